What follows belongs to an exercise in optimizing a design on an open flow for small area, a short achievable clock period and few clock cycles per item; a production flow would make more cautious choices.
Where RTL was checked, it was by simulation tests only, not by an equivalence proof against the original.
The runs stand in the order in which they began. Some may have run side by side, so a run need not build on the results above it, and the first need not be the original design.
Some runs may be left out. An edit can pass the tests and still lose a function that they never use.
For runs 1 to 3, 6, 8, 9, 13 to 23, 26, 29 to 32, 37, 38, 41 to 43, 46, 48 to 51 and 56, only the layout was checked, not whether the RTL still works.
Power and IR drop assume default switching activity.

==> flow/design.v <==
`timescale 1ns/1ps
module fp_add_stage1 (
    input  logic [31:0] a,
    input  logic [31:0] b,
    input  logic        op,
    output logic [23:0] x,
    output logic [26:0] y,
    output logic [7:0]  e,
    output logic        sub,
    output logic        s,
    output logic [1:0]  cls,
    output logic        is
);
    logic [7:0]  ea, eb;
    logic [22:0] fa, fb;
    logic        sa, sb;
    logic        za, zb;
    logic [23:0] ma, mb;
    logic        maxa, maxb;
    logic        nan_a, nan_b, inf_a, inf_b;
    logic        a_lt;
    logic        mag_eq;
    logic [8:0]  dab, dba;
    logic [7:0]  shift;
    logic [23:0] small_m;
    assign sa = a[31];
    assign sb = b[31] ^ op;
    assign ea = a[30:23];
    assign eb = b[30:23];
    assign fa = a[22:0];
    assign fb = b[22:0];
    assign za = (ea == 8'd0);
    assign zb = (eb == 8'd0);
    assign ma = za ? 24'd0 : {1'b1, fa};
    assign mb = zb ? 24'd0 : {1'b1, fb};
    assign maxa  = (ea == 8'hFF);
    assign maxb  = (eb == 8'hFF);
    assign nan_a = maxa & (fa != 23'd0);
    assign nan_b = maxb & (fb != 23'd0);
    assign inf_a = maxa & (fa == 23'd0);
    assign inf_b = maxb & (fb == 23'd0);
    assign sub    = sa ^ sb;
    assign a_lt   = {ea, fa} < {eb, fb};
    assign mag_eq = {ea, fa} == {eb, fb};
    always_comb begin
        if (nan_a | nan_b | (inf_a & inf_b & sub)) begin
            cls = 2'd3;
        end else if (inf_a | inf_b) begin
            cls = 2'd2;
        end else if ((za & zb) | (sub & mag_eq)) begin
            cls = 2'd1;
        end else begin
            cls = 2'd0;
        end
    end
    assign is = inf_a ? sa : sb;
    assign dab   = {1'b0, ea} - {1'b0, eb};
    assign dba   = {1'b0, eb} - {1'b0, ea};
    assign shift = dab[8] ? dba[7:0] : dab[7:0];
    assign x       = a_lt ? mb : ma;
    assign small_m = a_lt ? ma : mb;
    assign e       = a_lt ? eb : ea;
    assign s       = a_lt ? sb : sa;
    always_comb begin
        logic [49:0] wide;
        wide = {small_m, 26'd0} >> shift[4:0];
        if (shift[7:5] != 3'd0) begin
            y = {26'd0, |small_m};
        end else begin
            y = {wide[49:24], |wide[23:0]};
        end
    end
endmodule
`timescale 1ns/1ps
module fp_add_stage2 (
    input  logic [23:0] x,
    input  logic [26:0] y,
    input  logic [7:0]  e,
    input  logic        sub,
    input  logic        s,
    input  logic [1:0]  cls,
    input  logic        is,
    output logic [31:0] result
);
    logic [27:0] sum;
    logic [4:0]  lz;
    logic [27:0] norm;
    logic [22:0] frac;
    logic        guard, rest, rnd;
    logic [9:0]  exp_pre;
    logic [30:0] packed_inc;
    assign sum = sub ? ({1'b0, x, 3'b000} - {1'b0, y}) : ({1'b0, x, 3'b000} + {1'b0, y});
    always_comb begin
        lz = 5'd27;
        for (int i = 0; i <= 27; i++) begin
            if (sum[i]) lz = 5'(27 - i);
        end
    end
    assign norm  = sum << lz;
    assign frac  = norm[26:4];
    assign guard = norm[3];
    assign rest  = |norm[2:0];
    assign rnd   = guard & (rest | frac[0]);
    assign exp_pre    = {2'b00, e} + 10'd1 - {5'd0, lz};
    assign packed_inc = {exp_pre[7:0], frac} + {30'd0, rnd};
    always_comb begin
        if (cls == 2'd3) begin
            result = 32'hFFFF_FFFF;
        end else if (cls == 2'd2) begin
            result = {is, 8'hFF, 23'd0};
        end else if (cls == 2'd1) begin
            result = 32'd0;
        end else if (~exp_pre[9] & (exp_pre[8] | (exp_pre[7:0] == 8'hFF)
                                    | (packed_inc[30:23] == 8'hFF))) begin
            result = {s, 8'hFF, 23'd0};
        end else if (exp_pre[9] | (packed_inc[30:23] == 8'd0)) begin
            result = {s, 31'd0};
        end else begin
            result = {s, packed_inc};
        end
    end
endmodule
`timescale 1ns/1ps
module fp_add_top (
    input  logic        sys_clk,
    input  logic        sys_rst_n,
    input  logic [31:0] data1_in,
    input  logic [31:0] data2_in,
    input  logic        op,
    input  logic        trig,
    output logic [31:0] data_out,
    output logic        vld
);
    logic        busy;
    logic        accept;
    logic [23:0] x_d, x_q;         
    logic [26:0] y_d, y_q;         
    logic [7:0]  e_d, e_q;         
    logic        sub_d, sub_q;     
    logic        s_d, s_q;         
    logic [1:0]  cls_d, cls_q;     
    logic        is_d, is_q;       
    logic [31:0] result;
    assign accept = trig & ~busy;
    fp_add_stage1 u_s1 (
        .a   (data1_in),
        .b   (data2_in),
        .op  (op),
        .x   (x_d),
        .y   (y_d),
        .e   (e_d),
        .sub (sub_d),
        .s   (s_d),
        .cls (cls_d),
        .is  (is_d)
    );
    always_ff @(posedge sys_clk) begin
        x_q   <= x_d;
        y_q   <= y_d;
        e_q   <= e_d;
        sub_q <= sub_d;
        s_q   <= s_d;
        cls_q <= cls_d;
        is_q  <= is_d;
    end
    fp_add_stage2 u_s2 (
        .x      (x_q),
        .y      (y_q),
        .e      (e_q),
        .sub    (sub_q),
        .s      (s_q),
        .cls    (cls_q),
        .is     (is_q),
        .result (result)
    );
    always_ff @(posedge sys_clk or negedge sys_rst_n) begin
        if (!sys_rst_n) begin
            busy     <= 1'b0;
            vld      <= 1'b0;
            data_out <= '0;
        end else begin
            busy <= accept;
            vld  <= busy;
            if (busy) begin
                data_out <= result;
            end
        end
    end
endmodule
==> flow/run.sh <==
#!/bin/bash
# synth_recipe.tcl (not shown) runs the flow's synth.tcl, then flattens the netlist and writes it again
# the make line also repeats each setting of config.mk as NAME=value (left out here)
make -C /OpenROAD-flow-scripts/flow DESIGN_CONFIG=/design/flow/config.mk WORK_HOME=/design/flow/orfs CLKGATE_MAP_FILE= SYNTH_SCRIPT=/design/flow/synth_recipe.tcl finish
==> flow/config.mk <==
export PLATFORM = sky130hd
export DESIGN_NAME = fp_add_top
export DESIGN_NICKNAME = fp_add_top
export VERILOG_FILES = /design/flow/design.v
export SDC_FILE = /design/flow/constraint.sdc
export NUM_CORES = 4
export LEC_CHECK = 0
export CAP_MARGIN = 20
export CORE_MARGIN = 2
export CORE_UTILIZATION = 40
export SLEW_MARGIN = 20
==> flow/constraint.sdc <==
create_clock -name core_clock -period 6.0 [get_ports {sys_clk}]
set_input_delay 1.2000 -clock core_clock [delete_from_list [all_inputs] [get_ports {sys_clk}]]
set_output_delay 1.2000 -clock core_clock [all_outputs]
set_load 0.01 [all_outputs]
==> results.json, run 1 <==
{
  "yosysUniqueCellTypes": 120,
  "drtAntennaViolNets": 0,
  "drt-pass1-iter-count": 7,
  "wl_per_cell_um": 19.8,
  "yosys.area.top_type": "dfxtp_1",
  "finalHoldViolations": 0,
  "holdBufCountCts": 0,
  "drtIter0Drc": 1197,
  "fin_area_um2": 21300,
  "cts_tree": "built",
  "drv_slew": 0,
  "required_ns": 6.27,
  "grt_overflow": 0,
  "gp_congestion": 1.03,
  "slowest_stage": "or4b_4",
  "avgViaCountPerCell": 5.79,
  "endpoint": "data_out[22]$_DFFE_PN0P_",
  "io_pins": 101,
  "routed_wl_um": 56600,
  "avgSynthCellArea_um2": 7.78,
  "reg2reg_depth": 26,
  "critical_path.top_delay_family": "simple AND/OR/NAND/NOR gates",
  "async_reset_ff_share_pct": 34.7,
  "r2r_start": "x_q[10]$_DFF_P_",
  "layout.core_utilization_pct": 64.0,
  "num_rows": 67,
  "grt_pass1_vias": 16458,
  "grt_pass1_wl_um": 88300,
  "fin_nets": 2571,
  "die_area_um2": 35000,
  "fmax_mhz": 153,
  "crit_arrival_ns": 6.80,
  "die_h_um": 187,
  "place_area_um2": 19300,
  "synth_ff_type": "dfxtp_1",
  "criticalPathCategory": "reg -> reg",
  "layout_min_cycle_time_ns": 6.53,
  "grt_max_degree": 35,
  "syn_nets": 1888,
  "clk_latency_ns": 0.37,
  "synthesis.area_um2": 13400,
  "cpPeakStageDelay_ns": 0.58,
  "drc": 0,
  "reg2reg_slack_ns": -0.53,
  "n_antenna_cell": 0,
  "status": "complete, but fails checks",
  "crit_path_end_kind": "register",
  "ir_worst_vdd_mv": 0.243,
  "synth_top_area_share_pct": 9.57,
  "worst_pin_slew_ns": 0.969,
  "ys_seq_area_share_pct": 15.9,
  "hold_path.class": "reg -> reg",
  "ys_warn_count": 3,
  "cts_buffer_depth": 2,
  "io_buffers": 100,
  "cts_made_buffers": 9,
  "setup_violations": 31,
  "timing.rr.end": "data_out[22]$_DFFE_PN0P_",
  "regArea_um2": 2150,
  "cp_max_fo": 14,
  "timing.final.ws_setup_ns": -0.527,
  "whs_ns": 0.510,
  "synth-seq-cells": 98,
  "slew_headroom_pct": 34.8,
  "die_x_um": 187,
  "crit_buf_inv": 4,
  "synth_edf_count": 0,
  "start_util_pct": 40.2,
  "synthCells": 1722,
  "power_density_nw_per_um2": 449,
  "cp.depth": 26,
  "dp.cells": 2781,
  "start_kind": "register",
  "via_count": 16541,
  "drive_gt1_share_pct": 40.1,
  "clk_pin_slew_worst_paths_ns": 0.08,
  "finalCritPeriodShare_pct": 109,
  "grt_util_all_layers_pct": 31.3,
  "ys_top_cells_by_count": "135 x nor2_1, 121 x nand2_1, 98 x inv_1",
  "coreArea_um2": 33300,
  "cts_num_sinks": 98,
  "dp_hpwl_um": 46200,
  "htreeDepth": 3,
  "check.faults": "negative setup slack",
  "antenna_found_initial": 1,
  "multi_input_area_um2": 11700,
  "rsz0062_at_grt": "true",
  "cts-root-buf": "clkbuf_16",
  "layout.cells.non_filler": 2858,
  "critPathLaunch": "x_q[10]$_DFF_P_",
  "synth_most_common_cell": "nor2_1",
  "cap_viol_max_count": 0,
  "clock_skew_ns": 0.0153,
  "area_growth_pct": 59.0,
  "synthTopCellsByArea": "dfxtp_1 9.6%, ha_1 8.8%, dfrtp_1 6.4%",
  "fill_cells": 2835,
  "pre_cts_ws_ns": -0.863,
  "p_leak_nw": 9.35
}
## placed cells by master, fill, tap and decap left out, types with 14 or more instances in the layout
| master | Yosys | layout |
|---|---|---|
| inv_1 | 98 | 94 |
| o21ai_0 | 73 | 63 |
| nor2_2 | 18 | 17 |
| nor2_1 | 135 | 132 |
| nor2b_1 | 21 | 18 |
| clkdlybuf4s50_1 | 0 | 97 |
| nand2_1 | 121 | 116 |
| buf_4 | 6 | 638 |
| a22o_1 | 47 | 47 |
| a211oi_1 | 28 | 23 |
| and2_1 | 17 | 14 |
| nand3_1 | 62 | 60 |
| o211ai_1 | 37 | 37 |
| o21a_1 | 14 | 14 |
| xor2_1 | 33 | 30 |
| nand4_1 | 34 | 34 |
| mux2_2 | 16 | 16 |
| and3_1 | 14 | 14 |
| nand2b_1 | 21 | 19 |
| ha_1 | 94 | 74 |
| mux2i_1 | 63 | 55 |
| a21oi_1 | 76 | 62 |
| a21o_1 | 32 | 32 |
| o22ai_1 | 33 | 32 |
| dfrtp_1 | 34 | 34 |
| ha_4 | 0 | 18 |
| dfxtp_1 | 64 | 54 |
| xnor2_1 | 41 | 34 |
| nor4_1 | 30 | 21 |
| nor3_1 | 49 | 40 |
## layout make-up
class                           count  area share, %
Tap cell                          448           2.63
Timing Repair Buffer              764           29.2
Sequential cell                    98           10.1
Inverter                          105           1.88
Multi-Input combinational cell   1427           54.9
Clock buffer                       11           1.14
Clock inverter                      5          0.218
## through the flow
stage	TNS [ns]	total power, mW
after floorplan	-12.37	4.47
after global placement	-24.26	7.92
after detailed placement	-25.23	7.96
after CTS	-11.10	9.04
after global routing	-20.42	10.1
final	-14.04	9.55
## power breakdown
group	switching (mW)	internal, mW
registers	0.118	0.824
clock network	0.268	0.300
logic	4.11	3.93
total	4.50	5.06
## per-layer routing
layer | part of all wire (%) | GRT usage, % | up-vias
li1 | - | - | 7906
met1 | 43 | 39.5 | 7917
met2 | 48 | 54.5 | 571
met3 | 5.1 | 3.43 | 145
met4 | 4.0 | 12.6 | 2
met5 | 0.025 | 0 | -
## cell families after synthesis
family	after synthesis	synth area share [%]
AO/OA/AOI/OAI	554	31.2
XOR/XNOR	77	5.29
adder cells (fa/ha/maj)	98	9.38
buffers and inverters	197	6.32
flip-flops	98	15.9
multiplexers	86	7.23
AND/OR/NAND/NOR	612	24.7
## worst min path at each step
stage / endpoint / slack, ns / cells past startpoint / start
after floorplan: vld$_DFF_PN0_ / 0.40 / 0 / busy$_DFF_PN0_
after global placement: data_out[31]$_DFFE_PN0P_ / 0.49 / 1 / data_out[31]$_DFFE_PN0P_
after detailed placement: data_out[31]$_DFFE_PN0P_ / 0.50 / 1 / data_out[31]$_DFFE_PN0P_
after CTS: data_out[31]$_DFFE_PN0P_ / 0.51 / 1 / data_out[31]$_DFFE_PN0P_
after global routing: data_out[31]$_DFFE_PN0P_ / 0.52 / 1 / data_out[31]$_DFFE_PN0P_
final: data_out[31]$_DFFE_PN0P_ / 0.51 / 1 / data_out[31]$_DFFE_PN0P_
## flip-flops by register name (all words and copies together) (netlist names)
register and cells:
data_out 32, vld 1, s_q 1, is_q 1
x_q 24, e_q 8, y_q 27, sub_q 1
busy 1, cls_q 2
## what timing repair did
action | CTS | global route
cloned | 2 | 3
resized for setup | 133 | 106
setup buffers | 32 | 26
pin swaps | 51 | 45
endpoints found under the setup margin | 32 | 33
==> run 2: changes to the inputs <==
--- a/flow/design.v
+++ b/flow/design.v
@@ -83,26 +83,47 @@
     output logic [31:0] result
 );
     logic [27:0] sum;
+    logic [22:0] f_frac;
+    logic        f_g, f_st, f_rnd;
+    logic [9:0]  f_exp;
+    logic [30:0] f_inc;
+    logic        f_ovf, f_unf;
+    logic        near;
     logic [4:0]  lz;
-    logic [27:0] norm;
-    logic [22:0] frac;
-    logic        guard, rest, rnd;
-    logic [9:0]  exp_pre;
-    logic [30:0] packed_inc;
+    logic [24:0] n_sh;
+    logic [9:0]  n_exp;
     assign sum = sub ? ({1'b0, x, 3'b000} - {1'b0, y}) : ({1'b0, x, 3'b000} + {1'b0, y});
     always_comb begin
-        lz = 5'd27;
-        for (int i = 0; i <= 27; i++) begin
-            if (sum[i]) lz = 5'(27 - i);
-        end
-    end
-    assign norm  = sum << lz;
-    assign frac  = norm[26:4];
-    assign guard = norm[3];
-    assign rest  = |norm[2:0];
-    assign rnd   = guard & (rest | frac[0]);
-    assign exp_pre    = {2'b00, e} + 10'd1 - {5'd0, lz};
-    assign packed_inc = {exp_pre[7:0], frac} + {30'd0, rnd};
+        if (sum[27]) begin
+            f_frac = sum[26:4];
+            f_g    = sum[3];
+            f_st   = |sum[2:0];
+            f_exp  = {2'b00, e} + 10'd1;
+        end else if (sum[26]) begin
+            f_frac = sum[25:3];
+            f_g    = sum[2];
+            f_st   = |sum[1:0];
+            f_exp  = {2'b00, e};
+        end else begin
+            f_frac = sum[24:2];
+            f_g    = sum[1];
+            f_st   = sum[0];
+            f_exp  = {2'b00, e} - 10'd1;
+        end
+    end
+    assign f_rnd = f_g & (f_st | f_frac[0]);
+    assign f_inc = {f_exp[7:0], f_frac} + {30'd0, f_rnd};
+    assign f_ovf = ~f_exp[9] & (f_exp[8] | (f_exp[7:0] == 8'hFF) | (f_inc[30:23] == 8'hFF));
+    assign f_unf = f_exp[9] | (f_inc[30:23] == 8'd0);
+    assign near = ~(sum[27] | sum[26] | sum[25]);
+    always_comb begin
+        lz = 5'd24;
+        for (int i = 0; i <= 24; i++) begin
+            if (sum[i]) lz = 5'(24 - i);
+        end
+    end
+    assign n_sh  = sum[24:0] << lz;
+    assign n_exp = {2'b00, e} - 10'd2 - {5'd0, lz};
     always_comb begin
         if (cls == 2'd3) begin
             result = 32'hFFFF_FFFF;
@@ -110,13 +131,18 @@
             result = {is, 8'hFF, 23'd0};
         end else if (cls == 2'd1) begin
             result = 32'd0;
-        end else if (~exp_pre[9] & (exp_pre[8] | (exp_pre[7:0] == 8'hFF)
-                                    | (packed_inc[30:23] == 8'hFF))) begin
+        end else if (near) begin
+            if (n_exp[9] | (n_exp[7:0] == 8'd0)) begin
+                result = {s, 31'd0};
+            end else begin
+                result = {s, n_exp[7:0], n_sh[23:1]};
+            end
+        end else if (f_ovf) begin
             result = {s, 8'hFF, 23'd0};
-        end else if (exp_pre[9] | (packed_inc[30:23] == 8'd0)) begin
+        end else if (f_unf) begin
             result = {s, 31'd0};
         end else begin
-            result = {s, packed_inc};
+            result = {s, f_inc};
         end
     end
 endmodule
==> run 2 against run 1 <==
Against the previous run: the layout still fails its checks (negative setup slack); sequential power is 0.4% lower; final cell count is 3.5% lower; sequential share of layout area is 1.1 points higher; clock-buffer cell count is 1 higher; maximum frequency is 7.6% higher; global-route usage is 0.33 points higher; hold slack better by 0.0021 ns; largest cell class unchanged.
==> results.json, run 2 <==
{
  "dp.cells": 2717,
  "start_util_pct": 40.3,
  "drt-pass1-iter-count": 8,
  "via_count": 17241,
  "synth-seq-cells": 98,
  "drv_slew": 0,
  "routed_wl_um": 59900,
  "place_area_um2": 18000,
  "grtUsageMet1_pct": 43.4,
  "clock_skew_ns": 0.0146,
  "grt_max_degree": 43,
  "finalHoldViolations": 0,
  "finalSetupTns_ns": -0.149,
  "start_kind": "register",
  "check.faults": "negative setup slack",
  "whs_ns": 0.512,
  "grt_pass1_wl_um": 91700,
  "finalCritPeriodShare_pct": 101,
  "ys_warn_count": 3,
  "die_area_um2": 37000,
  "holdBufCountCts": 0,
  "synthesis.area_um2": 14200,
  "wl_per_cell_um": 21.7,
  "multi_input_area_um2": 12000,
  "synth_top_area_share_pct": 9.02,
  "hold_path.class": "reg -> reg",
  "p_total_mw": 6.53,
  "required_ns": 6.32,
  "syn_nets": 2123,
  "synth_ff_type": "dfxtp_1",
  "criticalPathCategory": "reg -> reg",
  "dp_hpwl_um": 48400,
  "timing.final.ws_setup_ns": -0.0661,
  "yosysUniqueCellTypes": 109,
  "clk_latency_ns": 0.38,
  "synthTopCellsByArea": "dfxtp_1 9.0%, ha_1 8.8%, dfrtp_1 6.0%",
  "crit_path_end_kind": "register",
  "coreArea_um2": 35200,
  "slowest_stage": "or4_4",
  "layout.cells.non_filler": 2757,
  "drtIter0Drc": 1955,
  "status": "complete, but fails checks",
  "cts-root-buf": "clkbuf_16",
  "fmax_mhz": 165,
  "slew_headroom_pct": 36.1,
  "pre_cts_ws_ns": -0.204,
  "io_pins": 101,
  "cp_max_fo": 5,
  "cp_common_cell": "inv_2",
  "drtAntennaViolNets": 0,
  "yosys.area.top_type": "dfxtp_1",
  "grt_pass1_vias": 16479,
  "fin_nets": 2463,
  "setup_violations": 4,
  "synth_edf_count": 0,
  "avgSynthCellArea_um2": 7.28,
  "met2_usage_pct": 50.0,
  "grt_util_all_layers_pct": 31.7,
  "drc": 0,
  "n_antenna_cell": 0,
  "cap_viol_max_count": 0,
  "cts_buffer_depth": 2,
  "num_rows": 69,
  "async_reset_ff_share_pct": 34.7,
  "p_leak_nw": 8.14,
  "io_buffers": 100,
  "reg2reg_depth": 27,
  "area_growth_pct": 35.2,
  "worst_pin_slew_ns": 0.934,
  "avgViaCountPerCell": 6.25,
  "top_usage_layer": "met2",
  "layout.core_utilization_pct": 54.5,
  "ir_worst_vdd_mv": 0.217,
  "min_path_cells": 2,
  "fin_area_um2": 19200,
  "layout_common_cells": "324 x buf_4, 188 x nand2_1, 162 x nor2_1",
  "cts_tree": "built",
  "cpPeakStageDelay_ns": 0.56,
  "drive_gt1_share_pct": 25.1,
  "final_common_cell": "buf_4",
  "rsz0062_at_grt": "true",
  "clk_pin_slew_worst_paths_ns": 0.07,
  "largest_register_ffs": 32,
  "cts_num_sinks": 98,
  "die_h_um": 192,
  "power_density_nw_per_um2": 340,
  "grt_util_met3_pct": 6.82,
  "top_register": "data_out",
  "synth_most_common_cell": "nand2_1",
  "ys_seq_area_share_pct": 15.0,
  "die_x_um": 192,
  "antenna_found_initial": 2,
  "cts_made_buffers": 9,
  "fill_cells": 3480,
  "synthCells": 1951,
  "ys_top_cells_by_count": "196 x nand2_1, 168 x nor2_1, 136 x o21ai_0",
  "top_regs": "data_out x32, y_q x27, x_q x24",
  "gp_congestion": 0.989,
  "regArea_um2": 2150,
  "crit_arrival_ns": 6.39,
  "htreeDepth": 3,
  "grt_overflow": 0,
  "layout_min_cycle_time_ns": 6.07
}
-- run 2: worst paths after layout --
kind,startpoint,endpoint,slack [ns]
max,y_q[3]$_SDFF_PP0_,data_out[10]$_DFFE_PN0P_,-0.07
min in group asynchronous,sys_rst_n,data_out[2]$_DFFE_PN0P_,0.90
max reg2reg,y_q[3]$_SDFF_PP0_,data_out[10]$_DFFE_PN0P_,-0.07
min reg2reg,data_out[26]$_DFFE_PN0P_,data_out[26]$_DFFE_PN0P_,0.51
max in group asynchronous,sys_rst_n,busy$_DFF_PN0_,4.59
min,data_out[26]$_DFFE_PN0P_,data_out[26]$_DFFE_PN0P_,0.51
-- run 2: layer usage --
layer | share of wire [%] | vias to the layer above
met5 | 0 | -
met4 | 2.4 | 0
met3 | 8.7 | 107
met2 | 44 | 797
met1 | 45 | 8304
li1 | - | 8033
-- run 2: cell families after synthesis --
kind of cell | Yosys count | share of synthesized area [%]
compound gates | 686 | 34.5
simple gates | 678 | 23.9
buf+inv | 243 | 6.67
fa+ha+maj | 104 | 9.37
flops | 98 | 15.0
mux | 82 | 6.85
xor+xnor | 60 | 3.70
-- run 2: cell type report --
type | count | share of cell area, %
inverter | 131 | 2.57
clock inverter | 4 | 0.261
tap | 461 | 3.00
timing repair buffer | 440 | 19.3
multi-input combinational | 1611 | 62.5
sequential | 98 | 11.2
clock buffer | 12 | 1.23
-- run 2: where the power goes --
| group | internal [mW] | switching [mW] |
|---|---|---|
| combinational | 2.16 | 2.84 |
| clock | 0.325 | 0.269 |
| sequential | 0.805 | 0.132 |
| total | 3.29 | 3.24 |
-- run 2: what timing repair did --
item / 4_1_cts / 5_1_grt
gates resized for setup: 13 / 134
cloned: 0 / 1
setup endpoints to repair: 20 / 30
setup buffers: 1 / 24
pin swaps: 6 / 74
-- run 2: critical path, delay by kind of cell (launching register included) --
family,cells,cell delay (ns)
AO/OA/AOI/OAI,14,2.94
buffers and inverters,4,0.34
adder cells (fa/ha/maj),2,0.49
flip-flops,1,0.36
AND/OR/NAND/NOR,7,1.85
==> run 3: changes to the inputs <==
--- a/flow/design.v
+++ b/flow/design.v
@@ -4,7 +4,9 @@
     input  logic [31:0] b,
     input  logic        op,
     output logic [23:0] x,
-    output logic [26:0] y,
+    output logic [23:0] m,
+    output logic [4:0]  sh,
+    output logic        far,
     output logic [7:0]  e,
     output logic        sub,
     output logic        s,
@@ -22,7 +24,6 @@
     logic        mag_eq;
     logic [8:0]  dab, dba;
     logic [7:0]  shift;
-    logic [23:0] small_m;
     assign sa = a[31];
     assign sb = b[31] ^ op;
     assign ea = a[30:23];
@@ -57,32 +58,43 @@
     assign dab   = {1'b0, ea} - {1'b0, eb};
     assign dba   = {1'b0, eb} - {1'b0, ea};
     assign shift = dab[8] ? dba[7:0] : dab[7:0];
-    assign x       = a_lt ? mb : ma;
-    assign small_m = a_lt ? ma : mb;
-    assign e       = a_lt ? eb : ea;
-    assign s       = a_lt ? sb : sa;
-    always_comb begin
-        logic [49:0] wide;
-        wide = {small_m, 26'd0} >> shift[4:0];
-        if (shift[7:5] != 3'd0) begin
-            y = {26'd0, |small_m};
-        end else begin
-            y = {wide[49:24], |wide[23:0]};
-        end
-    end
+    assign sh    = shift[4:0];
+    assign far   = shift[7:5] != 3'd0;
+    assign x = a_lt ? mb : ma;
+    assign m = a_lt ? ma : mb;
+    assign e = a_lt ? eb : ea;
+    assign s = a_lt ? sb : sa;
 endmodule
 `timescale 1ns/1ps
 module fp_add_stage2 (
     input  logic [23:0] x,
-    input  logic [26:0] y,
+    input  logic [23:0] m,
+    input  logic [4:0]  sh,
+    input  logic        far,
+    input  logic        sub,
+    output logic [27:0] sum
+);
+    logic [26:0] y;
+    always_comb begin
+        logic [49:0] wide;
+        wide = {m, 26'd0} >> sh;
+        if (far) begin
+            y = {26'd0, |m};
+        end else begin
+            y = {wide[49:24], |wide[23:0]};
+        end
+    end
+    assign sum = sub ? ({1'b0, x, 3'b000} - {1'b0, y}) : ({1'b0, x, 3'b000} + {1'b0, y});
+endmodule
+`timescale 1ns/1ps
+module fp_add_stage3 (
+    input  logic [27:0] sum,
     input  logic [7:0]  e,
-    input  logic        sub,
     input  logic        s,
     input  logic [1:0]  cls,
     input  logic        is,
     output logic [31:0] result
 );
-    logic [27:0] sum;
     logic [22:0] f_frac;
     logic        f_g, f_st, f_rnd;
     logic [9:0]  f_exp;
@@ -92,7 +104,6 @@
     logic [4:0]  lz;
     logic [24:0] n_sh;
     logic [9:0]  n_exp;
-    assign sum = sub ? ({1'b0, x, 3'b000} - {1'b0, y}) : ({1'b0, x, 3'b000} + {1'b0, y});
     always_comb begin
         if (sum[27]) begin
             f_frac = sum[26:4];
@@ -157,57 +168,85 @@
     output logic [31:0] data_out,
     output logic        vld
 );
-    logic        busy;
+    logic [1:0]  step;             
     logic        accept;
     logic [23:0] x_d, x_q;         
-    logic [26:0] y_d, y_q;         
-    logic [7:0]  e_d, e_q;         
+    logic [23:0] m_d, m_q;         
+    logic [4:0]  sh_d, sh_q;       
+    logic        far_d, far_q;     
+    logic [7:0]  e1_d, e1_q;       
     logic        sub_d, sub_q;     
-    logic        s_d, s_q;         
-    logic [1:0]  cls_d, cls_q;     
-    logic        is_d, is_q;       
+    logic        s1_d, s1_q;       
+    logic [1:0]  c1_d, c1_q;       
+    logic        i1_d, i1_q;       
+    logic [27:0] sum_d, sum_q;
+    logic [7:0]  e2_q;
+    logic        s2_q;
+    logic [1:0]  c2_q;
+    logic        i2_q;
     logic [31:0] result;
-    assign accept = trig & ~busy;
+    assign accept = trig & (step == 2'd0);
     fp_add_stage1 u_s1 (
         .a   (data1_in),
         .b   (data2_in),
         .op  (op),
         .x   (x_d),
-        .y   (y_d),
-        .e   (e_d),
+        .m   (m_d),
+        .sh  (sh_d),
+        .far (far_d),
+        .e   (e1_d),
         .sub (sub_d),
-        .s   (s_d),
-        .cls (cls_d),
-        .is  (is_d)
+        .s   (s1_d),
+        .cls (c1_d),
+        .is  (i1_d)
+    );
+    fp_add_stage2 u_s2 (
+        .x   (x_q),
+        .m   (m_q),
+        .sh  (sh_q),
+        .far (far_q),
+        .sub (sub_q),
+        .sum (sum_d)
+    );
+    fp_add_stage3 u_s3 (
+        .sum    (sum_q),
+        .e      (e2_q),
+        .s      (s2_q),
+        .cls    (c2_q),
+        .is     (i2_q),
+        .result (result)
     );
     always_ff @(posedge sys_clk) begin
         x_q   <= x_d;
-        y_q   <= y_d;
-        e_q   <= e_d;
+        m_q   <= m_d;
+        sh_q  <= sh_d;
+        far_q <= far_d;
+        e1_q  <= e1_d;
         sub_q <= sub_d;
-        s_q   <= s_d;
-        cls_q <= cls_d;
-        is_q  <= is_d;
-    end
-    fp_add_stage2 u_s2 (
-        .x      (x_q),
-        .y      (y_q),
-        .e      (e_q),
-        .sub    (sub_q),
-        .s      (s_q),
-        .cls    (cls_q),
-        .is     (is_q),
-        .result (result)
-    );
+        s1_q  <= s1_d;
+        c1_q  <= c1_d;
+        i1_q  <= i1_d;
+        sum_q <= sum_d;
+        e2_q  <= e1_q;
+        s2_q  <= s1_q;
+        c2_q  <= c1_q;
+        i2_q  <= i1_q;
+    end
     always_ff @(posedge sys_clk or negedge sys_rst_n) begin
         if (!sys_rst_n) begin
-            busy     <= 1'b0;
+            step     <= 2'd0;
             vld      <= 1'b0;
             data_out <= '0;
         end else begin
-            busy <= accept;
-            vld  <= busy;
-            if (busy) begin
+            vld <= (step == 2'd2);
+            if (accept) begin
+                step <= 2'd1;
+            end else if (step == 2'd1) begin
+                step <= 2'd2;
+            end else begin
+                step <= 2'd0;
+            end
+            if (step == 2'd2) begin
                 data_out <= result;
             end
         end
==> run 3 against run 2 <==
Against the previous run: the run now finishes clean; largest power group unchanged; clock-buffer cell count rose by 7; critical path type unchanged; sequential power rose by 78%; sequential share of layout area rose by 7.4 points; design area fell by 15%; via count fell by 20%; non-clock buffer count fell by 318; synthesized cell count fell by 6.5%.
==> results.json, run 3 <==
{
  "avgViaCountPerCell": 5.92,
  "rsz0062_at_grt": "false",
  "largest_register_ffs": 32,
  "setup_violations": 0,
  "finalCritPeriodShare_pct": 90.3,
  "drc": 0,
  "crit_path_end_kind": "register",
  "crit_buf_inv": 2,
  "grt_max_degree": 57,
  "status": "finished clean",
  "synthesis.area_um2": 14300,
  "top_register": "data_out",
  "drv_slew": 0,
  "routed_wl_um": 44700,
  "die_area_um2": 37400,
  "synth_edf_count": 0,
  "syn_nets": 1997,
  "whs_ns": 0.326,
  "worst_pin_slew_ns": 1.02,
  "grt_util_all_layers_pct": 23.3,
  "layout_common_cells": "183 x nand2_1, 143 x mux2i_1, 130 x a21oi_1",
  "drtAntennaViolNets": 0,
  "synth_ff_type": "dfxtp_1",
  "dp_hpwl_um": 35000,
  "holdBufCountCts": 0,
  "grt_overflow": 0,
  "cts_buffer_depth": 2,
  "cap_viol_max_count": 0,
  "fill_cells": 3564,
  "cp_common_cell": "nand2_1",
  "grt_pass1_wl_um": 71000,
  "io_pins": 101,
  "cts_resized": 0,
  "criticalPathCategory": "reg -> reg",
  "cpPeakStageDelay_ns": 0.78,
  "drtIter0Drc": 1010,
  "cts_made_buffers": 17,
  "htreeDepth": 4,
  "top_usage_layer": "met2",
  "top_regs": "data_out x32, sum_q x28",
  "yosysUniqueCellTypes": 87,
  "grt_pass1_vias": 12910,
  "post-cts-setup-buffers": 0,
  "start_kind": "register",
  "synthCells": 1825,
  "coreArea_um2": 35400,
  "clk_latency_ns": 0.44,
  "gp_congestion": 0.969,
  "n_antenna_cell": 0,
  "slowest_stage": "dfxtp_2",
  "fmax_mhz": 184,
  "slew_headroom_pct": 31.7,
  "synthTopCellsByArea": "dfxtp_1 15%, mux2i_1 10%, ha_1 8.7%",
  "die_x_um": 193,
  "via_count": 13748,
  "cp_max_fo": 34,
  "cts_tree": "built",
  "cp_cell_sequence": "buf_12 -> mux4_2 -> mux4_2 -> or4_1 -> o41ai_2 -> a31oi_2 -> inv_1 -> ha_1 -> nand2_1 -> nor2_1 -> nand4_1 -> a2111o_1 -> a31oi_1 -> a221o_1 -> nand2_1 -> o41ai_1 -> nand2_1 -> xnor2_1",
  "grt_util_met3_pct": 2.65,
  "start_util_pct": 40.5,
  "synth-seq-cells": 142,
  "cts-root-buf": "clkbuf_16",
  "ir_worst_vdd_mv": 0.244,
  "synth_most_common_cell": "nand2_1",
  "clock_skew_ns": 0.0156,
  "critical_path.top_delay_family": "compound AO/OA/AOI/OAI gates",
  "drive_gt1_share_pct": 7.42,
  "die_h_um": 193,
  "power_density_nw_per_um2": 375,
  "ys_warn_count": 4,
  "io_buffers": 100,
  "crit_arrival_ns": 5.73,
  "met2_usage_pct": 37.3,
  "drt-pass1-iter-count": 5,
  "ys_top_cells_by_count": "183 x nand2_1, 143 x mux2i_1, 131 x a21oi_1",
  "cts_num_sinks": 142,
  "finalHoldViolations": 0,
  "area_growth_pct": 13.2,
  "synth_top_area_share_pct": 14.9,
  "yosys.area.top_type": "dfxtp_1",
  "layout_min_cycle_time_ns": 5.42,
  "antenna_found_initial": 0,
  "num_rows": 69,
  "final_common_cell": "nand2_1",
  "fin_nets": 2020,
  "wl_per_cell_um": 19.3,
  "finalSetupTns_ns": 0,
  "p_leak_nw": 7.04,
  "ys_seq_area_share_pct": 21.1,
  "grtUsageMet1_pct": 33.0,
  "async_reset_ff_share_pct": 24.6,
  "avgSynthCellArea_um2": 7.85,
  "hold_path.class": "reg -> reg",
  "required_ns": 6.31,
  "clk_pin_slew_worst_paths_ns": 0.06
}
[run 3: cell families after synthesis]
logic type                 count (synthesis)  share of synthesized area [%]
DFF                                      142                           21.1
adders and majority gates                105                           9.36
buffers and inverters                    240                           6.63
xor gates and xnor gates                  78                           4.77
muxes                                    203                           17.1
and+or+nand+nor                          591                           20.2
AOI/OAI and AO/OA                        466                           20.9
[run 3: path summary, 6_finish.rpt]
path	from	end	slack [ns]	cells after the start
setup / recovery	sh_q[1]$_DFF_P_	sum_q[24]$_DFF_P_	0.58	18
min in group asynchronous	sys_rst_n	data_out[29]$_DFFE_PN0P_	1.17	2
setup reg to reg	sh_q[1]$_DFF_P_	sum_q[24]$_DFF_P_	0.58	18
hold reg to reg	e1_q[2]$_DFF_P_	e2_q[2]$_DFF_P_	0.33	0
max in group asynchronous	sys_rst_n	data_out[22]$_DFFE_PN0P_	4.50	2
hold / removal	e1_q[2]$_DFF_P_	e2_q[2]$_DFF_P_	0.33	0
[run 3: report_power, final]
part           internal, mW  switching, mW  leakage, nW
combinational          1.46           1.87         5.45
clock                 0.632          0.446        0.286
sequential             1.21          0.458         1.31
[run 3: stage by stage]
step                utilization [%]  cell area [um^2]  worst slack (ns)  total power, mW  cells
floorplan                         -             14300              1.10             3.90   1825
global placement               44.1             15600             0.701             4.95   2290
detailed placement             44.1             15600             0.665             4.96   2290
CTS                            45.8             16200             0.626             6.06   2322
global route                   45.8             16200             0.246             6.51   2322
finish                         45.8             16200             0.580             6.08   2322
[run 3: cell type report]
type                       count  area (um^2)  area share [%]
clock inverter                13          154           0.949
inverter                     122          458            2.82
timing repair buffer         122         1180            7.26
multi-input combinational   1443        10400            64.0
sequential                   142         3020            18.6
tap                          461          577            3.56
clock buffer                  19          443            2.73
[run 3: metal layers]
layer | part of all wire, % | vias up | wire [um]
met5 | 0 | - | 0
met4 | 2.0 | 0 | 902
met3 | 5.7 | 62 | 2540
li1 | - | 6653 | -
met1 | 47 | 6559 | 20800
met2 | 46 | 474 | 20500
==> run 4: changes to the inputs <==
--- a/flow/design.v
+++ b/flow/design.v
@@ -4,9 +4,7 @@
     input  logic [31:0] b,
     input  logic        op,
     output logic [23:0] x,
-    output logic [23:0] m,
-    output logic [4:0]  sh,
-    output logic        far,
+    output logic [26:0] y,         
     output logic [7:0]  e,
     output logic        sub,
     output logic        s,
@@ -24,6 +22,7 @@
     logic        mag_eq;
     logic [8:0]  dab, dba;
     logic [7:0]  shift;
+    logic [23:0] small_m;
     assign sa = a[31];
     assign sb = b[31] ^ op;
     assign ea = a[30:23];
@@ -58,43 +57,36 @@
     assign dab   = {1'b0, ea} - {1'b0, eb};
     assign dba   = {1'b0, eb} - {1'b0, ea};
     assign shift = dab[8] ? dba[7:0] : dab[7:0];
-    assign sh    = shift[4:0];
-    assign far   = shift[7:5] != 3'd0;
-    assign x = a_lt ? mb : ma;
-    assign m = a_lt ? ma : mb;
-    assign e = a_lt ? eb : ea;
-    assign s = a_lt ? sb : sa;
+    assign x       = a_lt ? mb : ma;
+    assign small_m = a_lt ? ma : mb;
+    assign e       = a_lt ? eb : ea;
+    assign s       = a_lt ? sb : sa;
+    logic [25:0] y_sh;
+    logic [23:0] lost;
+    logic        sticky;
+    logic        far;
+    assign far = shift[7:5] != 3'd0;
+    always_comb begin
+        for (int j = 0; j < 24; j++) begin
+            lost[j] = far | (shift[4:0] > 5'(j + 2));
+        end
+    end
+    assign y_sh   = far ? 26'd0 : ({small_m, 2'b00} >> shift[4:0]);
+    assign sticky = |(small_m & lost);
+    assign y      = {y_sh, sticky} ^ {27{sub}};
 endmodule
 `timescale 1ns/1ps
 module fp_add_stage2 (
     input  logic [23:0] x,
-    input  logic [23:0] m,
-    input  logic [4:0]  sh,
-    input  logic        far,
+    input  logic [26:0] y,         
+    input  logic [7:0]  e,
     input  logic        sub,
-    output logic [27:0] sum
-);
-    logic [26:0] y;
-    always_comb begin
-        logic [49:0] wide;
-        wide = {m, 26'd0} >> sh;
-        if (far) begin
-            y = {26'd0, |m};
-        end else begin
-            y = {wide[49:24], |wide[23:0]};
-        end
-    end
-    assign sum = sub ? ({1'b0, x, 3'b000} - {1'b0, y}) : ({1'b0, x, 3'b000} + {1'b0, y});
-endmodule
-`timescale 1ns/1ps
-module fp_add_stage3 (
-    input  logic [27:0] sum,
-    input  logic [7:0]  e,
     input  logic        s,
     input  logic [1:0]  cls,
     input  logic        is,
     output logic [31:0] result
 );
+    logic [27:0] sum;
     logic [22:0] f_frac;
     logic        f_g, f_st, f_rnd;
     logic [9:0]  f_exp;
@@ -104,6 +96,7 @@
     logic [4:0]  lz;
     logic [24:0] n_sh;
     logic [9:0]  n_exp;
+    assign sum = {1'b0, x, 3'b000} + {sub, y} + {27'd0, sub};
     always_comb begin
         if (sum[27]) begin
             f_frac = sum[26:4];
@@ -168,85 +161,57 @@
     output logic [31:0] data_out,
     output logic        vld
 );
-    logic [1:0]  step;             
+    logic        busy;
     logic        accept;
     logic [23:0] x_d, x_q;         
-    logic [23:0] m_d, m_q;         
-    logic [4:0]  sh_d, sh_q;       
-    logic        far_d, far_q;     
-    logic [7:0]  e1_d, e1_q;       
+    logic [26:0] y_d, y_q;         
+    logic [7:0]  e_d, e_q;         
     logic        sub_d, sub_q;     
-    logic        s1_d, s1_q;       
-    logic [1:0]  c1_d, c1_q;       
-    logic        i1_d, i1_q;       
-    logic [27:0] sum_d, sum_q;
-    logic [7:0]  e2_q;
-    logic        s2_q;
-    logic [1:0]  c2_q;
-    logic        i2_q;
+    logic        s_d, s_q;         
+    logic [1:0]  cls_d, cls_q;     
+    logic        is_d, is_q;       
     logic [31:0] result;
-    assign accept = trig & (step == 2'd0);
+    assign accept = trig & ~busy;
     fp_add_stage1 u_s1 (
         .a   (data1_in),
         .b   (data2_in),
         .op  (op),
         .x   (x_d),
-        .m   (m_d),
-        .sh  (sh_d),
-        .far (far_d),
-        .e   (e1_d),
+        .y   (y_d),
+        .e   (e_d),
         .sub (sub_d),
-        .s   (s1_d),
-        .cls (c1_d),
-        .is  (i1_d)
-    );
-    fp_add_stage2 u_s2 (
-        .x   (x_q),
-        .m   (m_q),
-        .sh  (sh_q),
-        .far (far_q),
-        .sub (sub_q),
-        .sum (sum_d)
-    );
-    fp_add_stage3 u_s3 (
-        .sum    (sum_q),
-        .e      (e2_q),
-        .s      (s2_q),
-        .cls    (c2_q),
-        .is     (i2_q),
-        .result (result)
+        .s   (s_d),
+        .cls (cls_d),
+        .is  (is_d)
     );
     always_ff @(posedge sys_clk) begin
         x_q   <= x_d;
-        m_q   <= m_d;
-        sh_q  <= sh_d;
-        far_q <= far_d;
-        e1_q  <= e1_d;
+        y_q   <= y_d;
+        e_q   <= e_d;
         sub_q <= sub_d;
-        s1_q  <= s1_d;
-        c1_q  <= c1_d;
-        i1_q  <= i1_d;
-        sum_q <= sum_d;
-        e2_q  <= e1_q;
-        s2_q  <= s1_q;
-        c2_q  <= c1_q;
-        i2_q  <= i1_q;
-    end
+        s_q   <= s_d;
+        cls_q <= cls_d;
+        is_q  <= is_d;
+    end
+    fp_add_stage2 u_s2 (
+        .x      (x_q),
+        .y      (y_q),
+        .e      (e_q),
+        .sub    (sub_q),
+        .s      (s_q),
+        .cls    (cls_q),
+        .is     (is_q),
+        .result (result)
+    );
     always_ff @(posedge sys_clk or negedge sys_rst_n) begin
         if (!sys_rst_n) begin
-            step     <= 2'd0;
+            busy     <= 1'b0;
             vld      <= 1'b0;
             data_out <= '0;
         end else begin
-            vld <= (step == 2'd2);
-            if (accept) begin
-                step <= 2'd1;
-            end else if (step == 2'd1) begin
-                step <= 2'd2;
-            end else begin
-                step <= 2'd0;
-            end
-            if (step == 2'd2) begin
+            busy <= accept;
+            vld  <= busy;
+            if (busy) begin
                 data_out <= result;
             end
         end
--- a/flow/config.mk
+++ b/flow/config.mk
@@ -5,6 +5,7 @@
 export SDC_FILE = /design/flow/constraint.sdc
 export NUM_CORES = 4
 export LEC_CHECK = 0
+export ABC_CLOCK_PERIOD_IN_PS = 4500
 export CAP_MARGIN = 20
 export CORE_MARGIN = 2
 export CORE_UTILIZATION = 40
==> run 4 against run 3 <==
Against the previous run: largest cell class unchanged; hold slack better by 0.16 ns; wire length up 11%; non-clock buffer count up 156; flip-flop and latch count down 44; critical path depth up 1; setup slack worse by 0.37 ns; maximum frequency down 6.4%.
==> results.json, run 4 <==
{
  "status": "finished clean",
  "met3_length_um": 3750,
  "worst_pin_slew_ns": 1.01,
  "dp_hpwl_um": 40100,
  "finalCritPeriodShare_pct": 96.5,
  "top_register": "data_out",
  "n_antenna_cell": 0,
  "area_growth_pct": 22.8,
  "min_path_cells": 1,
  "drtAntennaViolNets": 0,
  "slew_headroom_pct": 31.9,
  "crit_path_end_kind": "register",
  "grtUsageMet1_pct": 42.4,
  "synth_most_common_cell": "nor2_1",
  "die_h_um": 183,
  "drive_gt1_share_pct": 15.9,
  "p_leak_nw": 6.46,
  "coreArea_um2": 31600,
  "yosysUniqueCellTypes": 107,
  "grt_max_degree": 35,
  "drc": 0,
  "cts_num_sinks": 98,
  "cap_viol_max_count": 0,
  "io_buffers": 100,
  "synthCells": 1726,
  "fin_area_um2": 15800,
  "power_density_nw_per_um2": 501,
  "routed_wl_um": 49800,
  "clock_skew_ns": 0.0190,
  "layout_common_cells": "176 x buf_4, 160 x nor2_1, 138 x nand2_1",
  "hold_path.class": "reg -> reg",
  "cts_tree": "built",
  "synth-seq-cells": 98,
  "cts-root-buf": "clkbuf_16",
  "layout.core_utilization_pct": 49.9,
  "final_common_cell": "buf_4",
  "layout_min_cycle_time_ns": 5.79,
  "crit_arrival_ns": 6.04,
  "cp_max_fo": 10,
  "drtIter0Drc": 1333,
  "antenna_found_initial": 2,
  "grt_util_all_layers_pct": 29.4,
  "place_area_um2": 15200,
  "grt_pass1_vias": 13662,
  "ir_worst_vdd_mv": 0.212,
  "reg2reg_slack_ns": 0.25,
  "drt-pass1-iter-count": 5,
  "top_regs": "data_out x32, y_q x27, x_q x24",
  "top_usage_layer": "met2",
  "r2r_start": "y_q[11]$_DFF_P_",
  "timing.rr.end": "data_out[27]$_DFFE_PN0P_",
  "grt_overflow": 0,
  "finalHoldViolations": 0,
  "fill_cells": 3148,
  "synth_edf_count": 0,
  "largest_register_ffs": 32,
  "synth_ff_type": "dfxtp_1",
  "wl_per_cell_um": 21.5,
  "routed.top_layer": "met4",
  "criticalPathCategory": "in -> reg",
  "grt_util_met3_pct": 4.73,
  "critPathLaunch": "data2_in[15]",
  "start_kind": "input port",
  "via_count": 14362,
  "ys_seq_area_share_pct": 16.6,
  "regArea_um2": 2130,
  "cts_made_buffers": 9,
  "met2_usage_pct": 45.6,
  "fin_nets": 2052,
  "holdCritStartpoint": "data_out[30]$_DFFE_PN0P_",
  "clk_latency_ns": 0.37,
  "start_util_pct": 40.6,
  "dr_wl_met2_um": 22000,
  "setup_violations": 0,
  "drv_slew": 0,
  "endpoint": "y_q[0]$_DFF_P_",
  "whs_ns": 0.484,
  "wl_met1_um": 23100,
  "io_pins": 101,
  "cts_buffer_depth": 2,
  "syn_nets": 1873,
  "clk_pin_slew_worst_paths_ns": 0.08,
  "yosys.area.top_type": "dfxtp_1",
  "async_reset_ff_share_pct": 34.7,
  "die_area_um2": 33600,
  "grt_pass1_wl_um": 78000,
  "htreeDepth": 3,
  "avgViaCountPerCell": 6.21,
  "die_x_um": 183,
  "required_ns": 6.25,
  "synthesis.area_um2": 12900,
  "multi_input_area_um2": 10300,
  "holdBufCountCts": 0,
  "synth_top_area_share_pct": 9.97,
  "synthTopCellsByArea": "dfxtp_1 10%, ha_1 7.4%, dfrtp_1 6.6%",
  "num_rows": 65,
  "holdPathEnd": "data_out[30]$_DFFE_PN0P_",
  "ys_top_cells_by_count": "162 x nor2_1, 141 x a21oi_1, 139 x nand2_1",
  "gp_congestion": 1.00,
  "ys_warn_count": 3,
  "avgSynthCellArea_um2": 7.45,
  "reg2reg_depth": 18,
  "fmax_mhz": 173
}
## run 4: changes by cell type in the layout (fill, tap and decap cells not counted), moves of 34 or more
cell | before | now
dfxtp_1 | 103 | 64
a22o_1 | 0 | 34
buf_4 | 21 | 176
mux2i_1 | 143 | 83
nand2_1 | 183 | 138
inv_1 | 117 | 60
## run 4: stage by stage
step	instances	setup TNS [ns]	total power, mW	setup slack [ns]
after detailed placement	2290	-0.388	6.98	-0.388
final	2312	0	7.90	0.211
after global routing	2312	-0.187	8.44	-0.103
after global placement	2290	-0.500	6.98	-0.500
after CTS	2306	0	7.62	0.0104
after floorplan	1726	0	4.84	0.0110
## run 4: power by group
group / switching, mW / internal [mW] / total [mW]
Sequential: 0.118 / 0.837 / 0.955
Clock: 0.305 / 0.303 / 0.608
Combinational: 3.82 / 2.52 / 6.34
Total: 4.24 / 3.66 / 7.90
## run 4: kinds of logic after synthesis
| group | Yosys count | synth area share, % |
|---|---|---|
| compound gates | 585 | 31.2 |
| mux | 107 | 9.18 |
| simple gates | 575 | 22.3 |
| xor+xnor | 106 | 7.28 |
| buf+inv | 175 | 5.55 |
| fa+ha+maj | 80 | 7.94 |
| flops | 98 | 16.6 |
## run 4: cell type report
class                      instances  share of cell area [%]
timing repair buffer             278                    14.9
inverter                          65                    1.55
clock buffer                      10                    1.51
multi-input combinational       1453                    65.0
sequential                        98                    13.5
clock inverter                     6                   0.349
tap                              402                    3.19
## run 4: repair_timing
| item | 4_1_cts | 5_1_grt |
|---|---|---|
| endpoints found under the setup margin | 1 | 31 |
| endpoints found under the hold margin | 0 | 0 |
| pin swaps | 0 | 6 |
| setup buffers | 0 | 6 |
| resized for setup | 1 | 48 |
## run 4: critical path, stage by stage
cell and delay (ns):
clkdlybuf4s50_1 0.58, inv_1 0.08, ha_1 0.18, a21o_1 0.17
a21o_1 0.17, a21o_1 0.17, a21o_1 0.17, a21oi_1 0.14
nor2_1 0.09, o41ai_2 0.45, nand2_2 0.22, buf_4 0.21
mux2i_1 0.13, or2_2 0.35, a2111oi_1 0.47, a31oi_1 0.15
a2111oi_1 0.39, o2111ai_1 0.33, xnor2_1 0.37
Testbench counts for the RTL of run 4, summed over its fixed seeds: cycles 16,000, items 8,000.
==> run 5: changes to the inputs <==
--- a/flow/config.mk
+++ b/flow/config.mk
@@ -5,7 +5,6 @@
 export SDC_FILE = /design/flow/constraint.sdc
 export NUM_CORES = 4
 export LEC_CHECK = 0
-export ABC_CLOCK_PERIOD_IN_PS = 4500
 export CAP_MARGIN = 20
 export CORE_MARGIN = 2
 export CORE_UTILIZATION = 40
==> run 5 against run 4 <==
Against the previous run: total power did not move; sequential share of layout area did not move; still clean; first-iteration DRC count did not move; clock-buffer cell count did not move; highest routed layer unchanged; largest power group unchanged.
==> results.json, run 5 <==
{
  "cp_common_cell": "a21o_1",
  "seq_power_share_pct": 12.1,
  "cts_tree": "built",
  "timing.rr.end": "data_out[27]$_DFFE_PN0P_",
  "cts_made_buffers": 9,
  "fmax_mhz": 173,
  "dp_hpwl_um": 40100,
  "hold_path.class": "reg -> reg",
  "p_leak_nw": 6.46,
  "met2_usage_pct": 45.6,
  "p_total_mw": 7.90,
  "start_kind": "input port",
  "reg2reg_depth": 18,
  "io_pins": 101,
  "drtAntennaViolNets": 0,
  "crit_path_end_kind": "register",
  "drtIter0Drc": 1333,
  "n_antenna_cell": 0,
  "layout_min_cycle_time_ns": 5.79,
  "largest_register_ffs": 32,
  "final_common_cell": "buf_4",
  "grtUsageMet1_pct": 42.4,
  "synthTopCellsByArea": "dfxtp_1 10%, ha_1 7.4%, dfrtp_1 6.6%",
  "timing.final.ws_setup_ns": 0.211,
  "area_growth_pct": 22.8,
  "status": "finished clean",
  "coreArea_um2": 31600,
  "holdCritStartpoint": "data_out[30]$_DFFE_PN0P_",
  "power_density_nw_per_um2": 501,
  "synth_most_common_cell": "nor2_1",
  "die_h_um": 183,
  "synthesis.area_um2": 12900,
  "drive_gt1_share_pct": 15.9,
  "gp_congestion": 1.00,
  "routed_wl_um": 49800,
  "avgViaCountPerCell": 6.21,
  "synth_ff_type": "dfxtp_1",
  "synth_edf_count": 0,
  "drv_slew": 0,
  "start_util_pct": 40.6,
  "syn_nets": 1873,
  "fill_cells": 3148,
  "drt-pass1-iter-count": 5,
  "finalSetupTns_ns": 0,
  "top_usage_layer": "met2",
  "grt_pass1_vias": 13662,
  "clk_pin_slew_worst_paths_ns": 0.08,
  "cts-root-buf": "clkbuf_16",
  "pre_cts_ws_ns": -0.388,
  "synth-seq-cells": 98,
  "crit_arrival_ns": 6.04,
  "ys_top_cells_by_count": "162 x nor2_1, 141 x a21oi_1, 139 x nand2_1",
  "clk_latency_ns": 0.37,
  "power_frac_comb_pct": 80.2,
  "wl_met1_um": 23100,
  "antenna_found_initial": 2,
  "grt_util_all_layers_pct": 29.4,
  "min_path_cells": 1,
  "worst_pin_slew_ns": 1.01,
  "cts_buffer_depth": 2,
  "finalHoldViolations": 0,
  "via_count": 14362,
  "setup_violations": 0,
  "drc": 0,
  "layout.cells.non_filler": 2312,
  "cpPeakStageDelay_ns": 0.58,
  "p_sw_share_pct": 53.7,
  "ys_seq_area_share_pct": 16.6,
  "routed.top_layer": "met4",
  "num_rows": 65,
  "cp_cell_sequence": "clkdlybuf4s50_1 -> inv_1 -> ha_1 -> a21o_1 -> a21o_1 -> a21o_1 -> a21o_1 -> a21oi_1 -> nor2_1 -> o41ai_2 -> nand2_2 -> buf_4 -> mux2i_1 -> or2_2 -> a2111oi_1 -> a31oi_1 -> a2111oi_1 -> o2111ai_1 -> xnor2_1",
  "synth_top_area_share_pct": 9.97,
  "criticalPathCategory": "in -> reg",
  "slew_headroom_pct": 31.9,
  "finalCritPeriodShare_pct": 96.5,
  "grt_util_met3_pct": 4.73,
  "r2r_start": "y_q[11]$_DFF_P_",
  "cts_num_sinks": 98,
  "synthCells": 1726,
  "internal_power_mw": 3.66,
  "layout_common_cells": "176 x buf_4, 160 x nor2_1, 138 x nand2_1",
  "io_buffers": 100,
  "holdPathEnd": "data_out[30]$_DFFE_PN0P_",
  "top_regs": "data_out x32, y_q x27, x_q x24",
  "yosysUniqueCellTypes": 107,
  "avgSynthCellArea_um2": 7.45,
  "clock_power_share_pct": 7.7,
  "reg2reg_slack_ns": 0.25,
  "met3_length_um": 3750,
  "holdBufCountCts": 0,
  "ys_warn_count": 3,
  "top_register": "data_out",
  "slowest_stage": "clkdlybuf4s50_1",
  "grt_pass1_wl_um": 78000,
  "cap_viol_max_count": 0,
  "clock_skew_ns": 0.0190,
  "fin_nets": 2052,
  "async_reset_ff_share_pct": 34.7,
  "cp_max_fo": 10,
  "wl_per_cell_um": 21.5,
  "grt_overflow": 0,
  "grt_max_degree": 35,
  "ir_worst_vdd_mv": 0.212,
  "die_x_um": 183,
  "required_ns": 6.25,
  "yosys.area.top_type": "dfxtp_1",
  "switchingPower_mw": 4.24,
  "dr_wl_met2_um": 22000,
  "dp.cells": 2290,
  "htreeDepth": 3,
  "die_area_um2": 33600
}
==> run 5: cell counts after synthesis <==
No cell type changed its count.
==> run 5: kinds of logic (layout without fill, tap and decap cells) <==
group,count (synthesis),in the layout,share of synthesized area (%)
AO/OA/AOI/OAI,585,585,31.2
XOR/XNOR,106,106,7.28
adder cells (fa/ha/maj),80,80,7.94
buffers and inverters,175,359,5.55
flip-flops,98,98,16.6
multiplexers,107,107,9.18
AND/OR/NAND/NOR,575,575,22.3
==> run 5: worst max path at each step <==
stage	startpoint	endpoint	slack, ns
floorplan	y_q[7]$_DFF_P_	data_out[16]$_DFFE_PN0P_	0.01
global route	data1_in[1]	y_q[0]$_DFF_P_	-0.10
CTS	y_q[7]$_DFF_P_	data_out[5]$_DFFE_PN0P_	0.01
finish	data2_in[15]	y_q[0]$_DFF_P_	0.21
global placement	data2_in[22]	y_q[0]$_DFF_P_	-0.50
detailed placement	data2_in[22]	y_q[0]$_DFF_P_	-0.39
==> run 5: critical path: cells and delay by family <==
| kind | cells | cell delay (ns) |
|---|---|---|
| buffers and inverters | 3 | 0.87 |
| and+or+nand+nor | 3 | 0.66 |
| adders and majority gates | 1 | 0.18 |
| AOI/OAI and AO/OA | 10 | 2.61 |
| muxes | 1 | 0.13 |
| xor gates and xnor gates | 1 | 0.37 |
==> run 5: power groups by stage <==
stage	combinational [mW]	clock [mW]	sequential [mW]
CTS	6.04	0.616	0.956
detailed placement	6.01	0	0.968
global route	6.82	0.644	0.976
finish	6.34	0.608	0.955
floorplan	3.87	0	0.975
global placement	6.01	0	0.965
==> run 5: cell type report <==
class,instances,area [um^2],share of cell area [%]
repair buffers,278,2340,14.9
clock buffers,10,239,1.51
flip-flops and latches,98,2130,13.5
well taps,402,503,3.19
multi-input cells,1453,10300,65.0
clock inverters,6,55.1,0.349
inverters,65,245,1.55
==> run 5: stage by stage <==
stage                     hold slack (ns)  utilization, %  instance area [um^2]
after global placement              0.466            48.1                 15200
after detailed placement            0.473            48.2                 15200
after global routing                0.516            49.9                 15800
after CTS                           0.490            49.1                 15500
after floorplan                     0.352               -                 12900
final                               0.484            49.9                 15800
==> run 5: what timing repair did <==
item,CTS,global route
setup endpoints to repair,1,31
pin swaps,0,6
gates resized for setup,1,48
setup buffers,0,6
==> run 6: changes to the inputs <==
--- a/flow/design.v
+++ b/flow/design.v
@@ -8,8 +8,8 @@
     output logic [7:0]  e,
     output logic        sub,
     output logic        s,
-    output logic [1:0]  cls,
-    output logic        is
+    output logic        inf,
+    output logic        nan
 );
     logic [7:0]  ea, eb;
     logic [22:0] fa, fb;
@@ -19,10 +19,13 @@
     logic        maxa, maxb;
     logic        nan_a, nan_b, inf_a, inf_b;
     logic        a_lt;
-    logic        mag_eq;
     logic [8:0]  dab, dba;
     logic [7:0]  shift;
     logic [23:0] small_m;
+    logic [25:0] y_sh;
+    logic [23:0] lost;
+    logic        sticky;
+    logic        far;
     assign sa = a[31];
     assign sb = b[31] ^ op;
     assign ea = a[30:23];
@@ -39,32 +42,17 @@
     assign nan_b = maxb & (fb != 23'd0);
     assign inf_a = maxa & (fa == 23'd0);
     assign inf_b = maxb & (fb == 23'd0);
-    assign sub    = sa ^ sb;
-    assign a_lt   = {ea, fa} < {eb, fb};
-    assign mag_eq = {ea, fa} == {eb, fb};
-    always_comb begin
-        if (nan_a | nan_b | (inf_a & inf_b & sub)) begin
-            cls = 2'd3;
-        end else if (inf_a | inf_b) begin
-            cls = 2'd2;
-        end else if ((za & zb) | (sub & mag_eq)) begin
-            cls = 2'd1;
-        end else begin
-            cls = 2'd0;
-        end
-    end
-    assign is = inf_a ? sa : sb;
+    assign sub  = sa ^ sb;
+    assign a_lt = {ea, fa} < {eb, fb};
+    assign nan = nan_a | nan_b | (inf_a & inf_b & sub);
+    assign inf = inf_a | inf_b;
+    assign s   = inf ? (inf_a ? sa : sb) : (a_lt ? sb : sa);
     assign dab   = {1'b0, ea} - {1'b0, eb};
     assign dba   = {1'b0, eb} - {1'b0, ea};
     assign shift = dab[8] ? dba[7:0] : dab[7:0];
     assign x       = a_lt ? mb : ma;
     assign small_m = a_lt ? ma : mb;
     assign e       = a_lt ? eb : ea;
-    assign s       = a_lt ? sb : sa;
-    logic [25:0] y_sh;
-    logic [23:0] lost;
-    logic        sticky;
-    logic        far;
     assign far = shift[7:5] != 3'd0;
     always_comb begin
         for (int j = 0; j < 24; j++) begin
@@ -82,8 +70,8 @@
     input  logic [7:0]  e,
     input  logic        sub,
     input  logic        s,
-    input  logic [1:0]  cls,
-    input  logic        is,
+    input  logic        inf,
+    input  logic        nan,
     output logic [31:0] result
 );
     logic [27:0] sum;
@@ -129,14 +117,14 @@
     assign n_sh  = sum[24:0] << lz;
     assign n_exp = {2'b00, e} - 10'd2 - {5'd0, lz};
     always_comb begin
-        if (cls == 2'd3) begin
+        if (nan) begin
             result = 32'hFFFF_FFFF;
-        end else if (cls == 2'd2) begin
-            result = {is, 8'hFF, 23'd0};
-        end else if (cls == 2'd1) begin
-            result = 32'd0;
+        end else if (inf) begin
+            result = {s, 8'hFF, 23'd0};
         end else if (near) begin
-            if (n_exp[9] | (n_exp[7:0] == 8'd0)) begin
+            if (sum[24:0] == 25'd0) begin
+                result = 32'd0;
+            end else if (n_exp[9] | (n_exp[7:0] == 8'd0)) begin
                 result = {s, 31'd0};
             end else begin
                 result = {s, n_exp[7:0], n_sh[23:1]};
@@ -168,8 +156,8 @@
     logic [7:0]  e_d, e_q;         
     logic        sub_d, sub_q;     
     logic        s_d, s_q;         
-    logic [1:0]  cls_d, cls_q;     
-    logic        is_d, is_q;       
+    logic        inf_d, inf_q;     
+    logic        nan_d, nan_q;     
     logic [31:0] result;
     assign accept = trig & ~busy;
     fp_add_stage1 u_s1 (
@@ -181,8 +169,8 @@
         .e   (e_d),
         .sub (sub_d),
         .s   (s_d),
-        .cls (cls_d),
-        .is  (is_d)
+        .inf (inf_d),
+        .nan (nan_d)
     );
     always_ff @(posedge sys_clk) begin
         x_q   <= x_d;
@@ -190,8 +178,8 @@
         e_q   <= e_d;
         sub_q <= sub_d;
         s_q   <= s_d;
-        cls_q <= cls_d;
-        is_q  <= is_d;
+        inf_q <= inf_d;
+        nan_q <= nan_d;
     end
     fp_add_stage2 u_s2 (
         .x      (x_q),
@@ -199,8 +187,8 @@
         .e      (e_q),
         .sub    (sub_q),
         .s      (s_q),
-        .cls    (cls_q),
-        .is     (is_q),
+        .inf    (inf_q),
+        .nan    (nan_q),
         .result (result)
     );
     always_ff @(posedge sys_clk or negedge sys_rst_n) begin
==> run 6 against run 5 <==
Against the previous run: largest power group unchanged; sequential share of layout area fell by 0.81 points; critical path depth rose by 7; die area rose by 4.1%; via count rose by 3.0%; final cell count rose by 4.5%; non-clock buffer count rose by 20; sequential power fell by 0.6%; clock-buffer cell count fell by 1; synthesized cell count rose by 2.9%; setup slack got worse by 0.043 ns; maximum frequency fell by 0.74%; clock power barely moved; still clean; highest routed layer unchanged.
==> results.json, run 6 <==
{
  "drt-pass1-iter-count": 5,
  "start_kind": "register",
  "reg2reg_slack_ns": 0.17,
  "die_x_um": 187,
  "r2r_start": "y_q[3]$_DFF_P_",
  "dp_hpwl_um": 41400,
  "ys_seq_area_share_pct": 15.8,
  "clock_skew_ns": 0.0146,
  "antenna_found_initial": 0,
  "synth_most_common_cell": "nor2_1",
  "io_buffers": 100,
  "clk_pin_slew_worst_paths_ns": 0.09,
  "cap_viol_max_count": 0,
  "synth_edf_count": 0,
  "crit_path_end_kind": "register",
  "slew_headroom_pct": 43.0,
  "synthTopCellsByArea": "dfxtp_1 9.4%, ha_1 7.0%, dfrtp_1 6.4%",
  "layout_common_cells": "195 x buf_4, 154 x nand2_1, 154 x nor2_1",
  "grt_overflow": 0,
  "fmax_mhz": 171,
  "drtAntennaViolNets": 0,
  "rsz0062_at_grt": "true",
  "required_ns": 6.21,
  "hold_path.class": "reg -> reg",
  "crit_buf_inv": 2,
  "crit_arrival_ns": 6.04,
  "drv_slew": 0,
  "area_growth_pct": 24.2,
  "status": "finished clean",
  "critical_path.top_delay_family": "compound AO/OA/AOI/OAI gates",
  "whs_ns": 0.511,
  "io_pins": 101,
  "grt_pass1_vias": 14174,
  "htreeDepth": 3,
  "layout.core_utilization_pct": 50.7,
  "cts_tree": "built",
  "clk_latency_ns": 0.37,
  "finalCritPeriodShare_pct": 97.2,
  "routed_wl_um": 50500,
  "cts_made_buffers": 9,
  "cts_buffer_depth": 2,
  "finalSetupTns_ns": 0,
  "syn_nets": 1922,
  "pre_cts_ws_ns": -0.333,
  "fin_nets": 2115,
  "synthesis.area_um2": 13400,
  "p_total_mw": 8.33,
  "synth_top_area_share_pct": 9.42,
  "synth-seq-cells": 97,
  "grt_pass1_wl_um": 78900,
  "n_antenna_cell": 0,
  "cp.depth": 26,
  "finalHoldViolations": 0,
  "worst_pin_slew_ns": 0.852,
  "setup_violations": 0,
  "p_leak_nw": 6.83,
  "critPathLaunch": "y_q[3]$_DFF_P_",
  "drive_gt1_share_pct": 18.0,
  "cts_num_sinks": 97,
  "num_rows": 66,
  "top_register": "data_out",
  "min_path_cells": 2,
  "die_area_um2": 35000,
  "criticalPathCategory": "reg -> reg",
  "ys_top_cells_by_count": "157 x nor2_1, 154 x nand2_1, 121 x a21oi_1",
  "drc": 0,
  "slowest_stage": "o41ai_2",
  "holdBufCountCts": 0,
  "ir_worst_vdd_mv": 0.221,
  "die_h_um": 187,
  "ys_warn_count": 3,
  "yosys.area.top_type": "dfxtp_1",
  "power_density_nw_per_um2": 501,
  "timing.rr.end": "data_out[17]$_DFFE_PN0P_",
  "cts-root-buf": "clkbuf_16",
  "holdPathEnd": "data_out[24]$_DFFE_PN0P_",
  "avgSynthCellArea_um2": 7.54,
  "synth_ff_type": "dfxtp_1",
  "drtIter0Drc": 1239,
  "start_util_pct": 40.8,
  "final_common_cell": "buf_4",
  "reg2reg_depth": 26,
  "coreArea_um2": 32800,
  "async_reset_ff_share_pct": 35.1,
  "top_regs": "data_out x32, y_q x27, x_q x24",
  "endpoint": "data_out[17]$_DFFE_PN0P_",
  "layout_min_cycle_time_ns": 5.83,
  "cpPeakStageDelay_ns": 0.43,
  "via_count": 14797,
  "cp_max_fo": 13,
  "timing.final.ws_setup_ns": 0.168,
  "largest_register_ffs": 32,
  "wl_per_cell_um": 20.9,
  "yosysUniqueCellTypes": 114,
  "grt_max_degree": 47,
  "grt_util_all_layers_pct": 27.9,
  "synthCells": 1776,
  "avgViaCountPerCell": 6.12,
  "holdCritStartpoint": "data_out[24]$_DFFE_PN0P_",
  "gp_congestion": 1.03
}
-- run 6: cell types whose count changed after synthesis, moves of 12 or more --
cell,change
buf_2,+14
a21oi_1,-20
o21ai_0,-25
nand3_1,+28
nor3_1,-12
nand2_1,+15
-- run 6: final cells by class --
class	instances	area (um^2)
Fill cell	3211	16200
Multi-Input combinational cell	1491	10900
Timing Repair Buffer	298	2520
Sequential cell	97	2110
Tap cell	442	553
Inverter	72	270
Clock buffer	9	225
Clock inverter	7	72.6
-- run 6: timing repair --
item | CTS | global route
pin swaps | 0 | 15
setup buffers | 0 | 8
resized for setup | 5 | 54
cloned | 0 | 0
endpoints found under the setup margin | 29 | 30
-- run 6: logic make-up after synthesis --
logic type	Yosys count	synth area share, %
adder cells (fa/ha/maj)	79	7.53
multiplexers	103	8.92
buffers and inverters	188	6.00
AO/OA/AOI/OAI	607	32.8
AND/OR/NAND/NOR	600	22.2
flip-flops	97	15.8
XOR/XNOR	102	6.73
-- run 6: metal layers --
| metal | global-route usage [%] | wire length [um] | vias to the layer above | part of all wire (%) |
|---|---|---|---|---|
| li1 | - | - | 7102 | - |
| met1 | 33.9 | 20800 | 6911 | 41 |
| met2 | 48.1 | 23900 | 639 | 47 |
| met3 | 2.33 | 2630 | 145 | 5.2 |
| met4 | 16.9 | 3160 | 0 | 6.3 |
| met5 | 0 | 0 | - | 0 |
-- run 6: stage by stage --
stage / std cells / cell area [um^2]
global route: 2416 / 16600
finish: 2416 / 16600
detailed placement: 2392 / 15900
global placement: 2392 / 15900
floorplan: 1776 / 13500
CTS: 2408 / 16300
-- run 6: power breakdown --
group | internal [mW] | switching (mW) | total, mW
Combinational | 2.73 | 4.04 | 6.77
Clock | 0.295 | 0.315 | 0.610
Sequential | 0.831 | 0.118 | 0.949
Total | 3.86 | 4.47 | 8.33
-- run 6: worst reg2reg max path, delay by kind of cell, from the launching register on --
kind,cells,cell delay [ns]
AND/OR/NAND/NOR,8,1.16
flip-flops,1,0.31
buffers and inverters,2,0.39
AO/OA/AOI/OAI,14,3.22
adder cells (fa/ha/maj),2,0.62
==> run 7: changes to the inputs <==
==> flow/design.v: back to that of run 4 <==
--- a/flow/config.mk
+++ b/flow/config.mk
@@ -5,6 +5,7 @@
 export SDC_FILE = /design/flow/constraint.sdc
 export NUM_CORES = 4
 export LEC_CHECK = 0
+export ABC_AREA = 1
 export CAP_MARGIN = 20
 export CORE_MARGIN = 2
 export CORE_UTILIZATION = 40
==> run 7 against run 6 <==
Against the previous run: critical endpoint is now data_out[22]$_DFFE_PN0P_; critical path type unchanged; maximum frequency up 5.9%; global-route usage up 1.3 points; combinational power down 17%; register-to-register slack better by 0.33 ns; setup slack better by 0.33 ns; clock skew up 0.0053 ns; critical path depth up 6; synthesized cell count up 23%; largest cell class unchanged; clock-buffer cell count up 1; design area down 12%; die area down 4.7%.
==> results.json, run 7 <==
{
  "synth_compound_area_share_pct": 18.0,
  "clock_power_share_pct": 9.5,
  "drv_slew": 0,
  "grt_util_met3_pct": 6.21,
  "cts-root-buf": "clkbuf_16",
  "grt_util_all_layers_pct": 29.2,
  "grtUsageMet1_pct": 42.5,
  "largest_register_ffs": 32,
  "drc": 0,
  "muxShareOfSynthArea_pct": 0.236,
  "cpPeakStageDelay_ns": 0.57,
  "p_leak_nw": 7.10,
  "synth_comb_area_leader": "simple AND/OR/NAND/NOR gates",
  "synthAdderAreaFrac_pct": 7.94,
  "ir_worst_vdd_mv": 0.192,
  "holdBufCountCts": 0,
  "dp.cells": 2646,
  "drtIter0Drc": 1453,
  "antenna_found_initial": 3,
  "synthCells": 2186,
  "clock_skew_ns": 0.0199,
  "switchingPower_mw": 4.23,
  "async_reset_ff_share_pct": 34.7,
  "die_h_um": 182,
  "met2_usage_pct": 44.1,
  "io_pins": 101,
  "yosys.area_share.simple_pct": 41.2,
  "start_util_pct": 40.5,
  "synthTopCellsByArea": "nand2_1 19%, dfxtp_1 10%, nand3_1 9.7%",
  "slew_headroom_pct": 37.1,
  "gp_congestion": 0.962,
  "cts_buffer_depth": 2,
  "critical_path.top_delay_family": "simple AND/OR/NAND/NOR gates",
  "ys_seq_area_share_pct": 16.7,
  "crit_arrival_ns": 5.75,
  "internal_power_mw": 3.05,
  "synth_edf_count": 0,
  "avgSynthCellArea_um2": 5.83,
  "num_rows": 65,
  "avgViaCountPerCell": 5.55,
  "min_path_cells": 2,
  "cts_num_sinks": 98,
  "die_x_um": 182,
  "wl_per_cell_um": 18.2,
  "n_antenna_cell": 0,
  "power_clock_mw": 0.690,
  "synth_top_area_share_pct": 19.0,
  "timing.rr.end": "data_out[22]$_DFFE_PN0P_",
  "fin_nets": 2402,
  "drtAntennaViolNets": 0,
  "synth_most_common_cell": "nand2_1",
  "slowest_stage": "or4_1",
  "coreArea_um2": 31500,
  "synth-seq-cells": 98,
  "cp_common_cell": "nand2_1",
  "final_common_cell": "nand2_1",
  "finalHoldViolations": 0,
  "drt-pass1-iter-count": 5,
  "dp_hpwl_um": 39700,
  "yosysUniqueCellTypes": 64,
  "grt_pass1_wl_um": 76400,
  "grt_pass1_vias": 14003,
  "r2r_start": "x_q[7]$_DFF_P_",
  "finalCritPeriodShare_pct": 91.8,
  "die_area_um2": 33300,
  "reg2reg_slack_ns": 0.49,
  "setup_violations": 0,
  "cap_viol_max_count": 0,
  "io_buffers": 100,
  "layout.cells.non_filler": 2662,
  "layout_min_cycle_time_ns": 5.51,
  "fill_cells": 3432,
  "yosys.area.top_type": "nand2_1",
  "ys_top_cells_by_count": "646 x nand2_1, 247 x nand3_1, 232 x inv_1",
  "via_count": 14767,
  "layout.core_utilization_pct": 46.4,
  "seq_power_mw": 0.951,
  "top_register": "data_out",
  "clk_pin_slew_worst_paths_ns": 0.07,
  "seq_power_share_pct": 13.1,
  "reg2reg_depth": 32,
  "htreeDepth": 3,
  "holdCritStartpoint": "data_out[30]$_DFFE_PN0P_",
  "cp_max_fo": 8,
  "area_growth_pct": 14.6,
  "fmax_mhz": 182,
  "syn_nets": 2333,
  "grt_overflow": 0,
  "crit_path_end_kind": "register",
  "cts_tree": "built",
  "ys_warn_count": 3,
  "crit_buf_inv": 5,
  "powerComb_mw": 5.64,
  "start_kind": "register",
  "top_usage_layer": "met2",
  "grt_max_degree": 38,
  "cts_made_buffers": 9,
  "clk_latency_ns": 0.38,
  "top_regs": "data_out x32, y_q x27, x_q x24",
  "synth_ff_type": "dfxtp_1",
  "worst_pin_slew_ns": 0.934,
  "drive_gt1_share_pct": 6.86,
  "power_density_nw_per_um2": 499,
  "required_ns": 6.24,
  "hold_path.class": "reg -> reg",
  "layout_common_cells": "642 x nand2_1, 247 x nand3_1, 232 x inv_1",
  "p_sw_share_pct": 58.1,
  "power_frac_comb_pct": 77.5,
  "synthesis.area_um2": 12700,
  "synth-xor-area-share_pct": 5.56,
  "holdPathEnd": "data_out[30]$_DFFE_PN0P_",
  "criticalPathCategory": "reg -> reg",
  "maxPowerGroup": "combinational cells",
  "status": "finished clean",
  "routed_wl_um": 48400
}
run 7: per-layer routing:
layer | vias to the layer above | part of all wire [%]
met5 | - | 0
met4 | 0 | 1.7
met3 | 47 | 8.1
met2 | 543 | 42
met1 | 6823 | 48
li1 | 7354 | -
run 7: worst max-delay path by stage:
stage | from | to | slack (ns) | depth (start not counted)
2_1_floorplan | y_q[5]$_DFF_P_ | data_out[18]$_DFFE_PN0P_ | 0.84 | 37
3_3_place_gp | y_q[12]$_DFF_P_ | data_out[12]$_DFFE_PN0P_ | 0.23 | 31
3_5_place_dp | y_q[12]$_DFF_P_ | data_out[13]$_DFFE_PN0P_ | 0.17 | 31
4_1_cts | y_q[12]$_DFF_P_ | data_out[13]$_DFFE_PN0P_ | 0.13 | 31
5_1_grt | y_q[6]$_DFF_P_ | data_out[21]$_DFFE_PN0P_ | -0.10 | 34
6_report | x_q[7]$_DFF_P_ | data_out[22]$_DFFE_PN0P_ | 0.49 | 32
run 7: through the flow:
stage	power (mW)	setup slack [ns]	cell area, um^2	TNS (ns)	hold slack, ns
floorplan	4.79	0.835	12700	0	0.352
global placement	6.44	0.233	14200	0	0.495
detailed placement	6.45	0.166	14200	0	0.501
CTS	7.17	0.131	14500	0	0.519
global route	8.01	-0.104	14600	-0.494	0.549
finish	7.28	0.493	14600	0	0.524
run 7: layout make-up:
| class | count | area (um^2) | share of cell area [%] |
|---|---|---|---|
| flip-flops and latches | 98 | 2130 | 14.6 |
| repair buffers | 140 | 1310 | 9.00 |
| clock inverters | 6 | 88.8 | 0.609 |
| clock buffers | 10 | 250 | 1.71 |
| inverters | 249 | 935 | 6.40 |
| multi-input cells | 1757 | 9370 | 64.2 |
| well taps | 402 | 503 | 3.45 |
run 7: worst reg2reg max path: cells and delay by family, from the launching register on:
family	cells	cell delay [ns]
AND/OR/NAND/NOR	20	2.93
adder cells (fa/ha/maj)	2	0.72
XOR/XNOR	1	0.52
AO/OA/AOI/OAI	4	0.47
buffers and inverters	5	0.44
flip-flops	1	0.31
run 7: timing repair:
item / CTS / global route
setup endpoints to repair: 0 / 25
setup buffers: 0 / 0
resized for setup: 0 / 16
Testbench counts for the RTL of run 7, summed over its fixed seeds: cycles 16,000, items 8,000.
--- run 8: outline of the changes from run 7 ---
flow/design.v: 219 -> 220 lines; modules unchanged: 0
  fp_add_stage1: edited, 76 -> 66 lines, not shown
  fp_add_stage2: edited, 74 -> 85 lines, shown in part
  fp_add_top: edited, 66 -> 66 lines, not shown
==> module fp_add_stage2, changes in run 8, first 48 of 126 lines <==
@@ -1,74 +1,85 @@
 module fp_add_stage2 (
-    input  logic [23:0] x,
-    input  logic [26:0] y,         
+    input  logic [24:0] x,
+    input  logic [27:0] y,
     input  logic [7:0]  e,
     input  logic        sub,
     input  logic        s,
-    input  logic [1:0]  cls,
-    input  logic        is,
+    input  logic        inf,
+    input  logic        nan,
     output logic [31:0] result
 );
     logic [27:0] sum;
+    logic        top;              
+    logic        rnd_t, rnd_u;     
+    logic [24:0] ones;             
+    logic [23:0] inc_t, inc_u;     
+    logic        cy_t, cy_u;       
     logic [22:0] f_frac;
-    logic        f_g, f_st, f_rnd;
+    logic        f_cy;
     logic [9:0]  f_exp;
-    logic [30:0] f_inc;
     logic        f_ovf, f_unf;
     logic        near;
     logic [4:0]  lz;
-    logic [24:0] n_sh;
+    logic [25:0] n_sh;
     logic [9:0]  n_exp;
-    assign sum = {1'b0, x, 3'b000} + {sub, y} + {27'd0, sub};
+    assign sum = {x, 3'b000} + y + {27'd0, sub};
+    assign top   = sum[27];
+    assign rnd_t = sum[3] & (sum[4] | sum[2] | sum[1] | sum[0]);
+    assign rnd_u = sum[2] & (sum[3] | sum[1] | sum[0]);
+    logic [23:0] ones4;            
     always_comb begin
-        if (sum[27]) begin
-            f_frac = sum[26:4];
-            f_g    = sum[3];
-            f_st   = |sum[2:0];
-            f_exp  = {2'b00, e} + 10'd1;
-        end else if (sum[26]) begin
-            f_frac = sum[25:3];
-            f_g    = sum[2];
-            f_st   = |sum[1:0];
--- a/flow/config.mk
+++ b/flow/config.mk
@@ -5,7 +5,6 @@
 export SDC_FILE = /design/flow/constraint.sdc
 export NUM_CORES = 4
 export LEC_CHECK = 0
-export ABC_AREA = 1
 export CAP_MARGIN = 20
 export CORE_MARGIN = 2
 export CORE_UTILIZATION = 40
==> run 8 against run 7 <==
Against the previous run: global-route usage grew 0.92 points; clock power fell by 13%; still clean; critical path type unchanged; critical path depth shrank 6; hold slack got worse by 0.022 ns; via count is 3.7% higher.
==> results.json, run 8 <==
{
  "wl_per_cell_um": 22.8,
  "routed_wl_um": 53900,
  "cts_tree": "built",
  "drive_gt1_share_pct": 17.0,
  "synth_edf_count": 0,
  "ys_seq_area_share_pct": 15.9,
  "wl_met1_um": 23700,
  "layout_min_cycle_time_ns": 5.79,
  "coreArea_um2": 33400,
  "finalCritPeriodShare_pct": 96.4,
  "synth-seq-cells": 99,
  "grt_pass1_vias": 14775,
  "io_buffers": 100,
  "top_usage_layer": "met2",
  "synth_comb_area_leader": "compound AO/OA/AOI/OAI gates",
  "routed.top_layer": "met4",
  "ys_warn_count": 3,
  "power_density_nw_per_um2": 518,
  "synth_most_common_cell": "nand2_1",
  "drv_slew": 0,
  "grt_util_all_layers_pct": 30.1,
  "avgViaCountPerCell": 6.47,
  "layout.core_utilization_pct": 49.2,
  "cp_max_fo": 18,
  "ir_worst_vdd_mv": 0.246,
  "clock_skew_ns": 0.0169,
  "syn_nets": 1909,
  "drtAntennaViolNets": 0,
  "yosys.area_share.simple_pct": 21.7,
  "met2_usage_pct": 48.0,
  "grt_max_degree": 41,
  "criticalPathCategory": "reg -> reg",
  "hold_path.class": "reg -> reg",
  "finalHoldViolations": 0,
  "drtIter0Drc": 1473,
  "grt_util_met3_pct": 6.12,
  "area_growth_pct": 21.5,
  "required_ns": 6.24,
  "muxShareOfSynthArea_pct": 8.63,
  "cts-root-buf": "clkbuf_16",
  "drc": 0,
  "clk_latency_ns": 0.37,
  "cts_made_buffers": 9,
  "via_count": 15317,
  "yosys.area.top_type": "dfxtp_1",
  "synth-xor-area-share_pct": 3.61,
  "fin_area_um2": 16400,
  "p_leak_nw": 6.46,
  "final_common_cell": "buf_4",
  "num_rows": 67,
  "crit_arrival_ns": 6.03,
  "die_area_um2": 35200,
  "n_antenna_cell": 0,
  "ys_top_cells_by_count": "134 x nand2_1, 127 x nor2_1, 117 x a21oi_1, 117 x o21ai_0, 81 x inv_1",
  "layout.cells.non_filler": 2369,
  "async_reset_ff_share_pct": 34.3,
  "whs_ns": 0.502,
  "synth_top_area_share_pct": 9.64,
  "dr_wl_met2_um": 24000,
  "top_regs": "data_out x32, y_q x28, x_q x25",
  "synthTopCellsByArea": "dfxtp_1 9.6%, ha_1 6.8%, dfrtp_1 6.3%",
  "dp.cells": 2340,
  "worst_pin_slew_ns": 0.898,
  "largest_register_ffs": 32,
  "cts_num_sinks": 99,
  "synth_compound_area_share_pct": 36.7,
  "synthesis.area_um2": 13500,
  "setup_violations": 0,
  "cts_buffer_depth": 2,
  "antenna_found_initial": 0,
  "cap_viol_max_count": 0,
  "fin_nets": 2061,
  "fmax_mhz": 173,
  "gp_congestion": 0.973,
  "start_util_pct": 40.5,
  "holdBufCountCts": 0,
  "clk_pin_slew_worst_paths_ns": 0.08,
  "die_x_um": 188,
  "yosysUniqueCellTypes": 124,
  "synthAdderAreaFrac_pct": 7.51,
  "drt-pass1-iter-count": 8,
  "start_kind": "register",
  "io_pins": 101,
  "grt_overflow": 0,
  "layout_common_cells": "142 x buf_4, 134 x nand2_1, 125 x nor2_1",
  "slew_headroom_pct": 40.1,
  "synthCells": 1764,
  "status": "finished clean",
  "grtUsageMet1_pct": 40.9,
  "met3_length_um": 4620,
  "htreeDepth": 3,
  "fill_cells": 3375,
  "dp_hpwl_um": 43200,
  "grt_pass1_wl_um": 84500,
  "pre_cts_ws_ns": -0.177,
  "crit_path_end_kind": "register",
  "top_register": "data_out",
  "place_area_um2": 15700,
  "synth_ff_type": "dfxtp_1",
  "avgSynthCellArea_um2": 7.65,
  "die_h_um": 188,
  "timing.final.ws_setup_ns": 0.214
}
## run 8: repair_timing
item / in CTS / in global routing
setup buffers: 0 / 12
setup endpoints to repair: 4 / 29
pin swaps: 0 / 23
gates resized for setup: 4 / 54
## run 8: layout make-up
cell class	instances	area, um^2	area share (%)
tap	448	561	3.42
sequential	99	2150	13.1
timing repair buffer	250	2190	13.3
multi-input combinational	1470	10900	66.3
clock inverter	6	56.3	0.343
clock buffer	10	239	1.46
inverter	86	328	2.00
## run 8: report_power, final
part	total (mW)	switching, mW	internal, mW	leakage (nW)
registers	0.956	0.106	0.850	0.923
logic	6.94	4.26	2.69	5.39
clock network	0.599	0.298	0.302	0.143
total	8.50	4.66	3.84	6.46
## run 8: metrics by stage
step           total power, mW  TNS, ns
6_report                  8.50        0
4_1_cts                   8.15        0
5_1_grt                   9.07  -0.0843
3_5_place_dp              7.50   -0.309
3_3_place_gp              7.50        0
2_1_floorplan             5.25        0
## run 8: critical path, stage by stage, from the launching register on
cell,delay (ns)
dfxtp_1,0.31
ha_1,0.31
a21o_1,0.22
or3_4,0.40
o21a_4,0.25
a21oi_1,0.23
and3_1,0.35
nand4_2,0.20
nor4_4,0.32
and2_4,0.19
o2111a_2,0.27
fa_2,0.23
ha_2,0.19
inv_1,0.04
a211o_1,0.27
nor3_4,0.20
buf_4,0.16
xnor2_1,0.06
or4_1,0.45
nor3_2,0.18
nor3_2,0.08
nand2_1,0.13
buf_12,0.17
buf_4,0.14
a21oi_1,0.03
o221ai_1,0.18
o21ai_0,0.11
## run 8: final timing paths
path / startpoint / endpoint / slack [ns] / cells past startpoint
setup / recovery: y_q[8]$_DFF_P_ / data_out[2]$_DFFE_PN0P_ / 0.21 / 26
hold / removal: data_out[30]$_DFFE_PN0P_ / data_out[30]$_DFFE_PN0P_ / 0.50 / 2
setup reg to reg: y_q[8]$_DFF_P_ / data_out[2]$_DFFE_PN0P_ / 0.21 / 26
hold reg to reg: data_out[30]$_DFFE_PN0P_ / data_out[30]$_DFFE_PN0P_ / 0.50 / 2
max in group asynchronous: sys_rst_n / data_out[31]$_DFFE_PN0P_ / 4.45 / 2
min in group asynchronous: sys_rst_n / data_out[22]$_DFFE_PN0P_ / 1.23 / 2
==> run 9: changes to the inputs <==
--- a/flow/config.mk
+++ b/flow/config.mk
@@ -5,6 +5,7 @@
 export SDC_FILE = /design/flow/constraint.sdc
 export NUM_CORES = 4
 export LEC_CHECK = 0
+export ABC_AREA = 1
 export CAP_MARGIN = 20
 export CORE_MARGIN = 2
 export CORE_UTILIZATION = 40
==> run 9 against run 8 <==
Against the previous run: clock skew about the same; register-to-register slack better by 0.12 ns; setup slack better by 0.12 ns; largest power group unchanged; critical path depth up 19; critical path type unchanged; still clean on timing, DRC and antenna.
==> results.json, run 9 <==
{
  "status": "finished clean",
  "whs_ns": 0.471,
  "routed_wl_um": 44600,
  "fmax_mhz": 177,
  "n_antenna_cell": 0,
  "min_path_cells": 2,
  "ir_worst_vdd_mv": 0.197,
  "p_leak_nw": 7.07,
  "synth_most_common_cell": "nand2_1",
  "power_density_nw_per_um2": 534,
  "grt_util_all_layers_pct": 28.2,
  "start_util_pct": 40.6,
  "htreeDepth": 3,
  "start_kind": "register",
  "antenna_found_initial": 0,
  "holdBufCountCts": 0,
  "pre_cts_ws_ns": -0.0333,
  "cts_made_buffers": 9,
  "crit_buf_inv": 8,
  "finalHoldViolations": 0,
  "critical_path.top_delay_family": "simple AND/OR/NAND/NOR gates",
  "via_count": 13850,
  "io_buffers": 100,
  "layout_min_cycle_time_ns": 5.66,
  "crit_arrival_ns": 5.90,
  "layout.core_utilization_pct": 48.6,
  "layout_common_cells": "590 x nand2_1, 214 x inv_1, 178 x nand3_1",
  "avgSynthCellArea_um2": 5.97,
  "finalCritPeriodShare_pct": 94.4,
  "avgViaCountPerCell": 5.46,
  "die_area_um2": 31500,
  "gp_congestion": 1.00,
  "dp.cells": 2509,
  "cts_tree": "built",
  "clock_skew_ns": 0.0168,
  "die_x_um": 178,
  "cts_buffer_depth": 2,
  "cts-root-buf": "clkbuf_16",
  "drt-pass1-iter-count": 8,
  "async_reset_ff_share_pct": 34.3,
  "drv_slew": 0,
  "grt_overflow": 0,
  "grt_max_degree": 53,
  "finalSetupTns_ns": 0,
  "die_h_um": 178,
  "cap_viol_max_count": 0,
  "synth_top_area_share_pct": 18.4,
  "hold_path.class": "reg -> reg",
  "cp.depth": 45,
  "final_common_cell": "nand2_1",
  "synthCells": 2018,
  "fill_cells": 3226,
  "reg2reg_depth": 45,
  "criticalPathCategory": "reg -> reg",
  "ys_seq_area_share_pct": 17.9,
  "synthTopCellsByArea": "nand2_1 18%, dfxtp_1 11%, ha_1 7.6%",
  "cpPeakStageDelay_ns": 0.41,
  "drc": 0,
  "top_regs": "data_out x32, y_q x28, x_q x25",
  "drive_gt1_share_pct": 11.1,
  "slew_headroom_pct": 40.7,
  "layout.cells.non_filler": 2536,
  "clk_pin_slew_worst_paths_ns": 0.07,
  "p_total_mw": 7.69,
  "coreArea_um2": 29600,
  "synthesis.area_um2": 12000,
  "io_pins": 101,
  "largest_register_ffs": 32,
  "required_ns": 6.24,
  "crit_path_end_kind": "register",
  "synth-seq-cells": 99,
  "area_growth_pct": 19.5,
  "cp_max_fo": 5,
  "dp_hpwl_um": 36600,
  "regArea_um2": 2150,
  "top_register": "data_out",
  "num_rows": 63,
  "drtIter0Drc": 1117,
  "fin_nets": 2286,
  "grt_pass1_wl_um": 69600,
  "cp_common_cell": "nand2_2",
  "place_area_um2": 13800,
  "yosys.area.top_type": "nand2_1",
  "yosysUniqueCellTypes": 62,
  "timing.final.ws_setup_ns": 0.337,
  "synth_ff_type": "dfxtp_1",
  "worst_pin_slew_ns": 0.883,
  "ys_warn_count": 3,
  "clk_latency_ns": 0.37,
  "drtAntennaViolNets": 0,
  "fin_area_um2": 14400,
  "syn_nets": 2163,
  "setup_violations": 0,
  "ys_top_cells_by_count": "591 x nand2_1, 216 x inv_1, 178 x nand3_1",
  "grt_pass1_vias": 12938,
  "cts_num_sinks": 99,
  "multi_input_area_um2": 8820,
  "wl_per_cell_um": 17.6,
  "slowest_stage": "or4_1",
  "synth_edf_count": 0
}
## run 9: cell types whose count changed after synthesis, moves of 33 or more
cell	delta
nor3_1	-39
mux2i_1	-51
nand3_1	+112
nor2_1	+33
inv_1	+135
nand2_1	+457
## run 9: what timing repair did
item | CTS | global route
setup buffers | 0 | 11
gates resized for setup | 1 | 40
pin swaps | 0 | 6
setup endpoints to repair | 10 | 31
## run 9: routing by layer
metal	vias up	wire, um	track usage (%)
met5	-	0	0
met4	0	2170	14.0
met3	102	2230	2.55
met2	513	21800	49.5
met1	6280	18400	34.3
li1	6955	-	-
## run 9: final cells by class
cell class	count	share of cell area [%]
Clock buffer	9	1.56
Clock inverter	7	0.565
Inverter	243	6.39
Multi-Input combinational cell	1598	61.3
Sequential cell	99	15.0
Tap cell	390	3.39
Timing Repair Buffer	190	11.8
## run 9: worst reg2reg max path, delay by kind of cell (launching register included)
family          cells  cell delay (ns)
compound gates      5             0.47
xor+xnor            1             0.18
fa+ha+maj           4             0.72
buf+inv             8             0.66
flops               1             0.34
simple gates       27             3.17
## run 9: power by group
part | total (mW) | internal [mW] | leakage [nW] | switching [mW]
Clock | 0.607 | 0.330 | 0.147 | 0.277
Sequential | 0.970 | 0.857 | 0.922 | 0.112
Combinational | 6.12 | 2.16 | 6.00 | 3.96
## run 9: cells by family (layout without fill, tap and decap cells)
family | Yosys count | count (layout) | synth area share (%)
xor+xnor | 41 | 41 | 3.92
buf+inv | 321 | 449 | 10.6
simple gates | 1061 | 1061 | 38.7
fa+ha+maj | 77 | 77 | 8.25
flops | 99 | 99 | 17.9
compound gates | 411 | 411 | 20.0
mux | 8 | 8 | 0.665
## run 9: worst paths after layout
path	from	end	slack (ns)
max in group asynchronous	sys_rst_n	data_out[9]$_DFFE_PN0P_	4.44
max	sub_q$_DFF_P_	data_out[6]$_DFFE_PN0P_	0.34
min in group asynchronous	sys_rst_n	busy$_DFF_PN0_	1.24
min reg2reg	s_q$_DFF_P_	data_out[31]$_DFFE_PN0P_	0.47
max reg2reg	sub_q$_DFF_P_	data_out[6]$_DFFE_PN0P_	0.34
min	s_q$_DFF_P_	data_out[31]$_DFFE_PN0P_	0.47
==> run 10: changes to the inputs <==
==> flow/design.v: back to that of run 4 <==
==> flow/flow/run.sh (new file) <==
#!/bin/bash
# Standard layout, with plain buffers on the ports instead of the delay
# cells the port buffering picks by default.
set -euo pipefail
bash standard.sh BUFFER_PORTS_ARGS="-buffer_cell sky130_fd_sc_hd__buf_1" finish > standard.log 2>&1
==> flow/standard.sh (new file) <==
#!/bin/bash
# synth_recipe.tcl (not shown) runs the flow's synth.tcl, then flattens the netlist and writes it again
# the make line also repeats each setting of config.mk as NAME=value (left out here)
make -C /OpenROAD-flow-scripts/flow DESIGN_CONFIG=/design/flow/config.mk WORK_HOME=/design/flow/orfs CLKGATE_MAP_FILE= SYNTH_SCRIPT=/design/flow/synth_recipe.tcl "${@:-finish}"
removed: flow/run.sh
==> run 10 against run 9 <==
Against the previous run: still clean on timing, DRC and antenna; flip-flop and latch count down 1; utilization shrank 4.3 points; final cell count grew 4.9%; setup slack improved by 0.13 ns; design area shrank 3.2%; hold slack improved by 0.050 ns; critical path type is now in -> reg.
==> results.json, run 10 <==
{
  "status": "finished clean",
  "inverters": 249,
  "cts_made_buffers": 9,
  "cpPeakStageDelay_ns": 0.71,
  "top_usage_layer": "met2",
  "multi_input_gates": 1757,
  "syn_nets": 2333,
  "nonClkBufAreaFrac_pct": 4.75,
  "fin_nets": 2400,
  "reg2reg_slack_ns": 0.47,
  "clock_area_share_pct": 2.28,
  "n_antenna_cell": 0,
  "timing.rr.end": "data_out[22]$_DFFE_PN0P_",
  "slew_headroom_pct": 30.7,
  "ys_warn_count": 3,
  "synth_edf_count": 0,
  "die_area_um2": 33300,
  "grt_pass1_wl_um": 74400,
  "r2r_start": "y_q[4]$_DFF_P_",
  "wl_met1_um": 22500,
  "finalCritPeriodShare_pct": 92.2,
  "multi_input_area_share_pct": 67.3,
  "clock_skew_ns": 0.0133,
  "synth_ff_type": "dfxtp_1",
  "dp_hpwl_um": 38900,
  "synthTopCellsByArea": "nand2_1 19%, dfxtp_1 10%, nand3_1 9.7%",
  "avgViaCountPerCell": 5.57,
  "cap_viol_max_count": 0,
  "synth_top_area_share_pct": 19.0,
  "drc": 0,
  "seq-cell-share_pct": 15.3,
  "ir_worst_vdd_mv": 0.252,
  "met2_usage_pct": 43.1,
  "synth_most_common_cell": "nand2_1",
  "post-cts-setup-buffers": 0,
  "top_regs": "data_out x32, y_q x27, x_q x24",
  "criticalPathCategory": "in -> reg",
  "cts-root-buf": "clkbuf_16",
  "multi_input_area_um2": 9390,
  "cts_buffer_depth": 2,
  "routed.top_layer": "met5",
  "avgSynthCellArea_um2": 5.83,
  "holdCritStartpoint": "data_out[6]$_DFFE_PN0P_",
  "grtUsageMet1_pct": 41.2,
  "hold_path.class": "reg -> reg",
  "drtIter0Drc": 1415,
  "cp_max_fo": 8,
  "yosys.area.top_type": "nand2_1",
  "finalHoldViolations": 0,
  "async_reset_ff_share_pct": 34.7,
  "dr_wl_met2_um": 19700,
  "crit_path_end_kind": "register",
  "largest_class": "multi-input gates",
  "slowest_stage": "o21ai_0",
  "via_count": 14812,
  "grt_util_all_layers_pct": 28.3,
  "met3_length_um": 4030,
  "p_leak_nw": 6.80,
  "coreArea_um2": 31500,
  "worst_pin_slew_ns": 1.04,
  "clk_pin_slew_worst_paths_ns": 0.07,
  "num_rows": 65,
  "finalSetupTns_ns": 0,
  "die_x_um": 182,
  "grt_util_met3_pct": 5.05,
  "synthesis.area_um2": 12700,
  "antenna_found_initial": 6,
  "synthCells": 2186,
  "cp_cell_sequence": "buf_1 -> inv_1 -> ha_1 -> nand2_1 -> nor3_1 -> inv_1 -> o21ai_0 -> buf_4 -> mux2i_1 -> or2_2 -> a21oi_1 -> nand2_1 -> nor2_1 -> nand2_1 -> nor2_1 -> nor2_1 -> a211oi_1 -> o2111ai_1 -> nor2_1 -> nand2_1 -> nand2_1 -> nand2_1",
  "io_pins": 101,
  "area_growth_pct": 9.39,
  "holdPathEnd": "data_out[6]$_DFFE_PN0P_",
  "layout_min_cycle_time_ns": 5.53,
  "io_buffers": 100,
  "drtAntennaViolNets": 0,
  "regArea_um2": 2130,
  "min_path_cells": 2,
  "drv_slew": 0,
  "die_h_um": 182,
  "top_register": "data_out",
  "start_util_pct": 40.5,
  "cts_num_sinks": 98,
  "nClkBuffers": 9,
  "ys_top_cells_by_count": "646 x nand2_1, 247 x nand3_1, 232 x inv_1",
  "grt_max_degree": 38,
  "routed_wl_um": 47000,
  "layout_common_cells": "642 x nand2_1, 247 x nand3_1, 232 x inv_1",
  "tap_cells": 402,
  "ys_seq_area_share_pct": 16.7,
  "largest_register_ffs": 32,
  "fill_cells": 3471,
  "drive_gt1_share_pct": 6.86,
  "wl_per_cell_um": 17.7,
  "reg2reg_depth": 40,
  "setup_violations": 0,
  "yosysUniqueCellTypes": 64,
  "grt_pass1_vias": 13789,
  "final_common_cell": "nand2_1",
  "layout.cells.non_filler": 2660,
  "drt-pass1-iter-count": 6,
  "synth-seq-cells": 98,
  "crit_arrival_ns": 5.74,
  "dp.cells": 2644,
  "cp_common_cell": "nand2_1",
  "power_density_nw_per_um2": 505,
  "htreeDepth": 3,
  "clk_latency_ns": 0.37,
  "cts_tree": "built",
  "grt_overflow": 0,
  "gp_congestion": 0.980,
  "required_ns": 6.20,
  "fmax_mhz": 181,
  "start_kind": "input port",
  "design.seq.count": 98,
  "nNonClkBuffers": 138
}
## run 10: cell types whose count changed after synthesis, sizes merged, moves of 11 or more
cell | previous run | this run
xor2 | 34 | 63
a22oi | 20 | 6
o32ai | 0 | 16
nor2 | 175 | 223
a31oi | 25 | 11
o211ai | 8 | 19
o21ai | 171 | 147
nand3 | 184 | 252
nand2 | 619 | 662
## run 10: worst max-delay path by stage
stage                         start                       end  slack, ns  cells after the start
floorplan            y_q[5]$_DFF_P_  data_out[18]$_DFFE_PN0P_       0.84                     37
detailed placement  y_q[12]$_DFF_P_  data_out[14]$_DFFE_PN0P_       0.11                     31
finish                 data1_in[28]            y_q[0]$_DFF_P_       0.47                     22
global route         y_q[4]$_DFF_P_  data_out[22]$_DFFE_PN0P_    -0.0001                     37
CTS                 y_q[12]$_DFF_P_  data_out[14]$_DFFE_PN0P_       0.07                     31
global placement    y_q[12]$_DFF_P_   data_out[8]$_DFFE_PN0P_       0.14                     31
## run 10: metrics by stage
step / cell area [um^2] / worst slack (ns) / hold WS, ns / util, % / total power, mW
final: 13900 / 0.466 / 0.521 / 44.3 / 7.04
after global routing: 13900 / -0.000118 / 0.542 / 44.3 / 7.76
after CTS: 13900 / 0.0693 / 0.525 / 44.0 / 6.93
after detailed placement: 13500 / 0.110 / 0.506 / 43.0 / 6.26
after global placement: 13500 / 0.138 / 0.493 / 43.0 / 6.26
after floorplan: 12700 / 0.835 / 0.352 / - / 4.79
## run 10: cells by family after synthesis
kind of cell	Yosys count	share of synthesized area, %
and+or+nand+nor	1218	41.2
AOI/OAI and AO/OA	377	18.0
buffers and inverters	331	10.4
DFF	98	16.7
xor gates and xnor gates	80	5.56
adders and majority gates	79	7.94
muxes	3	0.236
## run 10: where the power goes
part	total, mW	internal, mW	switching (mW)
Sequential	0.945	0.836	0.109
Combinational	5.45	1.69	3.76
Clock	0.641	0.335	0.305
## run 10: timing repair
action                                  4_1_cts  5_1_grt
endpoints found under the setup margin        0       23
resized for setup                             0       16
hold buffers                                  0        0
## run 10: critical path: cells and delay by family
kind,cells,cell delay (ns)
AND/OR/NAND/NOR,12,2.17
AO/OA/AOI/OAI,4,1.26
buffers and inverters,4,0.62
adder cells (fa/ha/maj),1,0.39
multiplexers,1,0.09
Testbench counts for the RTL of run 10, summed over its fixed seeds: cycles 16,000, items 8,000.
==> run 11: too many edits to list; what changed since run 10 <==
flow/design.v: 219 -> 266 lines; modules unchanged: 0
  fp_add_stage1: edited, 76 -> 66 lines, not shown
  fp_add_stage2: edited, 74 -> 131 lines, shown in part
  fp_add_top: edited, 66 -> 66 lines, not shown
==> module fp_add_stage2, changes in run 11, first 48 of 172 lines <==
@@ -1,74 +1,131 @@
 module fp_add_stage2 (
-    input  logic [23:0] x,
-    input  logic [26:0] y,         
+    input  logic [24:0] x,
+    input  logic [27:0] y,
     input  logic [7:0]  e,
     input  logic        sub,
     input  logic        s,
-    input  logic [1:0]  cls,
-    input  logic        is,
+    input  logic        inf,
+    input  logic        nan,
     output logic [31:0] result
 );
     logic [27:0] sum;
+    logic        top;              
+    logic        rnd_t, rnd_u;     
+    logic [24:0] ones;             
+    logic [23:0] inc_t, inc_u;     
+    logic        cy_t, cy_u;       
     logic [22:0] f_frac;
-    logic        f_g, f_st, f_rnd;
+    logic        f_cy;
     logic [9:0]  f_exp;
-    logic [30:0] f_inc;
     logic        f_ovf, f_unf;
     logic        near;
     logic [4:0]  lz;
-    logic [24:0] n_sh;
+    logic [25:0] n_sh;
     logic [9:0]  n_exp;
-    assign sum = {1'b0, x, 3'b000} + {sub, y} + {27'd0, sub};
+    logic [27:0] xa;
+    logic [27:0] gen, prop;        
+    logic [27:0] gg, gp;           
+    logic [27:0] cin;              
+    assign xa   = {x, 3'b000};
+    assign gen  = xa & y;
+    assign prop = xa ^ y;
     always_comb begin
-        if (sum[27]) begin
-            f_frac = sum[26:4];
-            f_g    = sum[3];
-            f_st   = |sum[2:0];
-            f_exp  = {2'b00, e} + 10'd1;
-        end else if (sum[26]) begin
-            f_frac = sum[25:3];
removed: flow/flow/run.sh
removed: flow/standard.sh
==> flow/run.sh (new file) <==
#!/bin/bash
# synth_recipe.tcl (not shown) runs the flow's synth.tcl, then flattens the netlist and writes it again
# the make line also repeats each setting of config.mk as NAME=value (left out here)
make -C /OpenROAD-flow-scripts/flow DESIGN_CONFIG=/design/flow/config.mk WORK_HOME=/design/flow/orfs CLKGATE_MAP_FILE= SYNTH_SCRIPT=/design/flow/synth_recipe.tcl finish
==> run 11 against run 10 <==
Against the previous run: critical path type is now reg -> reg; hold slack got worse by 0.035 ns; first-iteration DRC count shrank 15%; highest routed layer unchanged; largest power group unchanged; still clean; final cell count shrank 1.9%; largest cell class unchanged.
==> results.json, run 11 <==
{
  "fin_nets": 2358,
  "p_leak_nw": 7.08,
  "die_area_um2": 31800,
  "cap_viol_max_count": 0,
  "antenna_found_initial": 3,
  "criticalPathCategory": "reg -> reg",
  "clk_latency_ns": 0.37,
  "drv_slew": 0,
  "area_growth_pct": 17.2,
  "start_kind": "register",
  "multi_input_gates": 1685,
  "synth_top_area_share_pct": 18.8,
  "drtIter0Drc": 1200,
  "layout_common_cells": "596 x nand2_1, 263 x nand3_1, 237 x inv_1",
  "final_common_cell": "nand2_1",
  "grt_overflow": 0,
  "cp_common_cell": "nor2_2",
  "multi_input_area_um2": 8890,
  "finalSetupTns_ns": 0,
  "inverters": 257,
  "io_buffers": 100,
  "setup_violations": 0,
  "cts_buffer_depth": 2,
  "yosysUniqueCellTypes": 63,
  "hold_path.class": "reg -> reg",
  "die_h_um": 178,
  "crit_arrival_ns": 5.94,
  "p_total_mw": 6.53,
  "clk_pin_slew_worst_paths_ns": 0.08,
  "htreeDepth": 3,
  "clock_skew_ns": 0.0119,
  "clock_area_share_pct": 2.05,
  "grt_pass1_vias": 13764,
  "routed_wl_um": 46400,
  "nonClkBufAreaFrac_pct": 10.3,
  "finalHoldViolations": 0,
  "layout.cells.non_filler": 2610,
  "slowest_stage": "o41ai_1",
  "drc": 0,
  "multi_input_area_share_pct": 62.3,
  "power_density_nw_per_um2": 458,
  "via_count": 14371,
  "num_rows": 63,
  "grt_util_all_layers_pct": 29.4,
  "nNonClkBuffers": 162,
  "ir_worst_vdd_mv": 0.191,
  "ys_seq_area_share_pct": 17.7,
  "top_regs": "data_out x32, y_q x28, x_q x25",
  "synth_most_common_cell": "nand2_1",
  "seq-cell-share_pct": 15.1,
  "synthCells": 2119,
  "synthesis.area_um2": 12200,
  "fin_area_um2": 14300,
  "synth-seq-cells": 99,
  "io_pins": 101,
  "avgSynthCellArea_um2": 5.74,
  "ys_top_cells_by_count": "609 x nand2_1, 264 x nand3_1, 240 x inv_1",
  "synth_ff_type": "dfxtp_1",
  "drt-pass1-iter-count": 6,
  "coreArea_um2": 29800,
  "fill_cells": 3238,
  "n_antenna_cell": 1,
  "dp.cells": 2583,
  "cts_tree": "built",
  "finalCritPeriodShare_pct": 93.8,
  "tap_cells": 390,
  "nClkBuffers": 10,
  "largest_register_ffs": 32,
  "layout_min_cycle_time_ns": 5.63,
  "cts-root-buf": "clkbuf_16",
  "yosys.area.top_type": "nand2_1",
  "drtAntennaViolNets": 0,
  "place_area_um2": 13700,
  "cpPeakStageDelay_ns": 0.32,
  "grt_max_degree": 52,
  "start_util_pct": 40.8,
  "syn_nets": 2263,
  "drive_gt1_share_pct": 8.70,
  "gp_congestion": 1.03,
  "grt_pass1_wl_um": 73400,
  "fmax_mhz": 178,
  "largest_class": "multi-input gates",
  "synth_edf_count": 0,
  "cts_num_sinks": 99,
  "async_reset_ff_share_pct": 34.3,
  "synthTopCellsByArea": "nand2_1 19%, nand3_1 11%, dfxtp_1 11%",
  "status": "finished clean",
  "worst_pin_slew_ns": 0.920,
  "cp_max_fo": 13,
  "avgViaCountPerCell": 5.51,
  "required_ns": 6.31,
  "top_register": "data_out",
  "die_x_um": 178,
  "ys_warn_count": 3,
  "design.seq.count": 99,
  "slew_headroom_pct": 38.1,
  "regArea_um2": 2150,
  "wl_per_cell_um": 17.8,
  "crit_path_end_kind": "register",
  "dp_hpwl_um": 38800,
  "cts_made_buffers": 9
}
run 11: logic make-up after synthesis:
logic type                 after synthesis  share of synthesized area (%)
and+or+nand+nor                       1191                           43.0
AOI/OAI and AO/OA                      384                           17.8
buffers and inverters                  335                           10.8
DFF                                     99                           17.7
adders and majority gates               76                           8.06
xor gates and xnor gates                31                           2.45
muxes                                    3                          0.247
run 11: worst max-delay path, delay by kind of cell, from the launching register on:
kind,cells,cell delay [ns]
AOI/OAI and AO/OA,3,0.71
xor gates and xnor gates,1,0.16
adders and majority gates,3,0.72
buffers and inverters,1,0.17
DFF,1,0.31
and+or+nand+nor,24,3.49
run 11: timing repair:
action                     in CTS  in global routing
setup endpoints to repair       1                 31
resized for setup               1                 43
hold endpoints to repair        0                  0
pin swaps                       0                 16
setup buffers                   0                 10
hold buffers                    0                  0
run 11: per-layer routing:
metal	up-vias	routed length (um)	share of wire [%]	GRT usage, %
met1	6547	18800	41	34.1
met4	2	2540	5.5	16.1
met5	-	13	0.028	0
li1	7233	-	-	-
met3	109	2140	4.6	3.15
met2	480	22900	49	52.7
run 11: per-stage QoR:
| step | util [%] | setup WS, ns | hold slack [ns] |
|---|---|---|---|
| final | 47.9 | 0.375 | 0.486 |
| after floorplan | - | 0.689 | 0.352 |
| after global placement | 46.1 | 0.220 | 0.451 |
| after detailed placement | 46.1 | 0.00475 | 0.473 |
| after CTS | 47.1 | 0.0765 | 0.485 |
| after global routing | 47.9 | -0.115 | 0.521 |
run 11: path summary, 6_finish.rpt:
check	startpoint	to	slack (ns)	cells past startpoint
worst max register to register	y_q[3]$_DFF_P_	data_out[0]$_DFFE_PN0P_	0.37	32
max in group asynchronous	sys_rst_n	data_out[20]$_DFFE_PN0P_	4.44	2
worst min register to register	s_q$_DFF_P_	data_out[31]$_DFFE_PN0P_	0.49	2
worst min-delay path	s_q$_DFF_P_	data_out[31]$_DFFE_PN0P_	0.49	2
worst max-delay path	y_q[3]$_DFF_P_	data_out[0]$_DFFE_PN0P_	0.37	32
min in group asynchronous	sys_rst_n	data_out[1]$_DFFE_PN0P_	1.24	2
run 11: where the power goes:
group / internal, mW / switching (mW)
clock: 0.302 / 0.299
combinational: 1.69 / 3.27
sequential: 0.854 / 0.122
Testbench counts for the RTL of run 11, summed over its fixed seeds: cycles 16,000, items 8,000.
==> run 12: changes to the inputs <==
==> flow/flow/run.sh (new file) <==
#!/bin/bash
# Standard layout, with plain buffers on the ports instead of the delay
# cells the port buffering picks by default.
set -euo pipefail
bash standard.sh BUFFER_PORTS_ARGS="-buffer_cell sky130_fd_sc_hd__buf_1" finish > standard.log 2>&1
==> flow/standard.sh (new file) <==
#!/bin/bash
# synth_recipe.tcl (not shown) runs the flow's synth.tcl, then flattens the netlist and writes it again
# the make line also repeats each setting of config.mk as NAME=value (left out here)
make -C /OpenROAD-flow-scripts/flow DESIGN_CONFIG=/design/flow/config.mk WORK_HOME=/design/flow/orfs CLKGATE_MAP_FILE= SYNTH_SCRIPT=/design/flow/synth_recipe.tcl "${@:-finish}"
removed: flow/run.sh
==> run 12 against run 11 <==
Against the previous run: critical endpoint is now data_out[4]$_DFFE_PN0P_; hold slack improved by 0.026 ns; still clean; design area down 5.6%; first-iteration DRC count grew 8.6%; setup slack lost 0.0017 ns; synthesized cell count unchanged.
==> results.json, run 12 <==
{
  "status": "finished clean",
  "antenna_found_initial": 1,
  "power_frac_comb_pct": 74.8,
  "dp_hpwl_um": 36300,
  "synthCells": 2119,
  "ys_top_cells_by_count": "609 x nand2_1, 264 x nand3_1, 240 x inv_1",
  "cts_buffer_depth": 2,
  "htreeDepth": 3,
  "clock_power_share_pct": 9.7,
  "synthTopCellsByArea": "nand2_1 19%, nand3_1 11%, dfxtp_1 11%",
  "grt_overflow": 0,
  "finalCritPeriodShare_pct": 93.8,
  "start_kind": "register",
  "die_area_um2": 31800,
  "die_h_um": 178,
  "finalHoldViolations": 0,
  "cts_tree": "built",
  "clk_latency_ns": 0.37,
  "ir_worst_vdd_mv": 0.192,
  "async_reset_ff_share_pct": 34.3,
  "routed_wl_um": 44000,
  "grt_util_met3_pct": 2.73,
  "grt_pass1_wl_um": 69500,
  "num_rows": 63,
  "drive_gt1_share_pct": 7.69,
  "avgSynthCellArea_um2": 5.74,
  "layout_common_cells": "597 x nand2_1, 262 x nand3_1, 238 x inv_1",
  "avgViaCountPerCell": 5.49,
  "synthesis.area_um2": 12200,
  "slowest_stage": "ha_2",
  "drt-pass1-iter-count": 8,
  "grt_max_degree": 53,
  "ys_seq_area_share_pct": 17.7,
  "start_util_pct": 40.8,
  "top_usage_layer": "met2",
  "yosys.area.top_type": "nand2_1",
  "cp_common_cell": "nand4_1",
  "fmax_mhz": 178,
  "wl_per_cell_um": 17.0,
  "whs_ns": 0.512,
  "layout.cells.non_filler": 2589,
  "area_growth_pct": 10.6,
  "slew_headroom_pct": 33.6,
  "via_count": 14218,
  "reg2reg_slack_ns": 0.37,
  "ys_warn_count": 3,
  "regArea_um2": 2150,
  "fin_area_um2": 13500,
  "pre_cts_ws_ns": -0.0930,
  "timing.final.ws_setup_ns": 0.373,
  "synth_edf_count": 0,
  "p_sw_share_pct": 57.9,
  "finalSetupTns_ns": 0,
  "io_buffers": 100,
  "layout.core_utilization_pct": 45.2,
  "crit_path_end_kind": "register",
  "cap_viol_max_count": 0,
  "synth_ff_type": "dfxtp_1",
  "final_common_cell": "nand2_1",
  "layout_min_cycle_time_ns": 5.63,
  "required_ns": 6.30,
  "place_area_um2": 13000,
  "largest_register_ffs": 32,
  "grt_util_all_layers_pct": 27.7,
  "cts-root-buf": "clkbuf_16",
  "yosysUniqueCellTypes": 63,
  "die_x_um": 178,
  "coreArea_um2": 29800,
  "dp.cells": 2565,
  "gp_congestion": 1.01,
  "cts_num_sinks": 99,
  "drc": 0,
  "setup_violations": 0,
  "criticalPathCategory": "reg -> reg",
  "seq_power_share_pct": 15.5,
  "io_pins": 101,
  "top_register": "data_out",
  "crit_arrival_ns": 5.93,
  "cpPeakStageDelay_ns": 0.38,
  "worst_pin_slew_ns": 0.995,
  "multi_input_area_um2": 8880,
  "p_total_mw": 6.24,
  "drtIter0Drc": 1303,
  "fill_cells": 3287,
  "internal_power_mw": 2.63,
  "clock_skew_ns": 0.0147,
  "top_regs": "data_out x32, y_q x28, x_q x25",
  "drtAntennaViolNets": 0,
  "drv_slew": 0,
  "fin_nets": 2337,
  "cp_max_fo": 7,
  "cts_made_buffers": 9,
  "syn_nets": 2263,
  "grt_pass1_vias": 13278,
  "hold_path.class": "reg -> reg",
  "clk_pin_slew_worst_paths_ns": 0.08,
  "synth_most_common_cell": "nand2_1",
  "synth-seq-cells": 99,
  "p_leak_nw": 6.70,
  "power_density_nw_per_um2": 463,
  "grtUsageMet1_pct": 33.5,
  "met2_usage_pct": 48.5,
  "switchingPower_mw": 3.61,
  "synth_top_area_share_pct": 18.8
}
[run 12: cell counts after synthesis]
Identical to the previous run, type by type.
[run 12: worst paths after layout]
kind	start	cells after the start	endpoint
min in group asynchronous	sys_rst_n	1	data_out[7]$_DFFE_PN0P_
setup reg to reg	x_q[1]$_DFF_P_	34	data_out[4]$_DFFE_PN0P_
max in group asynchronous	sys_rst_n	1	data_out[28]$_DFFE_PN0P_
hold reg to reg	s_q$_DFF_P_	2	data_out[31]$_DFFE_PN0P_
setup / recovery	x_q[1]$_DFF_P_	34	data_out[4]$_DFFE_PN0P_
hold / removal	s_q$_DFF_P_	2	data_out[31]$_DFFE_PN0P_
[run 12: layer usage]
layer / vias up / routed length (um)
met2: 452 / 20900
li1: 7201 / -
met3: 101 / 1800
met4: 0 / 2350
met1: 6464 / 18900
met5: - / 0
[run 12: kinds of logic after synthesis]
kind of cell / after synthesis / synth area share (%)
simple gates: 1191 / 43.0
compound gates: 384 / 17.8
buf+inv: 335 / 10.8
flops: 99 / 17.7
fa+ha+maj: 76 / 8.06
xor+xnor: 31 / 2.45
mux: 3 / 0.247
[run 12: timing repair]
item	in CTS	in global routing
pin swaps	0	12
hold buffers	0	0
endpoints found under the setup margin	13	30
setup buffers	0	7
hold endpoints to repair	0	0
gates resized for setup	2	37
[run 12: power groups by stage]
stage	registers [mW]	logic, mW	clock network, mW
finish	0.966	4.67	0.607
global route	0.989	5.23	0.644
CTS	0.968	4.53	0.622
detailed placement	0.982	4.50	0
global placement	0.978	4.52	0
floorplan	0.993	3.32	0
[run 12: critical path: cells and delay by family (launching register included)]
kind	cells	cell delay, ns
and+or+nand+nor	23	3.39
buffers and inverters	2	0.25
AOI/OAI and AO/OA	5	0.68
xor gates and xnor gates	1	0.17
adders and majority gates	3	0.79
DFF	1	0.30
[run 12: final cells by class]
type,instances,area share [%]
well taps,390,3.62
repair buffers,141,5.08
clock inverters,5,0.334
clock buffers,11,1.88
inverters,257,7.18
flip-flops and latches,99,16.0
multi-input cells,1685,65.9
diodes,1,0.0186
==> run 13: changes to the inputs <==
--- a/flow/design.v
+++ b/flow/design.v
@@ -1,3 +1,49 @@
+`timescale 1ns/1ps
+module fp_prefix_add #(
+    parameter int W = 28
+) (
+    input  logic [W-1:0] a,
+    input  logic [W-1:0] b,
+    input  logic         cin,
+    output logic [W-1:0] s
+);
+    localparam int L = $clog2(W);
+    logic [W-1:0] p, g, gg, gp;
+    assign p = a ^ b;
+    assign g = a & b;
+    always_comb begin
+        gg    = g;
+        gp    = p;
+        gg[0] = g[0] | (p[0] & cin);
+        for (int l = 0; l < L; l++) begin
+            for (int i = 0; i < W; i++) begin
+                if (i[l]) begin
+                    gg[i] = gg[i] | (gp[i] & gg[((i >> l) << l) - 1]);
+                    gp[i] = gp[i] & gp[((i >> l) << l) - 1];
+                end
+            end
+        end
+    end
+    assign s = p ^ {gg[W-2:0], cin};
+endmodule
+module fp_prefix_and #(
+    parameter int W = 24
+) (
+    input  logic [W-1:0] a,
+    output logic [W-1:0] y
+);
+    localparam int L = $clog2(W);
+    always_comb begin
+        y = a;
+        for (int l = 0; l < L; l++) begin
+            for (int i = 0; i < W; i++) begin
+                if (i[l]) begin
+                    y[i] = y[i] & y[((i >> l) << l) - 1];
+                end
+            end
+        end
+    end
+endmodule
 `timescale 1ns/1ps
 module fp_add_stage1 (
     input  logic [31:0] a,
@@ -90,41 +136,22 @@
     logic [4:0]  lz;
     logic [25:0] n_sh;
     logic [9:0]  n_exp;
-    logic [27:0] xa;
-    logic [27:0] gen, prop;        
-    logic [27:0] gg, gp;           
-    logic [27:0] cin;              
-    assign xa   = {x, 3'b000};
-    assign gen  = xa & y;
-    assign prop = xa ^ y;
-    always_comb begin
-        gg = gen;
-        gp = prop;
-        for (int l = 0; l < 5; l++) begin
-            for (int i = 0; i < 28; i++) begin
-                if (i[l]) begin
-                    gg[i] = gg[i] | (gp[i] & gg[((i >> l) << l) - 1]);
-                    gp[i] = gp[i] & gp[((i >> l) << l) - 1];
-                end
-            end
-        end
-    end
-    assign cin = {gg[26:0] | (gp[26:0] & {27{sub}}), sub};
-    assign sum = prop ^ cin;
+    fp_prefix_add #(.W(28)) u_add (
+        .a   ({x, 3'b000}),
+        .b   (y),
+        .cin (sub),
+        .s   (sum)
+    );
     assign top   = sum[27];
     assign rnd_t = sum[3] & (sum[4] | sum[2] | sum[1] | sum[0]);
     assign rnd_u = sum[2] & (sum[3] | sum[1] | sum[0]);
     logic [23:0] ones4;            
-    always_comb begin
-        ones[0]  = sum[3];
-        ones4[0] = sum[4];
-        for (int i = 1; i < 25; i++) begin
-            ones[i] = ones[i-1] & sum[i+3];
-        end
-        for (int i = 1; i < 24; i++) begin
-            ones4[i] = ones4[i-1] & sum[i+4];
-        end
-    end
+    fp_prefix_and #(.W(24)) u_ones (
+        .a (sum[27:4]),
+        .y (ones4)
+    );
+    assign ones[0] = sum[3];
+    assign ones[24:1] = ones4 & {24{sum[3]}};
     always_comb begin
         inc_t[0] = sum[4] ^ rnd_t;
         inc_u[0] = sum[3] ^ rnd_u;
@@ -137,9 +164,20 @@
     assign cy_u = rnd_u & ones[23];
     assign f_frac = top ? inc_t[22:0] : inc_u[22:0];
     assign f_cy   = top ? cy_t : cy_u;
-    assign f_exp  = {2'b00, e} - {9'd0, sub} + {9'd0, top} + {9'd0, f_cy};
-    assign f_ovf  = ~f_exp[9] & (f_exp[8] | (f_exp[7:0] == 8'hFF));
-    assign f_unf  = f_exp[9] | (f_exp == 10'd0);
+    logic [9:0] eb0, eb1, eb2;
+    logic [2:0] ov, un;
+    assign eb0 = {2'b00, e} - {9'd0, sub};
+    assign eb1 = eb0 + 10'd1;
+    assign eb2 = eb0 + 10'd2;
+    assign ov  = {eb2 >= 10'd255, eb1 >= 10'd255, eb0 >= 10'd255};
+    assign un  = {eb2 == 10'd0, eb1 == 10'd0, (eb0 == 10'd0) | eb0[9]};
+    always_comb begin
+        case ({top, f_cy})
+            2'b00:   begin f_exp = eb0; f_ovf = ov[0]; f_unf = un[0]; end
+            2'b11:   begin f_exp = eb2; f_ovf = ov[2]; f_unf = un[2]; end
+            default: begin f_exp = eb1; f_ovf = ov[1]; f_unf = un[1]; end
+        endcase
+    end
     assign near = ~(sum[27] | sum[26]);
     logic [31:0] lz_in;
     logic [15:0] v1;
==> run 13 against run 12 <==
Against the previous run: still clean on timing, DRC and antenna; maximum frequency grew 3.5%; clock-buffer cell count shrank 1; wire length grew 1.8%; hold slack lost 0.012 ns; clock power shrank 4.6%; flip-flop and latch count is the same; sequential power shrank 0.4%; total power grew 9.6%; combinational power grew 13%; critical endpoint is now data_out[29]$_DFFE_PN0P_.
==> results.json, run 13 <==
{
  "status": "finished clean",
  "clk_latency_ns": 0.36,
  "multi_input_gates": 1806,
  "n_antenna_cell": 0,
  "cts_num_sinks": 99,
  "grt_pass1_vias": 14076,
  "pre_cts_ws_ns": 0.438,
  "finalSetupTns_ns": 0,
  "reg2reg_depth": 30,
  "finalHoldViolations": 0,
  "largest_register_ffs": 32,
  "reg2reg_slack_ns": 0.56,
  "criticalPathCategory": "reg -> reg",
  "synthesis.area_um2": 12900,
  "cts_tree": "built",
  "cts_resized": 0,
  "top_regs": "data_out x32, y_q x28, x_q x25",
  "htreeDepth": 3,
  "drtAntennaViolNets": 0,
  "layout_min_cycle_time_ns": 5.44,
  "fin_nets": 2484,
  "worst_pin_slew_ns": 0.865,
  "rsz0062_at_grt": "false",
  "hold_path.class": "reg -> reg",
  "synth_edf_count": 0,
  "place_area_um2": 13600,
  "die_area_um2": 33700,
  "whs_ns": 0.499,
  "num_rows": 65,
  "area_growth_pct": 8.09,
  "timing.rr.end": "data_out[29]$_DFFE_PN0P_",
  "fill_cells": 3541,
  "yosys.area.top_type": "nand2_1",
  "die_x_um": 183,
  "fmax_mhz": 184,
  "r2r_start": "x_q[6]$_DFF_P_",
  "yosysUniqueCellTypes": 56,
  "grt_max_degree": 61,
  "tap_cells": 402,
  "seq-cell-share_pct": 15.5,
  "gp_congestion": 0.977,
  "synth_top_area_share_pct": 19.5,
  "nNonClkBuffers": 129,
  "post-cts-setup-buffers": 0,
  "wl_per_cell_um": 16.3,
  "async_reset_ff_share_pct": 34.3,
  "clk_pin_slew_worst_paths_ns": 0.07,
  "layout.cells.non_filler": 2736,
  "grt_pass1_wl_um": 72100,
  "grt_overflow": 0,
  "synthCells": 2273,
  "cpPeakStageDelay_ns": 0.41,
  "cts_made_buffers": 9,
  "crit_path_end_kind": "register",
  "cts_buffer_depth": 2,
  "ys_top_cells_by_count": "670 x nand2_1, 300 x nand3_1, 267 x inv_1",
  "routed_wl_um": 44700,
  "die_h_um": 183,
  "clock_skew_ns": 0.00851,
  "syn_nets": 2428,
  "dp.cells": 2720,
  "finalCritPeriodShare_pct": 90.6,
  "critPathLaunch": "x_q[6]$_DFF_P_",
  "avgSynthCellArea_um2": 5.67,
  "top_register": "data_out",
  "synth-seq-cells": 99,
  "ir_worst_vdd_mv": 0.215,
  "layout.core_utilization_pct": 44.0,
  "inverters": 284,
  "drt-pass1-iter-count": 6,
  "slowest_stage": "fa_1",
  "ys_warn_count": 5,
  "ys_seq_area_share_pct": 16.7,
  "holdBufCountCts": 0,
  "synth_most_common_cell": "nand2_1",
  "required_ns": 6.24,
  "io_buffers": 100,
  "design.seq.count": 99,
  "synth_ff_type": "dfxtp_1",
  "fin_area_um2": 13900,
  "synthTopCellsByArea": "nand2_1 20%, nand3_1 12%, dfxtp_1 10%",
  "cts-root-buf": "clkbuf_16",
  "dp_hpwl_um": 36600,
  "regArea_um2": 2150,
  "setup_violations": 0,
  "clock_area_share_pct": 2.10,
  "drc": 0,
  "cp_max_fo": 24,
  "nonClkBufAreaFrac_pct": 4.27,
  "drtIter0Drc": 1271,
  "endpoint": "data_out[29]$_DFFE_PN0P_",
  "via_count": 15095,
  "crit_arrival_ns": 5.68,
  "multi_input_area_share_pct": 66.9,
  "start_util_pct": 40.7,
  "start_kind": "register",
  "timing.final.ws_setup_ns": 0.561,
  "multi_input_area_um2": 9320,
  "p_leak_nw": 7.09,
  "grt_util_all_layers_pct": 26.6,
  "power_density_nw_per_um2": 491,
  "p_total_mw": 6.84,
  "slew_headroom_pct": 42.3,
  "nClkBuffers": 10,
  "cp_common_cell": "nand2_1",
  "layout_common_cells": "669 x nand2_1, 300 x nand3_1, 267 x inv_1",
  "drive_gt1_share_pct": 5.31,
  "coreArea_um2": 31600,
  "largest_class": "multi-input gates",
  "drv_slew": 0,
  "final_common_cell": "nand2_1",
  "avgViaCountPerCell": 5.52,
  "io_pins": 101,
  "cap_viol_max_count": 0,
  "antenna_found_initial": 0
}
[run 13: changes by cell type after synthesis, sizes merged, moves of 6 or more]
| cell | previous run | this run |
|---|---|---|
| nand2 | 632 | 699 |
| nor4 | 10 | 16 |
| ha | 72 | 82 |
| a31oi | 15 | 7 |
| nand3b | 1 | 10 |
| xor2 | 22 | 33 |
| o21ai | 164 | 170 |
| inv | 251 | 275 |
| clkbuf | 54 | 62 |
| nor2 | 189 | 200 |
| nand4 | 49 | 41 |
| nand3 | 270 | 305 |
| a21oi | 126 | 113 |
[run 13: per-layer routing]
layer	global-route usage [%]	up-vias	part of all wire, %
met2	45.4	511	46
met4	11.7	0	4.4
met1	33.8	6901	44
met5	0	-	0
met3	2.87	102	5.0
li1	-	7581	-
[run 13: worst max-delay path, delay by kind of cell, from the launching register on]
kind,cells,cell delay [ns]
AOI/OAI and AO/OA,2,0.31
adders and majority gates,4,1.25
DFF,1,0.32
buffers and inverters,5,0.59
and+or+nand+nor,18,2.47
xor gates and xnor gates,1,0.35
[run 13: power by group]
group	leakage, nW	switching, mW	internal, mW
Combinational	6.03	3.62	1.67
Clock	0.144	0.277	0.302
Sequential	0.924	0.104	0.858
[run 13: how the worst min path moves through the flow]
stage | start | end | cells past startpoint
finish | data_out[30]$_DFFE_PN0P_ | data_out[30]$_DFFE_PN0P_ | 2
global placement | data_out[30]$_DFFE_PN0P_ | data_out[30]$_DFFE_PN0P_ | 2
CTS | data_out[30]$_DFFE_PN0P_ | data_out[30]$_DFFE_PN0P_ | 2
floorplan | busy$_DFF_PN0_ | vld$_DFF_PN0_ | 0
detailed placement | data_out[30]$_DFFE_PN0P_ | data_out[30]$_DFFE_PN0P_ | 2
global route | data_out[17]$_DFFE_PN0P_ | data_out[17]$_DFFE_PN0P_ | 2
[run 13: cells by family after synthesis]
| group | Yosys count | synth area share [%] |
|---|---|---|
| fa+ha+maj | 87 | 8.74 |
| compound gates | 358 | 15.3 |
| xor+xnor | 43 | 2.98 |
| flops | 99 | 16.7 |
| buf+inv | 368 | 11.2 |
| simple gates | 1315 | 44.8 |
| mux | 3 | 0.233 |
==> run 14: changes to the inputs <==
--- a/flow/config.mk
+++ b/flow/config.mk
@@ -9,4 +9,5 @@
 export CAP_MARGIN = 20
 export CORE_MARGIN = 2
 export CORE_UTILIZATION = 40
+export SETUP_SLACK_MARGIN = 0.3
 export SLEW_MARGIN = 20
==> run 14 against run 13 <==
Against the previous run: flip-flop and latch count is the same; largest cell class unchanged; maximum frequency increased by 1.2%; still clean on timing, DRC and antenna; register-to-register slack better by 0.14 ns; critical path type is now in -> reg; synthesized area stayed put.
==> results.json, run 14 <==
{
  "htreeDepth": 3,
  "grt_util_all_layers_pct": 26.6,
  "rsz0062_at_grt": "false",
  "drtAntennaViolNets": 0,
  "synth_most_common_cell": "nand2_1",
  "die_h_um": 183,
  "synth_top_area_share_pct": 19.5,
  "synth_ff_type": "dfxtp_1",
  "finalHoldViolations": 0,
  "top_register": "data_out",
  "drive_gt1_share_pct": 5.31,
  "seq_power_share_pct": 14.1,
  "yosys.area.top_type": "nand2_1",
  "synthesis.area_um2": 12900,
  "ys_warn_count": 5,
  "antenna_found_initial": 0,
  "p_sw_share_pct": 58.5,
  "min_path_cells": 2,
  "pre_cts_ws_ns": 0.438,
  "status": "finished clean",
  "synth-seq-cells": 99,
  "synthTopCellsByArea": "nand2_1 20%, nand3_1 12%, dfxtp_1 10%",
  "grt_pass1_wl_um": 72100,
  "synth_edf_count": 0,
  "layout.cells.non_filler": 2736,
  "via_count": 15022,
  "cp_common_cell": "nand2_1",
  "synthCells": 2273,
  "start_util_pct": 40.7,
  "crit_path_end_kind": "register",
  "required_ns": 6.29,
  "p_total_mw": 6.84,
  "dp_hpwl_um": 36600,
  "cts_tree": "built",
  "cp_cell_sequence": "buf_1 -> inv_1 -> ha_1 -> a21oi_1 -> nor3_1 -> nor3_1 -> nand2_2 -> or2_2 -> o211ai_1 -> xnor2_1 -> nand2_1 -> nor2_2 -> buf_4 -> nand2_1 -> inv_1 -> o21ai_0 -> nand3_1 -> nand2_1 -> nor2_1 -> nand2_1 -> nor2_1 -> nand3_1 -> nand2_1",
  "critical_path.top_delay_family": "simple AND/OR/NAND/NOR gates",
  "switchingPower_mw": 4.00,
  "start_kind": "input port",
  "internal_power_mw": 2.84,
  "holdPathEnd": "data_out[30]$_DFFE_PN0P_",
  "n_antenna_cell": 0,
  "criticalPathCategory": "in -> reg",
  "finalCritPeriodShare_pct": 89.6,
  "wl_per_cell_um": 16.4,
  "timing.final.ws_setup_ns": 0.625,
  "avgSynthCellArea_um2": 5.67,
  "fin_nets": 2484,
  "reg2reg_depth": 30,
  "drtIter0Drc": 1221,
  "avgViaCountPerCell": 5.49,
  "layout_min_cycle_time_ns": 5.38,
  "hold_path.class": "reg -> reg",
  "fin_area_um2": 13900,
  "grt_overflow": 0,
  "io_buffers": 100,
  "post-cts-setup-buffers": 0,
  "cts_buffer_depth": 2,
  "timing.rr.end": "data_out[29]$_DFFE_PN0P_",
  "ir_worst_vdd_mv": 0.216,
  "area_growth_pct": 8.25,
  "ys_seq_area_share_pct": 16.7,
  "fmax_mhz": 186,
  "worst_pin_slew_ns": 0.879,
  "whs_ns": 0.499,
  "p_leak_nw": 7.10,
  "async_reset_ff_share_pct": 34.3,
  "cts_num_sinks": 99,
  "routed_wl_um": 44800,
  "io_pins": 101,
  "final_common_cell": "nand2_1",
  "grt_max_degree": 61,
  "syn_nets": 2428,
  "grt_pass1_vias": 14076,
  "power_density_nw_per_um2": 491,
  "clk_latency_ns": 0.36,
  "num_rows": 65,
  "die_x_um": 183,
  "drc": 0,
  "crit_buf_inv": 4,
  "clock_power_share_pct": 8.4,
  "gp_congestion": 0.977,
  "die_area_um2": 33700,
  "fill_cells": 3531,
  "r2r_start": "x_q[6]$_DFF_P_",
  "clock_skew_ns": 0.00816,
  "yosysUniqueCellTypes": 56,
  "clk_pin_slew_worst_paths_ns": 0.07,
  "coreArea_um2": 31600,
  "setup_violations": 0,
  "largest_register_ffs": 32,
  "cap_viol_max_count": 0,
  "dp.cells": 2720,
  "slowest_stage": "nand2_1",
  "slew_headroom_pct": 41.4,
  "layout_common_cells": "669 x nand2_1, 300 x nand3_1, 267 x inv_1",
  "drt-pass1-iter-count": 8,
  "finalSetupTns_ns": 0,
  "drv_slew": 0,
  "cts-root-buf": "clkbuf_16",
  "ys_top_cells_by_count": "670 x nand2_1, 300 x nand3_1, 267 x inv_1",
  "power_frac_comb_pct": 77.5,
  "top_regs": "data_out x32, y_q x28, x_q x25",
  "reg2reg_slack_ns": 0.70,
  "layout.core_utilization_pct": 44.1,
  "crit_arrival_ns": 5.67,
  "place_area_um2": 13600,
  "cts_made_buffers": 9,
  "cp_max_fo": 17,
  "cpPeakStageDelay_ns": 0.42,
  "holdCritStartpoint": "data_out[30]$_DFFE_PN0P_"
}
## run 14: cell counts after synthesis
Identical to the previous run, type by type.
## run 14: power groups by stage
stage / Clock (mW) / Combinational [mW] / Sequential, mW
5_1_grt: 0.613 / 6.01 / 0.983
3_3_place_gp: 0 / 5.16 / 0.970
2_1_floorplan: 0 / 3.84 / 1.00
3_5_place_dp: 0 / 5.18 / 0.979
6_report: 0.578 / 5.30 / 0.962
4_1_cts: 0.591 / 5.21 / 0.965
## run 14: per-layer routing
metal	GRT usage, %	wire length [um]	part of all wire (%)	vias to the layer above
met5	0	0	0	-
met4	11.7	2000	4.5	0
met3	2.87	2250	5.0	105
met2	45.4	20700	46	494
met1	33.8	19800	44	6839
li1	-	-	-	7584
## run 14: final cells by class
cell class	count	area [um^2]	area share, %
tap	402	503	3.61
clock buffer	10	239	1.71
clock inverter	6	53.8	0.386
multi-input combinational	1806	9340	67.0
timing repair buffer	129	594	4.26
sequential	99	2150	15.4
inverter	284	1070	7.64
## run 14: timing repair
action                                  4_1_cts  5_1_grt
resized for setup                             0        5
endpoints found under the setup margin        0       31
hold buffers                                  0        0
## run 14: logic make-up (layout without fill, tap and decap cells)
| kind of cell | count (synthesis) | count (layout) | synth area share, % |
|---|---|---|---|
| adders and majority gates | 87 | 87 | 8.74 |
| xor gates and xnor gates | 43 | 43 | 2.98 |
| AOI/OAI and AO/OA | 358 | 358 | 15.3 |
| DFF | 99 | 99 | 16.7 |
| and+or+nand+nor | 1315 | 1315 | 44.8 |
| buffers and inverters | 368 | 429 | 11.2 |
| muxes | 3 | 3 | 0.233 |
## run 14: worst max path at each step
stage	start	endpoint	slack [ns]	cells after the start
after floorplan	x_q[6]$_DFF_P_	data_out[0]$_DFFE_PN0P_	1.49	31
after global placement	data1_in[28]	y_q[0]$_SDFF_PN1_	0.44	21
after detailed placement	sub_q$_DFF_P_	data_out[29]$_DFFE_PN0P_	0.44	31
after CTS	sub_q$_DFF_P_	data_out[29]$_DFFE_PN0P_	0.40	31
after global routing	sub_q$_DFF_P_	data_out[26]$_DFFE_PN0P_	0.31	27
final	data1_in[28]	y_q[1]$_DFF_P_	0.62	23
==> run 15: changes to the inputs <==
--- a/flow/design.v
+++ b/flow/design.v
@@ -55,13 +55,13 @@
     output logic        sub,
     output logic        s,
     output logic        inf,
-    output logic        nan
+    output logic        nan,
+    output logic        zero       
 );
     logic [7:0]  ea, eb;
     logic [22:0] fa, fb;
     logic        sa, sb;
     logic        za, zb;
-    logic [23:0] ma, mb;
     logic        maxa, maxb;
     logic        nan_a, nan_b, inf_a, inf_b;
     logic        a_lt;
@@ -73,6 +73,8 @@
     logic [23:0] lost;
     logic        sticky;
     logic        far;
+    logic        z_small;
+    logic        kill;
     assign sa = a[31];
     assign sb = b[31] ^ op;
     assign ea = a[30:23];
@@ -81,8 +83,6 @@
     assign fb = b[22:0];
     assign za = (ea == 8'd0);
     assign zb = (eb == 8'd0);
-    assign ma = za ? 24'd0 : {1'b1, fa};
-    assign mb = zb ? 24'd0 : {1'b1, fb};
     assign maxa  = (ea == 8'hFF);
     assign maxb  = (eb == 8'hFF);
     assign nan_a = maxa & (fa != 23'd0);
@@ -90,15 +90,17 @@
     assign inf_a = maxa & (fa == 23'd0);
     assign inf_b = maxb & (fb == 23'd0);
     assign sub  = sa ^ sb;
-    assign a_lt = {ea, fa} < {eb, fb};
     assign nan = nan_a | nan_b | (inf_a & inf_b & sub);
     assign inf = inf_a | inf_b;
     assign s   = inf ? (inf_a ? sa : sb) : (a_lt ? sb : sa);
     assign dab   = {1'b0, ea} - {1'b0, eb};
     assign dba   = {1'b0, eb} - {1'b0, ea};
     assign shift = dab[8] ? dba[7:0] : dab[7:0];
-    assign big_m   = a_lt ? mb : ma;
-    assign small_m = a_lt ? ma : mb;
+    assign a_lt  = dab[8] | ((dab[7:0] == 8'd0) & (fa < fb));
+    assign zero    = za & zb;
+    assign big_m   = {1'b1, a_lt ? fb : fa};
+    assign small_m = {1'b1, a_lt ? fa : fb};
+    assign z_small = a_lt ? za : zb;
     assign e       = a_lt ? eb : ea;
     assign far = shift[7:5] != 3'd0;
     always_comb begin
@@ -106,8 +108,9 @@
             lost[j] = far | (shift[4:0] > 5'(j + 2));
         end
     end
-    assign y_sh   = far ? 26'd0 : ({small_m, 2'b00} >> shift[4:0]);
-    assign sticky = |(small_m & lost);
+    assign kill   = far | z_small;
+    assign y_sh   = kill ? 26'd0 : ({small_m, 2'b00} >> shift[4:0]);
+    assign sticky = ~z_small & (|(small_m & lost));
     assign x = sub ? {big_m, 1'b0} : {1'b0, big_m};
     assign y = sub ? ~{y_sh, sticky, 1'b0} : {1'b0, y_sh, sticky};
 endmodule
@@ -120,6 +123,7 @@
     input  logic        s,
     input  logic        inf,
     input  logic        nan,
+    input  logic        zero,
     output logic [31:0] result
 );
     logic [27:0] sum;
@@ -218,6 +222,8 @@
             result = 32'hFFFF_FFFF;
         end else if (inf) begin
             result = {s, 8'hFF, 23'd0};
+        end else if (zero) begin
+            result = 32'd0;
         end else if (near) begin
             if (sum[25:0] == 26'd0) begin
                 result = 32'd0;
@@ -255,6 +261,7 @@
     logic        s_d, s_q;         
     logic        inf_d, inf_q;     
     logic        nan_d, nan_q;     
+    logic        zero_d, zero_q;   
     logic [31:0] result;
     assign accept = trig & ~busy;
     fp_add_stage1 u_s1 (
@@ -267,7 +274,8 @@
         .sub (sub_d),
         .s   (s_d),
         .inf (inf_d),
-        .nan (nan_d)
+        .nan (nan_d),
+        .zero(zero_d)
     );
     always_ff @(posedge sys_clk) begin
         x_q   <= x_d;
@@ -277,6 +285,7 @@
         s_q   <= s_d;
         inf_q <= inf_d;
         nan_q <= nan_d;
+        zero_q <= zero_d;
     end
     fp_add_stage2 u_s2 (
         .x      (x_q),
@@ -286,6 +295,7 @@
         .s      (s_q),
         .inf    (inf_q),
         .nan    (nan_q),
+        .zero   (zero_q),
         .result (result)
     );
     always_ff @(posedge sys_clk or negedge sys_rst_n) begin
--- a/flow/config.mk
+++ b/flow/config.mk
@@ -9,5 +9,4 @@
 export CAP_MARGIN = 20
 export CORE_MARGIN = 2
 export CORE_UTILIZATION = 40
-export SETUP_SLACK_MARGIN = 0.3
 export SLEW_MARGIN = 20
==> run 15 against run 14 <==
Against the previous run: clock power increased by 5.4%; first-iteration DRC count rose by 11%; hold slack gained 0.019 ns; setup slack lost 0.038 ns; synthesized area grew 0.52%; clock skew increased by 0.0022 ns; design area is the same; total power is 0.40% lower; global-route usage fell by 1.6 points; critical path depth is 7 higher; flip-flop and latch count unchanged; non-clock buffer count is 2 lower; critical path type is now reg -> reg.
==> results.json, run 15 <==
{
  "die_area_um2": 33800,
  "p_total_mw": 6.82,
  "dp.cells": 2667,
  "status": "finished clean",
  "ir_worst_vdd_mv": 0.193,
  "clock_skew_ns": 0.0104,
  "p_leak_nw": 6.91,
  "yosys.area.top_type": "nand2_1",
  "grt_util_all_layers_pct": 25.0,
  "ys_seq_area_share_pct": 16.6,
  "final_common_cell": "nand2_1",
  "grt_overflow": 0,
  "yosysUniqueCellTypes": 64,
  "cp_max_fo": 40,
  "drtAntennaViolNets": 0,
  "fin_nets": 2431,
  "layout.cells.non_filler": 2683,
  "criticalPathCategory": "reg -> reg",
  "routed_wl_um": 42300,
  "seq_power_share_pct": 14.0,
  "gp_congestion": 0.986,
  "p_sw_share_pct": 57.6,
  "synth-seq-cells": 99,
  "ys_warn_count": 5,
  "dp_hpwl_um": 34600,
  "holdBufCountCts": 0,
  "avgViaCountPerCell": 5.41,
  "drive_gt1_share_pct": 6.75,
  "post-cts-setup-buffers": 0,
  "synthesis.area_um2": 13000,
  "drc": 0,
  "syn_nets": 2384,
  "fmax_mhz": 185,
  "cts_num_sinks": 99,
  "hold_path.class": "reg -> reg",
  "crit_buf_inv": 5,
  "crit_path_end_kind": "register",
  "required_ns": 6.23,
  "htreeDepth": 3,
  "num_rows": 65,
  "cpPeakStageDelay_ns": 0.42,
  "clock_power_share_pct": 8.9,
  "wl_per_cell_um": 15.8,
  "die_h_um": 184,
  "slowest_stage": "fa_1",
  "async_reset_ff_share_pct": 34.3,
  "grt_pass1_wl_um": 68100,
  "drt-pass1-iter-count": 6,
  "grt_pass1_vias": 13082,
  "finalSetupTns_ns": 0,
  "cts_resized": 0,
  "cts_made_buffers": 9,
  "coreArea_um2": 31700,
  "drv_slew": 0,
  "synth_ff_type": "dfxtp_1",
  "start_util_pct": 40.8,
  "area_growth_pct": 7.69,
  "clk_pin_slew_worst_paths_ns": 0.07,
  "cp_common_cell": "nand2_1",
  "cts-root-buf": "clkbuf_16",
  "top_regs": "data_out x32, y_q x28, x_q x25",
  "avgSynthCellArea_um2": 5.81,
  "layout.core_utilization_pct": 44.0,
  "via_count": 14510,
  "ys_top_cells_by_count": "672 x nand2_1, 237 x inv_1, 227 x nand3_1",
  "synthCells": 2229,
  "synth_top_area_share_pct": 19.5,
  "cap_viol_max_count": 0,
  "power_density_nw_per_um2": 489,
  "start_kind": "register",
  "crit_arrival_ns": 5.65,
  "fill_cells": 3523,
  "cts_tree": "built",
  "rsz0062_at_grt": "false",
  "layout_common_cells": "671 x nand2_1, 237 x inv_1, 227 x nand3_1",
  "power_frac_comb_pct": 77.1,
  "synthTopCellsByArea": "nand2_1 19%, dfxtp_1 10%, nand3_1 8.8%",
  "synth_edf_count": 0,
  "layout_min_cycle_time_ns": 5.41,
  "antenna_found_initial": 1,
  "switchingPower_mw": 3.92,
  "top_register": "data_out",
  "setup_violations": 0,
  "finalHoldViolations": 0,
  "largest_register_ffs": 32,
  "cts_buffer_depth": 2,
  "die_x_um": 184,
  "drtIter0Drc": 1359,
  "io_buffers": 100,
  "whs_ns": 0.518,
  "internal_power_mw": 2.89,
  "worst_pin_slew_ns": 0.907,
  "finalCritPeriodShare_pct": 90.2,
  "synth_most_common_cell": "nand2_1",
  "critical_path.top_delay_family": "simple AND/OR/NAND/NOR gates",
  "grt_max_degree": 93,
  "io_pins": 101,
  "clk_latency_ns": 0.36,
  "slew_headroom_pct": 39.4,
  "n_antenna_cell": 0
}
run 15: changes by cell type after synthesis, sizes merged, moves of 10 or more:
cell	before	now
o22ai	22	2
o211ai	19	29
nand2	699	716
inv	275	249
nor2	200	171
buf	22	37
o21ai	170	230
nand3	305	240
run 15: per-stage QoR:
step | setup slack, ns | instance area [um^2]
global route | 0.0192 | 13900
finish | 0.586 | 13900
CTS | 0.509 | 13900
detailed placement | 0.533 | 13600
floorplan | 1.19 | 13000
global placement | 0.686 | 13600
run 15: layout make-up:
cell class / instances / area (um^2) / area share (%)
sequential: 99 / 2150 / 15.4
multi-input combinational: 1788 / 9450 / 67.7
clock buffer: 11 / 254 / 1.82
clock inverter: 5 / 57.6 / 0.413
timing repair buffer: 127 / 592 / 4.24
inverter: 251 / 945 / 6.77
tap: 402 / 503 / 3.61
run 15: power groups by stage:
stage               combinational [mW]  sequential [mW]  clock (mW)
global placement                  5.13            0.964           0
global route                      5.92            0.977       0.649
detailed placement                5.15            0.970           0
CTS                               5.17            0.957       0.623
finish                            5.25            0.955       0.609
floorplan                         3.85            0.997           0
run 15: cell families after synthesis:
kind of cell / share of synthesized area, %
buffers and inverters: 10.6
adders and majority gates: 8.69
DFF: 16.6
AOI/OAI and AO/OA: 17.7
xor gates and xnor gates: 2.97
and+or+nand+nor: 43.4
run 15: final timing paths:
kind	from	depth (start not counted)	slack [ns]	end
worst max-delay path	x_q[8]$_DFF_P_	30	0.59	data_out[19]$_DFFE_PN0P_
worst min-delay path	data_out[29]$_DFFE_PN0P_	2	0.52	data_out[29]$_DFFE_PN0P_
worst max register to register	x_q[8]$_DFF_P_	30	0.59	data_out[19]$_DFFE_PN0P_
worst min register to register	data_out[29]$_DFFE_PN0P_	2	0.52	data_out[29]$_DFFE_PN0P_
max in group asynchronous	sys_rst_n	1	4.54	data_out[14]$_DFFE_PN0P_
min in group asynchronous	sys_rst_n	1	0.93	data_out[27]$_DFFE_PN0P_
run 15: layer usage:
metal / vias up / track usage [%] / part of all wire [%]
met5: - / 0 / 0.026
met2: 421 / 41.7 / 46
li1: 7456 / - / -
met1: 6553 / 33.1 / 46
met3: 78 / 2.56 / 4.5
met4: 2 / 9.70 / 3.9
==> run 16: changes to the inputs <==
==> flow/design.v: back to that of run 13 <==
--- a/flow/config.mk
+++ b/flow/config.mk
@@ -9,4 +9,5 @@
 export CAP_MARGIN = 20
 export CORE_MARGIN = 2
 export CORE_UTILIZATION = 40
+export SETUP_SLACK_MARGIN = 1.0
 export SLEW_MARGIN = 20
==> run 16 against run 15 <==
Against the previous run: die area fell by 0.51%; clock skew fell by 0.0023 ns; critical path depth rose by 1; via count rose by 6.1%; design area rose by 3.5%; total power rose by 4.5%; combinational power rose by 6.3%; synthesized area fell by 0.52%; flip-flop and latch count did not move; register-to-register slack improved by 0.64 ns; final cell count rose by 3.1%; critical path type unchanged; critical endpoint is now data_out[22]$_DFFE_PN0P_; largest power group unchanged.
==> results.json, run 16 <==
{
  "status": "finished clean",
  "async_reset_ff_share_pct": 34.3,
  "power_frac_comb_pct": 78.3,
  "grt_pass1_wl_um": 72900,
  "clock_skew_ns": 0.00808,
  "ys_seq_area_share_pct": 16.7,
  "synth_most_common_cell": "nand2_1",
  "regArea_um2": 2150,
  "synth-xor-area-share_pct": 2.98,
  "p_leak_nw": 7.28,
  "layout_common_cells": "660 x nand2_1, 298 x nand3_1, 260 x inv_1",
  "hold_path.class": "reg -> reg",
  "clk_latency_ns": 0.36,
  "holdCritStartpoint": "data_out[30]$_DFFE_PN0P_",
  "rsz0062_at_grt": "false",
  "synthCells": 2273,
  "avgViaCountPerCell": 5.57,
  "start_util_pct": 40.7,
  "cts_resized": 14,
  "drv_slew": 0,
  "synth_comb_area_leader": "simple AND/OR/NAND/NOR gates",
  "worst_pin_slew_ns": 0.896,
  "layout_min_cycle_time_ns": 4.78,
  "drtAntennaViolNets": 0,
  "yosysUniqueCellTypes": 56,
  "setup_violations": 0,
  "criticalPathCategory": "reg -> reg",
  "timing.rr.end": "data_out[22]$_DFFE_PN0P_",
  "synth_edf_count": 0,
  "ir_worst_vdd_mv": 0.201,
  "crit_arrival_ns": 5.01,
  "finalSetupTns_ns": 0,
  "slew_headroom_pct": 39.8,
  "top_register": "data_out",
  "clk_pin_slew_worst_paths_ns": 0.07,
  "cts_made_buffers": 9,
  "drive_gt1_share_pct": 8.25,
  "ys_top_cells_by_count": "670 x nand2_1, 300 x nand3_1, 267 x inv_1",
  "io_buffers": 100,
  "grt_overflow": 0,
  "n_antenna_cell": 0,
  "die_x_um": 183,
  "wl_per_cell_um": 16.7,
  "min_path_cells": 2,
  "num_rows": 65,
  "fin_area_um2": 14400,
  "reg2reg_depth": 31,
  "drt-pass1-iter-count": 6,
  "internal_power_mw": 2.97,
  "yosys.area_share.simple_pct": 44.8,
  "p_total_mw": 7.12,
  "holdPathEnd": "data_out[30]$_DFFE_PN0P_",
  "reg2reg_slack_ns": 1.22,
  "muxShareOfSynthArea_pct": 0.233,
  "p_sw_share_pct": 58.3,
  "drtIter0Drc": 1294,
  "final_common_cell": "nand2_1",
  "layout.cells.non_filler": 2765,
  "r2r_start": "x_q[4]$_DFF_P_",
  "whs_ns": 0.499,
  "required_ns": 6.23,
  "grt_util_all_layers_pct": 26.9,
  "synth_ff_type": "dfxtp_1",
  "grt_max_degree": 61,
  "top_regs": "data_out x32, y_q x28, x_q x25",
  "synth_top_area_share_pct": 19.5,
  "start_kind": "register",
  "cp_max_fo": 9,
  "antenna_found_initial": 0,
  "cts_tree": "built",
  "post-cts-setup-buffers": 5,
  "power_density_nw_per_um2": 493,
  "drc": 0,
  "grt_pass1_vias": 14175,
  "dp.cells": 2720,
  "cpPeakStageDelay_ns": 0.41,
  "layout.core_utilization_pct": 45.6,
  "largest_register_ffs": 32,
  "synthTopCellsByArea": "nand2_1 20%, nand3_1 12%, dfxtp_1 10%",
  "via_count": 15400,
  "routed_wl_um": 46300,
  "timing.final.ws_setup_ns": 1.22,
  "multi_input_area_um2": 9620,
  "die_area_um2": 33700,
  "cts-root-buf": "clkbuf_16",
  "htreeDepth": 3,
  "finalHoldViolations": 0,
  "fin_nets": 2513,
  "fmax_mhz": 209,
  "fill_cells": 3490,
  "dp_hpwl_um": 36600,
  "synthAdderAreaFrac_pct": 8.74,
  "switchingPower_mw": 4.15,
  "synthesis.area_um2": 12900,
  "cap_viol_max_count": 0,
  "seq_power_share_pct": 13.5,
  "synth-seq-cells": 99,
  "syn_nets": 2428,
  "coreArea_um2": 31600,
  "die_h_um": 183,
  "avgSynthCellArea_um2": 5.67,
  "io_pins": 101,
  "finalCritPeriodShare_pct": 79.6,
  "yosys.area.top_type": "nand2_1",
  "gp_congestion": 0.977,
  "pre_cts_ws_ns": 0.438,
  "ys_warn_count": 5,
  "cts_buffer_depth": 2,
  "place_area_um2": 13600,
  "synth_compound_area_share_pct": 15.3,
  "slowest_stage": "fa_2",
  "clock_power_share_pct": 8.1,
  "area_growth_pct": 12.0,
  "crit_path_end_kind": "register",
  "holdBufCountCts": 0,
  "cts_num_sinks": 99
}
-- run 16: cell count changes after synthesis, moves of 20 or more --
cell and delta:
inv_1 +30, o22ai_1 +20, nor2_1 +29, nand3_1 +73
o21ai_0 -58
-- run 16: final cells by class --
cell class              instances  share of cell area, %
multi-input cells            1812                   66.6
flip-flops and latches         99                   14.9
inverters                     284                   7.45
repair buffers                151                   5.46
well taps                     402                   3.48
clock buffers                  10                   1.66
clock inverters                 6                  0.373
repair inverters                1                 0.0520
-- run 16: per-layer routing --
| layer | track usage (%) | vias up | share of wire [%] |
|---|---|---|---|
| met3 | 2.99 | 120 | 5.3 |
| met1 | 33.8 | 7075 | 43 |
| met5 | 0 | - | 0 |
| met4 | 12.7 | 0 | 5.1 |
| met2 | 46.1 | 544 | 47 |
| li1 | - | 7661 | - |
-- run 16: how the worst max path moves through the flow --
stage	cells after the start	start	end
after floorplan	31	x_q[6]$_DFF_P_	data_out[0]$_DFFE_PN0P_
after global placement	21	data1_in[28]	y_q[0]$_SDFF_PN1_
after detailed placement	31	sub_q$_DFF_P_	data_out[29]$_DFFE_PN0P_
after CTS	31	sub_q$_DFF_P_	data_out[20]$_DFFE_PN0P_
after global routing	24	x_q[4]$_DFF_P_	data_out[11]$_DFFE_PN0P_
final	31	x_q[4]$_DFF_P_	data_out[22]$_DFFE_PN0P_
-- run 16: power groups by stage --
stage / combinational [mW] / clock [mW] / sequential, mW
4_1_cts: 5.28 / 0.591 / 0.966
3_5_place_dp: 5.18 / 0 / 0.979
2_1_floorplan: 3.84 / 0 / 1.00
5_1_grt: 6.28 / 0.612 / 0.985
3_3_place_gp: 5.16 / 0 / 0.970
6_report: 5.58 / 0.579 / 0.965
-- run 16: worst max-delay path, delay by kind of cell (launching register included) --
kind / cells / cell delay [ns]
and+or+nand+nor: 19 / 2.21
buffers and inverters: 6 / 0.57
DFF: 1 / 0.34
AOI/OAI and AO/OA: 1 / 0.07
xor gates and xnor gates: 1 / 0.18
adders and majority gates: 4 / 1.24
-- run 16: cell families after synthesis --
kind of cell,Yosys count
XOR/XNOR,43
flip-flops,99
adder cells (fa/ha/maj),87
AND/OR/NAND/NOR,1315
AO/OA/AOI/OAI,358
buffers and inverters,368
multiplexers,3
==> run 17: changes to the inputs <==
--- a/flow/config.mk
+++ b/flow/config.mk
@@ -8,6 +8,5 @@
 export ABC_AREA = 1
 export CAP_MARGIN = 20
 export CORE_MARGIN = 2
-export CORE_UTILIZATION = 40
-export SETUP_SLACK_MARGIN = 1.0
+export CORE_UTILIZATION = 65
 export SLEW_MARGIN = 20
==> run 17 against run 16 <==
Against the previous run: still clean; synthesized cell count stayed put; synthesized area stayed put; maximum frequency is 13% lower; die area is 38% lower; total power is 2.8% lower; critical path depth is 1 lower; setup slack worse by 0.73 ns; clock-buffer cell count is 1 lower; utilization is 25 points higher; sequential share of layout area is 0.74 points higher; design area is 4.8% lower; sequential power hardly changed.
==> results.json, run 17 <==
{
  "drtIter0Drc": 1819,
  "setup_violations": 0,
  "coreArea_um2": 19500,
  "area_growth_pct": 6.66,
  "layout_common_cells": "669 x nand2_1, 300 x nand3_1, 267 x inv_1",
  "routed_wl_um": 42500,
  "die_x_um": 145,
  "synth_ff_type": "dfxtp_1",
  "top_register": "data_out",
  "cts_made_buffers": 9,
  "holdBufCountCts": 0,
  "synth-seq-cells": 99,
  "cts_resized": 0,
  "ys_seq_area_share_pct": 16.7,
  "start_util_pct": 66.2,
  "finalCritPeriodShare_pct": 91.7,
  "cts_num_sinks": 99,
  "fin_area_um2": 13700,
  "crit_arrival_ns": 5.74,
  "clk_latency_ns": 0.36,
  "worst_pin_slew_ns": 1.08,
  "drtAntennaViolNets": 0,
  "synth_edf_count": 0,
  "cp_max_fo": 24,
  "power_density_nw_per_um2": 504,
  "criticalPathCategory": "reg -> reg",
  "grt_overflow": 0,
  "cpPeakStageDelay_ns": 0.42,
  "grt_pass1_wl_um": 68300,
  "layout_min_cycle_time_ns": 5.50,
  "pre_cts_ws_ns": 0.380,
  "avgSynthCellArea_um2": 5.67,
  "drt-pass1-iter-count": 8,
  "synth_top_area_share_pct": 19.5,
  "slowest_stage": "fa_1",
  "ys_warn_count": 5,
  "syn_nets": 2428,
  "ir_worst_vdd_mv": 0.271,
  "cp_common_cell": "nand2_1",
  "die_h_um": 145,
  "wl_per_cell_um": 16.4,
  "fill_cells": 1807,
  "grt_pass1_vias": 14246,
  "cap_viol_max_count": 0,
  "synthCells": 2273,
  "holdCritStartpoint": "data_out[30]$_DFFE_PN0P_",
  "gp_congestion": 1.08,
  "place_area_um2": 13400,
  "avgViaCountPerCell": 6.04,
  "num_rows": 51,
  "drive_gt1_share_pct": 5.07,
  "die_area_um2": 21000,
  "critPathLaunch": "x_q[6]$_DFF_P_",
  "required_ns": 6.24,
  "hold_path.class": "reg -> reg",
  "yosysUniqueCellTypes": 56,
  "status": "finished clean",
  "dp_hpwl_um": 33900,
  "drv_slew": 0,
  "async_reset_ff_share_pct": 34.3,
  "largest_register_ffs": 32,
  "clk_pin_slew_worst_paths_ns": 0.08,
  "yosys.area.top_type": "nand2_1",
  "p_leak_nw": 7.08,
  "slew_headroom_pct": 27.8,
  "clock_skew_ns": 0.0136,
  "ys_top_cells_by_count": "670 x nand2_1, 300 x nand3_1, 267 x inv_1",
  "crit_path_end_kind": "register",
  "p_total_mw": 6.92,
  "n_antenna_cell": 0,
  "post-cts-setup-buffers": 0,
  "synthTopCellsByArea": "nand2_1 20%, nand3_1 12%, dfxtp_1 10%",
  "io_buffers": 100,
  "synthesis.area_um2": 12900,
  "rsz0062_at_grt": "false",
  "fin_nets": 2478,
  "via_count": 15672,
  "drc": 0,
  "timing.final.ws_setup_ns": 0.499,
  "antenna_found_initial": 0,
  "cts_tree": "built",
  "r2r_start": "x_q[6]$_DFF_P_",
  "top_regs": "data_out x32, y_q x28, x_q x25",
  "finalSetupTns_ns": 0,
  "start_kind": "register",
  "htreeDepth": 3,
  "fmax_mhz": 182,
  "final_common_cell": "nand2_1",
  "finalHoldViolations": 0,
  "cts-root-buf": "clkbuf_16",
  "synth_most_common_cell": "nand2_1",
  "grt_util_all_layers_pct": 40.4,
  "io_pins": 101,
  "layout.core_utilization_pct": 70.6,
  "grt_max_degree": 57,
  "cts_buffer_depth": 2
}
run 17: routing by layer:
layer | wire length, um | track usage, % | share of wire [%]
met3 | 3610 | 6.02 | 8.5
met5 | 0 | 0 | 0
met2 | 20000 | 69.0 | 47
met4 | 2430 | 22.1 | 5.7
met1 | 16500 | 48.8 | 39
run 17: cell type report:
| class | instances | area [um^2] | area share [%] |
|---|---|---|---|
| Timing Repair Buffer | 123 | 582 | 4.23 |
| Inverter | 284 | 1070 | 7.76 |
| Clock inverter | 7 | 67.6 | 0.492 |
| Tap cell | 265 | 332 | 2.41 |
| Multi-Input combinational cell | 1806 | 9320 | 67.8 |
| Clock buffer | 9 | 225 | 1.64 |
| Sequential cell | 99 | 2150 | 15.7 |
run 17: logic make-up (layout without fill, tap and decap cells):
kind of cell	count (synthesis)	in the layout	synth area share, %
adder cells (fa/ha/maj)	87	87	8.74
AO/OA/AOI/OAI	358	358	15.3
flip-flops	99	99	16.7
XOR/XNOR	43	43	2.98
AND/OR/NAND/NOR	1315	1315	44.8
buffers and inverters	368	423	11.2
multiplexers	3	3	0.233
run 17: stage by stage:
stage	hold slack [ns]	instances
2_1_floorplan	0.352	2273
3_3_place_gp	0.489	2576
3_5_place_dp	0.498	2576
4_1_cts	0.516	2592
5_1_grt	0.535	2593
6_report	0.518	2593
run 17: power by group:
group | internal [mW] | switching (mW) | total, mW
logic | 1.68 | 3.71 | 5.38
registers | 0.857 | 0.105 | 0.962
clock network | 0.292 | 0.286 | 0.579
total | 2.83 | 4.10 | 6.92
run 17: final timing paths:
check,end,cells past startpoint,slack (ns)
max,data_out[12]$_DFFE_PN0P_,30,0.50
min,data_out[30]$_DFFE_PN0P_,2,0.52
max reg2reg,data_out[12]$_DFFE_PN0P_,30,0.50
min reg2reg,data_out[30]$_DFFE_PN0P_,2,0.52
max in group asynchronous,data_out[0]$_DFFE_PN0P_,1,4.59
min in group asynchronous,data_out[25]$_DFFE_PN0P_,1,0.91
run 17: worst max-delay path: cells and delay by family, from the launching register on:
kind	cells	cell delay, ns
and+or+nand+nor	19	2.76
xor gates and xnor gates	1	0.32
buffers and inverters	4	0.42
adders and majority gates	4	1.23
DFF	1	0.31
AOI/OAI and AO/OA	2	0.33
==> run 18: changes to the inputs <==
--- a/flow/config.mk
+++ b/flow/config.mk
@@ -8,5 +8,6 @@
 export ABC_AREA = 1
 export CAP_MARGIN = 20
 export CORE_MARGIN = 2
-export CORE_UTILIZATION = 65
+export CORE_UTILIZATION = 40
+export SETUP_SLACK_MARGIN = 1.5
 export SLEW_MARGIN = 20
==> run 18 against run 17 <==
Against the previous run: still clean; wire length up 12%; global-route usage is 13 points lower; combinational power is 15% higher; first-iteration DRC count decreased by 23%; flip-flop and latch count stayed put; highest routed layer is now met5.
==> results.json, run 18 <==
{
  "cts_tree": "built",
  "criticalPathCategory": "reg -> reg",
  "synthAdderAreaFrac_pct": 8.74,
  "coreArea_um2": 31600,
  "ir_worst_vdd_mv": 0.211,
  "via_count": 15591,
  "antenna_found_initial": 0,
  "yosysUniqueCellTypes": 56,
  "setup_violations": 0,
  "die_area_um2": 33700,
  "status": "finished clean",
  "fin_nets": 2550,
  "worst_pin_slew_ns": 1.01,
  "grt_overflow": 0,
  "pre_cts_ws_ns": 0.527,
  "clk_latency_ns": 0.36,
  "final_common_cell": "nand2_1",
  "avgSynthCellArea_um2": 5.67,
  "layout.core_utilization_pct": 48.8,
  "yosys.area_share.simple_pct": 44.8,
  "die_x_um": 183,
  "timing.final.ws_setup_ns": 1.56,
  "top_regs": "data_out x32, y_q x28, x_q x25",
  "drive_gt1_share_pct": 14.2,
  "layout_common_cells": "646 x nand2_1, 275 x nand3_1, 247 x inv_1",
  "synth_edf_count": 0,
  "slowest_stage": "dfxtp_1",
  "rsz0062_at_grt": "true",
  "layout.cells.non_filler": 2802,
  "critical_path.top_delay_family": "simple AND/OR/NAND/NOR gates",
  "synth_top_area_share_pct": 19.5,
  "wl_per_cell_um": 17.0,
  "async_reset_ff_share_pct": 34.3,
  "whs_ns": 0.516,
  "layout_min_cycle_time_ns": 4.44,
  "ys_seq_area_share_pct": 16.7,
  "dp.cells": 2718,
  "cts_buffer_depth": 2,
  "cts_num_sinks": 99,
  "dp_hpwl_um": 36400,
  "cts-root-buf": "clkbuf_16",
  "drt-pass1-iter-count": 6,
  "p_leak_nw": 7.54,
  "cp_max_fo": 6,
  "routed_wl_um": 47700,
  "yosys.area.top_type": "nand2_1",
  "clk_pin_slew_worst_paths_ns": 0.07,
  "drtAntennaViolNets": 0,
  "cpPeakStageDelay_ns": 0.37,
  "fmax_mhz": 225,
  "synthCells": 2273,
  "fill_cells": 3390,
  "p_total_mw": 7.74,
  "drv_slew": 0,
  "grt_max_degree": 61,
  "clock_skew_ns": 0.0107,
  "io_pins": 101,
  "synth-seq-cells": 99,
  "synth_comb_area_leader": "simple AND/OR/NAND/NOR gates",
  "start_kind": "register",
  "num_rows": 65,
  "muxShareOfSynthArea_pct": 0.233,
  "area_growth_pct": 19.9,
  "io_buffers": 100,
  "grt_pass1_vias": 14352,
  "hold_path.class": "reg -> reg",
  "gp_congestion": 0.969,
  "synth_ff_type": "dfxtp_1",
  "htreeDepth": 3,
  "ys_top_cells_by_count": "670 x nand2_1, 300 x nand3_1, 267 x inv_1",
  "n_antenna_cell": 0,
  "fin_area_um2": 15400,
  "crit_arrival_ns": 4.68,
  "synth_compound_area_share_pct": 15.3,
  "finalHoldViolations": 0,
  "finalCritPeriodShare_pct": 74.0,
  "drtIter0Drc": 1409,
  "cts_made_buffers": 9,
  "synth_most_common_cell": "nand2_1",
  "slew_headroom_pct": 32.4,
  "synth-xor-area-share_pct": 2.98,
  "avgViaCountPerCell": 5.56,
  "crit_path_end_kind": "register",
  "start_util_pct": 40.7,
  "power_density_nw_per_um2": 501,
  "grt_pass1_wl_um": 74000,
  "cap_viol_max_count": 0,
  "largest_register_ffs": 32,
  "syn_nets": 2428,
  "synthTopCellsByArea": "nand2_1 20%, nand3_1 12%, dfxtp_1 10%",
  "finalSetupTns_ns": 0,
  "ys_warn_count": 5,
  "synthesis.area_um2": 12900,
  "drc": 0,
  "required_ns": 6.24,
  "grt_util_all_layers_pct": 27.4,
  "die_h_um": 183,
  "crit_buf_inv": 6,
  "place_area_um2": 13600,
  "top_register": "data_out"
}
[run 18: path summary, 6_finish.rpt]
path / start / to / slack, ns / cells past startpoint
max: x_q[12]$_DFF_P_ / data_out[18]$_DFFE_PN0P_ / 1.56 / 31
min in group asynchronous: sys_rst_n / data_out[30]$_DFFE_PN0P_ / 0.93 / 1
min reg2reg: data_out[29]$_DFFE_PN0P_ / data_out[29]$_DFFE_PN0P_ / 0.52 / 2
max reg2reg: x_q[12]$_DFF_P_ / data_out[18]$_DFFE_PN0P_ / 1.56 / 31
max in group asynchronous: sys_rst_n / data_out[2]$_DFFE_PN0P_ / 4.54 / 1
min: data_out[29]$_DFFE_PN0P_ / data_out[29]$_DFFE_PN0P_ / 0.52 / 2
[run 18: layout make-up]
| cell class | count | area, um^2 | area share, % |
|---|---|---|---|
| Timing Repair inverter | 4 | 25.0 | 0.162 |
| Clock inverter | 7 | 61.3 | 0.397 |
| Sequential cell | 99 | 2160 | 14.0 |
| Tap cell | 402 | 503 | 3.26 |
| Clock buffer | 9 | 225 | 1.46 |
| Inverter | 284 | 1110 | 7.18 |
| Timing Repair Buffer | 186 | 1150 | 7.42 |
| Multi-Input combinational cell | 1811 | 10200 | 66.2 |
[run 18: logic make-up (layout without fill, tap and decap cells)]
logic type      count (synthesis)  after routing
mux                             3              3
flops                          99             99
fa+ha+maj                      87             87
compound gates                358            359
simple gates                 1315           1319
xor+xnor                       43             43
buf+inv                       368            490
[run 18: repair_timing]
item | CTS | global route
setup buffers | 23 | 36
gates resized for setup | 82 | 173
cloned | 5 | 4
pin swaps | 29 | 76
hold buffers | 0 | 0
setup endpoints to repair | 50 | 54
[run 18: report_power, final]
part / internal (mW) / switching (mW) / leakage [nW]
clock network: 0.289 / 0.284 / 0.136
logic: 2.09 / 4.09 / 6.48
registers: 0.859 / 0.116 / 0.925
total: 3.24 / 4.49 / 7.54
[run 18: layer usage]
layer	vias up	GRT usage (%)	share of wire, %
met5	-	0	0.025
met4	2	13.1	4.6
met3	111	4.36	6.3
met2	593	45.7	47
met1	7162	34.4	42
li1	7723	-	-
--- run 19: outline of the changes from run 18 ---
flow/design.v: 304 -> 344 lines; modules unchanged: 2
  fp_lzc32: new, 35 lines, not shown
  fp_add_stage1: edited, 66 -> 86 lines, not shown
  fp_add_stage2: edited, 123 -> 104 lines, shown in part
  fp_add_top: edited, 66 -> 70 lines
==> module fp_add_stage2, changes in run 19, first 34 of 72 lines <==
@@ -6,6 +6,7 @@
     input  logic        s,
     input  logic        inf,
     input  logic        nan,
+    input  logic        zero,
     output logic [31:0] result
 );
     logic [27:0] sum;
@@ -65,49 +66,29 @@
         endcase
     end
     assign near = ~(sum[27] | sum[26]);
-    logic [31:0] lz_in;
-    logic [15:0] v1;
-    logic [7:0]  v2;
-    logic [3:0]  v3;
-    logic [1:0]  v4;
-    logic [15:0] z1;
-    logic [15:0] z2;
-    logic [11:0] z3;
-    logic [7:0]  z4;
-    assign lz_in = {sum[25:0], 6'b111111};
-    always_comb begin
-        for (int g = 0; g < 16; g++) begin
-            v1[g] = lz_in[2*g+1] | lz_in[2*g];
-            z1[g] = ~lz_in[2*g+1];
-        end
-        for (int g = 0; g < 8; g++) begin
-            v2[g]          = v1[2*g+1] | v1[2*g];
-            z2[2*g+1]      = ~v1[2*g+1];
-            z2[2*g]        = v1[2*g+1] ? z1[2*g+1] : z1[2*g];
-        end
-        for (int g = 0; g < 4; g++) begin
-            v3[g]          = v2[2*g+1] | v2[2*g];
==> module fp_add_top, changes in run 19 <==
@@ -17,6 +17,7 @@
     logic        s_d, s_q;         
     logic        inf_d, inf_q;     
     logic        nan_d, nan_q;     
+    logic        zero_d, zero_q;   
     logic [31:0] result;
     assign accept = trig & ~busy;
     fp_add_stage1 u_s1 (
@@ -29,7 +30,8 @@
         .sub (sub_d),
         .s   (s_d),
         .inf (inf_d),
-        .nan (nan_d)
+        .nan (nan_d),
+        .zero(zero_d)
     );
     always_ff @(posedge sys_clk) begin
         x_q   <= x_d;
@@ -39,6 +41,7 @@
         s_q   <= s_d;
         inf_q <= inf_d;
         nan_q <= nan_d;
+        zero_q <= zero_d;
     end
     fp_add_stage2 u_s2 (
         .x      (x_q),
@@ -48,6 +51,7 @@
         .s      (s_q),
         .inf    (inf_q),
         .nan    (nan_q),
+        .zero   (zero_q),
         .result (result)
     );
     always_ff @(posedge sys_clk or negedge sys_rst_n) begin
==> run 19 against run 18 <==
Against the previous run: setup slack got worse by 0.12 ns; clock-buffer cell count up 4; combinational power grew 0.6%; die area fell by 0.88%; clock power grew 7.0%; critical path type is now in -> reg; largest cell class unchanged; largest power group unchanged.
==> results.json, run 19 <==
{
  "synth_ff_type": "dfxtp_1",
  "syn_nets": 2373,
  "cap_viol_max_count": 0,
  "top_register": "data_out",
  "slew_headroom_pct": 38.8,
  "clk_pin_slew_worst_paths_ns": 0.07,
  "n_antenna_cell": 0,
  "synthCells": 2208,
  "die_h_um": 183,
  "finalHoldViolations": 0,
  "holdBufCountCts": 0,
  "cp_common_cell": "nand2_1",
  "final_common_cell": "nand2_1",
  "layout_min_cycle_time_ns": 4.56,
  "num_rows": 65,
  "cts-root-buf": "clkbuf_16",
  "io_buffers": 100,
  "synth-seq-cells": 99,
  "clk_latency_ns": 0.37,
  "power_density_nw_per_um2": 496,
  "ys_top_cells_by_count": "655 x nand2_1, 333 x nand3_1, 244 x inv_1",
  "cts_made_buffers": 9,
  "drc": 0,
  "fin_nets": 2541,
  "async_reset_ff_share_pct": 34.3,
  "hold_path.class": "reg -> reg",
  "drtIter0Drc": 1579,
  "synth_top_area_share_pct": 19.3,
  "die_x_um": 183,
  "cpPeakStageDelay_ns": 0.43,
  "timing.rr.end": "data_out[30]$_DFFE_PN0P_",
  "grt_max_degree": 83,
  "grt_pass1_wl_um": 74800,
  "crit_arrival_ns": 4.83,
  "drtAntennaViolNets": 0,
  "setup_violations": 0,
  "synthTopCellsByArea": "nand2_1 19%, nand3_1 13%, dfxtp_1 10%",
  "grt_pass1_vias": 14202,
  "r2r_start": "y_q[7]$_DFF_P_",
  "top_regs": "data_out x32, y_q x28, x_q x25",
  "drt-pass1-iter-count": 7,
  "whs_ns": 0.491,
  "holdPathEnd": "data_out[31]$_DFFE_PN0P_",
  "start_util_pct": 40.6,
  "cts_buffer_depth": 2,
  "layout_common_cells": "609 x nand2_1, 315 x nand3_1, 225 x inv_1",
  "fmax_mhz": 219,
  "cts_tree": "built",
  "gp_congestion": 0.959,
  "criticalPathCategory": "in -> reg",
  "clock_skew_ns": 0.0147,
  "layout.cells.non_filler": 2783,
  "critical_path.top_delay_family": "adder cells",
  "crit_buf_inv": 4,
  "wl_per_cell_um": 17.4,
  "die_area_um2": 33400,
  "avgSynthCellArea_um2": 5.78,
  "coreArea_um2": 31500,
  "ir_worst_vdd_mv": 0.198,
  "fill_cells": 3302,
  "required_ns": 6.27,
  "worst_pin_slew_ns": 0.910,
  "cp_max_fo": 6,
  "reg2reg_depth": 30,
  "reg2reg_slack_ns": 1.55,
  "grt_util_all_layers_pct": 28.3,
  "slowest_stage": "fa_1",
  "ys_warn_count": 8,
  "synth_most_common_cell": "nand2_1",
  "drv_slew": 0,
  "cts_num_sinks": 99,
  "yosysUniqueCellTypes": 59,
  "via_count": 15498,
  "rsz0062_at_grt": "true",
  "yosys.area.top_type": "nand2_1",
  "drive_gt1_share_pct": 18.0,
  "largest_register_ffs": 32,
  "start_kind": "input port",
  "crit_path_end_kind": "register",
  "finalCritPeriodShare_pct": 76.0,
  "p_leak_nw": 7.72,
  "finalSetupTns_ns": 0,
  "p_total_mw": 7.85,
  "synth_edf_count": 0,
  "area_growth_pct": 24.1,
  "grt_overflow": 0,
  "status": "finished clean",
  "routed_wl_um": 48400,
  "avgViaCountPerCell": 5.57,
  "io_pins": 101,
  "antenna_found_initial": 0,
  "htreeDepth": 3,
  "synthesis.area_um2": 12800,
  "dp.cells": 2663,
  "dp_hpwl_um": 37500,
  "holdCritStartpoint": "s_q$_DFF_P_",
  "min_path_cells": 2,
  "ys_seq_area_share_pct": 16.9
}
## run 19: how the worst max path moves through the flow
stage	start	endpoint	slack [ns]	cells past startpoint
6_report	data1_in[23]	y_q[1]$_DFF_P_	1.44	28
5_1_grt	data1_in[23]	y_q[1]$_DFF_P_	1.16	28
4_1_cts	data1_in[23]	y_q[1]$_DFF_P_	1.41	28
3_5_place_dp	data1_in[23]	y_q[17]$_DFF_P_	0.31	22
3_3_place_gp	data1_in[23]	y_q[17]$_DFF_P_	0.47	22
2_1_floorplan	data1_in[23]	y_q[1]$_DFF_P_	1.12	29
## run 19: layer usage
metal / wire [um] / share of wire, % / vias up / track usage, %
li1: - / - / 7627 / -
met1: 22200 / 46 / 7151 / 39.8
met2: 21500 / 44 / 621 / 43.9
met3: 3250 / 6.7 / 99 / 4.39
met4: 1510 / 3.1 / 0 / 9.87
met5: 0 / 0 / - / 0
## run 19: where the power goes
part,internal (mW),switching (mW)
registers,0.868,0.145
clock network,0.343,0.270
logic,2.15,4.08
## run 19: through the flow
| step | utilization, % | cell area, um^2 | worst slack (ns) |
|---|---|---|---|
| 5_1_grt | 50.3 | 15800 | 1.16 |
| 3_3_place_gp | 43.5 | 13700 | 0.466 |
| 6_report | 50.3 | 15800 | 1.44 |
| 3_5_place_dp | 43.5 | 13700 | 0.313 |
| 4_1_cts | 47.1 | 14800 | 1.41 |
| 2_1_floorplan | - | 13000 | 1.12 |
## run 19: cells by family after synthesis
group,synth area share (%)
and+or+nand+nor,44.3
AOI/OAI and AO/OA,15.2
buffers and inverters,10.6
DFF,16.9
adders and majority gates,10.2
xor gates and xnor gates,2.87
## run 19: repair_timing
action | 4_1_cts | 5_1_grt
setup buffers | 48 | 52
hold endpoints to repair | 0 | 0
gates cloned | 1 | 3
setup endpoints to repair | 62 | 58
pin swaps | 56 | 89
gates resized for setup | 103 | 166
## run 19: final cells by class
| type | instances | area [um^2] | share of cell area [%] |
|---|---|---|---|
| multi-input cells | 1768 | 10200 | 64.6 |
| flip-flops and latches | 99 | 2180 | 13.8 |
| repair buffers | 236 | 1590 | 10.0 |
| inverters | 262 | 1020 | 6.44 |
| well taps | 402 | 503 | 3.17 |
| clock buffers | 13 | 292 | 1.84 |
| clock inverters | 3 | 25.0 | 0.158 |
==> run 20: changes to the inputs <==
==> flow/design.v: back to that of run 13 <==
--- a/flow/config.mk
+++ b/flow/config.mk
@@ -9,5 +9,5 @@
 export CAP_MARGIN = 20
 export CORE_MARGIN = 2
 export CORE_UTILIZATION = 40
-export SETUP_SLACK_MARGIN = 1.5
+export SETUP_SLACK_MARGIN = 2.0
 export SLEW_MARGIN = 20
==> run 20 against run 19 <==
Against the previous run: still clean; critical path depth up 3; setup slack improved by 0.25 ns; maximum frequency increased by 5.9%; critical endpoint is now data_out[21]$_DFFE_PN0P_; largest power group unchanged.
==> results.json, run 20 <==
{
  "status": "finished clean",
  "layout_common_cells": "603 x nand2_1, 260 x nand3_1, 228 x inv_1",
  "timing.rr.end": "data_out[21]$_DFFE_PN0P_",
  "finalHoldViolations": 0,
  "ys_seq_area_share_pct": 16.7,
  "start_kind": "register",
  "via_count": 16200,
  "yosysUniqueCellTypes": 56,
  "drc": 0,
  "crit_arrival_ns": 4.55,
  "coreArea_um2": 31600,
  "drtIter0Drc": 1769,
  "synth-xor-area-share_pct": 2.98,
  "die_h_um": 183,
  "endpoint": "data_out[21]$_DFFE_PN0P_",
  "grt_overflow": 0,
  "layout_min_cycle_time_ns": 4.31,
  "clk_pin_slew_worst_paths_ns": 0.08,
  "fmax_mhz": 232,
  "clock_skew_ns": 0.0133,
  "critPathLaunch": "x_q[7]$_DFF_P_",
  "muxShareOfSynthArea_pct": 0.233,
  "holdCritStartpoint": "data_out[6]$_DFFE_PN0P_",
  "cts_num_sinks": 99,
  "top_regs": "data_out x32, y_q x28, x_q x25",
  "die_area_um2": 33700,
  "grt_max_degree": 47,
  "regArea_um2": 2160,
  "final_common_cell": "nand2_1",
  "htreeDepth": 3,
  "routed_wl_um": 50700,
  "avgSynthCellArea_um2": 5.67,
  "cap_viol_max_count": 0,
  "dp_hpwl_um": 37500,
  "clk_latency_ns": 0.37,
  "layout.core_utilization_pct": 53.2,
  "grt_pass1_vias": 14946,
  "required_ns": 6.24,
  "area_growth_pct": 30.5,
  "synth-seq-cells": 99,
  "yosys.area_share.simple_pct": 44.8,
  "finalCritPeriodShare_pct": 71.8,
  "setup_violations": 0,
  "switchingPower_mw": 4.69,
  "finalSetupTns_ns": 0,
  "cts_buffer_depth": 2,
  "crit_path_end_kind": "register",
  "slew_headroom_pct": 35.2,
  "synth_most_common_cell": "nand2_1",
  "hold_path.class": "reg -> reg",
  "synth_edf_count": 0,
  "largest_register_ffs": 32,
  "fin_nets": 2610,
  "synthTopCellsByArea": "nand2_1 20%, nand3_1 12%, dfxtp_1 10%",
  "worst_pin_slew_ns": 0.973,
  "reg2reg_depth": 31,
  "synth_compound_area_share_pct": 15.3,
  "drtAntennaViolNets": 0,
  "drt-pass1-iter-count": 7,
  "wl_per_cell_um": 17.7,
  "cpPeakStageDelay_ns": 0.43,
  "r2r_start": "x_q[7]$_DFF_P_",
  "num_rows": 65,
  "p_leak_nw": 8.06,
  "avgViaCountPerCell": 5.66,
  "ys_top_cells_by_count": "670 x nand2_1, 300 x nand3_1, 267 x inv_1",
  "ir_worst_vdd_mv": 0.197,
  "min_path_cells": 2,
  "antenna_found_initial": 0,
  "clock_power_share_pct": 7.7,
  "synth_ff_type": "dfxtp_1",
  "holdPathEnd": "data_out[6]$_DFFE_PN0P_",
  "criticalPathCategory": "reg -> reg",
  "multi_input_area_um2": 10900,
  "async_reset_ff_share_pct": 34.3,
  "drive_gt1_share_pct": 23.0,
  "cts-root-buf": "clkbuf_16",
  "io_pins": 101,
  "internal_power_mw": 3.52,
  "cp_max_fo": 6,
  "p_sw_share_pct": 57.2,
  "slowest_stage": "fa_2",
  "power_frac_comb_pct": 80.3,
  "yosys.area.top_type": "nand2_1",
  "seq_power_share_pct": 12.0,
  "grt_util_all_layers_pct": 29.6,
  "power_density_nw_per_um2": 488,
  "io_buffers": 100,
  "fill_cells": 3239,
  "die_x_um": 183,
  "synth_comb_area_leader": "simple AND/OR/NAND/NOR gates",
  "gp_congestion": 0.981,
  "syn_nets": 2428,
  "synthAdderAreaFrac_pct": 8.74,
  "ys_warn_count": 5,
  "cts_made_buffers": 9,
  "synthCells": 2273,
  "rsz0062_at_grt": "true",
  "reg2reg_slack_ns": 1.69,
  "start_util_pct": 40.7,
  "synth_top_area_share_pct": 19.5,
  "drv_slew": 0,
  "top_register": "data_out",
  "synthesis.area_um2": 12900,
  "n_antenna_cell": 0,
  "cts_tree": "built",
  "grt_pass1_wl_um": 79300
}
-- run 20: cell types whose count changed after synthesis, sizes merged, moves of 6 or more --
| cell | delta |
|---|---|
| nor2 | +20 |
| fa | -7 |
| xor2 | +10 |
| a221oi | -6 |
| o22ai | +15 |
| o21ai | -11 |
| or2 | +6 |
| xnor2 | -8 |
| nand4 | +12 |
| inv | +20 |
| nand3 | -30 |
| nand2 | +18 |
-- run 20: critical path, delay by kind of cell, from the launching register on --
| family | cells | cell delay, ns |
|---|---|---|
| buffers and inverters | 6 | 0.46 |
| XOR/XNOR | 1 | 0.16 |
| flip-flops | 1 | 0.37 |
| AO/OA/AOI/OAI | 2 | 0.27 |
| adder cells (fa/ha/maj) | 4 | 1.00 |
| AND/OR/NAND/NOR | 18 | 1.93 |
-- run 20: power groups by stage --
stage          Clock [mW]  Combinational, mW  Sequential [mW]
2_1_floorplan           0               3.97             1.00
3_3_place_gp            0               5.37            0.972
3_5_place_dp            0               5.37            0.976
4_1_cts             0.647               5.96            0.984
5_1_grt             0.669               7.25             1.00
6_report            0.633               6.59            0.983
-- run 20: layer usage --
metal  GRT usage [%]  wire, um
met5               0         0
met4            9.18      1460
met1            41.1     22200
met2            46.3     22400
met3            5.53      4590
-- run 20: layout make-up --
type | count | share of cell area, %
clock inverters | 7 | 0.551
inverters | 284 | 6.78
well taps | 402 | 2.99
flip-flops and latches | 99 | 12.9
repair buffers | 245 | 10.3
clock buffers | 9 | 1.34
repair inverters | 3 | 0.134
multi-input cells | 1813 | 65.0
-- run 20: stage by stage --
stage | hold slack, ns | cell area, um^2 | total power [mW] | instances | setup WS (ns)
2_1_floorplan | 0.352 | 13100 | 4.98 | 2273 | 1.93
3_3_place_gp | 0.498 | 13800 | 6.34 | 2713 | 0.565
3_5_place_dp | 0.508 | 13800 | 6.34 | 2713 | 0.610
4_1_cts | 0.525 | 15600 | 7.59 | 2803 | 1.72
5_1_grt | 0.547 | 16800 | 8.92 | 2862 | 1.46
6_report | 0.515 | 16800 | 8.21 | 2862 | 1.69
-- run 20: what timing repair did --
action,4_1_cts,5_1_grt
endpoints found under the setup margin,84,66
cloned,11,2
pin swaps,80,101
gates resized for setup,246,210
hold buffers,0,0
setup buffers,63,57
==> run 21: changes to the inputs <==
--- a/flow/config.mk
+++ b/flow/config.mk
@@ -9,5 +9,5 @@
 export CAP_MARGIN = 20
 export CORE_MARGIN = 2
 export CORE_UTILIZATION = 40
-export SETUP_SLACK_MARGIN = 2.0
+export SETUP_SLACK_MARGIN = 1.25
 export SLEW_MARGIN = 20
==> run 21 against run 20 <==
Against the previous run: first-iteration DRC count down 30%; via count fell by 4.7%; synthesized area unchanged; sequential share of layout area is 1.7 points higher; non-clock buffer count down 86; critical path depth fell by 7; die area is the same; critical endpoint is now y_q[1]$_DFF_P_; highest routed layer unchanged; critical path type is now in -> reg; utilization is 6.2 points lower.
==> results.json, run 21 <==
{
  "synth_edf_count": 0,
  "cts_num_sinks": 99,
  "antenna_found_initial": 0,
  "cpPeakStageDelay_ns": 0.38,
  "rsz0062_at_grt": "true",
  "die_area_um2": 33700,
  "clk_latency_ns": 0.37,
  "io_buffers": 100,
  "synth_most_common_cell": "nand2_1",
  "dp_hpwl_um": 36600,
  "ys_top_cells_by_count": "670 x nand2_1, 300 x nand3_1, 267 x inv_1",
  "cts_made_buffers": 9,
  "avgSynthCellArea_um2": 5.67,
  "routed_wl_um": 47200,
  "start_util_pct": 40.7,
  "gp_congestion": 0.977,
  "fin_nets": 2522,
  "finalSetupTns_ns": 0,
  "drv_slew": 0,
  "power_density_nw_per_um2": 498,
  "drc": 0,
  "htreeDepth": 3,
  "final_common_cell": "nand2_1",
  "coreArea_um2": 31600,
  "die_h_um": 183,
  "wl_per_cell_um": 17.0,
  "die_x_um": 183,
  "top_register": "data_out",
  "synthTopCellsByArea": "nand2_1 20%, nand3_1 12%, dfxtp_1 10%",
  "largest_register_ffs": 32,
  "cts_buffer_depth": 2,
  "drtIter0Drc": 1231,
  "avgViaCountPerCell": 5.57,
  "synth_top_area_share_pct": 19.5,
  "layout_min_cycle_time_ns": 4.60,
  "ys_seq_area_share_pct": 16.7,
  "required_ns": 6.30,
  "via_count": 15440,
  "synth_ff_type": "dfxtp_1",
  "synthesis.area_um2": 12900,
  "hold_path.class": "reg -> reg",
  "grt_overflow": 0,
  "post-cts-setup-buffers": 11,
  "p_leak_nw": 7.33,
  "slowest_stage": "ha_1",
  "crit_path_end_kind": "register",
  "cp_common_cell": "nand2_1",
  "layout.cells.non_filler": 2774,
  "slew_headroom_pct": 38.9,
  "num_rows": 65,
  "drtAntennaViolNets": 0,
  "top_regs": "data_out x32, y_q x28, x_q x25",
  "cts-root-buf": "clkbuf_16",
  "drt-pass1-iter-count": 6,
  "status": "finished clean",
  "drive_gt1_share_pct": 10.9,
  "criticalPathCategory": "in -> reg",
  "holdBufCountCts": 0,
  "ys_warn_count": 5,
  "cap_viol_max_count": 0,
  "cp_cell_sequence": "buf_1 -> inv_1 -> ha_1 -> inv_1 -> nor3_4 -> nand2_1 -> nand2_2 -> inv_1 -> or2_2 -> o211ai_1 -> xnor2_1 -> nand2_1 -> nor2_2 -> buf_6 -> nand2_4 -> inv_2 -> o21ai_0 -> nand3_1 -> nand2_1 -> nor2_1 -> nand2_1 -> nor2_2 -> nand3_1 -> nand2_1",
  "clock_skew_ns": 0.0119,
  "layout_common_cells": "652 x nand2_1, 289 x nand3_1, 255 x inv_1",
  "ir_worst_vdd_mv": 0.202,
  "crit_arrival_ns": 4.89,
  "grt_pass1_vias": 14291,
  "worst_pin_slew_ns": 0.909,
  "syn_nets": 2428,
  "crit_buf_inv": 6,
  "critical_path.top_delay_family": "simple AND/OR/NAND/NOR gates",
  "area_growth_pct": 15.4,
  "cts_resized": 43,
  "cts_tree": "built",
  "grt_max_degree": 61,
  "yosysUniqueCellTypes": 56,
  "io_pins": 101,
  "cp_max_fo": 17,
  "start_kind": "input port",
  "finalHoldViolations": 0,
  "setup_violations": 0,
  "async_reset_ff_share_pct": 34.3,
  "fmax_mhz": 218,
  "grt_pass1_wl_um": 73300,
  "finalCritPeriodShare_pct": 76.6,
  "dp.cells": 2720,
  "grt_util_all_layers_pct": 27.1,
  "yosys.area.top_type": "nand2_1",
  "n_antenna_cell": 0,
  "synthCells": 2273,
  "clk_pin_slew_worst_paths_ns": 0.07,
  "synth-seq-cells": 99
}
==> run 21: cell families after synthesis <==
kind of cell / count (synthesis) / synth area share [%]
AO/OA/AOI/OAI: 358 / 15.3
XOR/XNOR: 43 / 2.98
adder cells (fa/ha/maj): 87 / 8.74
buffers and inverters: 368 / 11.2
flip-flops: 99 / 16.7
multiplexers: 3 / 0.233
AND/OR/NAND/NOR: 1315 / 44.8
==> run 21: worst paths after layout <==
check,from,to,slack (ns),cells after the start
max in group asynchronous,sys_rst_n,data_out[18]$_DFFE_PN0P_,4.55,1
setup reg to reg,sub_q$_DFF_P_,data_out[17]$_DFFE_PN0P_,1.41,32
min in group asynchronous,sys_rst_n,data_out[25]$_DFFE_PN0P_,0.92,1
setup / recovery,data1_in[29],y_q[1]$_DFF_P_,1.40,24
hold / removal,data_out[30]$_DFFE_PN0P_,data_out[30]$_DFFE_PN0P_,0.50,2
hold reg to reg,data_out[30]$_DFFE_PN0P_,data_out[30]$_DFFE_PN0P_,0.50,2
==> run 21: cell type report <==
cell class	count	area (um^2)
Clock inverter	6	53.8
Fill cell	3432	16800
Inverter	284	1080
Clock buffer	10	239
Timing Repair inverter	1	7.51
Tap cell	402	503
Multi-Input combinational cell	1813	9950
Sequential cell	99	2160
Timing Repair Buffer	159	880
==> run 21: report_power, final <==
part	switching [mW]	leakage [nW]	internal, mW
sequential	0.120	0.924	0.860
combinational	3.89	6.26	1.95
clock	0.281	0.144	0.302
==> run 21: worst min-delay path, cell delays in order (launching register included) <==
cell	delay (ns)
dfrtp_1	0.35
o22ai_1	0.07
inv_1	0.04
==> run 21: routing by layer <==
layer	track usage, %	part of all wire [%]
met4	13.0	5.5
met5	0	0
met1	33.9	42
met3	2.93	5.2
met2	46.6	47
==> run 21: stage by stage <==
step	power (mW)	setup WS [ns]	utilization (%)	hold WS, ns	cell area (um^2)
floorplan	4.84	1.49	-	0.352	12900
global placement	6.13	0.436	43.1	0.474	13600
detailed placement	6.16	0.438	43.1	0.492	13600
CTS	6.92	1.25	45.0	0.509	14200
global route	8.15	1.19	47.0	0.551	14900
finish	7.41	1.40	47.0	0.500	14900
==> run 22: changes to the inputs <==
==> flow/flow/run.sh (replaced) <==
#!/bin/bash
# Standard layout, with plain buffers on the ports instead of the delay
# cells the port buffering picks by default, and ORFS's power recovery
# (downsizing gates off the critical paths) after global routing.
set -euo pipefail
bash standard.sh BUFFER_PORTS_ARGS="-buffer_cell sky130_fd_sc_hd__buf_1" RECOVER_POWER=100 finish > standard.log 2>&1
--- a/flow/config.mk
+++ b/flow/config.mk
@@ -9,5 +9,5 @@
 export CAP_MARGIN = 20
 export CORE_MARGIN = 2
 export CORE_UTILIZATION = 40
-export SETUP_SLACK_MARGIN = 1.25
+export SETUP_SLACK_MARGIN = 1.5
 export SLEW_MARGIN = 20
==> run 22 against run 21 <==
Against the previous run: largest power group unchanged; total power grew 3.6%; highest routed layer unchanged; the layout now fails its checks (max-capacitance violations, max-slew violations); clock skew about the same; utilization rose by 1.4 points; critical path type is now reg -> reg; non-clock buffer count grew 27; sequential share of layout area shrank 0.45 points; global-route usage increased by 0.25 points.
==> results.json, run 22 <==
{
  "top_regs": "data_out x32, y_q x28, x_q x25",
  "synth_comb_area_leader": "simple AND/OR/NAND/NOR gates",
  "criticalPathCategory": "reg -> reg",
  "internal_power_mw": 3.22,
  "synth_compound_area_share_pct": 15.3,
  "layout_min_cycle_time_ns": 5.11,
  "layout.cells.non_filler": 2802,
  "top_register": "data_out",
  "dp.cells": 2718,
  "hold_path.class": "reg -> reg",
  "coreArea_um2": 31600,
  "holdBufCountCts": 0,
  "finalHoldViolations": 0,
  "ir_worst_vdd_mv": 0.211,
  "ys_warn_count": 5,
  "routed_wl_um": 47600,
  "grt_overflow": 0,
  "io_buffers": 100,
  "avgViaCountPerCell": 5.57,
  "cts_made_buffers": 9,
  "p_sw_share_pct": 58.1,
  "yosys.area_share.simple_pct": 44.8,
  "layout_common_cells": "649 x nand2_1, 276 x nand3_1, 247 x inv_1",
  "synth-seq-cells": 99,
  "syn_nets": 2428,
  "rsz0062_at_grt": "true",
  "drtIter0Drc": 1411,
  "dp_hpwl_um": 36400,
  "fill_cells": 3421,
  "check.faults": "max-capacitance violations, max-slew violations",
  "fmax_mhz": 196,
  "drtAntennaViolNets": 0,
  "drive_gt1_share_pct": 13.5,
  "power_frac_comb_pct": 79.9,
  "grt_util_all_layers_pct": 27.4,
  "required_ns": 6.25,
  "grt_max_degree": 61,
  "wl_per_cell_um": 17.0,
  "yosysUniqueCellTypes": 56,
  "status": "complete, but fails checks",
  "synth_edf_count": 0,
  "finalSetupTns_ns": 0,
  "grt_pass1_vias": 14352,
  "via_count": 15610,
  "synthAdderAreaFrac_pct": 8.74,
  "worst_pin_slew_ns": 1.83,
  "slowest_stage": "fa_1",
  "seq_power_share_pct": 12.7,
  "n_antenna_cell": 0,
  "p_leak_nw": 7.50,
  "gp_congestion": 0.969,
  "muxShareOfSynthArea_pct": 0.233,
  "post-cts-setup-buffers": 23,
  "clk_pin_slew_worst_paths_ns": 0.08,
  "synthCells": 2273,
  "cts-root-buf": "clkbuf_16",
  "synth-xor-area-share_pct": 2.98,
  "drt-pass1-iter-count": 7,
  "power_density_nw_per_um2": 501,
  "avgSynthCellArea_um2": 5.67,
  "yosys.area.top_type": "nand2_1",
  "cts_resized": 82,
  "start_kind": "register",
  "largest_register_ffs": 32,
  "die_x_um": 183,
  "crit_arrival_ns": 5.36,
  "clk_latency_ns": 0.36,
  "htreeDepth": 3,
  "antenna_found_initial": 0,
  "ys_seq_area_share_pct": 16.7,
  "cp_common_cell": "nand2_1",
  "fin_nets": 2550,
  "cts_tree": "built",
  "die_h_um": 183,
  "area_growth_pct": 18.8,
  "cts_num_sinks": 99,
  "cp_max_fo": 6,
  "slew_headroom_pct": -21.8,
  "start_util_pct": 40.7,
  "clock_power_share_pct": 7.4,
  "crit_path_end_kind": "register",
  "cap_viol_max_count": 3,
  "setup_violations": 0,
  "synth_ff_type": "dfxtp_1",
  "drc": 0,
  "cpPeakStageDelay_ns": 0.38,
  "p_total_mw": 7.67,
  "cts_buffer_depth": 2,
  "whs_ns": 0.513,
  "synthesis.area_um2": 12900,
  "io_pins": 101,
  "finalCritPeriodShare_pct": 85.2,
  "drv_slew": 114,
  "final_common_cell": "nand2_1",
  "die_area_um2": 33700,
  "ys_top_cells_by_count": "670 x nand2_1, 300 x nand3_1, 267 x inv_1",
  "synth_most_common_cell": "nand2_1",
  "synth_top_area_share_pct": 19.5,
  "async_reset_ff_share_pct": 34.3,
  "synthTopCellsByArea": "nand2_1 20%, nand3_1 12%, dfxtp_1 10%",
  "num_rows": 65,
  "grt_pass1_wl_um": 74000,
  "layout.core_utilization_pct": 48.4,
  "switchingPower_mw": 4.46,
  "clock_skew_ns": 0.0115
}
run 22: cell counts after synthesis:
Identical to the previous run, type by type.
run 22: power groups by stage:
stage | combinational (mW) | sequential, mW | clock [mW]
2_1_floorplan | 3.85 | 1.00 | 0
3_3_place_gp | 5.25 | 0.968 | 0
3_5_place_dp | 5.26 | 0.973 | 0
4_1_cts | 5.56 | 0.966 | 0.582
5_1_grt | 6.78 | 0.995 | 0.610
6_report | 6.13 | 0.974 | 0.570
run 22: layout make-up:
cell class	count	area (um^2)	area share, %
Timing Repair Buffer	186	1110	7.25
Sequential cell	99	2160	14.1
Clock inverter	7	61.3	0.400
Multi-Input combinational cell	1811	10100	66.1
Tap cell	402	503	3.29
Clock buffer	9	225	1.47
Inverter	284	1100	7.22
Timing Repair inverter	4	25.0	0.163
run 22: critical path, delay by kind of cell, from the launching register on:
family	cells	cell delay (ns)
fa+ha+maj	4	1.13
compound gates	2	0.25
simple gates	18	2.27
flops	1	0.37
buf+inv	6	0.65
xor+xnor	1	0.31
run 22: path summary, 6_finish.rpt:
path | end | slack, ns | cells past startpoint | from
worst max-delay path | data_out[24]$_DFFE_PN0P_ | 0.89 | 31 | x_q[12]$_DFF_P_
worst min-delay path | data_out[27]$_DFFE_PN0P_ | 0.51 | 2 | data_out[27]$_DFFE_PN0P_
worst max register to register | data_out[24]$_DFFE_PN0P_ | 0.89 | 31 | x_q[12]$_DFF_P_
worst min register to register | data_out[27]$_DFFE_PN0P_ | 0.51 | 2 | data_out[27]$_DFFE_PN0P_
max in group asynchronous | data_out[18]$_DFFE_PN0P_ | 3.62 | 1 | sys_rst_n
min in group asynchronous | data_out[30]$_DFFE_PN0P_ | 1.32 | 1 | sys_rst_n
run 22: metal layers:
metal / global-route usage, % / routed length, um
met5: 0 / 0
met2: 45.7 / 22200
met3: 4.36 / 2800
met1: 34.4 / 20300
met4: 13.1 / 2290
run 22: metrics by stage:
step | setup slack [ns] | area [um^2]
CTS | 1.49 | 14500
floorplan | 1.57 | 12900
global route | 0.624 | 15300
finish | 0.888 | 15300
global placement | 0.612 | 13600
detailed placement | 0.527 | 13600
==> run 23: changes to the inputs <==
--- a/flow/design.v
+++ b/flow/design.v
@@ -212,7 +212,11 @@
         lz = v4[1] ? {1'b0, z4[7:4]} : {1'b1, z4[3:0]};
     end
     assign n_sh  = sum[25:0] << lz;
-    assign n_exp = {2'b00, e} - 10'd2 - {5'd0, lz};
+    logic [9:0] em2;
+    logic       n_unf;
+    assign em2   = {2'b00, e} - 10'd2;
+    assign n_exp = em2 - {5'd0, lz};
+    assign n_unf = em2[9] | ((em2[8:5] == 4'd0) & (em2[4:0] <= lz));
     always_comb begin
         if (nan) begin
             result = 32'hFFFF_FFFF;
@@ -221,7 +225,7 @@
         end else if (near) begin
             if (sum[25:0] == 26'd0) begin
                 result = 32'd0;
-            end else if (n_exp[9] | (n_exp[7:0] == 8'd0)) begin
+            end else if (n_unf) begin
                 result = {s, 31'd0};
             end else begin
                 result = {s, n_exp[7:0], n_sh[24:2]};
==> flow/flow/run.sh (replaced) <==
#!/bin/bash
# Standard layout, with plain buffers on the ports instead of the delay
# cells the port buffering picks by default.
set -euo pipefail
bash standard.sh BUFFER_PORTS_ARGS="-buffer_cell sky130_fd_sc_hd__buf_1" finish > standard.log 2>&1
==> run 23 against run 22 <==
Against the previous run: the run now finishes clean; synthesized area hardly changed; highest routed layer unchanged; combinational power down 3.9%; sequential power about the same; hold slack got worse by 0.011 ns.
==> results.json, run 23 <==
{
  "status": "finished clean",
  "synth_ff_type": "dfxtp_1",
  "synthesis.area_um2": 12900,
  "cpPeakStageDelay_ns": 0.39,
  "rsz0062_at_grt": "true",
  "slowest_stage": "fa_2",
  "yosysUniqueCellTypes": 60,
  "top_register": "data_out",
  "fin_area_um2": 15400,
  "antenna_found_initial": 0,
  "layout_common_cells": "647 x nand2_1, 295 x nand3_1, 245 x inv_1",
  "largest_register_ffs": 32,
  "met2_usage_pct": 46.9,
  "ys_seq_area_share_pct": 16.7,
  "holdBufCountCts": 0,
  "hold_path.class": "reg -> reg",
  "area_growth_pct": 19.7,
  "reg2reg_depth": 37,
  "die_x_um": 184,
  "finalCritPeriodShare_pct": 77.7,
  "criticalPathCategory": "reg -> reg",
  "crit_path_end_kind": "register",
  "drc": 0,
  "n_antenna_cell": 0,
  "die_h_um": 184,
  "yosys.area.top_type": "nand2_1",
  "slew_headroom_pct": 38.3,
  "start_util_pct": 40.8,
  "ys_top_cells_by_count": "677 x nand2_1, 307 x nand3_1, 263 x inv_1",
  "p_leak_nw": 7.72,
  "die_area_um2": 33700,
  "crit_arrival_ns": 4.91,
  "gp_congestion": 0.967,
  "htreeDepth": 3,
  "via_count": 15432,
  "met3_length_um": 2370,
  "top_regs": "data_out x32, y_q x28, x_q x25",
  "dp_hpwl_um": 36900,
  "io_pins": 101,
  "min_path_cells": 2,
  "io_buffers": 100,
  "synth-seq-cells": 99,
  "cp_max_fo": 5,
  "grt_max_degree": 64,
  "cp_common_cell": "nand2_4",
  "num_rows": 65,
  "avgSynthCellArea_um2": 5.72,
  "async_reset_ff_share_pct": 34.3,
  "wl_per_cell_um": 16.7,
  "layout.cells.non_filler": 2799,
  "grt_overflow": 0,
  "synth_edf_count": 0,
  "layout.core_utilization_pct": 48.8,
  "pre_cts_ws_ns": 0.539,
  "cts_num_sinks": 99,
  "ir_worst_vdd_mv": 0.229,
  "drv_slew": 0,
  "top_usage_layer": "met2",
  "finalHoldViolations": 0,
  "fmax_mhz": 215,
  "coreArea_um2": 31600,
  "clk_pin_slew_worst_paths_ns": 0.08,
  "wl_met1_um": 20200,
  "dp.cells": 2711,
  "whs_ns": 0.502,
  "final_common_cell": "nand2_1",
  "avgViaCountPerCell": 5.51,
  "worst_pin_slew_ns": 0.917,
  "power_density_nw_per_um2": 483,
  "timing.final.ws_setup_ns": 1.34,
  "layout_min_cycle_time_ns": 4.66,
  "cts_tree": "built",
  "grt_util_met3_pct": 3.41,
  "clk_latency_ns": 0.37,
  "required_ns": 6.25,
  "start_kind": "register",
  "drt-pass1-iter-count": 6,
  "place_area_um2": 13800,
  "fin_nets": 2548,
  "cts_made_buffers": 9,
  "cts-root-buf": "clkbuf_16",
  "syn_nets": 2411,
  "synthTopCellsByArea": "nand2_1 20%, nand3_1 12%, dfxtp_1 10%",
  "clock_skew_ns": 0.0131,
  "drtIter0Drc": 1317,
  "setup_violations": 0,
  "grt_util_all_layers_pct": 27.1,
  "grt_pass1_vias": 14480,
  "dr_wl_met2_um": 22100,
  "routed.top_layer": "met4",
  "cts_buffer_depth": 2,
  "drive_gt1_share_pct": 15.2,
  "finalSetupTns_ns": 0,
  "routed_wl_um": 46800,
  "p_total_mw": 7.46,
  "grtUsageMet1_pct": 33.6,
  "synthCells": 2255,
  "ys_warn_count": 5,
  "drtAntennaViolNets": 0,
  "synth_most_common_cell": "nand2_1",
  "cap_viol_max_count": 0,
  "synth_top_area_share_pct": 19.7,
  "grt_pass1_wl_um": 73600
}
## run 23: cell types whose count changed in the layout (fill, tap and decap cells not counted), sizes merged, moves of 5 or more
| cell | previous run | this run |
|---|---|---|
| buf | 180 | 201 |
| a22oi | 0 | 5 |
| clkinv | 10 | 5 |
| nor3 | 29 | 22 |
| nand3 | 305 | 313 |
| o21ai | 170 | 144 |
| or2 | 12 | 7 |
| nand2 | 702 | 711 |
| a31oi | 7 | 13 |
## run 23: final cells by class
type	count	area, um^2
Tap cell	402	503
Fill cell	3369	16200
Inverter	280	1080
Timing Repair inverter	1	7.51
Clock inverter	6	56.3
Clock buffer	10	239
Multi-Input combinational cell	1799	10200
Sequential cell	99	2160
Timing Repair Buffer	202	1220
## run 23: final timing paths
| check | start | to | slack (ns) |
|---|---|---|---|
| max | sub_q$_DFF_P_ | data_out[11]$_DFFE_PN0P_ | 1.34 |
| max reg2reg | sub_q$_DFF_P_ | data_out[11]$_DFFE_PN0P_ | 1.34 |
| min reg2reg | data_out[26]$_DFFE_PN0P_ | data_out[26]$_DFFE_PN0P_ | 0.50 |
| min | data_out[26]$_DFFE_PN0P_ | data_out[26]$_DFFE_PN0P_ | 0.50 |
| min in group asynchronous | sys_rst_n | data_out[28]$_DFFE_PN0P_ | 0.92 |
| max in group asynchronous | sys_rst_n | data_out[14]$_DFFE_PN0P_ | 4.57 |
## run 23: worst max-delay path, delay by kind of cell, from the launching register on
kind	cells	cell delay, ns
adder cells (fa/ha/maj)	4	0.92
flip-flops	1	0.34
buffers and inverters	5	0.50
XOR/XNOR	1	0.20
AO/OA/AOI/OAI	6	0.73
AND/OR/NAND/NOR	21	1.84
## run 23: what timing repair did
action                                  4_1_cts  5_1_grt
endpoints found under the setup margin       40       57
gates cloned                                  0        2
pin swaps                                    33       70
setup buffers                                25       45
gates resized for setup                      52      171
## run 23: power breakdown
part / internal [mW] / switching, mW / total (mW)
combinational: 2.01 / 3.88 / 5.89
clock: 0.303 / 0.300 / 0.603
sequential: 0.861 / 0.115 / 0.976
## run 23: cells by family after synthesis
kind of cell,Yosys count,synth area share [%]
simple gates,1331,46.1
flops,99,16.7
mux,1,0.0776
xor+xnor,36,2.45
fa+ha+maj,88,8.89
compound gates,343,14.9
buf+inv,357,11.0
==> run 24: changes to the inputs <==
--- a/flow/design.v
+++ b/flow/design.v
@@ -1,13 +1,13 @@
 `timescale 1ns/1ps
 module fp_prefix_add #(
-    parameter int W = 28
+    parameter int W = 28,
+    parameter int L = 5            
 ) (
     input  logic [W-1:0] a,
     input  logic [W-1:0] b,
     input  logic         cin,
     output logic [W-1:0] s
 );
-    localparam int L = $clog2(W);
     logic [W-1:0] p, g, gg, gp;
     assign p = a ^ b;
     assign g = a & b;
@@ -27,12 +27,12 @@
     assign s = p ^ {gg[W-2:0], cin};
 endmodule
 module fp_prefix_and #(
-    parameter int W = 24
+    parameter int W = 24,
+    parameter int L = 5            
 ) (
     input  logic [W-1:0] a,
     output logic [W-1:0] y
 );
-    localparam int L = $clog2(W);
     always_comb begin
         y = a;
         for (int l = 0; l < L; l++) begin
@@ -212,11 +212,7 @@
         lz = v4[1] ? {1'b0, z4[7:4]} : {1'b1, z4[3:0]};
     end
     assign n_sh  = sum[25:0] << lz;
-    logic [9:0] em2;
-    logic       n_unf;
-    assign em2   = {2'b00, e} - 10'd2;
-    assign n_exp = em2 - {5'd0, lz};
-    assign n_unf = em2[9] | ((em2[8:5] == 4'd0) & (em2[4:0] <= lz));
+    assign n_exp = {2'b00, e} - 10'd2 - {5'd0, lz};
     always_comb begin
         if (nan) begin
             result = 32'hFFFF_FFFF;
@@ -225,7 +221,7 @@
         end else if (near) begin
             if (sum[25:0] == 26'd0) begin
                 result = 32'd0;
-            end else if (n_unf) begin
+            end else if (n_exp[9] | (n_exp[7:0] == 8'd0)) begin
                 result = {s, 31'd0};
             end else begin
                 result = {s, n_exp[7:0], n_sh[24:2]};
==> run 24 against run 23 <==
Against the previous run: die area barely moved; maximum frequency rose by 4.9%; largest cell class unchanged; highest routed layer is now met5; hold slack improved by 0.013 ns; first-iteration DRC count rose by 7.0%; flip-flop and latch count did not move; final cell count rose by 0.11%; still clean; critical path type unchanged; utilization barely moved.
==> results.json, run 24 <==
{
  "cpPeakStageDelay_ns": 0.37,
  "layout.cells.non_filler": 2802,
  "coreArea_um2": 31600,
  "largest_register_ffs": 32,
  "avgViaCountPerCell": 5.56,
  "hold_path.class": "reg -> reg",
  "synth_top_area_share_pct": 19.5,
  "regArea_um2": 2160,
  "finalCritPeriodShare_pct": 74.0,
  "cts_buffer_depth": 2,
  "clk_latency_ns": 0.36,
  "start_kind": "register",
  "layout.core_utilization_pct": 48.8,
  "fin_nets": 2550,
  "cts_tree": "built",
  "yosysUniqueCellTypes": 56,
  "grt_max_degree": 61,
  "cts-root-buf": "clkbuf_16",
  "grt_overflow": 0,
  "n_antenna_cell": 0,
  "whs_ns": 0.516,
  "ys_top_cells_by_count": "670 x nand2_1, 300 x nand3_1, 267 x inv_1",
  "setup_violations": 0,
  "r2r_start": "x_q[12]$_DFF_P_",
  "crit_arrival_ns": 4.68,
  "top_register": "data_out",
  "critical_path.top_delay_family": "simple AND/OR/NAND/NOR gates",
  "drc": 0,
  "met2_usage_pct": 45.7,
  "yosys.area.top_type": "nand2_1",
  "rsz0062_at_grt": "true",
  "wl_per_cell_um": 17.0,
  "fin_area_um2": 15400,
  "via_count": 15591,
  "cap_viol_max_count": 0,
  "synthesis.area_um2": 12900,
  "slowest_stage": "dfxtp_1",
  "drive_gt1_share_pct": 14.2,
  "fmax_mhz": 225,
  "synth_edf_count": 0,
  "timing.final.ws_setup_ns": 1.56,
  "clock_skew_ns": 0.0107,
  "clk_pin_slew_worst_paths_ns": 0.07,
  "layout_common_cells": "646 x nand2_1, 275 x nand3_1, 247 x inv_1",
  "criticalPathCategory": "reg -> reg",
  "top_usage_layer": "met2",
  "timing.rr.end": "data_out[18]$_DFFE_PN0P_",
  "dp.cells": 2718,
  "area_growth_pct": 19.9,
  "async_reset_ff_share_pct": 34.3,
  "crit_path_end_kind": "register",
  "grt_pass1_wl_um": 74000,
  "antenna_found_initial": 0,
  "crit_buf_inv": 6,
  "grt_util_all_layers_pct": 27.4,
  "grt_pass1_vias": 14352,
  "layout_min_cycle_time_ns": 4.44,
  "multi_input_area_um2": 10200,
  "min_path_cells": 2,
  "gp_congestion": 0.969,
  "cts_num_sinks": 99,
  "fill_cells": 3390,
  "finalSetupTns_ns": 0,
  "worst_pin_slew_ns": 1.01,
  "pre_cts_ws_ns": 0.527,
  "drt-pass1-iter-count": 6,
  "reg2reg_slack_ns": 1.56,
  "reg2reg_depth": 31,
  "ys_warn_count": 5,
  "die_h_um": 183,
  "num_rows": 65,
  "syn_nets": 2428,
  "ys_seq_area_share_pct": 16.7,
  "grt_util_met3_pct": 4.36,
  "status": "finished clean",
  "htreeDepth": 3,
  "holdBufCountCts": 0,
  "drtIter0Drc": 1409,
  "cp_max_fo": 6,
  "final_common_cell": "nand2_1",
  "cts_made_buffers": 9,
  "dp_hpwl_um": 36400,
  "holdPathEnd": "data_out[29]$_DFFE_PN0P_",
  "synthCells": 2273,
  "die_area_um2": 33700,
  "slew_headroom_pct": 32.4,
  "synthTopCellsByArea": "nand2_1 20%, nand3_1 12%, dfxtp_1 10%",
  "io_buffers": 100,
  "top_regs": "data_out x32, y_q x28, x_q x25",
  "die_x_um": 183,
  "holdCritStartpoint": "data_out[29]$_DFFE_PN0P_",
  "required_ns": 6.24,
  "synth-seq-cells": 99,
  "p_leak_nw": 7.54,
  "routed_wl_um": 47700,
  "synth_ff_type": "dfxtp_1",
  "grtUsageMet1_pct": 34.4,
  "io_pins": 101,
  "ir_worst_vdd_mv": 0.211,
  "p_total_mw": 7.74,
  "start_util_pct": 40.7,
  "drv_slew": 0,
  "synth_most_common_cell": "nand2_1",
  "power_density_nw_per_um2": 501,
  "finalHoldViolations": 0,
  "drtAntennaViolNets": 0,
  "avgSynthCellArea_um2": 5.67,
  "place_area_um2": 13600
}
-- run 24: routing by layer --
| metal | vias up | routed length [um] |
|---|---|---|
| met5 | - | 12 |
| met4 | 2 | 2190 |
| met3 | 111 | 3020 |
| met2 | 593 | 22300 |
| met1 | 7162 | 20100 |
| li1 | 7723 | - |
-- run 24: kinds of logic after synthesis --
| group | Yosys count | share of synthesized area, % |
|---|---|---|
| simple gates | 1315 | 44.8 |
| buf+inv | 368 | 11.2 |
| compound gates | 358 | 15.3 |
| flops | 99 | 16.7 |
| fa+ha+maj | 87 | 8.74 |
| xor+xnor | 43 | 2.98 |
| mux | 3 | 0.233 |
-- run 24: report_power, final --
part | total [mW] | switching [mW] | internal (mW)
Combinational | 6.19 | 4.09 | 2.09
Sequential | 0.975 | 0.116 | 0.859
Clock | 0.573 | 0.284 | 0.289
Total | 7.74 | 4.49 | 3.24
-- run 24: worst register-to-register path, delay by kind of cell, from the launching register on --
family | cells | cell delay, ns
compound gates | 2 | 0.26
fa+ha+maj | 4 | 1.01
xor+xnor | 1 | 0.23
buf+inv | 6 | 0.58
flops | 1 | 0.37
simple gates | 18 | 1.87
-- run 24: final cells by class --
class                   count  share of cell area [%]
clock buffers               9                    1.46
clock inverters             7                   0.397
inverters                 284                    7.18
multi-input cells        1811                    66.2
flip-flops and latches     99                    14.0
well taps                 402                    3.26
repair buffers            186                    7.42
repair inverters            4                   0.162
-- run 24: worst max path at each step --
stage,start,endpoint,slack (ns),cells past startpoint
after floorplan,x_q[6]$_DFF_P_,data_out[0]$_DFFE_PN0P_,1.57,31
after CTS,sub_q$_DFF_P_,data_out[16]$_DFFE_PN0P_,1.49,26
final,x_q[12]$_DFF_P_,data_out[18]$_DFFE_PN0P_,1.56,31
after global routing,x_q[10]$_DFF_P_,data_out[18]$_DFFE_PN0P_,1.29,31
after global placement,data1_in[28],y_q[0]$_SDFF_PN1_,0.61,22
after detailed placement,x_q[6]$_DFF_P_,data_out[29]$_DFFE_PN0P_,0.53,30
-- run 24: what timing repair did --
item / in CTS / in global routing
endpoints found under the setup margin: 50 / 54
setup buffers: 23 / 36
pin swaps: 29 / 76
resized for setup: 82 / 173
cloned: 5 / 4
Testbench counts for the RTL of run 24, summed over its fixed seeds: cycles 16,000, items 8,000.
==> run 25: changes to the inputs <==
--- a/flow/config.mk
+++ b/flow/config.mk
@@ -5,7 +5,7 @@
 export SDC_FILE = /design/flow/constraint.sdc
 export NUM_CORES = 4
 export LEC_CHECK = 0
-export ABC_AREA = 1
+export ABC_AREA = 0
 export CAP_MARGIN = 20
 export CORE_MARGIN = 2
 export CORE_UTILIZATION = 40
==> run 25 against run 24 <==
Against the previous run: total power rose by 11%; still clean; critical path type unchanged; largest power group unchanged; register-to-register slack got worse by 0.72 ns; highest routed layer is now met4; wire length rose by 9.9%.
==> results.json, run 25 <==
{
  "coreArea_um2": 32500,
  "synthesis.area_um2": 13200,
  "dp.cells": 2244,
  "grt_pass1_vias": 14102,
  "wl_per_cell_um": 21.7,
  "fin_area_um2": 17700,
  "synth_most_common_cell": "nor2_1",
  "drv_slew": 0,
  "gp_congestion": 0.961,
  "p_sw_share_pct": 53.2,
  "area_growth_pct": 34.8,
  "start_kind": "register",
  "yosysUniqueCellTypes": 105,
  "holdBufCountCts": 0,
  "dp_hpwl_um": 38200,
  "clock_skew_ns": 0.0181,
  "avgViaCountPerCell": 6.32,
  "yosys.area.top_type": "dfxtp_1",
  "synth_edf_count": 0,
  "fill_cells": 3044,
  "power_frac_comb_pct": 81.5,
  "worst_pin_slew_ns": 0.970,
  "synthTopCellsByArea": "dfxtp_1 9.9%, ha_1 7.8%, mux2i_1 6.9%",
  "internal_power_mw": 4.01,
  "ys_seq_area_share_pct": 16.4,
  "whs_ns": 0.490,
  "cts_tree": "built",
  "die_h_um": 185,
  "cts-root-buf": "clkbuf_16",
  "cp_max_fo": 6,
  "slew_headroom_pct": 35.2,
  "avgSynthCellArea_um2": 7.53,
  "p_total_mw": 8.57,
  "layout.core_utilization_pct": 54.7,
  "status": "finished clean",
  "drive_gt1_share_pct": 30.1,
  "synth_top_area_share_pct": 9.89,
  "clock_power_share_pct": 7.0,
  "drc": 0,
  "setup_violations": 0,
  "criticalPathCategory": "reg -> reg",
  "synth_ff_type": "dfxtp_1",
  "synthCells": 1746,
  "grt_max_degree": 44,
  "switchingPower_mw": 4.56,
  "seq_power_share_pct": 11.5,
  "required_ns": 6.30,
  "crit_buf_inv": 7,
  "num_rows": 66,
  "synth-seq-cells": 99,
  "io_buffers": 100,
  "cts_made_buffers": 9,
  "antenna_found_initial": 0,
  "grt_overflow": 0,
  "cpPeakStageDelay_ns": 0.37,
  "largest_register_ffs": 32,
  "layout_min_cycle_time_ns": 5.16,
  "drtAntennaViolNets": 0,
  "top_regs": "data_out x32, y_q x28, x_q x25",
  "finalSetupTns_ns": 0,
  "grt_pass1_wl_um": 79500,
  "routed_wl_um": 52400,
  "pre_cts_ws_ns": 0.262,
  "clk_latency_ns": 0.37,
  "ir_worst_vdd_mv": 0.220,
  "crit_path_end_kind": "register",
  "top_register": "data_out",
  "finalCritPeriodShare_pct": 86.0,
  "cts_buffer_depth": 2,
  "critical_path.top_delay_family": "compound AO/OA/AOI/OAI gates",
  "drtIter0Drc": 1437,
  "grt_util_all_layers_pct": 29.3,
  "fmax_mhz": 194,
  "n_antenna_cell": 0,
  "crit_arrival_ns": 5.46,
  "p_leak_nw": 6.95,
  "timing.final.ws_setup_ns": 0.840,
  "die_x_um": 185,
  "io_pins": 101,
  "clk_pin_slew_worst_paths_ns": 0.09,
  "slowest_stage": "or3b_4",
  "drt-pass1-iter-count": 6,
  "finalHoldViolations": 0,
  "cap_viol_max_count": 0,
  "rsz0062_at_grt": "true",
  "hold_path.class": "reg -> reg",
  "layout.cells.non_filler": 2416,
  "fin_nets": 2124,
  "final_common_cell": "buf_4",
  "layout_common_cells": "183 x buf_4, 144 x nand2_1, 143 x nor2_1",
  "htreeDepth": 3,
  "ys_top_cells_by_count": "159 x nor2_1, 153 x nand2_1, 96 x a21oi_1, 96 x o21ai_0, 91 x mux2i_1",
  "power_density_nw_per_um2": 483,
  "start_util_pct": 40.5,
  "async_reset_ff_share_pct": 34.3,
  "cts_num_sinks": 99,
  "die_area_um2": 34400,
  "ys_warn_count": 5,
  "place_area_um2": 14600,
  "syn_nets": 1901,
  "via_count": 15270
}
[run 25: cell families (layout without fill, tap and decap cells)]
kind of cell,Yosys count,in the layout,share of synthesized area (%)
AND/OR/NAND/NOR,597,598,22.6
multiplexers,130,130,11.6
adder cells (fa/ha/maj),88,88,8.64
XOR/XNOR,65,65,4.33
buffers and inverters,192,419,5.74
AO/OA/AOI/OAI,575,575,30.7
flip-flops,99,99,16.4
[run 25: power by group through the flow]
| stage | registers [mW] | logic [mW] | clock network, mW |
|---|---|---|---|
| 2_1_floorplan | 1.00 | 4.08 | 0 |
| 3_3_place_gp | 0.978 | 5.62 | 0 |
| 3_5_place_dp | 0.986 | 5.62 | 0 |
| 4_1_cts | 0.980 | 6.26 | 0.608 |
| 5_1_grt | 1.01 | 7.47 | 0.639 |
| 6_report | 0.983 | 6.99 | 0.600 |
[run 25: repair_timing]
| action | in CTS | in global routing |
|---|---|---|
| cloned | 1 | 3 |
| gates resized for setup | 158 | 210 |
| endpoints found under the setup margin | 58 | 52 |
| pin swaps | 68 | 78 |
| setup buffers | 88 | 64 |
[run 25: cell type report]
type                    count  area, um^2  share of cell area (%)
inverters                  82         333                    1.88
clock buffers              10         239                    1.35
multi-input cells        1456       12000                    67.9
repair buffers            321        2350                    13.3
well taps                 442         553                    3.12
flip-flops and latches     99        2160                    12.2
clock inverters             6        56.3                   0.317
[run 25: path summary, 6_finish.rpt]
check / startpoint / endpoint / slack, ns / cells past startpoint
max in group asynchronous: sys_rst_n / data_out[7]$_DFFE_PN0P_ / 4.56 / 1
min in group asynchronous: sys_rst_n / data_out[26]$_DFFE_PN0P_ / 0.91 / 1
hold reg to reg: data_out[26]$_DFFE_PN0P_ / data_out[26]$_DFFE_PN0P_ / 0.49 / 1
hold / removal: data_out[26]$_DFFE_PN0P_ / data_out[26]$_DFFE_PN0P_ / 0.49 / 1
setup reg to reg: sub_q$_DFF_P_ / data_out[1]$_DFFE_PN0P_ / 0.84 / 27
setup / recovery: sub_q$_DFF_P_ / data_out[1]$_DFFE_PN0P_ / 0.84 / 27
[run 25: routing by layer]
layer | wire (um) | global-route usage (%)
met3 | 2940 | 2.44
met2 | 25300 | 49.9
met5 | 0 | 0
met4 | 2060 | 12.3
met1 | 22100 | 38.0
==> run 26: changes to the inputs <==
--- a/flow/design.v
+++ b/flow/design.v
@@ -55,13 +55,13 @@
     output logic        sub,
     output logic        s,
     output logic        inf,
-    output logic        nan
+    output logic        nan,
+    output logic        zero       
 );
     logic [7:0]  ea, eb;
     logic [22:0] fa, fb;
     logic        sa, sb;
     logic        za, zb;
-    logic [23:0] ma, mb;
     logic        maxa, maxb;
     logic        nan_a, nan_b, inf_a, inf_b;
     logic        a_lt;
@@ -73,6 +73,8 @@
     logic [23:0] lost;
     logic        sticky;
     logic        far;
+    logic        z_small;
+    logic        kill;
     assign sa = a[31];
     assign sb = b[31] ^ op;
     assign ea = a[30:23];
@@ -81,8 +83,6 @@
     assign fb = b[22:0];
     assign za = (ea == 8'd0);
     assign zb = (eb == 8'd0);
-    assign ma = za ? 24'd0 : {1'b1, fa};
-    assign mb = zb ? 24'd0 : {1'b1, fb};
     assign maxa  = (ea == 8'hFF);
     assign maxb  = (eb == 8'hFF);
     assign nan_a = maxa & (fa != 23'd0);
@@ -90,15 +90,17 @@
     assign inf_a = maxa & (fa == 23'd0);
     assign inf_b = maxb & (fb == 23'd0);
     assign sub  = sa ^ sb;
-    assign a_lt = {ea, fa} < {eb, fb};
     assign nan = nan_a | nan_b | (inf_a & inf_b & sub);
     assign inf = inf_a | inf_b;
     assign s   = inf ? (inf_a ? sa : sb) : (a_lt ? sb : sa);
     assign dab   = {1'b0, ea} - {1'b0, eb};
     assign dba   = {1'b0, eb} - {1'b0, ea};
     assign shift = dab[8] ? dba[7:0] : dab[7:0];
-    assign big_m   = a_lt ? mb : ma;
-    assign small_m = a_lt ? ma : mb;
+    assign a_lt  = dab[8] | ((dab[7:0] == 8'd0) & (fa < fb));
+    assign zero    = za & zb;
+    assign big_m   = {1'b1, a_lt ? fb : fa};
+    assign small_m = {1'b1, a_lt ? fa : fb};
+    assign z_small = a_lt ? za : zb;
     assign e       = a_lt ? eb : ea;
     assign far = shift[7:5] != 3'd0;
     always_comb begin
@@ -106,8 +108,9 @@
             lost[j] = far | (shift[4:0] > 5'(j + 2));
         end
     end
-    assign y_sh   = far ? 26'd0 : ({small_m, 2'b00} >> shift[4:0]);
-    assign sticky = |(small_m & lost);
+    assign kill   = far | z_small;
+    assign y_sh   = kill ? 26'd0 : ({small_m, 2'b00} >> shift[4:0]);
+    assign sticky = ~z_small & (|(small_m & lost));
     assign x = sub ? {big_m, 1'b0} : {1'b0, big_m};
     assign y = sub ? ~{y_sh, sticky, 1'b0} : {1'b0, y_sh, sticky};
 endmodule
@@ -120,6 +123,7 @@
     input  logic        s,
     input  logic        inf,
     input  logic        nan,
+    input  logic        zero,
     output logic [31:0] result
 );
     logic [27:0] sum;
@@ -218,6 +222,8 @@
             result = 32'hFFFF_FFFF;
         end else if (inf) begin
             result = {s, 8'hFF, 23'd0};
+        end else if (zero) begin
+            result = 32'd0;
         end else if (near) begin
             if (sum[25:0] == 26'd0) begin
                 result = 32'd0;
@@ -255,6 +261,7 @@
     logic        s_d, s_q;         
     logic        inf_d, inf_q;     
     logic        nan_d, nan_q;     
+    logic        zero_d, zero_q;   
     logic [31:0] result;
     assign accept = trig & ~busy;
     fp_add_stage1 u_s1 (
@@ -267,7 +274,8 @@
         .sub (sub_d),
         .s   (s_d),
         .inf (inf_d),
-        .nan (nan_d)
+        .nan (nan_d),
+        .zero(zero_d)
     );
     always_ff @(posedge sys_clk) begin
         x_q   <= x_d;
@@ -277,6 +285,7 @@
         s_q   <= s_d;
         inf_q <= inf_d;
         nan_q <= nan_d;
+        zero_q <= zero_d;
     end
     fp_add_stage2 u_s2 (
         .x      (x_q),
@@ -286,6 +295,7 @@
         .s      (s_q),
         .inf    (inf_q),
         .nan    (nan_q),
+        .zero   (zero_q),
         .result (result)
     );
     always_ff @(posedge sys_clk or negedge sys_rst_n) begin
--- a/flow/config.mk
+++ b/flow/config.mk
@@ -5,7 +5,7 @@
 export SDC_FILE = /design/flow/constraint.sdc
 export NUM_CORES = 4
 export LEC_CHECK = 0
-export ABC_AREA = 0
+export ABC_AREA = 1
 export CAP_MARGIN = 20
 export CORE_MARGIN = 2
 export CORE_UTILIZATION = 40
==> run 26 against run 25 <==
Against the previous run: via count shrank 1.1%; global-route usage shrank 4.0 points; highest routed layer unchanged; non-clock buffer count shrank 134; critical endpoint is now data_out[15]$_DFFE_PN0P_; largest cell class unchanged; combinational power shrank 16%; utilization shrank 6.7 points; first-iteration DRC count shrank 3.8%; still clean on timing, DRC and antenna; sequential power shrank 1%.
==> results.json, run 26 <==
{
  "synth-seq-cells": 99,
  "synth_ff_type": "dfxtp_1",
  "drtAntennaViolNets": 0,
  "synthCells": 2229,
  "fin_area_um2": 15200,
  "num_rows": 65,
  "layout_min_cycle_time_ns": 4.39,
  "clk_pin_slew_worst_paths_ns": 0.08,
  "start_kind": "register",
  "clock_skew_ns": 0.0152,
  "grt_overflow": 0,
  "p_leak_nw": 7.31,
  "status": "finished clean",
  "final_common_cell": "nand2_1",
  "cp_common_cell": "nand2_2",
  "coreArea_um2": 31700,
  "via_count": 15108,
  "crit_arrival_ns": 4.64,
  "cpPeakStageDelay_ns": 0.64,
  "cp_max_fo": 7,
  "io_pins": 101,
  "holdBufCountCts": 0,
  "cts_buffer_depth": 2,
  "routed_wl_um": 44500,
  "slew_headroom_pct": 44.9,
  "synthesis.area_um2": 13000,
  "synth_top_area_share_pct": 19.5,
  "synth_edf_count": 0,
  "finalSetupTns_ns": 0,
  "dp_hpwl_um": 34500,
  "top_register": "data_out",
  "finalCritPeriodShare_pct": 73.2,
  "endpoint": "data_out[15]$_DFFE_PN0P_",
  "worst_pin_slew_ns": 0.827,
  "die_area_um2": 33800,
  "antenna_found_initial": 0,
  "reg2reg_slack_ns": 1.61,
  "min_path_cells": 2,
  "synthTopCellsByArea": "nand2_1 19%, dfxtp_1 10%, nand3_1 8.8%",
  "fin_nets": 2494,
  "whs_ns": 0.522,
  "grt_pass1_vias": 13479,
  "holdCritStartpoint": "data_out[12]$_DFFE_PN0P_",
  "die_x_um": 184,
  "power_density_nw_per_um2": 488,
  "drt-pass1-iter-count": 7,
  "grt_max_degree": 93,
  "cap_viol_max_count": 0,
  "cts-root-buf": "clkbuf_16",
  "critical_path.top_delay_family": "simple AND/OR/NAND/NOR gates",
  "largest_register_ffs": 32,
  "synth_most_common_cell": "nand2_1",
  "area_growth_pct": 17.5,
  "top_regs": "data_out x32, y_q x28, x_q x25",
  "drv_slew": 0,
  "required_ns": 6.24,
  "grt_pass1_wl_um": 69400,
  "avgViaCountPerCell": 5.50,
  "fmax_mhz": 228,
  "timing.rr.end": "data_out[15]$_DFFE_PN0P_",
  "hold_path.class": "reg -> reg",
  "ys_seq_area_share_pct": 16.6,
  "ir_worst_vdd_mv": 0.194,
  "reg2reg_depth": 32,
  "die_h_um": 184,
  "finalHoldViolations": 0,
  "cts_made_buffers": 9,
  "slowest_stage": "fa_2",
  "wl_per_cell_um": 16.2,
  "ys_top_cells_by_count": "672 x nand2_1, 237 x inv_1, 227 x nand3_1",
  "cts_tree": "built",
  "async_reset_ff_share_pct": 34.3,
  "yosys.area.top_type": "nand2_1",
  "cts_num_sinks": 99,
  "setup_violations": 0,
  "r2r_start": "x_q[24]$_DFF_P_",
  "place_area_um2": 13700,
  "htreeDepth": 3,
  "criticalPathCategory": "reg -> reg",
  "layout_common_cells": "652 x nand2_1, 225 x inv_1, 218 x nand3_1",
  "drive_gt1_share_pct": 14.2,
  "ys_warn_count": 5,
  "critPathLaunch": "x_q[24]$_DFF_P_",
  "yosysUniqueCellTypes": 64,
  "cp.depth": 32,
  "start_util_pct": 40.8,
  "io_buffers": 100,
  "drc": 0,
  "drtIter0Drc": 1383,
  "avgSynthCellArea_um2": 5.81,
  "holdPathEnd": "data_out[12]$_DFFE_PN0P_",
  "crit_buf_inv": 4,
  "n_antenna_cell": 0,
  "syn_nets": 2384,
  "gp_congestion": 1.04,
  "clk_latency_ns": 0.36,
  "grt_util_all_layers_pct": 25.3,
  "rsz0062_at_grt": "true",
  "crit_path_end_kind": "register"
}
-- run 26: power breakdown --
part | total [mW] | internal (mW) | switching, mW
Clock | 0.564 | 0.289 | 0.275
Sequential | 0.972 | 0.858 | 0.114
Combinational | 5.89 | 2.06 | 3.83
Total | 7.43 | 3.21 | 4.22
-- run 26: worst register-to-register path, delay by kind of cell, from the launching register on --
kind | cells | cell delay [ns]
AOI/OAI and AO/OA | 1 | 0.06
xor gates and xnor gates | 1 | 0.17
adders and majority gates | 5 | 1.34
buffers and inverters | 4 | 0.40
DFF | 1 | 0.35
and+or+nand+nor | 21 | 1.99
-- run 26: cell type report --
| cell class | count | area, um^2 |
|---|---|---|
| Sequential cell | 99 | 2160 |
| Fill cell | 3401 | 16500 |
| Multi-Input combinational cell | 1791 | 10100 |
| Clock inverter | 7 | 60.1 |
| Inverter | 251 | 973 |
| Tap cell | 402 | 503 |
| Timing Repair Buffer | 187 | 1160 |
| Clock buffer | 9 | 225 |
-- run 26: routing by layer --
metal / GRT usage [%] / up-vias / part of all wire [%]
met5: 0 / - / 0
met4: 10.6 / 0 / 4.2
met3: 3.29 / 97 / 6.1
met2: 42.4 / 562 / 46
met1: 32.7 / 6861 / 43
li1: - / 7588 / -
-- run 26: kinds of logic (layout without fill, tap and decap cells) --
family,Yosys count,in the layout,share of synthesized area (%)
buf+inv,342,454,10.6
xor+xnor,43,43,2.97
flops,99,99,16.6
compound gates,413,413,17.7
simple gates,1245,1248,43.4
fa+ha+maj,87,87,8.69
-- run 26: repair_timing --
action | 4_1_cts | 5_1_grt
endpoints found under the setup margin | 59 | 59
cloned | 1 | 4
pin swaps | 19 | 46
setup buffers | 16 | 41
gates resized for setup | 44 | 168
-- run 26: through the flow --
| stage | worst slack, ns | total power [mW] | utilization (%) | instances |
|---|---|---|---|---|
| 6_report | 1.61 | 7.43 | 48.0 | 2746 |
| 5_1_grt | 1.41 | 8.17 | 48.0 | 2746 |
| 4_1_cts | 1.49 | 6.91 | 45.0 | 2701 |
| 3_5_place_dp | 0.791 | 6.14 | 43.1 | 2668 |
| 3_3_place_gp | 0.870 | 6.12 | 43.1 | 2668 |
| 2_1_floorplan | 1.51 | 4.87 | - | 2229 |
==> run 27: changes to the inputs <==
--- a/flow/design.v
+++ b/flow/design.v
@@ -55,13 +55,13 @@
     output logic        sub,
     output logic        s,
     output logic        inf,
-    output logic        nan,
-    output logic        zero       
+    output logic        nan
 );
     logic [7:0]  ea, eb;
     logic [22:0] fa, fb;
     logic        sa, sb;
     logic        za, zb;
+    logic [23:0] ma, mb;
     logic        maxa, maxb;
     logic        nan_a, nan_b, inf_a, inf_b;
     logic        a_lt;
@@ -73,8 +73,6 @@
     logic [23:0] lost;
     logic        sticky;
     logic        far;
-    logic        z_small;
-    logic        kill;
     assign sa = a[31];
     assign sb = b[31] ^ op;
     assign ea = a[30:23];
@@ -83,6 +81,8 @@
     assign fb = b[22:0];
     assign za = (ea == 8'd0);
     assign zb = (eb == 8'd0);
+    assign ma = za ? 24'd0 : {1'b1, fa};
+    assign mb = zb ? 24'd0 : {1'b1, fb};
     assign maxa  = (ea == 8'hFF);
     assign maxb  = (eb == 8'hFF);
     assign nan_a = maxa & (fa != 23'd0);
@@ -90,17 +90,15 @@
     assign inf_a = maxa & (fa == 23'd0);
     assign inf_b = maxb & (fb == 23'd0);
     assign sub  = sa ^ sb;
+    assign a_lt = {ea, fa} < {eb, fb};
     assign nan = nan_a | nan_b | (inf_a & inf_b & sub);
     assign inf = inf_a | inf_b;
     assign s   = inf ? (inf_a ? sa : sb) : (a_lt ? sb : sa);
     assign dab   = {1'b0, ea} - {1'b0, eb};
     assign dba   = {1'b0, eb} - {1'b0, ea};
     assign shift = dab[8] ? dba[7:0] : dab[7:0];
-    assign a_lt  = dab[8] | ((dab[7:0] == 8'd0) & (fa < fb));
-    assign zero    = za & zb;
-    assign big_m   = {1'b1, a_lt ? fb : fa};
-    assign small_m = {1'b1, a_lt ? fa : fb};
-    assign z_small = a_lt ? za : zb;
+    assign big_m   = a_lt ? mb : ma;
+    assign small_m = a_lt ? ma : mb;
     assign e       = a_lt ? eb : ea;
     assign far = shift[7:5] != 3'd0;
     always_comb begin
@@ -108,9 +106,8 @@
             lost[j] = far | (shift[4:0] > 5'(j + 2));
         end
     end
-    assign kill   = far | z_small;
-    assign y_sh   = kill ? 26'd0 : ({small_m, 2'b00} >> shift[4:0]);
-    assign sticky = ~z_small & (|(small_m & lost));
+    assign y_sh   = far ? 26'd0 : ({small_m, 2'b00} >> shift[4:0]);
+    assign sticky = |(small_m & lost);
     assign x = sub ? {big_m, 1'b0} : {1'b0, big_m};
     assign y = sub ? ~{y_sh, sticky, 1'b0} : {1'b0, y_sh, sticky};
 endmodule
@@ -123,7 +120,6 @@
     input  logic        s,
     input  logic        inf,
     input  logic        nan,
-    input  logic        zero,
     output logic [31:0] result
 );
     logic [27:0] sum;
@@ -217,17 +213,23 @@
     end
     assign n_sh  = sum[25:0] << lz;
     assign n_exp = {2'b00, e} - 10'd2 - {5'd0, lz};
+    logic [25:0] n_win;
+    logic        n_unf;
+    always_comb begin
+        for (int i = 0; i < 26; i++) begin
+            n_win[i] = ({2'b00, e} > 10'(27 - i));
+        end
+    end
+    assign n_unf = ~|(sum[25:0] & n_win);
     always_comb begin
         if (nan) begin
             result = 32'hFFFF_FFFF;
         end else if (inf) begin
             result = {s, 8'hFF, 23'd0};
-        end else if (zero) begin
-            result = 32'd0;
         end else if (near) begin
             if (sum[25:0] == 26'd0) begin
                 result = 32'd0;
-            end else if (n_exp[9] | (n_exp[7:0] == 8'd0)) begin
+            end else if (n_unf) begin
                 result = {s, 31'd0};
             end else begin
                 result = {s, n_exp[7:0], n_sh[24:2]};
@@ -261,7 +263,6 @@
     logic        s_d, s_q;         
     logic        inf_d, inf_q;     
     logic        nan_d, nan_q;     
-    logic        zero_d, zero_q;   
     logic [31:0] result;
     assign accept = trig & ~busy;
     fp_add_stage1 u_s1 (
@@ -274,8 +275,7 @@
         .sub (sub_d),
         .s   (s_d),
         .inf (inf_d),
-        .nan (nan_d),
-        .zero(zero_d)
+        .nan (nan_d)
     );
     always_ff @(posedge sys_clk) begin
         x_q   <= x_d;
@@ -285,7 +285,6 @@
         s_q   <= s_d;
         inf_q <= inf_d;
         nan_q <= nan_d;
-        zero_q <= zero_d;
     end
     fp_add_stage2 u_s2 (
         .x      (x_q),
@@ -295,7 +294,6 @@
         .s      (s_q),
         .inf    (inf_q),
         .nan    (nan_q),
-        .zero   (zero_q),
         .result (result)
     );
     always_ff @(posedge sys_clk or negedge sys_rst_n) begin
--- a/flow/config.mk
+++ b/flow/config.mk
@@ -9,5 +9,5 @@
 export CAP_MARGIN = 20
 export CORE_MARGIN = 2
 export CORE_UTILIZATION = 40
-export SETUP_SLACK_MARGIN = 1.5
+export SETUP_SLACK_MARGIN = 1.75
 export SLEW_MARGIN = 20
==> run 27 against run 26 <==
Against the previous run: largest power group unchanged; critical endpoint is now data_out[30]$_DFFE_PN0P_; clock skew is 0.0010 ns lower; combinational power increased by 2%; register-to-register slack gained 0.06 ns; die area is 0.79% lower; sequential share of layout area is 0.29 points lower.
==> results.json, run 27 <==
{
  "layout_min_cycle_time_ns": 4.33,
  "top_usage_layer": "met2",
  "yosys.area_share.simple_pct": 42.5,
  "routed_wl_um": 50400,
  "cts_resized": 81,
  "crit_buf_inv": 3,
  "layout.core_utilization_pct": 49.4,
  "gp_congestion": 1.01,
  "cts_tree": "built",
  "met2_usage_pct": 52.2,
  "synth_top_area_share_pct": 20.0,
  "finalHoldViolations": 0,
  "largest_register_ffs": 32,
  "io_buffers": 100,
  "ys_seq_area_share_pct": 16.7,
  "synth_most_common_cell": "nand2_1",
  "yosys.area.top_type": "nand2_1",
  "die_area_um2": 33600,
  "drive_gt1_share_pct": 14.4,
  "htreeDepth": 3,
  "p_leak_nw": 7.71,
  "area_growth_pct": 21.3,
  "synthesis.area_um2": 12800,
  "cp_common_cell": "ha_4",
  "post-cts-setup-buffers": 36,
  "finalSetupTns_ns": 0,
  "rsz0062_at_grt": "true",
  "wl_met1_um": 20900,
  "clock_skew_ns": 0.0142,
  "start_kind": "register",
  "crit_arrival_ns": 4.59,
  "top_regs": "data_out x32, y_q x28, x_q x25",
  "drt-pass1-iter-count": 6,
  "place_area_um2": 13800,
  "drtIter0Drc": 1518,
  "holdCritStartpoint": "data_out[9]$_DFFE_PN0P_",
  "grtUsageMet1_pct": 35.2,
  "synth_compound_area_share_pct": 16.9,
  "fin_area_um2": 15600,
  "final_common_cell": "nand2_1",
  "grt_util_met3_pct": 3.08,
  "hold_path.class": "reg -> reg",
  "cp_max_fo": 6,
  "die_h_um": 183,
  "clk_latency_ns": 0.37,
  "drtAntennaViolNets": 0,
  "critPathLaunch": "sub_q$_DFF_P_",
  "avgSynthCellArea_um2": 5.63,
  "synthAdderAreaFrac_pct": 9.21,
  "grt_pass1_wl_um": 78500,
  "coreArea_um2": 31600,
  "cpPeakStageDelay_ns": 0.43,
  "crit_path_end_kind": "register",
  "synth_edf_count": 0,
  "required_ns": 6.26,
  "power_density_nw_per_um2": 486,
  "met3_length_um": 2580,
  "finalCritPeriodShare_pct": 72.1,
  "top_register": "data_out",
  "p_total_mw": 7.57,
  "avgViaCountPerCell": 5.58,
  "cts_made_buffers": 9,
  "fmax_mhz": 231,
  "yosysUniqueCellTypes": 60,
  "r2r_start": "sub_q$_DFF_P_",
  "dr_wl_met2_um": 24000,
  "synth-xor-area-share_pct": 2.59,
  "start_util_pct": 40.7,
  "async_reset_ff_share_pct": 34.3,
  "muxShareOfSynthArea_pct": 0.234,
  "holdBufCountCts": 0,
  "layout_common_cells": "653 x nand2_1, 264 x nand3_1, 263 x inv_1",
  "die_x_um": 183,
  "dp_hpwl_um": 38700,
  "ir_worst_vdd_mv": 0.199,
  "grt_overflow": 0,
  "n_antenna_cell": 0,
  "grt_max_degree": 50,
  "setup_violations": 0,
  "num_rows": 65,
  "io_pins": 101,
  "worst_pin_slew_ns": 0.800,
  "criticalPathCategory": "reg -> reg",
  "cap_viol_max_count": 0,
  "cts_num_sinks": 99,
  "synthTopCellsByArea": "nand2_1 20%, nand3_1 11%, dfxtp_1 10%",
  "grt_pass1_vias": 14774,
  "synth_comb_area_leader": "simple AND/OR/NAND/NOR gates",
  "synth-seq-cells": 99,
  "ys_top_cells_by_count": "683 x nand2_1, 284 x inv_1, 271 x nand3_1",
  "synth_ff_type": "dfxtp_1",
  "ys_warn_count": 5,
  "drv_slew": 0,
  "via_count": 15806,
  "fin_nets": 2585,
  "clk_pin_slew_worst_paths_ns": 0.08,
  "slew_headroom_pct": 46.7,
  "slowest_stage": "fa_2",
  "synthCells": 2284,
  "cts_buffer_depth": 2,
  "syn_nets": 2443,
  "critical_path.top_delay_family": "simple AND/OR/NAND/NOR gates",
  "status": "finished clean",
  "routed.top_layer": "met4",
  "drc": 0,
  "antenna_found_initial": 0,
  "cts-root-buf": "clkbuf_16",
  "grt_util_all_layers_pct": 29.4,
  "wl_per_cell_um": 17.8
}
## run 27: cell types whose count changed after synthesis, moves of 8 or more
cell,before,now
nand3_1,227,271
o22ai_1,2,25
nor2_1,159,194
o211ai_1,29,21
a21oi_1,103,111
nor4_1,23,15
o21ai_0,213,170
nand2_1,672,683
nand2_2,29,12
nand2_4,14,3
nand3_2,13,1
inv_1,237,284
## run 27: per-stage QoR
stage	setup WS, ns	hold slack, ns	cells
global placement	0.814	0.459	2728
finish	1.67	0.478	2833
CTS	1.72	0.482	2786
detailed placement	0.681	0.464	2728
global route	1.46	0.505	2833
floorplan	1.70	0.352	2284
## run 27: power breakdown
part           internal [mW]  switching, mW
registers              0.864          0.123
logic                   2.07           3.93
clock network          0.289          0.292
total                   3.22           4.35
## run 27: layout make-up
| type | instances | area, um^2 |
|---|---|---|
| Fill cell | 3407 | 16000 |
| Timing Repair inverter | 1 | 5.00 |
| Tap cell | 402 | 503 |
| Multi-Input combinational cell | 1797 | 10100 |
| Timing Repair Buffer | 213 | 1340 |
| Clock buffer | 9 | 225 |
| Inverter | 305 | 1190 |
| Clock inverter | 7 | 58.8 |
| Sequential cell | 99 | 2170 |
## run 27: worst reg2reg max path, cell delays in order, from the launching register on
cell	delay, ns
dfxtp_4	0.36
ha_4	0.16
ha_4	0.16
ha_1	0.18
or2_2	0.27
nand2_1	0.19
inv_1	0.20
nor4_4	0.39
nand2_4	0.12
nor2_1	0.11
nor2_1	0.09
nor2_4	0.14
nor2_4	0.05
buf_12	0.12
ha_4	0.25
inv_2	0.04
ha_4	0.16
fa_2	0.43
a31oi_4	0.19
or2_4	0.15
nand2_2	0.04
xor2_1	0.13
nand2_1	0.07
nand2_1	0.06
a21oi_2	0.13
nor2_1	0.05
## run 27: final timing paths
check	to	slack [ns]	cells past startpoint
setup / recovery	data_out[30]$_DFFE_PN0P_	1.67	25
hold / removal	data_out[9]$_DFFE_PN0P_	0.48	2
setup reg to reg	data_out[30]$_DFFE_PN0P_	1.67	25
hold reg to reg	data_out[9]$_DFFE_PN0P_	0.48	2
max in group asynchronous	data_out[6]$_DFFE_PN0P_	4.58	1
min in group asynchronous	data_out[30]$_DFFE_PN0P_	0.91	1
Testbench counts for the RTL of run 27, summed over its fixed seeds: cycles 16,000, items 8,000.
==> run 28: changes to the inputs <==
--- a/flow/config.mk
+++ b/flow/config.mk
@@ -9,5 +9,5 @@
 export CAP_MARGIN = 20
 export CORE_MARGIN = 2
 export CORE_UTILIZATION = 40
-export SETUP_SLACK_MARGIN = 1.75
+export SETUP_SLACK_MARGIN = 1.5
 export SLEW_MARGIN = 20
==> run 28 against run 27 <==
Against the previous run: still clean on timing, DRC and antenna; hold slack worse by 0.0030 ns; flip-flop and latch count is the same; clock-buffer cell count is 1 higher; synthesized cell count unchanged; die area stayed put; register-to-register slack worse by 0.03 ns; clock power increased by 1%; maximum frequency is 0.62% lower; highest routed layer unchanged.
==> results.json, run 28 <==
{
  "status": "finished clean",
  "yosysUniqueCellTypes": 60,
  "synthTopCellsByArea": "nand2_1 20%, nand3_1 11%, dfxtp_1 10%",
  "cts-root-buf": "clkbuf_16",
  "whs_ns": 0.475,
  "num_rows": 65,
  "drive_gt1_share_pct": 10.8,
  "cts_buffer_depth": 2,
  "drtAntennaViolNets": 0,
  "grt_overflow": 0,
  "grt_pass1_wl_um": 74400,
  "critical_path.top_delay_family": "simple AND/OR/NAND/NOR gates",
  "final_common_cell": "nand2_1",
  "drv_slew": 0,
  "routed_wl_um": 48000,
  "cts_made_buffers": 9,
  "grt_util_all_layers_pct": 27.7,
  "fmax_mhz": 230,
  "htreeDepth": 3,
  "syn_nets": 2443,
  "dp_hpwl_um": 38000,
  "clk_pin_slew_worst_paths_ns": 0.08,
  "async_reset_ff_share_pct": 34.3,
  "setup_violations": 0,
  "cts_tree": "built",
  "die_x_um": 183,
  "holdBufCountCts": 0,
  "grt_pass1_vias": 14232,
  "avgViaCountPerCell": 5.55,
  "die_h_um": 183,
  "via_count": 15544,
  "avgSynthCellArea_um2": 5.63,
  "wl_per_cell_um": 17.2,
  "fin_nets": 2551,
  "slowest_stage": "fa_2",
  "layout_min_cycle_time_ns": 4.36,
  "top_regs": "data_out x32, y_q x28, x_q x25",
  "power_density_nw_per_um2": 486,
  "antenna_found_initial": 0,
  "io_buffers": 100,
  "gp_congestion": 1.03,
  "synth_edf_count": 0,
  "n_antenna_cell": 0,
  "cts_resized": 22,
  "crit_arrival_ns": 4.61,
  "finalCritPeriodShare_pct": 72.6,
  "crit_path_end_kind": "register",
  "required_ns": 6.25,
  "coreArea_um2": 31600,
  "ir_worst_vdd_mv": 0.169,
  "synthCells": 2284,
  "synth_ff_type": "dfxtp_1",
  "synth-seq-cells": 99,
  "crit_buf_inv": 3,
  "ys_top_cells_by_count": "683 x nand2_1, 284 x inv_1, 271 x nand3_1",
  "clk_latency_ns": 0.37,
  "die_area_um2": 33600,
  "drtIter0Drc": 1367,
  "cts_num_sinks": 99,
  "cp_max_fo": 6,
  "finalSetupTns_ns": 0,
  "yosys.area.top_type": "nand2_1",
  "area_growth_pct": 16.7,
  "cap_viol_max_count": 0,
  "clock_skew_ns": 0.0146,
  "ys_warn_count": 5,
  "io_pins": 101,
  "worst_pin_slew_ns": 0.914,
  "p_leak_nw": 7.51,
  "top_register": "data_out",
  "synth_top_area_share_pct": 20.0,
  "ys_seq_area_share_pct": 16.7,
  "slew_headroom_pct": 39.0,
  "start_kind": "register",
  "layout_common_cells": "660 x nand2_1, 276 x inv_1, 266 x nand3_1",
  "start_util_pct": 40.7,
  "drt-pass1-iter-count": 6,
  "grt_max_degree": 47,
  "synthesis.area_um2": 12800,
  "drc": 0,
  "synth_most_common_cell": "nand2_1",
  "fill_cells": 3445,
  "cpPeakStageDelay_ns": 0.52,
  "criticalPathCategory": "reg -> reg",
  "largest_register_ffs": 32,
  "finalHoldViolations": 0,
  "hold_path.class": "reg -> reg",
  "post-cts-setup-buffers": 13,
  "rsz0062_at_grt": "false"
}
-- run 28: logic make-up (layout without fill, tap and decap cells) --
family | Yosys count | in the layout | share of synthesized area, %
and+or+nand+nor | 1271 | 1272 | 42.5
AOI/OAI and AO/OA | 392 | 392 | 16.9
buffers and inverters | 390 | 502 | 11.8
DFF | 99 | 99 | 16.7
adders and majority gates | 91 | 91 | 9.21
xor gates and xnor gates | 38 | 38 | 2.59
muxes | 3 | 3 | 0.234
-- run 28: final cells by class --
type	instances	area [um^2]	share of cell area [%]
Sequential cell	99	2160	14.4
Timing Repair Buffer	180	1040	6.96
Clock buffer	10	239	1.59
Multi-Input combinational cell	1796	9810	65.5
Inverter	305	1170	7.80
Timing Repair inverter	1	5.00	0.0334
Clock inverter	6	56.3	0.376
Tap cell	402	503	3.36
-- run 28: where the power goes --
| group | internal [mW] | switching, mW |
|---|---|---|
| registers | 0.862 | 0.122 |
| logic | 1.91 | 3.80 |
| clock network | 0.302 | 0.287 |
-- run 28: path summary, 6_finish.rpt --
kind / start / to / slack (ns) / cells after the start
worst min register to register: data_out[7]$_DFFE_PN0P_ / data_out[7]$_DFFE_PN0P_ / 0.47 / 2
min in group asynchronous: sys_rst_n / data_out[2]$_DFFE_PN0P_ / 0.92 / 1
worst max-delay path: y_q[9]$_DFF_P_ / data_out[30]$_DFFE_PN0P_ / 1.64 / 27
max in group asynchronous: sys_rst_n / busy$_DFF_PN0_ / 4.52 / 1
worst min-delay path: data_out[7]$_DFFE_PN0P_ / data_out[7]$_DFFE_PN0P_ / 0.47 / 2
worst max register to register: y_q[9]$_DFF_P_ / data_out[30]$_DFFE_PN0P_ / 1.64 / 27
-- run 28: per-layer routing --
metal,GRT usage [%],up-vias,share of wire (%)
met3,2.46,137,5.5
met2,47.8,644,47
met1,34.6,7054,42
met4,13.8,0,5.4
met5,0,-,0
li1,-,7709,-
-- run 28: metrics by stage --
stage	power (mW)	util [%]	std cells	instance area, um^2	worst slack, ns
after global placement	5.93	43.1	2728	13600	0.968
final	7.28	47.5	2799	15000	1.64
after CTS	6.67	44.7	2757	14100	1.41
after detailed placement	5.94	43.1	2728	13600	0.958
after floorplan	4.59	-	2284	12900	1.51
after global routing	7.97	47.5	2799	15000	1.42
==> run 29: changes to the inputs <==
--- a/flow/design.v
+++ b/flow/design.v
@@ -44,6 +44,41 @@
         end
     end
 endmodule
+module fp_lzc32 (
+    input  logic [31:0] a,
+    output logic [4:0]  n
+);
+    logic [15:0] v1;
+    logic [7:0]  v2;
+    logic [3:0]  v3;
+    logic [1:0]  v4;
+    logic [15:0] z1;
+    logic [15:0] z2;
+    logic [11:0] z3;
+    logic [7:0]  z4;
+    always_comb begin
+        for (int g = 0; g < 16; g++) begin
+            v1[g] = a[2*g+1] | a[2*g];
+            z1[g] = ~a[2*g+1];
+        end
+        for (int g = 0; g < 8; g++) begin
+            v2[g]      = v1[2*g+1] | v1[2*g];
+            z2[2*g+1]  = ~v1[2*g+1];
+            z2[2*g]    = v1[2*g+1] ? z1[2*g+1] : z1[2*g];
+        end
+        for (int g = 0; g < 4; g++) begin
+            v3[g]      = v2[2*g+1] | v2[2*g];
+            z3[3*g+2]  = ~v2[2*g+1];
+            z3[3*g+:2] = v2[2*g+1] ? z2[4*g+2+:2] : z2[4*g+:2];
+        end
+        for (int g = 0; g < 2; g++) begin
+            v4[g]      = v3[2*g+1] | v3[2*g];
+            z4[4*g+3]  = ~v3[2*g+1];
+            z4[4*g+:3] = v3[2*g+1] ? z3[6*g+3+:3] : z3[6*g+:3];
+        end
+        n = v4[1] ? {1'b0, z4[7:4]} : {1'b1, z4[3:0]};
+    end
+endmodule
 `timescale 1ns/1ps
 module fp_add_stage1 (
     input  logic [31:0] a,
@@ -70,7 +105,6 @@
     logic [23:0] big_m;
     logic [23:0] small_m;
     logic [25:0] y_sh;
-    logic [23:0] lost;
     logic        sticky;
     logic        far;
     assign sa = a[31];
@@ -100,14 +134,22 @@
     assign big_m   = a_lt ? mb : ma;
     assign small_m = a_lt ? ma : mb;
     assign e       = a_lt ? eb : ea;
-    assign far = shift[7:5] != 3'd0;
+    logic [4:0]  tz_a, tz_b, tz_s;
+    logic [31:0] rev_a, rev_b;
     always_comb begin
+        rev_a = '1;
+        rev_b = '1;
         for (int j = 0; j < 24; j++) begin
-            lost[j] = far | (shift[4:0] > 5'(j + 2));
+            rev_a[31-j] = ma[j];
+            rev_b[31-j] = mb[j];
         end
     end
+    fp_lzc32 u_tz_a (.a(rev_a), .n(tz_a));
+    fp_lzc32 u_tz_b (.a(rev_b), .n(tz_b));
+    assign far  = shift[7:5] != 3'd0;
+    assign tz_s = a_lt ? tz_a : tz_b;
     assign y_sh   = far ? 26'd0 : ({small_m, 2'b00} >> shift[4:0]);
-    assign sticky = |(small_m & lost);
+    assign sticky = (far & (small_m != 24'd0)) | ({1'b0, shift[4:0]} > {1'b0, tz_s} + 6'd2);
     assign x = sub ? {big_m, 1'b0} : {1'b0, big_m};
     assign y = sub ? ~{y_sh, sticky, 1'b0} : {1'b0, y_sh, sticky};
 endmodule
==> run 29 against run 28 <==
Against the previous run: die area up 3.1%; still clean; clock skew down 0.0044 ns; critical path depth is 4 higher; critical path type unchanged.
==> results.json, run 29 <==
{
  "cts-root-buf": "clkbuf_16",
  "synthTopCellsByArea": "nand2_1 19%, nand3_1 12%, dfxtp_1 9.8%",
  "pre_cts_ws_ns": 0.750,
  "synthCells": 2297,
  "avgViaCountPerCell": 5.62,
  "drc": 0,
  "layout_min_cycle_time_ns": 4.39,
  "whs_ns": 0.488,
  "top_regs": "data_out x32, y_q x28, x_q x25",
  "die_x_um": 186,
  "holdBufCountCts": 0,
  "setup_violations": 0,
  "drt-pass1-iter-count": 8,
  "io_pins": 101,
  "dp_hpwl_um": 38700,
  "critPathLaunch": "y_q[9]$_DFF_P_",
  "drtAntennaViolNets": 0,
  "synth_ff_type": "dfxtp_1",
  "layout_common_cells": "663 x nand2_1, 316 x nand3_1, 202 x inv_1",
  "dp.cells": 2785,
  "synthesis.area_um2": 13300,
  "grt_pass1_vias": 14495,
  "grt_max_degree": 72,
  "timing.final.ws_setup_ns": 1.61,
  "cp_max_fo": 3,
  "timing.rr.end": "data_out[30]$_DFFE_PN0P_",
  "holdCritStartpoint": "data_out[4]$_DFFE_PN0P_",
  "r2r_start": "y_q[9]$_DFF_P_",
  "gp_congestion": 0.994,
  "clock_skew_ns": 0.0102,
  "synth_edf_count": 0,
  "grt_util_all_layers_pct": 27.7,
  "finalCritPeriodShare_pct": 73.1,
  "fin_area_um2": 15700,
  "power_density_nw_per_um2": 468,
  "htreeDepth": 3,
  "status": "finished clean",
  "ys_warn_count": 6,
  "wl_per_cell_um": 17.3,
  "cts_made_buffers": 9,
  "place_area_um2": 14100,
  "fin_nets": 2588,
  "layout.core_utilization_pct": 48.1,
  "die_h_um": 186,
  "rsz0062_at_grt": "true",
  "syn_nets": 2462,
  "via_count": 16118,
  "largest_register_ffs": 32,
  "synth_most_common_cell": "nand2_1",
  "routed_wl_um": 49700,
  "num_rows": 66,
  "cp_common_cell": "nand2_1",
  "drv_slew": 0,
  "ir_worst_vdd_mv": 0.206,
  "p_total_mw": 7.34,
  "ys_seq_area_share_pct": 16.2,
  "synth-seq-cells": 99,
  "yosys.area.top_type": "nand2_1",
  "finalSetupTns_ns": 0,
  "start_util_pct": 40.6,
  "slowest_stage": "fa_2",
  "cts_tree": "built",
  "area_growth_pct": 18.2,
  "slew_headroom_pct": 34.8,
  "hold_path.class": "reg -> reg",
  "antenna_found_initial": 2,
  "reg2reg_depth": 31,
  "criticalPathCategory": "reg -> reg",
  "min_path_cells": 2,
  "fill_cells": 3487,
  "synth_top_area_share_pct": 19.2,
  "worst_pin_slew_ns": 0.978,
  "top_usage_layer": "met2",
  "required_ns": 6.25,
  "finalHoldViolations": 0,
  "coreArea_um2": 32600,
  "crit_arrival_ns": 4.64,
  "top_register": "data_out",
  "holdPathEnd": "data_out[4]$_DFFE_PN0P_",
  "ys_top_cells_by_count": "678 x nand2_1, 324 x nand3_1, 224 x inv_1",
  "layout.cells.non_filler": 2870,
  "cts_num_sinks": 99,
  "cap_viol_max_count": 0,
  "avgSynthCellArea_um2": 5.77,
  "cpPeakStageDelay_ns": 0.38,
  "async_reset_ff_share_pct": 34.3,
  "drtIter0Drc": 1482,
  "clk_latency_ns": 0.37,
  "grt_pass1_wl_um": 76200,
  "start_kind": "register",
  "cts_buffer_depth": 2,
  "reg2reg_slack_ns": 1.61,
  "met2_usage_pct": 48.7,
  "drive_gt1_share_pct": 14.8,
  "grt_util_met3_pct": 3.60,
  "grtUsageMet1_pct": 35.2,
  "die_area_um2": 34600,
  "final_common_cell": "nand2_1",
  "fmax_mhz": 228,
  "n_antenna_cell": 0,
  "grt_overflow": 0,
  "yosysUniqueCellTypes": 66,
  "io_buffers": 100,
  "crit_path_end_kind": "register",
  "clk_pin_slew_worst_paths_ns": 0.07,
  "p_leak_nw": 7.59
}
## run 29: repair_timing
| item | in CTS | in global routing |
|---|---|---|
| setup endpoints to repair | 50 | 84 |
| setup buffers | 21 | 41 |
| gates resized for setup | 51 | 134 |
| pin swaps | 21 | 52 |
| cloned | 1 | 6 |
## run 29: cell families (layout without fill, tap and decap cells)
kind of cell	count (synthesis)	after routing	synth area share, %
mux	1	1	0.0755
buf+inv	334	463	9.94
flops	99	99	16.2
simple gates	1368	1370	46.3
xor+xnor	36	36	2.49
compound gates	362	362	15.5
fa+ha+maj	97	97	9.49
## run 29: report_power, final
group / internal, mW / switching, mW / total, mW
combinational: 1.90 / 3.86 / 5.76
sequential: 0.864 / 0.129 / 0.993
clock: 0.294 / 0.290 / 0.585
total: 3.06 / 4.28 / 7.34
## run 29: worst max path at each step
stage | end | slack [ns]
2_1_floorplan | data_out[30]$_DFFE_PN0P_ | 1.50
3_3_place_gp | data_out[30]$_DFFE_PN0P_ | 0.84
3_5_place_dp | data_out[30]$_DFFE_PN0P_ | 0.75
4_1_cts | data_out[30]$_DFFE_PN0P_ | 1.46
5_1_grt | data_out[29]$_DFFE_PN0P_ | 1.41
6_report | data_out[30]$_DFFE_PN0P_ | 1.61
## run 29: final cells by class
cell class | count | area, um^2 | area share (%)
tap | 442 | 553 | 3.53
sequential | 99 | 2170 | 13.9
clock buffer | 9 | 225 | 1.44
timing repair buffer | 189 | 1130 | 7.21
inverter | 257 | 985 | 6.28
multi-input combinational | 1866 | 10500 | 67.2
clock inverter | 7 | 66.3 | 0.423
timing repair inverter | 1 | 7.51 | 0.0479
## run 29: routing by layer
layer | part of all wire (%) | vias to the layer above
met2 | 47 | 678
met3 | 6.1 | 124
li1 | - | 7878
met4 | 3.8 | 4
met5 | 0.052 | -
met1 | 43 | 7434
## run 29: worst max-delay path: cells and delay by family (launching register included)
kind / cells / cell delay (ns)
compound gates: 3 / 0.52
xor+xnor: 2 / 0.32
fa+ha+maj: 5 / 1.39
buf+inv: 4 / 0.30
flops: 1 / 0.37
simple gates: 17 / 1.38
==> run 30: changes to the inputs <==
--- a/flow/design.v
+++ b/flow/design.v
@@ -44,41 +44,6 @@
         end
     end
 endmodule
-module fp_lzc32 (
-    input  logic [31:0] a,
-    output logic [4:0]  n
-);
-    logic [15:0] v1;
-    logic [7:0]  v2;
-    logic [3:0]  v3;
-    logic [1:0]  v4;
-    logic [15:0] z1;
-    logic [15:0] z2;
-    logic [11:0] z3;
-    logic [7:0]  z4;
-    always_comb begin
-        for (int g = 0; g < 16; g++) begin
-            v1[g] = a[2*g+1] | a[2*g];
-            z1[g] = ~a[2*g+1];
-        end
-        for (int g = 0; g < 8; g++) begin
-            v2[g]      = v1[2*g+1] | v1[2*g];
-            z2[2*g+1]  = ~v1[2*g+1];
-            z2[2*g]    = v1[2*g+1] ? z1[2*g+1] : z1[2*g];
-        end
-        for (int g = 0; g < 4; g++) begin
-            v3[g]      = v2[2*g+1] | v2[2*g];
-            z3[3*g+2]  = ~v2[2*g+1];
-            z3[3*g+:2] = v2[2*g+1] ? z2[4*g+2+:2] : z2[4*g+:2];
-        end
-        for (int g = 0; g < 2; g++) begin
-            v4[g]      = v3[2*g+1] | v3[2*g];
-            z4[4*g+3]  = ~v3[2*g+1];
-            z4[4*g+:3] = v3[2*g+1] ? z3[6*g+3+:3] : z3[6*g+:3];
-        end
-        n = v4[1] ? {1'b0, z4[7:4]} : {1'b1, z4[3:0]};
-    end
-endmodule
 `timescale 1ns/1ps
 module fp_add_stage1 (
     input  logic [31:0] a,
@@ -104,7 +69,8 @@
     logic [7:0]  shift;
     logic [23:0] big_m;
     logic [23:0] small_m;
-    logic [25:0] y_sh;
+    logic [27:0] y_sh;
+    logic [23:0] lost;
     logic        sticky;
     logic        far;
     assign sa = a[31];
@@ -134,24 +100,28 @@
     assign big_m   = a_lt ? mb : ma;
     assign small_m = a_lt ? ma : mb;
     assign e       = a_lt ? eb : ea;
-    logic [4:0]  tz_a, tz_b, tz_s;
-    logic [31:0] rev_a, rev_b;
+    assign far = shift[7:5] != 3'd0;
     always_comb begin
-        rev_a = '1;
-        rev_b = '1;
         for (int j = 0; j < 24; j++) begin
-            rev_a[31-j] = ma[j];
-            rev_b[31-j] = mb[j];
+            lost[j] = far | (shift[4:0] > 5'(j + 2));
+        end
+    end
+    assign sticky = |(small_m & lost);
+    logic [27:0] sh_v [6];
+    assign sh_v[0] = sub ? {~small_m, 4'b1111} : {1'b0, small_m, 3'b000};
+    always_comb begin
+        for (int k = 0; k < 5; k++) begin
+            sh_v[k+1] = sh_v[k];
+            if (shift[k]) begin
+                for (int i = 0; i < 28; i++) begin
+                    sh_v[k+1][i] = (i + (1 << k) < 28) ? sh_v[k][(i + (1 << k)) % 28] : sub;
+                end
+            end
         end
     end
-    fp_lzc32 u_tz_a (.a(rev_a), .n(tz_a));
-    fp_lzc32 u_tz_b (.a(rev_b), .n(tz_b));
-    assign far  = shift[7:5] != 3'd0;
-    assign tz_s = a_lt ? tz_a : tz_b;
-    assign y_sh   = far ? 26'd0 : ({small_m, 2'b00} >> shift[4:0]);
-    assign sticky = (far & (small_m != 24'd0)) | ({1'b0, shift[4:0]} > {1'b0, tz_s} + 6'd2);
-    assign x = sub ? {big_m, 1'b0} : {1'b0, big_m};
-    assign y = sub ? ~{y_sh, sticky, 1'b0} : {1'b0, y_sh, sticky};
+    assign y_sh = far ? {28{sub}} : sh_v[5];
+    assign x    = sub ? {big_m, 1'b0} : {1'b0, big_m};
+    assign y    = {y_sh[27:2], sub ? {~sticky, 1'b1} : {y_sh[1], sticky}};
 endmodule
 `timescale 1ns/1ps
 module fp_add_stage2 (
==> run 30 against run 29 <==
Against the previous run: maximum frequency is 0.22% lower; flip-flop and latch count stayed put; combinational power is 9.9% higher; register-to-register slack hardly changed; clock power is 3.4% lower; critical path depth is 3 lower; largest cell class unchanged; largest power group unchanged; highest routed layer is now met4.
==> results.json, run 30 <==
{
  "status": "finished clean",
  "min_path_cells": 2,
  "grt_overflow": 0,
  "syn_nets": 2501,
  "clk_pin_slew_worst_paths_ns": 0.07,
  "grt_util_all_layers_pct": 27.9,
  "die_area_um2": 34700,
  "cts_tree": "built",
  "holdCritStartpoint": "data_out[29]$_DFFE_PN0P_",
  "die_x_um": 186,
  "fmax_mhz": 227,
  "ys_top_cells_by_count": "750 x nand2_1, 339 x nand3_1, 241 x inv_1",
  "drive_gt1_share_pct": 12.3,
  "ir_worst_vdd_mv": 0.216,
  "top_register": "data_out",
  "cts-root-buf": "clkbuf_16",
  "cp_max_fo": 5,
  "p_total_mw": 7.91,
  "whs_ns": 0.499,
  "criticalPathCategory": "reg -> reg",
  "endpoint": "data_out[30]$_DFFE_PN0P_",
  "dp_hpwl_um": 39300,
  "grt_max_degree": 53,
  "synthCells": 2342,
  "coreArea_um2": 32600,
  "clk_latency_ns": 0.37,
  "clock_skew_ns": 0.0122,
  "synthTopCellsByArea": "nand2_1 21%, nand3_1 13%, dfxtp_1 9.8%",
  "setup_violations": 0,
  "die_h_um": 186,
  "start_kind": "register",
  "p_leak_nw": 7.56,
  "holdPathEnd": "data_out[29]$_DFFE_PN0P_",
  "timing.final.ws_setup_ns": 1.60,
  "finalHoldViolations": 0,
  "io_pins": 101,
  "top_regs": "data_out x32, y_q x28, x_q x25",
  "layout_common_cells": "734 x nand2_1, 334 x nand3_1, 232 x inv_1",
  "drt-pass1-iter-count": 6,
  "ys_seq_area_share_pct": 16.2,
  "drv_slew": 0,
  "layout_min_cycle_time_ns": 4.40,
  "async_reset_ff_share_pct": 34.3,
  "drtIter0Drc": 1617,
  "yosys.area.top_type": "nand2_1",
  "io_buffers": 100,
  "ys_warn_count": 6,
  "grt_pass1_vias": 14958,
  "power_density_nw_per_um2": 513,
  "cp_common_cell": "nor2_4",
  "synth_most_common_cell": "nand2_1",
  "timing.rr.end": "data_out[30]$_DFFE_PN0P_",
  "avgViaCountPerCell": 5.55,
  "finalCritPeriodShare_pct": 73.3,
  "critical_path.top_delay_family": "simple AND/OR/NAND/NOR gates",
  "crit_path_end_kind": "register",
  "n_antenna_cell": 0,
  "synth_edf_count": 0,
  "holdBufCountCts": 0,
  "cts_made_buffers": 9,
  "fill_cells": 3507,
  "synth_ff_type": "dfxtp_1",
  "synth_top_area_share_pct": 21.2,
  "routed_wl_um": 50000,
  "rsz0062_at_grt": "true",
  "worst_pin_slew_ns": 1.05,
  "synthesis.area_um2": 13300,
  "crit_arrival_ns": 4.65,
  "cts_buffer_depth": 2,
  "drtAntennaViolNets": 0,
  "fin_nets": 2599,
  "reg2reg_slack_ns": 1.60,
  "grt_pass1_wl_um": 78800,
  "cp.depth": 28,
  "reg2reg_depth": 28,
  "yosysUniqueCellTypes": 65,
  "area_growth_pct": 16.0,
  "required_ns": 6.25,
  "synth-seq-cells": 99,
  "slowest_stage": "fa_2",
  "final_common_cell": "nand2_1",
  "slew_headroom_pct": 30.1,
  "start_util_pct": 40.8,
  "drc": 0,
  "antenna_found_initial": 0,
  "num_rows": 66,
  "pre_cts_ws_ns": 0.525,
  "cap_viol_max_count": 0,
  "wl_per_cell_um": 17.3,
  "cpPeakStageDelay_ns": 0.41,
  "finalSetupTns_ns": 0,
  "largest_register_ffs": 32,
  "hold_path.class": "reg -> reg",
  "critPathLaunch": "y_q[9]$_DFF_P_",
  "gp_congestion": 0.964,
  "via_count": 16031,
  "cts_num_sinks": 99,
  "avgSynthCellArea_um2": 5.68,
  "crit_buf_inv": 3,
  "htreeDepth": 3,
  "r2r_start": "y_q[9]$_DFF_P_"
}
run 30: cell types whose count changed in the layout (fill, tap and decap cells not counted), moves of 16 or more:
| cell | before | now |
|---|---|---|
| nand2_1 | 663 | 734 |
| inv_1 | 202 | 232 |
| nor2_1 | 198 | 169 |
| inv_2 | 44 | 16 |
| o21ai_0 | 115 | 137 |
| nand3_1 | 316 | 334 |
| a21oi_1 | 114 | 98 |
run 30: report_power, final:
group / leakage, nW / total, mW / internal (mW) / switching [mW]
registers: 0.925 / 1.01 / 0.876 / 0.138
logic: 6.49 / 6.33 / 2.05 / 4.27
clock network: 0.140 / 0.565 / 0.297 / 0.269
run 30: layer usage:
metal | vias up | GRT usage, % | share of wire, %
met5 | - | 0 | 0
met4 | 0 | 11.6 | 4.4
met3 | 127 | 2.99 | 5.7
met2 | 642 | 48.2 | 48
met1 | 7342 | 35.5 | 42
li1 | 7920 | - | -
run 30: metrics by stage:
stage,util (%),std cells,instance area (um^2)
final,47.3,2887,15400
after global routing,47.3,2887,15400
after CTS,45.2,2852,14700
after detailed placement,43.3,2820,14100
after global placement,43.3,2820,14100
after floorplan,-,2342,13400
run 30: cells by family (layout without fill, tap and decap cells):
group | count (synthesis) | count (layout) | share of synthesized area, %
AO/OA/AOI/OAI | 349 | 349 | 14.6
XOR/XNOR | 29 | 29 | 1.91
adder cells (fa/ha/maj) | 91 | 91 | 8.90
buffers and inverters | 348 | 450 | 10.4
flip-flops | 99 | 99 | 16.2
multiplexers | 1 | 1 | 0.0753
AND/OR/NAND/NOR | 1425 | 1426 | 47.9
run 30: timing repair:
action | CTS | global route
gates resized for setup | 37 | 117
cloned | 2 | 0
pin swaps | 13 | 49
hold endpoints to repair | 0 | 0
setup buffers | 14 | 35
endpoints found under the setup margin | 39 | 58
run 30: cell type report:
cell class	instances	area, um^2	area share (%)
inverter	259	992	6.43
timing repair buffer	175	972	6.30
clock buffer	10	239	1.55
clock inverter	6	47.5	0.308
tap	442	553	3.59
multi-input combinational	1896	10400	67.7
sequential	99	2180	14.1
==> run 31: changes to the inputs <==
--- a/flow/design.v
+++ b/flow/design.v
@@ -55,13 +55,13 @@
     output logic        sub,
     output logic        s,
     output logic        inf,
-    output logic        nan
+    output logic        nan,
+    output logic        zero       
 );
     logic [7:0]  ea, eb;
     logic [22:0] fa, fb;
     logic        sa, sb;
     logic        za, zb;
-    logic [23:0] ma, mb;
     logic        maxa, maxb;
     logic        nan_a, nan_b, inf_a, inf_b;
     logic        a_lt;
@@ -69,10 +69,12 @@
     logic [7:0]  shift;
     logic [23:0] big_m;
     logic [23:0] small_m;
-    logic [27:0] y_sh;
+    logic [25:0] y_sh;
     logic [23:0] lost;
     logic        sticky;
     logic        far;
+    logic        z_small;
+    logic        kill;
     assign sa = a[31];
     assign sb = b[31] ^ op;
     assign ea = a[30:23];
@@ -81,8 +83,6 @@
     assign fb = b[22:0];
     assign za = (ea == 8'd0);
     assign zb = (eb == 8'd0);
-    assign ma = za ? 24'd0 : {1'b1, fa};
-    assign mb = zb ? 24'd0 : {1'b1, fb};
     assign maxa  = (ea == 8'hFF);
     assign maxb  = (eb == 8'hFF);
     assign nan_a = maxa & (fa != 23'd0);
@@ -90,15 +90,17 @@
     assign inf_a = maxa & (fa == 23'd0);
     assign inf_b = maxb & (fb == 23'd0);
     assign sub  = sa ^ sb;
-    assign a_lt = {ea, fa} < {eb, fb};
     assign nan = nan_a | nan_b | (inf_a & inf_b & sub);
     assign inf = inf_a | inf_b;
     assign s   = inf ? (inf_a ? sa : sb) : (a_lt ? sb : sa);
     assign dab   = {1'b0, ea} - {1'b0, eb};
     assign dba   = {1'b0, eb} - {1'b0, ea};
     assign shift = dab[8] ? dba[7:0] : dab[7:0];
-    assign big_m   = a_lt ? mb : ma;
-    assign small_m = a_lt ? ma : mb;
+    assign a_lt  = dab[8] | ((dab[7:0] == 8'd0) & (fa < fb));
+    assign zero    = za & zb;
+    assign big_m   = {1'b1, a_lt ? fb : fa};
+    assign small_m = {1'b1, a_lt ? fa : fb};
+    assign z_small = a_lt ? za : zb;
     assign e       = a_lt ? eb : ea;
     assign far = shift[7:5] != 3'd0;
     always_comb begin
@@ -106,22 +108,11 @@
             lost[j] = far | (shift[4:0] > 5'(j + 2));
         end
     end
-    assign sticky = |(small_m & lost);
-    logic [27:0] sh_v [6];
-    assign sh_v[0] = sub ? {~small_m, 4'b1111} : {1'b0, small_m, 3'b000};
-    always_comb begin
-        for (int k = 0; k < 5; k++) begin
-            sh_v[k+1] = sh_v[k];
-            if (shift[k]) begin
-                for (int i = 0; i < 28; i++) begin
-                    sh_v[k+1][i] = (i + (1 << k) < 28) ? sh_v[k][(i + (1 << k)) % 28] : sub;
-                end
-            end
-        end
-    end
-    assign y_sh = far ? {28{sub}} : sh_v[5];
-    assign x    = sub ? {big_m, 1'b0} : {1'b0, big_m};
-    assign y    = {y_sh[27:2], sub ? {~sticky, 1'b1} : {y_sh[1], sticky}};
+    assign kill   = far | z_small;
+    assign y_sh   = kill ? 26'd0 : ({small_m, 2'b00} >> shift[4:0]);
+    assign sticky = ~z_small & (|(small_m & lost));
+    assign x = sub ? {big_m, 1'b0} : {1'b0, big_m};
+    assign y = sub ? ~{y_sh, sticky, 1'b0} : {1'b0, y_sh, sticky};
 endmodule
 `timescale 1ns/1ps
 module fp_add_stage2 (
@@ -132,6 +123,7 @@
     input  logic        s,
     input  logic        inf,
     input  logic        nan,
+    input  logic        zero,
     output logic [31:0] result
 );
     logic [27:0] sum;
@@ -238,6 +230,8 @@
             result = 32'hFFFF_FFFF;
         end else if (inf) begin
             result = {s, 8'hFF, 23'd0};
+        end else if (zero) begin
+            result = 32'd0;
         end else if (near) begin
             if (sum[25:0] == 26'd0) begin
                 result = 32'd0;
@@ -275,6 +269,7 @@
     logic        s_d, s_q;         
     logic        inf_d, inf_q;     
     logic        nan_d, nan_q;     
+    logic        zero_d, zero_q;   
     logic [31:0] result;
     assign accept = trig & ~busy;
     fp_add_stage1 u_s1 (
@@ -287,7 +282,8 @@
         .sub (sub_d),
         .s   (s_d),
         .inf (inf_d),
-        .nan (nan_d)
+        .nan (nan_d),
+        .zero(zero_d)
     );
     always_ff @(posedge sys_clk) begin
         x_q   <= x_d;
@@ -297,6 +293,7 @@
         s_q   <= s_d;
         inf_q <= inf_d;
         nan_q <= nan_d;
+        zero_q <= zero_d;
     end
     fp_add_stage2 u_s2 (
         .x      (x_q),
@@ -306,6 +303,7 @@
         .s      (s_q),
         .inf    (inf_q),
         .nan    (nan_q),
+        .zero   (zero_q),
         .result (result)
     );
     always_ff @(posedge sys_clk or negedge sys_rst_n) begin
==> run 31 against run 30 <==
Against the previous run: critical endpoint unchanged; highest routed layer unchanged; maximum frequency fell by 2.1%; largest power group unchanged; setup slack got worse by 0.096 ns; global-route usage rose by 1.4 points; hold slack improved by 0.018 ns; sequential power barely moved; final cell count fell by 1.5%; die area fell by 0.51%; clock-buffer cell count rose by 1; utilization barely moved.
==> results.json, run 31 <==
{
  "crit_path_end_kind": "register",
  "routed.top_layer": "met4",
  "gp_congestion": 0.989,
  "slew_headroom_pct": 29.9,
  "synthTopCellsByArea": "nand2_1 18%, nand3_1 14%, dfxtp_1 9.8%",
  "dr_wl_met2_um": 24400,
  "cts_buffer_depth": 2,
  "hold_path.class": "reg -> reg",
  "place_area_um2": 14100,
  "grt_util_met3_pct": 3.17,
  "dp_hpwl_um": 40900,
  "grt_overflow": 0,
  "largest_register_ffs": 32,
  "grt_util_all_layers_pct": 29.3,
  "top_usage_layer": "met2",
  "synth_most_common_cell": "nand2_1",
  "n_antenna_cell": 0,
  "drt-pass1-iter-count": 7,
  "required_ns": 6.29,
  "avgSynthCellArea_um2": 5.78,
  "num_rows": 66,
  "p_sw_share_pct": 58.2,
  "io_pins": 101,
  "grt_max_degree": 64,
  "crit_arrival_ns": 4.78,
  "antenna_found_initial": 0,
  "cts_made_buffers": 9,
  "clk_latency_ns": 0.37,
  "drtIter0Drc": 1380,
  "io_buffers": 100,
  "die_x_um": 186,
  "coreArea_um2": 32500,
  "synth_ff_type": "dfxtp_1",
  "routed_wl_um": 51400,
  "clock_skew_ns": 0.0188,
  "top_regs": "data_out x32, y_q x28, x_q x25",
  "cts_num_sinks": 99,
  "cp_max_fo": 6,
  "seq_power_share_pct": 12.9,
  "drive_gt1_share_pct": 12.7,
  "synth_edf_count": 0,
  "avgViaCountPerCell": 5.58,
  "power_clock_mw": 0.591,
  "power_density_nw_per_um2": 493,
  "synth_top_area_share_pct": 18.0,
  "die_area_um2": 34500,
  "cp_common_cell": "inv_1",
  "yosysUniqueCellTypes": 71,
  "finalHoldViolations": 0,
  "cts-root-buf": "clkbuf_16",
  "final_common_cell": "nand2_1",
  "async_reset_ff_share_pct": 34.3,
  "switchingPower_mw": 4.42,
  "met3_length_um": 2970,
  "finalCritPeriodShare_pct": 74.9,
  "wl_met1_um": 20900,
  "via_count": 15862,
  "cts_tree": "built",
  "internal_power_mw": 3.17,
  "area_growth_pct": 16.4,
  "drc": 0,
  "grt_pass1_wl_um": 79100,
  "htreeDepth": 3,
  "cpPeakStageDelay_ns": 0.42,
  "die_h_um": 186,
  "wl_per_cell_um": 18.1,
  "setup_violations": 0,
  "start_kind": "register",
  "fmax_mhz": 223,
  "layout_min_cycle_time_ns": 4.49,
  "start_util_pct": 40.7,
  "cap_viol_max_count": 0,
  "clock_power_share_pct": 7.8,
  "top_register": "data_out",
  "maxPowerGroup": "combinational cells",
  "synth-seq-cells": 99,
  "drtAntennaViolNets": 0,
  "clk_pin_slew_worst_paths_ns": 0.07,
  "yosys.area.top_type": "nand2_1",
  "ys_seq_area_share_pct": 16.3,
  "finalSetupTns_ns": 0,
  "slowest_stage": "fa_2",
  "seq_power_mw": 0.983,
  "ys_top_cells_by_count": "636 x nand2_1, 362 x nand3_1, 235 x inv_1",
  "criticalPathCategory": "reg -> reg",
  "met2_usage_pct": 51.4,
  "layout_common_cells": "622 x nand2_1, 357 x nand3_1, 225 x inv_1",
  "fin_area_um2": 15400,
  "power_frac_comb_pct": 79.3,
  "synthCells": 2288,
  "rsz0062_at_grt": "true",
  "p_leak_nw": 7.52,
  "grtUsageMet1_pct": 35.1,
  "ys_warn_count": 5,
  "crit_buf_inv": 8,
  "powerComb_mw": 6.02,
  "drv_slew": 0,
  "synthesis.area_um2": 13200,
  "ir_worst_vdd_mv": 0.205,
  "status": "finished clean",
  "fin_nets": 2556,
  "critical_path.top_delay_family": "adder cells",
  "worst_pin_slew_ns": 1.05,
  "grt_pass1_vias": 14643,
  "syn_nets": 2447
}
==> run 31: cell families after synthesis <==
| kind of cell | synth area share (%) |
|---|---|
| fa+ha+maj | 8.95 |
| mux | 0.0757 |
| flops | 16.3 |
| compound gates | 14.7 |
| buf+inv | 10.3 |
| simple gates | 46.8 |
| xor+xnor | 2.89 |
==> run 31: through the flow <==
| step | util [%] | worst slack (ns) | instances | total power [mW] | hold slack (ns) |
|---|---|---|---|---|---|
| after floorplan | - | 1.50 | 2288 | 4.89 | 0.352 |
| after global placement | 43.3 | 0.824 | 2772 | 6.31 | 0.498 |
| after detailed placement | 43.3 | 0.850 | 2772 | 6.33 | 0.506 |
| after CTS | 45.1 | 1.45 | 2802 | 7.12 | 0.523 |
| after global routing | 47.3 | 1.29 | 2844 | 8.26 | 0.537 |
| final | 47.3 | 1.51 | 2844 | 7.59 | 0.517 |
==> run 31: path summary, 6_finish.rpt <==
| path | start | endpoint | slack (ns) | cells after the start |
|---|---|---|---|---|
| max | x_q[24]$_DFF_P_ | data_out[30]$_DFFE_PN0P_ | 1.51 | 33 |
| min | data_out[21]$_DFFE_PN0P_ | data_out[21]$_DFFE_PN0P_ | 0.52 | 2 |
| max reg2reg | x_q[24]$_DFF_P_ | data_out[30]$_DFFE_PN0P_ | 1.51 | 33 |
| min reg2reg | data_out[21]$_DFFE_PN0P_ | data_out[21]$_DFFE_PN0P_ | 0.52 | 2 |
| max in group asynchronous | sys_rst_n | data_out[0]$_DFFE_PN0P_ | 4.58 | 1 |
| min in group asynchronous | sys_rst_n | data_out[29]$_DFFE_PN0P_ | 0.91 | 1 |
==> run 31: worst min-delay path, stage by stage, from the launching register on <==
cell and delay, ns:
dfrtp_1 0.34, nor2_1 0.04, a21oi_1 0.09
==> run 31: layout make-up <==
type                    count  area (um^2)
inverters                 257          980
well taps                 442          553
clock inverters             5         41.3
repair buffers            184         1120
flip-flops and latches     99         2160
clock buffers              11          254
multi-input cells        1846        10300
fillers                  3590        17100
==> run 31: timing repair <==
item / CTS / global route
gates resized for setup: 34 / 100
pin swaps: 12 / 35
cloned: 0 / 4
hold buffers: 0 / 0
endpoints found under the setup margin: 58 / 70
setup buffers: 14 / 37
==> run 32: changes to the inputs <==
--- a/flow/design.v
+++ b/flow/design.v
@@ -55,13 +55,13 @@
     output logic        sub,
     output logic        s,
     output logic        inf,
-    output logic        nan,
-    output logic        zero       
+    output logic        nan
 );
     logic [7:0]  ea, eb;
     logic [22:0] fa, fb;
     logic        sa, sb;
     logic        za, zb;
+    logic [23:0] ma, mb;
     logic        maxa, maxb;
     logic        nan_a, nan_b, inf_a, inf_b;
     logic        a_lt;
@@ -73,8 +73,6 @@
     logic [23:0] lost;
     logic        sticky;
     logic        far;
-    logic        z_small;
-    logic        kill;
     assign sa = a[31];
     assign sb = b[31] ^ op;
     assign ea = a[30:23];
@@ -83,6 +81,8 @@
     assign fb = b[22:0];
     assign za = (ea == 8'd0);
     assign zb = (eb == 8'd0);
+    assign ma = za ? 24'd0 : {1'b1, fa};
+    assign mb = zb ? 24'd0 : {1'b1, fb};
     assign maxa  = (ea == 8'hFF);
     assign maxb  = (eb == 8'hFF);
     assign nan_a = maxa & (fa != 23'd0);
@@ -90,17 +90,15 @@
     assign inf_a = maxa & (fa == 23'd0);
     assign inf_b = maxb & (fb == 23'd0);
     assign sub  = sa ^ sb;
+    assign a_lt = {ea, fa} < {eb, fb};
     assign nan = nan_a | nan_b | (inf_a & inf_b & sub);
     assign inf = inf_a | inf_b;
     assign s   = inf ? (inf_a ? sa : sb) : (a_lt ? sb : sa);
     assign dab   = {1'b0, ea} - {1'b0, eb};
     assign dba   = {1'b0, eb} - {1'b0, ea};
-    assign shift = dab[8] ? dba[7:0] : dab[7:0];
-    assign a_lt  = dab[8] | ((dab[7:0] == 8'd0) & (fa < fb));
-    assign zero    = za & zb;
-    assign big_m   = {1'b1, a_lt ? fb : fa};
-    assign small_m = {1'b1, a_lt ? fa : fb};
-    assign z_small = a_lt ? za : zb;
+    assign shift = {dab[8] ? dba[7:1] : dab[7:1], ea[0] ^ eb[0]};
+    assign big_m   = a_lt ? mb : ma;
+    assign small_m = a_lt ? ma : mb;
     assign e       = a_lt ? eb : ea;
     assign far = shift[7:5] != 3'd0;
     always_comb begin
@@ -108,9 +106,8 @@
             lost[j] = far | (shift[4:0] > 5'(j + 2));
         end
     end
-    assign kill   = far | z_small;
-    assign y_sh   = kill ? 26'd0 : ({small_m, 2'b00} >> shift[4:0]);
-    assign sticky = ~z_small & (|(small_m & lost));
+    assign y_sh   = far ? 26'd0 : ({small_m, 2'b00} >> shift[4:0]);
+    assign sticky = |(small_m & lost);
     assign x = sub ? {big_m, 1'b0} : {1'b0, big_m};
     assign y = sub ? ~{y_sh, sticky, 1'b0} : {1'b0, y_sh, sticky};
 endmodule
@@ -123,7 +120,6 @@
     input  logic        s,
     input  logic        inf,
     input  logic        nan,
-    input  logic        zero,
     output logic [31:0] result
 );
     logic [27:0] sum;
@@ -215,7 +211,14 @@
         end
         lz = v4[1] ? {1'b0, z4[7:4]} : {1'b1, z4[3:0]};
     end
-    assign n_sh  = sum[25:0] << lz;
+    logic [25:0] n_v [6];
+    assign n_v[0] = sum[25:0];
+    always_comb begin
+        for (int k = 4; k >= 0; k--) begin
+            n_v[5-k] = lz[k] ? (n_v[4-k] << (1 << k)) : n_v[4-k];
+        end
+    end
+    assign n_sh = n_v[5];
     assign n_exp = {2'b00, e} - 10'd2 - {5'd0, lz};
     logic [25:0] n_win;
     logic        n_unf;
@@ -230,8 +233,6 @@
             result = 32'hFFFF_FFFF;
         end else if (inf) begin
             result = {s, 8'hFF, 23'd0};
-        end else if (zero) begin
-            result = 32'd0;
         end else if (near) begin
             if (sum[25:0] == 26'd0) begin
                 result = 32'd0;
@@ -269,7 +270,6 @@
     logic        s_d, s_q;         
     logic        inf_d, inf_q;     
     logic        nan_d, nan_q;     
-    logic        zero_d, zero_q;   
     logic [31:0] result;
     assign accept = trig & ~busy;
     fp_add_stage1 u_s1 (
@@ -282,8 +282,7 @@
         .sub (sub_d),
         .s   (s_d),
         .inf (inf_d),
-        .nan (nan_d),
-        .zero(zero_d)
+        .nan (nan_d)
     );
     always_ff @(posedge sys_clk) begin
         x_q   <= x_d;
@@ -293,7 +292,6 @@
         s_q   <= s_d;
         inf_q <= inf_d;
         nan_q <= nan_d;
-        zero_q <= zero_d;
     end
     fp_add_stage2 u_s2 (
         .x      (x_q),
@@ -303,7 +301,6 @@
         .s      (s_q),
         .inf    (inf_q),
         .nan    (nan_q),
-        .zero   (zero_q),
         .result (result)
     );
     always_ff @(posedge sys_clk or negedge sys_rst_n) begin
==> run 32 against run 31 <==
Against the previous run: still clean on timing, DRC and antenna; via count up 1.6%; design area up 0.80%; critical endpoint is now data_out[29]$_DFFE_PN0P_; global-route usage down 0.43 points; combinational power down 7.1%; largest power group unchanged.
==> results.json, run 32 <==
{
  "status": "finished clean",
  "io_buffers": 100,
  "power_density_nw_per_um2": 462,
  "fmax_mhz": 227,
  "synth-seq-cells": 99,
  "antenna_found_initial": 0,
  "finalCritPeriodShare_pct": 73.6,
  "ys_warn_count": 6,
  "r2r_start": "y_q[9]$_DFF_P_",
  "layout.cells.non_filler": 2919,
  "die_h_um": 187,
  "synthesis.area_um2": 13400,
  "regArea_um2": 2170,
  "rsz0062_at_grt": "true",
  "clock_skew_ns": 0.0193,
  "finalHoldViolations": 0,
  "wl_per_cell_um": 17.8,
  "avgViaCountPerCell": 5.52,
  "grt_pass1_vias": 15442,
  "clk_latency_ns": 0.38,
  "cts-root-buf": "clkbuf_16",
  "drtIter0Drc": 1299,
  "cp_max_fo": 6,
  "timing.rr.end": "data_out[29]$_DFFE_PN0P_",
  "cts_resized": 39,
  "yosysUniqueCellTypes": 65,
  "reg2reg_depth": 28,
  "multi_input_area_um2": 10300,
  "top_register": "data_out",
  "whs_ns": 0.479,
  "start_kind": "register",
  "syn_nets": 2523,
  "coreArea_um2": 33300,
  "finalSetupTns_ns": 0,
  "grt_overflow": 0,
  "p_leak_nw": 7.72,
  "pre_cts_ws_ns": 0.796,
  "grt_pass1_wl_um": 81400,
  "crit_arrival_ns": 4.64,
  "layout_min_cycle_time_ns": 4.41,
  "grt_util_all_layers_pct": 28.9,
  "cts_num_sinks": 99,
  "htreeDepth": 3,
  "routed_wl_um": 51900,
  "ys_seq_area_share_pct": 16.0,
  "final_common_cell": "nand2_1",
  "ys_top_cells_by_count": "731 x nand2_1, 321 x nand3_1, 285 x inv_1",
  "timing.final.ws_setup_ns": 1.59,
  "die_x_um": 187,
  "min_path_cells": 2,
  "cap_viol_max_count": 0,
  "post-cts-setup-buffers": 27,
  "synth_top_area_share_pct": 20.4,
  "via_count": 16117,
  "area_growth_pct": 15.6,
  "fin_area_um2": 15500,
  "synth_edf_count": 0,
  "required_ns": 6.23,
  "setup_violations": 0,
  "criticalPathCategory": "reg -> reg",
  "synthTopCellsByArea": "nand2_1 20%, nand3_1 12%, dfxtp_1 9.7%",
  "crit_path_end_kind": "register",
  "cts_tree": "built",
  "start_util_pct": 40.3,
  "largest_register_ffs": 32,
  "die_area_um2": 35000,
  "dp.cells": 2850,
  "grt_max_degree": 61,
  "slew_headroom_pct": 35.2,
  "holdBufCountCts": 0,
  "drtAntennaViolNets": 0,
  "avgSynthCellArea_um2": 5.68,
  "cts_made_buffers": 9,
  "cts_buffer_depth": 2,
  "dp_hpwl_um": 41000,
  "hold_path.class": "reg -> reg",
  "n_antenna_cell": 0,
  "drv_slew": 0,
  "synthCells": 2364,
  "slowest_stage": "fa_2",
  "fin_nets": 2625,
  "drc": 0,
  "cpPeakStageDelay_ns": 0.41,
  "drt-pass1-iter-count": 5,
  "cp_common_cell": "inv_1",
  "layout.core_utilization_pct": 46.6,
  "num_rows": 67,
  "layout_common_cells": "712 x nand2_1, 318 x nand3_1, 275 x inv_1",
  "place_area_um2": 14200,
  "holdPathEnd": "data_out[28]$_DFFE_PN0P_",
  "worst_pin_slew_ns": 0.968,
  "synth_most_common_cell": "nand2_1",
  "drive_gt1_share_pct": 12.2,
  "ir_worst_vdd_mv": 0.180,
  "async_reset_ff_share_pct": 34.3,
  "reg2reg_slack_ns": 1.59,
  "fill_cells": 3649,
  "p_total_mw": 7.18,
  "io_pins": 101,
  "clk_pin_slew_worst_paths_ns": 0.08,
  "holdCritStartpoint": "data_out[28]$_DFFE_PN0P_",
  "gp_congestion": 0.983,
  "yosys.area.top_type": "nand2_1",
  "synth_ff_type": "dfxtp_1",
  "top_regs": "data_out x32, y_q x28, x_q x25"
}
-- run 32: changes by cell type in the layout (fill, tap and decap cells not counted), sizes merged, moves of 15 or more --
cell / previous run / this run
o22ai: 6 / 22
xor2: 35 / 20
inv: 256 / 298
nand3: 376 / 331
o21ai: 190 / 144
nand2: 678 / 767
-- run 32: per-layer routing --
layer / vias to the layer above / share of wire, % / routed length [um] / GRT usage, %
li1: 7957 / - / - / -
met1: 7384 / 42 / 21700 / 35.3
met2: 622 / 47 / 24400 / 49.9
met3: 154 / 5.4 / 2820 / 3.15
met4: 0 / 5.8 / 3020 / 15.3
met5: - / 0 / 0 / 0
-- run 32: logic make-up after synthesis --
group                      Yosys count  synth area share [%]
AOI/OAI and AO/OA                  341                  14.3
and+or+nand+nor                   1417                  47.3
buffers and inverters              388                  11.6
muxes                                2                 0.149
DFF                                 99                  16.0
xor gates and xnor gates            26                  1.75
adders and majority gates           91                  8.82
-- run 32: layout make-up --
class	instances	area share [%]
Multi-Input combinational cell	1878	66.6
Sequential cell	99	14.0
Inverter	301	7.47
Timing Repair Buffer	174	6.24
Tap cell	448	3.61
Clock buffer	9	1.45
Clock inverter	7	0.572
Timing Repair inverter	3	0.121
-- run 32: worst max path at each step --
stage                         startpoint                       end  depth (start not counted)  slack, ns
after global routing      x_q[3]$_DFF_P_  data_out[29]$_DFFE_PN0P_                         27       1.40
after floorplan           x_q[2]$_DFF_P_  data_out[29]$_DFFE_PN0P_                         30       1.52
final                     y_q[9]$_DFF_P_  data_out[29]$_DFFE_PN0P_                         28       1.59
after CTS                  sub_q$_DFF_P_  data_out[29]$_DFFE_PN0P_                         29       1.48
after global placement    x_q[2]$_DFF_P_  data_out[30]$_DFFE_PN0P_                         28       0.93
after detailed placement   sub_q$_DFF_P_  data_out[29]$_DFFE_PN0P_                         28       0.80
-- run 32: critical path: cells and delay by family, from the launching register on --
family,cells,cell delay [ns]
buffers and inverters,6,0.50
adders and majority gates,4,1.17
and+or+nand+nor,11,1.24
xor gates and xnor gates,1,0.19
AOI/OAI and AO/OA,6,0.81
DFF,1,0.34
-- run 32: power breakdown --
group          switching, mW  internal, mW  total (mW)
Combinational           3.78          1.81        5.59
Clock                  0.305         0.301       0.606
Sequential             0.122         0.858       0.980
==> run 33: changes to the inputs <==
--- a/flow/design.v
+++ b/flow/design.v
@@ -96,7 +96,7 @@
     assign s   = inf ? (inf_a ? sa : sb) : (a_lt ? sb : sa);
     assign dab   = {1'b0, ea} - {1'b0, eb};
     assign dba   = {1'b0, eb} - {1'b0, ea};
-    assign shift = {dab[8] ? dba[7:1] : dab[7:1], ea[0] ^ eb[0]};
+    assign shift = dab[8] ? dba[7:0] : dab[7:0];
     assign big_m   = a_lt ? mb : ma;
     assign small_m = a_lt ? ma : mb;
     assign e       = a_lt ? eb : ea;
@@ -211,14 +211,7 @@
         end
         lz = v4[1] ? {1'b0, z4[7:4]} : {1'b1, z4[3:0]};
     end
-    logic [25:0] n_v [6];
-    assign n_v[0] = sum[25:0];
-    always_comb begin
-        for (int k = 4; k >= 0; k--) begin
-            n_v[5-k] = lz[k] ? (n_v[4-k] << (1 << k)) : n_v[4-k];
-        end
-    end
-    assign n_sh = n_v[5];
+    assign n_sh  = sum[25:0] << lz;
     assign n_exp = {2'b00, e} - 10'd2 - {5'd0, lz};
     logic [25:0] n_win;
     logic        n_unf;
==> flow/flow/run.sh (replaced) <==
#!/bin/bash
# Standard layout with two changes:
#  - synthesis maps the logic with the ABC script in flow/abc_area.script
#    (a copy of ORFS's scripts folder with only that file replaced); the
#    registers are mapped before ABC runs, so they are the standard ones;
#  - plain buffers on the ports instead of the delay cells the port
#    buffering picks by default.
set -euo pipefail
here=$(pwd)
rm -rf "$here/scripts"
cp -r "$FLOW_HOME/scripts" "$here/scripts"
cp "$here/flow/abc_area.script" "$here/scripts/abc_area.script"
bash standard.sh SCRIPTS_DIR="$here/scripts" \
    BUFFER_PORTS_ARGS="-buffer_cell sky130_fd_sc_hd__buf_1" finish > standard.log 2>&1
==> flow/flow/abc_area.script (new file) <==
strash
dch
map -a
topo
stime -c
buffer -c
upsize -c
dnsize -c
==> run 33 against run 32 <==
Against the previous run: register-to-register slack lost 0.23 ns; via count shrank 10%; design area grew 5.8%; largest cell class unchanged; largest power group unchanged.
==> results.json, run 33 <==
{
  "gp_congestion": 0.981,
  "start_kind": "register",
  "drv_slew": 0,
  "avgSynthCellArea_um2": 6.10,
  "crit_arrival_ns": 4.94,
  "hold_path.class": "reg -> reg",
  "p_total_mw": 7.68,
  "finalHoldViolations": 0,
  "cts_buffer_depth": 2,
  "power_density_nw_per_um2": 468,
  "tap_cells": 384,
  "synthesis.area_um2": 11800,
  "synthTopCellsByArea": "nand2_1 12%, dfxtp_1 11%, ha_1 9.0%",
  "clk_pin_slew_worst_paths_ns": 0.08,
  "drt-pass1-iter-count": 6,
  "dp_hpwl_um": 34600,
  "drive_gt1_share_pct": 29.0,
  "cp_max_fo": 6,
  "crit_path_end_kind": "register",
  "grt_max_degree": 43,
  "routed_wl_um": 46700,
  "yosysUniqueCellTypes": 74,
  "worst_pin_slew_ns": 0.840,
  "multi_input_area_share_pct": 60.9,
  "crit_buf_inv": 5,
  "synth_edf_count": 0,
  "cts_made_buffers": 9,
  "setup_violations": 0,
  "clock_power_share_pct": 7.7,
  "clock_skew_ns": 0.0119,
  "syn_nets": 2097,
  "regArea_um2": 2170,
  "num_rows": 62,
  "dp.cells": 2380,
  "place_area_um2": 12800,
  "slowest_stage": "fa_2",
  "synth_top_area_share_pct": 12.2,
  "pre_cts_ws_ns": 0.196,
  "criticalPathCategory": "reg -> reg",
  "coreArea_um2": 28900,
  "seq-cell-share_pct": 13.2,
  "cts_num_sinks": 99,
  "grt_pass1_wl_um": 71800,
  "synth_ff_type": "dfxtp_1",
  "grt_util_all_layers_pct": 29.1,
  "top_register": "data_out",
  "synth-seq-cells": 99,
  "fill_cells": 2816,
  "die_x_um": 176,
  "seq_power_share_pct": 12.5,
  "layout.core_utilization_pct": 56.9,
  "switchingPower_mw": 4.18,
  "nNonClkBuffers": 303,
  "cap_viol_max_count": 0,
  "p_sw_share_pct": 54.5,
  "min_path_cells": 2,
  "ys_seq_area_share_pct": 18.2,
  "timing.rr.end": "data_out[30]$_DFFE_PN0P_",
  "die_h_um": 176,
  "power_frac_comb_pct": 79.8,
  "clk_latency_ns": 0.37,
  "critical_path.top_delay_family": "compound AO/OA/AOI/OAI gates",
  "grt_pass1_vias": 13721,
  "final_common_cell": "nand2_1",
  "wl_per_cell_um": 18.2,
  "io_buffers": 100,
  "largest_class": "multi-input gates",
  "slew_headroom_pct": 44.0,
  "avgViaCountPerCell": 5.65,
  "nClkBuffers": 9,
  "cpPeakStageDelay_ns": 0.37,
  "required_ns": 6.29,
  "holdPathEnd": "data_out[19]$_DFFE_PN0P_",
  "internal_power_mw": 3.50,
  "finalCritPeriodShare_pct": 77.4,
  "holdCritStartpoint": "data_out[19]$_DFFE_PN0P_",
  "async_reset_ff_share_pct": 34.3,
  "via_count": 14497,
  "reg2reg_slack_ns": 1.35,
  "drtAntennaViolNets": 0,
  "ys_top_cells_by_count": "383 x nand2_1, 241 x inv_1, 235 x nor2_1",
  "ir_worst_vdd_mv": 0.231,
  "cts_resized": 219,
  "reg2reg_depth": 28,
  "htreeDepth": 3,
  "top_regs": "data_out x32, y_q x28, x_q x25",
  "layout_common_cells": "359 x nand2_1, 193 x inv_1, 192 x nor2_1",
  "nonClkBufAreaFrac_pct": 14.1,
  "drc": 0,
  "cts_tree": "built",
  "multi_input_area_um2": 9990,
  "layout.cells.non_filler": 2567,
  "whs_ns": 0.513,
  "multi_input_gates": 1486,
  "largest_register_ffs": 32,
  "design.seq.count": 99,
  "status": "finished clean",
  "synthCells": 1938,
  "p_leak_nw": 7.10,
  "die_area_um2": 30900,
  "fmax_mhz": 215,
  "clock_area_share_pct": 1.81,
  "n_antenna_cell": 0,
  "finalSetupTns_ns": 0,
  "antenna_found_initial": 0,
  "area_growth_pct": 38.9,
  "post-cts-setup-buffers": 99,
  "io_pins": 101,
  "drtIter0Drc": 1133,
  "synth_most_common_cell": "nand2_1",
  "rsz0062_at_grt": "true",
  "cts-root-buf": "clkbuf_16",
  "layout_min_cycle_time_ns": 4.65,
  "yosys.area.top_type": "nand2_1",
  "timing.final.ws_setup_ns": 1.35,
  "holdBufCountCts": 0,
  "fin_area_um2": 16400,
  "ys_warn_count": 5,
  "r2r_start": "x_q[10]$_DFF_P_",
  "inverters": 279,
  "fin_nets": 2337,
  "start_util_pct": 40.9,
  "grt_overflow": 0
}
## run 33: cell count changes after synthesis, sizes merged, moves of 11 or more
| cell | change |
|---|---|
| a22oi | +11 |
| a31oi | +19 |
| buf | -22 |
| clkbuf | +12 |
| inv | -24 |
| nand2 | -373 |
| nand3 | -268 |
| nand4 | -33 |
| nor2 | +25 |
| nor3 | +22 |
| nor4 | +12 |
| o21ai | +103 |
| o22ai | +30 |
## run 33: per-layer routing
metal / global-route usage [%] / routed length [um] / part of all wire (%) / vias to the layer above
li1: - / - / - / 7062
met1: 35.3 / 19200 / 41 / 6654
met2: 50.2 / 22200 / 47 / 596
met3: 2.99 / 2450 / 5.3 / 185
met4: 16.2 / 2890 / 6.2 / 0
met5: 0 / 0 / 0 / -
## run 33: cells by family (layout without fill, tap and decap cells)
group                      after synthesis  count (layout)  share of synthesized area, %
and+or+nand+nor                        799             799                          29.0
DFF                                     99              99                          18.2
adders and majority gates               91              91                          10.0
buffers and inverters                  353             598                          11.7
xor gates and xnor gates                34              34                          2.77
AOI/OAI and AO/OA                      555             555                          27.7
muxes                                    7               7                         0.593
## run 33: power by group through the flow
stage | combinational [mW] | sequential (mW) | clock, mW
after floorplan | 3.24 | 0.987 | 0
after global placement | 4.46 | 0.964 | 0
after detailed placement | 4.46 | 0.965 | 0
after CTS | 5.20 | 0.957 | 0.600
after global routing | 6.65 | 0.980 | 0.628
final | 6.13 | 0.959 | 0.590
## run 33: worst max-delay path by stage
stage / cells past startpoint / startpoint / end
after detailed placement: 26 / data1_in[28] / y_q[1]$_DFF_P_
after global placement: 26 / data1_in[28] / y_q[1]$_DFF_P_
final: 28 / x_q[10]$_DFF_P_ / data_out[30]$_DFFE_PN0P_
after CTS: 29 / y_q[0]$_SDFF_PN1_ / data_out[24]$_DFFE_PN0P_
after floorplan: 34 / y_q[11]$_DFF_P_ / data_out[30]$_DFFE_PN0P_
after global routing: 32 / x_q[10]$_DFF_P_ / data_out[30]$_DFFE_PN0P_
## run 33: tightest hold or removal path, delay by kind of cell, from the launching register on
kind / cells / cell delay (ns)
AOI/OAI and AO/OA: 1 / 0.08
and+or+nand+nor: 1 / 0.05
DFF: 1 / 0.34
Testbench counts for the RTL of run 33, summed over its fixed seeds: cycles 16,000, items 8,000.
==> run 34: changes to the inputs <==
==> flow/flow/run.sh (replaced) <==
#!/bin/bash
# Standard layout with three changes:
#  - synthesis maps the logic with the ABC script in flow/abc_area.script;
#  - synthesis leaves the adders to ABC instead of extracting full and half
#    adder cells first (flow/synth_no_fa.py edits a copy of synth.tcl);
#    the registers are mapped before either step, so they are the standard
#    ones;
#  - plain buffers on the ports instead of the delay cells the port
#    buffering picks by default.
# Both script changes go into a copy of ORFS's scripts folder.
set -euo pipefail
here=$(pwd)
rm -rf "$here/scripts"
cp -r "$FLOW_HOME/scripts" "$here/scripts"
cp "$here/flow/abc_area.script" "$here/scripts/abc_area.script"
python3 "$here/flow/synth_no_fa.py" "$here/scripts/synth.tcl" > synth_no_fa.log 2>&1
bash standard.sh SCRIPTS_DIR="$here/scripts" \
    BUFFER_PORTS_ARGS="-buffer_cell sky130_fd_sc_hd__buf_1" finish > standard.log 2>&1
==> flow/flow/synth_no_fa.py (new file) <==
# Removes the full/half adder extraction from a copy of ORFS's synth.tcl.
import sys

path = sys.argv[1]
text = open(path).read()
old = """  # extract the full adders
  extract_fa {*}[dont_use_extract_fa_args]
  dont_use_lower_left_out_adders
  # map full adders
  techmap -map $::env(ADDER_MAP_FILE)
  techmap"""
if old not in text:
    sys.exit("adder extraction block not found in " + path)
open(path, "w").write(text.replace(old, "  techmap"))
print("removed adder extraction from", path)
==> run 34 against run 33 <==
Against the previous run: combinational power fell by 8.6%; final cell count rose by 4.1%; maximum frequency fell by 0.15%; still clean on timing, DRC and antenna; register-to-register slack barely moved; non-clock buffer count fell by 10; first-iteration DRC count rose by 48%; flip-flop and latch count did not move.
==> results.json, run 34 <==
{
  "dp_hpwl_um": 35700,
  "place_area_um2": 12300,
  "start_kind": "register",
  "clk_latency_ns": 0.37,
  "dp.cells": 2493,
  "layout.core_utilization_pct": 56.3,
  "area_growth_pct": 37.5,
  "fmax_mhz": 215,
  "rsz0062_at_grt": "true",
  "ys_top_cells_by_count": "385 x nand2_1, 374 x nor2_1, 270 x inv_1",
  "drv_slew": 0,
  "avgViaCountPerCell": 5.75,
  "yosysUniqueCellTypes": 76,
  "start_util_pct": 40.9,
  "status": "finished clean",
  "antenna_found_initial": 0,
  "htreeDepth": 3,
  "drc": 0,
  "timing.final.ws_setup_ns": 1.35,
  "required_ns": 6.32,
  "layout_common_cells": "357 x nand2_1, 320 x nor2_1, 233 x inv_1",
  "final_common_cell": "nand2_1",
  "layout_min_cycle_time_ns": 4.65,
  "crit_arrival_ns": 4.97,
  "synth-seq-cells": 99,
  "whs_ns": 0.489,
  "critical_path.top_delay_family": "simple AND/OR/NAND/NOR gates",
  "p_leak_nw": 6.93,
  "fin_area_um2": 15800,
  "io_buffers": 100,
  "power_density_nw_per_um2": 457,
  "synth_edf_count": 0,
  "gp_congestion": 1.04,
  "cts_num_sinks": 99,
  "holdBufCountCts": 0,
  "die_area_um2": 30000,
  "crit_path_end_kind": "register",
  "via_count": 15354,
  "grt_overflow": 0,
  "p_sw_share_pct": 55.3,
  "synth_most_common_cell": "nand2_1",
  "die_x_um": 173,
  "slowest_stage": "dfxtp_2",
  "top_regs": "data_out x32, y_q x28, x_q x25",
  "grt_util_all_layers_pct": 30.5,
  "async_reset_ff_share_pct": 34.3,
  "syn_nets": 2122,
  "switchingPower_mw": 3.98,
  "grt_pass1_vias": 13974,
  "synthesis.area_um2": 11500,
  "top_register": "data_out",
  "worst_pin_slew_ns": 0.819,
  "cts_made_buffers": 9,
  "setup_violations": 0,
  "synth_top_area_share_pct": 12.6,
  "layout.cells.non_filler": 2672,
  "cts-root-buf": "clkbuf_16",
  "cp_common_cell": "nor2_4",
  "cpPeakStageDelay_ns": 0.35,
  "fin_nets": 2357,
  "synthTopCellsByArea": "nand2_1 13%, nor2_1 12%, dfxtp_1 11%",
  "routed_wl_um": 48900,
  "num_rows": 61,
  "cp_max_fo": 8,
  "grt_pass1_wl_um": 74100,
  "drt-pass1-iter-count": 6,
  "yosys.area.top_type": "nand2_1",
  "ir_worst_vdd_mv": 0.253,
  "seq_power_share_pct": 13.3,
  "clock_power_share_pct": 9.0,
  "internal_power_mw": 3.22,
  "fill_cells": 2795,
  "grt_max_degree": 56,
  "clk_pin_slew_worst_paths_ns": 0.09,
  "cts_tree": "built",
  "clock_skew_ns": 0.0248,
  "drtIter0Drc": 1679,
  "regArea_um2": 2160,
  "cts_buffer_depth": 2,
  "slew_headroom_pct": 45.4,
  "ys_warn_count": 5,
  "avgSynthCellArea_um2": 5.58,
  "p_total_mw": 7.20,
  "wl_per_cell_um": 18.3,
  "drive_gt1_share_pct": 25.6,
  "largest_register_ffs": 32,
  "cap_viol_max_count": 0,
  "ys_seq_area_share_pct": 18.8,
  "io_pins": 101,
  "criticalPathCategory": "reg -> reg",
  "multi_input_area_um2": 9440,
  "die_h_um": 173,
  "pre_cts_ws_ns": 0.347,
  "power_frac_comb_pct": 77.7,
  "synth_ff_type": "dfxtp_1",
  "hold_path.class": "reg -> reg",
  "finalHoldViolations": 0,
  "coreArea_um2": 28000,
  "crit_buf_inv": 12,
  "finalCritPeriodShare_pct": 77.5,
  "finalSetupTns_ns": 0,
  "n_antenna_cell": 0,
  "drtAntennaViolNets": 0,
  "synthCells": 2054
}
run 34: final timing paths:
| path | from | endpoint | slack [ns] | cells past startpoint |
|---|---|---|---|---|
| min in group asynchronous | sys_rst_n | data_out[27]$_DFFE_PN0P_ | 0.91 | 1 |
| hold / removal | data_out[9]$_DFFE_PN0P_ | data_out[9]$_DFFE_PN0P_ | 0.49 | 1 |
| hold reg to reg | data_out[9]$_DFFE_PN0P_ | data_out[9]$_DFFE_PN0P_ | 0.49 | 1 |
| max in group asynchronous | sys_rst_n | data_out[0]$_DFFE_PN0P_ | 4.56 | 1 |
| setup reg to reg | y_q[0]$_SDFF_PN1_ | data_out[9]$_DFFE_PN0P_ | 1.35 | 38 |
| setup / recovery | y_q[0]$_SDFF_PN1_ | data_out[9]$_DFFE_PN0P_ | 1.35 | 38 |
run 34: power by group through the flow:
stage          logic [mW]  clock network [mW]  registers (mW)
2_1_floorplan        2.78                   0           0.994
3_3_place_gp         3.97                   0           0.966
3_5_place_dp         3.96                   0           0.972
4_1_cts              4.72               0.659           0.958
5_1_grt              5.99               0.681           0.984
6_report             5.60               0.645           0.957
run 34: routing by layer:
layer / GRT usage (%) / up-vias / part of all wire, %
met4: 19.4 / 0 / 6.9
met3: 3.44 / 187 / 6.3
li1: - / 7339 / -
met5: 0 / - / 0
met2: 50.2 / 753 / 46
met1: 37.9 / 7075 / 41
run 34: cell type report:
cell class	count	area share, %
inverters	309	7.77
clock buffers	9	1.43
well taps	378	3.00
clock inverters	7	0.683
flip-flops and latches	99	13.7
repair inverters	2	0.0794
multi-input cells	1575	59.9
repair buffers	293	13.5
run 34: timing repair:
| item | CTS | global route |
|---|---|---|
| setup endpoints to repair | 59 | 74 |
| endpoints found under the hold margin | 0 | 0 |
| resized for setup | 198 | 313 |
| pin swaps | 47 | 126 |
| gates cloned | 5 | 3 |
| setup buffers | 81 | 74 |
run 34: cells by family after synthesis:
kind of cell / synth area share (%)
and+or+nand+nor: 35.6
adders and majority gates: 0.0982
muxes: 0.262
AOI/OAI and AO/OA: 30.2
DFF: 18.8
xor gates and xnor gates: 2.26
buffers and inverters: 12.8
==> run 35: changes to the inputs <==
==> flow/flow/run.sh (replaced) <==
#!/bin/bash
# Standard layout, with plain buffers on the ports instead of the delay
# cells the port buffering picks by default.
set -euo pipefail
bash standard.sh BUFFER_PORTS_ARGS="-buffer_cell sky130_fd_sc_hd__buf_1" SKIP_GATE_CLONING=1 finish > standard.log 2>&1
--- a/flow/config.mk
+++ b/flow/config.mk
@@ -9,5 +9,5 @@
 export CAP_MARGIN = 20
 export CORE_MARGIN = 2
 export CORE_UTILIZATION = 40
-export SETUP_SLACK_MARGIN = 1.5
+export SETUP_SLACK_MARGIN = 1.3
 export SLEW_MARGIN = 20
removed: flow/flow/abc_area.script
removed: flow/flow/synth_no_fa.py
==> run 35 against run 34 <==
Against the previous run: largest power group unchanged; critical endpoint is now data_out[30]$_DFFE_PN0P_; wire length down 1.0%; still clean on timing, DRC and antenna; synthesized area increased by 12%; critical path depth down 9; flip-flop and latch count did not move; hold slack lost 0.0069 ns; register-to-register slack better by 0.13 ns; synthesized cell count up 11%; critical path type unchanged; non-clock buffer count fell by 130; final cell count rose by 4.0%; global-route usage shrank 2.5 points; maximum frequency rose by 2.9%.
==> results.json, run 35 <==
{
  "status": "finished clean",
  "avgViaCountPerCell": 5.50,
  "drtAntennaViolNets": 0,
  "finalCritPeriodShare_pct": 75.4,
  "drt-pass1-iter-count": 8,
  "crit_path_end_kind": "register",
  "holdBufCountCts": 0,
  "drtIter0Drc": 1322,
  "largest_register_ffs": 32,
  "whs_ns": 0.482,
  "top_usage_layer": "met2",
  "layout.core_utilization_pct": 46.4,
  "yosys.area_share.simple_pct": 42.5,
  "area_growth_pct": 14.0,
  "worst_pin_slew_ns": 0.873,
  "grt_util_all_layers_pct": 28.0,
  "finalHoldViolations": 0,
  "slew_headroom_pct": 41.7,
  "grt_pass1_vias": 14250,
  "start_kind": "register",
  "drv_slew": 0,
  "grt_pass1_wl_um": 74800,
  "layout_common_cells": "667 x nand2_1, 278 x inv_1, 267 x nand3_1",
  "grt_util_met3_pct": 2.54,
  "synthCells": 2284,
  "pre_cts_ws_ns": 0.686,
  "layout_min_cycle_time_ns": 4.52,
  "cts-root-buf": "clkbuf_16",
  "die_area_um2": 33600,
  "crit_arrival_ns": 4.78,
  "regArea_um2": 2160,
  "p_total_mw": 7.09,
  "synthAdderAreaFrac_pct": 9.21,
  "cts_num_sinks": 99,
  "hold_path.class": "reg -> reg",
  "p_leak_nw": 7.36,
  "top_regs": "data_out x32, y_q x28, x_q x25",
  "synth-seq-cells": 99,
  "cts_tree": "built",
  "synth_compound_area_share_pct": 16.9,
  "fmax_mhz": 221,
  "die_h_um": 183,
  "yosys.area.top_type": "nand2_1",
  "muxShareOfSynthArea_pct": 0.234,
  "wl_per_cell_um": 17.4,
  "met2_usage_pct": 48.7,
  "cts_buffer_depth": 2,
  "htreeDepth": 3,
  "cts_made_buffers": 9,
  "routed_wl_um": 48400,
  "synthesis.area_um2": 12800,
  "finalSetupTns_ns": 0,
  "cp_max_fo": 4,
  "clk_pin_slew_worst_paths_ns": 0.08,
  "clock_skew_ns": 0.0159,
  "syn_nets": 2443,
  "final_common_cell": "nand2_1",
  "cpPeakStageDelay_ns": 0.42,
  "io_buffers": 100,
  "grt_max_degree": 54,
  "cap_viol_max_count": 0,
  "timing.final.ws_setup_ns": 1.48,
  "drc": 0,
  "criticalPathCategory": "reg -> reg",
  "ys_seq_area_share_pct": 16.7,
  "place_area_um2": 13600,
  "clk_latency_ns": 0.37,
  "via_count": 15292,
  "top_register": "data_out",
  "fill_cells": 3463,
  "n_antenna_cell": 0,
  "gp_congestion": 1.01,
  "synth_ff_type": "dfxtp_1",
  "yosysUniqueCellTypes": 60,
  "fin_area_um2": 14600,
  "setup_violations": 0,
  "grtUsageMet1_pct": 34.6,
  "antenna_found_initial": 0,
  "die_x_um": 183,
  "fin_nets": 2532,
  "required_ns": 6.25,
  "synth_edf_count": 0,
  "async_reset_ff_share_pct": 34.3,
  "avgSynthCellArea_um2": 5.63,
  "ir_worst_vdd_mv": 0.222,
  "slowest_stage": "fa_2",
  "coreArea_um2": 31600,
  "layout.cells.non_filler": 2780,
  "dp.cells": 2726,
  "synth_top_area_share_pct": 20.0,
  "start_util_pct": 40.7,
  "power_density_nw_per_um2": 484,
  "ys_warn_count": 5,
  "rsz0062_at_grt": "false",
  "grt_overflow": 0,
  "synth-xor-area-share_pct": 2.59,
  "dp_hpwl_um": 38500,
  "io_pins": 101,
  "synth_comb_area_leader": "simple AND/OR/NAND/NOR gates",
  "ys_top_cells_by_count": "683 x nand2_1, 284 x inv_1, 271 x nand3_1",
  "multi_input_area_um2": 9630,
  "synthTopCellsByArea": "nand2_1 20%, nand3_1 11%, dfxtp_1 10%",
  "synth_most_common_cell": "nand2_1",
  "num_rows": 65,
  "drive_gt1_share_pct": 8.92
}
==> run 35: final timing paths <==
path	from	cells past startpoint	to	slack, ns
setup / recovery	sub_q$_DFF_P_	29	data_out[30]$_DFFE_PN0P_	1.48
hold / removal	data_out[9]$_DFFE_PN0P_	2	data_out[9]$_DFFE_PN0P_	0.48
setup reg to reg	sub_q$_DFF_P_	29	data_out[30]$_DFFE_PN0P_	1.48
hold reg to reg	data_out[9]$_DFFE_PN0P_	2	data_out[9]$_DFFE_PN0P_	0.48
max in group asynchronous	sys_rst_n	1	busy$_DFF_PN0_	4.52
min in group asynchronous	sys_rst_n	1	data_out[27]$_DFFE_PN0P_	0.92
==> run 35: per-layer routing <==
layer,vias up,routed length [um],part of all wire [%]
li1,7662,-,-
met2,597,23000,48
met4,0,2470,5.1
met5,-,0,0
met1,6909,20400,42
met3,124,2520,5.2
==> run 35: cell type report <==
cell class,count,area share (%)
clock inverters,7,0.572
multi-input cells,1795,65.7
repair buffers,163,5.98
well taps,402,3.43
clock buffers,9,1.54
inverters,305,8.00
flip-flops and latches,99,14.7
==> run 35: cell families after synthesis <==
family | after synthesis
flip-flops | 99
XOR/XNOR | 38
multiplexers | 3
buffers and inverters | 390
adder cells (fa/ha/maj) | 91
AO/OA/AOI/OAI | 392
AND/OR/NAND/NOR | 1271
==> run 35: critical path: cells and delay by family, from the launching register on <==
kind	cells	cell delay (ns)
buf+inv	2	0.14
flops	1	0.33
xor+xnor	2	0.35
simple gates	17	1.62
fa+ha+maj	6	1.67
compound gates	2	0.31
==> run 35: report_power, final <==
group	leakage, nW	switching [mW]	internal, mW
Combinational	6.29	3.71	1.78
Clock	0.154	0.290	0.332
Sequential	0.926	0.123	0.861
Total	7.36	4.12	2.97
==> run 35: timing repair <==
action                                  CTS  global route
setup buffers                             4            34
pin swaps                                 3            27
endpoints found under the setup margin   29            83
resized for setup                        14            92
==> run 36: changes to the inputs <==
--- a/flow/config.mk
+++ b/flow/config.mk
@@ -9,5 +9,5 @@
 export CAP_MARGIN = 20
 export CORE_MARGIN = 2
 export CORE_UTILIZATION = 40
-export SETUP_SLACK_MARGIN = 1.3
+export SETUP_SLACK_MARGIN = 1.6
 export SLEW_MARGIN = 20
==> run 36 against run 35 <==
Against the previous run: hold slack got worse by 0.0092 ns; utilization increased by 1.4 points; largest power group unchanged; die area unchanged; largest cell class unchanged; design area increased by 2.9%; clock-buffer cell count unchanged; first-iteration DRC count decreased by 1.6%.
==> results.json, run 36 <==
{
  "rsz0062_at_grt": "true",
  "drc": 0,
  "seq_power_share_pct": 13.7,
  "holdBufCountCts": 0,
  "die_x_um": 183,
  "grt_util_all_layers_pct": 28.1,
  "slew_headroom_pct": 46.2,
  "cts_buffer_depth": 2,
  "cts-root-buf": "clkbuf_16",
  "timing.rr.end": "data_out[30]$_DFFE_PN0P_",
  "cpPeakStageDelay_ns": 0.39,
  "yosys.area.top_type": "nand2_1",
  "routed_wl_um": 48800,
  "cts_tree": "built",
  "reg2reg_depth": 29,
  "crit_arrival_ns": 4.65,
  "clk_pin_slew_worst_paths_ns": 0.08,
  "yosysUniqueCellTypes": 60,
  "criticalPathCategory": "reg -> reg",
  "clk_latency_ns": 0.36,
  "cts_made_buffers": 9,
  "fmax_mhz": 228,
  "synthesis.area_um2": 12800,
  "gp_congestion": 0.982,
  "grt_pass1_wl_um": 75100,
  "finalCritPeriodShare_pct": 73.2,
  "muxShareOfSynthArea_pct": 0.234,
  "die_h_um": 183,
  "p_leak_nw": 7.51,
  "synthAdderAreaFrac_pct": 9.21,
  "reg2reg_slack_ns": 1.61,
  "synthTopCellsByArea": "nand2_1 20%, nand3_1 11%, dfxtp_1 10%",
  "antenna_found_initial": 0,
  "synth-xor-area-share_pct": 2.59,
  "ir_worst_vdd_mv": 0.166,
  "area_growth_pct": 17.3,
  "crit_path_end_kind": "register",
  "drtAntennaViolNets": 0,
  "cp_common_cell": "nand2_1",
  "start_kind": "register",
  "async_reset_ff_share_pct": 34.3,
  "status": "finished clean",
  "coreArea_um2": 31600,
  "endpoint": "data_out[30]$_DFFE_PN0P_",
  "cp_max_fo": 4,
  "switchingPower_mw": 4.19,
  "ys_seq_area_share_pct": 16.7,
  "r2r_start": "x_q[12]$_DFF_P_",
  "drv_slew": 0,
  "layout_common_cells": "657 x nand2_1, 273 x inv_1, 267 x nand3_1",
  "n_antenna_cell": 0,
  "synth_ff_type": "dfxtp_1",
  "timing.final.ws_setup_ns": 1.61,
  "worst_pin_slew_ns": 0.807,
  "io_buffers": 100,
  "via_count": 15569,
  "synthCells": 2284,
  "io_pins": 101,
  "ys_warn_count": 5,
  "ys_top_cells_by_count": "683 x nand2_1, 284 x inv_1, 271 x nand3_1",
  "synth_compound_area_share_pct": 16.9,
  "largest_register_ffs": 32,
  "finalHoldViolations": 0,
  "power_frac_comb_pct": 78.4,
  "cap_viol_max_count": 0,
  "die_area_um2": 33600,
  "wl_per_cell_um": 17.4,
  "hold_path.class": "reg -> reg",
  "pre_cts_ws_ns": 0.818,
  "synth_comb_area_leader": "simple AND/OR/NAND/NOR gates",
  "clock_skew_ns": 0.0137,
  "avgSynthCellArea_um2": 5.63,
  "top_regs": "data_out x32, y_q x28, x_q x25",
  "synth-seq-cells": 99,
  "grt_max_degree": 58,
  "p_sw_share_pct": 58.0,
  "htreeDepth": 3,
  "synth_edf_count": 0,
  "top_register": "data_out",
  "clock_power_share_pct": 7.9,
  "final_common_cell": "nand2_1",
  "avgViaCountPerCell": 5.57,
  "synth_top_area_share_pct": 20.0,
  "grt_overflow": 0,
  "layout_min_cycle_time_ns": 4.39,
  "internal_power_mw": 3.04,
  "drt-pass1-iter-count": 7,
  "finalSetupTns_ns": 0,
  "holdCritStartpoint": "data_out[9]$_DFFE_PN0P_",
  "slowest_stage": "dfxtp_1",
  "grt_pass1_vias": 14287,
  "critPathLaunch": "x_q[12]$_DFF_P_",
  "cts_num_sinks": 99,
  "yosys.area_share.simple_pct": 42.5,
  "synth_most_common_cell": "nand2_1",
  "start_util_pct": 40.7,
  "setup_violations": 0,
  "required_ns": 6.25,
  "syn_nets": 2443,
  "fin_nets": 2547,
  "drive_gt1_share_pct": 11.5,
  "p_total_mw": 7.23,
  "power_density_nw_per_um2": 479,
  "dp_hpwl_um": 38100,
  "num_rows": 65,
  "drtIter0Drc": 1301
}
[run 36: power groups by stage]
stage | Combinational [mW] | Clock, mW | Sequential [mW]
after floorplan | 3.63 | 0 | 1.00
after global routing | 6.27 | 0.609 | 1.01
final | 5.67 | 0.569 | 0.989
after detailed placement | 5.00 | 0 | 0.985
after CTS | 5.18 | 0.584 | 0.976
after global placement | 4.98 | 0 | 0.980
[run 36: final cells by class]
type                       instances  area (um^2)
tap                              402          503
clock inverter                     6         55.1
fill                            3383        16500
clock buffer                       9          225
sequential                        99         2160
inverter                         305         1170
timing repair buffer             178         1020
multi-input combinational       1795         9940
[run 36: worst min path at each step]
stage	end	slack, ns	cells past startpoint
2_1_floorplan	vld$_DFF_PN0_	0.35	0
3_3_place_gp	data_out[9]$_DFFE_PN0P_	0.46	2
3_5_place_dp	data_out[9]$_DFFE_PN0P_	0.46	2
4_1_cts	data_out[9]$_DFFE_PN0P_	0.48	2
5_1_grt	data_out[7]$_DFFE_PN0P_	0.51	2
6_report	data_out[9]$_DFFE_PN0P_	0.47	2
[run 36: layer usage]
layer,part of all wire [%],track usage (%),wire [um]
met1,42,34.7,20500
met2,48,49.7,23300
met3,5.4,2.56,2650
met4,4.8,12.0,2330
met5,0,0,0
[run 36: cells by family after synthesis]
family	after synthesis
buf+inv	390
mux	3
flops	99
simple gates	1271
compound gates	392
xor+xnor	38
fa+ha+maj	91
[run 36: worst max-delay path: cells and delay by family, from the launching register on]
family          cells  cell delay [ns]
fa+ha+maj           5             1.43
simple gates       15             1.37
compound gates      3             0.48
flops               1             0.39
xor+xnor            2             0.30
buf+inv             4             0.30
[run 36: timing repair]
item                                    4_1_cts  5_1_grt
pin swaps                                    15       47
setup buffers                                20       33
gates resized for setup                      39      135
endpoints found under the setup margin       52       82
[run 36: metrics by stage]
stage | hold slack [ns] | std cells | util (%) | instance area (um^2)
after floorplan | 0.352 | 2284 | - | 12900
after global placement | 0.461 | 2726 | 43.3 | 13700
after detailed placement | 0.465 | 2726 | 43.3 | 13700
after CTS | 0.482 | 2761 | 45.2 | 14300
after global routing | 0.511 | 2794 | 47.8 | 15100
final | 0.473 | 2794 | 47.8 | 15100
==> run 37: changes to the inputs <==
--- a/flow/design.v
+++ b/flow/design.v
@@ -69,7 +69,7 @@
     logic [7:0]  shift;
     logic [23:0] big_m;
     logic [23:0] small_m;
-    logic [25:0] y_sh;
+    logic [27:0] y_sh;
     logic [23:0] lost;
     logic        sticky;
     logic        far;
@@ -106,10 +106,22 @@
             lost[j] = far | (shift[4:0] > 5'(j + 2));
         end
     end
-    assign y_sh   = far ? 26'd0 : ({small_m, 2'b00} >> shift[4:0]);
     assign sticky = |(small_m & lost);
-    assign x = sub ? {big_m, 1'b0} : {1'b0, big_m};
-    assign y = sub ? ~{y_sh, sticky, 1'b0} : {1'b0, y_sh, sticky};
+    logic [27:0] sh_v [6];
+    assign sh_v[0] = sub ? {~small_m, 4'b1111} : {1'b0, small_m, 3'b000};
+    always_comb begin
+        for (int k = 0; k < 5; k++) begin
+            sh_v[k+1] = sh_v[k];
+            if (shift[k]) begin
+                for (int i = 0; i < 28; i++) begin
+                    sh_v[k+1][i] = (i + (1 << k) < 28) ? sh_v[k][(i + (1 << k)) % 28] : sub;
+                end
+            end
+        end
+    end
+    assign y_sh = far ? {28{sub}} : sh_v[5];
+    assign x    = sub ? {big_m, 1'b0} : {1'b0, big_m};
+    assign y    = {y_sh[27:2], sub ? {~sticky, 1'b1} : {y_sh[1], sticky}};
 endmodule
 `timescale 1ns/1ps
 module fp_add_stage2 (
--- a/flow/config.mk
+++ b/flow/config.mk
@@ -9,5 +9,5 @@
 export CAP_MARGIN = 20
 export CORE_MARGIN = 2
 export CORE_UTILIZATION = 40
-export SETUP_SLACK_MARGIN = 1.6
+export SETUP_SLACK_MARGIN = 1.5
 export SLEW_MARGIN = 20
==> run 37 against run 36 <==
Against the previous run: still clean; sequential power is essentially flat; clock-buffer cell count grew 1; via count grew 2.4%; first-iteration DRC count grew 24%; wire length grew 2.4%; flip-flop and latch count is the same; sequential share of layout area shrank 0.15 points; setup slack lost 0.090 ns; synthesized cell count grew 2.5%; maximum frequency shrank 2.0%; largest power group unchanged.
==> results.json, run 37 <==
{
  "status": "finished clean",
  "start_kind": "register",
  "drtIter0Drc": 1609,
  "die_h_um": 186,
  "grt_pass1_wl_um": 78600,
  "antenna_found_initial": 0,
  "io_pins": 101,
  "timing.final.ws_setup_ns": 1.52,
  "r2r_start": "y_q[6]$_DFF_P_",
  "synthCells": 2342,
  "cts_num_sinks": 99,
  "num_rows": 66,
  "ys_top_cells_by_count": "750 x nand2_1, 339 x nand3_1, 241 x inv_1",
  "avgSynthCellArea_um2": 5.68,
  "ir_worst_vdd_mv": 0.216,
  "grt_util_all_layers_pct": 27.9,
  "met2_usage_pct": 48.1,
  "required_ns": 6.30,
  "cts-root-buf": "clkbuf_16",
  "crit_arrival_ns": 4.78,
  "avgViaCountPerCell": 5.53,
  "cpPeakStageDelay_ns": 0.40,
  "syn_nets": 2501,
  "die_x_um": 186,
  "drt-pass1-iter-count": 8,
  "drive_gt1_share_pct": 11.7,
  "gp_congestion": 0.964,
  "met3_length_um": 2870,
  "wl_per_cell_um": 17.3,
  "slowest_stage": "fa_2",
  "synth_ff_type": "dfxtp_1",
  "holdCritStartpoint": "data_out[26]$_DFFE_PN0P_",
  "cts_tree": "built",
  "layout.cells.non_filler": 2883,
  "min_path_cells": 2,
  "whs_ns": 0.506,
  "cts_buffer_depth": 2,
  "p_leak_nw": 7.54,
  "yosysUniqueCellTypes": 65,
  "yosys.area.top_type": "nand2_1",
  "synthesis.area_um2": 13300,
  "p_total_mw": 7.84,
  "timing.rr.end": "data_out[29]$_DFFE_PN0P_",
  "ys_warn_count": 6,
  "dp.cells": 2820,
  "crit_path_end_kind": "register",
  "setup_violations": 0,
  "synth_most_common_cell": "nand2_1",
  "hold_path.class": "reg -> reg",
  "top_register": "data_out",
  "clk_pin_slew_worst_paths_ns": 0.07,
  "routed_wl_um": 49900,
  "fin_area_um2": 15300,
  "synth_edf_count": 0,
  "synthTopCellsByArea": "nand2_1 21%, nand3_1 13%, dfxtp_1 9.8%",
  "fmax_mhz": 223,
  "layout_common_cells": "735 x nand2_1, 335 x nand3_1, 233 x inv_1",
  "grt_pass1_vias": 14927,
  "routed.top_layer": "met4",
  "htreeDepth": 3,
  "start_util_pct": 40.8,
  "wl_met1_um": 21100,
  "top_usage_layer": "met2",
  "finalHoldViolations": 0,
  "cts_made_buffers": 9,
  "grtUsageMet1_pct": 35.4,
  "finalCritPeriodShare_pct": 74.7,
  "rsz0062_at_grt": "true",
  "grt_util_met3_pct": 2.78,
  "via_count": 15941,
  "ys_seq_area_share_pct": 16.2,
  "grt_overflow": 0,
  "synth-seq-cells": 99,
  "n_antenna_cell": 0,
  "layout.core_utilization_pct": 47.0,
  "fin_nets": 2595,
  "coreArea_um2": 32600,
  "finalSetupTns_ns": 0,
  "io_buffers": 100,
  "drtAntennaViolNets": 0,
  "reg2reg_depth": 28,
  "layout_min_cycle_time_ns": 4.48,
  "holdPathEnd": "data_out[26]$_DFFE_PN0P_",
  "drc": 0,
  "drv_slew": 0,
  "place_area_um2": 14100,
  "final_common_cell": "nand2_1",
  "area_growth_pct": 15.3,
  "reg2reg_slack_ns": 1.52,
  "worst_pin_slew_ns": 1.03,
  "cap_viol_max_count": 0,
  "pre_cts_ws_ns": 0.525,
  "die_area_um2": 34700,
  "cp_common_cell": "inv_1",
  "clock_skew_ns": 0.0118,
  "slew_headroom_pct": 31.3,
  "top_regs": "data_out x32, y_q x28, x_q x25",
  "grt_max_degree": 53,
  "dp_hpwl_um": 39300,
  "clk_latency_ns": 0.37,
  "async_reset_ff_share_pct": 34.3,
  "dr_wl_met2_um": 23800,
  "criticalPathCategory": "reg -> reg",
  "largest_register_ffs": 32,
  "synth_top_area_share_pct": 21.2,
  "power_density_nw_per_um2": 512,
  "cp_max_fo": 4
}
==> run 37: changes by cell type after synthesis, sizes merged, moves of 4 or more <==
cell	change
nor2	-10
o211ai	-8
nand3b	+4
o21ai	-26
nand4	-6
a31oi	+4
clkbuf	+4
nand2	+90
or2	-4
inv	-48
xor2	-7
nand3	+77
o22ai	-13
nor3	+4
==> run 37: worst max-delay path: cells and delay by family, from the launching register on <==
family	cells	cell delay, ns
and+or+nand+nor	10	1.10
DFF	1	0.32
buffers and inverters	6	0.52
xor gates and xnor gates	2	0.33
adders and majority gates	4	1.34
AOI/OAI and AO/OA	6	0.76
==> run 37: timing repair <==
item                                    4_1_cts  5_1_grt
endpoints found under the setup margin       39       58
resized for setup                            32      114
setup buffers                                14       33
pin swaps                                    11       44
hold buffers                                  0        0
==> run 37: cell families after synthesis <==
family / share of synthesized area [%]
and+or+nand+nor: 47.9
AOI/OAI and AO/OA: 14.6
buffers and inverters: 10.4
DFF: 16.2
adders and majority gates: 8.90
xor gates and xnor gates: 1.91
muxes: 0.0753
==> run 37: final cells by class <==
| type | count | area (um^2) |
|---|---|---|
| fill | 3528 | 17300 |
| inverter | 259 | 992 |
| clock inverter | 6 | 47.5 |
| clock buffer | 10 | 239 |
| multi-input combinational | 1895 | 10300 |
| timing repair buffer | 172 | 988 |
| tap | 442 | 553 |
| sequential | 99 | 2170 |
==> run 37: worst max path at each step <==
stage | startpoint | to | slack (ns)
CTS | x_q[7]$_DFF_P_ | data_out[29]$_DFFE_PN0P_ | 1.48
floorplan | x_q[6]$_DFF_P_ | data_out[30]$_DFFE_PN0P_ | 1.50
finish | y_q[6]$_DFF_P_ | data_out[29]$_DFFE_PN0P_ | 1.52
global route | x_q[11]$_DFF_P_ | data_out[29]$_DFFE_PN0P_ | 1.29
detailed placement | sub_q$_DFF_P_ | data_out[29]$_DFFE_PN0P_ | 0.52
global placement | sub_q$_DFF_P_ | data_out[29]$_DFFE_PN0P_ | 0.63
==> run 37: report_power, final <==
group	leakage, nW	switching, mW	internal (mW)
registers	0.925	0.135	0.875
logic	6.48	4.25	2.02
clock network	0.140	0.266	0.297
==> run 38: changes to the inputs <==
--- a/flow/design.v
+++ b/flow/design.v
@@ -69,7 +69,7 @@
     logic [7:0]  shift;
     logic [23:0] big_m;
     logic [23:0] small_m;
-    logic [27:0] y_sh;
+    logic [25:0] y_sh;
     logic [23:0] lost;
     logic        sticky;
     logic        far;
@@ -106,22 +106,10 @@
             lost[j] = far | (shift[4:0] > 5'(j + 2));
         end
     end
+    assign y_sh   = far ? 26'd0 : ({small_m, 2'b00} >> shift[4:0]);
     assign sticky = |(small_m & lost);
-    logic [27:0] sh_v [6];
-    assign sh_v[0] = sub ? {~small_m, 4'b1111} : {1'b0, small_m, 3'b000};
-    always_comb begin
-        for (int k = 0; k < 5; k++) begin
-            sh_v[k+1] = sh_v[k];
-            if (shift[k]) begin
-                for (int i = 0; i < 28; i++) begin
-                    sh_v[k+1][i] = (i + (1 << k) < 28) ? sh_v[k][(i + (1 << k)) % 28] : sub;
-                end
-            end
-        end
-    end
-    assign y_sh = far ? {28{sub}} : sh_v[5];
-    assign x    = sub ? {big_m, 1'b0} : {1'b0, big_m};
-    assign y    = {y_sh[27:2], sub ? {~sticky, 1'b1} : {y_sh[1], sticky}};
+    assign x = sub ? {big_m, 1'b0} : {1'b0, big_m};
+    assign y = sub ? ~{y_sh, sticky, 1'b0} : {1'b0, y_sh, sticky};
 endmodule
 `timescale 1ns/1ps
 module fp_add_stage2 (
@@ -224,7 +212,14 @@
         lz = v4[1] ? {1'b0, z4[7:4]} : {1'b1, z4[3:0]};
     end
     assign n_sh  = sum[25:0] << lz;
-    assign n_exp = {2'b00, e} - 10'd2 - {5'd0, lz};
+    logic [9:0] em2;
+    assign em2 = {2'b00, e} - 10'd2;
+    fp_prefix_add #(.W(10), .L(4)) u_nexp (
+        .a   (em2),
+        .b   ({5'h1F, ~lz}),
+        .cin (1'b1),
+        .s   (n_exp)
+    );
     logic [25:0] n_win;
     logic        n_unf;
     always_comb begin
==> run 38 against run 37 <==
Against the previous run: clock power increased by 4.6%; utilization decreased by 0.48 points; combinational power decreased by 9.3%; non-clock buffer count increased by 7; flip-flop and latch count unchanged; final cell count decreased by 1.3%; sequential share of layout area increased by 0.18 points; critical endpoint is now data_out[28]$_DFFE_PN0P_; largest cell class unchanged.
==> results.json, run 38 <==
{
  "yosys.area.top_type": "nand2_1",
  "whs_ns": 0.504,
  "regArea_um2": 2160,
  "n_antenna_cell": 0,
  "cts-root-buf": "clkbuf_16",
  "clk_pin_slew_worst_paths_ns": 0.07,
  "synth-seq-cells": 99,
  "fill_cells": 3540,
  "p_total_mw": 7.25,
  "synthCells": 2290,
  "dr_wl_met2_um": 24000,
  "cts_buffer_depth": 2,
  "fmax_mhz": 230,
  "clk_latency_ns": 0.38,
  "place_area_um2": 13800,
  "synth_compound_area_share_pct": 16.7,
  "yosysUniqueCellTypes": 62,
  "layout.core_utilization_pct": 46.5,
  "pre_cts_ws_ns": 0.688,
  "holdBufCountCts": 0,
  "final_common_cell": "nand2_1",
  "hold_path.class": "reg -> reg",
  "rsz0062_at_grt": "false",
  "grt_pass1_wl_um": 78700,
  "worst_pin_slew_ns": 1.06,
  "start_util_pct": 40.2,
  "multi_input_area_um2": 9910,
  "finalHoldViolations": 0,
  "start_kind": "register",
  "synth_ff_type": "dfxtp_1",
  "largest_register_ffs": 32,
  "criticalPathCategory": "reg -> reg",
  "grt_overflow": 0,
  "layout.cells.non_filler": 2846,
  "wl_per_cell_um": 17.9,
  "grt_pass1_vias": 14877,
  "ys_seq_area_share_pct": 16.6,
  "grt_max_degree": 56,
  "met2_usage_pct": 51.4,
  "top_usage_layer": "met2",
  "clock_skew_ns": 0.0179,
  "via_count": 15778,
  "cts_num_sinks": 99,
  "muxShareOfSynthArea_pct": 0.164,
  "area_growth_pct": 15.6,
  "synth_top_area_share_pct": 19.7,
  "die_area_um2": 33900,
  "drt-pass1-iter-count": 6,
  "power_density_nw_per_um2": 483,
  "ys_top_cells_by_count": "682 x nand2_1, 265 x inv_1, 264 x nand3_1",
  "syn_nets": 2448,
  "num_rows": 66,
  "die_x_um": 184,
  "ys_warn_count": 6,
  "grt_util_all_layers_pct": 29.4,
  "routed_wl_um": 50900,
  "synth_comb_area_leader": "simple AND/OR/NAND/NOR gates",
  "async_reset_ff_share_pct": 34.3,
  "top_register": "data_out",
  "synthTopCellsByArea": "nand2_1 20%, nand3_1 10%, dfxtp_1 10%",
  "cts_tree": "built",
  "drtIter0Drc": 1272,
  "synthAdderAreaFrac_pct": 9.13,
  "setup_violations": 0,
  "ir_worst_vdd_mv": 0.234,
  "layout_common_cells": "668 x nand2_1, 261 x nand3_1, 254 x inv_1",
  "synthesis.area_um2": 13000,
  "cts_made_buffers": 9,
  "met3_length_um": 3070,
  "status": "finished clean",
  "drv_slew": 0,
  "antenna_found_initial": 0,
  "grt_util_met3_pct": 3.83,
  "wl_met1_um": 20700,
  "fin_nets": 2557,
  "fin_area_um2": 15000,
  "coreArea_um2": 32300,
  "routed.top_layer": "met4",
  "layout_min_cycle_time_ns": 4.34,
  "htreeDepth": 3,
  "dp_hpwl_um": 40400,
  "crit_arrival_ns": 4.60,
  "grtUsageMet1_pct": 34.9,
  "top_regs": "data_out x32, y_q x28, x_q x25",
  "cp_max_fo": 6,
  "synth_edf_count": 0,
  "drtAntennaViolNets": 0,
  "io_pins": 101,
  "timing.final.ws_setup_ns": 1.66,
  "yosys.area_share.simple_pct": 43.9,
  "synth_most_common_cell": "nand2_1",
  "gp_congestion": 1.01,
  "crit_path_end_kind": "register",
  "required_ns": 6.25,
  "avgViaCountPerCell": 5.54,
  "finalCritPeriodShare_pct": 72.4,
  "die_h_um": 184,
  "drc": 0,
  "avgSynthCellArea_um2": 5.67,
  "synth-xor-area-share_pct": 2.43,
  "dp.cells": 2774,
  "cap_viol_max_count": 0,
  "io_buffers": 100,
  "p_leak_nw": 7.42,
  "slew_headroom_pct": 29.6,
  "drive_gt1_share_pct": 10.9,
  "finalSetupTns_ns": 0
}
[run 38: cell count changes after synthesis, sizes merged, moves of 5 or more]
cell    previous run  this run
or2                4        10
clkbuf            53        47
nand4             34        51
nand3            350       269
a22oi              1        14
a21oi            114       119
nand2            788       697
o22ai             12        23
nor2             197       226
o21ai            161       169
inv              253       285
xor2              22        28
[run 38: repair_timing]
action / CTS / global route
pin swaps: 13 / 28
endpoints found under the setup margin: 45 / 57
setup buffers: 14 / 42
gates resized for setup: 35 / 96
[run 38: final timing paths]
kind / start / end / slack [ns] / cells past startpoint
max: y_q[10]$_DFF_P_ / data_out[28]$_DFFE_PN0P_ / 1.66 / 27
min: data_out[27]$_DFFE_PN0P_ / data_out[27]$_DFFE_PN0P_ / 0.50 / 2
max reg2reg: y_q[10]$_DFF_P_ / data_out[28]$_DFFE_PN0P_ / 1.66 / 27
min reg2reg: data_out[27]$_DFFE_PN0P_ / data_out[27]$_DFFE_PN0P_ / 0.50 / 2
max in group asynchronous: sys_rst_n / data_out[16]$_DFFE_PN0P_ / 4.59 / 1
min in group asynchronous: sys_rst_n / data_out[1]$_DFFE_PN0P_ / 0.90 / 1
[run 38: power breakdown]
| part | switching, mW | internal [mW] |
|---|---|---|
| Sequential | 0.114 | 0.855 |
| Combinational | 3.90 | 1.79 |
| Clock | 0.296 | 0.293 |
| Total | 4.31 | 2.94 |
[run 38: layout make-up]
type | instances | area share, %
Sequential cell | 99 | 14.3
Tap cell | 442 | 3.68
Inverter | 289 | 7.36
Timing Repair Buffer | 179 | 6.70
Clock buffer | 9 | 1.50
Clock inverter | 7 | 0.466
Multi-Input combinational cell | 1821 | 65.9
[run 38: worst max-delay path, stage by stage (launching register included)]
cell	delay, ns
dfxtp_1	0.33
ha_1	0.33
nand2_1	0.09
inv_2	0.04
nand2_1	0.10
nand2_4	0.08
a21oi_4	0.15
nand2_4	0.11
fa_2	0.36
xnor2_2	0.24
inv_2	0.12
nor2_4	0.12
nand3_2	0.10
nor2_4	0.18
nand4_1	0.17
nand3_2	0.13
clkinv_4	0.07
ha_1	0.18
inv_1	0.07
fa_2	0.19
inv_2	0.05
nor2_2	0.12
a211oi_2	0.07
fa_1	0.38
xor2_1	0.16
o21ai_1	0.08
a21oi_1	0.14
nor2_1	0.05
==> run 39: changes to the inputs <==
--- a/flow/design.v
+++ b/flow/design.v
@@ -212,14 +212,7 @@
         lz = v4[1] ? {1'b0, z4[7:4]} : {1'b1, z4[3:0]};
     end
     assign n_sh  = sum[25:0] << lz;
-    logic [9:0] em2;
-    assign em2 = {2'b00, e} - 10'd2;
-    fp_prefix_add #(.W(10), .L(4)) u_nexp (
-        .a   (em2),
-        .b   ({5'h1F, ~lz}),
-        .cin (1'b1),
-        .s   (n_exp)
-    );
+    assign n_exp = {2'b00, e} - 10'd2 - {5'd0, lz};
     logic [25:0] n_win;
     logic        n_unf;
     always_comb begin
==> run 39 against run 38 <==
Against the previous run: flip-flop and latch count did not move; largest cell class unchanged; maximum frequency increased by 0.24%; non-clock buffer count up 8; register-to-register slack about the same; combinational power hardly changed; total power up 0.30%; wire length is 5.7% lower; synthesized cell count fell by 0.26%; die area decreased by 1.1%.
==> results.json, run 39 <==
{
  "required_ns": 6.25,
  "clk_pin_slew_worst_paths_ns": 0.08,
  "power_density_nw_per_um2": 486,
  "dp_hpwl_um": 38000,
  "cp_max_fo": 4,
  "holdBufCountCts": 0,
  "slowest_stage": "fa_2",
  "clk_latency_ns": 0.37,
  "synth_top_area_share_pct": 20.0,
  "drtAntennaViolNets": 0,
  "synthCells": 2284,
  "io_pins": 101,
  "cpPeakStageDelay_ns": 0.38,
  "synth_edf_count": 0,
  "layout_min_cycle_time_ns": 4.33,
  "p_leak_nw": 7.53,
  "antenna_found_initial": 0,
  "timing.rr.end": "data_out[30]$_DFFE_PN0P_",
  "whs_ns": 0.475,
  "synthTopCellsByArea": "nand2_1 20%, nand3_1 11%, dfxtp_1 10%",
  "top_register": "data_out",
  "top_regs": "data_out x32, y_q x28, x_q x25",
  "io_buffers": 100,
  "die_x_um": 183,
  "routed_wl_um": 48000,
  "multi_input_area_um2": 9770,
  "switchingPower_mw": 4.20,
  "fmax_mhz": 231,
  "coreArea_um2": 31600,
  "cts_made_buffers": 9,
  "drtIter0Drc": 1252,
  "clock_power_share_pct": 8.1,
  "n_antenna_cell": 0,
  "rsz0062_at_grt": "false",
  "cap_viol_max_count": 0,
  "internal_power_mw": 3.07,
  "crit_path_end_kind": "register",
  "die_h_um": 183,
  "drv_slew": 0,
  "cts-root-buf": "clkbuf_16",
  "layout.core_utilization_pct": 47.4,
  "final_common_cell": "nand2_1",
  "crit_arrival_ns": 4.58,
  "ir_worst_vdd_mv": 0.172,
  "start_util_pct": 40.7,
  "fill_cells": 3448,
  "start_kind": "register",
  "gp_congestion": 1.03,
  "drive_gt1_share_pct": 10.8,
  "cts_tree": "built",
  "criticalPathCategory": "reg -> reg",
  "ys_warn_count": 5,
  "avgSynthCellArea_um2": 5.63,
  "largest_register_ffs": 32,
  "synth-seq-cells": 99,
  "seq_power_share_pct": 13.5,
  "area_growth_pct": 16.5,
  "cts_buffer_depth": 2,
  "finalCritPeriodShare_pct": 72.2,
  "synthesis.area_um2": 12800,
  "synth_most_common_cell": "nand2_1",
  "grt_pass1_vias": 14232,
  "finalSetupTns_ns": 0,
  "holdPathEnd": "data_out[7]$_DFFE_PN0P_",
  "setup_violations": 0,
  "finalHoldViolations": 0,
  "wl_per_cell_um": 17.1,
  "holdCritStartpoint": "data_out[7]$_DFFE_PN0P_",
  "cts_num_sinks": 99,
  "reg2reg_depth": 30,
  "synth_ff_type": "dfxtp_1",
  "regArea_um2": 2160,
  "fin_nets": 2556,
  "critPathLaunch": "sub_q$_DFF_P_",
  "async_reset_ff_share_pct": 34.3,
  "yosys.area.top_type": "nand2_1",
  "clock_skew_ns": 0.0158,
  "avgViaCountPerCell": 5.52,
  "grt_max_degree": 47,
  "grt_pass1_wl_um": 74400,
  "reg2reg_slack_ns": 1.67,
  "power_frac_comb_pct": 78.4,
  "grt_util_all_layers_pct": 27.7,
  "drt-pass1-iter-count": 8,
  "r2r_start": "sub_q$_DFF_P_",
  "p_total_mw": 7.27,
  "hold_path.class": "reg -> reg",
  "worst_pin_slew_ns": 0.926,
  "p_sw_share_pct": 57.8,
  "yosysUniqueCellTypes": 60,
  "die_area_um2": 33600,
  "htreeDepth": 3,
  "slew_headroom_pct": 38.2,
  "via_count": 15479,
  "status": "finished clean",
  "min_path_cells": 2,
  "ys_top_cells_by_count": "683 x nand2_1, 284 x inv_1, 271 x nand3_1",
  "syn_nets": 2443,
  "grt_overflow": 0,
  "num_rows": 65,
  "layout_common_cells": "659 x nand2_1, 276 x inv_1, 267 x nand3_1",
  "ys_seq_area_share_pct": 16.7,
  "drc": 0
}
[run 39: how the worst max path moves through the flow]
stage / slack (ns) / end
after CTS: 1.41 / data_out[30]$_DFFE_PN0P_
after global placement: 0.97 / y_q[0]$_SDFF_PN1_
after floorplan: 1.51 / data_out[30]$_DFFE_PN0P_
final: 1.67 / data_out[30]$_DFFE_PN0P_
after detailed placement: 0.96 / y_q[1]$_DFF_P_
after global routing: 1.44 / data_out[30]$_DFFE_PN0P_
[run 39: cell families after synthesis]
logic type / after synthesis / share of synthesized area [%]
buffers and inverters: 390 / 11.8
multiplexers: 3 / 0.234
adder cells (fa/ha/maj): 91 / 9.21
AO/OA/AOI/OAI: 392 / 16.9
AND/OR/NAND/NOR: 1271 / 42.5
flip-flops: 99 / 16.7
XOR/XNOR: 38 / 2.59
[run 39: layout make-up]
cell class | instances | share of cell area [%]
multi-input combinational | 1795 | 65.2
sequential | 99 | 14.4
inverter | 305 | 7.81
timing repair buffer | 187 | 7.19
tap | 402 | 3.36
clock buffer | 10 | 1.60
clock inverter | 6 | 0.376
[run 39: what timing repair did]
item	CTS	global route
hold endpoints to repair	0	0
setup buffers	13	47
pin swaps	11	42
gates resized for setup	22	124
setup endpoints to repair	39	63
[run 39: power by group through the flow]
stage          registers (mW)  logic [mW]  clock network, mW
2_1_floorplan            1.00        3.58                  0
3_3_place_gp            0.976        4.95                  0
3_5_place_dp            0.981        4.96                  0
4_1_cts                 0.968        5.10              0.604
5_1_grt                  1.00        6.33              0.619
6_report                0.981        5.70              0.590
[run 39: worst max-delay path: cells and delay by family (launching register included)]
kind	cells	cell delay (ns)
fa+ha+maj	6	1.53
simple gates	17	1.51
xor+xnor	2	0.33
flops	1	0.32
buf+inv	3	0.26
compound gates	2	0.25
[run 39: routing by layer]
metal | wire length (um) | up-vias | GRT usage [%]
met5 | 0 | - | 0
met4 | 2670 | 0 | 13.8
met3 | 2470 | 140 | 2.46
met2 | 22400 | 563 | 47.8
met1 | 20400 | 7061 | 34.6
li1 | - | 7715 | -
[run 39: metrics by stage]
step	area, um^2	setup slack [ns]	instances
finish	15000	1.67	2804
floorplan	12900	1.51	2284
global route	15000	1.44	2804
detailed placement	13600	0.958	2728
CTS	14100	1.41	2757
global placement	13600	0.968	2728
Testbench counts for the RTL of run 39, summed over its fixed seeds: cycles 16,000, items 8,000.
==> run 40: changes to the inputs <==
--- a/flow/config.mk
+++ b/flow/config.mk
@@ -9,5 +9,5 @@
 export CAP_MARGIN = 20
 export CORE_MARGIN = 2
 export CORE_UTILIZATION = 40
-export SETUP_SLACK_MARGIN = 1.5
+export SETUP_SLACK_MARGIN = 1.4
 export SLEW_MARGIN = 20
==> run 40 against run 39 <==
Against the previous run: clock skew decreased by 0.0057 ns; non-clock buffer count shrank 14; design area decreased by 0.84%; die area did not move; still clean; synthesized area did not move; utilization shrank 0.40 points; global-route usage decreased by 0.16 points; via count decreased by 0.72%; first-iteration DRC count is 1.9% higher.
==> results.json, run 40 <==
{
  "status": "finished clean",
  "synthCells": 2284,
  "ys_top_cells_by_count": "683 x nand2_1, 284 x inv_1, 271 x nand3_1",
  "start_util_pct": 40.7,
  "avgSynthCellArea_um2": 5.63,
  "cp_max_fo": 8,
  "wl_per_cell_um": 17.0,
  "largest_register_ffs": 32,
  "grt_overflow": 0,
  "grt_pass1_vias": 14316,
  "holdBufCountCts": 0,
  "dp_hpwl_um": 38100,
  "clock_skew_ns": 0.0101,
  "start_kind": "register",
  "finalCritPeriodShare_pct": 74.7,
  "internal_power_mw": 3.02,
  "synth_top_area_share_pct": 20.0,
  "fmax_mhz": 223,
  "grt_max_degree": 45,
  "clk_pin_slew_worst_paths_ns": 0.08,
  "ys_warn_count": 5,
  "synthesis.area_um2": 12800,
  "io_buffers": 100,
  "drv_slew": 0,
  "via_count": 15367,
  "p_sw_share_pct": 57.8,
  "yosys.area.top_type": "nand2_1",
  "r2r_start": "sub_q$_DFF_P_",
  "drc": 0,
  "clk_latency_ns": 0.36,
  "cts-root-buf": "clkbuf_16",
  "criticalPathCategory": "reg -> reg",
  "p_leak_nw": 7.45,
  "hold_path.class": "reg -> reg",
  "die_x_um": 183,
  "power_density_nw_per_um2": 482,
  "n_antenna_cell": 0,
  "crit_path_end_kind": "register",
  "finalSetupTns_ns": 0,
  "p_total_mw": 7.16,
  "worst_pin_slew_ns": 0.887,
  "critPathLaunch": "sub_q$_DFF_P_",
  "avgViaCountPerCell": 5.51,
  "htreeDepth": 3,
  "switchingPower_mw": 4.14,
  "drtIter0Drc": 1276,
  "coreArea_um2": 31600,
  "top_regs": "data_out x32, y_q x28, x_q x25",
  "cts_buffer_depth": 2,
  "grt_util_all_layers_pct": 27.6,
  "synth_most_common_cell": "nand2_1",
  "fin_area_um2": 14800,
  "clock_power_share_pct": 8.7,
  "io_pins": 101,
  "place_area_um2": 13600,
  "cts_made_buffers": 9,
  "drt-pass1-iter-count": 8,
  "yosysUniqueCellTypes": 60,
  "slew_headroom_pct": 40.8,
  "synth_edf_count": 0,
  "fin_nets": 2542,
  "layout.core_utilization_pct": 47.0,
  "slowest_stage": "fa_2",
  "rsz0062_at_grt": "true",
  "die_h_um": 183,
  "final_common_cell": "nand2_1",
  "layout_min_cycle_time_ns": 4.48,
  "seq_power_share_pct": 13.8,
  "num_rows": 65,
  "drive_gt1_share_pct": 10.3,
  "area_growth_pct": 15.5,
  "synth-seq-cells": 99,
  "antenna_found_initial": 0,
  "synth_ff_type": "dfxtp_1",
  "crit_arrival_ns": 4.73,
  "async_reset_ff_share_pct": 34.3,
  "setup_violations": 0,
  "top_register": "data_out",
  "ys_seq_area_share_pct": 16.7,
  "routed_wl_um": 47300,
  "layout_common_cells": "660 x nand2_1, 277 x inv_1, 265 x nand3_1",
  "holdCritStartpoint": "data_out[3]$_DFFE_PN0P_",
  "ir_worst_vdd_mv": 0.191,
  "die_area_um2": 33600,
  "synthTopCellsByArea": "nand2_1 20%, nand3_1 11%, dfxtp_1 10%",
  "required_ns": 6.25,
  "gp_congestion": 1.07,
  "finalHoldViolations": 0,
  "syn_nets": 2443,
  "cap_viol_max_count": 0,
  "cts_num_sinks": 99,
  "power_frac_comb_pct": 77.5,
  "grt_pass1_wl_um": 74300,
  "cts_tree": "built",
  "cpPeakStageDelay_ns": 0.40,
  "drtAntennaViolNets": 0
}
run 40: metal layers:
metal	wire length [um]	global-route usage (%)
met1	20300	34.5
met2	22100	46.9
met3	2400	3.04
met4	2560	13.8
met5	0	0
run 40: kinds of logic (layout without fill, tap and decap cells):
kind of cell / Yosys count / count (layout) / synth area share (%)
simple gates: 1271 / 1271 / 42.5
compound gates: 392 / 392 / 16.9
buf+inv: 390 / 494 / 11.8
flops: 99 / 99 / 16.7
fa+ha+maj: 91 / 91 / 9.21
xor+xnor: 38 / 38 / 2.59
mux: 3 / 3 / 0.234
run 40: worst paths after layout:
check | end | slack [ns] | depth (start not counted)
max in group asynchronous | data_out[5]$_DFFE_PN0P_ | 4.57 | 1
hold / removal | data_out[3]$_DFFE_PN0P_ | 0.48 | 2
hold reg to reg | data_out[3]$_DFFE_PN0P_ | 0.48 | 2
setup / recovery | data_out[30]$_DFFE_PN0P_ | 1.52 | 29
setup reg to reg | data_out[30]$_DFFE_PN0P_ | 1.52 | 29
min in group asynchronous | data_out[26]$_DFFE_PN0P_ | 0.92 | 1
run 40: final cells by class:
type                    count  area, um^2
well taps                 402         503
clock buffers               9         225
multi-input cells        1795        9770
flip-flops and latches     99        2170
fillers                  3483       16700
inverters                 305        1160
repair buffers            173         930
clock inverters             7        92.6
run 40: metrics by stage:
stage,instances,hold WS (ns),worst slack [ns]
final,2790,0.475,1.52
after global routing,2790,0.519,1.30
after global placement,2729,0.455,0.847
after floorplan,2284,0.352,1.40
after CTS,2751,0.481,1.33
after detailed placement,2729,0.464,0.859
run 40: repair_timing:
action / CTS / global route
gates resized for setup: 21 / 117
setup endpoints to repair: 33 / 68
pin swaps: 4 / 33
setup buffers: 6 / 39
run 40: power by group through the flow:
stage               combinational (mW)  sequential [mW]  clock, mW
floorplan                         3.58             1.00          0
global placement                  4.94            0.976          0
detailed placement                4.94            0.979          0
CTS                               5.07            0.966      0.638
global route                      6.19             1.01      0.661
finish                            5.55            0.988      0.625
run 40: worst max-delay path: cells and delay by family (launching register included):
kind                     cells  cell delay (ns)
AND/OR/NAND/NOR             17             1.72
adder cells (fa/ha/maj)      6             1.52
XOR/XNOR                     2             0.36
flip-flops                   1             0.34
AO/OA/AOI/OAI                2             0.31
buffers and inverters        2             0.13
==> run 41: changes to the inputs <==
==> flow/design.v: back to that of run 26 <==
--- a/flow/config.mk
+++ b/flow/config.mk
@@ -9,5 +9,5 @@
 export CAP_MARGIN = 20
 export CORE_MARGIN = 2
 export CORE_UTILIZATION = 40
-export SETUP_SLACK_MARGIN = 1.4
+export SETUP_SLACK_MARGIN = 1.5
 export SLEW_MARGIN = 20
==> run 41 against run 40 <==
Against the previous run: first-iteration DRC count increased by 23%; critical endpoint is now data_out[24]$_DFFE_PN0P_; sequential power decreased by 1%; hold slack improved by 0.043 ns; non-clock buffer count increased by 21.
==> results.json, run 41 <==
{
  "setup_violations": 0,
  "cpPeakStageDelay_ns": 0.40,
  "synth-seq-cells": 99,
  "holdCritStartpoint": "data_out[12]$_DFFE_PN0P_",
  "met2_usage_pct": 42.4,
  "crit_arrival_ns": 4.64,
  "cts_made_buffers": 9,
  "final_common_cell": "nand2_1",
  "avgSynthCellArea_um2": 5.81,
  "criticalPathCategory": "reg -> reg",
  "yosys.area.top_type": "nand2_1",
  "die_h_um": 184,
  "synth_edf_count": 0,
  "cts_buffer_depth": 2,
  "crit_path_end_kind": "register",
  "critical_path.top_delay_family": "simple AND/OR/NAND/NOR gates",
  "async_reset_ff_share_pct": 34.3,
  "largest_register_ffs": 32,
  "top_register": "data_out",
  "drtIter0Drc": 1567,
  "yosysUniqueCellTypes": 64,
  "synth_most_common_cell": "nand2_1",
  "syn_nets": 2384,
  "crit_buf_inv": 4,
  "drive_gt1_share_pct": 15.2,
  "layout_common_cells": "646 x nand2_1, 225 x inv_1, 214 x nand3_1",
  "hold_path.class": "reg -> reg",
  "die_x_um": 184,
  "power_density_nw_per_um2": 487,
  "timing.rr.end": "data_out[24]$_DFFE_PN0P_",
  "coreArea_um2": 31700,
  "via_count": 15138,
  "r2r_start": "y_q[11]$_DFF_P_",
  "grt_max_degree": 93,
  "start_util_pct": 40.8,
  "num_rows": 65,
  "finalHoldViolations": 0,
  "holdPathEnd": "data_out[12]$_DFFE_PN0P_",
  "slowest_stage": "fa_2",
  "avgViaCountPerCell": 5.50,
  "grt_util_met3_pct": 3.29,
  "synth_top_area_share_pct": 19.5,
  "synthesis.area_um2": 13000,
  "min_path_cells": 2,
  "p_total_mw": 7.44,
  "cap_viol_max_count": 0,
  "fmax_mhz": 226,
  "finalCritPeriodShare_pct": 73.7,
  "drt-pass1-iter-count": 6,
  "finalSetupTns_ns": 0,
  "critPathLaunch": "y_q[11]$_DFF_P_",
  "p_leak_nw": 7.36,
  "area_growth_pct": 17.9,
  "holdBufCountCts": 0,
  "grt_util_all_layers_pct": 25.2,
  "synthCells": 2229,
  "synthTopCellsByArea": "nand2_1 19%, dfxtp_1 10%, nand3_1 8.8%",
  "gp_congestion": 1.04,
  "endpoint": "data_out[24]$_DFFE_PN0P_",
  "reg2reg_depth": 28,
  "antenna_found_initial": 0,
  "ir_worst_vdd_mv": 0.202,
  "grtUsageMet1_pct": 32.7,
  "drv_slew": 0,
  "cts-root-buf": "clkbuf_16",
  "cts_tree": "built",
  "ys_seq_area_share_pct": 16.6,
  "clock_skew_ns": 0.0148,
  "fin_nets": 2498,
  "layout.cells.non_filler": 2750,
  "ys_top_cells_by_count": "672 x nand2_1, 237 x inv_1, 227 x nand3_1",
  "grt_pass1_vias": 13468,
  "clk_pin_slew_worst_paths_ns": 0.08,
  "io_pins": 101,
  "cp.depth": 28,
  "ys_warn_count": 5,
  "start_kind": "register",
  "top_regs": "data_out x32, y_q x28, x_q x25",
  "whs_ns": 0.518,
  "htreeDepth": 3,
  "die_area_um2": 33800,
  "clk_latency_ns": 0.36,
  "grt_overflow": 0,
  "io_buffers": 100,
  "required_ns": 6.22,
  "slew_headroom_pct": 43.0,
  "top_usage_layer": "met2",
  "layout_min_cycle_time_ns": 4.42,
  "reg2reg_slack_ns": 1.58,
  "drc": 0,
  "status": "finished clean",
  "cts_num_sinks": 99,
  "rsz0062_at_grt": "true",
  "routed_wl_um": 44400,
  "synth_ff_type": "dfxtp_1",
  "wl_per_cell_um": 16.1,
  "grt_pass1_wl_um": 69200,
  "drtAntennaViolNets": 0,
  "dp_hpwl_um": 34500,
  "worst_pin_slew_ns": 0.854,
  "n_antenna_cell": 0,
  "dp.cells": 2668,
  "cp_max_fo": 11
}
## run 41: changes by cell type after synthesis, sizes merged, moves of 9 or more
cell	change
inv	-52
o21ai	+43
nor2	-36
nand3	-33
o22ai	-23
nand2	+18
nor4	+9
## run 41: what timing repair did
action,in CTS,in global routing
gates resized for setup,43,188
pin swaps,20,54
cloned,0,0
setup buffers,18,48
setup endpoints to repair,59,59
## run 41: cell type report
| class | count | area, um^2 |
|---|---|---|
| Clock buffer | 9 | 225 |
| Clock inverter | 7 | 60.1 |
| Fill cell | 3376 | 16400 |
| Inverter | 251 | 973 |
| Multi-Input combinational cell | 1788 | 10100 |
| Sequential cell | 99 | 2170 |
| Tap cell | 402 | 503 |
| Timing Repair Buffer | 194 | 1260 |
## run 41: per-layer routing
metal	share of wire [%]	vias up	wire [um]
li1	-	7590	-
met1	44	6921	19400
met2	46	527	20600
met3	5.8	100	2580
met4	4.1	0	1800
met5	0	-	0
## run 41: worst reg2reg max path, delay by kind of cell (launching register included)
family          cells  cell delay (ns)
simple gates       17             1.97
flops               1             0.34
fa+ha+maj           3             0.87
xor+xnor            1             0.18
compound gates      3             0.45
buf+inv             4             0.45
## run 41: where the power goes
group | internal [mW] | leakage [nW] | switching, mW
clock | 0.289 | 0.144 | 0.276
sequential | 0.861 | 0.923 | 0.114
combinational | 2.07 | 6.30 | 3.83
## run 41: cell families after synthesis
family | Yosys count | synth area share (%)
buffers and inverters | 342 | 10.6
AOI/OAI and AO/OA | 413 | 17.7
xor gates and xnor gates | 43 | 2.97
and+or+nand+nor | 1245 | 43.4
adders and majority gates | 87 | 8.69
DFF | 99 | 16.6
## run 41: metrics by stage
step           setup slack, ns  util, %  cell area, um^2
2_1_floorplan             1.51        -            13000
3_3_place_gp             0.870     43.1            13700
3_5_place_dp             0.791     43.1            13700
4_1_cts                   1.49     44.9            14300
5_1_grt                   1.36     48.2            15300
6_report                  1.58     48.2            15300
==> run 42: changes to the inputs <==
--- a/flow/design.v
+++ b/flow/design.v
@@ -55,13 +55,13 @@
     output logic        sub,
     output logic        s,
     output logic        inf,
-    output logic        nan,
-    output logic        zero       
+    output logic        nan
 );
     logic [7:0]  ea, eb;
     logic [22:0] fa, fb;
     logic        sa, sb;
     logic        za, zb;
+    logic [23:0] ma, mb;
     logic        maxa, maxb;
     logic        nan_a, nan_b, inf_a, inf_b;
     logic        a_lt;
@@ -73,8 +73,6 @@
     logic [23:0] lost;
     logic        sticky;
     logic        far;
-    logic        z_small;
-    logic        kill;
     assign sa = a[31];
     assign sb = b[31] ^ op;
     assign ea = a[30:23];
@@ -83,6 +81,8 @@
     assign fb = b[22:0];
     assign za = (ea == 8'd0);
     assign zb = (eb == 8'd0);
+    assign ma = za ? 24'd0 : {1'b1, fa};
+    assign mb = zb ? 24'd0 : {1'b1, fb};
     assign maxa  = (ea == 8'hFF);
     assign maxb  = (eb == 8'hFF);
     assign nan_a = maxa & (fa != 23'd0);
@@ -90,17 +90,15 @@
     assign inf_a = maxa & (fa == 23'd0);
     assign inf_b = maxb & (fb == 23'd0);
     assign sub  = sa ^ sb;
+    assign a_lt = {ea, fa} < {eb, fb};
     assign nan = nan_a | nan_b | (inf_a & inf_b & sub);
     assign inf = inf_a | inf_b;
     assign s   = inf ? (inf_a ? sa : sb) : (a_lt ? sb : sa);
     assign dab   = {1'b0, ea} - {1'b0, eb};
     assign dba   = {1'b0, eb} - {1'b0, ea};
     assign shift = dab[8] ? dba[7:0] : dab[7:0];
-    assign a_lt  = dab[8] | ((dab[7:0] == 8'd0) & (fa < fb));
-    assign zero    = za & zb;
-    assign big_m   = {1'b1, a_lt ? fb : fa};
-    assign small_m = {1'b1, a_lt ? fa : fb};
-    assign z_small = a_lt ? za : zb;
+    assign big_m   = a_lt ? mb : ma;
+    assign small_m = a_lt ? ma : mb;
     assign e       = a_lt ? eb : ea;
     assign far = shift[7:5] != 3'd0;
     always_comb begin
@@ -108,9 +106,8 @@
             lost[j] = far | (shift[4:0] > 5'(j + 2));
         end
     end
-    assign kill   = far | z_small;
-    assign y_sh   = kill ? 26'd0 : ({small_m, 2'b00} >> shift[4:0]);
-    assign sticky = ~z_small & (|(small_m & lost));
+    assign y_sh   = far ? 26'd0 : ({small_m, 2'b00} >> shift[4:0]);
+    assign sticky = |(small_m & lost);
     assign x = sub ? {big_m, 1'b0} : {1'b0, big_m};
     assign y = sub ? ~{y_sh, sticky, 1'b0} : {1'b0, y_sh, sticky};
 endmodule
@@ -123,7 +120,6 @@
     input  logic        s,
     input  logic        inf,
     input  logic        nan,
-    input  logic        zero,
     output logic [31:0] result
 );
     logic [27:0] sum;
@@ -140,12 +136,9 @@
     logic [4:0]  lz;
     logic [25:0] n_sh;
     logic [9:0]  n_exp;
-    fp_prefix_add #(.W(28)) u_add (
-        .a   ({x, 3'b000}),
-        .b   (y),
-        .cin (sub),
-        .s   (sum)
-    );
+    logic [28:0] sum_w;
+    assign sum_w = {x, 3'b000, 1'b1} + {y, sub};
+    assign sum   = sum_w[28:1];
     assign top   = sum[27];
     assign rnd_t = sum[3] & (sum[4] | sum[2] | sum[1] | sum[0]);
     assign rnd_u = sum[2] & (sum[3] | sum[1] | sum[0]);
@@ -217,17 +210,23 @@
     end
     assign n_sh  = sum[25:0] << lz;
     assign n_exp = {2'b00, e} - 10'd2 - {5'd0, lz};
+    logic [25:0] n_win;
+    logic        n_unf;
+    always_comb begin
+        for (int i = 0; i < 26; i++) begin
+            n_win[i] = ({2'b00, e} > 10'(27 - i));
+        end
+    end
+    assign n_unf = ~|(sum[25:0] & n_win);
     always_comb begin
         if (nan) begin
             result = 32'hFFFF_FFFF;
         end else if (inf) begin
             result = {s, 8'hFF, 23'd0};
-        end else if (zero) begin
-            result = 32'd0;
         end else if (near) begin
             if (sum[25:0] == 26'd0) begin
                 result = 32'd0;
-            end else if (n_exp[9] | (n_exp[7:0] == 8'd0)) begin
+            end else if (n_unf) begin
                 result = {s, 31'd0};
             end else begin
                 result = {s, n_exp[7:0], n_sh[24:2]};
@@ -261,7 +260,6 @@
     logic        s_d, s_q;         
     logic        inf_d, inf_q;     
     logic        nan_d, nan_q;     
-    logic        zero_d, zero_q;   
     logic [31:0] result;
     assign accept = trig & ~busy;
     fp_add_stage1 u_s1 (
@@ -274,8 +272,7 @@
         .sub (sub_d),
         .s   (s_d),
         .inf (inf_d),
-        .nan (nan_d),
-        .zero(zero_d)
+        .nan (nan_d)
     );
     always_ff @(posedge sys_clk) begin
         x_q   <= x_d;
@@ -285,7 +282,6 @@
         s_q   <= s_d;
         inf_q <= inf_d;
         nan_q <= nan_d;
-        zero_q <= zero_d;
     end
     fp_add_stage2 u_s2 (
         .x      (x_q),
@@ -295,7 +291,6 @@
         .s      (s_q),
         .inf    (inf_q),
         .nan    (nan_q),
-        .zero   (zero_q),
         .result (result)
     );
     always_ff @(posedge sys_clk or negedge sys_rst_n) begin
==> run 42 against run 41 <==
Against the previous run: synthesized area grew 6.5%; critical path depth shrank 9; flip-flop and latch count is the same; non-clock buffer count shrank 19; die area grew 6.4%; total power grew 6.5%; critical path type is now in -> reg.
==> results.json, run 42 <==
{
  "area_growth_pct": 16.6,
  "timing.final.ws_setup_ns": 1.66,
  "whs_ns": 0.497,
  "layout.cells.non_filler": 3044,
  "start_util_pct": 40.2,
  "drt-pass1-iter-count": 7,
  "power_density_nw_per_um2": 492,
  "yosys.area.top_type": "nand2_1",
  "yosysUniqueCellTypes": 54,
  "dp_hpwl_um": 45000,
  "synthTopCellsByArea": "nand2_1 21%, nand3_1 12%, dfxtp_1 9.4%",
  "status": "finished clean",
  "coreArea_um2": 34300,
  "syn_nets": 2643,
  "cts_buffer_depth": 2,
  "finalCritPeriodShare_pct": 72.4,
  "reg2reg_depth": 26,
  "worst_pin_slew_ns": 1.00,
  "drive_gt1_share_pct": 12.6,
  "synthesis.area_um2": 13800,
  "die_h_um": 190,
  "min_path_cells": 2,
  "cp_cell_sequence": "buf_1 -> inv_1 -> ha_1 -> nand2_1 -> o21ai_0 -> nand2_1 -> o211ai_1 -> nand2_1 -> o21ai_0 -> xor2_1 -> nand2_4 -> nor2_4 -> clkinvlp_4 -> nand3_1 -> nand2_1 -> nor2_1 -> nand2_1 -> nor2_2 -> nand3_1",
  "drtAntennaViolNets": 0,
  "switchingPower_mw": 4.71,
  "pre_cts_ws_ns": 0.330,
  "start_kind": "input port",
  "slowest_stage": "o21ai_0",
  "clk_pin_slew_worst_paths_ns": 0.08,
  "r2r_start": "x_q[18]$_DFF_P_",
  "cts_made_buffers": 9,
  "grt_pass1_vias": 15718,
  "top_regs": "data_out x32, y_q x28, x_q x25",
  "die_x_um": 190,
  "cp_max_fo": 8,
  "holdBufCountCts": 0,
  "synth_most_common_cell": "nand2_1",
  "drtIter0Drc": 1717,
  "synthCells": 2489,
  "cts_num_sinks": 99,
  "required_ns": 6.21,
  "place_area_um2": 14600,
  "cap_viol_max_count": 0,
  "p_sw_share_pct": 59.5,
  "post-cts-setup-buffers": 12,
  "grt_util_all_layers_pct": 30.7,
  "layout.core_utilization_pct": 46.9,
  "p_total_mw": 7.92,
  "io_pins": 101,
  "ir_worst_vdd_mv": 0.227,
  "finalHoldViolations": 0,
  "finalSetupTns_ns": 0,
  "avgViaCountPerCell": 5.68,
  "htreeDepth": 3,
  "dp.cells": 2989,
  "via_count": 17288,
  "internal_power_mw": 3.21,
  "gp_congestion": 1.02,
  "grt_pass1_wl_um": 86700,
  "cpPeakStageDelay_ns": 0.44,
  "clk_latency_ns": 0.37,
  "avgSynthCellArea_um2": 5.54,
  "fmax_mhz": 230,
  "cts-root-buf": "clkbuf_16",
  "clock_power_share_pct": 8.1,
  "crit_path_end_kind": "register",
  "drv_slew": 0,
  "hold_path.class": "reg -> reg",
  "rsz0062_at_grt": "false",
  "fin_area_um2": 16100,
  "clock_skew_ns": 0.0180,
  "drc": 0,
  "fin_nets": 2738,
  "async_reset_ff_share_pct": 34.3,
  "cts_resized": 65,
  "p_leak_nw": 7.92,
  "final_common_cell": "nand2_1",
  "holdPathEnd": "data_out[31]$_DFFE_PN0P_",
  "top_register": "data_out",
  "seq_power_share_pct": 12.8,
  "reg2reg_slack_ns": 1.73,
  "layout_min_cycle_time_ns": 4.34,
  "power_frac_comb_pct": 79.1,
  "setup_violations": 0,
  "n_antenna_cell": 0,
  "synth-seq-cells": 99,
  "synth_edf_count": 0,
  "criticalPathCategory": "in -> reg",
  "slew_headroom_pct": 33.4,
  "synth_ff_type": "dfxtp_1",
  "io_buffers": 100,
  "cts_tree": "built",
  "largest_register_ffs": 32,
  "grt_overflow": 0,
  "timing.rr.end": "data_out[30]$_DFFE_PN0P_",
  "synth_top_area_share_pct": 20.8,
  "routed_wl_um": 57200,
  "ys_warn_count": 4,
  "wl_per_cell_um": 18.8,
  "layout_common_cells": "718 x nand2_1, 324 x nand3_1, 294 x inv_1",
  "die_area_um2": 36000,
  "ys_top_cells_by_count": "766 x nand2_1, 324 x nand3_1, 304 x inv_1",
  "num_rows": 68,
  "crit_arrival_ns": 4.56,
  "grt_max_degree": 63,
  "cp_common_cell": "nand2_1",
  "ys_seq_area_share_pct": 15.6,
  "antenna_found_initial": 1,
  "holdCritStartpoint": "s_q$_DFF_P_"
}
run 42: changes by cell type in the layout (fill, tap and decap cells not counted), sizes merged, moves of 19 or more:
cell | before | now
inv | 249 | 323
buf | 190 | 171
nand3 | 240 | 329
nor2 | 171 | 208
o21ai | 230 | 176
o22ai | 2 | 23
nand4 | 43 | 78
nand2 | 716 | 783
run 42: power groups by stage:
stage                     Combinational, mW  Clock [mW]  Sequential [mW]
after floorplan                        3.90           0             1.00
after global placement                 5.58           0            0.989
after detailed placement               5.57           0            0.995
after CTS                              5.74       0.658            0.988
after global routing                   6.87       0.676             1.03
final                                  6.26       0.642             1.02
run 42: worst max path at each step:
stage / start / endpoint / slack (ns)
after global placement: data1_in[29] / y_q[1]$_DFF_P_ / 0.22
after global routing: y_q[4]$_DFF_P_ / data_out[30]$_DFFE_PN0P_ / 1.48
after detailed placement: data1_in[29] / y_q[0]$_SDFF_PN1_ / 0.33
after floorplan: y_q[7]$_DFF_P_ / data_out[30]$_DFFE_PN0P_ / 1.94
after CTS: data1_in[28] / y_q[0]$_SDFF_PN1_ / 1.50
final: data1_in[24] / y_q[0]$_SDFF_PN1_ / 1.66
run 42: layout make-up:
type / count / area, um^2
fillers: 3748 / 18200
multi-input cells: 1968 / 10800
flip-flops and latches: 99 / 2160
inverters: 331 / 1280
repair buffers: 175 / 970
well taps: 455 / 569
clock buffers: 10 / 250
clock inverters: 6 / 68.8
run 42: routing by layer:
| layer | up-vias | GRT usage, % | part of all wire (%) |
|---|---|---|---|
| met3 | 129 | 5.13 | 8.7 |
| met1 | 7901 | 43.0 | 45 |
| met2 | 855 | 46.8 | 42 |
| li1 | 8403 | - | - |
| met5 | - | 0 | 0 |
| met4 | 0 | 12.1 | 4.0 |
run 42: worst max-delay path, delay by kind of cell:
family | cells | cell delay, ns
and+or+nand+nor | 11 | 1.36
buffers and inverters | 3 | 0.69
AOI/OAI and AO/OA | 3 | 0.65
adders and majority gates | 1 | 0.33
xor gates and xnor gates | 1 | 0.30
run 42: kinds of logic after synthesis:
family | after synthesis | share of synthesized area, %
compound gates | 387 | 15.6
simple gates | 1460 | 46.4
flops | 99 | 15.6
fa+ha+maj | 86 | 7.96
xor+xnor | 35 | 2.39
buf+inv | 422 | 12.1
==> run 43: changes to the inputs <==
--- a/flow/design.v
+++ b/flow/design.v
@@ -70,7 +70,6 @@
     logic [23:0] big_m;
     logic [23:0] small_m;
     logic [25:0] y_sh;
-    logic [23:0] lost;
     logic        sticky;
     logic        far;
     assign sa = a[31];
@@ -100,14 +99,19 @@
     assign big_m   = a_lt ? mb : ma;
     assign small_m = a_lt ? ma : mb;
     assign e       = a_lt ? eb : ea;
+    logic [23:0] lost_a, lost_b;
+    logic        st_a, st_b;
     assign far = shift[7:5] != 3'd0;
     always_comb begin
         for (int j = 0; j < 24; j++) begin
-            lost[j] = far | (shift[4:0] > 5'(j + 2));
+            lost_b[j] = (dab[7:5] != 3'd0) | (dab[4:0] > 5'(j + 2));
+            lost_a[j] = (dba[7:5] != 3'd0) | (dba[4:0] > 5'(j + 2));
         end
     end
+    assign st_b = |(mb & lost_b);
+    assign st_a = |(ma & lost_a);
     assign y_sh   = far ? 26'd0 : ({small_m, 2'b00} >> shift[4:0]);
-    assign sticky = |(small_m & lost);
+    assign sticky = a_lt ? st_a : st_b;
     assign x = sub ? {big_m, 1'b0} : {1'b0, big_m};
     assign y = sub ? ~{y_sh, sticky, 1'b0} : {1'b0, y_sh, sticky};
 endmodule
@@ -136,9 +140,12 @@
     logic [4:0]  lz;
     logic [25:0] n_sh;
     logic [9:0]  n_exp;
-    logic [28:0] sum_w;
-    assign sum_w = {x, 3'b000, 1'b1} + {y, sub};
-    assign sum   = sum_w[28:1];
+    fp_prefix_add #(.W(28)) u_add (
+        .a   ({x, 3'b000}),
+        .b   (y),
+        .cin (sub),
+        .s   (sum)
+    );
     assign top   = sum[27];
     assign rnd_t = sum[3] & (sum[4] | sum[2] | sum[1] | sum[0]);
     assign rnd_u = sum[2] & (sum[3] | sum[1] | sum[0]);
==> run 43 against run 42 <==
Against the previous run: first-iteration DRC count is 4.0% lower; total power is 6.9% higher; critical path type is now reg -> reg; clock-buffer cell count is 1 lower; design area is 0.21% higher; largest cell class unchanged; still clean; sequential share of layout area hardly changed; synthesized area is 2.4% lower; synthesized cell count is 5.8% lower; setup slack worse by 0.17 ns; utilization is 1.4 points higher; clock power is 6.2% lower; sequential power hardly changed.
==> results.json, run 43 <==
{
  "die_h_um": 188,
  "avgSynthCellArea_um2": 5.74,
  "start_util_pct": 40.4,
  "die_x_um": 188,
  "ir_worst_vdd_mv": 0.224,
  "yosys.area.top_type": "nand2_1",
  "drive_gt1_share_pct": 15.1,
  "met2_usage_pct": 49.2,
  "cts_made_buffers": 9,
  "synth_top_area_share_pct": 18.0,
  "io_buffers": 100,
  "fin_nets": 2624,
  "io_pins": 101,
  "power_density_nw_per_um2": 525,
  "yosysUniqueCellTypes": 63,
  "finalCritPeriodShare_pct": 75.2,
  "synth_edf_count": 0,
  "top_register": "data_out",
  "fmax_mhz": 222,
  "status": "finished clean",
  "grtUsageMet1_pct": 36.2,
  "place_area_um2": 14300,
  "grt_overflow": 0,
  "setup_violations": 0,
  "hold_path.class": "reg -> reg",
  "top_regs": "data_out x32, y_q x28, x_q x25",
  "clock_power_share_pct": 7.1,
  "via_count": 16532,
  "cap_viol_max_count": 0,
  "cts_buffer_depth": 2,
  "fin_area_um2": 16100,
  "synth_ff_type": "dfxtp_1",
  "synthesis.area_um2": 13500,
  "async_reset_ff_share_pct": 34.3,
  "synth_most_common_cell": "nand2_1",
  "start_kind": "register",
  "drc": 0,
  "layout.core_utilization_pct": 48.3,
  "layout_min_cycle_time_ns": 4.51,
  "internal_power_mw": 3.52,
  "p_sw_share_pct": 58.4,
  "cpPeakStageDelay_ns": 0.46,
  "layout_common_cells": "613 x nand2_1, 314 x nand3_1, 262 x inv_1",
  "worst_pin_slew_ns": 0.827,
  "n_antenna_cell": 0,
  "cts_num_sinks": 99,
  "avgViaCountPerCell": 5.67,
  "wl_per_cell_um": 18.2,
  "grt_max_degree": 64,
  "p_leak_nw": 7.79,
  "synth-seq-cells": 99,
  "die_area_um2": 35200,
  "drtAntennaViolNets": 0,
  "whs_ns": 0.484,
  "num_rows": 67,
  "dp_hpwl_um": 40800,
  "clk_pin_slew_worst_paths_ns": 0.08,
  "slowest_stage": "fa_2",
  "drv_slew": 0,
  "met3_length_um": 3740,
  "ys_top_cells_by_count": "646 x nand2_1, 327 x nand3_1, 276 x inv_1",
  "clk_latency_ns": 0.37,
  "cp_common_cell": "buf_4",
  "finalSetupTns_ns": 0,
  "gp_congestion": 0.985,
  "cts_tree": "built",
  "crit_path_end_kind": "register",
  "rsz0062_at_grt": "true",
  "syn_nets": 2505,
  "largest_register_ffs": 32,
  "area_growth_pct": 19.7,
  "ys_warn_count": 5,
  "cp_max_fo": 6,
  "slew_headroom_pct": 44.8,
  "grt_pass1_vias": 15213,
  "clock_skew_ns": 0.0194,
  "holdBufCountCts": 0,
  "finalHoldViolations": 0,
  "grt_util_all_layers_pct": 28.9,
  "cts-root-buf": "clkbuf_16",
  "antenna_found_initial": 0,
  "grt_util_met3_pct": 3.56,
  "htreeDepth": 3,
  "synthTopCellsByArea": "nand2_1 18%, nand3_1 12%, dfxtp_1 9.7%",
  "crit_arrival_ns": 4.81,
  "synthCells": 2345,
  "final_common_cell": "nand2_1",
  "dr_wl_met2_um": 24600,
  "routed_wl_um": 53100,
  "ys_seq_area_share_pct": 16.0,
  "p_total_mw": 8.47,
  "seq_power_share_pct": 11.7,
  "grt_pass1_wl_um": 81700,
  "dp.cells": 2829,
  "wl_met1_um": 21800,
  "required_ns": 6.30,
  "routed.top_layer": "met4",
  "layout.cells.non_filler": 2917,
  "top_usage_layer": "met2",
  "drtIter0Drc": 1648,
  "power_frac_comb_pct": 81.2,
  "post-cts-setup-buffers": 34,
  "switchingPower_mw": 4.95,
  "coreArea_um2": 33400,
  "timing.final.ws_setup_ns": 1.49,
  "drt-pass1-iter-count": 7,
  "criticalPathCategory": "reg -> reg",
  "pre_cts_ws_ns": 0.742,
  "cts_resized": 51
}
==> run 43: cell types whose count changed in the layout (fill, tap and decap cells not counted), sizes merged, moves of 7 or more <==
cell / change
o21ai: -13
nand2: -102
nor2: +11
a31oi: -15
buf: +24
o31ai: +7
nor3: -10
nand4: -35
o211ai: -8
a21oi: +18
inv: -30
==> run 43: critical path: cells and delay by family (launching register included) <==
family	cells	cell delay, ns
AOI/OAI and AO/OA	3	0.36
buffers and inverters	13	1.57
DFF	1	0.33
adders and majority gates	2	0.71
and+or+nand+nor	15	1.47
==> run 43: worst paths after layout <==
kind                                           from                        to  slack [ns]  cells after the start
min reg2reg                data_out[26]$_DFFE_PN0P_  data_out[26]$_DFFE_PN0P_        0.48                      2
max reg2reg                          x_q[2]$_DFF_P_  data_out[14]$_DFFE_PN0P_        1.49                     33
min in group asynchronous                 sys_rst_n  data_out[11]$_DFFE_PN0P_        0.92                      1
max                                  x_q[2]$_DFF_P_  data_out[14]$_DFFE_PN0P_        1.49                     33
max in group asynchronous                 sys_rst_n  data_out[18]$_DFFE_PN0P_        4.56                      1
min                        data_out[26]$_DFFE_PN0P_  data_out[26]$_DFFE_PN0P_        0.48                      2
==> run 43: layout make-up <==
class	count	area, um^2
fillers	3537	17200
flip-flops and latches	99	2170
clock inverters	7	86.3
multi-input cells	1863	10800
repair buffers	198	1190
clock buffers	9	225
well taps	448	561
inverters	293	1140
==> run 43: cell families (layout without fill, tap and decap cells) <==
| kind of cell | count (synthesis) | count (layout) | share of synthesized area, % |
|---|---|---|---|
| AOI/OAI and AO/OA | 391 | 391 | 16.5 |
| and+or+nand+nor | 1334 | 1334 | 44.2 |
| buffers and inverters | 383 | 507 | 11.4 |
| xor gates and xnor gates | 46 | 46 | 3.05 |
| adders and majority gates | 92 | 92 | 8.88 |
| DFF | 99 | 99 | 16.0 |
==> run 43: power by group through the flow <==
stage	Combinational [mW]	Clock, mW	Sequential, mW
global placement	5.44	0	0.976
floorplan	3.93	0	1.01
global route	7.44	0.640	1.01
detailed placement	5.44	0	0.982
CTS	5.79	0.612	0.971
finish	6.88	0.602	0.991
==> run 44: changes to the inputs <==
--- a/flow/design.v
+++ b/flow/design.v
@@ -44,13 +44,38 @@
         end
     end
 endmodule
+module fp_prefix_sum #(
+    parameter int W = 28,
+    parameter int L = 5            
+) (
+    input  logic [W-1:0] p,
+    input  logic [W-1:0] g,
+    input  logic         cin,
+    output logic [W-1:0] s
+);
+    logic [W-1:0] gg, gp;
+    always_comb begin
+        gg    = g;
+        gp    = p;
+        gg[0] = g[0] | (p[0] & cin);
+        for (int l = 0; l < L; l++) begin
+            for (int i = 0; i < W; i++) begin
+                if (i[l]) begin
+                    gg[i] = gg[i] | (gp[i] & gg[((i >> l) << l) - 1]);
+                    gp[i] = gp[i] & gp[((i >> l) << l) - 1];
+                end
+            end
+        end
+    end
+    assign s = p ^ {gg[W-2:0], cin};
+endmodule
 `timescale 1ns/1ps
 module fp_add_stage1 (
     input  logic [31:0] a,
     input  logic [31:0] b,
     input  logic        op,
-    output logic [24:0] x,         
-    output logic [27:0] y,         
+    output logic [27:0] p,         
+    output logic [27:0] g,         
     output logic [7:0]  e,
     output logic        sub,
     output logic        s,
@@ -70,6 +95,7 @@
     logic [23:0] big_m;
     logic [23:0] small_m;
     logic [25:0] y_sh;
+    logic [23:0] lost;
     logic        sticky;
     logic        far;
     assign sa = a[31];
@@ -99,26 +125,25 @@
     assign big_m   = a_lt ? mb : ma;
     assign small_m = a_lt ? ma : mb;
     assign e       = a_lt ? eb : ea;
-    logic [23:0] lost_a, lost_b;
-    logic        st_a, st_b;
     assign far = shift[7:5] != 3'd0;
     always_comb begin
         for (int j = 0; j < 24; j++) begin
-            lost_b[j] = (dab[7:5] != 3'd0) | (dab[4:0] > 5'(j + 2));
-            lost_a[j] = (dba[7:5] != 3'd0) | (dba[4:0] > 5'(j + 2));
+            lost[j] = far | (shift[4:0] > 5'(j + 2));
         end
     end
-    assign st_b = |(mb & lost_b);
-    assign st_a = |(ma & lost_a);
     assign y_sh   = far ? 26'd0 : ({small_m, 2'b00} >> shift[4:0]);
-    assign sticky = a_lt ? st_a : st_b;
+    assign sticky = |(small_m & lost);
+    logic [24:0] x;
+    logic [27:0] y;
     assign x = sub ? {big_m, 1'b0} : {1'b0, big_m};
     assign y = sub ? ~{y_sh, sticky, 1'b0} : {1'b0, y_sh, sticky};
+    assign p = {x, 3'b000} ^ y;
+    assign g = {x, 3'b000} & y;
 endmodule
 `timescale 1ns/1ps
 module fp_add_stage2 (
-    input  logic [24:0] x,
-    input  logic [27:0] y,
+    input  logic [27:0] p,         
+    input  logic [27:0] g,
     input  logic [7:0]  e,
     input  logic        sub,
     input  logic        s,
@@ -140,9 +165,9 @@
     logic [4:0]  lz;
     logic [25:0] n_sh;
     logic [9:0]  n_exp;
-    fp_prefix_add #(.W(28)) u_add (
-        .a   ({x, 3'b000}),
-        .b   (y),
+    fp_prefix_sum #(.W(28)) u_add (
+        .p   (p),
+        .g   (g),
         .cin (sub),
         .s   (sum)
     );
@@ -260,8 +285,8 @@
 );
     logic        busy;
     logic        accept;
-    logic [24:0] x_d, x_q;         
-    logic [27:0] y_d, y_q;         
+    logic [27:0] p_d, p_q;         
+    logic [27:0] g_d, g_q;         
     logic [7:0]  e_d, e_q;         
     logic        sub_d, sub_q;     
     logic        s_d, s_q;         
@@ -273,8 +298,8 @@
         .a   (data1_in),
         .b   (data2_in),
         .op  (op),
-        .x   (x_d),
-        .y   (y_d),
+        .p   (p_d),
+        .g   (g_d),
         .e   (e_d),
         .sub (sub_d),
         .s   (s_d),
@@ -282,8 +307,8 @@
         .nan (nan_d)
     );
     always_ff @(posedge sys_clk) begin
-        x_q   <= x_d;
-        y_q   <= y_d;
+        p_q   <= p_d;
+        g_q   <= g_d;
         e_q   <= e_d;
         sub_q <= sub_d;
         s_q   <= s_d;
@@ -291,8 +316,8 @@
         nan_q <= nan_d;
     end
     fp_add_stage2 u_s2 (
-        .x      (x_q),
-        .y      (y_q),
+        .p      (p_q),
+        .g      (g_q),
         .e      (e_q),
         .sub    (sub_q),
         .s      (s_q),
--- a/flow/config.mk
+++ b/flow/config.mk
@@ -9,5 +9,5 @@
 export CAP_MARGIN = 20
 export CORE_MARGIN = 2
 export CORE_UTILIZATION = 40
-export SETUP_SLACK_MARGIN = 1.5
+export SETUP_SLACK_MARGIN = 1.75
 export SLEW_MARGIN = 20
==> run 44 against run 43 <==
Against the previous run: hold slack worse by 0.0068 ns; synthesized cell count fell by 4.5%; sequential share of layout area down 0.14 points; die area is 4.6% lower; largest cell class unchanged.
==> results.json, run 44 <==
{
  "clock_power_share_pct": 7.8,
  "cpPeakStageDelay_ns": 0.31,
  "top_register": "data_out",
  "grt_overflow": 0,
  "cts_num_sinks": 98,
  "cts-root-buf": "clkbuf_16",
  "via_count": 15969,
  "fill_cells": 3263,
  "cap_viol_max_count": 0,
  "switchingPower_mw": 4.22,
  "clk_pin_slew_worst_paths_ns": 0.07,
  "synth-xor-area-share_pct": 2.04,
  "grt_util_all_layers_pct": 28.2,
  "cts_made_buffers": 9,
  "async_reset_ff_share_pct": 34.7,
  "wl_per_cell_um": 17.7,
  "crit_arrival_ns": 4.50,
  "drc": 0,
  "whs_ns": 0.477,
  "required_ns": 6.24,
  "cp_cell_sequence": "buf_8 -> inv_6 -> ha_4 -> nand2_4 -> nor3_4 -> nand4_1 -> nor4b_2 -> nand3_1 -> nand2_2 -> buf_12 -> buf_16 -> buf_8 -> clkinvlp_4 -> a21oi_4 -> nand2_1 -> o21ai_2 -> nor2_1 -> buf_4 -> nand2_1 -> nand2_1 -> nand2_2 -> nand2_1 -> o21ai_2 -> ha_2",
  "setup_violations": 0,
  "fmax_mhz": 234,
  "drv_slew": 0,
  "drtIter0Drc": 1654,
  "clock_skew_ns": 0.0139,
  "area_growth_pct": 25.1,
  "start_util_pct": 40.7,
  "crit_buf_inv": 7,
  "largest_register_ffs": 32,
  "coreArea_um2": 31600,
  "gp_congestion": 1.00,
  "synthesis.area_um2": 12800,
  "die_h_um": 183,
  "top_regs": "data_out x32, p_q x28, g_q x24",
  "yosys.area.top_type": "nand2_1",
  "drtAntennaViolNets": 0,
  "synth_edf_count": 0,
  "p_leak_nw": 7.73,
  "yosys.area_share.simple_pct": 43.8,
  "synthAdderAreaFrac_pct": 9.04,
  "finalSetupTns_ns": 0,
  "internal_power_mw": 3.04,
  "grt_max_degree": 55,
  "htreeDepth": 3,
  "finalHoldViolations": 0,
  "synth_compound_area_share_pct": 17.1,
  "layout.core_utilization_pct": 50.9,
  "p_sw_share_pct": 58.1,
  "ys_seq_area_share_pct": 16.6,
  "dp_hpwl_um": 37600,
  "criticalPathCategory": "in -> reg",
  "ir_worst_vdd_mv": 0.174,
  "power_frac_comb_pct": 77.5,
  "synth_top_area_share_pct": 18.3,
  "slew_headroom_pct": 39.1,
  "die_area_um2": 33500,
  "grt_pass1_vias": 14574,
  "routed_wl_um": 49700,
  "ys_warn_count": 5,
  "synth-seq-cells": 98,
  "worst_pin_slew_ns": 0.907,
  "holdBufCountCts": 0,
  "start_kind": "input port",
  "timing.final.ws_setup_ns": 1.73,
  "io_buffers": 100,
  "pre_cts_ws_ns": 0.661,
  "cts_buffer_depth": 2,
  "yosysUniqueCellTypes": 57,
  "cp_max_fo": 6,
  "muxShareOfSynthArea_pct": 0.0780,
  "synth_most_common_cell": "nand2_1",
  "clk_latency_ns": 0.36,
  "avgViaCountPerCell": 5.70,
  "io_pins": 101,
  "cp_common_cell": "nand2_1",
  "num_rows": 65,
  "synth_ff_type": "dfxtp_1",
  "power_density_nw_per_um2": 453,
  "fin_nets": 2552,
  "synth_comb_area_leader": "simple AND/OR/NAND/NOR gates",
  "critical_path.top_delay_family": "simple AND/OR/NAND/NOR gates",
  "seq_power_share_pct": 14.7,
  "syn_nets": 2399,
  "ys_top_cells_by_count": "626 x nand2_1, 274 x inv_1, 270 x nand3_1",
  "final_common_cell": "nand2_1",
  "layout_common_cells": "583 x nand2_1, 250 x nand3_1, 238 x inv_1",
  "drt-pass1-iter-count": 8,
  "layout_min_cycle_time_ns": 4.27,
  "hold_path.class": "reg -> reg",
  "slowest_stage": "nor4b_2",
  "synthCells": 2240,
  "crit_path_end_kind": "register",
  "n_antenna_cell": 0,
  "avgSynthCellArea_um2": 5.73,
  "grt_pass1_wl_um": 75800,
  "fin_area_um2": 16100,
  "antenna_found_initial": 0,
  "synthTopCellsByArea": "nand2_1 18%, nand3_1 11%, dfxtp_1 10%",
  "status": "finished clean",
  "drive_gt1_share_pct": 18.3,
  "cts_tree": "built",
  "place_area_um2": 13600,
  "finalCritPeriodShare_pct": 71.1,
  "rsz0062_at_grt": "true",
  "die_x_um": 183
}
-- run 44: per-stage QoR --
stage	instances	total power [mW]
finish	2800	7.27
global route	2800	7.87
CTS	2739	6.66
detailed placement	2689	5.80
global placement	2689	5.79
floorplan	2240	4.47
-- run 44: cell type report --
cell class,instances,area [um^2],share of cell area (%)
Clock buffer,9,225,1.40
Multi-Input combinational cell,1773,10400,65.0
Inverter,293,1160,7.25
Clock inverter,7,57.6,0.358
Sequential cell,98,2140,13.3
Tap cell,402,503,3.13
Timing Repair Buffer,218,1520,9.49
-- run 44: power groups by stage --
stage | combinational (mW) | clock, mW | sequential [mW]
4_1_cts | 5.02 | 0.580 | 1.06
5_1_grt | 6.16 | 0.604 | 1.10
3_5_place_dp | 4.73 | 0 | 1.07
3_3_place_gp | 4.73 | 0 | 1.06
6_report | 5.63 | 0.564 | 1.07
2_1_floorplan | 3.40 | 0 | 1.07
-- run 44: path summary, 6_finish.rpt --
path                                          from                       end  slack [ns]  depth (start not counted)
min in group asynchronous                sys_rst_n  data_out[27]$_DFFE_PN0P_        0.92                          1
max in group asynchronous                sys_rst_n  data_out[10]$_DFFE_PN0P_        4.58                          1
hold / removal             data_out[7]$_DFFE_PN0P_   data_out[7]$_DFFE_PN0P_        0.48                          2
setup / recovery                      data1_in[28]           p_q[18]$_DFF_P_        1.73                         24
hold reg to reg            data_out[7]$_DFFE_PN0P_   data_out[7]$_DFFE_PN0P_        0.48                          2
setup reg to reg                     sub_q$_DFF_P_  data_out[29]$_DFFE_PN0P_        1.84                         30
-- run 44: layer usage --
layer,up-vias,wire (um),track usage [%]
met2,757,22700,46.5
met1,7279,20800,36.3
met3,170,3600,3.44
met5,-,0,0
li1,7763,-,-
met4,0,2550,14.3
-- run 44: worst min-delay path: stages (launching register included) --
cell and delay [ns]:
dfrtp_1 0.35, o21ai_1 0.06, inv_1 0.04
-- run 44: cell families after synthesis --
logic type / Yosys count
multiplexers: 1
buffers and inverters: 369
AND/OR/NAND/NOR: 1251
flip-flops: 98
AO/OA/AOI/OAI: 401
adder cells (fa/ha/maj): 91
XOR/XNOR: 29
-- run 44: timing repair --
item,in CTS,in global routing
setup buffers,34,61
gates resized for setup,104,257
setup endpoints to repair,83,82
pin swaps,24,78
Testbench counts for the RTL of run 44, summed over its fixed seeds: cycles 16,000, items 8,000.
==> run 45: changes to the inputs <==
--- a/flow/config.mk
+++ b/flow/config.mk
@@ -9,5 +9,5 @@
 export CAP_MARGIN = 20
 export CORE_MARGIN = 2
 export CORE_UTILIZATION = 40
-export SETUP_SLACK_MARGIN = 1.75
+export SETUP_SLACK_MARGIN = 1.5
 export SLEW_MARGIN = 20
==> run 45 against run 44 <==
Against the previous run: global-route usage shrank 0.25 points; sequential share of layout area increased by 1.1 points; non-clock buffer count shrank 52; synthesized cell count unchanged; clock power up 11%; via count down 3.3%; synthesized area stayed put; design area fell by 8.0%; highest routed layer unchanged.
==> results.json, run 45 <==
{
  "worst_pin_slew_ns": 0.831,
  "cts_num_sinks": 98,
  "die_x_um": 183,
  "layout.core_utilization_pct": 46.8,
  "synth-seq-cells": 98,
  "holdCritStartpoint": "data_out[13]$_DFFE_PN0P_",
  "yosys.area.top_type": "nand2_1",
  "cap_viol_max_count": 0,
  "criticalPathCategory": "in -> reg",
  "synth_top_area_share_pct": 18.3,
  "top_register": "data_out",
  "synthCells": 2240,
  "io_pins": 101,
  "dp_hpwl_um": 37400,
  "wl_per_cell_um": 17.4,
  "cts_tree": "built",
  "die_h_um": 183,
  "pre_cts_ws_ns": 0.574,
  "required_ns": 6.25,
  "via_count": 15441,
  "syn_nets": 2399,
  "p_total_mw": 6.92,
  "cts_made_buffers": 9,
  "finalSetupTns_ns": 0,
  "setup_violations": 0,
  "fmax_mhz": 233,
  "async_reset_ff_share_pct": 34.7,
  "holdPathEnd": "data_out[13]$_DFFE_PN0P_",
  "ys_seq_area_share_pct": 16.6,
  "avgViaCountPerCell": 5.62,
  "drive_gt1_share_pct": 11.0,
  "reg2reg_slack_ns": 1.75,
  "holdBufCountCts": 0,
  "place_area_um2": 13600,
  "clock_skew_ns": 0.0128,
  "start_kind": "input port",
  "n_antenna_cell": 0,
  "grt_overflow": 0,
  "dp.cells": 2690,
  "min_path_cells": 2,
  "ir_worst_vdd_mv": 0.231,
  "clk_latency_ns": 0.36,
  "synth_edf_count": 0,
  "yosysUniqueCellTypes": 57,
  "cts_buffer_depth": 2,
  "antenna_found_initial": 0,
  "start_util_pct": 40.7,
  "grt_pass1_wl_um": 74900,
  "clk_pin_slew_worst_paths_ns": 0.07,
  "reg2reg_depth": 28,
  "cts-root-buf": "clkbuf_16",
  "ys_top_cells_by_count": "626 x nand2_1, 274 x inv_1, 270 x nand3_1",
  "grt_pass1_vias": 14276,
  "routed_wl_um": 47900,
  "layout_common_cells": "614 x nand2_1, 266 x nand3_1, 262 x inv_1",
  "status": "finished clean",
  "largest_register_ffs": 32,
  "finalHoldViolations": 0,
  "synth_ff_type": "dfxtp_1",
  "synth_most_common_cell": "nand2_1",
  "drc": 0,
  "area_growth_pct": 15.1,
  "cp_max_fo": 22,
  "power_density_nw_per_um2": 469,
  "io_buffers": 100,
  "layout_min_cycle_time_ns": 4.30,
  "htreeDepth": 3,
  "coreArea_um2": 31600,
  "fill_cells": 3494,
  "fin_area_um2": 14800,
  "die_area_um2": 33500,
  "timing.rr.end": "data_out[30]$_DFFE_PN0P_",
  "drtAntennaViolNets": 0,
  "r2r_start": "sub_q$_DFF_P_",
  "ys_warn_count": 5,
  "fin_nets": 2500,
  "grt_util_all_layers_pct": 27.9,
  "avgSynthCellArea_um2": 5.73,
  "crit_path_end_kind": "register",
  "whs_ns": 0.476,
  "rsz0062_at_grt": "true",
  "layout.cells.non_filler": 2748,
  "top_regs": "data_out x32, p_q x28, g_q x24",
  "final_common_cell": "nand2_1",
  "timing.final.ws_setup_ns": 1.70,
  "num_rows": 65,
  "drtIter0Drc": 1464,
  "finalCritPeriodShare_pct": 71.6,
  "p_leak_nw": 7.29,
  "gp_congestion": 0.988,
  "critPathLaunch": "data1_in[28]",
  "drv_slew": 0,
  "grt_max_degree": 55,
  "drt-pass1-iter-count": 6,
  "synthesis.area_um2": 12800,
  "synthTopCellsByArea": "nand2_1 18%, nand3_1 11%, dfxtp_1 10%",
  "slew_headroom_pct": 44.6,
  "crit_arrival_ns": 4.55,
  "hold_path.class": "reg -> reg"
}
[run 45: power breakdown]
part / switching [mW] / internal (mW)
Sequential: 0.170 / 0.880
Combinational: 3.62 / 1.63
Clock: 0.256 / 0.368
[run 45: how the worst max path moves through the flow]
stage | cells after the start | slack [ns] | end
CTS | 22 | 1.50 | p_q[10]$_DFF_P_
detailed placement | 21 | 0.57 | p_q[6]$_DFF_P_
global placement | 22 | 0.56 | p_q[7]$_DFF_P_
finish | 21 | 1.70 | p_q[5]$_DFF_P_
floorplan | 27 | 1.56 | data_out[30]$_DFFE_PN0P_
global route | 31 | 1.45 | data_out[29]$_DFFE_PN0P_
[run 45: area by class of cell]
class	count	area, um^2	area share [%]
multi-input cells	1773	9760	66.0
flip-flops and latches	98	2140	14.5
inverters	293	1140	7.72
repair buffers	166	920	6.22
well taps	402	503	3.40
clock buffers	10	229	1.55
clock inverters	6	88.8	0.601
[run 45: worst max-delay path, stage by stage]
cell,delay [ns]
buf_1,0.15
inv_1,0.12
ha_4,0.31
nand2_1,0.11
nor3_4,0.23
nand4_1,0.17
nor4b_2,0.23
nand3_1,0.16
nand2_4,0.12
nand2_1,0.07
buf_6,0.19
o22ai_1,0.29
nand2_1,0.09
nand2_1,0.10
nand2_1,0.07
nand3_1,0.07
nand3_1,0.09
a21oi_2,0.24
nand3_1,0.10
and2_1,0.17
ha_1,0.26
[run 45: timing repair]
action,in CTS,in global routing
gates resized for setup,55,80
setup buffers,18,24
gates cloned,0,0
pin swaps,11,23
setup endpoints to repair,62,78
[run 45: metal layers]
layer	wire length, um	track usage (%)	vias to the layer above
li1	-	-	7649
met1	20400	35.7	7001
met2	22000	47.3	667
met3	3210	3.49	124
met4	2280	12.2	0
met5	0	0	-
[run 45: kinds of logic after synthesis]
| logic type | after synthesis | share of synthesized area [%] |
|---|---|---|
| multiplexers | 1 | 0.0780 |
| flip-flops | 98 | 16.6 |
| AO/OA/AOI/OAI | 401 | 17.1 |
| AND/OR/NAND/NOR | 1251 | 43.8 |
| buffers and inverters | 369 | 11.3 |
| XOR/XNOR | 29 | 2.04 |
| adder cells (fa/ha/maj) | 91 | 9.04 |
==> run 46: changes to the inputs <==
--- a/flow/design.v
+++ b/flow/design.v
@@ -94,7 +94,7 @@
     logic [7:0]  shift;
     logic [23:0] big_m;
     logic [23:0] small_m;
-    logic [25:0] y_sh;
+    logic [27:0] y_sh;
     logic [23:0] lost;
     logic        sticky;
     logic        far;
@@ -131,12 +131,24 @@
             lost[j] = far | (shift[4:0] > 5'(j + 2));
         end
     end
-    assign y_sh   = far ? 26'd0 : ({small_m, 2'b00} >> shift[4:0]);
     assign sticky = |(small_m & lost);
     logic [24:0] x;
     logic [27:0] y;
-    assign x = sub ? {big_m, 1'b0} : {1'b0, big_m};
-    assign y = sub ? ~{y_sh, sticky, 1'b0} : {1'b0, y_sh, sticky};
+    logic [27:0] sh_v [6];
+    assign sh_v[0] = sub ? {~small_m, 4'b1111} : {1'b0, small_m, 3'b000};
+    always_comb begin
+        for (int k = 0; k < 5; k++) begin
+            sh_v[k+1] = sh_v[k];
+            if (shift[k]) begin
+                for (int i = 0; i < 28; i++) begin
+                    sh_v[k+1][i] = (i + (1 << k) < 28) ? sh_v[k][(i + (1 << k)) % 28] : sub;
+                end
+            end
+        end
+    end
+    assign y_sh = far ? {28{sub}} : sh_v[5];
+    assign x    = sub ? {big_m, 1'b0} : {1'b0, big_m};
+    assign y    = {y_sh[27:2], sub ? {~sticky, 1'b1} : {y_sh[1], sticky}};
     assign p = {x, 3'b000} ^ y;
     assign g = {x, 3'b000} & y;
 endmodule
==> run 46 against run 45 <==
Against the previous run: still clean; utilization grew 0.11 points; combinational power grew 19%; hold slack better by 0.011 ns; first-iteration DRC count shrank 5.0%; clock-buffer cell count shrank 1; synthesized area is 0.82% higher; largest power group unchanged.
==> results.json, run 46 <==
{
  "cts-root-buf": "clkbuf_16",
  "fin_nets": 2516,
  "drive_gt1_share_pct": 11.7,
  "synthesis.area_um2": 12900,
  "cpPeakStageDelay_ns": 0.36,
  "grt_pass1_wl_um": 75100,
  "criticalPathCategory": "reg -> reg",
  "die_h_um": 184,
  "critical_path.top_delay_family": "simple AND/OR/NAND/NOR gates",
  "ys_seq_area_share_pct": 16.5,
  "drtAntennaViolNets": 0,
  "area_growth_pct": 15.0,
  "n_antenna_cell": 0,
  "crit_buf_inv": 5,
  "die_area_um2": 33800,
  "yosys.area.top_type": "nand2_1",
  "clk_latency_ns": 0.37,
  "fill_cells": 3448,
  "cts_buffer_depth": 2,
  "finalHoldViolations": 0,
  "rsz0062_at_grt": "true",
  "avgViaCountPerCell": 5.56,
  "avgSynthCellArea_um2": 5.73,
  "slowest_stage": "dfxtp_4",
  "wl_per_cell_um": 17.2,
  "cts_num_sinks": 98,
  "slew_headroom_pct": 28.4,
  "layout_min_cycle_time_ns": 4.49,
  "top_regs": "data_out x32, p_q x28, g_q x24",
  "drv_slew": 0,
  "layout_common_cells": "655 x nand2_1, 212 x inv_1, 203 x nand3_1",
  "start_util_pct": 40.8,
  "antenna_found_initial": 0,
  "num_rows": 65,
  "syn_nets": 2419,
  "drtIter0Drc": 1391,
  "top_register": "data_out",
  "drc": 0,
  "synth_edf_count": 0,
  "die_x_um": 184,
  "hold_path.class": "reg -> reg",
  "regArea_um2": 2140,
  "crit_path_end_kind": "register",
  "dp_hpwl_um": 37500,
  "ir_worst_vdd_mv": 0.219,
  "grt_overflow": 0,
  "fmax_mhz": 223,
  "multi_input_area_um2": 10000,
  "cap_viol_max_count": 0,
  "holdCritStartpoint": "data_out[0]$_DFFE_PN0P_",
  "status": "finished clean",
  "place_area_um2": 13800,
  "synthCells": 2260,
  "layout.core_utilization_pct": 46.9,
  "clock_skew_ns": 0.0166,
  "crit_arrival_ns": 4.75,
  "cts_tree": "built",
  "routed_wl_um": 47600,
  "fin_area_um2": 14900,
  "power_density_nw_per_um2": 531,
  "coreArea_um2": 31700,
  "grt_util_all_layers_pct": 27.8,
  "worst_pin_slew_ns": 1.07,
  "synthTopCellsByArea": "nand2_1 19%, o21ai_0 10%, dfxtp_1 9.9%",
  "p_leak_nw": 7.10,
  "io_buffers": 100,
  "required_ns": 6.25,
  "ys_top_cells_by_count": "668 x nand2_1, 265 x o21ai_0, 223 x inv_1",
  "critPathLaunch": "sub_q$_DFF_P_",
  "ys_warn_count": 6,
  "synth_top_area_share_pct": 19.4,
  "htreeDepth": 3,
  "yosysUniqueCellTypes": 60,
  "async_reset_ff_share_pct": 34.7,
  "synth_most_common_cell": "nand2_1",
  "io_pins": 101,
  "synth-seq-cells": 98,
  "cts_made_buffers": 9,
  "setup_violations": 0,
  "finalSetupTns_ns": 0,
  "finalCritPeriodShare_pct": 74.9,
  "drt-pass1-iter-count": 6,
  "grt_pass1_vias": 14284,
  "cp_max_fo": 4,
  "gp_congestion": 0.976,
  "r2r_start": "sub_q$_DFF_P_",
  "clk_pin_slew_worst_paths_ns": 0.08,
  "cp_common_cell": "ha_4",
  "start_kind": "register",
  "grt_max_degree": 50,
  "p_total_mw": 7.91,
  "largest_register_ffs": 32,
  "synth_ff_type": "dfxtp_1",
  "whs_ns": 0.488,
  "final_common_cell": "nand2_1",
  "via_count": 15358
}
-- run 46: power by group --
part	internal [mW]	total (mW)	switching [mW]	leakage, nW
registers	0.902	1.09	0.187	0.914
logic	1.98	6.23	4.25	6.04
clock network	0.297	0.595	0.298	0.149
total	3.18	7.91	4.73	7.10
-- run 46: cell families (layout without fill, tap and decap cells) --
family	after synthesis	count (layout)	synth area share, %
AND/OR/NAND/NOR	1209	1209	41.0
flip-flops	98	98	16.5
adder cells (fa/ha/maj)	91	91	8.97
AO/OA/AOI/OAI	488	488	20.4
buffers and inverters	332	434	10.2
XOR/XNOR	31	31	2.16
multiplexers	11	11	0.851
-- run 46: what timing repair did --
| action | CTS | global route |
|---|---|---|
| setup buffers | 19 | 27 |
| resized for setup | 26 | 147 |
| hold buffers | 0 | 0 |
| setup endpoints to repair | 65 | 81 |
| pin swaps | 13 | 34 |
-- run 46: worst paths after layout --
kind                                                 end  slack (ns)  cells past startpoint
worst min-delay path             data_out[0]$_DFFE_PN0P_        0.49                      2
max in group asynchronous       data_out[17]$_DFFE_PN0P_        4.58                      1
worst max register to register  data_out[30]$_DFFE_PN0P_        1.51                     32
worst min register to register   data_out[0]$_DFFE_PN0P_        0.49                      2
worst max-delay path            data_out[30]$_DFFE_PN0P_        1.51                     32
min in group asynchronous       data_out[28]$_DFFE_PN0P_        0.91                      1
-- run 46: layer usage --
layer / GRT usage (%) / vias to the layer above / routed length (um)
met5: 0 / - / 0
met4: 11.7 / 0 / 2110
met3: 2.99 / 102 / 2730
met2: 47.9 / 559 / 22200
met1: 35.2 / 7018 / 20500
li1: - / 7679 / -
-- run 46: stage by stage --
step	setup WS, ns	cells
6_report	1.51	2764
2_1_floorplan	1.51	2260
4_1_cts	1.45	2737
5_1_grt	1.25	2764
3_3_place_gp	0.842	2702
3_5_place_dp	0.819	2702
-- run 46: cell type report --
class                           instances  share of cell area (%)
Multi-Input combinational cell       1830                    67.3
Tap cell                              402                    3.38
Clock buffer                            9                    1.51
Timing Repair Buffer                  175                    6.77
Inverter                              243                    6.23
Sequential cell                        98                    14.3
Clock inverter                          7                   0.513
==> run 47: changes to the inputs <==
--- a/flow/design.v
+++ b/flow/design.v
@@ -94,7 +94,7 @@
     logic [7:0]  shift;
     logic [23:0] big_m;
     logic [23:0] small_m;
-    logic [27:0] y_sh;
+    logic [25:0] y_sh;
     logic [23:0] lost;
     logic        sticky;
     logic        far;
@@ -131,24 +131,12 @@
             lost[j] = far | (shift[4:0] > 5'(j + 2));
         end
     end
+    assign y_sh   = far ? 26'd0 : ({small_m, 2'b00} >> shift[4:0]);
     assign sticky = |(small_m & lost);
     logic [24:0] x;
     logic [27:0] y;
-    logic [27:0] sh_v [6];
-    assign sh_v[0] = sub ? {~small_m, 4'b1111} : {1'b0, small_m, 3'b000};
-    always_comb begin
-        for (int k = 0; k < 5; k++) begin
-            sh_v[k+1] = sh_v[k];
-            if (shift[k]) begin
-                for (int i = 0; i < 28; i++) begin
-                    sh_v[k+1][i] = (i + (1 << k) < 28) ? sh_v[k][(i + (1 << k)) % 28] : sub;
-                end
-            end
-        end
-    end
-    assign y_sh = far ? {28{sub}} : sh_v[5];
-    assign x    = sub ? {big_m, 1'b0} : {1'b0, big_m};
-    assign y    = {y_sh[27:2], sub ? {~sticky, 1'b1} : {y_sh[1], sticky}};
+    assign x = sub ? {big_m, 1'b0} : {1'b0, big_m};
+    assign y = sub ? ~{y_sh, sticky, 1'b0} : {1'b0, y_sh, sticky};
     assign p = {x, 3'b000} ^ y;
     assign g = {x, 3'b000} & y;
 endmodule
--- a/flow/config.mk
+++ b/flow/config.mk
@@ -8,6 +8,6 @@
 export ABC_AREA = 1
 export CAP_MARGIN = 20
 export CORE_MARGIN = 2
-export CORE_UTILIZATION = 40
+export CORE_UTILIZATION = 55
 export SETUP_SLACK_MARGIN = 1.5
 export SLEW_MARGIN = 20
==> run 47 against run 46 <==
Against the previous run: critical path type unchanged; global-route usage rose by 11 points; utilization rose by 18 points; setup slack improved by 0.077 ns; maximum frequency rose by 1.7%; die area fell by 27%; hold slack got worse by 0.015 ns; total power fell by 11%.
==> results.json, run 47 <==
{
  "clk_latency_ns": 0.37,
  "drtAntennaViolNets": 0,
  "grt_pass1_wl_um": 75000,
  "synthesis.area_um2": 12800,
  "top_regs": "data_out x32, p_q x28, g_q x24",
  "criticalPathCategory": "reg -> reg",
  "internal_power_mw": 2.91,
  "muxShareOfSynthArea_pct": 0.0780,
  "drive_gt1_share_pct": 11.8,
  "num_rows": 55,
  "power_frac_comb_pct": 76.2,
  "synthAdderAreaFrac_pct": 9.04,
  "critPathLaunch": "sub_q$_DFF_P_",
  "endpoint": "data_out[2]$_DFFE_PN0P_",
  "grt_max_degree": 55,
  "hold_path.class": "reg -> reg",
  "die_area_um2": 24600,
  "r2r_start": "sub_q$_DFF_P_",
  "ys_seq_area_share_pct": 16.6,
  "switchingPower_mw": 4.15,
  "clock_power_share_pct": 8.8,
  "io_buffers": 100,
  "htreeDepth": 3,
  "via_count": 15993,
  "finalCritPeriodShare_pct": 73.6,
  "slew_headroom_pct": 44.8,
  "avgViaCountPerCell": 5.97,
  "synth_comb_area_leader": "simple AND/OR/NAND/NOR gates",
  "seq_power_share_pct": 15.0,
  "status": "finished clean",
  "yosys.area_share.simple_pct": 43.8,
  "crit_arrival_ns": 4.70,
  "reg2reg_slack_ns": 1.58,
  "clock_skew_ns": 0.0180,
  "avgSynthCellArea_um2": 5.73,
  "cts_made_buffers": 9,
  "die_h_um": 157,
  "holdCritStartpoint": "s_q$_DFF_P_",
  "worst_pin_slew_ns": 0.826,
  "synth_most_common_cell": "nand2_1",
  "ys_warn_count": 5,
  "synthCells": 2240,
  "drtIter0Drc": 1898,
  "yosys.area.top_type": "nand2_1",
  "timing.rr.end": "data_out[2]$_DFFE_PN0P_",
  "coreArea_um2": 22800,
  "cpPeakStageDelay_ns": 0.41,
  "cts_num_sinks": 98,
  "cts_buffer_depth": 2,
  "fill_cells": 2164,
  "cap_viol_max_count": 0,
  "routed_wl_um": 48500,
  "clk_pin_slew_worst_paths_ns": 0.08,
  "power_density_nw_per_um2": 475,
  "synth-seq-cells": 98,
  "start_kind": "register",
  "drt-pass1-iter-count": 7,
  "synth_ff_type": "dfxtp_1",
  "final_common_cell": "nand2_1",
  "gp_congestion": 1.03,
  "cp_common_cell": "nand2_2",
  "io_pins": 101,
  "drv_slew": 0,
  "syn_nets": 2399,
  "place_area_um2": 13500,
  "synth_top_area_share_pct": 18.3,
  "synth_compound_area_share_pct": 17.1,
  "antenna_found_initial": 0,
  "async_reset_ff_share_pct": 34.7,
  "top_register": "data_out",
  "reg2reg_depth": 24,
  "fmax_mhz": 226,
  "ys_top_cells_by_count": "626 x nand2_1, 274 x inv_1, 270 x nand3_1",
  "fin_area_um2": 14900,
  "synthTopCellsByArea": "nand2_1 18%, nand3_1 11%, dfxtp_1 10%",
  "start_util_pct": 56.4,
  "finalSetupTns_ns": 0,
  "grt_pass1_vias": 14581,
  "ir_worst_vdd_mv": 0.209,
  "p_sw_share_pct": 58.8,
  "met2_usage_pct": 64.9,
  "setup_violations": 0,
  "fin_nets": 2519,
  "drc": 0,
  "top_usage_layer": "met2",
  "cts-root-buf": "clkbuf_16",
  "cp_max_fo": 13,
  "layout_min_cycle_time_ns": 4.42,
  "crit_buf_inv": 2,
  "grt_overflow": 0,
  "critical_path.top_delay_family": "simple AND/OR/NAND/NOR gates",
  "layout.core_utilization_pct": 65.3,
  "cts_tree": "built",
  "grt_util_met3_pct": 5.70,
  "holdBufCountCts": 0,
  "required_ns": 6.29,
  "wl_per_cell_um": 18.1,
  "cp_cell_sequence": "ha_4 -> ha_2 -> nand3_2 -> nand2_2 -> nand2_2 -> nand3_4 -> nand2_4 -> nand2_8 -> ha_4 -> nor2_4 -> xnor2_4 -> buf_4 -> inv_2 -> nor2_1 -> nand3_1 -> nor3_4 -> nand3_4 -> nand2_2 -> nor2_1 -> nor2_4 -> nand2_4 -> o31ai_2 -> nand2_1 -> a21oi_1",
  "finalHoldViolations": 0,
  "largest_register_ffs": 32,
  "grt_util_all_layers_pct": 38.4,
  "rsz0062_at_grt": "true",
  "p_leak_nw": 7.38,
  "yosysUniqueCellTypes": 57,
  "synth-xor-area-share_pct": 2.04,
  "area_growth_pct": 15.8,
  "layout.cells.non_filler": 2678,
  "grtUsageMet1_pct": 45.4,
  "dp.cells": 2600,
  "n_antenna_cell": 0,
  "crit_path_end_kind": "register",
  "dp_hpwl_um": 36800,
  "synth_edf_count": 0,
  "die_x_um": 157,
  "layout_common_cells": "612 x nand2_1, 267 x nand3_1, 265 x inv_1",
  "slowest_stage": "o31ai_2",
  "cp.depth": 24
}
==> run 47: cell families after synthesis <==
| family | after synthesis |
|---|---|
| xor+xnor | 29 |
| fa+ha+maj | 91 |
| buf+inv | 369 |
| flops | 98 |
| compound gates | 401 |
| mux | 1 |
| simple gates | 1251 |
==> run 47: power groups by stage <==
stage	clock (mW)	sequential, mW	combinational [mW]
after floorplan	0	1.06	3.35
after global placement	0	1.05	4.65
after detailed placement	0	1.06	4.68
after CTS	0.631	1.05	4.86
after global routing	0.658	1.09	5.88
final	0.623	1.06	5.38
==> run 47: final cells by class <==
type                    count  area (um^2)  area share, %
inverters                 293         1130           7.60
clock inverters             6         65.1          0.437
multi-input cells        1773         9840           66.1
well taps                 313          392           2.63
flip-flops and latches     98         2140           14.4
repair buffers            185         1060           7.13
clock buffers              10          250           1.68
==> run 47: metal layers <==
metal  up-vias  routed length [um]
li1       7696                   -
met1      7185               18400
met2       906               22500
met3       206                4100
met4         0                3530
met5         -                   0
==> run 47: through the flow <==
stage	power, mW	hold slack [ns]	setup slack (ns)
after floorplan	4.42	0.352	1.56
after global placement	5.70	0.454	0.635
after detailed placement	5.74	0.457	0.573
after CTS	6.55	0.473	1.47
after global routing	7.63	0.507	1.42
final	7.07	0.473	1.58
==> run 47: timing repair <==
action	CTS	global route
setup endpoints to repair	74	75
cloned	0	0
gates resized for setup	46	96
pin swaps	9	37
setup buffers	18	44
==> run 47: how the worst min path moves through the flow <==
stage | endpoint | cells past startpoint
CTS | data_out[31]$_DFFE_PN0P_ | 2
floorplan | vld$_DFF_PN0_ | 0
global route | data_out[7]$_DFFE_PN0P_ | 2
detailed placement | data_out[31]$_DFFE_PN0P_ | 2
finish | data_out[31]$_DFFE_PN0P_ | 2
global placement | data_out[31]$_DFFE_PN0P_ | 2
Testbench counts for the RTL of run 47, summed over its fixed seeds: cycles 16,000, items 8,000.
==> run 48: changes to the inputs <==
--- a/flow/design.v
+++ b/flow/design.v
@@ -79,7 +79,6 @@
     output logic [7:0]  e,
     output logic        sub,
     output logic        s,
-    output logic        inf,
     output logic        nan
 );
     logic [7:0]  ea, eb;
@@ -89,6 +88,7 @@
     logic [23:0] ma, mb;
     logic        maxa, maxb;
     logic        nan_a, nan_b, inf_a, inf_b;
+    logic        inf;
     logic        a_lt;
     logic [8:0]  dab, dba;
     logic [7:0]  shift;
@@ -114,11 +114,11 @@
     assign nan_b = maxb & (fb != 23'd0);
     assign inf_a = maxa & (fa == 23'd0);
     assign inf_b = maxb & (fb == 23'd0);
-    assign sub  = sa ^ sb;
+    assign sub  = (sa ^ sb) & ~inf;
     assign a_lt = {ea, fa} < {eb, fb};
-    assign nan = nan_a | nan_b | (inf_a & inf_b & sub);
+    assign nan = nan_a | nan_b | (inf_a & inf_b & (sa ^ sb));
     assign inf = inf_a | inf_b;
-    assign s   = inf ? (inf_a ? sa : sb) : (a_lt ? sb : sa);
+    assign s   = a_lt ? sb : sa;
     assign dab   = {1'b0, ea} - {1'b0, eb};
     assign dba   = {1'b0, eb} - {1'b0, ea};
     assign shift = dab[8] ? dba[7:0] : dab[7:0];
@@ -147,7 +147,6 @@
     input  logic [7:0]  e,
     input  logic        sub,
     input  logic        s,
-    input  logic        inf,
     input  logic        nan,
     output logic [31:0] result
 );
@@ -253,8 +252,6 @@
     always_comb begin
         if (nan) begin
             result = 32'hFFFF_FFFF;
-        end else if (inf) begin
-            result = {s, 8'hFF, 23'd0};
         end else if (near) begin
             if (sum[25:0] == 26'd0) begin
                 result = 32'd0;
@@ -290,7 +287,6 @@
     logic [7:0]  e_d, e_q;         
     logic        sub_d, sub_q;     
     logic        s_d, s_q;         
-    logic        inf_d, inf_q;     
     logic        nan_d, nan_q;     
     logic [31:0] result;
     assign accept = trig & ~busy;
@@ -303,7 +299,6 @@
         .e   (e_d),
         .sub (sub_d),
         .s   (s_d),
-        .inf (inf_d),
         .nan (nan_d)
     );
     always_ff @(posedge sys_clk) begin
@@ -312,7 +307,6 @@
         e_q   <= e_d;
         sub_q <= sub_d;
         s_q   <= s_d;
-        inf_q <= inf_d;
         nan_q <= nan_d;
     end
     fp_add_stage2 u_s2 (
@@ -321,7 +315,6 @@
         .e      (e_q),
         .sub    (sub_q),
         .s      (s_q),
-        .inf    (inf_q),
         .nan    (nan_q),
         .result (result)
     );
--- a/flow/config.mk
+++ b/flow/config.mk
@@ -8,6 +8,6 @@
 export ABC_AREA = 1
 export CAP_MARGIN = 20
 export CORE_MARGIN = 2
-export CORE_UTILIZATION = 55
+export CORE_UTILIZATION = 40
 export SETUP_SLACK_MARGIN = 1.5
 export SLEW_MARGIN = 20
==> run 48 against run 47 <==
Against the previous run: sequential share of layout area is 0.24 points lower; still clean on timing, DRC and antenna; critical path type unchanged; largest cell class unchanged; wire length up 4.3%; setup slack improved by 0.12 ns; hold slack improved by 0.024 ns.
==> results.json, run 48 <==
{
  "synthTopCellsByArea": "nand2_1 20%, nand3_1 11%, dfxtp_1 9.6%",
  "status": "finished clean",
  "start_util_pct": 40.5,
  "layout_common_cells": "676 x nand2_1, 296 x nand3_1, 252 x inv_1",
  "setup_violations": 0,
  "drive_gt1_share_pct": 10.4,
  "largest_register_ffs": 32,
  "critPathLaunch": "sub_q$_DFF_P_",
  "fmax_mhz": 232,
  "gp_congestion": 0.988,
  "drc": 0,
  "r2r_start": "sub_q$_DFF_P_",
  "synth_most_common_cell": "nand2_1",
  "fin_area_um2": 15000,
  "min_path_cells": 2,
  "p_leak_nw": 7.49,
  "via_count": 15742,
  "whs_ns": 0.496,
  "synthesis.area_um2": 13100,
  "power_frac_comb_pct": 76.9,
  "cap_viol_max_count": 0,
  "timing.rr.end": "data_out[30]$_DFFE_PN0P_",
  "holdCritStartpoint": "data_out[30]$_DFFE_PN0P_",
  "routed_wl_um": 50500,
  "coreArea_um2": 32400,
  "drtIter0Drc": 1211,
  "grt_max_degree": 52,
  "p_total_mw": 7.01,
  "ys_top_cells_by_count": "687 x nand2_1, 299 x nand3_1, 259 x inv_1",
  "dp_hpwl_um": 40700,
  "clk_latency_ns": 0.36,
  "power_density_nw_per_um2": 468,
  "area_growth_pct": 14.3,
  "ys_warn_count": 5,
  "drv_slew": 0,
  "syn_nets": 2471,
  "drtAntennaViolNets": 0,
  "grt_pass1_vias": 14841,
  "rsz0062_at_grt": "true",
  "n_antenna_cell": 0,
  "synthCells": 2312,
  "top_register": "data_out",
  "start_kind": "register",
  "async_reset_ff_share_pct": 35.1,
  "layout_min_cycle_time_ns": 4.30,
  "yosysUniqueCellTypes": 62,
  "clock_power_share_pct": 8.0,
  "clock_skew_ns": 0.00955,
  "synth_edf_count": 0,
  "internal_power_mw": 2.85,
  "synth_ff_type": "dfxtp_1",
  "cp_common_cell": "ha_4",
  "cpPeakStageDelay_ns": 0.38,
  "worst_pin_slew_ns": 1.00,
  "p_sw_share_pct": 59.3,
  "avgViaCountPerCell": 5.49,
  "place_area_um2": 13900,
  "yosys.area.top_type": "nand2_1",
  "die_h_um": 185,
  "criticalPathCategory": "reg -> reg",
  "die_x_um": 185,
  "slew_headroom_pct": 33.1,
  "grt_util_all_layers_pct": 29.4,
  "switchingPower_mw": 4.16,
  "crit_arrival_ns": 4.59,
  "synth-seq-cells": 97,
  "final_common_cell": "nand2_1",
  "cts-root-buf": "clkbuf_16",
  "cts_buffer_depth": 2,
  "finalSetupTns_ns": 0,
  "drt-pass1-iter-count": 6,
  "finalHoldViolations": 0,
  "holdPathEnd": "data_out[30]$_DFFE_PN0P_",
  "cts_made_buffers": 9,
  "layout.core_utilization_pct": 46.2,
  "wl_per_cell_um": 17.6,
  "clk_pin_slew_worst_paths_ns": 0.06,
  "hold_path.class": "reg -> reg",
  "seq_power_share_pct": 15.1,
  "avgSynthCellArea_um2": 5.67,
  "htreeDepth": 3,
  "grt_pass1_wl_um": 79300,
  "endpoint": "data_out[30]$_DFFE_PN0P_",
  "io_pins": 101,
  "synth_top_area_share_pct": 19.7,
  "reg2reg_slack_ns": 1.70,
  "ys_seq_area_share_pct": 16.1,
  "cts_num_sinks": 97,
  "slowest_stage": "fa_2",
  "cts_tree": "built",
  "ir_worst_vdd_mv": 0.207,
  "finalCritPeriodShare_pct": 71.7,
  "num_rows": 66,
  "cp_max_fo": 8,
  "required_ns": 6.29,
  "io_buffers": 100,
  "die_area_um2": 34200,
  "top_regs": "data_out x32, p_q x28, g_q x24",
  "grt_overflow": 0,
  "crit_path_end_kind": "register",
  "antenna_found_initial": 0,
  "reg2reg_depth": 30,
  "fin_nets": 2581
}
==> run 48: cell count changes after synthesis, moves of 7 or more <==
cell / before / now
nor2_1: 183 / 255
nand2_1: 626 / 687
a21oi_1: 122 / 81
o22ai_1: 50 / 12
nand3_1: 270 / 299
o21ai_0: 158 / 181
nand4_1: 55 / 34
inv_1: 274 / 259
nand2_4: 3 / 11
o21ai_1: 18 / 10
nor3_1: 25 / 18
xor2_1: 22 / 29
==> run 48: power by group through the flow <==
stage / registers [mW] / clock network [mW] / logic [mW]
6_report: 1.06 / 0.558 / 5.39
5_1_grt: 1.09 / 0.594 / 5.98
4_1_cts: 1.05 / 0.569 / 5.06
3_5_place_dp: 1.06 / 0 / 4.90
3_3_place_gp: 1.06 / 0 / 4.91
2_1_floorplan: 1.07 / 0 / 3.50
==> run 48: what timing repair did <==
action	CTS	global route
setup buffers	21	27
resized for setup	32	94
setup endpoints to repair	78	82
hold buffers	0	0
cloned	0	0
pin swaps	7	32
==> run 48: metrics by stage <==
| stage | instances | worst slack, ns |
|---|---|---|
| floorplan | 2312 | 1.52 |
| global placement | 2805 | 0.420 |
| detailed placement | 2805 | 0.392 |
| CTS | 2842 | 1.43 |
| global route | 2869 | 1.39 |
| finish | 2869 | 1.70 |
==> run 48: area by class of cell <==
cell class / count / area (um^2)
Fill cell: 3560 / 17400
Timing Repair Buffer: 177 / 980
Tap cell: 442 / 553
Sequential cell: 97 / 2110
Inverter: 274 / 1050
Clock buffer: 9 / 225
Clock inverter: 7 / 62.6
Multi-Input combinational cell: 1863 / 9980
==> run 48: worst max-delay path: cells and delay by family (launching register included) <==
family	cells	cell delay (ns)
xor+xnor	2	0.25
simple gates	17	1.72
flops	1	0.34
compound gates	3	0.46
fa+ha+maj	6	1.32
buf+inv	2	0.14
==> run 48: kinds of logic (layout without fill, tap and decap cells) <==
group,after synthesis,count (layout),share of synthesized area [%]
xor+xnor,35,35,2.40
compound gates,343,343,14.4
mux,6,6,0.458
flops,97,97,16.1
fa+ha+maj,91,91,8.86
buf+inv,352,467,10.7
simple gates,1388,1388,47.1
==> run 48: per-layer routing <==
metal	GRT usage, %	routed length (um)	vias to the layer above
met5	0	0	-
met4	14.4	2640	0
met3	3.01	2860	129
met2	51.9	24100	656
met1	35.6	21000	7164
li1	-	-	7793
==> run 49: changes to the inputs <==
--- a/flow/design.v
+++ b/flow/design.v
@@ -79,6 +79,7 @@
     output logic [7:0]  e,
     output logic        sub,
     output logic        s,
+    output logic        inf,
     output logic        nan
 );
     logic [7:0]  ea, eb;
@@ -88,7 +89,6 @@
     logic [23:0] ma, mb;
     logic        maxa, maxb;
     logic        nan_a, nan_b, inf_a, inf_b;
-    logic        inf;
     logic        a_lt;
     logic [8:0]  dab, dba;
     logic [7:0]  shift;
@@ -114,11 +114,11 @@
     assign nan_b = maxb & (fb != 23'd0);
     assign inf_a = maxa & (fa == 23'd0);
     assign inf_b = maxb & (fb == 23'd0);
-    assign sub  = (sa ^ sb) & ~inf;
+    assign sub  = sa ^ sb;
     assign a_lt = {ea, fa} < {eb, fb};
-    assign nan = nan_a | nan_b | (inf_a & inf_b & (sa ^ sb));
+    assign nan = nan_a | nan_b | (inf_a & inf_b & sub);
     assign inf = inf_a | inf_b;
-    assign s   = a_lt ? sb : sa;
+    assign s   = inf ? (inf_a ? sa : sb) : (a_lt ? sb : sa);
     assign dab   = {1'b0, ea} - {1'b0, eb};
     assign dba   = {1'b0, eb} - {1'b0, ea};
     assign shift = dab[8] ? dba[7:0] : dab[7:0];
@@ -147,6 +147,7 @@
     input  logic [7:0]  e,
     input  logic        sub,
     input  logic        s,
+    input  logic        inf,
     input  logic        nan,
     output logic [31:0] result
 );
@@ -240,7 +241,14 @@
         lz = v4[1] ? {1'b0, z4[7:4]} : {1'b1, z4[3:0]};
     end
     assign n_sh  = sum[25:0] << lz;
-    assign n_exp = {2'b00, e} - 10'd2 - {5'd0, lz};
+    logic [9:0] em2;
+    assign em2 = {2'b00, e} - 10'd2;
+    fp_prefix_add #(.W(10), .L(4)) u_nexp (
+        .a   (em2),
+        .b   ({5'h1F, ~lz}),
+        .cin (1'b1),
+        .s   (n_exp)
+    );
     logic [25:0] n_win;
     logic        n_unf;
     always_comb begin
@@ -252,6 +260,8 @@
     always_comb begin
         if (nan) begin
             result = 32'hFFFF_FFFF;
+        end else if (inf) begin
+            result = {s, 8'hFF, 23'd0};
         end else if (near) begin
             if (sum[25:0] == 26'd0) begin
                 result = 32'd0;
@@ -287,6 +297,7 @@
     logic [7:0]  e_d, e_q;         
     logic        sub_d, sub_q;     
     logic        s_d, s_q;         
+    logic        inf_d, inf_q;     
     logic        nan_d, nan_q;     
     logic [31:0] result;
     assign accept = trig & ~busy;
@@ -299,6 +310,7 @@
         .e   (e_d),
         .sub (sub_d),
         .s   (s_d),
+        .inf (inf_d),
         .nan (nan_d)
     );
     always_ff @(posedge sys_clk) begin
@@ -307,6 +319,7 @@
         e_q   <= e_d;
         sub_q <= sub_d;
         s_q   <= s_d;
+        inf_q <= inf_d;
         nan_q <= nan_d;
     end
     fp_add_stage2 u_s2 (
@@ -315,6 +328,7 @@
         .e      (e_q),
         .sub    (sub_q),
         .s      (s_q),
+        .inf    (inf_q),
         .nan    (nan_q),
         .result (result)
     );
==> run 49 against run 48 <==
Against the previous run: still clean on timing, DRC and antenna; sequential share of layout area grew 0.057 points; sequential power barely moved; final cell count shrank 2.4%; total power is 0.78% higher; utilization increased by 1.1 points; design area grew 0.60%; synthesized cell count shrank 2.9%; flip-flop and latch count increased by 1; synthesized area shrank 0.85%; clock-buffer cell count grew 2; hold slack got worse by 0.0095 ns; highest routed layer unchanged.
==> results.json, run 49 <==
{
  "status": "finished clean",
  "clk_latency_ns": 0.37,
  "avgSynthCellArea_um2": 5.78,
  "top_register": "data_out",
  "synth-seq-cells": 98,
  "crit_path_end_kind": "register",
  "final_common_cell": "nand2_1",
  "criticalPathCategory": "in -> reg",
  "cts-root-buf": "clkbuf_16",
  "n_antenna_cell": 0,
  "drt-pass1-iter-count": 7,
  "drtAntennaViolNets": 0,
  "place_area_um2": 13700,
  "cts_made_buffers": 9,
  "cts_tree": "built",
  "cap_viol_max_count": 0,
  "power_density_nw_per_um2": 469,
  "grt_max_degree": 36,
  "finalHoldViolations": 0,
  "io_pins": 101,
  "cpPeakStageDelay_ns": 0.36,
  "rsz0062_at_grt": "true",
  "drive_gt1_share_pct": 12.1,
  "ys_seq_area_share_pct": 16.4,
  "drv_slew": 0,
  "holdBufCountCts": 0,
  "clock_skew_ns": 0.0107,
  "synthesis.area_um2": 13000,
  "critical_path.top_delay_family": "compound AO/OA/AOI/OAI gates",
  "synth_edf_count": 0,
  "setup_violations": 0,
  "worst_pin_slew_ns": 0.977,
  "clk_pin_slew_worst_paths_ns": 0.06,
  "reg2reg_depth": 26,
  "dp_hpwl_um": 39400,
  "async_reset_ff_share_pct": 34.7,
  "multi_input_area_um2": 9880,
  "layout_min_cycle_time_ns": 4.38,
  "crit_arrival_ns": 4.63,
  "drc": 0,
  "antenna_found_initial": 0,
  "via_count": 15387,
  "yosys.area.top_type": "nand2_1",
  "area_growth_pct": 15.9,
  "htreeDepth": 3,
  "finalSetupTns_ns": 0,
  "fmax_mhz": 228,
  "grt_pass1_wl_um": 78300,
  "syn_nets": 2404,
  "p_leak_nw": 7.38,
  "required_ns": 6.25,
  "top_regs": "data_out x32, p_q x28, g_q x24",
  "die_x_um": 184,
  "synthTopCellsByArea": "nand2_1 19%, dfxtp_1 9.9%, nand3_1 8.8%",
  "grt_pass1_vias": 14515,
  "fill_cells": 3449,
  "cp_common_cell": "inv_1",
  "slowest_stage": "fa_1",
  "timing.rr.end": "data_out[27]$_DFFE_PN0P_",
  "largest_register_ffs": 32,
  "avgViaCountPerCell": 5.50,
  "synth_most_common_cell": "nand2_1",
  "r2r_start": "sub_q$_DFF_P_",
  "fin_nets": 2517,
  "min_path_cells": 2,
  "grt_util_all_layers_pct": 29.4,
  "wl_per_cell_um": 17.8,
  "start_util_pct": 40.8,
  "slew_headroom_pct": 34.8,
  "cp_max_fo": 7,
  "hold_path.class": "reg -> reg",
  "gp_congestion": 1.02,
  "ys_top_cells_by_count": "642 x nand2_1, 262 x inv_1, 228 x nand3_1",
  "die_area_um2": 33900,
  "layout_common_cells": "636 x nand2_1, 247 x inv_1, 225 x nand3_1",
  "layout.cells.non_filler": 2799,
  "regArea_um2": 2130,
  "drtIter0Drc": 1527,
  "fin_area_um2": 15100,
  "yosysUniqueCellTypes": 62,
  "ir_worst_vdd_mv": 0.231,
  "synthCells": 2246,
  "holdPathEnd": "data_out[0]$_DFFE_PN0P_",
  "num_rows": 65,
  "start_kind": "input port",
  "cts_num_sinks": 98,
  "reg2reg_slack_ns": 1.75,
  "die_h_um": 184,
  "synth_ff_type": "dfxtp_1",
  "dp.cells": 2719,
  "synth_top_area_share_pct": 18.6,
  "crit_buf_inv": 8,
  "io_buffers": 100,
  "coreArea_um2": 31800,
  "grt_overflow": 0,
  "cts_buffer_depth": 2,
  "cp_cell_sequence": "buf_1 -> inv_2 -> ha_1 -> inv_1 -> fa_1 -> inv_1 -> o21ai_1 -> nand2_1 -> nand2_2 -> buf_2 -> or2_1 -> o21ai_0 -> o21bai_1 -> xnor2_1 -> inv_1 -> a21oi_4 -> nand2_4 -> buf_12 -> clkinvlp_4 -> o21ai_2 -> o21bai_1 -> o21ai_1 -> nand2_1 -> ha_1",
  "holdCritStartpoint": "data_out[0]$_DFFE_PN0P_",
  "routed_wl_um": 49900,
  "finalCritPeriodShare_pct": 72.9,
  "ys_warn_count": 6
}
## run 49: cell types whose count changed in the layout (fill, tap and decap cells not counted), moves of 10 or more
cell     delta
nand2_1    -40
nor2_1     -70
o21ai_1    +19
a21oi_1    +29
nand3_1    -71
o21ai_0    +18
o22ai_2    +10
## run 49: layout make-up
class,instances,share of cell area [%]
repair buffers,185,7.43
flip-flops and latches,98,14.2
inverters,280,7.20
clock buffers,11,1.69
well taps,435,3.61
clock inverters,5,0.282
multi-input cells,1785,65.6
## run 49: worst max path at each step
stage	start	endpoint	slack, ns	depth (start not counted)
6_report	data1_in[23]	p_q[5]$_DFF_P_	1.62	24
5_1_grt	data1_in[29]	p_q[15]$_DFF_P_	1.44	22
4_1_cts	data1_in[28]	p_q[1]$_DFF_P_	1.50	21
3_5_place_dp	data1_in[28]	p_q[1]$_DFF_P_	0.53	23
3_3_place_gp	data1_in[28]	p_q[8]$_DFF_P_	0.50	21
2_1_floorplan	data1_in[23]	p_q[4]$_DFF_P_	1.81	24
## run 49: stage by stage
stage	worst slack [ns]	total power [mW]	util (%)	hold slack (ns)
after floorplan	1.81	4.52	-	0.352
after global placement	0.499	5.96	43.0	0.455
after detailed placement	0.530	5.97	43.0	0.487
after CTS	1.50	6.68	44.9	0.501
after global routing	1.44	7.75	47.4	0.538
final	1.62	7.06	47.4	0.487
## run 49: what timing repair did
| action | CTS | global route |
|---|---|---|
| resized for setup | 42 | 121 |
| setup buffers | 15 | 49 |
| setup endpoints to repair | 83 | 83 |
| pin swaps | 6 | 25 |
| hold endpoints to repair | 0 | 0 |
## run 49: kinds of logic (layout without fill, tap and decap cells)
kind of cell	Yosys count	in the layout	share of synthesized area (%)
multiplexers	12	12	0.925
AND/OR/NAND/NOR	1216	1216	41.8
AO/OA/AOI/OAI	428	428	18.1
flip-flops	98	98	16.4
adder cells (fa/ha/maj)	90	90	8.96
buffers and inverters	363	481	11.2
XOR/XNOR	39	39	2.63
## run 49: metal layers
metal  wire, um  track usage, %
met1      21600            37.4
met2      22700            49.2
met3       2910            3.62
met4       2730            14.0
met5          0               0
## run 49: where the power goes
group | switching [mW] | total, mW | internal (mW)
Combinational | 3.70 | 5.43 | 1.73
Sequential | 0.180 | 1.06 | 0.880
Clock | 0.262 | 0.574 | 0.312
==> run 50: changes to the inputs <==
==> flow/design.v: back to that of run 48 <==
--- a/flow/config.mk
+++ b/flow/config.mk
@@ -9,5 +9,5 @@
 export CAP_MARGIN = 20
 export CORE_MARGIN = 2
 export CORE_UTILIZATION = 40
-export SETUP_SLACK_MARGIN = 1.5
+export SETUP_SLACK_MARGIN = 1.4
 export SLEW_MARGIN = 20
==> run 50 against run 49 <==
Against the previous run: still clean on timing, DRC and antenna; synthesized area grew 0.86%; clock skew grew 0.0015 ns; wire length grew 0.23%; clock-buffer cell count shrank 2; critical path depth grew 6; non-clock buffer count shrank 26; die area grew 0.84%; flip-flop and latch count shrank 1; critical endpoint is now data_out[30]$_DFFE_PN0P_; largest power group unchanged.
==> results.json, run 50 <==
{
  "synth_comb_area_leader": "simple AND/OR/NAND/NOR gates",
  "fmax_mhz": 226,
  "dp_hpwl_um": 40300,
  "drtIter0Drc": 1294,
  "drv_slew": 0,
  "gp_congestion": 1.00,
  "synth_top_area_share_pct": 19.7,
  "layout_common_cells": "675 x nand2_1, 297 x nand3_1, 254 x inv_1",
  "top_register": "data_out",
  "grt_overflow": 0,
  "cts-root-buf": "clkbuf_16",
  "hold_path.class": "reg -> reg",
  "min_path_cells": 2,
  "grt_pass1_wl_um": 77900,
  "fill_cells": 3624,
  "r2r_start": "sub_q$_DFF_P_",
  "finalHoldViolations": 0,
  "cts_buffer_depth": 2,
  "die_h_um": 185,
  "clock_skew_ns": 0.0122,
  "timing.rr.end": "data_out[30]$_DFFE_PN0P_",
  "n_antenna_cell": 0,
  "avgViaCountPerCell": 5.51,
  "cpPeakStageDelay_ns": 0.38,
  "drive_gt1_share_pct": 9.05,
  "status": "finished clean",
  "crit_arrival_ns": 4.73,
  "ys_top_cells_by_count": "687 x nand2_1, 299 x nand3_1, 259 x inv_1",
  "io_buffers": 100,
  "drt-pass1-iter-count": 6,
  "antenna_found_initial": 0,
  "setup_violations": 0,
  "coreArea_um2": 32400,
  "critPathLaunch": "sub_q$_DFF_P_",
  "rsz0062_at_grt": "true",
  "drc": 0,
  "p_total_mw": 7.01,
  "io_pins": 101,
  "criticalPathCategory": "reg -> reg",
  "syn_nets": 2471,
  "ys_seq_area_share_pct": 16.1,
  "p_leak_nw": 7.40,
  "worst_pin_slew_ns": 1.04,
  "cp_common_cell": "nor2_1",
  "reg2reg_depth": 30,
  "synthAdderAreaFrac_pct": 8.86,
  "crit_path_end_kind": "register",
  "grt_pass1_vias": 14685,
  "synth_compound_area_share_pct": 14.4,
  "reg2reg_slack_ns": 1.57,
  "layout_min_cycle_time_ns": 4.43,
  "holdBufCountCts": 0,
  "grt_max_degree": 61,
  "cts_made_buffers": 9,
  "area_growth_pct": 12.6,
  "cp_max_fo": 8,
  "final_common_cell": "nand2_1",
  "finalSetupTns_ns": 0,
  "power_density_nw_per_um2": 475,
  "start_kind": "register",
  "cap_viol_max_count": 0,
  "yosys.area.top_type": "nand2_1",
  "synthesis.area_um2": 13100,
  "ir_worst_vdd_mv": 0.176,
  "endpoint": "data_out[30]$_DFFE_PN0P_",
  "synth-seq-cells": 97,
  "wl_per_cell_um": 17.6,
  "cts_tree": "built",
  "via_count": 15709,
  "htreeDepth": 3,
  "synth-xor-area-share_pct": 2.40,
  "muxShareOfSynthArea_pct": 0.458,
  "yosys.area_share.simple_pct": 47.1,
  "async_reset_ff_share_pct": 35.1,
  "synth_ff_type": "dfxtp_1",
  "cts_num_sinks": 97,
  "num_rows": 66,
  "start_util_pct": 40.5,
  "ys_warn_count": 5,
  "synthTopCellsByArea": "nand2_1 20%, nand3_1 11%, dfxtp_1 9.6%",
  "slew_headroom_pct": 30.7,
  "clk_pin_slew_worst_paths_ns": 0.08,
  "holdPathEnd": "data_out[18]$_DFFE_PN0P_",
  "synth_most_common_cell": "nand2_1",
  "clk_latency_ns": 0.37,
  "grt_util_all_layers_pct": 28.9,
  "fin_nets": 2563,
  "synth_edf_count": 0,
  "top_regs": "data_out x32, p_q x28, g_q x24",
  "avgSynthCellArea_um2": 5.67,
  "finalCritPeriodShare_pct": 73.9,
  "yosysUniqueCellTypes": 62,
  "drtAntennaViolNets": 0,
  "routed_wl_um": 50000,
  "largest_register_ffs": 32,
  "synthCells": 2312,
  "die_area_um2": 34200,
  "slowest_stage": "fa_2",
  "die_x_um": 185,
  "holdCritStartpoint": "data_out[18]$_DFFE_PN0P_",
  "required_ns": 6.29
}
[run 50: cell count changes after synthesis, moves of 6 or more]
cell     before  now
nand2_2      29   19
o21ai_1      20   10
o22ai_1      26   12
nor2_1      187  255
nand2_1     642  687
a21oi_1     109   81
mux2i_1      12    6
o21ai_0     207  181
nand3_1     228  299
nand3_2       2   12
buf_2        21    9
nand4_1      40   34
[run 50: area by class of cell]
cell class / instances / area, um^2 / area share [%]
clock buffer: 9 / 225 / 1.53
tap: 442 / 553 / 3.75
timing repair buffer: 159 / 866 / 5.87
inverter: 274 / 1050 / 7.09
sequential: 97 / 2120 / 14.3
clock inverter: 7 / 97.6 / 0.662
multi-input combinational: 1863 / 9840 / 66.7
[run 50: metrics by stage]
step / area [um^2] / util (%) / std cells / hold WS [ns] / setup WS, ns
6_report: 14700 / 45.6 / 2851 / 0.505 / 1.57
5_1_grt: 14700 / 45.6 / 2851 / 0.529 / 1.35
4_1_cts: 14400 / 44.3 / 2830 / 0.509 / 1.38
3_5_place_dp: 13900 / 42.8 / 2800 / 0.492 / 0.355
3_3_place_gp: 13900 / 42.8 / 2800 / 0.484 / 0.438
2_1_floorplan: 13100 / - / 2312 / 0.352 / 1.42
[run 50: what timing repair did]
item                                    in CTS  in global routing
pin swaps                                    6                 19
gates cloned                                 0                  0
endpoints found under the setup margin      64                 81
gates resized for setup                     26                 62
setup buffers                               14                 21
[run 50: metal layers]
layer	vias to the layer above	part of all wire, %	GRT usage (%)	wire length (um)
met3	159	5.7	3.54	2860
met5	-	0	0	0
met2	639	47	50.7	23400
met1	7152	42	34.2	20800
li1	7759	-	-	-
met4	0	6.0	15.7	3000
[run 50: worst max-delay path, delay by kind of cell (launching register included)]
| family | cells | cell delay, ns |
|---|---|---|
| buffers and inverters | 2 | 0.15 |
| AND/OR/NAND/NOR | 17 | 1.75 |
| AO/OA/AOI/OAI | 3 | 0.51 |
| XOR/XNOR | 2 | 0.25 |
| flip-flops | 1 | 0.35 |
| adder cells (fa/ha/maj) | 6 | 1.33 |
[run 50: power breakdown]
group	leakage, nW	switching [mW]	internal [mW]
logic	6.32	3.68	1.64
registers	0.913	0.175	0.879
clock network	0.159	0.291	0.338
==> run 51: changes to the inputs <==
--- a/flow/design.v
+++ b/flow/design.v
@@ -79,6 +79,7 @@
     output logic [7:0]  e,
     output logic        sub,
     output logic        s,
+    output logic        inf,
     output logic        nan
 );
     logic [7:0]  ea, eb;
@@ -88,7 +89,6 @@
     logic [23:0] ma, mb;
     logic        maxa, maxb;
     logic        nan_a, nan_b, inf_a, inf_b;
-    logic        inf;
     logic        a_lt;
     logic [8:0]  dab, dba;
     logic [7:0]  shift;
@@ -114,11 +114,11 @@
     assign nan_b = maxb & (fb != 23'd0);
     assign inf_a = maxa & (fa == 23'd0);
     assign inf_b = maxb & (fb == 23'd0);
-    assign sub  = (sa ^ sb) & ~inf;
+    assign sub  = sa ^ sb;
     assign a_lt = {ea, fa} < {eb, fb};
-    assign nan = nan_a | nan_b | (inf_a & inf_b & (sa ^ sb));
+    assign nan = nan_a | nan_b | (inf_a & inf_b & sub);
     assign inf = inf_a | inf_b;
-    assign s   = a_lt ? sb : sa;
+    assign s   = inf ? (inf_a ? sa : sb) : (a_lt ? sb : sa);
     assign dab   = {1'b0, ea} - {1'b0, eb};
     assign dba   = {1'b0, eb} - {1'b0, ea};
     assign shift = dab[8] ? dba[7:0] : dab[7:0];
@@ -137,8 +137,8 @@
     logic [27:0] y;
     assign x = sub ? {big_m, 1'b0} : {1'b0, big_m};
     assign y = sub ? ~{y_sh, sticky, 1'b0} : {1'b0, y_sh, sticky};
-    assign p = {x, 3'b000} ^ y;
-    assign g = {x, 3'b000} & y;
+    assign p = {{x, 2'b00} ^ y[27:1], ~sub & y[0]};
+    assign g = {{x, 2'b00} & y[27:1], sub};
 endmodule
 `timescale 1ns/1ps
 module fp_add_stage2 (
@@ -147,6 +147,7 @@
     input  logic [7:0]  e,
     input  logic        sub,
     input  logic        s,
+    input  logic        inf,
     input  logic        nan,
     output logic [31:0] result
 );
@@ -167,7 +168,7 @@
     fp_prefix_sum #(.W(28)) u_add (
         .p   (p),
         .g   (g),
-        .cin (sub),
+        .cin (1'b0),
         .s   (sum)
     );
     assign top   = sum[27];
@@ -252,6 +253,8 @@
     always_comb begin
         if (nan) begin
             result = 32'hFFFF_FFFF;
+        end else if (inf) begin
+            result = {s, 8'hFF, 23'd0};
         end else if (near) begin
             if (sum[25:0] == 26'd0) begin
                 result = 32'd0;
@@ -287,6 +290,7 @@
     logic [7:0]  e_d, e_q;         
     logic        sub_d, sub_q;     
     logic        s_d, s_q;         
+    logic        inf_d, inf_q;     
     logic        nan_d, nan_q;     
     logic [31:0] result;
     assign accept = trig & ~busy;
@@ -299,6 +303,7 @@
         .e   (e_d),
         .sub (sub_d),
         .s   (s_d),
+        .inf (inf_d),
         .nan (nan_d)
     );
     always_ff @(posedge sys_clk) begin
@@ -307,6 +312,7 @@
         e_q   <= e_d;
         sub_q <= sub_d;
         s_q   <= s_d;
+        inf_q <= inf_d;
         nan_q <= nan_d;
     end
     fp_add_stage2 u_s2 (
@@ -315,6 +321,7 @@
         .e      (e_q),
         .sub    (sub_q),
         .s      (s_q),
+        .inf    (inf_q),
         .nan    (nan_q),
         .result (result)
     );
--- a/flow/config.mk
+++ b/flow/config.mk
@@ -9,5 +9,5 @@
 export CAP_MARGIN = 20
 export CORE_MARGIN = 2
 export CORE_UTILIZATION = 40
-export SETUP_SLACK_MARGIN = 1.4
+export SETUP_SLACK_MARGIN = 1.5
 export SLEW_MARGIN = 20
==> run 51 against run 50 <==
Against the previous run: setup slack better by 0.12 ns; critical endpoint is now p_q[3]$_DFF_P_; die area down 1.6%; clock power down 11%; sequential share of layout area up 0.18 points.
==> results.json, run 51 <==
{
  "syn_nets": 2409,
  "via_count": 15322,
  "layout_common_cells": "655 x nand2_1, 250 x inv_1, 220 x nand3_1",
  "ys_warn_count": 5,
  "die_x_um": 184,
  "final_common_cell": "nand2_1",
  "layout.core_utilization_pct": 46.6,
  "layout_min_cycle_time_ns": 4.32,
  "drc": 0,
  "synthTopCellsByArea": "nand2_1 19%, dfxtp_1 9.9%, nand3_1 8.7%",
  "slowest_stage": "ha_2",
  "io_pins": 101,
  "grt_pass1_wl_um": 74200,
  "reg2reg_depth": 27,
  "drv_slew": 0,
  "die_area_um2": 33700,
  "synth-seq-cells": 98,
  "internal_power_mw": 2.88,
  "grt_overflow": 0,
  "cts_num_sinks": 98,
  "cts_buffer_depth": 2,
  "slew_headroom_pct": 39.2,
  "timing.rr.end": "data_out[9]$_DFFE_PN0P_",
  "cts_tree": "built",
  "r2r_start": "g_q[0]$_DFF_P_",
  "top_register": "data_out",
  "p_total_mw": 6.98,
  "worst_pin_slew_ns": 0.908,
  "cts-root-buf": "clkbuf_16",
  "clk_latency_ns": 0.36,
  "endpoint": "p_q[3]$_DFF_P_",
  "synthCells": 2250,
  "finalSetupTns_ns": 0,
  "drt-pass1-iter-count": 6,
  "n_antenna_cell": 0,
  "multi_input_area_um2": 9820,
  "ys_seq_area_share_pct": 16.5,
  "fin_area_um2": 14700,
  "start_kind": "input port",
  "crit_path_end_kind": "register",
  "antenna_found_initial": 1,
  "start_util_pct": 40.8,
  "place_area_um2": 13600,
  "grt_util_all_layers_pct": 27.4,
  "drive_gt1_share_pct": 10.8,
  "drtAntennaViolNets": 0,
  "cpPeakStageDelay_ns": 0.38,
  "ir_worst_vdd_mv": 0.222,
  "dp_hpwl_um": 37000,
  "coreArea_um2": 31600,
  "finalHoldViolations": 0,
  "cp.depth": 24,
  "holdBufCountCts": 0,
  "grt_pass1_vias": 14052,
  "switchingPower_mw": 4.10,
  "cp_common_cell": "nand2_1",
  "synth_top_area_share_pct": 19.4,
  "drtIter0Drc": 1441,
  "synth_most_common_cell": "nand2_1",
  "critPathLaunch": "data1_in[28]",
  "power_frac_comb_pct": 76.7,
  "status": "finished clean",
  "seq_power_share_pct": 15.3,
  "area_growth_pct": 14.3,
  "crit_arrival_ns": 4.56,
  "num_rows": 65,
  "synthesis.area_um2": 12900,
  "clk_pin_slew_worst_paths_ns": 0.07,
  "cap_viol_max_count": 0,
  "top_regs": "data_out x32, p_q x28, g_q x25",
  "routed_wl_um": 46700,
  "cp_max_fo": 23,
  "reg2reg_slack_ns": 1.76,
  "die_h_um": 184,
  "gp_congestion": 0.965,
  "avgSynthCellArea_um2": 5.73,
  "synth_ff_type": "dfxtp_1",
  "wl_per_cell_um": 17.0,
  "htreeDepth": 3,
  "ys_top_cells_by_count": "666 x nand2_1, 259 x inv_1, 224 x nand3_1",
  "async_reset_ff_share_pct": 34.7,
  "criticalPathCategory": "in -> reg",
  "clock_power_share_pct": 8.0,
  "cp_cell_sequence": "buf_1 -> inv_1 -> ha_2 -> nand2_1 -> nor3_4 -> nand4_1 -> nor4_2 -> nand3_1 -> nand2_4 -> buf_12 -> nand2_1 -> o21ai_1 -> nand2_1 -> o21ai_1 -> nand2_1 -> o21ai_2 -> nand2_1 -> o21ai_1 -> nand2_1 -> o211ai_1 -> nand2_1 -> nand3_1 -> nand2_1 -> ha_1",
  "yosysUniqueCellTypes": 60,
  "fill_cells": 3489,
  "required_ns": 6.24,
  "cts_made_buffers": 9,
  "finalCritPeriodShare_pct": 72.0,
  "critical_path.top_delay_family": "simple AND/OR/NAND/NOR gates",
  "rsz0062_at_grt": "true",
  "fin_nets": 2504,
  "largest_register_ffs": 32,
  "setup_violations": 0,
  "regArea_um2": 2140,
  "grt_max_degree": 47,
  "p_leak_nw": 7.27,
  "clock_skew_ns": 0.0123,
  "p_sw_share_pct": 58.8,
  "power_density_nw_per_um2": 474,
  "avgViaCountPerCell": 5.57,
  "synth_edf_count": 0,
  "io_buffers": 100,
  "hold_path.class": "reg -> reg",
  "fmax_mhz": 232,
  "yosys.area.top_type": "nand2_1",
  "crit_buf_inv": 3
}
## run 51: final cells by class
| cell class | instances | share of cell area, % |
|---|---|---|
| clock buffer | 9 | 1.53 |
| clock inverter | 7 | 0.408 |
| inverter | 274 | 7.18 |
| multi-input combinational | 1799 | 66.7 |
| sequential | 98 | 14.5 |
| tap | 402 | 3.41 |
| timing repair buffer | 163 | 6.27 |
## run 51: repair_timing
item                       4_1_cts  5_1_grt
gates resized for setup         35      125
setup buffers                    2       39
pin swaps                        2       22
setup endpoints to repair       82       82
cloned                           0        0
## run 51: metrics by stage
stage / std cells / setup WS [ns] / hold slack (ns)
finish: 2752 / 1.68 / 0.490
global route: 2752 / 1.40 / 0.526
CTS: 2713 / 1.52 / 0.496
detailed placement: 2695 / 0.533 / 0.481
global placement: 2695 / 0.652 / 0.469
floorplan: 2250 / 1.77 / 0.352
## run 51: cell families after synthesis
group                    share of synthesized area, %
XOR/XNOR                                         2.91
adder cells (fa/ha/maj)                          9.01
flip-flops                                       16.5
buffers and inverters                            10.8
AO/OA/AOI/OAI                                    18.0
AND/OR/NAND/NOR                                  42.1
multiplexers                                    0.699
## run 51: power groups by stage
stage	sequential, mW	clock, mW	combinational [mW]
floorplan	1.07	0	3.49
global placement	1.06	0	4.85
detailed placement	1.07	0	4.85
CTS	1.06	0.573	4.93
global route	1.10	0.599	5.94
finish	1.07	0.558	5.36
## run 51: metal layers
layer | up-vias | global-route usage (%) | routed length, um
li1 | 7609 | - | -
met1 | 7051 | 36.0 | 20400
met2 | 560 | 46.3 | 21600
met3 | 100 | 2.77 | 2860
met4 | 2 | 10.1 | 1810
met5 | - | 0 | 18
## run 51: worst min-delay path by stage
stage                              endpoint  slack, ns                     from  cells past startpoint
floorplan                     vld$_DFF_PN0_       0.35           busy$_DFF_PN0_                      0
global placement    data_out[9]$_DFFE_PN0P_       0.47  data_out[9]$_DFFE_PN0P_                      2
detailed placement  data_out[9]$_DFFE_PN0P_       0.48  data_out[9]$_DFFE_PN0P_                      2
CTS                 data_out[9]$_DFFE_PN0P_       0.50  data_out[9]$_DFFE_PN0P_                      2
global route        data_out[9]$_DFFE_PN0P_       0.53  data_out[9]$_DFFE_PN0P_                      2
finish              data_out[9]$_DFFE_PN0P_       0.49  data_out[9]$_DFFE_PN0P_                      2
==> run 52: changes to the inputs <==
--- a/flow/design.v
+++ b/flow/design.v
@@ -79,7 +79,6 @@
     output logic [7:0]  e,
     output logic        sub,
     output logic        s,
-    output logic        inf,
     output logic        nan
 );
     logic [7:0]  ea, eb;
@@ -89,6 +88,7 @@
     logic [23:0] ma, mb;
     logic        maxa, maxb;
     logic        nan_a, nan_b, inf_a, inf_b;
+    logic        inf;
     logic        a_lt;
     logic [8:0]  dab, dba;
     logic [7:0]  shift;
@@ -114,11 +114,11 @@
     assign nan_b = maxb & (fb != 23'd0);
     assign inf_a = maxa & (fa == 23'd0);
     assign inf_b = maxb & (fb == 23'd0);
-    assign sub  = sa ^ sb;
+    assign sub  = (sa ^ sb) & ~inf;
     assign a_lt = {ea, fa} < {eb, fb};
-    assign nan = nan_a | nan_b | (inf_a & inf_b & sub);
+    assign nan = nan_a | nan_b | (inf_a & inf_b & (sa ^ sb));
     assign inf = inf_a | inf_b;
-    assign s   = inf ? (inf_a ? sa : sb) : (a_lt ? sb : sa);
+    assign s   = a_lt ? sb : sa;
     assign dab   = {1'b0, ea} - {1'b0, eb};
     assign dba   = {1'b0, eb} - {1'b0, ea};
     assign shift = dab[8] ? dba[7:0] : dab[7:0];
@@ -147,7 +147,6 @@
     input  logic [7:0]  e,
     input  logic        sub,
     input  logic        s,
-    input  logic        inf,
     input  logic        nan,
     output logic [31:0] result
 );
@@ -253,8 +252,6 @@
     always_comb begin
         if (nan) begin
             result = 32'hFFFF_FFFF;
-        end else if (inf) begin
-            result = {s, 8'hFF, 23'd0};
         end else if (near) begin
             if (sum[25:0] == 26'd0) begin
                 result = 32'd0;
@@ -290,7 +287,6 @@
     logic [7:0]  e_d, e_q;         
     logic        sub_d, sub_q;     
     logic        s_d, s_q;         
-    logic        inf_d, inf_q;     
     logic        nan_d, nan_q;     
     logic [31:0] result;
     assign accept = trig & ~busy;
@@ -303,7 +299,6 @@
         .e   (e_d),
         .sub (sub_d),
         .s   (s_d),
-        .inf (inf_d),
         .nan (nan_d)
     );
     always_ff @(posedge sys_clk) begin
@@ -312,7 +307,6 @@
         e_q   <= e_d;
         sub_q <= sub_d;
         s_q   <= s_d;
-        inf_q <= inf_d;
         nan_q <= nan_d;
     end
     fp_add_stage2 u_s2 (
@@ -321,7 +315,6 @@
         .e      (e_q),
         .sub    (sub_q),
         .s      (s_q),
-        .inf    (inf_q),
         .nan    (nan_q),
         .result (result)
     );
==> run 52 against run 51 <==
Against the previous run: still clean; via count barely moved; sequential power about the same; first-iteration DRC count up 8.8%; synthesized area is 1.2% lower.
==> results.json, run 52 <==
{
  "routed.top_layer": "met4",
  "worst_pin_slew_ns": 0.916,
  "drt-pass1-iter-count": 6,
  "layout_common_cells": "622 x nand2_1, 343 x nand3_1, 220 x inv_1",
  "die_x_um": 182,
  "cp_common_cell": "nand2_1",
  "criticalPathCategory": "in -> reg",
  "layout_min_cycle_time_ns": 4.31,
  "cp_cell_sequence": "buf_1 -> inv_1 -> ha_2 -> inv_1 -> fa_1 -> inv_1 -> o21ai_1 -> nand2_1 -> nand2_4 -> or2_1 -> o21ai_1 -> xor2_1 -> buf_6 -> nand2_1 -> inv_4 -> nand2_2 -> o21ai_1 -> nand2_1 -> nor3_1 -> nand3_2 -> nor2_4 -> nand3_1 -> nand2_1",
  "clk_pin_slew_worst_paths_ns": 0.07,
  "slew_headroom_pct": 38.9,
  "n_antenna_cell": 0,
  "num_rows": 65,
  "layout.core_utilization_pct": 45.3,
  "ir_worst_vdd_mv": 0.195,
  "p_leak_nw": 7.00,
  "clock_power_share_pct": 8.7,
  "required_ns": 6.29,
  "area_growth_pct": 12.0,
  "grt_pass1_vias": 14079,
  "finalCritPeriodShare_pct": 71.8,
  "status": "finished clean",
  "grt_pass1_wl_um": 74400,
  "cpPeakStageDelay_ns": 0.41,
  "fmax_mhz": 232,
  "syn_nets": 2365,
  "cts_made_buffers": 9,
  "grt_util_all_layers_pct": 27.8,
  "switchingPower_mw": 3.92,
  "power_frac_comb_pct": 75.3,
  "synth_compound_area_share_pct": 15.0,
  "met2_usage_pct": 46.5,
  "synthAdderAreaFrac_pct": 9.12,
  "drv_slew": 0,
  "crit_arrival_ns": 4.61,
  "grt_overflow": 0,
  "grtUsageMet1_pct": 36.2,
  "top_regs": "data_out x32, p_q x28, g_q x25",
  "via_count": 15314,
  "avgSynthCellArea_um2": 5.77,
  "die_area_um2": 33300,
  "drc": 0,
  "async_reset_ff_share_pct": 35.1,
  "wl_met1_um": 20500,
  "synthTopCellsByArea": "nand2_1 19%, nand3_1 14%, dfxtp_1 9.9%",
  "finalSetupTns_ns": 0,
  "routed_wl_um": 47100,
  "rsz0062_at_grt": "true",
  "timing.final.ws_setup_ns": 1.69,
  "htreeDepth": 3,
  "met3_length_um": 2960,
  "cp_max_fo": 10,
  "ys_warn_count": 5,
  "cts_tree": "built",
  "synthesis.area_um2": 12700,
  "power_clock_mw": 0.578,
  "clk_latency_ns": 0.36,
  "top_register": "data_out",
  "internal_power_mw": 2.70,
  "cts_buffer_depth": 2,
  "finalHoldViolations": 0,
  "cts_num_sinks": 97,
  "ys_top_cells_by_count": "630 x nand2_1, 344 x nand3_1, 230 x inv_1",
  "avgViaCountPerCell": 5.68,
  "yosys.area.top_type": "nand2_1",
  "drive_gt1_share_pct": 9.93,
  "synth_most_common_cell": "nand2_1",
  "yosys.area_share.simple_pct": 46.4,
  "crit_buf_inv": 6,
  "yosysUniqueCellTypes": 64,
  "hold_path.class": "reg -> reg",
  "synthCells": 2206,
  "drtAntennaViolNets": 0,
  "powerComb_mw": 4.99,
  "synth-seq-cells": 97,
  "top_usage_layer": "met2",
  "synth_comb_area_leader": "simple AND/OR/NAND/NOR gates",
  "dr_wl_met2_um": 21500,
  "crit_path_end_kind": "register",
  "synth_ff_type": "dfxtp_1",
  "p_sw_share_pct": 59.2,
  "coreArea_um2": 31500,
  "largest_register_ffs": 32,
  "antenna_found_initial": 0,
  "slowest_stage": "fa_1",
  "grt_util_met3_pct": 3.11,
  "start_util_pct": 40.5,
  "cts-root-buf": "clkbuf_16",
  "critical_path.top_delay_family": "simple AND/OR/NAND/NOR gates",
  "gp_congestion": 1.00,
  "drtIter0Drc": 1568,
  "io_buffers": 100,
  "fin_nets": 2449,
  "seq_power_mw": 1.06,
  "grt_max_degree": 45,
  "clock_skew_ns": 0.0127,
  "synth_top_area_share_pct": 18.6,
  "dp_hpwl_um": 37400,
  "die_h_um": 182,
  "pre_cts_ws_ns": 0.681,
  "muxShareOfSynthArea_pct": 0.393,
  "maxPowerGroup": "combinational cells",
  "wl_per_cell_um": 17.5,
  "cap_viol_max_count": 0,
  "synth-xor-area-share_pct": 2.06,
  "final_common_cell": "nand2_1",
  "ys_seq_area_share_pct": 16.6,
  "setup_violations": 0,
  "io_pins": 101,
  "seq_power_share_pct": 16.0,
  "start_kind": "input port",
  "synth_edf_count": 0,
  "power_density_nw_per_um2": 465
}
-- run 52: cell count changes after synthesis, moves of 7 or more --
cell	change
a21oi_1	-20
buf_2	+10
clkbuf_1	-7
inv_1	-29
inv_2	+13
nand2_1	-36
nand2_2	+13
nand3_1	+120
nor2_1	-32
o211ai_1	-9
o21ai_0	-31
o21ai_1	-10
xor2_1	-10
-- run 52: layout make-up --
class	instances	area, um^2
multi-input combinational	1771	9540
inverter	260	1010
clock buffer	9	225
clock inverter	7	66.3
timing repair buffer	151	798
tap	402	503
fill	3457	17200
sequential	97	2110
-- run 52: what timing repair did --
| action | 4_1_cts | 5_1_grt |
|---|---|---|
| setup endpoints to repair | 66 | 58 |
| setup buffers | 2 | 24 |
| pin swaps | 1 | 14 |
| hold buffers | 0 | 0 |
| gates resized for setup | 27 | 77 |
| hold endpoints to repair | 0 | 0 |
-- run 52: path summary, 6_finish.rpt --
path                       cells past startpoint  slack (ns)               startpoint                       end
max                                           23        1.69             data1_in[23]            p_q[1]$_DFF_P_
min                                            2        0.48  data_out[1]$_DFFE_PN0P_   data_out[1]$_DFFE_PN0P_
max reg2reg                                   28        1.75           g_q[0]$_DFF_P_  data_out[30]$_DFFE_PN0P_
min reg2reg                                    2        0.48  data_out[1]$_DFFE_PN0P_   data_out[1]$_DFFE_PN0P_
max in group asynchronous                      1        4.56                sys_rst_n  data_out[17]$_DFFE_PN0P_
min in group asynchronous                      1        0.92                sys_rst_n  data_out[26]$_DFFE_PN0P_
-- run 52: kinds of logic (layout without fill, tap and decap cells) --
family / Yosys count / count (layout)
simple gates: 1301 / 1301
compound gates: 344 / 344
buf+inv: 338 / 427
flops: 97 / 97
fa+ha+maj: 91 / 91
xor+xnor: 30 / 30
mux: 5 / 5
-- run 52: per-stage QoR --
stage | power [mW] | hold WS (ns) | instance area, um^2 | std cells
3_3_place_gp | 5.70 | 0.455 | 13500 | 2655
6_report | 6.63 | 0.479 | 14300 | 2697
4_1_cts | 6.39 | 0.486 | 13800 | 2673
2_1_floorplan | 4.38 | 0.352 | 12700 | 2206
3_5_place_dp | 5.72 | 0.467 | 13500 | 2655
5_1_grt | 7.21 | 0.506 | 14300 | 2697
Testbench counts for the RTL of run 52, summed over its fixed seeds: cycles 16,000, items 8,000.
==> run 53: changes to the inputs <==
--- a/flow/config.mk
+++ b/flow/config.mk
@@ -9,5 +9,5 @@
 export CAP_MARGIN = 20
 export CORE_MARGIN = 2
 export CORE_UTILIZATION = 40
-export SETUP_SLACK_MARGIN = 1.5
+export SETUP_SLACK_MARGIN = 1.4
 export SLEW_MARGIN = 20
==> run 53 against run 52 <==
Against the previous run: final cell count decreased by 0.56%; die area unchanged; wire length fell by 0.74%; synthesized cell count stayed put; hold slack about the same; clock-buffer cell count is the same; global-route usage about the same; maximum frequency is 2.5% lower; first-iteration DRC count fell by 2.2%; largest cell class unchanged; largest power group unchanged; highest routed layer unchanged.
==> results.json, run 53 <==
{
  "status": "finished clean",
  "crit_arrival_ns": 4.72,
  "area_growth_pct": 10.3,
  "rsz0062_at_grt": "true",
  "grt_util_all_layers_pct": 27.7,
  "holdBufCountCts": 0,
  "worst_pin_slew_ns": 0.937,
  "drc": 0,
  "io_buffers": 100,
  "dp.cells": 2655,
  "grt_pass1_wl_um": 74300,
  "slowest_stage": "fa_1",
  "io_pins": 101,
  "holdCritStartpoint": "data_out[1]$_DFFE_PN0P_",
  "coreArea_um2": 31500,
  "drv_slew": 0,
  "required_ns": 6.30,
  "drtIter0Drc": 1533,
  "clk_pin_slew_worst_paths_ns": 0.07,
  "synth_most_common_cell": "nand2_1",
  "finalSetupTns_ns": 0,
  "start_util_pct": 40.5,
  "dp_hpwl_um": 37400,
  "clk_latency_ns": 0.36,
  "avgViaCountPerCell": 5.67,
  "layout.core_utilization_pct": 44.6,
  "hold_path.class": "reg -> reg",
  "htreeDepth": 3,
  "cp_max_fo": 11,
  "cap_viol_max_count": 0,
  "r2r_start": "g_q[0]$_DFF_P_",
  "cp_common_cell": "nand2_1",
  "synthCells": 2206,
  "ir_worst_vdd_mv": 0.190,
  "whs_ns": 0.479,
  "routed_wl_um": 46700,
  "synthTopCellsByArea": "nand2_1 19%, nand3_1 14%, dfxtp_1 9.9%",
  "synth_edf_count": 0,
  "cp_cell_sequence": "buf_1 -> inv_1 -> ha_1 -> inv_1 -> fa_1 -> inv_1 -> o21ai_1 -> nand2_1 -> nand2_4 -> or2_1 -> o21ai_1 -> xor2_1 -> buf_6 -> nand2_1 -> inv_2 -> nand2_2 -> o21ai_0 -> nand2_1 -> nor3_1 -> nand3_1 -> nor2_4 -> nand3_1 -> nand2_1",
  "place_area_um2": 13500,
  "fin_area_um2": 14000,
  "fin_nets": 2434,
  "avgSynthCellArea_um2": 5.77,
  "final_common_cell": "nand2_1",
  "gp_congestion": 1.00,
  "crit_buf_inv": 6,
  "grt_pass1_vias": 14066,
  "syn_nets": 2365,
  "cpPeakStageDelay_ns": 0.41,
  "die_area_um2": 33300,
  "grt_overflow": 0,
  "synthesis.area_um2": 12700,
  "cp.depth": 23,
  "die_x_um": 182,
  "yosys.area.top_type": "nand2_1",
  "finalHoldViolations": 0,
  "grt_max_degree": 45,
  "crit_path_end_kind": "register",
  "slew_headroom_pct": 37.5,
  "antenna_found_initial": 0,
  "criticalPathCategory": "in -> reg",
  "cts_tree": "built",
  "p_leak_nw": 6.91,
  "ys_warn_count": 5,
  "layout.cells.non_filler": 2682,
  "n_antenna_cell": 0,
  "min_path_cells": 2,
  "largest_register_ffs": 32,
  "synth-seq-cells": 97,
  "synth_top_area_share_pct": 18.6,
  "layout_min_cycle_time_ns": 4.42,
  "drive_gt1_share_pct": 8.82,
  "drtAntennaViolNets": 0,
  "yosysUniqueCellTypes": 64,
  "critical_path.top_delay_family": "simple AND/OR/NAND/NOR gates",
  "synth_ff_type": "dfxtp_1",
  "die_h_um": 182,
  "drt-pass1-iter-count": 6,
  "top_regs": "data_out x32, p_q x28, g_q x25",
  "ys_seq_area_share_pct": 16.6,
  "fmax_mhz": 226,
  "timing.final.ws_setup_ns": 1.58,
  "reg2reg_depth": 28,
  "num_rows": 65,
  "setup_violations": 0,
  "async_reset_ff_share_pct": 35.1,
  "cts_made_buffers": 9,
  "pre_cts_ws_ns": 0.681,
  "via_count": 15203,
  "cts_num_sinks": 97,
  "ys_top_cells_by_count": "630 x nand2_1, 344 x nand3_1, 230 x inv_1",
  "critPathLaunch": "data1_in[23]",
  "wl_per_cell_um": 17.4,
  "cts_buffer_depth": 2,
  "start_kind": "input port",
  "power_density_nw_per_um2": 467,
  "cts-root-buf": "clkbuf_16",
  "clock_skew_ns": 0.0125,
  "finalCritPeriodShare_pct": 73.7,
  "p_total_mw": 6.56,
  "top_register": "data_out",
  "layout_common_cells": "624 x nand2_1, 344 x nand3_1, 223 x inv_1"
}
## run 53: power by group
part	total [mW]	switching [mW]	internal, mW
Clock	0.579	0.284	0.295
Sequential	1.06	0.178	0.877
Combinational	4.92	3.43	1.49
## run 53: what timing repair did
item	4_1_cts	5_1_grt
endpoints found under the setup margin	33	59
setup buffers	0	11
gates resized for setup	15	61
pin swaps	0	4
## run 53: layout make-up
cell class	count	area, um^2
clock buffers	9	225
clock inverters	7	66.3
fillers	3477	17400
inverters	260	996
multi-input cells	1771	9470
flip-flops and latches	97	2110
well taps	402	503
repair buffers	136	677
## run 53: kinds of logic (layout without fill, tap and decap cells)
logic type	Yosys count	after routing	synth area share, %
compound gates	344	344	15.0
flops	97	97	16.6
xor+xnor	30	30	2.06
buf+inv	338	412	10.4
mux	5	5	0.393
simple gates	1301	1301	46.4
fa+ha+maj	91	91	9.12
## run 53: metal layers
layer	part of all wire [%]	track usage, %
met2	45	46.3
met3	6.6	3.11
met4	4.7	11.8
met5	0	0
met1	43	36.2
## run 53: worst paths after layout
| check | slack, ns | to |
|---|---|---|
| max in group asynchronous | 4.56 | data_out[17]$_DFFE_PN0P_ |
| max | 1.58 | p_q[1]$_DFF_P_ |
| max reg2reg | 1.67 | data_out[30]$_DFFE_PN0P_ |
| min reg2reg | 0.48 | data_out[1]$_DFFE_PN0P_ |
| min in group asynchronous | 0.92 | data_out[26]$_DFFE_PN0P_ |
| min | 0.48 | data_out[1]$_DFFE_PN0P_ |
## run 53: tightest hold or removal path, cell delays in order, from the launching register on
cell and delay (ns):
dfrtp_1 0.35, o21ai_1 0.07, inv_2 0.04
==> run 54: changes to the inputs <==
--- a/flow/config.mk
+++ b/flow/config.mk
@@ -9,5 +9,5 @@
 export CAP_MARGIN = 20
 export CORE_MARGIN = 2
 export CORE_UTILIZATION = 40
-export SETUP_SLACK_MARGIN = 1.4
+export SETUP_SLACK_MARGIN = 1.6
 export SLEW_MARGIN = 20
==> run 54 against run 53 <==
Against the previous run: highest routed layer unchanged; hold slack better by 0.00050 ns; critical path type unchanged; synthesized cell count unchanged; still clean on timing, DRC and antenna; clock-buffer cell count unchanged; first-iteration DRC count down 1.4%; flip-flop and latch count unchanged; sequential power about the same; synthesized area unchanged; maximum frequency up 3.7%.
==> results.json, run 54 <==
{
  "routed_wl_um": 47200,
  "multi_input_area_share_pct": 67.1,
  "power_frac_comb_pct": 75.5,
  "cp_max_fo": 26,
  "nNonClkBuffers": 155,
  "htreeDepth": 3,
  "cts_buffer_depth": 2,
  "clk_pin_slew_worst_paths_ns": 0.07,
  "power_density_nw_per_um2": 463,
  "yosysUniqueCellTypes": 64,
  "required_ns": 6.24,
  "p_sw_share_pct": 59.1,
  "multi_input_area_um2": 9690,
  "ys_warn_count": 5,
  "start_util_pct": 40.5,
  "seq-cell-share_pct": 14.7,
  "synth_most_common_cell": "nand2_1",
  "avgSynthCellArea_um2": 5.77,
  "yosys.area.top_type": "nand2_1",
  "internal_power_mw": 2.73,
  "grt_pass1_wl_um": 74600,
  "synth-seq-cells": 97,
  "layout_min_cycle_time_ns": 4.26,
  "grt_max_degree": 45,
  "criticalPathCategory": "in -> reg",
  "final_common_cell": "nand2_1",
  "maxPowerGroup": "combinational cells",
  "dp_hpwl_um": 37400,
  "crit_arrival_ns": 4.50,
  "cts-root-buf": "clkbuf_16",
  "clock_skew_ns": 0.0125,
  "finalHoldViolations": 0,
  "switchingPower_mw": 3.95,
  "cp_common_cell": "nand2_1",
  "ys_seq_area_share_pct": 16.6,
  "grt_pass1_vias": 14133,
  "crit_path_end_kind": "register",
  "syn_nets": 2365,
  "die_h_um": 182,
  "worst_pin_slew_ns": 0.943,
  "gp_congestion": 1.00,
  "setup_violations": 0,
  "drtIter0Drc": 1512,
  "cpPeakStageDelay_ns": 0.60,
  "clock_power_share_pct": 8.6,
  "wl_per_cell_um": 17.5,
  "fill_cells": 3447,
  "pre_cts_ws_ns": 0.681,
  "drtAntennaViolNets": 0,
  "finalSetupTns_ns": 0,
  "layout_common_cells": "616 x nand2_1, 341 x nand3_1, 220 x inv_1",
  "area_growth_pct": 13.4,
  "drive_gt1_share_pct": 11.5,
  "inverters": 260,
  "synthCells": 2206,
  "via_count": 15330,
  "powerComb_mw": 5.05,
  "drv_slew": 0,
  "die_area_um2": 33300,
  "start_kind": "input port",
  "io_pins": 101,
  "die_x_um": 182,
  "grt_util_all_layers_pct": 27.8,
  "tap_cells": 402,
  "nonClkBufAreaFrac_pct": 5.78,
  "hold_path.class": "reg -> reg",
  "drt-pass1-iter-count": 5,
  "n_antenna_cell": 0,
  "cap_viol_max_count": 0,
  "top_regs": "data_out x32, p_q x28, g_q x25",
  "num_rows": 65,
  "p_leak_nw": 7.05,
  "cp_cell_sequence": "buf_1 -> inv_1 -> ha_1 -> fa_2 -> inv_1 -> o21ai_0 -> nand2_1 -> nand2_1 -> a21oi_4 -> nand2_4 -> buf_8 -> nor2_1 -> buf_4 -> inv_1 -> o21ai_0 -> nand2_1 -> nand2_1 -> ha_1",
  "regArea_um2": 2120,
  "largest_class": "multi-input gates",
  "finalCritPeriodShare_pct": 71.0,
  "place_area_um2": 13500,
  "seq_power_mw": 1.06,
  "drc": 0,
  "top_register": "data_out",
  "holdBufCountCts": 0,
  "status": "finished clean",
  "ir_worst_vdd_mv": 0.195,
  "cts_tree": "built",
  "synth_ff_type": "dfxtp_1",
  "nClkBuffers": 9,
  "fin_nets": 2453,
  "multi_input_gates": 1771,
  "synth_edf_count": 0,
  "design.seq.count": 97,
  "avgViaCountPerCell": 5.68,
  "synthesis.area_um2": 12700,
  "seq_power_share_pct": 15.9,
  "rsz0062_at_grt": "true",
  "cts_num_sinks": 97,
  "critical_path.top_delay_family": "buffers and inverters",
  "power_clock_mw": 0.577,
  "cts_made_buffers": 9,
  "slew_headroom_pct": 37.0,
  "async_reset_ff_share_pct": 35.1,
  "clock_area_share_pct": 2.02,
  "fmax_mhz": 235,
  "antenna_found_initial": 0,
  "slowest_stage": "o21ai_0",
  "clk_latency_ns": 0.35,
  "grt_overflow": 0,
  "largest_register_ffs": 32,
  "synthTopCellsByArea": "nand2_1 19%, nand3_1 14%, dfxtp_1 9.9%",
  "crit_buf_inv": 6,
  "fin_area_um2": 14400,
  "io_buffers": 100,
  "coreArea_um2": 31500,
  "ys_top_cells_by_count": "630 x nand2_1, 344 x nand3_1, 230 x inv_1",
  "timing.final.ws_setup_ns": 1.74,
  "synth_top_area_share_pct": 18.6
}
-- run 54: what timing repair did --
| action | 4_1_cts | 5_1_grt |
|---|---|---|
| setup buffers | 5 | 25 |
| pin swaps | 4 | 20 |
| cloned | 0 | 0 |
| gates resized for setup | 45 | 100 |
| setup endpoints to repair | 77 | 61 |
-- run 54: stage by stage --
step | hold WS [ns] | power, mW | util, % | instances
detailed placement | 0.467 | 5.72 | 42.8 | 2655
CTS | 0.486 | 6.42 | 44.3 | 2676
global route | 0.506 | 7.26 | 45.9 | 2701
finish | 0.480 | 6.68 | 45.9 | 2701
floorplan | 0.352 | 4.38 | - | 2206
global placement | 0.455 | 5.70 | 42.8 | 2655
-- run 54: routing by layer --
| layer | wire length (um) | GRT usage [%] |
|---|---|---|
| met1 | 20400 | 36.3 |
| met4 | 2100 | 11.8 |
| met3 | 3040 | 3.17 |
| met5 | 0 | 0 |
| met2 | 21600 | 46.6 |
-- run 54: path summary, 6_finish.rpt --
check	start	endpoint	slack [ns]	cells past startpoint
setup / recovery	data2_in[23]	p_q[15]$_DFF_P_	1.74	18
hold / removal	data_out[1]$_DFFE_PN0P_	data_out[1]$_DFFE_PN0P_	0.48	2
setup reg to reg	g_q[0]$_DFF_P_	data_out[30]$_DFFE_PN0P_	1.86	28
hold reg to reg	data_out[1]$_DFFE_PN0P_	data_out[1]$_DFFE_PN0P_	0.48	2
max in group asynchronous	sys_rst_n	data_out[17]$_DFFE_PN0P_	4.56	1
min in group asynchronous	sys_rst_n	data_out[26]$_DFFE_PN0P_	0.92	1
-- run 54: worst register-to-register path: cells and delay by family, from the launching register on --
family,cells,cell delay [ns]
buffers and inverters,1,0.05
and+or+nand+nor,16,1.63
DFF,1,0.37
AOI/OAI and AO/OA,4,0.52
adders and majority gates,5,1.22
xor gates and xnor gates,2,0.25
-- run 54: kinds of logic (layout without fill, tap and decap cells) --
group / Yosys count / in the layout / synth area share, %
adders and majority gates: 91 / 91 / 9.12
and+or+nand+nor: 1301 / 1301 / 46.4
DFF: 97 / 97 / 16.6
buffers and inverters: 338 / 431 / 10.4
muxes: 5 / 5 / 0.393
xor gates and xnor gates: 30 / 30 / 2.06
AOI/OAI and AO/OA: 344 / 344 / 15.0
==> run 55: changes to the inputs <==
--- a/flow/config.mk
+++ b/flow/config.mk
@@ -9,5 +9,5 @@
 export CAP_MARGIN = 20
 export CORE_MARGIN = 2
 export CORE_UTILIZATION = 40
-export SETUP_SLACK_MARGIN = 1.6
+export SETUP_SLACK_MARGIN = 1.7
 export SLEW_MARGIN = 20
==> run 55 against run 54 <==
Against the previous run: still clean on timing, DRC and antenna; clock-buffer cell count stayed put; register-to-register slack better by 0.06 ns; die area did not move; synthesized area is the same; design area increased by 5.3%; wire length increased by 4.6%; global-route usage increased by 0.61 points; highest routed layer unchanged.
==> results.json, run 55 <==
{
  "status": "finished clean",
  "top_regs": "data_out x32, p_q x28, g_q x25",
  "area_growth_pct": 19.5,
  "cp_max_fo": 7,
  "synth-seq-cells": 97,
  "clock_skew_ns": 0.0171,
  "cts_resized": 74,
  "start_util_pct": 40.5,
  "critical_path.top_delay_family": "simple AND/OR/NAND/NOR gates",
  "cts_buffer_depth": 2,
  "clk_pin_slew_worst_paths_ns": 0.07,
  "synth_ff_type": "dfxtp_1",
  "fill_cells": 3388,
  "holdBufCountCts": 0,
  "drtAntennaViolNets": 0,
  "drtIter0Drc": 1555,
  "place_area_um2": 13400,
  "post-cts-setup-buffers": 13,
  "crit_arrival_ns": 4.47,
  "powerComb_mw": 5.34,
  "pre_cts_ws_ns": 0.614,
  "cts_tree": "built",
  "cts_num_sinks": 97,
  "holdPathEnd": "data_out[6]$_DFFE_PN0P_",
  "cts_made_buffers": 9,
  "synth_most_common_cell": "nand2_1",
  "n_antenna_cell": 0,
  "grt_pass1_wl_um": 76000,
  "setup_violations": 0,
  "yosys.area.top_type": "nand2_1",
  "finalSetupTns_ns": 0,
  "fmax_mhz": 237,
  "cap_viol_max_count": 0,
  "synthTopCellsByArea": "nand2_1 19%, nand3_1 14%, dfxtp_1 9.9%",
  "ir_worst_vdd_mv": 0.219,
  "syn_nets": 2365,
  "synthesis.area_um2": 12700,
  "synthCells": 2206,
  "holdCritStartpoint": "data_out[6]$_DFFE_PN0P_",
  "power_frac_comb_pct": 76.7,
  "hold_path.class": "reg -> reg",
  "coreArea_um2": 31500,
  "via_count": 15811,
  "ys_warn_count": 5,
  "switchingPower_mw": 4.11,
  "htreeDepth": 3,
  "drive_gt1_share_pct": 16.7,
  "fin_nets": 2497,
  "timing.rr.end": "data_out[29]$_DFFE_PN0P_",
  "top_register": "data_out",
  "regArea_um2": 2120,
  "io_pins": 101,
  "cp_common_cell": "nand2_1",
  "synth_edf_count": 0,
  "internal_power_mw": 2.86,
  "synth_top_area_share_pct": 18.6,
  "io_buffers": 100,
  "synth-xor-area-share_pct": 2.06,
  "maxPowerGroup": "combinational cells",
  "worst_pin_slew_ns": 0.991,
  "finalCritPeriodShare_pct": 70.3,
  "yosysUniqueCellTypes": 64,
  "layout_min_cycle_time_ns": 4.22,
  "fin_area_um2": 15200,
  "synth_compound_area_share_pct": 15.0,
  "layout_common_cells": "595 x nand2_1, 310 x nand3_1, 211 x inv_1",
  "grt_pass1_vias": 14439,
  "seq_power_mw": 1.07,
  "criticalPathCategory": "in -> reg",
  "avgViaCountPerCell": 5.76,
  "ys_seq_area_share_pct": 16.6,
  "clk_latency_ns": 0.37,
  "p_leak_nw": 7.38,
  "multi_input_area_um2": 10100,
  "synth_comb_area_leader": "simple AND/OR/NAND/NOR gates",
  "grt_max_degree": 49,
  "reg2reg_depth": 29,
  "routed_wl_um": 49400,
  "required_ns": 6.25,
  "start_kind": "input port",
  "drv_slew": 0,
  "num_rows": 65,
  "cp.depth": 24,
  "rsz0062_at_grt": "true",
  "power_density_nw_per_um2": 458,
  "min_path_cells": 2,
  "die_area_um2": 33300,
  "timing.final.ws_setup_ns": 1.78,
  "cp_cell_sequence": "clkbuf_2 -> inv_2 -> ha_4 -> nand2_4 -> nor3_4 -> nand4_1 -> nor4b_2 -> nand2_1 -> nand2_4 -> buf_12 -> clkinvlp_4 -> buf_12 -> buf_6 -> nand3_2 -> nand2_2 -> nand2_2 -> nand3_1 -> nand2_1 -> nand2_1 -> nand3_1 -> nand2_1 -> nand3_1 -> o21ai_0 -> ha_1",
  "die_h_um": 182,
  "ys_top_cells_by_count": "630 x nand2_1, 344 x nand3_1, 230 x inv_1",
  "finalHoldViolations": 0,
  "slowest_stage": "ha_4",
  "crit_path_end_kind": "register",
  "seq_power_share_pct": 15.3,
  "power_clock_mw": 0.561,
  "yosys.area_share.simple_pct": 46.4,
  "dp_hpwl_um": 37700,
  "drt-pass1-iter-count": 8,
  "muxShareOfSynthArea_pct": 0.393,
  "cpPeakStageDelay_ns": 0.31,
  "async_reset_ff_share_pct": 35.1
}
[run 55: cell count changes in the layout (fill, tap and decap cells not counted), moves of 5 or more]
cell     change
inv_2       +10
nand2_2     +14
o21ai_0     -10
o21ai_2      +5
nand3_2     +31
buf_4       +35
nor2_4       +7
inv_1        -9
nand3_1     -31
nand2_4      +7
nand2_1     -21
[run 55: per-layer routing]
| metal | up-vias | part of all wire (%) | global-route usage, % | wire (um) |
|---|---|---|---|---|
| met5 | - | 0 | 0 | 0 |
| met3 | 127 | 7.5 | 4.63 | 3720 |
| met4 | 0 | 4.8 | 11.9 | 2380 |
| met2 | 738 | 46 | 47.3 | 22600 |
| met1 | 7306 | 42 | 36.6 | 20700 |
| li1 | 7640 | - | - | - |
[run 55: worst reg2reg max path, delay by kind of cell, from the launching register on]
family,cells,cell delay [ns]
simple gates,16,1.75
flops,1,0.36
compound gates,6,0.85
fa+ha+maj,3,0.65
buf+inv,3,0.23
xor+xnor,1,0.13
[run 55: through the flow]
| step | total power, mW | std cells | utilization (%) |
|---|---|---|---|
| after floorplan | 4.38 | 2206 | - |
| after global placement | 5.72 | 2650 | 42.7 |
| after detailed placement | 5.73 | 2650 | 42.7 |
| after CTS | 6.46 | 2679 | 44.7 |
| after global routing | 7.57 | 2745 | 48.3 |
| final | 6.97 | 2745 | 48.3 |
[run 55: worst max path at each step]
stage,slack [ns],end,start
6_report,1.78,p_q[14]$_DFF_P_,data1_in[27]
5_1_grt,1.62,p_q[11]$_DFF_P_,data1_in[28]
4_1_cts,1.67,data_out[30]$_DFFE_PN0P_,g_q[0]$_DFF_P_
3_5_place_dp,0.61,data_out[30]$_DFFE_PN0P_,g_q[0]$_DFF_P_
3_3_place_gp,0.61,data_out[30]$_DFFE_PN0P_,g_q[0]$_DFF_P_
2_1_floorplan,1.72,data_out[30]$_DFFE_PN0P_,g_q[0]$_DFF_P_
[run 55: final cells by class]
| cell class | instances | area share [%] |
|---|---|---|
| Clock inverter | 7 | 0.428 |
| Sequential cell | 97 | 14.0 |
| Clock buffer | 9 | 1.48 |
| Tap cell | 402 | 3.31 |
| Multi-Input combinational cell | 1771 | 66.3 |
| Inverter | 260 | 6.66 |
| Timing Repair Buffer | 199 | 7.83 |
==> run 56: changes to the inputs <==
--- a/flow/design.v
+++ b/flow/design.v
@@ -119,8 +119,18 @@
     assign nan = nan_a | nan_b | (inf_a & inf_b & (sa ^ sb));
     assign inf = inf_a | inf_b;
     assign s   = a_lt ? sb : sa;
-    assign dab   = {1'b0, ea} - {1'b0, eb};
-    assign dba   = {1'b0, eb} - {1'b0, ea};
+    fp_prefix_add #(.W(9), .L(4)) u_dab (
+        .a   ({1'b0, ea}),
+        .b   ({1'b1, ~eb}),
+        .cin (1'b1),
+        .s   (dab)
+    );
+    fp_prefix_add #(.W(9), .L(4)) u_dba (
+        .a   ({1'b0, eb}),
+        .b   ({1'b1, ~ea}),
+        .cin (1'b1),
+        .s   (dba)
+    );
     assign shift = dab[8] ? dba[7:0] : dab[7:0];
     assign big_m   = a_lt ? mb : ma;
     assign small_m = a_lt ? ma : mb;
--- a/flow/config.mk
+++ b/flow/config.mk
@@ -9,5 +9,5 @@
 export CAP_MARGIN = 20
 export CORE_MARGIN = 2
 export CORE_UTILIZATION = 40
-export SETUP_SLACK_MARGIN = 1.7
+export SETUP_SLACK_MARGIN = 1.6
 export SLEW_MARGIN = 20
==> run 56 against run 55 <==
Against the previous run: final cell count up 2.5%; maximum frequency shrank 0.83%; first-iteration DRC count decreased by 6.1%; utilization shrank 2.7 points; design area decreased by 2.9%; flip-flop and latch count did not move; via count is 1.7% lower; sequential power about the same; non-clock buffer count down 36.
==> results.json, run 56 <==
{
  "status": "finished clean",
  "multi_input_area_um2": 9850,
  "hold_path.class": "reg -> reg",
  "finalCritPeriodShare_pct": 70.9,
  "p_leak_nw": 7.33,
  "avgViaCountPerCell": 5.53,
  "layout_min_cycle_time_ns": 4.26,
  "crit_path_end_kind": "register",
  "timing.final.ws_setup_ns": 1.74,
  "htreeDepth": 3,
  "finalHoldViolations": 0,
  "clk_pin_slew_worst_paths_ns": 0.07,
  "cts-root-buf": "clkbuf_16",
  "grt_util_all_layers_pct": 29.0,
  "crit_arrival_ns": 4.55,
  "synth-seq-cells": 97,
  "top_regs": "data_out x32, p_q x28, g_q x25",
  "routed.top_layer": "met4",
  "dp_hpwl_um": 39900,
  "drv_slew": 0,
  "routed_wl_um": 49700,
  "start_util_pct": 40.4,
  "crit_buf_inv": 2,
  "layout_common_cells": "630 x nand2_1, 324 x nand3_1, 243 x inv_1",
  "area_growth_pct": 13.0,
  "largest_register_ffs": 32,
  "power_density_nw_per_um2": 473,
  "regArea_um2": 2120,
  "drtAntennaViolNets": 0,
  "reg2reg_depth": 29,
  "synth_comb_area_leader": "simple AND/OR/NAND/NOR gates",
  "cap_viol_max_count": 0,
  "cp.depth": 29,
  "fill_cells": 3597,
  "die_h_um": 185,
  "switchingPower_mw": 4.19,
  "synth_edf_count": 0,
  "cts_made_buffers": 9,
  "criticalPathCategory": "reg -> reg",
  "slowest_stage": "dfxtp_4",
  "clock_power_share_pct": 8.4,
  "n_antenna_cell": 0,
  "cpPeakStageDelay_ns": 0.38,
  "top_register": "data_out",
  "synth_most_common_cell": "nand2_1",
  "yosys.area.top_type": "nand2_1",
  "clk_latency_ns": 0.38,
  "synth-xor-area-share_pct": 2.35,
  "fin_nets": 2528,
  "avgSynthCellArea_um2": 5.75,
  "dr_wl_met2_um": 23500,
  "grt_util_met3_pct": 3.38,
  "cts_tree": "built",
  "met3_length_um": 2750,
  "grtUsageMet1_pct": 35.4,
  "num_rows": 66,
  "synth_compound_area_share_pct": 14.7,
  "yosysUniqueCellTypes": 63,
  "synthCells": 2275,
  "finalSetupTns_ns": 0,
  "setup_violations": 0,
  "grt_max_degree": 62,
  "seq_power_share_pct": 15.2,
  "cts_buffer_depth": 2,
  "synthTopCellsByArea": "nand2_1 18%, nand3_1 13%, dfxtp_1 9.6%",
  "ys_warn_count": 6,
  "die_x_um": 185,
  "worst_pin_slew_ns": 1.01,
  "rsz0062_at_grt": "true",
  "met2_usage_pct": 50.8,
  "wl_met1_um": 20800,
  "async_reset_ff_share_pct": 35.1,
  "pre_cts_ws_ns": 0.823,
  "holdBufCountCts": 0,
  "muxShareOfSynthArea_pct": 0.383,
  "min_path_cells": 2,
  "top_usage_layer": "met2",
  "via_count": 15550,
  "ys_seq_area_share_pct": 16.2,
  "required_ns": 6.29,
  "p_sw_share_pct": 60.0,
  "ys_top_cells_by_count": "639 x nand2_1, 335 x nand3_1, 252 x inv_1",
  "synth_top_area_share_pct": 18.3,
  "grt_pass1_vias": 14628,
  "antenna_found_initial": 0,
  "io_buffers": 100,
  "syn_nets": 2437,
  "grt_overflow": 0,
  "whs_ns": 0.481,
  "grt_pass1_wl_um": 77700,
  "cp_max_fo": 10,
  "power_frac_comb_pct": 76.5,
  "yosys.area_share.simple_pct": 45.8,
  "drc": 0,
  "die_area_um2": 34100,
  "wl_per_cell_um": 17.7,
  "cp_common_cell": "nor2_4",
  "synthAdderAreaFrac_pct": 9.40,
  "drtIter0Drc": 1460,
  "internal_power_mw": 2.80,
  "critical_path.top_delay_family": "simple AND/OR/NAND/NOR gates",
  "gp_congestion": 1.02,
  "drive_gt1_share_pct": 9.87,
  "synth_ff_type": "dfxtp_1",
  "slew_headroom_pct": 32.8,
  "io_pins": 101,
  "clock_skew_ns": 0.0144,
  "coreArea_um2": 32400,
  "drt-pass1-iter-count": 6,
  "cts_num_sinks": 97,
  "fmax_mhz": 235,
  "synthesis.area_um2": 13100,
  "start_kind": "register",
  "final_common_cell": "nand2_1",
  "ir_worst_vdd_mv": 0.227
}
[run 56: cell count changes in the layout (fill, tap and decap cells not counted), moves of 12 or more]
cell | previous run | this run
nor2_1 | 153 | 203
nand2_1 | 595 | 630
inv_1 | 211 | 243
buf_4 | 83 | 55
nand2_2 | 52 | 26
nand3_2 | 39 | 16
inv_2 | 38 | 17
nand3_1 | 310 | 324
nand2_4 | 22 | 10
o22ai_1 | 20 | 8
[run 56: repair_timing]
| action | in CTS | in global routing |
|---|---|---|
| setup buffers | 11 | 25 |
| endpoints found under the setup margin | 78 | 79 |
| gates resized for setup | 36 | 83 |
| pin swaps | 7 | 21 |
[run 56: final timing paths]
| path | from | to | slack (ns) |
|---|---|---|---|
| worst max-delay path | g_q[0]$_DFF_P_ | data_out[30]$_DFFE_PN0P_ | 1.74 |
| worst min-delay path | data_out[1]$_DFFE_PN0P_ | data_out[1]$_DFFE_PN0P_ | 0.48 |
| worst max register to register | g_q[0]$_DFF_P_ | data_out[30]$_DFFE_PN0P_ | 1.74 |
| worst min register to register | data_out[1]$_DFFE_PN0P_ | data_out[1]$_DFFE_PN0P_ | 0.48 |
| max in group asynchronous | sys_rst_n | data_out[8]$_DFFE_PN0P_ | 4.57 |
| min in group asynchronous | sys_rst_n | data_out[29]$_DFFE_PN0P_ | 0.92 |
[run 56: power by group through the flow]
| stage | logic, mW | clock network (mW) | registers (mW) |
|---|---|---|---|
| global placement | 4.96 | 0 | 1.06 |
| detailed placement | 4.96 | 0 | 1.06 |
| CTS | 5.06 | 0.600 | 1.05 |
| floorplan | 3.55 | 0 | 1.07 |
| global route | 5.88 | 0.627 | 1.09 |
| finish | 5.34 | 0.584 | 1.06 |
[run 56: layout make-up]
type,instances,area share (%)
Tap cell,442,3.75
Clock inverter,7,0.458
Timing Repair Buffer,163,6.08
Multi-Input combinational cell,1822,66.7
Sequential cell,97,14.4
Inverter,273,7.14
Clock buffer,9,1.53
[run 56: metrics by stage]
step                total power [mW]  util (%)  area (um^2)  cells
detailed placement              6.02      42.6        13800   2761
global route                    7.60      45.6        14800   2813
global placement                6.02      42.6        13800   2761
finish                          6.98      45.6        14800   2813
floorplan                       4.62         -        13100   2275
CTS                             6.71      44.1        14300   2788

-- port drivers added, routing unchanged --
In the flow no input, the clock included, has a driving cell. The finished layouts below were timed again as built, in two steps. Step 1 assumes that a clkbuf_16 drives the clock port and a buf_2 every other input. Step 2 also shifts input and output timing later by t, the mid clock arrival at the registers, as if the neighbouring blocks saw the same clock. Slacks: ideal / step 1 / step 2; pairs: ideal / step 1.
run	t (ns)	slack for setup (ns)	hold WS [ns]	slew at the worst register clock pin (ns)	worst data-port slew with drivers (ns)
run 1	0.410	-0.527 / -0.527 / -0.527	0.510 / 0.510 / 0.510	0.08 / 0.08	0.05
run 2	0.422	-0.066 / -0.066 / -0.066	0.512 / 0.512 / 0.512	0.07 / 0.07	0.04
run 3	0.475	0.580 / 0.580 / 0.580	0.326 / 0.326 / 0.326	0.07 / 0.07	0.04
run 4	0.419	0.211 / 0.243 / -0.176	0.484 / 0.484 / 0.484	0.09 / 0.09	0.04
run 5	0.419	0.211 / 0.243 / -0.176	0.484 / 0.484 / 0.484	0.09 / 0.09	0.04
run 6	0.415	0.168 / 0.168 / 0.168	0.511 / 0.511 / 0.511	0.09 / 0.09	0.04
run 7	0.419	0.493 / 0.493 / 0.246	0.524 / 0.524 / 0.524	0.09 / 0.09	0.05
run 8	0.412	0.214 / 0.214 / 0.110	0.502 / 0.502 / 0.502	0.09 / 0.09	0.04
run 9	0.407	0.337 / 0.337 / 0.137	0.471 / 0.471 / 0.471	0.08 / 0.08	0.04
run 10	0.418	0.466 / 0.471 / 0.078	0.521 / 0.521 / 0.521	0.08 / 0.08	0.05
run 11	0.416	0.375 / 0.375 / 0.329	0.486 / 0.486 / 0.486	0.08 / 0.08	0.08
run 12	0.418	0.373 / 0.373 / 0.251	0.512 / 0.512 / 0.512	0.08 / 0.08	0.07
run 13	0.403	0.561 / 0.561 / 0.311	0.499 / 0.499 / 0.499	0.07 / 0.07	0.04
run 14	0.404	0.625 / 0.649 / 0.245	0.499 / 0.499 / 0.499	0.07 / 0.07	0.04
run 15	0.406	0.586 / 0.586 / 0.586	0.518 / 0.518 / 0.518	0.07 / 0.07	0.04
run 16	0.404	1.224 / 1.224 / 0.869	0.499 / 0.499 / 0.499	0.07 / 0.07	0.04
run 17	0.403	0.499 / 0.499 / 0.499	0.518 / 0.518 / 0.518	0.08 / 0.08	0.04
run 18	0.407	1.558 / 1.558 / 1.300	0.516 / 0.516 / 0.516	0.08 / 0.08	0.03
run 19	0.420	1.439 / 1.420 / 0.999	0.491 / 0.491 / 0.491	0.08 / 0.08	0.07
run 20	0.410	1.692 / 1.692 / 1.664	0.515 / 0.515 / 0.515	0.08 / 0.08	0.04
run 21	0.407	1.402 / 1.415 / 1.020	0.500 / 0.500 / 0.500	0.08 / 0.08	0.04
run 22	0.405	0.888 / 0.888 / 0.552	0.513 / 0.513 / 0.513	0.08 / 0.08	0.03
run 23	0.409	1.338 / 1.338 / 1.285	0.502 / 0.502 / 0.502	0.08 / 0.08	0.04
run 24	0.407	1.558 / 1.558 / 1.300	0.516 / 0.516 / 0.516	0.08 / 0.08	0.03
run 25	0.410	0.840 / 0.840 / 0.840	0.490 / 0.490 / 0.490	0.09 / 0.09	0.05
run 26	0.405	1.607 / 1.607 / 1.261	0.522 / 0.522 / 0.522	0.08 / 0.08	0.04
run 27	0.408	1.671 / 1.671 / 1.455	0.478 / 0.478 / 0.478	0.08 / 0.08	0.04
run 28	0.407	1.644 / 1.644 / 1.338	0.475 / 0.475 / 0.475	0.08 / 0.08	0.05
run 29	0.406	1.614 / 1.614 / 1.257	0.488 / 0.488 / 0.488	0.08 / 0.08	0.03
run 30	0.412	1.604 / 1.604 / 1.299	0.499 / 0.499 / 0.499	0.07 / 0.07	0.04
run 31	0.407	1.508 / 1.508 / 1.346	0.517 / 0.517 / 0.517	0.08 / 0.08	0.04
run 32	0.416	1.585 / 1.585 / 1.347	0.479 / 0.479 / 0.479	0.09 / 0.09	0.03
run 33	0.413	1.354 / 1.354 / 1.018	0.513 / 0.513 / 0.513	0.08 / 0.08	0.05
run 34	0.413	1.347 / 1.347 / 1.045	0.489 / 0.489 / 0.489	0.09 / 0.09	0.05
run 35	0.409	1.479 / 1.479 / 1.225	0.482 / 0.482 / 0.482	0.08 / 0.08	0.05
run 36	0.405	1.608 / 1.608 / 1.391	0.473 / 0.473 / 0.473	0.08 / 0.08	0.04
run 37	0.413	1.518 / 1.518 / 1.295	0.506 / 0.506 / 0.506	0.07 / 0.07	0.04
run 38	0.416	1.659 / 1.659 / 1.304	0.504 / 0.504 / 0.504	0.09 / 0.09	0.04
run 39	0.409	1.669 / 1.669 / 1.343	0.475 / 0.475 / 0.475	0.08 / 0.08	0.05
run 40	0.405	1.517 / 1.517 / 1.274	0.475 / 0.475 / 0.475	0.08 / 0.08	0.05
run 41	0.406	1.580 / 1.580 / 1.293	0.518 / 0.518 / 0.518	0.08 / 0.08	0.04
run 42	0.411	1.655 / 1.679 / 1.268	0.497 / 0.497 / 0.497	0.08 / 0.08	0.04
run 43	0.406	1.487 / 1.487 / 1.328	0.484 / 0.484 / 0.484	0.09 / 0.09	0.04
run 44	0.402	1.732 / 1.728 / 1.326	0.477 / 0.477 / 0.477	0.08 / 0.08	0.05
run 45	0.407	1.703 / 1.731 / 1.323	0.476 / 0.476 / 0.476	0.07 / 0.07	0.04
run 46	0.410	1.507 / 1.507 / 1.305	0.488 / 0.488 / 0.488	0.08 / 0.08	0.04
run 47	0.408	1.584 / 1.584 / 1.220	0.473 / 0.473 / 0.473	0.09 / 0.09	0.04
run 48	0.407	1.699 / 1.699 / 1.359	0.496 / 0.496 / 0.496	0.07 / 0.07	0.04
run 49	0.415	1.623 / 1.658 / 1.243	0.487 / 0.487 / 0.487	0.07 / 0.07	0.05
run 50	0.411	1.566 / 1.566 / 1.229	0.505 / 0.505 / 0.505	0.08 / 0.08	0.04
run 51	0.405	1.682 / 1.710 / 1.305	0.490 / 0.490 / 0.490	0.08 / 0.08	0.04
run 52	0.405	1.689 / 1.720 / 1.314	0.479 / 0.479 / 0.479	0.08 / 0.08	0.04
run 53	0.405	1.580 / 1.613 / 1.207	0.479 / 0.479 / 0.479	0.08 / 0.08	0.04
run 54	0.401	1.738 / 1.767 / 1.365	0.480 / 0.480 / 0.480	0.08 / 0.08	0.04
run 55	0.415	1.779 / 1.809 / 1.394	0.477 / 0.477 / 0.477	0.08 / 0.08	0.03
run 56	0.416	1.744 / 1.744 / 1.381	0.481 / 0.481 / 0.481	0.08 / 0.08	0.04
Met with ideal ports but missed after step 2: setup timing in run 4 and run 5. For run 19, which loses most, drivers alone change the setup slack by -0.019 ns; drivers and shift together by -0.440 ns.
